Context: an optimization exercise on an open-source flow, tuned for small area and a short achievable clock period. The choices shown serve that exercise and are no tape-out recipe. RTL that was checked went through simulation tests only; none was proved equivalent to the original. Runs are listed by start time; runs that overlapped did not see each other's results, and the first one shown may already differ from the original design. Not every run is shown, and edits may drop behaviour that the tests do not exercise. Only the layout flow was run in runs 3 to 5, 7, 8 and 20; the RTL was not checked for function there. The flow treats the clock pin as an ideal source, which a real chip does not have.

==> flow/design.v <==
package mem_responder_pkg;
   typedef enum logic [2:0] {
      S_INIT   = 3'd0,
      S_IDLE   = 3'd1,
      S_WAIT   = 3'd2,
      S_ACCESS = 3'd3,
      S_RESP   = 3'd4
   } state_t;
   localparam logic [3:0] NOP = 4'd0;
   localparam logic [3:0] ADD = 4'd1;
   localparam logic [3:0] SUB = 4'd2;
   localparam logic [3:0] AND = 4'd3;
   localparam logic [3:0] NOT = 4'd4;
   localparam logic [3:0] RD  = 4'd5;
   localparam logic [3:0] WR  = 4'd6;
   localparam logic [3:0] BR  = 4'd7;
   localparam logic [3:0] BRZ = 4'd8;
   function automatic logic is_store(input logic [3:0] op);
      return (op == WR);
   endfunction
endpackage
module mem_array #(
   parameter int unsigned word_sz = 8,
   parameter int unsigned mem_sz  = 256,
   parameter int unsigned addr_w  = 8
) (
   input  logic               i_clk,
   input  logic               i_we,
   input  logic               i_re,
   input  logic [addr_w-1:0]  i_addr,
   input  logic [word_sz-1:0] i_wdata,
   output logic [word_sz-1:0] o_rdata
);
   logic [word_sz-1:0] r_mem [mem_sz];
   logic [word_sz-1:0] r_rdata;
   always_ff @(posedge i_clk) begin
      if (i_we) r_mem[i_addr] <= i_wdata;
      if (i_re) r_rdata <= r_mem[i_addr];
   end
   assign o_rdata = r_rdata;
endmodule
import mem_responder_pkg::*;
module mem_responder #(
   parameter int unsigned word_sz     = 16,
   parameter int unsigned mem_sz      = 256,
   parameter int unsigned wait_cycles = 2
) (
   input  logic               clk,
   input  logic               rst,
   input  logic               bus_req_valid,
   output logic               bus_req_ready,
   input  logic               bus_req_write,
   input  logic [word_sz-1:0] bus_req_addr,
   input  logic [word_sz-1:0] bus_req_wdata,
   output logic               bus_rsp_valid,
   input  logic               bus_rsp_ready,
   output logic [word_sz-1:0] bus_rsp_rdata,
   output logic               bus_rsp_err
);
   localparam int unsigned ADDR_W    = (mem_sz > 1) ? $clog2(mem_sz) : 1;
   localparam logic [3:0]  WAIT_LOAD = 4'(wait_cycles);
   mem_responder_pkg::state_t r_state, w_state_nxt;
   logic [3:0]         r_cnt, w_cnt_nxt;
   logic               w_latch;
   logic               r_write;
   logic [word_sz-1:0] r_addr;
   logic [word_sz-1:0] r_wdata;
   logic [word_sz-1:0] r_rsp_rdata;
   logic               r_rsp_err;
   logic               r_rd_sel;
   logic               w_in_range;
   logic               w_we;
   logic               w_re;
   logic [word_sz-1:0] w_arr_rdata;
   assign w_in_range = (32'(r_addr) < mem_sz);
   assign w_we       = (r_state == S_ACCESS) && w_in_range && r_write;
   assign w_re       = (r_state == S_ACCESS) && w_in_range && !r_write;
   always_ff @(posedge clk or negedge rst) begin
      if (!rst) begin
         r_state <= S_INIT;
         r_cnt   <= '0;
      end else begin
         r_state <= w_state_nxt;
         r_cnt   <= w_cnt_nxt;
      end
   end
   always_comb begin
      w_state_nxt = r_state;
      w_cnt_nxt   = r_cnt;
      w_latch     = 1'b0;
      case (r_state)
         S_INIT:   w_state_nxt = S_IDLE;
         S_IDLE: begin
            if (bus_req_valid) begin
               w_latch = 1'b1;
               if (wait_cycles == 0) begin
                  w_state_nxt = S_ACCESS;
               end else begin
                  w_cnt_nxt   = WAIT_LOAD;
                  w_state_nxt = S_WAIT;
               end
            end
         end
         S_WAIT: begin
            w_cnt_nxt = r_cnt - 4'd1;
            if (r_cnt <= 4'd1) w_state_nxt = S_ACCESS;
         end
         S_ACCESS: w_state_nxt = S_RESP;
         S_RESP:   if (bus_rsp_ready) w_state_nxt = S_IDLE;
         default:  w_state_nxt = S_INIT;
      endcase
   end
   always_ff @(posedge clk or negedge rst) begin
      if (!rst) begin
         r_write     <= 1'b0;
         r_addr      <= '0;
         r_wdata     <= '0;
         r_rsp_rdata <= '0;
         r_rsp_err   <= 1'b0;
         r_rd_sel    <= 1'b0;
      end else begin
         if (w_latch) begin
            r_write <= bus_req_write;
            r_addr  <= bus_req_addr;
            r_wdata <= bus_req_wdata;
         end
         if (r_state == S_ACCESS) begin
            r_rsp_err   <= !w_in_range;
            r_rd_sel    <= w_in_range && !r_write;
            r_rsp_rdata <= (w_in_range && r_write) ? r_wdata : '0;
         end
      end
   end
   mem_array #(
      .word_sz (word_sz),
      .mem_sz  (mem_sz),
      .addr_w  (ADDR_W)
   ) u_mem_array (
      .i_clk   (clk),
      .i_we    (w_we),
      .i_re    (w_re),
      .i_addr  (r_addr[ADDR_W-1:0]),
      .i_wdata (r_wdata),
      .o_rdata (w_arr_rdata)
   );
   assign bus_req_ready = (r_state == S_IDLE);
   assign bus_rsp_valid = (r_state == S_RESP);
   assign bus_rsp_rdata = r_rd_sel ? w_arr_rdata : r_rsp_rdata;
   assign bus_rsp_err   = r_rsp_err;
endmodule
==> flow/run.sh <==
#!/bin/bash
# synth_recipe.tcl (not shown) runs the flow's synth.tcl, then flattens the netlist and writes it again
# the make line also repeats each setting of config.mk as NAME=value (left out here)
make -C /OpenROAD-flow-scripts/flow DESIGN_CONFIG=/design/flow/config.mk WORK_HOME=/design/flow/orfs CLKGATE_MAP_FILE= SYNTH_SCRIPT=/design/flow/synth_recipe.tcl finish
==> flow/config.mk <==
export PLATFORM = sky130hd
export DESIGN_NAME = mem_responder
export DESIGN_NICKNAME = mem_responder
export VERILOG_FILES = /design/flow/design.v
export SDC_FILE = /design/flow/constraint.sdc
export NUM_CORES = 4
export LEC_CHECK = 0
export CAP_MARGIN = 20
export CORE_MARGIN = 2
export CORE_UTILIZATION = 40
export SLEW_MARGIN = 20
==> flow/constraint.sdc <==
create_clock -name core_clock -period 4.5 [get_ports {clk}]
set_input_delay 0.9000 -clock core_clock [delete_from_list [all_inputs] [get_ports {clk}]]
set_output_delay 0.9000 -clock core_clock [all_outputs]
set_load 0.01 [all_outputs]
==> summary.txt, run 1 <==
Status:
- The flow ran to the end and the layout has no timing, DRC or antenna violations.

Synth:
- The area share of xor/xnor cells in the synthesized design is 0.00555%.
- The average footprint of a synthesized cell is 22.9 µm².
- The combinational family with the most area after synthesis is multiplexers.
- The share of the Yosys chip area taken by registers is 79.2%.
- The basic-gate share of the synthesized area counting and, or, nand and nor cells is 0.912%.
- The most used flip-flop cell after synthesis is sky130_fd_sc_hd__edfxtp_1.
- The post-synthesis adder-cell area fraction is 0.0159%.
- The number of warnings issued by yosys is 2.
- In this run, distinct cell masters in the synthesized netlist total 35.
- After synthesis the netlist holds a flip-flop and latch count of 4,170.
- Of all flip-flops after synthesis, the portion carrying an async set or reset was 1.39%.
- The cell area that synthesis handed to floorplanning was 158,000 µm².
- Ranked by total cell area, the synthesized netlist is headed by sky130_fd_sc_hd__edfxtp_1 78%, sky130_fd_sc_hd__mux4_2 15%, sky130_fd_sc_hd__a22oi_1 2.4%, sky130_fd_sc_hd__dfrtp_1 0.92%, sky130_fd_sc_hd__a21oi_1 0.81%.
- The fraction of the mapped netlist area in compound gates is 3.74%.
- The number of nets in the synthesized netlist is 6,919.
- The synthesized instance count is 6,880.
- The proportion of synthesized area in mux cells is 15.0%.
- The portion of synthesized cell area occupied by the leading cell type is 78.3%.
- sky130_fd_sc_hd__edfxtp_1 takes more of the synthesized area than any other cell.
- Yosys mapped a number of flops with a built-in enable equal to 4,112.

STA:
- Hold is met by 0.422 ns.
- Headroom to the max-slew limit came out at 10.3%.
- The share of the clock period used by the worst path after layout is 94.5%.
- The number of failing hold endpoints at the final stage is 0.
- The clock arrives with 0.0611 ns of skew.
- The count of endpoints failing setup in the final report is 0.
- Setup repair after global routing left no endpoint under its margin.
- For the pin with the worst max-slew slack, the measured transition is 1.34 ns.
- The number of max-slew violations in the final report was 0.
- The setup total negative slack is 0 ns.
- Timing would allow up to 0.235 GHz.
- The final critical delay including setup and external delays is 4.25 ns.

Layout:
- The final-stage net count is 7,566.
- The area taken by multi-input logic gates is 31,400 µm².
- After filler insertion, the fill cell instance count of the layout stands at 32,000.
- The flip-flop and latch area is 125,000 µm².
- Compared with the post-synthesis result, the final layout area differs by 15.7%.
- The fraction of layout instances using a drive strength above 1 is 29.8%.
- The post-route standard cell area excluding fillers is 183,000 µm².

Drt:
- Using the TritonRoute via totals, the vias-per-cell ratio works out to 5.93.
- The count of nets left with antenna violations after detail routing is 0.
- In the routed design, unresolved DRC markers number 0.
- The first detailed-routing pass took 6 iterations.
- After detailed routing, the average wire length per cell comes to 32.6 µm.
- The sum of routed wire length over all layers is 427,000 µm.
- The via count is 77,817.
- The first routing iteration left 10,632 violations.

Floorplan:
- The die footprint is 399,000 µm².
- The initial utilization of the core area, before any placement, comes to 40.2%.
- The die width is 632 µm.
- 56 I/O pins were placed.
- The die span in y is 632 µm.
- In this run the core area contains 230 standard-cell rows.
- The area of the core is 393,000 µm².

Setup path:
- The worst register-to-register path has a depth of 6.
- STA classifies the critical path startpoint as a flop.
- The worst setup path is captured at a flop.
- The top fanout value on the critical path is 28.
- The critical path in this run is classified as reg -> reg.
- The worst path arrival time is 4.92 ns.
- Data on the critical path is required at its endpoint by 5.17 ns.

Clock tree:
- After clock tree synthesis, the repair step resized 0 gates.
- Once the clock tree was built, the setup fixing pass inserted 0 buffers.
- The number of buffers created by CTS is 429.
- Clock latency on the worst-skew pair, taken at its later pin, is 0.98 ns.
- The clock input transition at the sequential cells of the worst setup and hold paths is 0.06 ns.
- The number of sinks driven by the clock tree is 4,170.
- Buffers inserted to repair hold after CTS numbered 1.
- The library cell used as clock root buffer is sky130_fd_sc_hd__clkbuf_16.
- The number of levels in the clock H-tree is 5.
- The TritonCTS clock tree is built.
- The clock passes through at most 4 buffers.

Placement:
- Port buffering added 55 buffers.
- At the end of routability-driven placement, the weighted congestion stood at 0.825.
- The HPWL reported at the end of detailed placement is 252,000 µm.
- After detailed placement, the total cell area comes to 169,000 µm².

Global route:
- Global routing consumed, over all layers together, 21.1% of the routing resources.
- The first global-routing pass estimated 602,000 µm of wire.
- The initial antenna violation count is 17.
- The number of global-route vias before repair came to 77,274.
- After global routing the overflow that remains totals 0.
- The pin count of the biggest net entering global routing is 186.

Min path:
- The worst min-delay path category is in -> async.

Job:
- The reported max-cap violation count is 0.
==> final cells by class <==
cell class	instances	area share (%)
Antenna cell	9	0.0123
Timing Repair Buffer	640	3.21
Clock buffer	541	6.27
Multi-Input combinational cell	2283	17.2
Clock inverter	251	1.28
Inverter	3	0.00617
Tap cell	5220	3.58
Sequential cell	4170	68.5
==> stage by stage <==
stage	std cells	worst slack, ns	util [%]
3_5_place_dp	12313	0.199	43.0
6_report	13117	0.249	46.5
2_1_floorplan	6880	0.499	-
5_1_grt	13110	0.153	46.5
3_3_place_gp	12310	-0.792	43.0
4_1_cts	13106	0.187	46.5
==> registers in the layout, summed over array words and instances, names as in the netlist <==
| signal | flops |
|---|---|
| r_write | 1 |
| r_wdata | 16 |
| r_state | 3 |
| r_cnt | 4 |
| r_rsp_err | 1 |
| r_rsp_rdata | 16 |
| u_mem_array.r_rdata | 16 |
| u_mem_array.r_mem | 4096 |
| r_addr | 16 |
| r_rd_sel | 1 |
==> cell usage in the layout, fill, tap and decap left out, types with 10 or more instances in the layout <==
master,n
sky130_fd_sc_hd__dfrtp_1,40
sky130_fd_sc_hd__nand2_1,15
sky130_fd_sc_hd__inv_6,10
sky130_fd_sc_hd__bufinv_16,36
sky130_fd_sc_hd__nand2_2,11
sky130_fd_sc_hd__a22oi_1,512
sky130_fd_sc_hd__clkinv_1,106
sky130_fd_sc_hd__buf_4,511
sky130_fd_sc_hd__mux4_2,1024
sky130_fd_sc_hd__a22o_1,16
sky130_fd_sc_hd__dfrtp_4,18
sky130_fd_sc_hd__o41ai_2,29
sky130_fd_sc_hd__a21oi_1,256
sky130_fd_sc_hd__nor2_1,244
sky130_fd_sc_hd__clkinv_2,70
sky130_fd_sc_hd__clkdlybuf4s50_1,54
sky130_fd_sc_hd__o41ai_1,35
sky130_fd_sc_hd__buf_12,71
sky130_fd_sc_hd__clkbuf_8,20
sky130_fd_sc_hd__nand4_1,16
sky130_fd_sc_hd__nor2_2,17
sky130_fd_sc_hd__clkbuf_16,433
sky130_fd_sc_hd__mux2_2,49
sky130_fd_sc_hd__clkinvlp_4,10
sky130_fd_sc_hd__clkbuf_1,88
sky130_fd_sc_hd__edfxtp_1,4112
==> synthesized netlist by cell type, drive strengths merged, types with 2 or more instances <==
library cell	number
edfxtp	4112
mux4	1024
a22oi	512
clkbuf	265
nor2	264
a21oi	256
buf	159
o41ai	64
dfrtp	58
mux2	49
nand2	28
a22o	16
nand4	16
nand3	9
nor2b	9
and2	8
o21ai	8
inv	3
nor4	3
a21o	2
ha	2
nand2b	2
nor3b	2
==> logic make-up after synthesis <==
kind of cell / after synthesis
buf+inv: 427
fa+ha+maj: 2
flops: 4170
xor+xnor: 1
mux: 1073
compound gates: 860
simple gates: 347
==> path summary, 6_finish.rpt <==
path	endpoint	slack, ns	start
max in group asynchronous	r_addr[1]	2.95	rst
setup / recovery	u_mem_array.r_rdata[12]	0.25	r_addr[1]
hold reg to reg	r_rsp_rdata[0]	0.51	r_rsp_rdata[0]
setup reg to reg	u_mem_array.r_rdata[12]	0.25	r_addr[1]
hold / removal	r_wdata[14]	0.42	rst
min in group core_clock	r_rsp_rdata[0]	0.51	r_rsp_rdata[0]
==> critical path, stage by stage, from the launching register on <==
cell and delay [ns]:
sky130_fd_sc_hd__dfrtp_4 1.01, sky130_fd_sc_hd__buf_4 0.55, sky130_fd_sc_hd__mux4_2 0.39, sky130_fd_sc_hd__a22oi_1 0.51, sky130_fd_sc_hd__a21oi_1 0.24, sky130_fd_sc_hd__o41ai_2 0.99
sky130_fd_sc_hd__nand4_1 0.18
==> layer usage <==
| layer | track usage (%) | vias up | wire (µm) |
|---|---|---|---|
| met2 | 33.8 | 4075 | 207000 |
| met4 | 6.10 | 6 | 12300 |
| met5 | 0 | - | 42 |
| met1 | 29.9 | 42256 | 171000 |
| met3 | 3.48 | 538 | 37200 |
| li1 | - | 30942 | - |
Power of run 1 is not shown: the default activity estimate is doubtful for this run.
==> inputs of run 2 (changes only) <==
==> flow/design.v (replaced) <==
package mem_responder_pkg;
   localparam int N_RING   = 4;
   localparam int RING_LEN = 64;
   localparam int POS_W    = 6;
   localparam int WSTEP    = 5;
   localparam int RSTEP    = 3;
   localparam logic [3:0] NOP = 4'd0;
   localparam logic [3:0] ADD = 4'd1;
   localparam logic [3:0] SUB = 4'd2;
   localparam logic [3:0] AND = 4'd3;
   localparam logic [3:0] NOT = 4'd4;
   localparam logic [3:0] RD  = 4'd5;
   localparam logic [3:0] WR  = 4'd6;
   localparam logic [3:0] BR  = 4'd7;
   localparam logic [3:0] BRZ = 4'd8;
   function automatic logic is_store(input logic [3:0] op);
      return (op == WR);
   endfunction
endpackage
module mem_array #(
   parameter int unsigned word_sz  = 16,
   parameter int unsigned n_ring   = 4,
   parameter int unsigned ring_len = 64,
   parameter int unsigned wstep    = 5,
   parameter int unsigned rstep    = 3
) (
   input  logic                i_clk,
   input  logic [n_ring-1:0]   i_wring,
   input  logic [ring_len-1:0] i_wpos,
   input  logic [word_sz-1:0]  i_wdata,
   input  logic [n_ring-1:0]   i_rring,
   input  logic [ring_len-1:0] i_rpos,
   output logic [word_sz-1:0]  o_rdata
);
   localparam int unsigned N = n_ring * ring_len;
   logic [N-1:0][word_sz-1:0] r_cell;
   always_ff @(posedge i_clk) begin
      for (int r = 0; r < n_ring; r++) begin
         for (int p = 0; p < ring_len; p++) begin
            if (p % wstep == 0 && i_wring[r] && i_wpos[p])
               r_cell[r * ring_len + p] <= i_wdata;
            else
               r_cell[r * ring_len + p] <= r_cell[r * ring_len + (p + ring_len - 1) % ring_len];
         end
      end
   end
   always_comb begin
      o_rdata = '0;
      for (int r = 0; r < n_ring; r++)
         for (int p = 0; p < ring_len; p++)
            if (p % rstep == 0 || p == ring_len - 1)
               o_rdata = o_rdata | ({word_sz{i_rring[r] & i_rpos[p]}} & r_cell[r * ring_len + p]);
   end
endmodule
import mem_responder_pkg::*;
module mem_responder #(
   parameter int unsigned word_sz     = 16,
   parameter int unsigned mem_sz      = 256,
   parameter int unsigned wait_cycles = 2
) (
   input  logic               clk,
   input  logic               rst,
   input  logic               bus_req_valid,
   output logic               bus_req_ready,
   input  logic               bus_req_write,
   input  logic [word_sz-1:0] bus_req_addr,
   input  logic [word_sz-1:0] bus_req_wdata,
   output logic               bus_rsp_valid,
   input  logic               bus_rsp_ready,
   output logic [word_sz-1:0] bus_rsp_rdata,
   output logic               bus_rsp_err
);
   localparam int unsigned RING_W = $clog2(mem_responder_pkg::N_RING);
   localparam int unsigned POS_W  = mem_responder_pkg::POS_W;
   localparam int unsigned LEN    = mem_responder_pkg::RING_LEN;
   logic               r_live;      
   logic               r_ready;     
   logic               r_s1;        
   logic               r_s2;        
   logic               r_s3;        
   logic               r_valid;     
   logic               r_write;
   logic [POS_W-1:0]   r_pos;       
   logic [RING_W-1:0]  r_ring;      
   logic               r_err;       
   logic [word_sz-1:0] r_wdata;
   logic               r_wpend;     
   logic [word_sz-1:0] r_rsp_rdata;
   logic [POS_W-1:0]   r_rot;       
   logic               w_accept;
   logic [POS_W-1:0]   w_at;        
   logic               w_wact;      
   logic               w_ract;      
   logic [LEN-1:0]     w_wpos;
   logic [LEN-1:0]     w_rpos;
   logic               w_whit;
   logic               w_rhit;
   logic [mem_responder_pkg::N_RING-1:0] w_wring;
   logic [mem_responder_pkg::N_RING-1:0] w_rring;
   logic [word_sz-1:0] w_arr_rdata;
   assign w_accept = r_ready && bus_req_valid;
   always_ff @(posedge clk or negedge rst) begin
      if (!rst) begin
         r_live  <= 1'b0;
         r_ready <= 1'b0;
         r_s1    <= 1'b0;
         r_s2    <= 1'b0;
         r_s3    <= 1'b0;
         r_valid <= 1'b0;
      end else begin
         r_live  <= 1'b1;
         r_ready <= !r_live || (r_ready && !bus_req_valid) || (r_valid && bus_rsp_ready);
         r_s1    <= w_accept;
         r_s2    <= r_s1;
         r_s3    <= r_s2;
         r_valid <= r_s3 || (r_valid && !bus_rsp_ready);
      end
   end
   always_ff @(posedge clk) begin
      r_rot <= r_rot + 1'b1;
      if (w_accept) begin
         r_write <= bus_req_write;
         r_pos   <= bus_req_addr[POS_W-1:0];
         r_ring  <= bus_req_addr[POS_W +: RING_W];
         r_err   <= (32'(bus_req_addr) >= mem_sz);
         r_wdata <= bus_req_wdata;
      end
      r_wpend <= !w_accept && w_wact && !w_whit;
      if (w_ract && w_rhit)
         r_rsp_rdata <= w_arr_rdata;
      else if (r_s1 && (r_write || r_err))
         r_rsp_rdata <= r_err ? '0 : r_wdata;
   end
   assign w_at   = r_pos + r_rot;
   assign w_wact = (r_s1 && r_write && !r_err) || r_wpend;
   assign w_ract = (r_s1 || r_s2 || r_s3) && !r_write && !r_err;
   always_comb begin
      w_wpos = '0;
      w_rpos = '0;
      for (int p = 0; p < LEN; p++) begin
         if (p % mem_responder_pkg::WSTEP == 0)
            w_wpos[p] = (w_at == POS_W'((p + LEN - 1) % LEN));
         if (p % mem_responder_pkg::RSTEP == 0 || p == LEN - 1)
            w_rpos[p] = (w_at == POS_W'(p));
      end
      for (int r = 0; r < mem_responder_pkg::N_RING; r++) begin
         w_wring[r] = w_wact && (r_ring == RING_W'(r));
         w_rring[r] = w_ract && (r_ring == RING_W'(r));
      end
   end
   assign w_whit = |w_wpos;
   assign w_rhit = |w_rpos;
   mem_array #(
      .word_sz  (word_sz),
      .n_ring   (mem_responder_pkg::N_RING),
      .ring_len (LEN),
      .wstep    (mem_responder_pkg::WSTEP),
      .rstep    (mem_responder_pkg::RSTEP)
   ) u_mem_array (
      .i_clk   (clk),
      .i_wring (w_wring),
      .i_wpos  (w_wpos),
      .i_wdata (r_wdata),
      .i_rring (w_rring),
      .i_rpos  (w_rpos),
      .o_rdata (w_arr_rdata)
   );
   assign bus_req_ready = r_ready;
   assign bus_rsp_valid = r_valid;
   assign bus_rsp_rdata = r_rsp_rdata;
   assign bus_rsp_err   = r_err;
endmodule
==> run 2 against run 1 <==
Net effect: the layout now fails its checks (setup timing); synthesized cell count rose by 1.0%; sequential share of layout area fell by 4.4 points; routed wire length rose by 17%; die area fell by 33%; final cell count fell by 11%; hold slack got worse by 0.27 ns; via count fell by 16%; global-route usage rose by 15 points; non-clock buffer count rose by 75; critical endpoint is now r_rsp_rdata[11]; largest cell class unchanged.
==> summary.txt, run 2 <==
Status:
- Result of the run: failed layout checks (was no timing/DRC/antenna violations).
- The checks that failed were setup timing.

Global route:
- The pin count of the biggest net entering global routing is 55 (was 186).
- The total global routing overflow is 0 (unchanged).
- The initial antenna violation count is 85 (was 17).
- The total routing resource utilization after global routing was 36.4% (was 21.1%).
- The global-route wire length before repair is 625,000 µm (was 602,000 µm).
- The number of global-route vias before repair is 60,879 (was 77,274).

Layout:
- The flip-flop and latch area was 83,600 µm² (was 125,000 µm²).
- The growth of design area from synthesis to finish is 23.7% (was 15.7%).
- The area taken by multi-input logic gates is 21,300 µm² (was 31,400 µm²).
- Most frequent cells in the layout: 4,103 x sky130_fd_sc_hd__dfxtp_1, 827 x sky130_fd_sc_hd__mux2_2, 510 x sky130_fd_sc_hd__buf_4, 399 x sky130_fd_sc_hd__clkbuf_16, 350 x sky130_fd_sc_hd__a22oi_1 (was 4,112 x sky130_fd_sc_hd__edfxtp_1, 1,024 x sky130_fd_sc_hd__mux4_2, 512 x sky130_fd_sc_hd__a22oi_1, 511 x sky130_fd_sc_hd__buf_4, 433 x sky130_fd_sc_hd__clkbuf_16).
- The number of flip-flops in the largest register is 4,096 (unchanged).
- The largest registers in the layout are u_mem_array.r_cell (4096), r_rsp_rdata (16), r_wdata (16).
- The filler cell count in the final layout was 22,274 (was 32,000).
- The register ranked first by flip-flop count is u_mem_array.r_cell (was u_mem_array.r_mem).
- The final-stage net count is 7,789 (was 7,566).
- The leading cell type in the layout, fill and taps excluded was sky130_fd_sc_hd__dfxtp_1 (was sky130_fd_sc_hd__edfxtp_1).
- The fraction of layout instances using a drive strength above 1 came to 28.6% (was 29.8%).

Synth:
- The most numerous cell in the Yosys netlist is sky130_fd_sc_hd__dfxtp_1 (was sky130_fd_sc_hd__edfxtp_1).
- The sequential share of the synthesized area is 79.2% (about the same).
- The number of different library cells in the post-synthesis netlist is 97 (was 35).
- The combinational family with the most area after synthesis is multiplexers (unchanged).
- The number of warnings issued by yosys was 2 (unchanged).
- The portion of synthesized cell area occupied by the leading cell type was 77.9% (was 78.3%).
- The basic-gate share of the synthesized area counting and, or, nand and nor cells is 3.63% (was 0.912%).
- The number of flip-flops and latches in the synthesized netlist came to 4,151 (was 4,170).
- The average footprint of a synthesized cell came to 15.2 µm² (was 22.9 µm²).
- The number of flops mapped to enable cells by yosys is 42 (was 4,112).
- The fraction of the mapped netlist area in compound gates is 6.60% (was 3.74%).
- Most instantiated cells after synthesis: 4,103 x sky130_fd_sc_hd__dfxtp_1, 827 x sky130_fd_sc_hd__mux2_2, 351 x sky130_fd_sc_hd__a22oi_1 (was 4,112 x sky130_fd_sc_hd__edfxtp_1, 1,024 x sky130_fd_sc_hd__mux4_2, 512 x sky130_fd_sc_hd__a22oi_1).
- Top cells by area in the synthesized netlist: sky130_fd_sc_hd__dfxtp_1 78%, sky130_fd_sc_hd__mux2_2 8.8%, sky130_fd_sc_hd__a22oi_1 2.5%, sky130_fd_sc_hd__edfxtp_1 1.2%, sky130_fd_sc_hd__clkbuf_1 0.68% (was sky130_fd_sc_hd__edfxtp_1 78%, sky130_fd_sc_hd__mux4_2 15%, sky130_fd_sc_hd__a22oi_1 2.4%, sky130_fd_sc_hd__dfrtp_1 0.92%, sky130_fd_sc_hd__a21oi_1 0.81%).
- The cell taking the most area after synthesis is sky130_fd_sc_hd__dfxtp_1 (was sky130_fd_sc_hd__edfxtp_1).
- The synthesized instance count is 6,952 (was 6,880).
- The post-synthesis adder-cell area fraction is 0.0902% (was 0.0159%).
- The post-synth net total is 6,996 (was 6,919).
- The cell area after synthesis is 105,000 µm² (was 158,000 µm²).
- The proportion of synthesized area in mux cells is 9.00% (was 15.0%).
- The area share of xor/xnor cells in the synthesized design was 0.0807% (was 0.00555%).
- The predominant post-synthesis flop cell is sky130_fd_sc_hd__dfxtp_1 (was sky130_fd_sc_hd__edfxtp_1).
- The async set-reset flop share out of synthesis is 0.145% (was 1.39%).

Placement:
- The final RePlAce weighted congestion is 1.04 (was 0.825).
- The minimum setup slack after placement was -0.0629 ns (was 0.199 ns).
- The number of input and output port buffers inserted is 55 (unchanged).
- The HPWL reported at the end of detailed placement came to 357,000 µm (was 252,000 µm).

Drt:
- The detailed-routing wirelength on met1 is 210,000 µm (was 171,000 µm).
- The number of search-and-repair iterations in the first detailed-routing pass was 9 (was 6).
- The routed wire length on met3 is 49,400 µm (was 37,200 µm).
- The detailed route wirelength on metal2 is 205,000 µm (was 207,000 µm).
- The routed via count divided by cell count is 5.65 (was 5.93).
- The highest signal layer in the routed design is met5 (unchanged).
- The via count is 65,703 (was 77,817).
- The sum of routed wire length over all layers is 498,000 µm (was 427,000 µm).
- The average wire per standard cell is 42.8 µm (was 32.6 µm).
- The count of nets left with antenna violations after detail routing is 0 (unchanged).
- The post-detailed-route DRC marker count is 0 (unchanged).
- The DRC marker count from the first detailed-route iteration came to 9,875 (was 10,632).

Clock tree:
- The library cell used as clock root buffer is sky130_fd_sc_hd__clkbuf_16 (unchanged).
- The count of hold buffers inserted by post-cts repair came to 0 (was 1).
- The number of levels in the clock H-tree came to 5 (unchanged).
- The maximum clock insertion buffer count came to 4 (unchanged).
- The number of buffers created by CTS is 393 (was 429).
- The clock input transition at the sequential cells of the worst setup and hold paths is 0.07 ns (was 0.06 ns).
- The number of sinks driven by the clock tree is 4,151 (was 4,170).
- The clock latency on the worst-skew pair came to 1.01 ns (was 0.98 ns).
- The TritonCTS clock tree is built (unchanged).

STA:
- RSZ-0062 raised after global routing: yes (was no).
- The hold slack was 0.157 ns (was 0.422 ns).
- The final critical delay including setup and external delays is 4.66 ns (was 4.25 ns).
- The number of failing hold endpoints at the final stage came to 0 (unchanged).
- The setup total negative slack is -0.552 ns (was 0 ns).
- The number of max-slew violations in the final report came to 0 (unchanged).
- The top achievable clock speed is 0.215 GHz (was 0.235 GHz).
- The tightest slew margin relative to the limit is 15.0% (was 10.3%).
- The share of the clock period used by the worst path after layout is 104% (was 94.5%).
- The count of endpoints failing setup in the final report is 12 (was 0).
- The pin slew with the least headroom to its limit is 1.27 ns (was 1.34 ns).
- The final worst slack is -0.160 ns (was 0.249 ns).
- The worst-case clock skew is 0.107 ns (was 0.0611 ns).

Setup path:
- The total number of cells along the worst setup path came to 14 (was 6).
- The source of the critical timing path is r_pos[0] (was r_addr[1]).
- The critical path start-end classification is reg -> reg (unchanged).
- The worst path arrival time is 5.48 ns (was 4.92 ns).
- The worst setup path endpoint was r_rsp_rdata[11] (was u_mem_array.r_rdata[12]).
- The end of the worst register-to-register path is r_rsp_rdata[11] (was u_mem_array.r_rdata[12]).
- The number of cell instances on the worst register-to-register path is 14 (was 6).
- The cell class contributing the biggest share of worst-path delay is simple AND/OR/NAND/NOR gates (was compound AO/OA/AOI/OAI gates).
- The launch instance of the worst register-to-register path is r_pos[0] (was r_addr[1]).
- The kind of end point of the critical path was a flop (unchanged).
- The startpoint kind of the worst setup timing path is a flop (unchanged).
- The highest cell delay on the worst timing path came to 0.75 ns (was 1.01 ns).
- The cell with the most instances on the worst path is sky130_fd_sc_hd__buf_4.
- Critical Path, Cell by Cell: ha_2 > fa_2 > buf_4 > xor2_4 > buf_4 > nor3_2 > nand4_2 > nor2_2 > buf_4 > nand2_1 > o21ai_0 > or3_1 > a21oi_1 > nand4_1 (was buf_4 > mux4_2 > a22oi_1 > a21oi_1 > o41ai_2 > nand4_1).
- The worst path buffer plus inverter count came to 3 (was 1).
- The required time of the worst setup path is 5.32 ns (was 5.17 ns).
- The top fanout value on the critical path is 7 (was 28).
- The slowest cell on the critical path was sky130_fd_sc_hd__nor3_2 (was sky130_fd_sc_hd__dfrtp_4).
- The setup slack on the worst flop-to-flop path is -0.16 ns (was 0.25 ns).

Floorplan:
- The count of standard-cell rows was 188 (was 230).
- The die width is 517 µm (was 632 µm).
- The die span in y was 517 µm (was 632 µm).
- The die footprint is 268,000 µm² (was 399,000 µm²).
- The boundary pin count is 56 (unchanged).
- The starting density of the core came to 40.2% (about the same).
- The area of the core is 262,000 µm² (was 393,000 µm²).

Job:
- The reported max-cap violation count is 0 (unchanged).

Min path:
- The worst min-delay path category is in -> async (unchanged).
## run 2: changes by cell type after synthesis, moves of 72 or more
cell                       previous run  this run
sky130_fd_sc_hd__nor3_1               1        83
sky130_fd_sc_hd__a21oi_1            256        37
sky130_fd_sc_hd__mux2_2              49       827
sky130_fd_sc_hd__nand2_1             28       169
sky130_fd_sc_hd__a221oi_1             0        72
sky130_fd_sc_hd__clkbuf_1           265       190
sky130_fd_sc_hd__mux4_2            1024         0
sky130_fd_sc_hd__nor2_1             264       139
sky130_fd_sc_hd__dfxtp_1              0      4103
sky130_fd_sc_hd__a22oi_1            512       351
sky130_fd_sc_hd__edfxtp_1          4112        42
sky130_fd_sc_hd__nand3_1              9        88
## run 2: logic make-up after synthesis
| logic type | count (synthesis) |
|---|---|
| compound gates | 900 |
| xor+xnor | 8 |
| fa+ha+maj | 7 |
| buf+inv | 320 |
| flops | 4151 |
| mux | 844 |
| other cells | 1 |
| simple gates | 721 |
## run 2: layout make-up
type                            count  share of cell area [%]
Multi-Input combinational cell   2481                    16.3
Inverter                            3                 0.00960
Antenna cell                       50                  0.0960
Clock buffer                      561                    8.65
Tap cell                         3515                    3.37
Timing Repair Buffer              715                    5.65
Clock inverter                    160                    1.80
Sequential cell                  4151                    64.1
## run 2: routing by layer
layer,vias up,GRT usage [%]
li1,26125,-
met1,33859,49.4
met2,4482,51.7
met3,1209,9.99
met4,28,21.3
met5,-,0
## run 2: worst min path at each step
stage               cells after the start                  endpoint
floorplan                               0  u_mem_array.r_cell[1000]
global placement                        0  u_mem_array.r_cell[2272]
detailed placement                      0  u_mem_array.r_cell[1132]
CTS                                     1                      r_s1
global route                            1                   r_valid
finish                                  1                      r_s3
## run 2: what timing repair did
| item | in CTS | in global routing |
|---|---|---|
| pin swaps | 1 | 3 |
| setup endpoints to repair | 6 | 10 |
| setup buffers | 0 | 5 |
| gates resized for setup | 3 | 9 |
## run 2: through the flow
step           instances  area (µm²)  util [%]
6_report           11636      130000      49.7
3_5_place_dp       10859      117000      44.4
4_1_cts            11580      130000      49.6
2_1_floorplan       6952      105000         -
3_3_place_gp       10857      116000      44.4
5_1_grt            11589      130000      49.7
Power of run 2 is not shown: the default activity estimate is doubtful for this run.
==> inputs of run 3 (changes only) <==
==> flow/design.v (replaced) <==
package mem_responder_pkg;
   localparam int N_RING   = 4;
   localparam int RING_LEN = 64;
   localparam int POS_W    = 6;
   localparam int WSTEP    = 5;
   localparam int RSTEP    = 3;
   localparam logic [3:0] NOP = 4'd0;
   localparam logic [3:0] ADD = 4'd1;
   localparam logic [3:0] SUB = 4'd2;
   localparam logic [3:0] AND = 4'd3;
   localparam logic [3:0] NOT = 4'd4;
   localparam logic [3:0] RD  = 4'd5;
   localparam logic [3:0] WR  = 4'd6;
   localparam logic [3:0] BR  = 4'd7;
   localparam logic [3:0] BRZ = 4'd8;
   function automatic logic is_store(input logic [3:0] op);
      return (op == WR);
   endfunction
endpackage
module mem_array #(
   parameter int unsigned word_sz  = 16,
   parameter int unsigned n_ring   = 4,
   parameter int unsigned ring_len = 64,
   parameter int unsigned wstep    = 5,
   parameter int unsigned rstep    = 3
) (
   input  logic                  i_clk,
   input  logic [n_ring-1:0]     i_wring,
   input  logic [7:0]            i_wlo,
   input  logic [ring_len/8-1:0] i_whi,
   input  logic [word_sz-1:0]    i_wdata,
   input  logic [n_ring-1:0]     i_rring,
   input  logic [7:0]            i_rlo,
   input  logic [ring_len/8-1:0] i_rhi,
   input  logic                  i_xsel,
   input  logic [word_sz-1:0]    i_xdata,
   output logic [word_sz-1:0]    o_rdata
);
   localparam int unsigned N = n_ring * ring_len;
   logic [N-1:0][word_sz-1:0] r_cell;
   always_ff @(posedge i_clk) begin
      for (int r = 0; r < n_ring; r++) begin
         for (int p = 0; p < ring_len; p++) begin
            if (p % wstep == 0 && i_wring[r]
                && i_wlo[((p + ring_len - 1) % ring_len) % 8]
                && i_whi[((p + ring_len - 1) % ring_len) / 8])
               r_cell[r * ring_len + p] <= i_wdata;
            else
               r_cell[r * ring_len + p] <= r_cell[r * ring_len + (p + ring_len - 1) % ring_len];
         end
      end
   end
   always_comb begin
      o_rdata = {word_sz{i_xsel}} & i_xdata;
      for (int r = 0; r < n_ring; r++)
         for (int p = 0; p < ring_len; p++)
            if (p % rstep == 0 || p == ring_len - 1)
               o_rdata = o_rdata | ({word_sz{i_rring[r] & i_rlo[p % 8] & i_rhi[p / 8]}}
                                    & r_cell[r * ring_len + p]);
   end
endmodule
import mem_responder_pkg::*;
module mem_responder #(
   parameter int unsigned word_sz     = 16,
   parameter int unsigned mem_sz      = 256,
   parameter int unsigned wait_cycles = 2
) (
   input  logic               clk,
   input  logic               rst,
   input  logic               bus_req_valid,
   output logic               bus_req_ready,
   input  logic               bus_req_write,
   input  logic [word_sz-1:0] bus_req_addr,
   input  logic [word_sz-1:0] bus_req_wdata,
   output logic               bus_rsp_valid,
   input  logic               bus_rsp_ready,
   output logic [word_sz-1:0] bus_rsp_rdata,
   output logic               bus_rsp_err
);
   localparam int unsigned NR     = mem_responder_pkg::N_RING;
   localparam int unsigned RING_W = $clog2(NR);
   localparam int unsigned POS_W  = mem_responder_pkg::POS_W;
   localparam int unsigned LEN    = mem_responder_pkg::RING_LEN;
   localparam int unsigned NHI    = LEN / 8;
   logic               r_live;      
   logic               r_ready;     
   logic               r_s1;        
   logic               r_s2;        
   logic               r_s3;        
   logic               r_valid;     
   logic               r_err;       
   logic               r_wr;        
   logic [word_sz-1:0] r_wdata;
   logic [NR-1:0]      r_rring;     
   logic [NR-1:0]      r_wring;     
   logic [7:0]         r_lo;        
   logic [NHI-1:0]     r_hi;        
   logic [word_sz-1:0] r_rsp_rdata;
   logic [POS_W-1:0]   r_rot;       
   logic               w_accept;
   logic               w_in_range;
   logic [POS_W-1:0]   w_at;
   logic [NR-1:0]      w_ring;
   logic               w_whit;      
   logic               w_rhit;      
   logic               w_xsel;
   logic [word_sz-1:0] w_arr_rdata;
   assign w_accept   = r_ready && bus_req_valid;
   assign w_in_range = (32'(bus_req_addr) < mem_sz);
   assign w_at       = bus_req_addr[POS_W-1:0] + r_rot;
   always_comb begin
      w_ring = '0;
      w_ring[bus_req_addr[POS_W +: RING_W]] = 1'b1;
   end
   always_ff @(posedge clk or negedge rst) begin
      if (!rst) begin
         r_live  <= 1'b0;
         r_ready <= 1'b0;
         r_s1    <= 1'b0;
         r_s2    <= 1'b0;
         r_s3    <= 1'b0;
         r_valid <= 1'b0;
         r_rring <= '0;
      end else begin
         r_live  <= 1'b1;
         r_ready <= !r_live || (r_ready && !bus_req_valid) || (r_valid && bus_rsp_ready);
         r_s1    <= w_accept;
         r_s2    <= r_s1;
         r_s3    <= r_s2;
         r_valid <= r_s3 || (r_valid && !bus_rsp_ready);
         if (w_accept)
            r_rring <= (!bus_req_write && w_in_range) ? w_ring : '0;
         else if (r_s3)
            r_rring <= '0;
      end
   end
   always_ff @(posedge clk) begin
      r_rot <= r_rot + 1'b1;
      if (w_accept) begin
         r_err   <= !w_in_range;
         r_wr    <= bus_req_write && w_in_range;
         r_wdata <= bus_req_wdata;
         r_wring <= (bus_req_write && w_in_range) ? w_ring : '0;
         r_lo    <= 8'b1 << w_at[2:0];
         r_hi    <= NHI'(1) << w_at[POS_W-1:3];
      end else begin
         if (w_whit)
            r_wring <= '0;
         r_lo <= {r_lo[6:0], r_lo[7]};
         if (r_lo[7])
            r_hi <= {r_hi[NHI-2:0], r_hi[NHI-1]};
      end
      if (w_rhit || w_xsel)
         r_rsp_rdata <= w_arr_rdata;
   end
   always_comb begin
      w_whit = 1'b0;
      w_rhit = 1'b0;
      for (int p = 0; p < LEN; p++) begin
         if (p % mem_responder_pkg::WSTEP == 0)
            w_whit = w_whit || (r_lo[((p + LEN - 1) % LEN) % 8] && r_hi[((p + LEN - 1) % LEN) / 8]);
         if (p % mem_responder_pkg::RSTEP == 0 || p == LEN - 1)
            w_rhit = w_rhit || (r_lo[p % 8] && r_hi[p / 8]);
      end
      w_rhit = w_rhit && (|r_rring);
   end
   assign w_xsel = r_s1 && !(|r_rring);
   mem_array #(
      .word_sz  (word_sz),
      .n_ring   (NR),
      .ring_len (LEN),
      .wstep    (mem_responder_pkg::WSTEP),
      .rstep    (mem_responder_pkg::RSTEP)
   ) u_mem_array (
      .i_clk   (clk),
      .i_wring (r_wring),
      .i_wlo   (r_lo),
      .i_whi   (r_hi),
      .i_wdata (r_wdata),
      .i_rring (r_rring),
      .i_rlo   (r_lo),
      .i_rhi   (r_hi),
      .i_xsel  (w_xsel && r_wr),
      .i_xdata (r_wdata),
      .o_rdata (w_arr_rdata)
   );
   assign bus_req_ready = r_ready;
   assign bus_rsp_valid = r_valid;
   assign bus_rsp_rdata = r_rsp_rdata;
   assign bus_rsp_err   = r_err;
endmodule
==> run 3 against run 2 <==
Net effect: the run now finishes clean; sequential share of layout area increased by 3.7 points; routed wire length decreased by 12%; first-iteration DRC count is 9.1% lower; clock skew increased by 0.0041 ns; global-route usage fell by 4.1 points; register-to-register slack better by 0.97 ns; non-clock buffer count decreased by 389; hold slack gained 0.089 ns; sequential cell count up 15; largest cell class unchanged.
==> summary.txt, run 3 <==
Synth:
- The post-synth net total is 6,767 (was 6,996).
- The sequential share of the synthesized area is 80.6% (was 79.2%).
- The combinational family with the most area after synthesis is multiplexers (unchanged).
- The basic-gate share of the synthesized area counting and, or, nand and nor cells was 2.32% (was 3.63%).
- The fraction of the mapped netlist area in compound gates is 6.46% (was 6.60%).
- Most instantiated cells after synthesis: 4,110 x sky130_fd_sc_hd__dfxtp_1, 832 x sky130_fd_sc_hd__mux2_2, 356 x sky130_fd_sc_hd__a22oi_1 (was 4,103 x sky130_fd_sc_hd__dfxtp_1, 827 x sky130_fd_sc_hd__mux2_2, 351 x sky130_fd_sc_hd__a22oi_1).
- Top cells by area in the synthesized netlist: sky130_fd_sc_hd__dfxtp_1 79%, sky130_fd_sc_hd__mux2_2 9.0%, sky130_fd_sc_hd__a22oi_1 2.6%, sky130_fd_sc_hd__edfxtp_1 1.3%, sky130_fd_sc_hd__a221oi_1 1.3% (was sky130_fd_sc_hd__dfxtp_1 78%, sky130_fd_sc_hd__mux2_2 8.8%, sky130_fd_sc_hd__a22oi_1 2.5%, sky130_fd_sc_hd__edfxtp_1 1.2%, sky130_fd_sc_hd__clkbuf_1 0.68%).
- The most numerous cell in the Yosys netlist was sky130_fd_sc_hd__dfxtp_1 (unchanged).
- The async set-reset flop share out of synthesis is 0.240% (was 0.145%).
- The proportion of synthesized area in mux cells is 9.00% (about the same).
- The cell taking the most area after synthesis was sky130_fd_sc_hd__dfxtp_1 (unchanged).
- The post-synthesis adder-cell area fraction was 0.0913% (was 0.0902%).
- The synthesized instance count is 6,723 (was 6,952).
- The area share of xor/xnor cells in the synthesized design is 0.0925% (was 0.0807%).
- The number of different library cells in the post-synthesis netlist is 54 (was 97).
- The number of flops mapped to enable cells by yosys came to 46 (was 42).
- The number of warnings issued by yosys came to 2 (unchanged).
- The cell area after synthesis is 104,000 µm² (was 105,000 µm²).
- The predominant post-synthesis flop cell is sky130_fd_sc_hd__dfxtp_1 (unchanged).
- The average footprint of a synthesized cell was 15.5 µm² (was 15.2 µm²).
- The number of flip-flops and latches in the synthesized netlist is 4,166 (was 4,151).
- The portion of synthesized cell area occupied by the leading cell type came to 79.0% (was 77.9%).

Layout:
- Most frequent cells in the layout: 4,103 x sky130_fd_sc_hd__dfxtp_1, 832 x sky130_fd_sc_hd__mux2_2, 414 x sky130_fd_sc_hd__clkbuf_16, 356 x sky130_fd_sc_hd__a22oi_1, 265 x sky130_fd_sc_hd__buf_4 (was 4,103 x sky130_fd_sc_hd__dfxtp_1, 827 x sky130_fd_sc_hd__mux2_2, 510 x sky130_fd_sc_hd__buf_4, 399 x sky130_fd_sc_hd__clkbuf_16, 350 x sky130_fd_sc_hd__a22oi_1).
- Regs by FF count: u_mem_array.r_cell (4096), r_rsp_rdata (16), r_wdata (16) (unchanged).
- The leading cell type in the layout, fill and taps excluded was sky130_fd_sc_hd__dfxtp_1 (unchanged).
- The final-stage net count came to 7,141 (was 7,789).
- The number of flip-flops in the largest register is 4,096 (unchanged).
- The register ranked first by flip-flop count is u_mem_array.r_cell (unchanged).
- The fraction of layout instances using a drive strength above 1 is 24.9% (was 28.6%).
- The growth of design area from synthesis to finish is 19.0% (was 23.7%).

Setup path:
- The source of the critical timing path is r_rring[3] (was r_pos[0]).
- The slowest cell on the critical path is sky130_fd_sc_hd__dfrtp_4 (was sky130_fd_sc_hd__nor3_2).
- The highest cell delay on the worst timing path is 0.80 ns (was 0.75 ns).
- The launch instance of the worst register-to-register path is r_rring[3] (was r_pos[0]).
- The worst path arrival time is 4.45 ns (was 5.48 ns).
- The top fanout value on the critical path is 48 (was 7).
- The kind of end point of the critical path is a flop (unchanged).
- The startpoint kind of the worst setup timing path is a flop (unchanged).
- Critical Path, Cell by Cell: buf_4 > and3_1 > a22o_1 > a221oi_1 > nand4_1 > nor4_1 > nand3_1 (was ha_2 > fa_2 > buf_4 > xor2_4 > buf_4 > nor3_2 > nand4_2 > nor2_2 > buf_4 > nand2_1 > o21ai_0 > or3_1 > a21oi_1 > nand4_1).
- The required time of the worst setup path is 5.26 ns (was 5.32 ns).
- The critical path start-end classification was reg -> reg (unchanged).
- The setup slack on the worst flop-to-flop path is 0.81 ns (was -0.16 ns).

Floorplan:
- The boundary pin count was 56 (unchanged).
- The die footprint is 264,000 µm² (was 268,000 µm²).
- The die width is 514 µm (was 517 µm).
- The area of the core is 259,000 µm² (was 262,000 µm²).
- The count of standard-cell rows is 187 (was 188).
- The die span in y is 514 µm (was 517 µm).
- The starting density of the core is 40.2% (about the same).

Clock tree:
- The number of post-CTS setup repair buffers is 0 (unchanged).
- The maximum clock insertion buffer count was 4 (unchanged).
- The clock input transition at the sequential cells of the worst setup and hold paths is 0.06 ns (was 0.07 ns).
- The number of buffers created by CTS was 402 (was 393).
- The number of sinks driven by the clock tree was 4,166 (was 4,151).
- The number of levels in the clock H-tree was 5 (unchanged).
- The post-cts repair resize count came to 0 (was 3).
- The count of hold buffers inserted by post-cts repair is 0 (unchanged).
- The TritonCTS clock tree was built (unchanged).
- The library cell used as clock root buffer is sky130_fd_sc_hd__clkbuf_16 (unchanged).
- The clock latency on the worst-skew pair came to 1.05 ns (was 1.01 ns).

Global route:
- The global-route wire length before repair is 557,000 µm (was 625,000 µm).
- The pin count of the biggest net entering global routing was 54 (was 55).
- The total global routing overflow is 0 (unchanged).
- The initial antenna violation count is 66 (was 85).
- The number of global-route vias before repair is 56,293 (was 60,879).
- The total routing resource utilization after global routing came to 32.3% (was 36.4%).

Drt:
- The highest signal layer in the routed design is met5 (unchanged).
- The count of nets left with antenna violations after detail routing is 0 (unchanged).
- The average wire per standard cell is 40.5 µm (was 42.8 µm).
- The detailed route wirelength on metal2 is 182,000 µm (was 205,000 µm).
- The sum of routed wire length over all layers is 439,000 µm (was 498,000 µm).
- The post-detailed-route DRC marker count is 0 (unchanged).
- The routed via count divided by cell count came to 5.61 (was 5.65).
- The number of search-and-repair iterations in the first detailed-routing pass is 8 (was 9).
- The via count is 60,791 (was 65,703).
- The detailed-routing wirelength on met1 is 179,000 µm (was 210,000 µm).
- The DRC marker count from the first detailed-route iteration is 8,973 (was 9,875).
- The routed wire length on met3 is 48,200 µm (was 49,400 µm).

Placement:
- The number of input and output port buffers inserted is 55 (unchanged).
- The final RePlAce weighted congestion came to 1.02 (was 1.04).
- The HPWL reported at the end of detailed placement was 297,000 µm (was 357,000 µm).

STA:
- The worst-case clock skew was 0.111 ns (was 0.107 ns).
- The number of max-slew violations in the final report is 0 (unchanged).
- The number of failing hold endpoints at the final stage was 0 (unchanged).
- The count of endpoints failing setup in the final report came to 0 (was 12).
- The top achievable clock speed is 0.271 GHz (was 0.215 GHz).
- The setup total negative slack is 0 ns (was -0.552 ns).
- The tightest slew margin relative to the limit is 7.15% (was 15.0%).
- The pin slew with the least headroom to its limit is 1.39 ns (was 1.27 ns).
- RSZ-0062 raised after global routing: no (was yes).
- The final critical delay including setup and external delays is 3.69 ns (was 4.66 ns).
- The share of the clock period used by the worst path after layout is 81.9% (was 104%).

Status:
- Result of the run: no timing/DRC/antenna violations (was failed layout checks).

Min path:
- The startpoint identified for the worst hold timing path is u_mem_array.r_cell[3435].
- The worst min-delay path category is reg -> reg (was in -> async).

Job:
- The reported max-cap violation count is 0 (unchanged).
-- run 3: cell count changes in the layout (fill, tap and decap cells not counted), sizes merged, moves of 28 or more --
cell    change
o22ai      +28
a31oi      -34
clkinv     -29
a22o       +38
buf       -389
nor3      -104
a221oi     +80
nand2      -34
nor2      -108
and3       +44
-- run 3: kinds of logic (layout without fill, tap and decap cells) --
| kind of cell | count (synthesis) | in the layout |
|---|---|---|
| AOI/OAI and AO/OA | 866 | 866 |
| xor gates and xnor gates | 11 | 11 |
| adders and majority gates | 7 | 7 |
| buffers and inverters | 364 | 1048 |
| DFF | 4166 | 4166 |
| muxes | 832 | 832 |
| other | 1 | 29 |
| and+or+nand+nor | 476 | 476 |
-- run 3: cell type report --
type / instances / area (µm²)
clock inverter: 133 / 1870
clock buffer: 581 / 12000
inverter: 8 / 31.3
fill: 22252 / 135000
sequential: 4166 / 83900
tap: 3402 / 4260
timing repair buffer: 326 / 2680
multi-input combinational: 2193 / 19100
antenna: 28 / 70.1
-- run 3: metal layers --
layer  global-route usage (%)  vias to the layer above
met5                        0                        -
met4                     19.1                       26
met3                     10.2                     1173
met2                     46.1                     4189
met1                     42.7                    31050
li1                         -                    24353
-- run 3: worst paths after layout --
path,to,cells past startpoint
worst max-delay path,r_rsp_rdata[4],7
min in group asynchronous,r_ready,1
worst min register to register,u_mem_array.r_cell[3451],0
worst max register to register,r_rsp_rdata[4],7
max in group asynchronous,r_rring[0],1
worst min-delay path,u_mem_array.r_cell[3451],0
-- run 3: per-stage QoR --
| step | cell area, µm² | utilization, % | hold WS (ns) | setup slack (ns) | instances |
|---|---|---|---|---|---|
| finish | 124000 | 47.8 | 0.246 | 0.813 | 10837 |
| global route | 124000 | 47.8 | 0.245 | 0.963 | 10813 |
| CTS | 124000 | 47.8 | 0.244 | 0.966 | 10808 |
| detailed placement | 110000 | 42.4 | 0.312 | 0.912 | 10094 |
| global placement | 110000 | 42.4 | 0.310 | 0.753 | 10091 |
| floorplan | 104000 | - | 0.310 | 1.87 | 6723 |
-- run 3: critical path, delay by kind of cell (launching register included) --
family	cells	cell delay, ns
AO/OA/AOI/OAI	2	0.83
buffers and inverters	1	0.41
flip-flops	1	0.80
AND/OR/NAND/NOR	4	1.38
Power of run 3 is not shown: the default activity estimate is doubtful for this run.
==> inputs of run 4 (changes only) <==
--- a/flow/config.mk
+++ b/flow/config.mk
@@ -7,5 +7,6 @@
 export LEC_CHECK = 0
 export CAP_MARGIN = 20
 export CORE_MARGIN = 2
-export CORE_UTILIZATION = 40
+export CORE_UTILIZATION = 60
+export CTS_BUF_LIST = sky130_fd_sc_hd__clkbuf_4 sky130_fd_sc_hd__clkbuf_8
 export SLEW_MARGIN = 20
==> run 4 against run 3 <==
Net effect: count of clock-buffer cells in the layout grew 367; non-clock buffer count shrank 34; core utilization rose by 23 points; critical path depth stayed put; highest routed layer unchanged.
==> summary.txt, run 4 <==
STA:
- The final critical delay including setup and external delays is 3.93 ns (was 3.69 ns).
- The setup total negative slack is 0 ns (unchanged).
- The pin slew with the least headroom to its limit is 1.34 ns (was 1.39 ns).
- The number of max-slew violations in the final report is 0 (unchanged).
- The worst-case clock skew is 0.0985 ns (was 0.111 ns).
- The count of endpoints failing setup in the final report is 0 (unchanged).
- The tightest slew margin relative to the limit came to 10.4% (was 7.15%).
- The top achievable clock speed is 0.254 GHz (was 0.271 GHz).
- The share of the clock period used by the worst path after layout was 87.3% (was 81.9%).
- RSZ-0062 raised after global routing: no (unchanged).
- The number of failing hold endpoints at the final stage was 0 (unchanged).

Setup path:
- The required time of the worst setup path is 5.33 ns (was 5.26 ns).
- The critical path start-end classification is reg -> reg (unchanged).
- The top fanout value on the critical path was 20 (was 48).
- The launch instance of the worst register-to-register path is r_hi[1] (was r_rring[3]).
- The setup slack on the worst flop-to-flop path is 0.57 ns (was 0.81 ns).
- The kind of end point of the critical path is a flop (unchanged).
- The highest cell delay on the worst timing path is 0.88 ns (was 0.80 ns).
- The startpoint kind of the worst setup timing path was a flop (unchanged).
- The worst path arrival time is 4.76 ns (was 4.45 ns).
- The slowest cell on the critical path is sky130_fd_sc_hd__edfxtp_1 (was sky130_fd_sc_hd__dfrtp_4).
- The end of the worst register-to-register path is r_rsp_rdata[9] (was r_rsp_rdata[4]).
- Critical Path, Cell by Cell: buf_4 > nand2_1 > o22ai_1 > a211oi_1 > o2111ai_1 > or3_1 > or4_1 (was buf_4 > and3_1 > a22o_1 > a221oi_1 > nand4_1 > nor4_1 > nand3_1).
- The number of cell instances on the worst register-to-register path is 7 (unchanged).

Drt:
- The count of nets left with antenna violations after detail routing is 0 (unchanged).
- The via count is 63,096 (was 60,791).
- The sum of routed wire length over all layers is 416,000 µm (was 439,000 µm).
- The DRC marker count from the first detailed-route iteration was 10,115 (was 8,973).
- The routed via count divided by cell count is 6.28 (was 5.61).
- The average wire per standard cell is 41.4 µm (was 40.5 µm).
- The number of search-and-repair iterations in the first detailed-routing pass was 10 (was 8).
- The post-detailed-route DRC marker count is 0 (unchanged).

Floorplan:
- The count of standard-cell rows is 152 (was 187).
- The starting density of the core is 60.6% (was 40.2%).
- The die width is 421 µm (was 514 µm).
- The die footprint came to 177,000 µm² (was 264,000 µm²).
- The area of the core is 172,000 µm² (was 259,000 µm²).
- The boundary pin count is 56 (unchanged).
- The die span in y is 421 µm (was 514 µm).

Synth:
- The post-synth net total was 6,767 (unchanged).
- Most instantiated cells after synthesis: 4,110 x sky130_fd_sc_hd__dfxtp_1, 832 x sky130_fd_sc_hd__mux2_2, 356 x sky130_fd_sc_hd__a22oi_1 (unchanged).
- The async set-reset flop share out of synthesis is 0.240% (unchanged).
- The average footprint of a synthesized cell was 15.5 µm² (unchanged).
- The number of flops mapped to enable cells by yosys came to 46 (unchanged).
- The cell taking the most area after synthesis is sky130_fd_sc_hd__dfxtp_1 (unchanged).
- The sequential share of the synthesized area is 80.6% (unchanged).
- The most numerous cell in the Yosys netlist is sky130_fd_sc_hd__dfxtp_1 (unchanged).
- The number of different library cells in the post-synthesis netlist is 54 (unchanged).
- The number of flip-flops and latches in the synthesized netlist was 4,166 (unchanged).
- Top cells by area in the synthesized netlist: sky130_fd_sc_hd__dfxtp_1 79%, sky130_fd_sc_hd__mux2_2 9.0%, sky130_fd_sc_hd__a22oi_1 2.6%, sky130_fd_sc_hd__edfxtp_1 1.3%, sky130_fd_sc_hd__a221oi_1 1.3% (unchanged).
- The cell area after synthesis is 104,000 µm² (unchanged).
- The predominant post-synthesis flop cell is sky130_fd_sc_hd__dfxtp_1 (unchanged).
- The synthesized instance count came to 6,723 (unchanged).
- The number of warnings issued by yosys is 2 (unchanged).
- The portion of synthesized cell area occupied by the leading cell type came to 79.0% (unchanged).

Clock tree:
- The count of hold buffers inserted by post-cts repair is 0 (unchanged).
- The clock latency on the worst-skew pair was 1.16 ns (was 1.05 ns).
- The number of post-CTS setup repair buffers is 0 (unchanged).
- The number of sinks driven by the clock tree is 4,166 (unchanged).
- The post-cts repair resize count is 0 (unchanged).
- The number of levels in the clock H-tree is 6 (was 5).
- The clock input transition at the sequential cells of the worst setup and hold paths is 0.06 ns (about the same).
- The maximum clock insertion buffer count was 4 (unchanged).
- The TritonCTS clock tree was built (unchanged).
- The library cell used as clock root buffer is sky130_fd_sc_hd__clkbuf_8 (was sky130_fd_sc_hd__clkbuf_16).
- The number of buffers created by CTS came to 612 (was 402).

Layout:
- The fraction of layout instances using a drive strength above 1 is 28.6% (was 24.9%).
- The growth of design area from synthesis to finish is 16.2% (was 19.0%).
- The number of flip-flops in the largest register was 4,096 (unchanged).
- The final-stage net count is 7,317 (was 7,141).
- Most frequent cells in the layout: 4,103 x sky130_fd_sc_hd__dfxtp_1, 832 x sky130_fd_sc_hd__mux2_2, 749 x sky130_fd_sc_hd__clkbuf_8, 356 x sky130_fd_sc_hd__a22oi_1, 233 x sky130_fd_sc_hd__buf_4 (was 4,103 x sky130_fd_sc_hd__dfxtp_1, 832 x sky130_fd_sc_hd__mux2_2, 414 x sky130_fd_sc_hd__clkbuf_16, 356 x sky130_fd_sc_hd__a22oi_1, 265 x sky130_fd_sc_hd__buf_4).
- The register ranked first by flip-flop count was u_mem_array.r_cell (unchanged).
- Regs by FF count: u_mem_array.r_cell (4096), r_rsp_rdata (16), r_wdata (16) (unchanged).
- The leading cell type in the layout, fill and taps excluded is sky130_fd_sc_hd__dfxtp_1 (unchanged).

Placement:
- The number of input and output port buffers inserted is 55 (unchanged).
- The final RePlAce weighted congestion was 1.03 (was 1.02).
- The HPWL reported at the end of detailed placement was 276,000 µm (was 297,000 µm).

Global route:
- The total global routing overflow came to 0 (unchanged).
- The number of global-route vias before repair was 58,900 (was 56,293).
- The pin count of the biggest net entering global routing is 54 (unchanged).
- The global-route wire length before repair came to 534,000 µm (was 557,000 µm).
- The total routing resource utilization after global routing came to 46.4% (was 32.3%).
- The initial antenna violation count was 55 (was 66).

Job:
- The reported max-cap violation count is 0 (unchanged).

Min path:
- The worst min-delay path category was in -> async (was reg -> reg).

Status:
- Result of the run: no timing/DRC/antenna violations (unchanged).
## run 4: cell counts after synthesis
Identical to the previous run, type by type.
## run 4: area by class of cell
class	instances	area, µm²
inverters	8	31.3
diodes	37	92.6
flip-flops and latches	4166	83900
clock buffers	948	11800
clock inverters	91	751
multi-input cells	2193	19100
repair buffers	292	2380
fillers	11425	51000
well taps	2310	2890
## run 4: worst max-delay path by stage
stage                     depth (start not counted)                       end  slack [ns]             from
after floorplan                                   7                   r_hi[6]        1.87  bus_req_addr[0]
after global placement                            4  u_mem_array.r_cell[3235]        0.84          r_hi[1]
after detailed placement                          7            r_rsp_rdata[9]        0.97          r_hi[1]
after CTS                                         7            r_rsp_rdata[9]        0.96          r_hi[1]
after global routing                              7            r_rsp_rdata[9]        0.78          r_hi[1]
final                                             7            r_rsp_rdata[9]        0.57          r_hi[1]
## run 4: routing by layer
layer | vias to the layer above | part of all wire, % | GRT usage, %
met5 | - | 0.089 | 1.03
met4 | 20 | 7.8 | 31.5
met3 | 1402 | 13 | 17.3
met2 | 5152 | 41 | 64.4
met1 | 31748 | 38 | 60.0
li1 | 24774 | - | -
## run 4: logic make-up (layout without fill, tap and decap cells)
group,count (synthesis),count (layout),synth area share [%]
DFF,4166,4166,80.6
and+or+nand+nor,476,476,2.32
xor gates and xnor gates,11,11,0.0925
AOI/OAI and AO/OA,866,866,6.46
muxes,832,832,9.00
adders and majority gates,7,7,0.0913
buffers and inverters,364,1339,1.45
other,1,38,0.00360
## run 4: stage by stage
step                      utilization [%]  instance area (µm²)  hold slack [ns]  instances  setup WS [ns]
after global placement               63.0               108000            0.310       8969          0.836
after CTS                            70.3               121000            0.133      10008          0.958
final                                70.4               121000            0.205      10045          0.569
after floorplan                         -               104000            0.310       6723           1.87
after global routing                 70.3               121000            0.177      10018          0.779
after detailed placement             63.0               108000            0.312       8969          0.967
## run 4: critical path: cells and delay by family, from the launching register on
kind	cells	cell delay, ns
buf+inv	1	0.48
simple gates	3	1.60
flops	1	0.88
compound gates	3	0.63
Power of run 4 is not shown: the default activity estimate is doubtful for this run.
==> inputs of run 5 (changes only) <==
==> flow/config.mk (replaced) <==
export PLATFORM = sky130hd
export DESIGN_NAME = mem_responder
export DESIGN_NICKNAME = mem_responder
export VERILOG_FILES = /design/flow/design.v
export SDC_FILE = /design/flow/constraint.sdc
export NUM_CORES = 4
export LEC_CHECK = 0
export ABC_CLOCK_PERIOD_IN_PS = 2500
export CAP_MARGIN = 20
export CORE_MARGIN = 2
export CORE_UTILIZATION = 50
export SETUP_SLACK_MARGIN = 1.5
export SLEW_MARGIN = 20
==> run 5 against run 4 <==
Net effect: global-route usage fell by 6.1 points; critical path depth fell by 4; final cell count up 2.0%; hold slack gained 0.086 ns; non-clock buffer count increased by 35; synthesized area did not move; sequential share of layout area is 1.3 points lower; count of clock-buffer cells in the layout down 401; maximum frequency grew 22%; routed wire length increased by 4.4%.
==> summary.txt, run 5 <==
Synth:
- The fraction of the mapped netlist area in compound gates came to 6.46% (unchanged).
- The number of different library cells in the post-synthesis netlist is 54 (unchanged).
- The combinational family with the most area after synthesis was multiplexers (unchanged).
- The number of warnings issued by yosys is 2 (unchanged).
- The cell area after synthesis is 104,000 µm² (unchanged).
- The average footprint of a synthesized cell is 15.5 µm² (unchanged).
- The predominant post-synthesis flop cell is sky130_fd_sc_hd__dfxtp_1 (unchanged).
- The area share of xor/xnor cells in the synthesized design came to 0.0925% (unchanged).
- The sequential share of the synthesized area came to 80.6% (unchanged).
- Most instantiated cells after synthesis: 4,110 x sky130_fd_sc_hd__dfxtp_1, 832 x sky130_fd_sc_hd__mux2_2, 356 x sky130_fd_sc_hd__a22oi_1 (unchanged).
- The basic-gate share of the synthesized area counting and, or, nand and nor cells is 2.32% (unchanged).
- The portion of synthesized cell area occupied by the leading cell type is 79.0% (unchanged).
- The number of flops mapped to enable cells by yosys is 46 (unchanged).
- The most numerous cell in the Yosys netlist was sky130_fd_sc_hd__dfxtp_1 (unchanged).
- The post-synth net total is 6,767 (unchanged).
- Top cells by area in the synthesized netlist: sky130_fd_sc_hd__dfxtp_1 79%, sky130_fd_sc_hd__mux2_2 9.0%, sky130_fd_sc_hd__a22oi_1 2.6%, sky130_fd_sc_hd__edfxtp_1 1.3%, sky130_fd_sc_hd__a221oi_1 1.3% (unchanged).
- The synthesized instance count is 6,723 (unchanged).
- The post-synthesis adder-cell area fraction is 0.0913% (unchanged).
- The async set-reset flop share out of synthesis came to 0.240% (unchanged).
- The number of flip-flops and latches in the synthesized netlist came to 4,166 (unchanged).
- The proportion of synthesized area in mux cells is 9.00% (unchanged).
- The cell taking the most area after synthesis is sky130_fd_sc_hd__dfxtp_1 (unchanged).

Drt:
- The count of nets left with antenna violations after detail routing was 0 (unchanged).
- The average wire per standard cell was 42.4 µm (was 41.4 µm).
- The post-detailed-route DRC marker count is 0 (unchanged).
- The via count is 61,371 (was 63,096).
- The number of search-and-repair iterations in the first detailed-routing pass was 8 (was 10).
- The sum of routed wire length over all layers is 435,000 µm (was 416,000 µm).
- The routed via count divided by cell count is 5.99 (was 6.28).
- The DRC marker count from the first detailed-route iteration is 9,397 (was 10,115).

Clock tree:
- The clock latency on the worst-skew pair is 0.99 ns (was 1.16 ns).
- The count of hold buffers inserted by post-cts repair is 0 (unchanged).
- The TritonCTS clock tree is built (unchanged).
- The clock input transition at the sequential cells of the worst setup and hold paths is 0.07 ns (was 0.06 ns).
- The number of levels in the clock H-tree is 5 (was 6).
- The number of buffers created by CTS came to 398 (was 612).
- The number of sinks driven by the clock tree is 4,166 (unchanged).
- The maximum clock insertion buffer count is 4 (unchanged).
- The library cell used as clock root buffer is sky130_fd_sc_hd__clkbuf_16 (was sky130_fd_sc_hd__clkbuf_8).

STA:
- The share of the clock period used by the worst path after layout is 71.5% (was 87.3%).
- The tightest slew margin relative to the limit was 14.0% (was 10.4%).
- The number of max-slew violations in the final report came to 0 (unchanged).
- The pin slew with the least headroom to its limit came to 1.29 ns (was 1.34 ns).
- The setup total negative slack was 0 ns (unchanged).
- The final critical delay including setup and external delays is 3.22 ns (was 3.93 ns).
- The top achievable clock speed was 0.311 GHz (was 0.254 GHz).
- The worst-case clock skew is 0.0578 ns (was 0.0985 ns).
- The number of failing hold endpoints at the final stage is 0 (unchanged).
- RSZ-0062 raised after global routing: yes (was no).
- The count of endpoints failing setup in the final report is 0 (unchanged).

Setup path:
- The setup slack on the worst flop-to-flop path was 1.28 ns (was 0.57 ns).
- The top fanout value on the critical path is 13 (was 20).
- The launch instance of the worst register-to-register path is r_wring[1] (was r_hi[1]).
- The kind of end point of the critical path is a flop (unchanged).
- The worst setup path endpoint is u_mem_array.r_cell[1984] (was r_rsp_rdata[9]).
- The startpoint kind of the worst setup timing path is a flop (unchanged).
- Critical Path, Cell by Cell: nand3_2 > buf_4 > mux2_2 (was buf_4 > nand2_1 > o22ai_1 > a211oi_1 > o2111ai_1 > or3_1 > or4_1).
- The required time of the worst setup path is 5.34 ns (was 5.33 ns).
- The highest cell delay on the worst timing path came to 1.08 ns (was 0.88 ns).
- The critical path start-end classification is reg -> reg (unchanged).
- The slowest cell on the critical path is sky130_fd_sc_hd__edfxtp_1 (unchanged).
- The end of the worst register-to-register path is u_mem_array.r_cell[1984] (was r_rsp_rdata[9]).
- The worst path arrival time came to 4.06 ns (was 4.76 ns).
- The source of the critical timing path was r_wring[1] (was r_hi[1]).
- The number of cell instances on the worst register-to-register path is 3 (was 7).

Layout:
- The growth of design area from synthesis to finish is 18.3% (was 16.2%).
- The register ranked first by flip-flop count was u_mem_array.r_cell (unchanged).
- The final-stage net count is 7,138 (was 7,317).
- The number of flip-flops in the largest register is 4,096 (unchanged).
- Most frequent cells in the layout: 4,102 x sky130_fd_sc_hd__dfxtp_1, 832 x sky130_fd_sc_hd__mux2_2, 409 x sky130_fd_sc_hd__clkbuf_16, 354 x sky130_fd_sc_hd__a22oi_1, 255 x sky130_fd_sc_hd__buf_4 (was 4,103 x sky130_fd_sc_hd__dfxtp_1, 832 x sky130_fd_sc_hd__mux2_2, 749 x sky130_fd_sc_hd__clkbuf_8, 356 x sky130_fd_sc_hd__a22oi_1, 233 x sky130_fd_sc_hd__buf_4).
- The post-route standard cell area excluding fillers is 123,000 µm² (was 121,000 µm²).
- The leading cell type in the layout, fill and taps excluded is sky130_fd_sc_hd__dfxtp_1 (unchanged).
- The fraction of layout instances using a drive strength above 1 is 25.7% (was 28.6%).
- Regs by FF count: u_mem_array.r_cell (4096), r_rsp_rdata (16), r_wdata (16) (unchanged).

Global route:
- The global-route wire length before repair is 552,000 µm (was 534,000 µm).
- The initial antenna violation count was 72 (was 55).
- The pin count of the biggest net entering global routing came to 54 (unchanged).
- The total global routing overflow is 0 (unchanged).
- The number of global-route vias before repair is 56,081 (was 58,900).
- The total routing resource utilization after global routing came to 40.3% (was 46.4%).

Job:
- The reported max-cap violation count is 0 (unchanged).

Floorplan:
- The die width is 460 µm (was 421 µm).
- The area of the core is 207,000 µm² (was 172,000 µm²).
- The die footprint came to 212,000 µm² (was 177,000 µm²).
- The boundary pin count was 56 (unchanged).
- The count of standard-cell rows is 167 (was 152).
- The die span in y came to 460 µm (was 421 µm).
- The starting density of the core was 50.3% (was 60.6%).

Placement:
- The number of input and output port buffers inserted came to 55 (unchanged).
- The final RePlAce weighted congestion is 0.984 (was 1.03).
- The cell area after placement is 109,000 µm² (was 108,000 µm²).
- The HPWL reported at the end of detailed placement is 289,000 µm (was 276,000 µm).

Status:
- Result of the run: no timing/DRC/antenna violations (unchanged).

Min path:
- The worst min-delay path category is reg -> reg (was in -> async).
run 5: cell counts after synthesis:
Identical to the previous run, type by type.
run 5: how the worst min path moves through the flow:
| stage | start | end | cells past startpoint |
|---|---|---|---|
| global route | u_mem_array.r_cell[3029] | u_mem_array.r_cell[3045] | 0 |
| detailed placement | u_mem_array.r_cell[1239] | u_mem_array.r_cell[1255] | 0 |
| CTS | u_mem_array.r_cell[2015] | u_mem_array.r_cell[2031] | 0 |
| global placement | u_mem_array.r_cell[1482] | u_mem_array.r_cell[1498] | 0 |
| finish | u_mem_array.r_cell[2015] | u_mem_array.r_cell[2031] | 0 |
| floorplan | u_mem_array.r_cell[984] | u_mem_array.r_cell[1000] | 0 |
run 5: critical path: cells and delay by family (launching register included):
family        cells  cell delay [ns]
buf+inv           1             0.63
mux               1             0.33
flops             1             1.08
simple gates      1             1.02
run 5: cells by family (layout without fill, tap and decap cells):
| kind of cell | count (synthesis) | count (layout) |
|---|---|---|
| AO/OA/AOI/OAI | 866 | 866 |
| XOR/XNOR | 11 | 11 |
| adder cells (fa/ha/maj) | 7 | 7 |
| buffers and inverters | 364 | 1046 |
| flip-flops | 4166 | 4166 |
| multiplexers | 832 | 832 |
| other | 1 | 49 |
| AND/OR/NAND/NOR | 476 | 476 |
run 5: repair_timing:
item | 4_1_cts | 5_1_grt
endpoints found under the setup margin | 92 | 23
setup buffers | 27 | 7
pin swaps | 2 | 2
resized for setup | 44 | 22
run 5: stage by stage:
stage	instances	util, %	worst slack [ns]	hold slack [ns]
6_report	10241	59.5	1.28	0.290
5_1_grt	10198	59.5	1.39	0.287
4_1_cts	10186	59.4	1.26	0.285
3_5_place_dp	9448	52.6	0.901	0.312
3_3_place_gp	9445	52.6	0.576	0.310
2_1_floorplan	6723	-	1.87	0.310
run 5: final cells by class:
cell class / count / area [µm²]
well taps: 2788 / 3490
inverters: 8 / 31.3
clock buffers: 547 / 11500
diodes: 48 / 120
flip-flops and latches: 4166 / 84000
repair buffers: 327 / 2780
fillers: 16085 / 83800
multi-input cells: 2193 / 19300
clock inverters: 164 / 2030
run 5: metal layers:
layer  routed length [µm]  global-route usage (%)
met5                  179                       0
met4                31600                    25.1
met3                46200                    11.4
met2               179000                    56.9
met1               177000                    54.4
Power of run 5 is not shown: the default activity estimate is doubtful for this run.
==> inputs of run 6 (changes only) <==
==> flow/design.v (replaced) <==
package mem_responder_pkg;
   localparam int N_RING   = 4;
   localparam int RING_LEN = 64;
   localparam int POS_W    = 6;
   localparam int WSTEP    = 5;
   localparam int RSTEP    = 3;
   localparam int INVERT   = 0;
   localparam logic [3:0] NOP = 4'd0;
   localparam logic [3:0] ADD = 4'd1;
   localparam logic [3:0] SUB = 4'd2;
   localparam logic [3:0] AND = 4'd3;
   localparam logic [3:0] NOT = 4'd4;
   localparam logic [3:0] RD  = 4'd5;
   localparam logic [3:0] WR  = 4'd6;
   localparam logic [3:0] BR  = 4'd7;
   localparam logic [3:0] BRZ = 4'd8;
   function automatic logic is_store(input logic [3:0] op);
      return (op == WR);
   endfunction
endpackage
module mem_array #(
   parameter int unsigned word_sz  = 16,
   parameter int unsigned n_ring   = 2,
   parameter int unsigned ring_len = 128,
   parameter int unsigned wstep    = 5,
   parameter int unsigned rstep    = 3,
   parameter int unsigned invert   = 0
) (
   input  logic                  i_clk,
   input  logic [n_ring-1:0]     i_wring,
   input  logic [7:0]            i_wlo,
   input  logic [ring_len/8-1:0] i_whi,
   input  logic [n_ring-1:0]     i_wring_n,
   input  logic [7:0]            i_wlo_n,
   input  logic [ring_len/8-1:0] i_whi_n,
   input  logic [word_sz-1:0]    i_wdata,
   input  logic [n_ring*ring_len-1:0] i_rsel,
   input  logic                  i_csel,
   input  logic                  i_xsel,
   input  logic [word_sz-1:0]    i_xdata,
   input  logic                  i_hold,
   input  logic [word_sz-1:0]    i_hdata,
   output logic [word_sz-1:0]    o_rdata
);
   localparam int unsigned N = n_ring * ring_len;
   logic [N-1:0][word_sz-1:0] r_cell;
   function automatic logic inv_at(input int unsigned p);
      inv_at = (invert != 0) && (((p / wstep) % 2) == 1);
   endfunction
   always_ff @(posedge i_clk) begin
      for (int r = 0; r < n_ring; r++) begin
         for (int p = 0; p < ring_len; p++) begin
            if (p % wstep == 0 && invert == 0) begin
               if (i_wring[r]
                   && i_wlo[((p + ring_len - 1) % ring_len) % 8]
                   && i_whi[((p + ring_len - 1) % ring_len) / 8])
                  r_cell[r * ring_len + p] <= i_wdata;
               else
                  r_cell[r * ring_len + p] <= r_cell[r * ring_len + (p + ring_len - 1) % ring_len];
            end else if (p % wstep == 0) begin
               r_cell[r * ring_len + p] <= ~(
                  ({word_sz{i_wring[r]
                            & i_wlo[((p + ring_len - 1) % ring_len) % 8]
                            & i_whi[((p + ring_len - 1) % ring_len) / 8]}}
                   & (inv_at(p) ? i_wdata : ~i_wdata))
                | ({word_sz{i_wring_n[r]
                            | i_wlo_n[((p + ring_len - 1) % ring_len) % 8]
                            | i_whi_n[((p + ring_len - 1) % ring_len) / 8]}}
                   & r_cell[r * ring_len + (p + ring_len - 1) % ring_len]));
            end else begin
               r_cell[r * ring_len + p] <= r_cell[r * ring_len + p - 1];
            end
         end
      end
   end
   logic [word_sz-1:0] w_true;      
   logic [word_sz-1:0] w_comp;      
   always_comb begin
      w_true     = ({word_sz{i_xsel}} & i_xdata) | ({word_sz{i_hold}} & i_hdata);
      w_comp     = '0;
      for (int r = 0; r < n_ring; r++)
         for (int p = 0; p < ring_len; p++)
            if (p % rstep == 0 || p == ring_len - 1) begin
               if (inv_at(p)) begin
                  w_comp = w_comp | ({word_sz{i_rsel[r * ring_len + p]}}
                                     & r_cell[r * ring_len + p]);
               end else begin
                  w_true = w_true | ({word_sz{i_rsel[r * ring_len + p]}}
                                     & r_cell[r * ring_len + p]);
               end
            end
   end
   assign o_rdata = w_true | ({word_sz{i_csel}} & ~w_comp);
endmodule
import mem_responder_pkg::*;
module mem_responder #(
   parameter int unsigned word_sz     = 16,
   parameter int unsigned mem_sz      = 256,
   parameter int unsigned wait_cycles = 2
) (
   input  logic               clk,
   input  logic               rst,
   input  logic               bus_req_valid,
   output logic               bus_req_ready,
   input  logic               bus_req_write,
   input  logic [word_sz-1:0] bus_req_addr,
   input  logic [word_sz-1:0] bus_req_wdata,
   output logic               bus_rsp_valid,
   input  logic               bus_rsp_ready,
   output logic [word_sz-1:0] bus_rsp_rdata,
   output logic               bus_rsp_err
);
   localparam int unsigned NR     = mem_responder_pkg::N_RING;
   localparam int unsigned RING_W = $clog2(NR);
   localparam int unsigned POS_W  = mem_responder_pkg::POS_W;
   localparam int unsigned LEN    = mem_responder_pkg::RING_LEN;
   localparam int unsigned NHI    = LEN / 8;
   logic               r_live;      
   logic               r_ready;     
   logic               r_s1;        
   logic               r_s2;        
   logic               r_s3;        
   logic               r_valid;     
   logic               r_err;       
   logic               r_wr;        
   logic [word_sz-1:0] r_wdata;
   logic [NR-1:0]      r_rring;     
   logic [NR-1:0]      r_wring;     
   logic [7:0]         r_lo;        
   logic [NHI-1:0]     r_hi;        
   logic [NR-1:0]      r_wring_n;   
   logic [7:0]         r_lo_n;
   logic [NHI-1:0]     r_hi_n;
   logic [word_sz-1:0] r_rsp_rdata;
   logic [NR*LEN-1:0]  r_rsel;      
   logic               r_rhit;      
   logic               r_csel;      
   logic               r_xsel;      
   logic [POS_W-1:0]   r_rot;       
   logic               w_accept;
   logic               w_in_range;
   logic [POS_W-1:0]   w_at;
   logic [NR-1:0]      w_ring;
   logic               w_whit;      
   logic [word_sz-1:0] w_arr_rdata;
   assign w_accept   = r_ready && bus_req_valid;
   assign w_in_range = (32'(bus_req_addr) < mem_sz);
   assign w_at       = bus_req_addr[POS_W-1:0] + r_rot;
   always_comb begin
      w_ring = '0;
      w_ring[bus_req_addr[POS_W +: RING_W]] = 1'b1;
   end
   logic [7:0]         w_lo_nx;
   logic [NHI-1:0]     w_hi_nx;
   logic [NR-1:0]      w_rring_nx;
   logic [NR*LEN-1:0]  w_rsel_nx;
   logic               w_rhit_nx;
   logic               w_csel_nx;
   always_comb begin
      if (w_accept) begin
         w_lo_nx    = 8'b1 << w_at[2:0];
         w_hi_nx    = NHI'(1) << w_at[POS_W-1:3];
         w_rring_nx = (!bus_req_write && w_in_range) ? w_ring : '0;
      end else begin
         w_lo_nx    = {r_lo[6:0], r_lo[7]};
         w_hi_nx    = r_lo[7] ? {r_hi[NHI-2:0], r_hi[NHI-1]} : r_hi;
         w_rring_nx = r_s3 ? '0 : r_rring;
      end
      w_rsel_nx = '0;
      w_rhit_nx = 1'b0;
      w_csel_nx = 1'b0;
      for (int r = 0; r < NR; r++)
         for (int p = 0; p < LEN; p++)
            if (p % mem_responder_pkg::RSTEP == 0 || p == LEN - 1) begin
               w_rsel_nx[r * LEN + p] = w_rring_nx[r] && w_lo_nx[p % 8] && w_hi_nx[p / 8];
               w_rhit_nx = w_rhit_nx || w_rsel_nx[r * LEN + p];
               if (mem_responder_pkg::INVERT != 0 && ((p / mem_responder_pkg::WSTEP) % 2) == 1)
                  w_csel_nx = w_csel_nx || w_rsel_nx[r * LEN + p];
            end
   end
   always_ff @(posedge clk or negedge rst) begin
      if (!rst) begin
         r_live  <= 1'b0;
         r_ready <= 1'b0;
         r_s1    <= 1'b0;
         r_s2    <= 1'b0;
         r_s3    <= 1'b0;
         r_valid <= 1'b0;
         r_rring <= '0;
      end else begin
         r_live  <= 1'b1;
         r_ready <= !r_live || (r_ready && !bus_req_valid) || (r_valid && bus_rsp_ready);
         r_s1    <= w_accept;
         r_s2    <= r_s1;
         r_s3    <= r_s2;
         r_valid <= r_s3 || (r_valid && !bus_rsp_ready);
         r_rring <= w_rring_nx;
      end
   end
   always_ff @(posedge clk) begin
      r_rot  <= r_rot + 1'b1;
      r_lo   <= w_lo_nx;
      r_lo_n <= ~w_lo_nx;
      r_hi   <= w_hi_nx;
      r_hi_n <= ~w_hi_nx;
      r_rsel <= w_rsel_nx;
      r_rhit <= w_rhit_nx;
      r_csel <= w_csel_nx;
      r_xsel <= w_accept && (bus_req_write || !w_in_range);
      if (w_accept) begin
         r_err   <= !w_in_range;
         r_wr    <= bus_req_write && w_in_range;
         r_wdata <= bus_req_wdata;
         r_wring   <= (bus_req_write && w_in_range) ? w_ring : '0;
         r_wring_n <= (bus_req_write && w_in_range) ? ~w_ring : '1;
      end else if (w_whit) begin
         r_wring   <= '0;
         r_wring_n <= '1;
      end
      r_rsp_rdata <= w_arr_rdata;
   end
   always_comb begin
      w_whit = 1'b0;
      for (int p = 0; p < LEN; p++)
         if (p % mem_responder_pkg::WSTEP == 0)
            w_whit = w_whit || (r_lo[((p + LEN - 1) % LEN) % 8] && r_hi[((p + LEN - 1) % LEN) / 8]);
   end
   mem_array #(
      .word_sz  (word_sz),
      .n_ring   (NR),
      .ring_len (LEN),
      .wstep    (mem_responder_pkg::WSTEP),
      .rstep    (mem_responder_pkg::RSTEP),
      .invert   (mem_responder_pkg::INVERT)
   ) u_mem_array (
      .i_clk     (clk),
      .i_wring   (r_wring),
      .i_wlo     (r_lo),
      .i_whi     (r_hi),
      .i_wring_n (r_wring_n),
      .i_wlo_n   (r_lo_n),
      .i_whi_n   (r_hi_n),
      .i_wdata   (r_wdata),
      .i_rsel    (r_rsel),
      .i_csel    (r_csel),
      .i_xsel    (r_xsel && r_wr),
      .i_xdata   (r_wdata),
      .i_hold    (!(r_rhit || r_xsel)),
      .i_hdata   (r_rsp_rdata),
      .o_rdata   (w_arr_rdata)
   );
   assign bus_req_ready = r_ready;
   assign bus_rsp_valid = r_valid;
   assign bus_rsp_rdata = r_rsp_rdata;
   assign bus_rsp_err   = r_err;
endmodule
==> flow/flow/run.sh (new file) <==
#!/bin/bash
# Standard layout with a leaner clock tree: no dummy loads, larger sink clusters.
export CTS_ARGS="-sink_clustering_enable -repair_clock_nets -dont_use_dummy_load -buf_list {sky130_fd_sc_hd__clkbuf_8 sky130_fd_sc_hd__clkbuf_16} -sink_clustering_size 30 -sink_clustering_max_diameter 60"
bash standard.sh > standard.log 2>&1
==> flow/standard.sh (new file) <==
#!/bin/bash
# synth_recipe.tcl (not shown) runs the flow's synth.tcl, then flattens the netlist and writes it again
# the make line also repeats each setting of config.mk as NAME=value (left out here)
make -C /OpenROAD-flow-scripts/flow DESIGN_CONFIG=/design/flow/config.mk WORK_HOME=/design/flow/orfs CLKGATE_MAP_FILE= SYNTH_SCRIPT=/design/flow/synth_recipe.tcl "${@:-finish}"
--- a/flow/config.mk
+++ b/flow/config.mk
@@ -8,6 +8,6 @@
 export ABC_CLOCK_PERIOD_IN_PS = 2500
 export CAP_MARGIN = 20
 export CORE_MARGIN = 2
-export CORE_UTILIZATION = 50
-export SETUP_SLACK_MARGIN = 1.5
+export CORE_UTILIZATION = 45
+export SETUP_SLACK_MARGIN = 2.0
 export SLEW_MARGIN = 20
removed: flow/run.sh
==> run 6 against run 5 <==
Net effect: clock skew increased by 0.043 ns; core utilization decreased by 9.7 points; synthesized area increased by 0.91%; still clean on timing, DRC and antenna; cell area decreased by 6.2%; die area increased by 12%; largest cell class unchanged.
==> summary.txt, run 6 <==
STA:
- The tightest slew margin relative to the limit is 18.1% (was 14.0%).
- The worst-case clock skew is 0.101 ns (was 0.0578 ns).
- The final critical delay including setup and external delays is 2.60 ns (was 3.22 ns).
- The pin slew with the least headroom to its limit came to 1.23 ns (was 1.29 ns).
- RSZ-0062 raised after global routing: yes (unchanged).
- The number of failing hold endpoints at the final stage is 0 (unchanged).
- The top achievable clock speed came to 0.384 GHz (was 0.311 GHz).
- The number of max-slew violations in the final report is 0 (unchanged).
- The setup total negative slack is 0 ns (unchanged).
- The share of the clock period used by the worst path after layout is 57.8% (was 71.5%).
- The count of endpoints failing setup in the final report came to 0 (unchanged).

Setup path:
- In this design, the critical path's most frequently occurring cell is sky130_fd_sc_hd__buf_4.
- The slowest cell on the critical path is sky130_fd_sc_hd__fa_2 (was sky130_fd_sc_hd__edfxtp_1).
- The startpoint kind of the worst setup timing path was a flop (unchanged).
- The required time of the worst setup path was 5.25 ns (was 5.34 ns).
- Critical Path, Cell by Cell: ha_4 > fa_2 > and3_4 > buf_4 > o21ai_4 > a22oi_2 > a41oi_2 > buf_6 > buf_4 > o22ai_2 > a32oi_1 > nand4_1 (was nand3_2 > buf_4 > mux2_2).
- The highest cell delay on the worst timing path was 0.36 ns (was 1.08 ns).
- The setup slack on the worst flop-to-flop path is 1.90 ns (was 1.28 ns).
- The critical path start-end classification was reg -> reg (unchanged).
- The worst path arrival time is 3.35 ns (was 4.06 ns).
- The kind of end point of the critical path is a flop (unchanged).
- The top fanout value on the critical path was 6 (was 13).

Clock tree:
- The number of buffers created by CTS came to 187 (was 398).
- The number of sinks driven by the clock tree is 4,256 (was 4,166).
- The clock input transition at the sequential cells of the worst setup and hold paths is 0.10 ns (was 0.07 ns).
- The TritonCTS clock tree is built (unchanged).
- The number of levels in the clock H-tree is 4 (was 5).
- The clock latency on the worst-skew pair is 0.91 ns (was 0.99 ns).
- The maximum clock insertion buffer count is 3 (was 4).
- The library cell used as clock root buffer is sky130_fd_sc_hd__clkbuf_16 (unchanged).
- The count of hold buffers inserted by post-cts repair is 0 (unchanged).

Global route:
- The initial antenna violation count was 58 (was 72).
- The number of global-route vias before repair is 52,893 (was 56,081).
- The global-route wire length before repair was 480,000 µm (was 552,000 µm).
- The total global routing overflow came to 0 (unchanged).
- The total routing resource utilization after global routing is 30.5% (was 40.3%).
- The pin count of the biggest net entering global routing is 54 (unchanged).

Synth:
- The sequential share of the synthesized area is 81.3% (was 80.6%).
- The cell taking the most area after synthesis is sky130_fd_sc_hd__dfxtp_1 (unchanged).
- The number of different library cells in the post-synthesis netlist is 59 (was 54).
- The cell area after synthesis is 105,000 µm² (was 104,000 µm²).
- Top cells by area in the synthesized netlist: sky130_fd_sc_hd__dfxtp_1 80%, sky130_fd_sc_hd__mux2_2 8.9%, sky130_fd_sc_hd__a22oi_1 3.2%, sky130_fd_sc_hd__clkbuf_1 1.2%, sky130_fd_sc_hd__a22o_1 0.95% (was sky130_fd_sc_hd__dfxtp_1 79%, sky130_fd_sc_hd__mux2_2 9.0%, sky130_fd_sc_hd__a22oi_1 2.6%, sky130_fd_sc_hd__edfxtp_1 1.3%, sky130_fd_sc_hd__a221oi_1 1.3%).
- The number of warnings issued by yosys was 2 (unchanged).
- Most instantiated cells after synthesis: 4,224 x sky130_fd_sc_hd__dfxtp_1, 832 x sky130_fd_sc_hd__mux2_2, 452 x sky130_fd_sc_hd__a22oi_1 (was 4,110 x sky130_fd_sc_hd__dfxtp_1, 832 x sky130_fd_sc_hd__mux2_2, 356 x sky130_fd_sc_hd__a22oi_1).
- The synthesized instance count was 6,714 (was 6,723).
- The average footprint of a synthesized cell is 15.7 µm² (was 15.5 µm²).
- The most numerous cell in the Yosys netlist was sky130_fd_sc_hd__dfxtp_1 (unchanged).
- The number of flops mapped to enable cells by yosys is 22 (was 46).
- The post-synth net total is 6,758 (was 6,767).
- The async set-reset flop share out of synthesis is 0.235% (was 0.240%).
- The number of flip-flops and latches in the synthesized netlist was 4,256 (was 4,166).
- The portion of synthesized cell area occupied by the leading cell type was 80.5% (was 79.0%).
- The predominant post-synthesis flop cell was sky130_fd_sc_hd__dfxtp_1 (unchanged).

Placement:
- The HPWL reported at the end of detailed placement is 222,000 µm (was 289,000 µm).
- The final RePlAce weighted congestion is 0.887 (was 0.984).
- The number of input and output port buffers inserted came to 55 (unchanged).

Drt:
- The number of search-and-repair iterations in the first detailed-routing pass is 9 (was 8).
- The sum of routed wire length over all layers came to 372,000 µm (was 435,000 µm).
- The average wire per standard cell was 37.7 µm (was 42.4 µm).
- The via count is 57,198 (was 61,371).
- The count of nets left with antenna violations after detail routing is 0 (unchanged).
- The post-detailed-route DRC marker count was 0 (unchanged).
- The routed via count divided by cell count is 5.80 (was 5.99).
- The DRC marker count from the first detailed-route iteration came to 9,622 (was 9,397).

Layout:
- Regs by FF count: u_mem_array.r_cell (4096), r_rsel (88) (was u_mem_array.r_cell (4096), r_rsp_rdata (16), r_wdata (16)).
- The filler cell count in the final layout is 19,407 (was 16,085).
- The register ranked first by flip-flop count is u_mem_array.r_cell (unchanged).
- The growth of design area from synthesis to finish came to 10.0% (was 18.3%).
- The number of flip-flops in the largest register is 4,096 (unchanged).
- Most frequent cells in the layout: 4,114 x sky130_fd_sc_hd__dfxtp_1, 832 x sky130_fd_sc_hd__mux2_2, 448 x sky130_fd_sc_hd__a22oi_1, 206 x sky130_fd_sc_hd__buf_4, 187 x sky130_fd_sc_hd__clkbuf_16 (was 4,102 x sky130_fd_sc_hd__dfxtp_1, 832 x sky130_fd_sc_hd__mux2_2, 409 x sky130_fd_sc_hd__clkbuf_16, 354 x sky130_fd_sc_hd__a22oi_1, 255 x sky130_fd_sc_hd__buf_4).
- The fraction of layout instances using a drive strength above 1 was 22.2% (was 25.7%).
- The leading cell type in the layout, fill and taps excluded is sky130_fd_sc_hd__dfxtp_1 (unchanged).
- The final-stage net count came to 6,845 (was 7,138).

Floorplan:
- The die footprint is 237,000 µm² (was 212,000 µm²).
- The count of standard-cell rows is 177 (was 167).
- The area of the core is 232,000 µm² (was 207,000 µm²).
- The die width is 487 µm (was 460 µm).
- The die span in y is 487 µm (was 460 µm).
- The boundary pin count was 56 (unchanged).
- The starting density of the core is 45.2% (was 50.3%).

Job:
- The reported max-cap violation count is 0 (unchanged).

Min path:
- The worst min-delay path category is reg -> reg (unchanged).

Status:
- Result of the run: no timing/DRC/antenna violations (unchanged).
run 6: changes by cell type after synthesis, sizes merged, moves of 64 or more:
cell	change
nand2	-118
dfxtp	+114
a22oi	+99
and3	-85
nor3	+79
clkbuf	+66
o22ai	-64
run 6: worst paths after layout:
path	from	endpoint	cells after the start
setup / recovery	r_rot[0]	r_rhit	12
hold / removal	u_mem_array.r_cell[278]	u_mem_array.r_cell[294]	0
setup reg to reg	r_rot[0]	r_rhit	12
hold reg to reg	u_mem_array.r_cell[278]	u_mem_array.r_cell[294]	0
max in group asynchronous	rst	r_ready	1
min in group asynchronous	rst	r_live	1
run 6: through the flow:
stage | hold slack (ns) | instance area [µm²] | utilization, % | std cells | setup slack (ns)
after floorplan | 0.310 | 105000 | - | 6714 | 1.54
after global placement | 0.310 | 110000 | 47.4 | 9616 | 0.616
after detailed placement | 0.312 | 110000 | 47.4 | 9616 | 0.644
after CTS | 0.236 | 115000 | 49.6 | 9822 | 1.60
after global routing | 0.236 | 116000 | 49.7 | 9843 | 1.78
final | 0.238 | 116000 | 49.8 | 9861 | 1.90
run 6: timing repair:
| action | in CTS | in global routing |
|---|---|---|
| resized for setup | 108 | 30 |
| setup endpoints to repair | 262 | 212 |
| setup buffers | 19 | 20 |
| pin swaps | 9 | 12 |
| cloned | 0 | 0 |
run 6: cell families after synthesis:
logic type | after synthesis | share of synthesized area (%)
AO/OA/AOI/OAI | 769 | 5.85
XOR/XNOR | 8 | 0.0667
adder cells (fa/ha/maj) | 7 | 0.0905
buffers and inverters | 393 | 1.43
flip-flops | 4256 | 81.3
multiplexers | 839 | 8.98
other | 1 | 0.00357
AND/OR/NAND/NOR | 441 | 2.24
run 6: layout make-up:
| type | instances | area (µm²) | share of cell area, % |
|---|---|---|---|
| diodes | 19 | 47.5 | 0.0411 |
| clock buffers | 187 | 4680 | 4.05 |
| inverters | 21 | 86.3 | 0.0747 |
| multi-input cells | 2065 | 19100 | 16.6 |
| flip-flops and latches | 4256 | 85600 | 74.1 |
| well taps | 3043 | 3810 | 3.29 |
| repair buffers | 270 | 2220 | 1.92 |
run 6: layer usage:
layer	global-route usage [%]	up-vias	wire length, µm
met2	43.1	3615	153000
met4	15.2	38	21100
met3	7.76	881	41500
li1	-	23276	-
met1	43.2	29388	156000
met5	0	-	288
run 6: worst max-delay path, delay by kind of cell (launching register included):
kind	cells	cell delay [ns]
and+or+nand+nor	2	0.29
AOI/OAI and AO/OA	5	0.87
DFF	1	0.35
buffers and inverters	3	0.44
adders and majority gates	2	0.53
Power of run 6 is not shown: the default activity estimate is doubtful for this run.
==> inputs of run 7 (changes only) <==
--- a/flow/design.v
+++ b/flow/design.v
@@ -133,7 +133,6 @@
    logic [NHI-1:0]     r_hi_n;
    logic [word_sz-1:0] r_rsp_rdata;
    logic [NR*LEN-1:0]  r_rsel;      
-   logic               r_rhit;      
    logic               r_csel;      
    logic               r_xsel;      
    logic [POS_W-1:0]   r_rot;       
@@ -154,7 +153,6 @@
    logic [NHI-1:0]     w_hi_nx;
    logic [NR-1:0]      w_rring_nx;
    logic [NR*LEN-1:0]  w_rsel_nx;
-   logic               w_rhit_nx;
    logic               w_csel_nx;
    always_comb begin
       if (w_accept) begin
@@ -167,13 +165,11 @@
          w_rring_nx = r_s3 ? '0 : r_rring;
       end
       w_rsel_nx = '0;
-      w_rhit_nx = 1'b0;
       w_csel_nx = 1'b0;
       for (int r = 0; r < NR; r++)
          for (int p = 0; p < LEN; p++)
             if (p % mem_responder_pkg::RSTEP == 0 || p == LEN - 1) begin
                w_rsel_nx[r * LEN + p] = w_rring_nx[r] && w_lo_nx[p % 8] && w_hi_nx[p / 8];
-               w_rhit_nx = w_rhit_nx || w_rsel_nx[r * LEN + p];
                if (mem_responder_pkg::INVERT != 0 && ((p / mem_responder_pkg::WSTEP) % 2) == 1)
                   w_csel_nx = w_csel_nx || w_rsel_nx[r * LEN + p];
             end
@@ -204,7 +200,6 @@
       r_hi   <= w_hi_nx;
       r_hi_n <= ~w_hi_nx;
       r_rsel <= w_rsel_nx;
-      r_rhit <= w_rhit_nx;
       r_csel <= w_csel_nx;
       r_xsel <= w_accept && (bus_req_write || !w_in_range);
       if (w_accept) begin
@@ -245,7 +240,7 @@
       .i_csel    (r_csel),
       .i_xsel    (r_xsel && r_wr),
       .i_xdata   (r_wdata),
-      .i_hold    (!(r_rhit || r_xsel)),
+      .i_hold    (!((|r_rsel) || r_xsel)),
       .i_hdata   (r_rsp_rdata),
       .o_rdata   (w_arr_rdata)
    );
==> run 7 against run 6 <==
Net effect: register-to-register slack better by 0.04 ns; critical path type unchanged; non-clock buffer count rose by 77; via count up 0.67%; hold slack better by 0.014 ns; cell area rose by 1.6%; sequential share of layout area shrank 1.1 points; maximum frequency rose by 1.7%; count of clock-buffer cells in the layout is 3 higher; sequential cell count shrank 1; clock skew is 0.015 ns lower; still clean on timing, DRC and antenna; routed wire length rose by 2.2%; global-route usage rose by 0.63 points.
==> summary.txt, run 7 <==
STA:
- The worst-case clock skew is 0.0862 ns (was 0.101 ns).
- The number of failing hold endpoints at the final stage came to 0 (unchanged).
- The share of the clock period used by the worst path after layout is 56.8% (was 57.8%).
- The pin slew with the least headroom to its limit came to 1.15 ns (was 1.23 ns).
- RSZ-0062 raised after global routing: yes (unchanged).
- The count of endpoints failing setup in the final report is 0 (unchanged).
- The tightest slew margin relative to the limit came to 23.2% (was 18.1%).
- The setup total negative slack was 0 ns (unchanged).
- The number of max-slew violations in the final report is 0 (unchanged).
- The top achievable clock speed is 0.391 GHz (was 0.384 GHz).
- The final critical delay including setup and external delays is 2.56 ns (was 2.60 ns).

Floorplan:
- The count of standard-cell rows came to 177 (unchanged).
- The starting density of the core is 45.3% (was 45.2%).
- The boundary pin count is 56 (unchanged).
- The area of the core is 233,000 µm² (was 232,000 µm²).
- The die width came to 488 µm (was 487 µm).
- The die span in y is 488 µm (was 487 µm).
- The die footprint is 238,000 µm² (was 237,000 µm²).

Setup path:
- The worst path arrival time is 3.34 ns (was 3.35 ns).
- The critical path start-end classification was reg -> reg (unchanged).
- The required time of the worst setup path is 5.29 ns (was 5.25 ns).
- The top fanout value on the critical path was 17 (was 6).
- The startpoint kind of the worst setup timing path was a flop (unchanged).
- The number of cell instances on the worst register-to-register path is 8 (was 12).
- The kind of end point of the critical path is a flop (unchanged).

Drt:
- The average wire per standard cell came to 38.1 µm (was 37.7 µm).
- The number of search-and-repair iterations in the first detailed-routing pass is 6 (was 9).
- The DRC marker count from the first detailed-route iteration is 9,229 (was 9,622).
- The count of nets left with antenna violations after detail routing is 0 (unchanged).
- The post-detailed-route DRC marker count was 0 (unchanged).
- The sum of routed wire length over all layers is 380,000 µm (was 372,000 µm).
- The via count is 57,582 (was 57,198).
- The routed via count divided by cell count came to 5.77 (was 5.80).

Clock tree:
- The number of buffers created by CTS is 190 (was 187).
- The maximum clock insertion buffer count was 3 (unchanged).
- The clock latency on the worst-skew pair was 0.92 ns (was 0.91 ns).
- The TritonCTS clock tree is built (unchanged).
- The library cell used as clock root buffer is sky130_fd_sc_hd__clkbuf_16 (unchanged).
- The count of hold buffers inserted by post-cts repair was 0 (unchanged).
- The clock input transition at the sequential cells of the worst setup and hold paths came to 0.11 ns (was 0.10 ns).
- The number of levels in the clock H-tree is 4 (unchanged).
- The number of sinks driven by the clock tree is 4,255 (was 4,256).

Min path:
- The worst min-delay path category is reg -> reg (unchanged).
- The cell count of the worst hold path is 0 (unchanged).

Layout:
- The final-stage net count was 6,871 (was 6,845).
- Most frequent cells in the layout: 4,111 x sky130_fd_sc_hd__dfxtp_1, 834 x sky130_fd_sc_hd__mux2_2, 334 x sky130_fd_sc_hd__a22o_1, 300 x sky130_fd_sc_hd__a221oi_1, 210 x sky130_fd_sc_hd__buf_4 (was 4,114 x sky130_fd_sc_hd__dfxtp_1, 832 x sky130_fd_sc_hd__mux2_2, 448 x sky130_fd_sc_hd__a22oi_1, 206 x sky130_fd_sc_hd__buf_4, 187 x sky130_fd_sc_hd__clkbuf_16).
- The flip-flop and latch area is 85,800 µm² (was 85,600 µm²).
- The growth of design area from synthesis to finish is 11.3% (was 10.0%).
- The register ranked first by flip-flop count is u_mem_array.r_cell (unchanged).
- Regs by FF count: u_mem_array.r_cell (4096), r_rsel (88) (unchanged).
- The area taken by multi-input logic gates is 19,500 µm² (was 19,100 µm²).
- The filler cell count in the final layout is 19,466 (was 19,407).
- The fraction of layout instances using a drive strength above 1 was 23.1% (was 22.2%).
- The leading cell type in the layout, fill and taps excluded is sky130_fd_sc_hd__dfxtp_1 (unchanged).
- The number of flip-flops in the largest register is 4,096 (unchanged).

Placement:
- The HPWL reported at the end of detailed placement was 231,000 µm (was 222,000 µm).
- The final RePlAce weighted congestion is 0.903 (was 0.887).
- The number of input and output port buffers inserted came to 55 (unchanged).

Synth:
- The number of warnings issued by yosys came to 2 (unchanged).
- The average footprint of a synthesized cell came to 15.9 µm² (was 15.7 µm²).
- Top cells by area in the synthesized netlist: sky130_fd_sc_hd__dfxtp_1 80%, sky130_fd_sc_hd__mux2_2 8.9%, sky130_fd_sc_hd__a22o_1 2.8%, sky130_fd_sc_hd__a221oi_1 2.7%, sky130_fd_sc_hd__clkbuf_1 0.72% (was sky130_fd_sc_hd__dfxtp_1 80%, sky130_fd_sc_hd__mux2_2 8.9%, sky130_fd_sc_hd__a22oi_1 3.2%, sky130_fd_sc_hd__clkbuf_1 1.2%, sky130_fd_sc_hd__a22o_1 0.95%).
- The synthesized instance count came to 6,657 (was 6,714).
- Most instantiated cells after synthesis: 4,223 x sky130_fd_sc_hd__dfxtp_1, 834 x sky130_fd_sc_hd__mux2_2, 335 x sky130_fd_sc_hd__a22o_1 (was 4,224 x sky130_fd_sc_hd__dfxtp_1, 832 x sky130_fd_sc_hd__mux2_2, 452 x sky130_fd_sc_hd__a22oi_1).
- The number of flops mapped to enable cells by yosys is 22 (unchanged).
- The cell area after synthesis is 106,000 µm² (was 105,000 µm²).
- The predominant post-synthesis flop cell is sky130_fd_sc_hd__dfxtp_1 (unchanged).
- The cell taking the most area after synthesis is sky130_fd_sc_hd__dfxtp_1 (unchanged).
- The number of flip-flops and latches in the synthesized netlist came to 4,255 (was 4,256).
- The most numerous cell in the Yosys netlist is sky130_fd_sc_hd__dfxtp_1 (unchanged).
- The sequential share of the synthesized area is 81.0% (was 81.3%).
- The async set-reset flop share out of synthesis is 0.235% (about the same).
- The number of different library cells in the post-synthesis netlist is 61 (was 59).
- The post-synth net total is 6,701 (was 6,758).
- The portion of synthesized cell area occupied by the leading cell type is 80.1% (was 80.5%).

Status:
- Result of the run: no timing/DRC/antenna violations (unchanged).

Global route:
- The total routing resource utilization after global routing is 31.1% (was 30.5%).
- The pin count of the biggest net entering global routing is 54 (unchanged).
- The global-route wire length before repair is 489,000 µm (was 480,000 µm).
- The number of global-route vias before repair was 53,394 (was 52,893).
- The total global routing overflow is 0 (unchanged).
- The initial antenna violation count is 64 (was 58).

Job:
- The reported max-cap violation count was 0 (unchanged).
## run 7: changes by cell type in the layout (fill, tap and decap cells not counted), sizes merged, moves of 49 or more
cell    change
a22o      +223
nand3      -49
nor3       -79
buf        +77
a22oi     -423
a221oi    +223
## run 7: worst paths after layout
kind                                          startpoint                  endpoint  slack (ns)
worst max-delay path                          r_rsel[82]            r_rsp_rdata[5]        1.94
worst min-delay path            u_mem_array.r_cell[2064]  u_mem_array.r_cell[2080]        0.25
worst max register to register                r_rsel[82]            r_rsp_rdata[5]        1.94
worst min register to register  u_mem_array.r_cell[2064]  u_mem_array.r_cell[2080]        0.25
max in group asynchronous                            rst                r_rring[1]        3.84
min in group asynchronous                            rst                    r_live        0.33
## run 7: kinds of logic after synthesis
| kind of cell | synth area share [%] |
|---|---|
| flops | 81.0 |
| fa+ha+maj | 0.0901 |
| simple gates | 1.94 |
| xor+xnor | 0.0830 |
| buf+inv | 1.58 |
| mux | 8.94 |
| other cells | 0.00355 |
| compound gates | 6.41 |
## run 7: worst max-delay path: stages (launching register included)
cell	delay (ns)
sky130_fd_sc_hd__dfxtp_2	0.32
sky130_fd_sc_hd__buf_8	0.26
sky130_fd_sc_hd__nor4_1	0.37
sky130_fd_sc_hd__nand4_1	0.23
sky130_fd_sc_hd__or4_4	0.50
sky130_fd_sc_hd__nor3_4	0.28
sky130_fd_sc_hd__buf_6	0.15
sky130_fd_sc_hd__buf_12	0.18
sky130_fd_sc_hd__a2111o_1	0.16
## run 7: stage by stage
| stage | setup slack, ns | area [µm²] | utilization [%] | hold WS (ns) | instances |
|---|---|---|---|---|---|
| after floorplan | 1.90 | 106000 | - | 0.310 | 6657 |
| after global placement | 0.957 | 110000 | 47.4 | 0.310 | 9671 |
| after detailed placement | 0.980 | 110000 | 47.4 | 0.312 | 9671 |
| after CTS | 1.63 | 116000 | 49.9 | 0.265 | 9887 |
| after global routing | 1.93 | 117000 | 50.4 | 0.256 | 9958 |
| final | 1.94 | 117000 | 50.4 | 0.252 | 9972 |
## run 7: timing repair
action	CTS	global route
setup buffers	26	69
gates resized for setup	234	113
pin swaps	3	9
endpoints found under the setup margin	410	241
gates cloned	0	1
## run 7: cell type report
| type | count | area share [%] |
|---|---|---|
| antenna | 15 | 0.0320 |
| clock buffer | 190 | 4.05 |
| inverter | 12 | 0.0405 |
| multi-input combinational | 2021 | 16.6 |
| sequential | 4255 | 73.0 |
| tap | 3132 | 3.34 |
| timing repair buffer | 347 | 2.90 |
## run 7: per-layer routing
layer	up-vias	GRT usage (%)	wire [µm]
met5	-	0.347	186
met4	18	15.7	21300
met3	883	9.72	48200
met2	3973	43.3	154000
met1	29301	43.4	156000
li1	23407	-	-
Power of run 7 is not shown: the default activity estimate is doubtful for this run.
==> inputs of run 8 (changes only) <==
==> flow/flow/run.sh (replaced) <==
#!/bin/bash
# Standard layout with a leaner clock tree: no dummy loads, larger sink clusters.
export CTS_ARGS="-sink_clustering_enable -repair_clock_nets -dont_use_dummy_load -buf_list {sky130_fd_sc_hd__clkbuf_8 sky130_fd_sc_hd__clkbuf_16} -sink_clustering_size 24 -sink_clustering_max_diameter 50"
bash standard.sh > standard.log 2>&1
--- a/flow/config.mk
+++ b/flow/config.mk
@@ -5,9 +5,9 @@
 export SDC_FILE = /design/flow/constraint.sdc
 export NUM_CORES = 4
 export LEC_CHECK = 0
-export ABC_CLOCK_PERIOD_IN_PS = 2500
+export ABC_CLOCK_PERIOD_IN_PS = 2000
 export CAP_MARGIN = 20
 export CORE_MARGIN = 2
 export CORE_UTILIZATION = 45
-export SETUP_SLACK_MARGIN = 2.0
+export SETUP_SLACK_MARGIN = 2.3
 export SLEW_MARGIN = 20
==> run 8 against run 7 <==
Net effect: now fails the layout checks on antenna rules; non-clock buffer count is 264 higher; die area stayed put; global-route usage is 1.3 points higher; clock skew is 0.0043 ns higher; sequential share of layout area is 4.0 points lower; sequential cell count stayed put; synthesized area stayed put; register-to-register slack better by 0.13 ns; synthesized cell count stayed put; via count is 4.8% higher; final cell count is 3.7% higher; worst setup slack better by 0.13 ns; critical path type unchanged; highest routed layer unchanged.
==> summary.txt, run 8 <==
Status:
- Result of the run: failed layout checks (was no timing/DRC/antenna violations).
- The layout checks failed on antenna rules.

Min path:
- The cell count of the worst hold path is 0 (unchanged).
- The start point of the worst hold path is u_mem_array.r_cell[3401] (was u_mem_array.r_cell[2064]).
- The worst min-delay path category is reg -> reg (unchanged).
- The hold path endpoint was u_mem_array.r_cell[3417] (was u_mem_array.r_cell[2080]).

Placement:
- The final RePlAce weighted congestion is 0.912 (was 0.903).
- The number of input and output port buffers inserted was 55 (unchanged).
- The HPWL reported at the end of detailed placement is 229,000 µm (was 231,000 µm).

Drt:
- The number of search-and-repair iterations in the first detailed-routing pass is 6 (unchanged).
- The sum of routed wire length over all layers came to 397,000 µm (was 380,000 µm).
- The DRC marker count from the first detailed-route iteration is 9,711 (was 9,229).
- The routed wire length on met3 is 51,000 µm (was 48,200 µm).
- The routed via count divided by cell count came to 5.84 (was 5.77).
- The count of nets left with antenna violations after detail routing is 1 (was 0).
- The detailed route wirelength on metal2 is 162,000 µm (was 154,000 µm).
- The post-detailed-route DRC marker count is 0 (unchanged).
- The detailed-routing wirelength on met1 is 157,000 µm (was 156,000 µm).
- The average wire per standard cell is 38.4 µm (was 38.1 µm).
- The highest signal layer in the routed design is met5 (unchanged).
- The via count is 60,351 (was 57,582).

Global route:
- The total global routing overflow is 0 (unchanged).
- The global-route wire length before repair was 509,000 µm (was 489,000 µm).
- The total routing resource utilization after global routing is 32.4% (was 31.1%).
- The number of global-route vias before repair was 55,908 (was 53,394).
- The initial antenna violation count is 47 (was 64).
- The pin count of the biggest net entering global routing is 54 (unchanged).

Synth:
- The portion of synthesized cell area occupied by the leading cell type is 80.1% (unchanged).
- The predominant post-synthesis flop cell is sky130_fd_sc_hd__dfxtp_1 (unchanged).
- The average footprint of a synthesized cell was 15.9 µm² (unchanged).
- The most numerous cell in the Yosys netlist is sky130_fd_sc_hd__dfxtp_1 (unchanged).
- The sequential share of the synthesized area came to 81.0% (unchanged).
- The number of different library cells in the post-synthesis netlist is 61 (unchanged).
- The async set-reset flop share out of synthesis is 0.235% (unchanged).
- The number of warnings issued by yosys is 2 (unchanged).
- The number of flops mapped to enable cells by yosys came to 22 (unchanged).
- The cell taking the most area after synthesis is sky130_fd_sc_hd__dfxtp_1 (unchanged).
- The number of flip-flops and latches in the synthesized netlist is 4,255 (unchanged).
- The synthesized instance count is 6,657 (unchanged).
- Top cells by area in the synthesized netlist: sky130_fd_sc_hd__dfxtp_1 80%, sky130_fd_sc_hd__mux2_2 8.9%, sky130_fd_sc_hd__a22o_1 2.8%, sky130_fd_sc_hd__a221oi_1 2.7%, sky130_fd_sc_hd__clkbuf_1 0.72% (unchanged).
- Most instantiated cells after synthesis: 4,223 x sky130_fd_sc_hd__dfxtp_1, 834 x sky130_fd_sc_hd__mux2_2, 335 x sky130_fd_sc_hd__a22o_1 (unchanged).
- The cell area after synthesis is 106,000 µm² (unchanged).
- The post-synth net total was 6,701 (unchanged).

Setup path:
- The worst path arrival time is 3.28 ns (was 3.34 ns).
- The launch instance of the worst register-to-register path is r_rsel[246] (was r_rsel[82]).
- The required time of the worst setup path was 5.36 ns (was 5.29 ns).
- The number of cell instances on the worst register-to-register path is 8 (unchanged).
- The setup slack on the worst flop-to-flop path is 2.07 ns (was 1.94 ns).
- The kind of end point of the critical path is a flop (unchanged).
- The critical path start-end classification is reg -> reg (unchanged).
- The startpoint kind of the worst setup timing path is a flop (unchanged).
- The top fanout value on the critical path is 7 (was 17).
- The end of the worst register-to-register path is r_rsp_rdata[4] (was r_rsp_rdata[5]).

Layout:
- Regs by FF count: u_mem_array.r_cell (4096), r_rsel (88) (unchanged).
- Most frequent cells in the layout: 4,106 x sky130_fd_sc_hd__dfxtp_1, 834 x sky130_fd_sc_hd__mux2_2, 345 x sky130_fd_sc_hd__buf_4, 332 x sky130_fd_sc_hd__a22o_1, 283 x sky130_fd_sc_hd__clkbuf_16 (was 4,111 x sky130_fd_sc_hd__dfxtp_1, 834 x sky130_fd_sc_hd__mux2_2, 334 x sky130_fd_sc_hd__a22o_1, 300 x sky130_fd_sc_hd__a221oi_1, 210 x sky130_fd_sc_hd__buf_4).
- The register ranked first by flip-flop count is u_mem_array.r_cell (unchanged).
- The number of flip-flops in the largest register is 4,096 (unchanged).
- The final-stage net count is 7,229 (was 6,871).
- The growth of design area from synthesis to finish was 17.8% (was 11.3%).
- The leading cell type in the layout, fill and taps excluded is sky130_fd_sc_hd__dfxtp_1 (unchanged).
- The area taken by multi-input logic gates was 20,500 µm² (was 19,500 µm²).
- The filler cell count in the final layout came to 18,685 (was 19,466).
- The fraction of layout instances using a drive strength above 1 is 29.1% (was 23.1%).
- The flip-flop and latch area is 85,800 µm² (about the same).

Floorplan:
- The area of the core is 233,000 µm² (unchanged).
- The die width is 488 µm (unchanged).
- The die footprint is 238,000 µm² (unchanged).
- The boundary pin count is 56 (unchanged).
- The die span in y is 488 µm (unchanged).
- The starting density of the core was 45.3% (unchanged).
- The count of standard-cell rows is 177 (unchanged).

Job:
- The reported max-cap violation count was 0 (unchanged).

Clock tree:
- The number of levels in the clock H-tree is 5 (was 4).
- The number of sinks driven by the clock tree came to 4,255 (unchanged).
- The clock input transition at the sequential cells of the worst setup and hold paths came to 0.08 ns (was 0.11 ns).
- The number of buffers created by CTS came to 283 (was 190).
- The maximum clock insertion buffer count is 4 (was 3).
- The clock latency on the worst-skew pair came to 0.95 ns (was 0.92 ns).
- The library cell used as clock root buffer is sky130_fd_sc_hd__clkbuf_16 (unchanged).
- The TritonCTS clock tree was built (unchanged).

STA:
- The number of failing hold endpoints at the final stage is 0 (unchanged).
- The tightest slew margin relative to the limit is 33.1% (was 23.2%).
- The setup total negative slack is 0 ns (unchanged).
- The pin slew with the least headroom to its limit is 1.00 ns (was 1.15 ns).
- The number of max-slew violations in the final report was 0 (unchanged).
- The share of the clock period used by the worst path after layout is 53.9% (was 56.8%).
- RSZ-0062 raised after global routing: yes (unchanged).
- The worst-case clock skew is 0.0905 ns (was 0.0862 ns).
- The final critical delay including setup and external delays was 2.43 ns (was 2.56 ns).
- The count of endpoints failing setup in the final report is 0 (unchanged).
- The top achievable clock speed is 0.412 GHz (was 0.391 GHz).
run 8: cell counts after synthesis:
No cell type changed its count.
run 8: worst max-delay path by stage:
stage / endpoint / slack, ns / startpoint / depth (start not counted)
floorplan: r_rsel[234] / 1.91 / bus_req_addr[0] / 6
finish: r_rsp_rdata[4] / 2.07 / r_rsel[246] / 8
global route: bus_rsp_rdata[8] / 2.09 / r_rsp_rdata[8] / 1
detailed placement: r_rsel[231] / 0.91 / bus_req_addr[5] / 6
CTS: bus_rsp_rdata[3] / 1.91 / r_rsp_rdata[3] / 1
global placement: r_rsel[225] / 0.93 / bus_req_addr[5] / 6
run 8: per-stage QoR:
| stage | instances | util (%) | setup WS, ns | area, µm² | hold slack (ns) |
|---|---|---|---|---|---|
| after floorplan | 6657 | - | 1.91 | 106000 | 0.310 |
| after global placement | 9647 | 47.4 | 0.926 | 110000 | 0.309 |
| after detailed placement | 9648 | 47.4 | 0.907 | 110000 | 0.312 |
| after CTS | 10259 | 52.8 | 1.91 | 123000 | 0.242 |
| after global routing | 10316 | 53.3 | 2.09 | 124000 | 0.266 |
| final | 10336 | 53.4 | 2.07 | 124000 | 0.258 |
run 8: worst max-delay path, stage by stage, from the launching register on:
cell	delay, ns
sky130_fd_sc_hd__dfxtp_4	0.45
sky130_fd_sc_hd__buf_4	0.19
sky130_fd_sc_hd__buf_4	0.16
sky130_fd_sc_hd__nor4_1	0.44
sky130_fd_sc_hd__nand4_1	0.24
sky130_fd_sc_hd__nor3_4	0.29
sky130_fd_sc_hd__buf_6	0.16
sky130_fd_sc_hd__buf_12	0.20
sky130_fd_sc_hd__a2111o_1	0.17
run 8: cells by family (layout without fill, tap and decap cells):
logic type,count (synthesis),after routing,synth area share (%)
adder cells (fa/ha/maj),7,7,0.0901
AO/OA/AOI/OAI,780,781,6.41
multiplexers,838,838,8.94
flip-flops,4255,4255,81.0
XOR/XNOR,10,10,0.0830
other,1,22,0.00355
AND/OR/NAND/NOR,385,385,1.94
buffers and inverters,381,906,1.58
run 8: metal layers:
metal,global-route usage (%),up-vias
met1,43.6,30464
li1,-,24160
met2,45.3,4545
met3,10.7,1156
met4,19.0,26
met5,0.245,-
run 8: repair_timing:
action / CTS / global route
resized for setup: 544 / 128
hold buffers: 0 / 0
setup buffers: 326 / 55
hold endpoints to repair: 0 / 0
pin swaps: 61 / 62
gates cloned: 2 / 1
endpoints found under the setup margin: 688 / 169
run 8: cell type report:
cell class                 count  share of cell area [%]
multi-input combinational   2022                    16.5
tap                         3132                    3.15
clock buffer                 283                    5.70
inverter                      12                  0.0463
timing repair buffer         611                    5.49
sequential                  4255                    69.1
antenna                       21                  0.0423
Power of run 8 is not shown: the default activity estimate is doubtful for this run.
==> inputs of run 9 (changes only) <==
--- a/flow/design.v
+++ b/flow/design.v
@@ -132,7 +132,7 @@
    logic [7:0]         r_lo_n;
    logic [NHI-1:0]     r_hi_n;
    logic [word_sz-1:0] r_rsp_rdata;
-   logic [NR*LEN-1:0]  r_rsel;      
+   logic [LEN-1:0]     r_tap;       
    logic               r_csel;      
    logic               r_xsel;      
    logic [POS_W-1:0]   r_rot;       
@@ -152,7 +152,8 @@
    logic [7:0]         w_lo_nx;
    logic [NHI-1:0]     w_hi_nx;
    logic [NR-1:0]      w_rring_nx;
-   logic [NR*LEN-1:0]  w_rsel_nx;
+   logic [LEN-1:0]     w_tap_nx;
+   logic [NR*LEN-1:0]  w_rsel;
    logic               w_csel_nx;
    always_comb begin
       if (w_accept) begin
@@ -164,15 +165,19 @@
          w_hi_nx    = r_lo[7] ? {r_hi[NHI-2:0], r_hi[NHI-1]} : r_hi;
          w_rring_nx = r_s3 ? '0 : r_rring;
       end
-      w_rsel_nx = '0;
+      w_tap_nx  = '0;
       w_csel_nx = 1'b0;
+      for (int p = 0; p < LEN; p++)
+         if (p % mem_responder_pkg::RSTEP == 0 || p == LEN - 1) begin
+            w_tap_nx[p] = w_lo_nx[p % 8] && w_hi_nx[p / 8];
+            if (mem_responder_pkg::INVERT != 0 && ((p / mem_responder_pkg::WSTEP) % 2) == 1)
+               w_csel_nx = w_csel_nx || (w_tap_nx[p] && (|w_rring_nx));
+         end
+   end
+   always_comb begin
       for (int r = 0; r < NR; r++)
          for (int p = 0; p < LEN; p++)
-            if (p % mem_responder_pkg::RSTEP == 0 || p == LEN - 1) begin
-               w_rsel_nx[r * LEN + p] = w_rring_nx[r] && w_lo_nx[p % 8] && w_hi_nx[p / 8];
-               if (mem_responder_pkg::INVERT != 0 && ((p / mem_responder_pkg::WSTEP) % 2) == 1)
-                  w_csel_nx = w_csel_nx || w_rsel_nx[r * LEN + p];
-            end
+            w_rsel[r * LEN + p] = r_rring[r] && r_tap[p];
    end
    always_ff @(posedge clk or negedge rst) begin
       if (!rst) begin
@@ -199,7 +204,7 @@
       r_lo_n <= ~w_lo_nx;
       r_hi   <= w_hi_nx;
       r_hi_n <= ~w_hi_nx;
-      r_rsel <= w_rsel_nx;
+      r_tap  <= w_tap_nx;
       r_csel <= w_csel_nx;
       r_xsel <= w_accept && (bus_req_write || !w_in_range);
       if (w_accept) begin
@@ -236,11 +241,11 @@
       .i_wlo_n   (r_lo_n),
       .i_whi_n   (r_hi_n),
       .i_wdata   (r_wdata),
-      .i_rsel    (r_rsel),
+      .i_rsel    (w_rsel),
       .i_csel    (r_csel),
       .i_xsel    (r_xsel && r_wr),
       .i_xdata   (r_wdata),
-      .i_hold    (!((|r_rsel) || r_xsel)),
+      .i_hold    (!(((|r_rring) && (|r_tap)) || r_xsel)),
       .i_hdata   (r_rsp_rdata),
       .o_rdata   (w_arr_rdata)
    );
==> flow/flow/run.sh (replaced) <==
#!/bin/bash
# Standard layout with a leaner clock tree: no dummy loads, larger sink clusters.
export CTS_ARGS="-sink_clustering_enable -repair_clock_nets -dont_use_dummy_load -buf_list {sky130_fd_sc_hd__clkbuf_8 sky130_fd_sc_hd__clkbuf_16} -sink_clustering_size 30 -sink_clustering_max_diameter 60"
bash standard.sh > standard.log 2>&1
--- a/flow/config.mk
+++ b/flow/config.mk
@@ -5,9 +5,9 @@
 export SDC_FILE = /design/flow/constraint.sdc
 export NUM_CORES = 4
 export LEC_CHECK = 0
-export ABC_CLOCK_PERIOD_IN_PS = 2000
+export ABC_CLOCK_PERIOD_IN_PS = 2500
 export CAP_MARGIN = 20
 export CORE_MARGIN = 2
 export CORE_UTILIZATION = 45
-export SETUP_SLACK_MARGIN = 2.3
+export SETUP_SLACK_MARGIN = 2.0
 export SLEW_MARGIN = 20
==> run 9 against run 8 <==
Net effect: synthesized cell count shrank 0.17%; cell area down 8.3%; the run now finishes clean; non-clock buffer count is 334 lower; clock skew grew 0.029 ns; register-to-register slack worse by 0.18 ns; via count fell by 12%; count of clock-buffer cells in the layout shrank 100; first-iteration DRC count fell by 40%; critical path depth fell by 2; largest cell class unchanged; worst setup slack worse by 0.18 ns.
==> summary.txt, run 9 <==
Synth:
- The average footprint of a synthesized cell was 15.6 µm² (was 15.9 µm²).
- The async set-reset flop share out of synthesis is 0.239% (was 0.235%).
- The portion of synthesized cell area occupied by the leading cell type is 80.1% (about the same).
- The sequential share of the synthesized area was 81.0% (about the same).
- The number of flip-flops and latches in the synthesized netlist is 4,189 (was 4,255).
- The post-synth net total came to 6,690 (was 6,701).
- The number of flops mapped to enable cells by yosys is 22 (unchanged).
- The synthesized instance count is 6,646 (was 6,657).
- The predominant post-synthesis flop cell is sky130_fd_sc_hd__dfxtp_1 (unchanged).
- The cell taking the most area after synthesis was sky130_fd_sc_hd__dfxtp_1 (unchanged).
- Top cells by area in the synthesized netlist: sky130_fd_sc_hd__dfxtp_1 80%, sky130_fd_sc_hd__mux2_2 9.0%, sky130_fd_sc_hd__a22oi_1 2.3%, sky130_fd_sc_hd__a22o_1 1.4%, sky130_fd_sc_hd__a221oi_1 1.2% (was sky130_fd_sc_hd__dfxtp_1 80%, sky130_fd_sc_hd__mux2_2 8.9%, sky130_fd_sc_hd__a22o_1 2.8%, sky130_fd_sc_hd__a221oi_1 2.7%, sky130_fd_sc_hd__clkbuf_1 0.72%).
- Most instantiated cells after synthesis: 4,157 x sky130_fd_sc_hd__dfxtp_1, 832 x sky130_fd_sc_hd__mux2_2, 314 x sky130_fd_sc_hd__a22oi_1 (was 4,223 x sky130_fd_sc_hd__dfxtp_1, 834 x sky130_fd_sc_hd__mux2_2, 335 x sky130_fd_sc_hd__a22o_1).
- The most numerous cell in the Yosys netlist is sky130_fd_sc_hd__dfxtp_1 (unchanged).
- The number of warnings issued by yosys is 2 (unchanged).
- The cell area after synthesis is 104,000 µm² (was 106,000 µm²).
- The number of different library cells in the post-synthesis netlist is 58 (was 61).

Setup path:
- The required time of the worst setup path is 5.22 ns (was 5.36 ns).
- The setup slack on the worst flop-to-flop path came to 1.90 ns (was 2.07 ns).
- The startpoint kind of the worst setup timing path is a flop (unchanged).
- The worst setup path endpoint is r_rsp_rdata[3] (was r_rsp_rdata[4]).
- The worst path arrival time came to 3.32 ns (was 3.28 ns).
- The source of the critical timing path is r_tap[57] (was r_rsel[246]).
- The launch instance of the worst register-to-register path is r_tap[57] (was r_rsel[246]).
- The end of the worst register-to-register path is r_rsp_rdata[3] (was r_rsp_rdata[4]).
- The number of cell instances on the worst register-to-register path is 6 (was 8).
- The critical path start-end classification is reg -> reg (unchanged).
- The top fanout value on the critical path is 28 (was 7).
- The kind of end point of the critical path is a flop (unchanged).

Layout:
- The register ranked first by flip-flop count is u_mem_array.r_cell (unchanged).
- The fraction of layout instances using a drive strength above 1 is 20.1% (was 29.1%).
- Regs by FF count: u_mem_array.r_cell (4096), r_tap (22) (was u_mem_array.r_cell (4096), r_rsel (88)).
- The area taken by multi-input logic gates is 18,600 µm² (was 20,500 µm²).
- The filler cell count in the final layout is 19,341 (was 18,685).
- The final-stage net count is 6,787 (was 7,229).
- The leading cell type in the layout, fill and taps excluded is sky130_fd_sc_hd__dfxtp_1 (unchanged).
- The growth of design area from synthesis to finish is 9.72% (was 17.8%).
- The number of flip-flops in the largest register was 4,096 (unchanged).
- The flip-flop and latch area was 84,300 µm² (was 85,800 µm²).
- Most frequent cells in the layout: 4,118 x sky130_fd_sc_hd__dfxtp_1, 832 x sky130_fd_sc_hd__mux2_2, 311 x sky130_fd_sc_hd__a22oi_1, 186 x sky130_fd_sc_hd__clkbuf_16, 181 x sky130_fd_sc_hd__buf_4 (was 4,106 x sky130_fd_sc_hd__dfxtp_1, 834 x sky130_fd_sc_hd__mux2_2, 345 x sky130_fd_sc_hd__buf_4, 332 x sky130_fd_sc_hd__a22o_1, 283 x sky130_fd_sc_hd__clkbuf_16).

Placement:
- The HPWL reported at the end of detailed placement came to 176,000 µm (was 229,000 µm).
- The final RePlAce weighted congestion was 0.866 (was 0.912).
- The number of input and output port buffers inserted is 55 (unchanged).

Clock tree:
- The library cell used as clock root buffer is sky130_fd_sc_hd__clkbuf_16 (unchanged).
- The count of hold buffers inserted by post-cts repair is 0 (unchanged).
- The clock input transition at the sequential cells of the worst setup and hold paths came to 0.10 ns (was 0.08 ns).
- The TritonCTS clock tree was built (unchanged).
- The number of sinks driven by the clock tree is 4,189 (was 4,255).
- The number of levels in the clock H-tree is 4 (was 5).
- The number of buffers created by CTS is 183 (was 283).
- The clock latency on the worst-skew pair is 0.90 ns (was 0.95 ns).
- The maximum clock insertion buffer count is 3 (was 4).

Job:
- The reported max-cap violation count came to 0 (unchanged).

Min path:
- The start point of the worst hold path was u_mem_array.r_cell[332] (was u_mem_array.r_cell[3401]).
- The worst min-delay path category is reg -> reg (unchanged).

Global route:
- The initial antenna violation count is 10 (was 47).
- The pin count of the biggest net entering global routing came to 54 (unchanged).
- The total global routing overflow came to 0 (unchanged).
- The global-route wire length before repair is 404,000 µm (was 509,000 µm).
- The number of global-route vias before repair is 50,922 (was 55,908).
- The total routing resource utilization after global routing is 24.5% (was 32.4%).

Drt:
- The count of nets left with antenna violations after detail routing came to 0 (was 1).
- The via count is 52,867 (was 60,351).
- The routed via count divided by cell count is 5.41 (was 5.84).
- The average wire per standard cell was 30.7 µm (was 38.4 µm).
- The number of search-and-repair iterations in the first detailed-routing pass is 6 (unchanged).
- The sum of routed wire length over all layers was 300,000 µm (was 397,000 µm).
- The DRC marker count from the first detailed-route iteration is 5,836 (was 9,711).
- The post-detailed-route DRC marker count came to 0 (unchanged).

STA:
- The number of failing hold endpoints at the final stage is 0 (unchanged).
- The count of endpoints failing setup in the final report is 0 (unchanged).
- The number of max-slew violations in the final report is 0 (unchanged).
- The setup total negative slack was 0 ns (unchanged).
- The worst-case clock skew is 0.120 ns (was 0.0905 ns).
- The top achievable clock speed was 0.384 GHz (was 0.412 GHz).
- The share of the clock period used by the worst path after layout is 57.8% (was 53.9%).
- RSZ-0062 raised after global routing: yes (unchanged).
- The final critical delay including setup and external delays is 2.60 ns (was 2.43 ns).
- The tightest slew margin relative to the limit is 28.6% (was 33.1%).
- The pin slew with the least headroom to its limit is 1.07 ns (was 1.00 ns).

Floorplan:
- The die width is 485 µm (was 488 µm).
- The starting density of the core came to 45.2% (was 45.3%).
- The boundary pin count is 56 (unchanged).
- The count of standard-cell rows is 176 (was 177).
- The area of the core is 230,000 µm² (was 233,000 µm²).
- The die footprint came to 235,000 µm² (was 238,000 µm²).
- The die span in y is 485 µm (was 488 µm).

Status:
- Result of the run: no timing/DRC/antenna violations (was failed layout checks).
-- run 9: cell types whose count changed in the layout (fill, tap and decap cells not counted), sizes merged, moves of 89 or more --
| cell | previous run | this run |
|---|---|---|
| clkbuf | 283 | 187 |
| a22o | 337 | 170 |
| nand3 | 72 | 161 |
| a22oi | 32 | 314 |
| buf | 575 | 222 |
| a221oi | 336 | 144 |
-- run 9: area by class of cell --
class                      instances  share of cell area [%]
sequential                      4189                    73.9
multi-input combinational       2066                    16.3
clock buffer                     183                    4.02
tap                             3026                    3.32
timing repair buffer             277                    2.31
inverter                          26                  0.0955
antenna                            6                  0.0132
-- run 9: worst min-delay path by stage --
stage	slack (ns)	to	cells after the start
after floorplan	0.31	u_mem_array.r_cell[1000]	0
after global placement	0.31	u_mem_array.r_cell[609]	0
after detailed placement	0.31	u_mem_array.r_cell[1259]	0
after CTS	0.26	u_mem_array.r_cell[348]	0
after global routing	0.27	u_mem_array.r_cell[348]	0
final	0.25	u_mem_array.r_cell[348]	0
-- run 9: per-stage QoR --
step,setup WS (ns),cells,hold slack [ns],util [%],cell area [µm²]
2_1_floorplan,1.96,6646,0.310,-,104000
3_3_place_gp,1.20,9532,0.310,47.2,109000
3_5_place_dp,1.29,9532,0.312,47.2,109000
4_1_cts,1.92,9726,0.257,49.3,113000
5_1_grt,1.97,9768,0.267,49.6,114000
6_report,1.90,9773,0.250,49.6,114000
-- run 9: cell families (layout without fill, tap and decap cells) --
family,Yosys count,in the layout,synth area share [%]
AND/OR/NAND/NOR,359,359,1.81
AO/OA/AOI/OAI,849,849,6.52
XOR/XNOR,11,11,0.0927
buffers and inverters,391,486,1.45
adder cells (fa/ha/maj),7,7,0.0915
flip-flops,4189,4189,81.0
other,1,7,0.00361
multiplexers,839,839,9.08
-- run 9: per-layer routing --
metal	vias to the layer above	share of wire [%]	GRT usage [%]	routed length (µm)
met5	-	0	0	0
met4	0	3.6	8.27	10900
met3	441	7.7	4.02	23100
met2	2176	44	37.7	132000
met1	27071	45	35.0	134000
li1	23179	-	-	-
-- run 9: critical path: stages (launching register included) --
cell	delay [ns]
sky130_fd_sc_hd__dfxtp_4	0.64
sky130_fd_sc_hd__buf_4	0.38
sky130_fd_sc_hd__a22o_1	0.22
sky130_fd_sc_hd__a221oi_1	0.24
sky130_fd_sc_hd__nand4_1	0.37
sky130_fd_sc_hd__a222oi_1	0.46
sky130_fd_sc_hd__nand4_1	0.13
-- run 9: timing repair --
item                                   in CTS  in global routing
gates resized for setup                    95                 27
endpoints found under the hold margin       0                  0
setup endpoints to repair                  47                 22
pin swaps                                   2                  9
setup buffers                              11                 38
gates cloned                                0                  3
Power of run 9 is not shown: the default activity estimate is doubtful for this run.
==> inputs of run 10 (changes only) <==
==> flow/flow/run.sh (replaced) <==
#!/bin/bash
# Standard layout with a leaner clock tree: no dummy loads, clkbuf_8 sink buffers.
export CTS_ARGS="-sink_clustering_enable -repair_clock_nets -dont_use_dummy_load -buf_list {sky130_fd_sc_hd__clkbuf_8 sky130_fd_sc_hd__clkbuf_16} -root_buf sky130_fd_sc_hd__clkbuf_16 -sink_clustering_buffer sky130_fd_sc_hd__clkbuf_8 -sink_clustering_size 20 -sink_clustering_max_diameter 45"
bash standard.sh > standard.log 2>&1
==> run 10 against run 9 <==
Net effect: routed wire length increased by 1.6%; sequential share of layout area decreased by 0.39 points; sequential cell count unchanged; first-iteration DRC count about the same; worst setup slack improved by 0.028 ns; count of clock-buffer cells in the layout increased by 141; via count increased by 2.4%; global-route usage increased by 0.47 points; critical path type unchanged; critical endpoint is now r_rsp_rdata[2].
==> summary.txt, run 10 <==
Layout:
- The leading cell type in the layout, fill and taps excluded is sky130_fd_sc_hd__dfxtp_1 (unchanged).
- Most frequent cells in the layout: 4,118 x sky130_fd_sc_hd__dfxtp_1, 832 x sky130_fd_sc_hd__mux2_2, 311 x sky130_fd_sc_hd__a22oi_1, 275 x sky130_fd_sc_hd__clkbuf_8, 195 x sky130_fd_sc_hd__buf_4 (was 4,118 x sky130_fd_sc_hd__dfxtp_1, 832 x sky130_fd_sc_hd__mux2_2, 311 x sky130_fd_sc_hd__a22oi_1, 186 x sky130_fd_sc_hd__clkbuf_16, 181 x sky130_fd_sc_hd__buf_4).
- The final-stage net count was 6,946 (was 6,787).
- The register ranked first by flip-flop count is u_mem_array.r_cell (unchanged).
- The area taken by multi-input logic gates was 18,700 µm² (was 18,600 µm²).
- The filler cell count in the final layout is 19,341 (unchanged).
- The number of flip-flops in the largest register is 4,096 (unchanged).
- The growth of design area from synthesis to finish came to 10.3% (was 9.72%).
- Regs by FF count: u_mem_array.r_cell (4096), r_tap (22) (unchanged).
- The flip-flop and latch area is 84,300 µm² (about the same).
- The fraction of layout instances using a drive strength above 1 is 22.0% (was 20.1%).

Synth:
- The async set-reset flop share out of synthesis is 0.239% (unchanged).
- The post-synthesis adder-cell area fraction came to 0.0915% (unchanged).
- The number of flops mapped to enable cells by yosys was 22 (unchanged).
- The number of flip-flops and latches in the synthesized netlist was 4,189 (unchanged).
- The portion of synthesized cell area occupied by the leading cell type is 80.1% (unchanged).
- The most numerous cell in the Yosys netlist is sky130_fd_sc_hd__dfxtp_1 (unchanged).
- The post-synth net total is 6,690 (unchanged).
- The proportion of synthesized area in mux cells was 9.08% (unchanged).
- The number of different library cells in the post-synthesis netlist is 58 (unchanged).
- Most instantiated cells after synthesis: 4,157 x sky130_fd_sc_hd__dfxtp_1, 832 x sky130_fd_sc_hd__mux2_2, 314 x sky130_fd_sc_hd__a22oi_1 (unchanged).
- The cell area after synthesis is 104,000 µm² (unchanged).
- The fraction of the mapped netlist area in compound gates is 6.52% (unchanged).
- The predominant post-synthesis flop cell was sky130_fd_sc_hd__dfxtp_1 (unchanged).
- The area share of xor/xnor cells in the synthesized design came to 0.0927% (unchanged).
- The synthesized instance count is 6,646 (unchanged).
- The average footprint of a synthesized cell is 15.6 µm² (unchanged).
- Top cells by area in the synthesized netlist: sky130_fd_sc_hd__dfxtp_1 80%, sky130_fd_sc_hd__mux2_2 9.0%, sky130_fd_sc_hd__a22oi_1 2.3%, sky130_fd_sc_hd__a22o_1 1.4%, sky130_fd_sc_hd__a221oi_1 1.2% (unchanged).
- The basic-gate share of the synthesized area counting and, or, nand and nor cells is 1.81% (unchanged).
- The number of warnings issued by yosys is 2 (unchanged).
- The cell taking the most area after synthesis is sky130_fd_sc_hd__dfxtp_1 (unchanged).
- The sequential share of the synthesized area is 81.0% (unchanged).
- The combinational family with the most area after synthesis is multiplexers (unchanged).

STA:
- The number of max-slew violations in the final report is 0 (unchanged).
- The tightest slew margin relative to the limit is 29.4% (was 28.6%).
- The worst-case clock skew is 0.0974 ns (was 0.120 ns).
- The share of the clock period used by the worst path after layout is 57.2% (was 57.8%).
- The top achievable clock speed is 0.388 GHz (was 0.384 GHz).
- The pin slew with the least headroom to its limit came to 1.06 ns (was 1.07 ns).
- The final critical delay including setup and external delays is 2.57 ns (was 2.60 ns).
- RSZ-0062 raised after global routing: yes (unchanged).
- The number of failing hold endpoints at the final stage is 0 (unchanged).
- The setup total negative slack is 0 ns (unchanged).
- The count of endpoints failing setup in the final report is 0 (unchanged).

Global route:
- The global-route wire length before repair came to 411,000 µm (was 404,000 µm).
- The total global routing overflow was 0 (unchanged).
- The number of global-route vias before repair was 52,374 (was 50,922).
- The initial antenna violation count is 12 (was 10).
- The total routing resource utilization after global routing is 24.9% (was 24.5%).
- The pin count of the biggest net entering global routing was 54 (unchanged).

Drt:
- The post-detailed-route DRC marker count is 0 (unchanged).
- The detailed-routing wirelength on met1 is 135,000 µm (was 134,000 µm).
- The sum of routed wire length over all layers was 305,000 µm (was 300,000 µm).
- The average wire per standard cell came to 30.7 µm (about the same).
- The routed via count divided by cell count is 5.45 (was 5.41).
- The via count was 54,125 (was 52,867).
- The count of nets left with antenna violations after detail routing is 0 (unchanged).
- The highest signal layer in the routed design is met4 (unchanged).
- The DRC marker count from the first detailed-route iteration was 5,833 (was 5,836).
- The number of search-and-repair iterations in the first detailed-routing pass was 7 (was 6).
- The detailed route wirelength on metal2 is 134,000 µm (was 132,000 µm).
- The routed wire length on met3 is 24,800 µm (was 23,100 µm).

Clock tree:
- The number of sinks driven by the clock tree was 4,189 (unchanged).
- The TritonCTS clock tree is built (unchanged).
- The clock latency on the worst-skew pair is 0.96 ns (was 0.90 ns).
- The maximum clock insertion buffer count is 4 (was 3).
- The count of hold buffers inserted by post-cts repair is 0 (unchanged).
- The number of buffers created by CTS was 324 (was 183).
- The number of levels in the clock H-tree is 5 (was 4).
- The clock input transition at the sequential cells of the worst setup and hold paths is 0.11 ns (was 0.10 ns).
- The library cell used as clock root buffer is sky130_fd_sc_hd__clkbuf_16 (unchanged).

Floorplan:
- The boundary pin count is 56 (unchanged).
- The die footprint is 235,000 µm² (unchanged).
- The area of the core is 230,000 µm² (unchanged).
- The starting density of the core was 45.2% (unchanged).
- The die span in y is 485 µm (unchanged).
- The die width was 485 µm (unchanged).
- The count of standard-cell rows is 176 (unchanged).

Setup path:
- The worst path arrival time was 3.40 ns (was 3.32 ns).
- The required time of the worst setup path is 5.33 ns (was 5.22 ns).
- The critical path start-end classification is reg -> reg (unchanged).
- The startpoint kind of the worst setup timing path is a flop (unchanged).
- The kind of end point of the critical path is a flop (unchanged).
- The top fanout value on the critical path is 7 (was 28).

Job:
- The reported max-cap violation count is 0 (unchanged).

Status:
- Result of the run: no timing/DRC/antenna violations (unchanged).

Min path:
- The worst min-delay path category is reg -> reg (unchanged).

Placement:
- The final RePlAce weighted congestion is 0.866 (unchanged).
- The HPWL reported at the end of detailed placement is 176,000 µm (unchanged).
- The number of input and output port buffers inserted is 55 (unchanged).
==> run 10: critical path, stage by stage, from the launching register on <==
cell	delay, ns
sky130_fd_sc_hd__dfxtp_4	0.48
sky130_fd_sc_hd__buf_4	0.24
sky130_fd_sc_hd__a22o_1	0.21
sky130_fd_sc_hd__a221oi_1	0.21
sky130_fd_sc_hd__nand4_1	0.12
sky130_fd_sc_hd__o21ai_0	0.69
sky130_fd_sc_hd__nand4_1	0.15
sky130_fd_sc_hd__or3_1	0.32
==> run 10: through the flow <==
stage               std cells  cell area [µm²]  worst slack, ns  utilization (%)  hold WS [ns]
floorplan                6646           104000             1.96                -         0.310
global placement         9532           109000             1.20             47.2         0.310
detailed placement       9532           109000             1.29             47.2         0.312
CTS                      9880           114000             1.87             49.6         0.263
global route             9927           115000             1.95             49.9         0.261
finish                   9933           115000             1.93             49.9         0.265
==> run 10: cell type report <==
type / instances / area share, %
sequential: 4189 / 73.5
tap: 3026 / 3.30
timing repair buffer: 295 / 2.42
multi-input combinational: 2066 / 16.3
antenna: 7 / 0.0153
inverter: 26 / 0.0950
clock buffer: 324 / 4.37
==> run 10: timing repair <==
item | CTS | global route
resized for setup | 120 | 24
setup buffers | 24 | 45
endpoints found under the setup margin | 48 | 20
pin swaps | 2 | 12
gates cloned | 0 | 1
==> run 10: kinds of logic (layout without fill, tap and decap cells) <==
group	count (synthesis)	in the layout
buffers and inverters	391	645
multiplexers	839	839
AND/OR/NAND/NOR	359	359
other	1	8
XOR/XNOR	11	11
AO/OA/AOI/OAI	849	849
flip-flops	4189	4189
adder cells (fa/ha/maj)	7	7
==> run 10: per-layer routing <==
layer | vias to the layer above | GRT usage (%)
li1 | 23425 | -
met1 | 27702 | 35.4
met2 | 2452 | 37.9
met3 | 546 | 4.52
met4 | 0 | 9.42
met5 | - | 0
==> run 10: final timing paths <==
check	endpoint	from	cells after the start	slack, ns
min in group asynchronous	r_rring[3]	rst	1	0.35
max in group asynchronous	r_rring[1]	rst	1	3.70
hold reg to reg	u_mem_array.r_cell[1212]	u_mem_array.r_cell[1196]	0	0.27
hold / removal	u_mem_array.r_cell[1212]	u_mem_array.r_cell[1196]	0	0.27
setup / recovery	r_rsp_rdata[2]	r_tap[42]	7	1.93
setup reg to reg	r_rsp_rdata[2]	r_tap[42]	7	1.93
Power of run 10 is not shown: the default activity estimate is doubtful for this run.
==> inputs of run 11 (changes only) <==
==> flow/flow/run.sh (replaced) <==
#!/bin/bash
# Standard layout with a leaner clock tree: no dummy loads, larger sink clusters.
export CTS_ARGS="-sink_clustering_enable -repair_clock_nets -dont_use_dummy_load -buf_list {sky130_fd_sc_hd__clkbuf_8 sky130_fd_sc_hd__clkbuf_16} -sink_clustering_size 30 -sink_clustering_max_diameter 60"
bash standard.sh > standard.log 2>&1
--- a/flow/config.mk
+++ b/flow/config.mk
@@ -8,6 +8,6 @@
 export ABC_CLOCK_PERIOD_IN_PS = 2500
 export CAP_MARGIN = 20
 export CORE_MARGIN = 2
-export CORE_UTILIZATION = 45
+export CORE_UTILIZATION = 58
 export SETUP_SLACK_MARGIN = 2.0
 export SLEW_MARGIN = 20
==> run 11 against run 10 <==
Net effect: sequential share of layout area grew 0.93 points; global-route usage grew 6.9 points; maximum frequency up 1.5%; clock skew decreased by 0.026 ns; via count down 2.3%; non-clock buffer count shrank 41; cell area shrank 1.3%; critical path type unchanged; highest routed layer is now met5; count of clock-buffer cells in the layout shrank 140; sequential cell count stayed put; critical endpoint is now r_rsp_rdata[0]; routed wire length fell by 2.1%; final cell count decreased by 8.6%.
==> summary.txt, run 11 <==
Drt:
- The post-detailed-route DRC marker count is 0 (unchanged).
- The number of search-and-repair iterations in the first detailed-routing pass is 6 (was 7).
- The routed via count divided by cell count is 5.83 (was 5.45).
- The average wire per standard cell is 32.9 µm (was 30.7 µm).
- The sum of routed wire length over all layers is 299,000 µm (was 305,000 µm).
- The via count is 52,875 (was 54,125).
- The count of nets left with antenna violations after detail routing was 0 (unchanged).
- The DRC marker count from the first detailed-route iteration is 5,894 (was 5,833).

Setup path:
- The slowest cell on the critical path is sky130_fd_sc_hd__dfxtp_1 (was sky130_fd_sc_hd__o21ai_0).
- The kind of end point of the critical path is a flop (unchanged).
- The top fanout value on the critical path came to 16 (was 7).
- Critical Path, Cell by Cell: inv_1 > a31oi_1 > nand4_1 > nor4_1 > nand4_1 (was buf_4 > a22o_1 > a221oi_1 > nand4_1 > o21ai_0 > nand4_1 > or3_1).
- The worst path arrival time is 3.26 ns (was 3.40 ns).
- The highest cell delay on the worst timing path was 0.74 ns (was 0.69 ns).
- The worst path buffer plus inverter count is 1 (unchanged).
- The launch instance of the worst register-to-register path is r_xsel (was r_tap[42]).
- The cell class contributing the biggest share of worst-path delay is flip-flops (was compound AO/OA/AOI/OAI gates).
- The end of the worst register-to-register path is r_rsp_rdata[0] (was r_rsp_rdata[2]).
- The startpoint kind of the worst setup timing path was a flop (unchanged).
- The critical path start-end classification is reg -> reg (unchanged).
- The number of cell instances on the worst register-to-register path is 5 (was 7).
- The required time of the worst setup path was 5.22 ns (was 5.33 ns).
- The setup slack on the worst flop-to-flop path is 1.96 ns (was 1.93 ns).
- The cell with the most instances on the worst path is sky130_fd_sc_hd__nand4_1 (unchanged).

Floorplan:
- The starting density of the core is 58.3% (was 45.2%).
- The boundary pin count is 56 (unchanged).
- The count of standard-cell rows was 155 (was 176).
- The die span in y came to 427 µm (was 485 µm).
- The die width was 427 µm (was 485 µm).
- The area of the core was 178,000 µm² (was 230,000 µm²).
- The die footprint came to 183,000 µm² (was 235,000 µm²).

Layout:
- The growth of design area from synthesis to finish is 8.91% (was 10.3%).
- Most frequent cells in the layout: 4,120 x sky130_fd_sc_hd__dfxtp_1, 832 x sky130_fd_sc_hd__mux2_2, 310 x sky130_fd_sc_hd__a22oi_1, 188 x sky130_fd_sc_hd__clkbuf_16, 170 x sky130_fd_sc_hd__a22o_1 (was 4,118 x sky130_fd_sc_hd__dfxtp_1, 832 x sky130_fd_sc_hd__mux2_2, 311 x sky130_fd_sc_hd__a22oi_1, 275 x sky130_fd_sc_hd__clkbuf_8, 195 x sky130_fd_sc_hd__buf_4).
- Regs by FF count: u_mem_array.r_cell (4096), r_tap (22) (unchanged).
- The register ranked first by flip-flop count is u_mem_array.r_cell (unchanged).
- The fraction of layout instances using a drive strength above 1 came to 19.7% (was 22.0%).
- The number of flip-flops in the largest register is 4,096 (unchanged).
- The leading cell type in the layout, fill and taps excluded is sky130_fd_sc_hd__dfxtp_1 (unchanged).
- The final-stage net count came to 6,765 (was 6,946).

Synth:
- The cell area after synthesis was 104,000 µm² (unchanged).
- Top cells by area in the synthesized netlist: sky130_fd_sc_hd__dfxtp_1 80%, sky130_fd_sc_hd__mux2_2 9.0%, sky130_fd_sc_hd__a22oi_1 2.3%, sky130_fd_sc_hd__a22o_1 1.4%, sky130_fd_sc_hd__a221oi_1 1.2% (unchanged).
- The post-synth net total is 6,690 (unchanged).
- The number of warnings issued by yosys came to 2 (unchanged).
- The async set-reset flop share out of synthesis is 0.239% (unchanged).
- The predominant post-synthesis flop cell is sky130_fd_sc_hd__dfxtp_1 (unchanged).
- The number of flip-flops and latches in the synthesized netlist is 4,189 (unchanged).
- The synthesized instance count is 6,646 (unchanged).
- The number of flops mapped to enable cells by yosys is 22 (unchanged).
- The most numerous cell in the Yosys netlist is sky130_fd_sc_hd__dfxtp_1 (unchanged).
- The portion of synthesized cell area occupied by the leading cell type is 80.1% (unchanged).
- The cell taking the most area after synthesis was sky130_fd_sc_hd__dfxtp_1 (unchanged).
- The sequential share of the synthesized area is 81.0% (unchanged).
- The number of different library cells in the post-synthesis netlist is 58 (unchanged).
- Most instantiated cells after synthesis: 4,157 x sky130_fd_sc_hd__dfxtp_1, 832 x sky130_fd_sc_hd__mux2_2, 314 x sky130_fd_sc_hd__a22oi_1 (unchanged).
- The average footprint of a synthesized cell is 15.6 µm² (unchanged).

Min path:
- The hold path endpoint was u_mem_array.r_cell[2829] (was u_mem_array.r_cell[1212]).
- The worst min-delay path category was reg -> reg (unchanged).
- The start point of the worst hold path is u_mem_array.r_cell[2813] (was u_mem_array.r_cell[1196]).
- The cell count of the worst hold path came to 0 (unchanged).

STA:
- The number of failing hold endpoints at the final stage is 0 (unchanged).
- The final critical delay including setup and external delays is 2.54 ns (was 2.57 ns).
- The worst-case clock skew is 0.0711 ns (was 0.0974 ns).
- The hold slack is 0.290 ns (was 0.265 ns).
- The pin slew with the least headroom to its limit came to 1.13 ns (was 1.06 ns).
- RSZ-0062 raised after global routing: yes (unchanged).
- The setup total negative slack is 0 ns (unchanged).
- The number of max-slew violations in the final report is 0 (unchanged).
- The top achievable clock speed is 0.394 GHz (was 0.388 GHz).
- The share of the clock period used by the worst path after layout came to 56.3% (was 57.2%).
- The count of endpoints failing setup in the final report is 0 (unchanged).
- The tightest slew margin relative to the limit was 24.4% (was 29.4%).

Placement:
- The final RePlAce weighted congestion came to 0.856 (was 0.866).
- The HPWL reported at the end of detailed placement is 172,000 µm (was 176,000 µm).
- The number of input and output port buffers inserted is 55 (unchanged).

Clock tree:
- The clock latency on the worst-skew pair is 0.87 ns (was 0.96 ns).
- The count of hold buffers inserted by post-cts repair is 0 (unchanged).
- The number of levels in the clock H-tree came to 4 (was 5).
- The clock input transition at the sequential cells of the worst setup and hold paths was 0.11 ns (about the same).
- The library cell used as clock root buffer is sky130_fd_sc_hd__clkbuf_16 (unchanged).
- The number of buffers created by CTS was 184 (was 324).
- The maximum clock insertion buffer count is 3 (was 4).
- The TritonCTS clock tree was built (unchanged).
- The number of sinks driven by the clock tree is 4,189 (unchanged).

Status:
- Result of the run: no timing/DRC/antenna violations (unchanged).

Global route:
- The pin count of the biggest net entering global routing is 58 (was 54).
- The total routing resource utilization after global routing is 31.9% (was 24.9%).
- The total global routing overflow is 0 (unchanged).
- The global-route wire length before repair is 402,000 µm (was 411,000 µm).
- The initial antenna violation count is 18 (was 12).
- The number of global-route vias before repair is 50,084 (was 52,374).

Job:
- The reported max-cap violation count was 0 (unchanged).
## run 11: cell counts after synthesis
Identical to the previous run, type by type.
## run 11: kinds of logic after synthesis
| family | count (synthesis) | synth area share (%) |
|---|---|---|
| xor gates and xnor gates | 11 | 0.0927 |
| and+or+nand+nor | 359 | 1.81 |
| buffers and inverters | 391 | 1.45 |
| AOI/OAI and AO/OA | 849 | 6.52 |
| DFF | 4189 | 81.0 |
| adders and majority gates | 7 | 0.0915 |
| other | 1 | 0.00361 |
| muxes | 839 | 9.08 |
## run 11: worst max-delay path by stage
stage                    start              to  slack [ns]  cells past startpoint
2_1_floorplan  bus_req_addr[0]       r_tap[39]        1.96                      8
3_3_place_gp   bus_req_addr[1]         r_hi[0]        1.23                      8
3_5_place_dp   bus_req_addr[1]        r_tap[3]        1.26                      8
4_1_cts              r_tap[60]  r_rsp_rdata[9]        1.96                      6
5_1_grt             r_rring[3]  r_rsp_rdata[9]        1.98                      7
6_report                r_xsel  r_rsp_rdata[0]        1.96                      5
## run 11: through the flow
stage | utilization, % | setup WS [ns] | std cells | area [µm²]
floorplan | - | 1.96 | 6646 | 104000
global placement | 60.4 | 1.23 | 8840 | 108000
detailed placement | 60.4 | 1.26 | 8840 | 108000
CTS | 63.2 | 1.96 | 9038 | 113000
global route | 63.5 | 1.98 | 9074 | 113000
finish | 63.5 | 1.96 | 9075 | 113000
## run 11: metal layers
layer | routed length, µm | GRT usage [%] | part of all wire (%)
met1 | 134000 | 46.7 | 45
met4 | 8320 | 8.69 | 2.8
met5 | 13 | 0 | 0.0043
met2 | 133000 | 49.1 | 45
met3 | 23500 | 5.07 | 7.9
## run 11: cell type report
class                   count  area [µm²]
clock buffers             184        4600
diodes                      1        2.50
fillers                 13286       65000
well taps                2355        2950
repair buffers            254        2640
flip-flops and latches   4189       84300
inverters                  26         104
multi-input cells        2066       18600
## run 11: repair_timing
item,CTS,global route
endpoints found under the setup margin,33,15
cloned,3,4
pin swaps,4,14
setup buffers,11,32
gates resized for setup,72,32
Power of run 11 is not shown: the default activity estimate is doubtful for this run.
==> inputs of run 12 (changes only) <==
--- a/flow/config.mk
+++ b/flow/config.mk
@@ -5,7 +5,6 @@
 export SDC_FILE = /design/flow/constraint.sdc
 export NUM_CORES = 4
 export LEC_CHECK = 0
-export ABC_CLOCK_PERIOD_IN_PS = 2500
 export CAP_MARGIN = 20
 export CORE_MARGIN = 2
 export CORE_UTILIZATION = 58
==> run 12 against run 11 <==
Net effect: still clean on timing, DRC and antenna; count of clock-buffer cells in the layout unchanged; cell area is the same; first-iteration DRC count stayed put; sequential cell count unchanged; register-to-register slack is essentially flat; clock skew did not move; synthesized area did not move; synthesized cell count unchanged; largest cell class unchanged.
==> summary.txt, run 12 <==
Min path:
- The worst min-delay path category is reg -> reg (unchanged).
- The hold path endpoint is u_mem_array.r_cell[2829] (unchanged).
- The start point of the worst hold path was u_mem_array.r_cell[2813] (unchanged).
- The cell count of the worst hold path was 0 (unchanged).

Floorplan:
- The boundary pin count is 56 (unchanged).
- The count of standard-cell rows is 155 (unchanged).
- The die width is 427 µm (unchanged).
- The starting density of the core is 58.3% (unchanged).
- The die footprint came to 183,000 µm² (unchanged).
- The die span in y is 427 µm (unchanged).
- The area of the core is 178,000 µm² (unchanged).

Clock tree:
- The TritonCTS clock tree is built (unchanged).
- The number of buffers created by CTS is 184 (unchanged).
- The clock input transition at the sequential cells of the worst setup and hold paths is 0.11 ns (about the same).
- The maximum clock insertion buffer count is 3 (unchanged).
- The library cell used as clock root buffer is sky130_fd_sc_hd__clkbuf_16 (unchanged).
- The clock latency on the worst-skew pair is 0.87 ns (about the same).
- The number of levels in the clock H-tree is 4 (unchanged).
- The count of hold buffers inserted by post-cts repair is 0 (unchanged).
- The number of sinks driven by the clock tree came to 4,189 (unchanged).

Drt:
- The sum of routed wire length over all layers is 299,000 µm (unchanged).
- The routed via count divided by cell count is 5.83 (unchanged).
- The count of nets left with antenna violations after detail routing was 0 (unchanged).
- The DRC marker count from the first detailed-route iteration is 5,894 (unchanged).
- The via count is 52,875 (unchanged).
- The post-detailed-route DRC marker count came to 0 (unchanged).
- The average wire per standard cell is 32.9 µm (unchanged).
- The number of search-and-repair iterations in the first detailed-routing pass came to 6 (unchanged).

Synth:
- The synthesized instance count is 6,646 (unchanged).
- The number of warnings issued by yosys is 2 (unchanged).
- The average footprint of a synthesized cell was 15.6 µm² (unchanged).
- The predominant post-synthesis flop cell is sky130_fd_sc_hd__dfxtp_1 (unchanged).
- The number of different library cells in the post-synthesis netlist is 58 (unchanged).
- The async set-reset flop share out of synthesis is 0.239% (unchanged).
- The post-synth net total is 6,690 (unchanged).
- The number of flops mapped to enable cells by yosys came to 22 (unchanged).
- The portion of synthesized cell area occupied by the leading cell type is 80.1% (unchanged).
- Most instantiated cells after synthesis: 4,157 x sky130_fd_sc_hd__dfxtp_1, 832 x sky130_fd_sc_hd__mux2_2, 314 x sky130_fd_sc_hd__a22oi_1 (unchanged).
- The cell area after synthesis is 104,000 µm² (unchanged).
- Top cells by area in the synthesized netlist: sky130_fd_sc_hd__dfxtp_1 80%, sky130_fd_sc_hd__mux2_2 9.0%, sky130_fd_sc_hd__a22oi_1 2.3%, sky130_fd_sc_hd__a22o_1 1.4%, sky130_fd_sc_hd__a221oi_1 1.2% (unchanged).
- The most numerous cell in the Yosys netlist is sky130_fd_sc_hd__dfxtp_1 (unchanged).
- The sequential share of the synthesized area is 81.0% (unchanged).
- The cell taking the most area after synthesis is sky130_fd_sc_hd__dfxtp_1 (unchanged).
- The number of flip-flops and latches in the synthesized netlist came to 4,189 (unchanged).

Placement:
- The final RePlAce weighted congestion was 0.856 (unchanged).
- The HPWL reported at the end of detailed placement is 172,000 µm (unchanged).
- The cell area after placement is 108,000 µm² (unchanged).
- The number of input and output port buffers inserted came to 55 (unchanged).

Setup path:
- The critical path start-end classification is reg -> reg (unchanged).
- Critical Path, Cell by Cell: inv_1 > a31oi_1 > nand4_1 > nor4_1 > nand4_1 (unchanged).
- The slowest cell on the critical path was sky130_fd_sc_hd__dfxtp_1 (unchanged).
- The worst path arrival time is 3.26 ns (about the same).
- The setup slack on the worst flop-to-flop path is 1.96 ns (about the same).
- The kind of end point of the critical path is a flop (unchanged).
- The highest cell delay on the worst timing path was 0.74 ns (about the same).
- The top fanout value on the critical path is 16 (unchanged).
- The cell with the most instances on the worst path is sky130_fd_sc_hd__nand4_1 (unchanged).
- The launch instance of the worst register-to-register path is r_xsel (unchanged).
- The required time of the worst setup path came to 5.22 ns (about the same).
- The worst path buffer plus inverter count is 1 (unchanged).
- The end of the worst register-to-register path was r_rsp_rdata[0] (unchanged).
- The cell class contributing the biggest share of worst-path delay is flip-flops (unchanged).
- The startpoint kind of the worst setup timing path is a flop (unchanged).
- The number of cell instances on the worst register-to-register path is 5 (unchanged).

Layout:
- The growth of design area from synthesis to finish is 8.91% (unchanged).
- The flip-flop and latch area is 84,300 µm² (unchanged).
- The register ranked first by flip-flop count is u_mem_array.r_cell (unchanged).
- The post-route standard cell area excluding fillers is 113,000 µm² (unchanged).
- The area taken by multi-input logic gates was 18,600 µm² (unchanged).
- The number of flip-flops in the largest register is 4,096 (unchanged).
- The leading cell type in the layout, fill and taps excluded is sky130_fd_sc_hd__dfxtp_1 (unchanged).
- The post-route core utilization is 63.5% (unchanged).
- Regs by FF count: u_mem_array.r_cell (4096), r_tap (22) (unchanged).
- The final-stage net count came to 6,765 (unchanged).
- The fraction of layout instances using a drive strength above 1 came to 19.7% (unchanged).
- Most frequent cells in the layout: 4,120 x sky130_fd_sc_hd__dfxtp_1, 832 x sky130_fd_sc_hd__mux2_2, 310 x sky130_fd_sc_hd__a22oi_1, 188 x sky130_fd_sc_hd__clkbuf_16, 170 x sky130_fd_sc_hd__a22o_1 (unchanged).
- The filler cell count in the final layout came to 13,286 (unchanged).

Global route:
- The total routing resource utilization after global routing is 31.9% (unchanged).
- The initial antenna violation count is 18 (unchanged).
- The global-route wire length before repair came to 402,000 µm (unchanged).
- The pin count of the biggest net entering global routing was 58 (unchanged).
- The number of global-route vias before repair is 50,084 (unchanged).
- The total global routing overflow is 0 (unchanged).

STA:
- The share of the clock period used by the worst path after layout is 56.3% (unchanged).
- The final critical delay including setup and external delays is 2.54 ns (unchanged).
- RSZ-0062 raised after global routing: yes (unchanged).
- The tightest slew margin relative to the limit is 24.4% (unchanged).
- The setup total negative slack is 0 ns (unchanged).
- The number of failing hold endpoints at the final stage is 0 (unchanged).
- The pin slew with the least headroom to its limit is 1.13 ns (unchanged).
- The number of max-slew violations in the final report is 0 (unchanged).
- The count of endpoints failing setup in the final report came to 0 (unchanged).
- The top achievable clock speed is 0.394 GHz (unchanged).
- The worst-case clock skew came to 0.0711 ns (unchanged).

Job:
- The reported max-cap violation count is 0 (unchanged).

Status:
- Result of the run: no timing/DRC/antenna violations (unchanged).
-- run 12: cell counts in the layout (fill, tap and decap cells not counted) --
No cell type changed its count.
-- run 12: stage by stage --
| step | setup WS [ns] | std cells | hold slack (ns) |
|---|---|---|---|
| 2_1_floorplan | 1.96 | 6646 | 0.310 |
| 3_3_place_gp | 1.23 | 8840 | 0.309 |
| 3_5_place_dp | 1.26 | 8840 | 0.312 |
| 4_1_cts | 1.96 | 9038 | 0.283 |
| 5_1_grt | 1.98 | 9074 | 0.290 |
| 6_report | 1.96 | 9075 | 0.290 |
-- run 12: cells by family (layout without fill, tap and decap cells) --
family / after synthesis / after routing / share of synthesized area, %
buf+inv: 391 / 464 / 1.45
mux: 839 / 839 / 9.08
simple gates: 359 / 359 / 1.81
fa+ha+maj: 7 / 7 / 0.0915
xor+xnor: 11 / 11 / 0.0927
compound gates: 849 / 849 / 6.52
other cells: 1 / 2 / 0.00361
flops: 4189 / 4189 / 81.0
-- run 12: routing by layer --
layer  wire (µm)  vias up  GRT usage (%)
met1      134000    27111           46.7
li1            -    23145              -
met5          13        -              0
met2      133000     2203           49.1
met3       23500      414           5.07
met4        8320        2           8.69
-- run 12: worst register-to-register path, stage by stage (launching register included) --
cell	delay, ns
sky130_fd_sc_hd__dfxtp_1	0.74
sky130_fd_sc_hd__inv_1	0.71
sky130_fd_sc_hd__a31oi_1	0.33
sky130_fd_sc_hd__nand4_1	0.10
sky130_fd_sc_hd__nor4_1	0.38
sky130_fd_sc_hd__nand4_1	0.17
-- run 12: area by class of cell --
cell class                 count  share of cell area, %
antenna                        1                0.00221
clock buffer                 184                   4.07
inverter                      26                 0.0917
multi-input combinational   2066                   16.5
sequential                  4189                   74.4
tap                         2355                   2.60
timing repair buffer         254                   2.33
-- run 12: how the worst max path moves through the flow --
| stage | startpoint | end | slack [ns] | cells after the start |
|---|---|---|---|---|
| CTS | r_tap[60] | r_rsp_rdata[9] | 1.96 | 6 |
| floorplan | bus_req_addr[0] | r_tap[39] | 1.96 | 8 |
| detailed placement | bus_req_addr[1] | r_tap[3] | 1.26 | 8 |
| global route | r_rring[3] | r_rsp_rdata[9] | 1.98 | 7 |
| global placement | bus_req_addr[1] | r_hi[0] | 1.23 | 8 |
| finish | r_xsel | r_rsp_rdata[0] | 1.96 | 5 |
-- run 12: repair_timing --
action,4_1_cts,5_1_grt
pin swaps,4,14
resized for setup,72,32
setup endpoints to repair,33,15
gates cloned,3,4
setup buffers,11,32
Power of run 12 is not shown: the default activity estimate is doubtful for this run.
==> inputs of run 13 (changes only) <==
--- a/flow/config.mk
+++ b/flow/config.mk
@@ -8,5 +8,5 @@
 export CAP_MARGIN = 20
 export CORE_MARGIN = 2
 export CORE_UTILIZATION = 58
-export SETUP_SLACK_MARGIN = 2.0
+export SETUP_SLACK_MARGIN = 1.8
 export SLEW_MARGIN = 20
==> run 13 against run 12 <==
Net effect: cell area is 0.42% lower; via count is 0.17% higher; global-route usage is 0.14 points higher; synthesized area stayed put; synthesized cell count stayed put; worst setup slack worse by 0.43 ns.
==> summary.txt, run 13 <==
Status:
- Result of the run: no timing/DRC/antenna violations (unchanged).

Drt:
- The number of search-and-repair iterations in the first detailed-routing pass is 6 (unchanged).
- The routed via count divided by cell count is 5.85 (was 5.83).
- The DRC marker count from the first detailed-route iteration came to 5,662 (was 5,894).
- The count of nets left with antenna violations after detail routing was 0 (unchanged).
- The average wire per standard cell is 32.9 µm (about the same).
- The via count is 52,964 (was 52,875).
- The sum of routed wire length over all layers is 298,000 µm (was 299,000 µm).
- The post-detailed-route DRC marker count is 0 (unchanged).

Placement:
- The number of input and output port buffers inserted is 55 (unchanged).
- The final RePlAce weighted congestion was 0.847 (was 0.856).
- The HPWL reported at the end of detailed placement is 179,000 µm (was 172,000 µm).

Synth:
- The most numerous cell in the Yosys netlist is sky130_fd_sc_hd__dfxtp_1 (unchanged).
- The number of flops mapped to enable cells by yosys came to 22 (unchanged).
- The number of flip-flops and latches in the synthesized netlist is 4,189 (unchanged).
- The post-synth net total is 6,690 (unchanged).
- The number of warnings issued by yosys is 2 (unchanged).
- The synthesized instance count was 6,646 (unchanged).
- Top cells by area in the synthesized netlist: sky130_fd_sc_hd__dfxtp_1 80%, sky130_fd_sc_hd__mux2_2 9.0%, sky130_fd_sc_hd__a22oi_1 2.3%, sky130_fd_sc_hd__a22o_1 1.4%, sky130_fd_sc_hd__a221oi_1 1.2% (unchanged).
- The sequential share of the synthesized area is 81.0% (unchanged).
- The predominant post-synthesis flop cell is sky130_fd_sc_hd__dfxtp_1 (unchanged).
- The cell taking the most area after synthesis is sky130_fd_sc_hd__dfxtp_1 (unchanged).
- The portion of synthesized cell area occupied by the leading cell type was 80.1% (unchanged).
- The async set-reset flop share out of synthesis is 0.239% (unchanged).
- Most instantiated cells after synthesis: 4,157 x sky130_fd_sc_hd__dfxtp_1, 832 x sky130_fd_sc_hd__mux2_2, 314 x sky130_fd_sc_hd__a22oi_1 (unchanged).
- The number of different library cells in the post-synthesis netlist came to 58 (unchanged).
- The cell area after synthesis is 104,000 µm² (unchanged).
- The average footprint of a synthesized cell is 15.6 µm² (unchanged).

Floorplan:
- The area of the core came to 178,000 µm² (unchanged).
- The count of standard-cell rows is 155 (unchanged).
- The die footprint came to 183,000 µm² (unchanged).
- The die span in y is 427 µm (unchanged).
- The boundary pin count is 56 (unchanged).
- The die width came to 427 µm (unchanged).
- The starting density of the core is 58.3% (unchanged).

Setup path:
- The required time of the worst setup path was 5.18 ns (was 5.22 ns).
- Critical Path, Cell by Cell: buf_4 > a22o_1 > a221oi_1 > a31oi_1 > nor4_1 > nand4_1 (was inv_1 > a31oi_1 > nand4_1 > nor4_1 > nand4_1).
- The highest cell delay on the worst timing path came to 0.69 ns (was 0.74 ns).
- The top fanout value on the critical path came to 23 (was 16).
- The worst path buffer plus inverter count is 1 (unchanged).
- The cell class contributing the biggest share of worst-path delay was compound AO/OA/AOI/OAI gates (was flip-flops).
- The startpoint kind of the worst setup timing path is a flop (unchanged).
- The critical path start-end classification was reg -> reg (unchanged).
- The slowest cell on the critical path was sky130_fd_sc_hd__a221oi_1 (was sky130_fd_sc_hd__dfxtp_1).
- The worst path arrival time is 3.65 ns (was 3.26 ns).
- The kind of end point of the critical path is a flop (unchanged).

Global route:
- The initial antenna violation count was 11 (was 18).
- The global-route wire length before repair was 403,000 µm (was 402,000 µm).
- The total routing resource utilization after global routing is 32.0% (was 31.9%).
- The total global routing overflow is 0 (unchanged).
- The number of global-route vias before repair came to 50,546 (was 50,084).
- The pin count of the biggest net entering global routing is 59 (was 58).

Clock tree:
- The number of levels in the clock H-tree came to 4 (unchanged).
- The clock input transition at the sequential cells of the worst setup and hold paths is 0.11 ns (about the same).
- The library cell used as clock root buffer is sky130_fd_sc_hd__clkbuf_16 (unchanged).
- The number of buffers created by CTS is 185 (was 184).
- The number of sinks driven by the clock tree is 4,189 (unchanged).
- The maximum clock insertion buffer count was 3 (unchanged).
- The TritonCTS clock tree is built (unchanged).
- The count of hold buffers inserted by post-cts repair is 0 (unchanged).
- The clock latency on the worst-skew pair is 0.87 ns (about the same).

STA:
- The count of endpoints failing setup in the final report is 0 (unchanged).
- The worst-case clock skew was 0.0713 ns (was 0.0711 ns).
- RSZ-0062 raised after global routing: yes (unchanged).
- The share of the clock period used by the worst path after layout was 65.9% (was 56.3%).
- The number of failing hold endpoints at the final stage is 0 (unchanged).
- The top achievable clock speed came to 0.337 GHz (was 0.394 GHz).
- The setup total negative slack came to 0 ns (unchanged).
- The number of max-slew violations in the final report is 0 (unchanged).
- The tightest slew margin relative to the limit is 18.5% (was 24.4%).
- The final critical delay including setup and external delays is 2.96 ns (was 2.54 ns).
- The pin slew with the least headroom to its limit is 1.22 ns (was 1.13 ns).

Layout:
- Most frequent cells in the layout: 4,120 x sky130_fd_sc_hd__dfxtp_1, 832 x sky130_fd_sc_hd__mux2_2, 314 x sky130_fd_sc_hd__a22oi_1, 186 x sky130_fd_sc_hd__clkbuf_16, 170 x sky130_fd_sc_hd__a22o_1 (was 4,120 x sky130_fd_sc_hd__dfxtp_1, 832 x sky130_fd_sc_hd__mux2_2, 310 x sky130_fd_sc_hd__a22oi_1, 188 x sky130_fd_sc_hd__clkbuf_16, 170 x sky130_fd_sc_hd__a22o_1).
- The number of flip-flops in the largest register is 4,096 (unchanged).
- Regs by FF count: u_mem_array.r_cell (4096), r_tap (22) (unchanged).
- The filler cell count in the final layout is 13,178 (was 13,286).
- The leading cell type in the layout, fill and taps excluded is sky130_fd_sc_hd__dfxtp_1 (unchanged).
- The fraction of layout instances using a drive strength above 1 was 19.4% (was 19.7%).
- The growth of design area from synthesis to finish was 8.46% (was 8.91%).
- The register ranked first by flip-flop count is u_mem_array.r_cell (unchanged).
- The final-stage net count was 6,748 (was 6,765).

Job:
- The reported max-cap violation count is 0 (unchanged).

Min path:
- The worst min-delay path category was reg -> reg (unchanged).
run 13: cell counts after synthesis:
Identical to the previous run, type by type.
run 13: final cells by class:
cell class	instances	area, µm²	area share (%)
clock buffer	185	4630	4.11
timing repair buffer	236	2170	1.93
sequential	4189	84300	74.8
multi-input combinational	2066	18600	16.5
inverter	26	97.6	0.0866
antenna	3	7.51	0.00666
tap	2355	2950	2.61
run 13: repair_timing:
action                     in CTS  in global routing
setup endpoints to repair      23                  7
pin swaps                       3                  6
cloned                          0                  1
setup buffers                   4                 15
gates resized for setup        49                 10
run 13: worst paths after layout:
kind                                               start                       end  slack [ns]  cells after the start
worst max-delay path                           r_tap[63]            r_rsp_rdata[7]        1.54                      6
worst min-delay path            u_mem_array.r_cell[2699]  u_mem_array.r_cell[2715]        0.27                      0
worst max register to register                 r_tap[63]            r_rsp_rdata[7]        1.54                      6
worst min register to register  u_mem_array.r_cell[2699]  u_mem_array.r_cell[2715]        0.27                      0
max in group asynchronous                            rst                r_rring[0]        3.72                      1
min in group asynchronous                            rst                r_rring[1]        0.40                      1
run 13: kinds of logic (layout without fill, tap and decap cells):
logic type / Yosys count / after routing / share of synthesized area [%]
adders and majority gates: 7 / 7 / 0.0915
AOI/OAI and AO/OA: 849 / 849 / 6.52
other: 1 / 4 / 0.00361
DFF: 4189 / 4189 / 81.0
muxes: 839 / 839 / 9.08
xor gates and xnor gates: 11 / 11 / 0.0927
buffers and inverters: 391 / 447 / 1.45
and+or+nand+nor: 359 / 359 / 1.81
run 13: stage by stage:
| stage | instance area, µm² | setup slack [ns] | std cells | hold slack, ns | util (%) |
|---|---|---|---|---|---|
| floorplan | 104000 | 1.83 | 6646 | 0.310 | - |
| global placement | 108000 | 1.20 | 8851 | 0.309 | 60.4 |
| detailed placement | 108000 | 1.18 | 8852 | 0.312 | 60.5 |
| CTS | 113000 | 1.68 | 9041 | 0.270 | 63.1 |
| global route | 113000 | 1.71 | 9057 | 0.261 | 63.2 |
| finish | 113000 | 1.54 | 9060 | 0.274 | 63.2 |
run 13: worst register-to-register path, stage by stage (launching register included):
cell,delay [ns]
sky130_fd_sc_hd__dfxtp_4,0.52
sky130_fd_sc_hd__buf_4,0.49
sky130_fd_sc_hd__a22o_1,0.24
sky130_fd_sc_hd__a221oi_1,0.69
sky130_fd_sc_hd__a31oi_1,0.42
sky130_fd_sc_hd__nor4_1,0.31
sky130_fd_sc_hd__nand4_1,0.12
run 13: layer usage:
layer	track usage [%]	up-vias	wire (µm)
met1	46.8	27405	135000
met4	9.06	4	8850
li1	-	23074	-
met3	5.60	403	22100
met2	48.9	2078	132000
met5	0	-	31
Power of run 13 is not shown: the default activity estimate is doubtful for this run.
==> inputs of run 14 (changes only) <==
--- a/flow/config.mk
+++ b/flow/config.mk
@@ -8,5 +8,5 @@
 export CAP_MARGIN = 20
 export CORE_MARGIN = 2
 export CORE_UTILIZATION = 58
-export SETUP_SLACK_MARGIN = 1.8
+export SETUP_SLACK_MARGIN = 2.5
 export SLEW_MARGIN = 20
==> run 14 against run 13 <==
Net effect: still clean on timing, DRC and antenna; die area unchanged; critical endpoint is now r_rsp_rdata[8]; sequential cell count unchanged; highest routed layer unchanged; maximum frequency increased by 23%; non-clock buffer count increased by 234.
==> summary.txt, run 14 <==
STA:
- The hold slack is 0.281 ns (was 0.274 ns).
- The count of endpoints failing setup in the final report came to 0 (unchanged).
- The number of max-slew violations in the final report is 0 (unchanged).
- The pin slew with the least headroom to its limit was 0.891 ns (was 1.22 ns).
- The number of failing hold endpoints at the final stage is 0 (unchanged).
- The worst-case clock skew was 0.0798 ns (was 0.0713 ns).
- RSZ-0062 raised after global routing: yes (unchanged).
- The setup total negative slack was 0 ns (unchanged).
- The tightest slew margin relative to the limit is 40.6% (was 18.5%).
- The top achievable clock speed is 0.414 GHz (was 0.337 GHz).
- The final critical delay including setup and external delays was 2.41 ns (was 2.96 ns).
- The share of the clock period used by the worst path after layout is 53.6% (was 65.9%).

Floorplan:
- The die footprint is 183,000 µm² (unchanged).
- The count of standard-cell rows is 155 (unchanged).
- The die width is 427 µm (unchanged).
- The area of the core came to 178,000 µm² (unchanged).
- The boundary pin count is 56 (unchanged).
- The starting density of the core was 58.3% (unchanged).
- The die span in y came to 427 µm (unchanged).

Layout:
- The filler cell count in the final layout is 12,850 (was 13,178).
- The final-stage net count is 6,980 (was 6,748).
- The fraction of layout instances using a drive strength above 1 was 24.3% (was 19.4%).
- The growth of design area from synthesis to finish is 12.8% (was 8.46%).
- Regs by FF count: u_mem_array.r_cell (4096), r_tap (22) (unchanged).
- Most frequent cells in the layout: 4,114 x sky130_fd_sc_hd__dfxtp_1, 832 x sky130_fd_sc_hd__mux2_2, 286 x sky130_fd_sc_hd__a22oi_1, 230 x sky130_fd_sc_hd__buf_4, 184 x sky130_fd_sc_hd__clkbuf_16 (was 4,120 x sky130_fd_sc_hd__dfxtp_1, 832 x sky130_fd_sc_hd__mux2_2, 314 x sky130_fd_sc_hd__a22oi_1, 186 x sky130_fd_sc_hd__clkbuf_16, 170 x sky130_fd_sc_hd__a22o_1).
- The number of flip-flops in the largest register is 4,096 (unchanged).
- The number of cells in the finished layout apart from fillers is 9,296 (was 9,060).
- The leading cell type in the layout, fill and taps excluded is sky130_fd_sc_hd__dfxtp_1 (unchanged).
- The post-route core utilization is 65.8% (was 63.2%).
- The register ranked first by flip-flop count is u_mem_array.r_cell (unchanged).

Synth:
- The number of flops mapped to enable cells by yosys was 22 (unchanged).
- Top cells by area in the synthesized netlist: sky130_fd_sc_hd__dfxtp_1 80%, sky130_fd_sc_hd__mux2_2 9.0%, sky130_fd_sc_hd__a22oi_1 2.3%, sky130_fd_sc_hd__a22o_1 1.4%, sky130_fd_sc_hd__a221oi_1 1.2% (unchanged).
- The synthesized instance count is 6,646 (unchanged).
- The average footprint of a synthesized cell is 15.6 µm² (unchanged).
- The sequential share of the synthesized area is 81.0% (unchanged).
- The number of warnings issued by yosys is 2 (unchanged).
- The post-synth net total came to 6,690 (unchanged).
- The number of different library cells in the post-synthesis netlist is 58 (unchanged).
- The portion of synthesized cell area occupied by the leading cell type came to 80.1% (unchanged).
- The cell taking the most area after synthesis is sky130_fd_sc_hd__dfxtp_1 (unchanged).
- The number of flip-flops and latches in the synthesized netlist is 4,189 (unchanged).
- The predominant post-synthesis flop cell is sky130_fd_sc_hd__dfxtp_1 (unchanged).
- Most instantiated cells after synthesis: 4,157 x sky130_fd_sc_hd__dfxtp_1, 832 x sky130_fd_sc_hd__mux2_2, 314 x sky130_fd_sc_hd__a22oi_1 (unchanged).
- The async set-reset flop share out of synthesis came to 0.239% (unchanged).
- The cell area after synthesis is 104,000 µm² (unchanged).
- The most numerous cell in the Yosys netlist is sky130_fd_sc_hd__dfxtp_1 (unchanged).

Clock tree:
- The number of sinks driven by the clock tree is 4,189 (unchanged).
- The TritonCTS clock tree is built (unchanged).
- The count of hold buffers inserted by post-cts repair is 0 (unchanged).
- The number of buffers created by CTS came to 183 (was 185).
- The clock latency on the worst-skew pair is 0.87 ns (about the same).
- The library cell used as clock root buffer is sky130_fd_sc_hd__clkbuf_16 (unchanged).
- The number of levels in the clock H-tree was 4 (unchanged).
- The maximum clock insertion buffer count was 3 (unchanged).
- The clock input transition at the sequential cells of the worst setup and hold paths was 0.11 ns (about the same).

Status:
- Result of the run: no timing/DRC/antenna violations (unchanged).

Setup path:
- The top fanout value on the critical path is 9 (was 23).
- The kind of end point of the critical path is a flop (unchanged).
- The startpoint kind of the worst setup timing path is a flop (unchanged).
- The worst path arrival time is 3.15 ns (was 3.65 ns).
- The critical path start-end classification is reg -> reg (unchanged).
- The required time of the worst setup path is 5.23 ns (was 5.18 ns).

Global route:
- The initial antenna violation count is 23 (was 11).
- The pin count of the biggest net entering global routing is 54 (was 59).
- The number of global-route vias before repair is 52,340 (was 50,546).
- The global-route wire length before repair is 430,000 µm (was 403,000 µm).
- The total routing resource utilization after global routing is 34.6% (was 32.0%).
- The total global routing overflow is 0 (unchanged).

Drt:
- The post-detailed-route DRC marker count was 0 (unchanged).
- The routed via count divided by cell count is 5.90 (was 5.85).
- The sum of routed wire length over all layers is 319,000 µm (was 298,000 µm).
- The average wire per standard cell is 34.3 µm (was 32.9 µm).
- The count of nets left with antenna violations after detail routing is 0 (unchanged).
- The DRC marker count from the first detailed-route iteration came to 6,645 (was 5,662).
- The number of search-and-repair iterations in the first detailed-routing pass is 6 (unchanged).
- The via count is 54,801 (was 52,964).

Job:
- The reported max-cap violation count is 0 (unchanged).

Placement:
- The HPWL reported at the end of detailed placement is 173,000 µm (was 179,000 µm).
- The number of instances in the placed design was 8,849 (was 8,852).
- The final RePlAce weighted congestion is 0.847 (about the same).
- The number of input and output port buffers inserted is 55 (unchanged).

Min path:
- The worst min-delay path category is reg -> reg (unchanged).
-- run 14: cell types whose count changed in the layout (fill, tap and decap cells not counted), sizes merged --
cell	previous run	this run
buf	180	428
bufbuf	0	5
clkbuf	186	184
clkdlybuf4s50	39	34
clkinv	1	0
clkinvlp	0	2
diode	3	7
dlygate4sd2	15	2
dlymetal6s2s	1	0
inv	25	24
-- run 14: worst max-delay path, stage by stage (launching register included) --
cell	delay (ns)
sky130_fd_sc_hd__dfxtp_4	0.39
sky130_fd_sc_hd__buf_12	0.16
sky130_fd_sc_hd__buf_4	0.24
sky130_fd_sc_hd__a22o_1	0.23
sky130_fd_sc_hd__a221oi_1	0.23
sky130_fd_sc_hd__nand4_1	0.37
sky130_fd_sc_hd__a22oi_2	0.24
sky130_fd_sc_hd__nand3_1	0.10
sky130_fd_sc_hd__a211o_1	0.29
-- run 14: what timing repair did --
item | CTS | global route
endpoints found under the setup margin | 263 | 92
gates cloned | 12 | 1
setup buffers | 205 | 39
pin swaps | 95 | 83
resized for setup | 417 | 85
-- run 14: layer usage --
metal	share of wire [%]	global-route usage [%]	vias to the layer above
li1	-	-	23599
met1	43	48.8	28226
met2	44	52.4	2427
met3	8.4	7.34	539
met4	4.3	13.4	10
met5	0.019	0	-
-- run 14: kinds of logic (layout without fill, tap and decap cells) --
family                     count (synthesis)  after routing  synth area share (%)
DFF                                     4189           4189                  81.0
buffers and inverters                    391            679                  1.45
and+or+nand+nor                          359            359                  1.81
AOI/OAI and AO/OA                        849            849                  6.52
other                                      1              8               0.00361
adders and majority gates                  7              7                0.0915
muxes                                    839            839                  9.08
xor gates and xnor gates                  11             11                0.0927
-- run 14: cell type report --
class | count | area, µm² | share of cell area, %
inverter | 26 | 115 | 0.0982
tap | 2355 | 2950 | 2.51
clock buffer | 183 | 4580 | 3.91
timing repair buffer | 470 | 5760 | 4.92
multi-input combinational | 2066 | 19500 | 16.7
sequential | 4189 | 84300 | 71.9
antenna | 7 | 17.5 | 0.0149
-- run 14: final timing paths --
path	start	to	slack, ns	cells past startpoint
worst max-delay path	r_tap[45]	r_rsp_rdata[8]	2.09	8
worst min-delay path	u_mem_array.r_cell[2801]	u_mem_array.r_cell[2817]	0.28	0
worst max register to register	r_tap[45]	r_rsp_rdata[8]	2.09	8
worst min register to register	u_mem_array.r_cell[2801]	u_mem_array.r_cell[2817]	0.28	0
max in group asynchronous	rst	r_rring[1]	3.72	1
min in group asynchronous	rst	r_rring[3]	0.37	1
-- run 14: per-stage QoR --
stage	instance area [µm²]	setup slack [ns]
final	117000	2.09
after global routing	117000	2.10
after CTS	116000	2.11
after detailed placement	108000	1.28
after global placement	108000	1.32
after floorplan	104000	1.97
Power of run 14 is not shown: the default activity estimate is doubtful for this run.
==> inputs of run 15 (changes only) <==
--- a/flow/config.mk
+++ b/flow/config.mk
@@ -8,5 +8,5 @@
 export CAP_MARGIN = 20
 export CORE_MARGIN = 2
 export CORE_UTILIZATION = 58
-export SETUP_SLACK_MARGIN = 2.5
+export SETUP_SLACK_MARGIN = 2.4
 export SLEW_MARGIN = 20
==> run 15 against run 14 <==
Net effect: non-clock buffer count decreased by 15; via count decreased by 0.44%; maximum frequency decreased by 2.5%; synthesized area unchanged; routed wire length decreased by 0.33%.
==> summary.txt, run 15 <==
STA:
- The tightest slew margin relative to the limit was 20.1% (was 40.6%).
- The final critical delay including setup and external delays is 2.47 ns (was 2.41 ns).
- The setup total negative slack is 0 ns (unchanged).
- The pin slew with the least headroom to its limit is 1.20 ns (was 0.891 ns).
- The worst-case clock skew is 0.0655 ns (was 0.0798 ns).
- The number of max-slew violations in the final report is 0 (unchanged).
- The final worst slack is 2.03 ns (was 2.09 ns).
- RSZ-0062 raised after global routing: yes (unchanged).
- The number of failing hold endpoints at the final stage is 0 (unchanged).
- The share of the clock period used by the worst path after layout is 55.0% (was 53.6%).
- The count of endpoints failing setup in the final report is 0 (unchanged).
- The top achievable clock speed is 0.404 GHz (was 0.414 GHz).

Clock tree:
- The maximum clock insertion buffer count is 3 (unchanged).
- The number of sinks driven by the clock tree is 4,189 (unchanged).
- The number of levels in the clock H-tree is 4 (unchanged).
- The number of buffers created by CTS is 191 (was 183).
- The TritonCTS clock tree is built (unchanged).
- The library cell used as clock root buffer is sky130_fd_sc_hd__clkbuf_16 (unchanged).
- The clock latency on the worst-skew pair came to 0.87 ns (about the same).
- The clock input transition at the sequential cells of the worst setup and hold paths is 0.11 ns (about the same).

Floorplan:
- The starting density of the core is 58.3% (unchanged).
- The die width is 427 µm (unchanged).
- The die footprint is 183,000 µm² (unchanged).
- The boundary pin count is 56 (unchanged).
- The area of the core is 178,000 µm² (unchanged).
- The die span in y is 427 µm (unchanged).
- The count of standard-cell rows is 155 (unchanged).

Setup path:
- The top fanout value on the critical path is 9 (unchanged).
- The worst path arrival time is 3.23 ns (was 3.15 ns).
- The critical path start-end classification is reg -> reg (unchanged).
- The startpoint kind of the worst setup timing path is a flop (unchanged).
- The required time of the worst setup path is 5.25 ns (was 5.23 ns).
- The kind of end point of the critical path is a flop (unchanged).

Global route:
- The initial antenna violation count is 18 (was 23).
- The total global routing overflow came to 0 (unchanged).
- The total routing resource utilization after global routing is 34.2% (was 34.6%).
- The met3 demand-to-capacity share in global routing is 6.80% (was 7.34%).
- The global-route wire length before repair was 426,000 µm (was 430,000 µm).
- The global routing usage on met2 is 51.5% (was 52.4%).
- The met1 track demand over resource was 48.7% (was 48.8%).
- The pin count of the biggest net entering global routing is 54 (unchanged).
- The number of global-route vias before repair is 51,962 (was 52,340).
- The most heavily used metal layer in global routing was met2 (unchanged).

Layout:
- The area taken by multi-input logic gates was 19,500 µm² (about the same).
- Most frequent cells in the layout: 4,112 x sky130_fd_sc_hd__dfxtp_1, 832 x sky130_fd_sc_hd__mux2_2, 284 x sky130_fd_sc_hd__a22oi_1, 226 x sky130_fd_sc_hd__buf_4, 195 x sky130_fd_sc_hd__clkbuf_16 (was 4,114 x sky130_fd_sc_hd__dfxtp_1, 832 x sky130_fd_sc_hd__mux2_2, 286 x sky130_fd_sc_hd__a22oi_1, 230 x sky130_fd_sc_hd__buf_4, 184 x sky130_fd_sc_hd__clkbuf_16).
- The leading cell type in the layout, fill and taps excluded is sky130_fd_sc_hd__dfxtp_1 (unchanged).
- The growth of design area from synthesis to finish is 12.7% (was 12.8%).
- The post-route standard cell area excluding fillers was 117,000 µm² (about the same).
- The number of flip-flops in the largest register is 4,096 (unchanged).
- The final-stage net count was 6,973 (was 6,980).
- Regs by FF count: u_mem_array.r_cell (4096), r_tap (22) (unchanged).
- The fraction of layout instances using a drive strength above 1 is 24.3% (about the same).
- The register ranked first by flip-flop count is u_mem_array.r_cell (unchanged).
- The filler cell count in the final layout is 12,746 (was 12,850).
- The flip-flop and latch area is 84,300 µm² (about the same).

Drt:
- The count of nets left with antenna violations after detail routing is 0 (unchanged).
- The sum of routed wire length over all layers came to 318,000 µm (was 319,000 µm).
- The routed via count divided by cell count is 5.87 (was 5.90).
- The via count is 54,560 (was 54,801).
- The post-detailed-route DRC marker count was 0 (unchanged).
- The average wire per standard cell is 34.2 µm (was 34.3 µm).
- The DRC marker count from the first detailed-route iteration is 6,651 (was 6,645).
- The number of search-and-repair iterations in the first detailed-routing pass is 6 (unchanged).

Synth:
- The cell area after synthesis is 104,000 µm² (unchanged).
- The sequential share of the synthesized area was 81.0% (unchanged).
- The cell taking the most area after synthesis is sky130_fd_sc_hd__dfxtp_1 (unchanged).
- The number of different library cells in the post-synthesis netlist is 58 (unchanged).
- The most numerous cell in the Yosys netlist is sky130_fd_sc_hd__dfxtp_1 (unchanged).
- The predominant post-synthesis flop cell is sky130_fd_sc_hd__dfxtp_1 (unchanged).
- The average footprint of a synthesized cell was 15.6 µm² (unchanged).
- The async set-reset flop share out of synthesis was 0.239% (unchanged).
- The number of warnings issued by yosys is 2 (unchanged).
- The synthesized instance count is 6,646 (unchanged).
- The portion of synthesized cell area occupied by the leading cell type is 80.1% (unchanged).
- The post-synth net total is 6,690 (unchanged).
- Top cells by area in the synthesized netlist: sky130_fd_sc_hd__dfxtp_1 80%, sky130_fd_sc_hd__mux2_2 9.0%, sky130_fd_sc_hd__a22oi_1 2.3%, sky130_fd_sc_hd__a22o_1 1.4%, sky130_fd_sc_hd__a221oi_1 1.2% (unchanged).
- Most instantiated cells after synthesis: 4,157 x sky130_fd_sc_hd__dfxtp_1, 832 x sky130_fd_sc_hd__mux2_2, 314 x sky130_fd_sc_hd__a22oi_1 (unchanged).
- The number of flops mapped to enable cells by yosys was 22 (unchanged).
- The number of flip-flops and latches in the synthesized netlist is 4,189 (unchanged).

Status:
- Result of the run: no timing/DRC/antenna violations (unchanged).

Placement:
- The number of input and output port buffers inserted is 55 (unchanged).
- The HPWL reported at the end of detailed placement came to 178,000 µm (was 173,000 µm).
- The minimum setup slack after placement came to 1.23 ns (was 1.28 ns).
- The cell area after placement was 108,000 µm² (about the same).
- The final RePlAce weighted congestion came to 0.866 (was 0.847).

Min path:
- The worst min-delay path category was reg -> reg (unchanged).

Job:
- The reported max-cap violation count is 0 (unchanged).
[run 15: critical path, stage by stage, from the launching register on]
cell	delay, ns
sky130_fd_sc_hd__dfxtp_4	0.41
sky130_fd_sc_hd__buf_12	0.17
sky130_fd_sc_hd__a22o_1	0.21
sky130_fd_sc_hd__a221oi_2	0.16
sky130_fd_sc_hd__nand4_1	0.62
sky130_fd_sc_hd__a22oi_1	0.43
sky130_fd_sc_hd__nand3_1	0.10
sky130_fd_sc_hd__a211o_1	0.24
[run 15: path summary, 6_finish.rpt]
kind	depth (start not counted)	to	startpoint	slack, ns
max	7	r_rsp_rdata[8]	r_tap[39]	2.03
min	0	u_mem_array.r_cell[3459]	u_mem_array.r_cell[3443]	0.27
max reg2reg	7	r_rsp_rdata[8]	r_tap[39]	2.03
min reg2reg	0	u_mem_array.r_cell[3459]	u_mem_array.r_cell[3443]	0.27
max in group asynchronous	1	r_rring[0]	rst	3.73
min in group asynchronous	1	r_s2	rst	0.37
[run 15: cells by family (layout without fill, tap and decap cells)]
family | count (synthesis) | in the layout | share of synthesized area (%)
flip-flops | 4189 | 4189 | 81.0
AND/OR/NAND/NOR | 359 | 359 | 1.81
XOR/XNOR | 11 | 11 | 0.0927
other | 1 | 13 | 0.00361
multiplexers | 839 | 839 | 9.08
AO/OA/AOI/OAI | 849 | 849 | 6.52
buffers and inverters | 391 | 672 | 1.45
adder cells (fa/ha/maj) | 7 | 7 | 0.0915
[run 15: layer usage]
| metal | wire, µm | vias to the layer above | share of wire, % |
|---|---|---|---|
| met4 | 13200 | 2 | 4.1 |
| met5 | 13 | - | 0.0041 |
| met1 | 139000 | 28034 | 44 |
| li1 | - | 23586 | - |
| met2 | 140000 | 2420 | 44 |
| met3 | 26400 | 518 | 8.3 |
[run 15: area by class of cell]
class                   count  share of cell area, %
diodes                     12                 0.0256
clock buffers             191                   4.08
inverters                  26                 0.0993
multi-input cells        2066                   16.6
flip-flops and latches   4189                   72.0
well taps                2355                   2.52
repair buffers            455                   4.70
[run 15: repair_timing]
action                                  CTS  global route
gates resized for setup                 368           113
hold buffers                              0             0
endpoints found under the setup margin  261            59
setup buffers                           173            50
pin swaps                                88            87
cloned                                    8             4
[run 15: through the flow]
step / util [%] / hold slack [ns] / cells
2_1_floorplan: - / 0.310 / 6646
3_3_place_gp: 60.5 / 0.310 / 8856
3_5_place_dp: 60.5 / 0.312 / 8856
4_1_cts: 65.0 / 0.267 / 9228
5_1_grt: 65.7 / 0.278 / 9283
6_report: 65.7 / 0.266 / 9294
Power of run 15 is not shown: the default activity estimate is doubtful for this run.
==> inputs of run 16 (changes only) <==
--- a/flow/config.mk
+++ b/flow/config.mk
@@ -8,5 +8,5 @@
 export CAP_MARGIN = 20
 export CORE_MARGIN = 2
 export CORE_UTILIZATION = 58
-export SETUP_SLACK_MARGIN = 2.4
+export SETUP_SLACK_MARGIN = 2.2
 export SLEW_MARGIN = 20
==> run 16 against run 15 <==
Net effect: critical path depth did not move; hold slack got worse by 0.0030 ns; worst setup slack better by 0.036 ns; via count shrank 1.5%; maximum frequency increased by 1.5%; synthesized area is the same; non-clock buffer count fell by 107; final cell count shrank 1.2%; routed wire length decreased by 2.6%; largest cell class unchanged.
==> summary.txt, run 16 <==
Synth:
- The async set-reset flop share out of synthesis is 0.239% (unchanged).
- The cell area after synthesis is 104,000 µm² (unchanged).
- The most numerous cell in the Yosys netlist is sky130_fd_sc_hd__dfxtp_1 (unchanged).
- Top cells by area in the synthesized netlist: sky130_fd_sc_hd__dfxtp_1 80%, sky130_fd_sc_hd__mux2_2 9.0%, sky130_fd_sc_hd__a22oi_1 2.3%, sky130_fd_sc_hd__a22o_1 1.4%, sky130_fd_sc_hd__a221oi_1 1.2% (unchanged).
- The synthesized instance count was 6,646 (unchanged).
- Most instantiated cells after synthesis: 4,157 x sky130_fd_sc_hd__dfxtp_1, 832 x sky130_fd_sc_hd__mux2_2, 314 x sky130_fd_sc_hd__a22oi_1 (unchanged).
- The number of different library cells in the post-synthesis netlist is 58 (unchanged).
- The predominant post-synthesis flop cell is sky130_fd_sc_hd__dfxtp_1 (unchanged).
- The number of flip-flops and latches in the synthesized netlist is 4,189 (unchanged).
- The post-synth net total is 6,690 (unchanged).
- The cell taking the most area after synthesis was sky130_fd_sc_hd__dfxtp_1 (unchanged).
- The sequential share of the synthesized area is 81.0% (unchanged).
- The number of warnings issued by yosys came to 2 (unchanged).
- The average footprint of a synthesized cell is 15.6 µm² (unchanged).
- The number of flops mapped to enable cells by yosys is 22 (unchanged).
- The portion of synthesized cell area occupied by the leading cell type is 80.1% (unchanged).

Global route:
- The initial antenna violation count came to 17 (was 18).
- The pin count of the biggest net entering global routing came to 54 (unchanged).
- The total global routing overflow is 0 (unchanged).
- The global-route wire length before repair is 419,000 µm (was 426,000 µm).
- The number of global-route vias before repair is 51,554 (was 51,962).
- The total routing resource utilization after global routing is 33.5% (was 34.2%).

Drt:
- The average wire per standard cell is 33.7 µm (was 34.2 µm).
- The routed via count divided by cell count is 5.85 (was 5.87).
- The number of search-and-repair iterations in the first detailed-routing pass is 6 (unchanged).
- The count of nets left with antenna violations after detail routing was 0 (unchanged).
- The post-detailed-route DRC marker count is 0 (unchanged).
- The via count is 53,723 (was 54,560).
- The sum of routed wire length over all layers was 310,000 µm (was 318,000 µm).
- The DRC marker count from the first detailed-route iteration is 6,173 (was 6,651).

Layout:
- The final-stage net count was 6,866 (was 6,973).
- The fraction of layout instances using a drive strength above 1 was 21.7% (was 24.3%).
- The growth of design area from synthesis to finish is 10.4% (was 12.7%).
- The post-route core utilization is 64.4% (was 65.7%).
- Most frequent cells in the layout: 4,117 x sky130_fd_sc_hd__dfxtp_1, 832 x sky130_fd_sc_hd__mux2_2, 303 x sky130_fd_sc_hd__a22oi_1, 199 x sky130_fd_sc_hd__buf_4, 192 x sky130_fd_sc_hd__clkbuf_16 (was 4,112 x sky130_fd_sc_hd__dfxtp_1, 832 x sky130_fd_sc_hd__mux2_2, 284 x sky130_fd_sc_hd__a22oi_1, 226 x sky130_fd_sc_hd__buf_4, 195 x sky130_fd_sc_hd__clkbuf_16).
- Regs by FF count: u_mem_array.r_cell (4096), r_tap (22) (unchanged).
- The register ranked first by flip-flop count is u_mem_array.r_cell (unchanged).
- The leading cell type in the layout, fill and taps excluded is sky130_fd_sc_hd__dfxtp_1 (unchanged).
- The number of flip-flops in the largest register is 4,096 (unchanged).

STA:
- The final worst slack is 2.06 ns (was 2.03 ns).
- The share of the clock period used by the worst path after layout is 54.2% (was 55.0%).
- The setup total negative slack is 0 ns (unchanged).
- RSZ-0062 raised after global routing: yes (unchanged).
- The number of failing hold endpoints at the final stage was 0 (unchanged).
- The final critical delay including setup and external delays is 2.44 ns (was 2.47 ns).
- The number of max-slew violations in the final report is 0 (unchanged).
- The tightest slew margin relative to the limit is 22.2% (was 20.1%).
- The hold slack is 0.263 ns (was 0.266 ns).
- The top achievable clock speed was 0.410 GHz (was 0.404 GHz).
- The worst-case clock skew is 0.0670 ns (was 0.0655 ns).
- The count of endpoints failing setup in the final report came to 0 (unchanged).
- The pin slew with the least headroom to its limit is 1.17 ns (was 1.20 ns).

Setup path:
- The critical path start-end classification is reg -> reg (unchanged).
- The setup slack on the worst flop-to-flop path is 2.06 ns (was 2.03 ns).
- The worst setup path endpoint is r_rsp_rdata[8] (unchanged).
- The launch instance of the worst register-to-register path is r_tap[12] (was r_tap[39]).
- The worst path arrival time is 3.19 ns (was 3.23 ns).
- The end of the worst register-to-register path is r_rsp_rdata[8] (unchanged).
- The top fanout value on the critical path is 7 (was 9).
- The source of the critical timing path is r_tap[12] (was r_tap[39]).
- The number of cell instances on the worst register-to-register path is 7 (unchanged).
- The kind of end point of the critical path was a flop (unchanged).
- The required time of the worst setup path was 5.25 ns (about the same).
- The startpoint kind of the worst setup timing path is a flop (unchanged).

Clock tree:
- The maximum clock insertion buffer count came to 3 (unchanged).
- The TritonCTS clock tree was built (unchanged).
- The library cell used as clock root buffer is sky130_fd_sc_hd__clkbuf_16 (unchanged).
- The clock latency on the worst-skew pair is 0.88 ns (was 0.87 ns).
- The number of levels in the clock H-tree is 4 (unchanged).
- The clock input transition at the sequential cells of the worst setup and hold paths was 0.11 ns (about the same).
- The number of buffers created by CTS was 191 (unchanged).
- The number of sinks driven by the clock tree is 4,189 (unchanged).

Placement:
- The minimum setup slack after placement is 1.23 ns (unchanged).
- The HPWL reported at the end of detailed placement is 178,000 µm (unchanged).
- The final RePlAce weighted congestion is 0.866 (unchanged).
- The number of input and output port buffers inserted is 55 (unchanged).

Status:
- Result of the run: no timing/DRC/antenna violations (unchanged).

Floorplan:
- The starting density of the core is 58.3% (unchanged).
- The boundary pin count is 56 (unchanged).
- The die width is 427 µm (unchanged).
- The count of standard-cell rows is 155 (unchanged).
- The die span in y came to 427 µm (unchanged).
- The area of the core is 178,000 µm² (unchanged).
- The die footprint was 183,000 µm² (unchanged).

Min path:
- The worst min-delay path category is reg -> reg (unchanged).

Job:
- The reported max-cap violation count is 0 (unchanged).
[run 16: cell counts after synthesis]
No cell type changed its count.
[run 16: cell type report]
cell class	instances	area, µm²
Multi-Input combinational cell	2066	18900
Tap cell	2355	2950
Fill cell	13029	63500
Inverter	26	108
Clock buffer	191	4780
Timing Repair Buffer	348	3700
Antenna cell	4	10.0
Sequential cell	4189	84300
[run 16: kinds of logic (layout without fill, tap and decap cells)]
| group | count (synthesis) | count (layout) | share of synthesized area [%] |
|---|---|---|---|
| adders and majority gates | 7 | 7 | 0.0915 |
| AOI/OAI and AO/OA | 849 | 849 | 6.52 |
| DFF | 4189 | 4189 | 81.0 |
| other | 1 | 5 | 0.00361 |
| xor gates and xnor gates | 11 | 11 | 0.0927 |
| and+or+nand+nor | 359 | 359 | 1.81 |
| buffers and inverters | 391 | 565 | 1.45 |
| muxes | 839 | 839 | 9.08 |
[run 16: worst max-delay path, stage by stage, from the launching register on]
cell                       delay (ns)
sky130_fd_sc_hd__dfxtp_4         0.43
sky130_fd_sc_hd__buf_8           0.18
sky130_fd_sc_hd__a22o_1          0.22
sky130_fd_sc_hd__a221oi_2        0.16
sky130_fd_sc_hd__nand4_1         0.59
sky130_fd_sc_hd__a22oi_1         0.41
sky130_fd_sc_hd__nand3_1         0.10
sky130_fd_sc_hd__a211o_1         0.23
[run 16: routing by layer]
layer | wire length (µm) | up-vias | track usage (%)
li1 | - | 23366 | -
met1 | 137000 | 27603 | 48.3
met2 | 136000 | 2282 | 50.8
met3 | 25300 | 466 | 6.12
met4 | 11600 | 6 | 11.9
met5 | 33 | - | 0
[run 16: how the worst min path moves through the flow]
stage	cells after the start	from	end
after floorplan	0	u_mem_array.r_cell[984]	u_mem_array.r_cell[1000]
after global placement	0	u_mem_array.r_cell[3645]	u_mem_array.r_cell[3661]
after detailed placement	0	u_mem_array.r_cell[90]	u_mem_array.r_cell[106]
after CTS	0	u_mem_array.r_cell[3443]	u_mem_array.r_cell[3459]
after global routing	0	u_mem_array.r_cell[3443]	u_mem_array.r_cell[3459]
final	0	u_mem_array.r_cell[3443]	u_mem_array.r_cell[3459]
[run 16: what timing repair did]
action,in CTS,in global routing
setup buffers,106,18
gates cloned,3,1
pin swaps,23,42
endpoints found under the setup margin,159,80
resized for setup,183,66
hold buffers,0,0
[run 16: through the flow]
stage | cells | cell area, µm²
after global routing | 9176 | 115000
after floorplan | 6646 | 104000
after detailed placement | 8856 | 108000
final | 9179 | 115000
after CTS | 9156 | 114000
after global placement | 8856 | 108000
Power of run 16 is not shown: the default activity estimate is doubtful for this run.
==> inputs of run 17 (changes only) <==
--- a/flow/config.mk
+++ b/flow/config.mk
@@ -7,6 +7,6 @@
 export LEC_CHECK = 0
 export CAP_MARGIN = 20
 export CORE_MARGIN = 2
-export CORE_UTILIZATION = 58
+export CORE_UTILIZATION = 65
 export SETUP_SLACK_MARGIN = 2.2
 export SLEW_MARGIN = 20
==> run 17 against run 16 <==
Net effect: critical endpoint is now r_rsp_rdata[10]; critical path type unchanged; global-route usage rose by 3.3 points; hold slack gained 0.017 ns; clock skew rose by 0.022 ns; cell area is 0.58% lower; still clean on timing, DRC and antenna; critical path depth unchanged.
==> summary.txt, run 17 <==
Layout:
- The number of flip-flops in the largest register is 4,096 (unchanged).
- The final-stage net count was 6,856 (was 6,866).
- The growth of design area from synthesis to finish is 9.76% (was 10.4%).
- The number of cells in the finished layout apart from fillers was 8,885 (was 9,179).
- Regs by FF count: u_mem_array.r_cell (4096), r_tap (22) (unchanged).
- The filler cell count in the final layout is 10,517 (was 13,029).
- The leading cell type in the layout, fill and taps excluded was sky130_fd_sc_hd__dfxtp_1 (unchanged).
- The fraction of layout instances using a drive strength above 1 came to 21.6% (was 21.7%).
- The register ranked first by flip-flop count is u_mem_array.r_cell (unchanged).
- Most frequent cells in the layout: 4,116 x sky130_fd_sc_hd__dfxtp_1, 832 x sky130_fd_sc_hd__mux2_2, 311 x sky130_fd_sc_hd__a22oi_1, 217 x sky130_fd_sc_hd__buf_4, 179 x sky130_fd_sc_hd__clkbuf_16 (was 4,117 x sky130_fd_sc_hd__dfxtp_1, 832 x sky130_fd_sc_hd__mux2_2, 303 x sky130_fd_sc_hd__a22oi_1, 199 x sky130_fd_sc_hd__buf_4, 192 x sky130_fd_sc_hd__clkbuf_16).

Min path:
- The worst min-delay path category is reg -> reg (unchanged).
- The cell count of the worst hold path was 0 (unchanged).

Clock tree:
- The TritonCTS clock tree is built (unchanged).
- The number of sinks driven by the clock tree came to 4,189 (unchanged).
- The number of buffers created by CTS is 178 (was 191).
- The maximum clock insertion buffer count is 3 (unchanged).
- The library cell used as clock root buffer was sky130_fd_sc_hd__clkbuf_16 (unchanged).
- The count of hold buffers inserted by post-cts repair is 0 (unchanged).
- The clock input transition at the sequential cells of the worst setup and hold paths is 0.10 ns (was 0.11 ns).
- The clock latency on the worst-skew pair is 0.87 ns (was 0.88 ns).
- The number of levels in the clock H-tree was 4 (unchanged).

Global route:
- The pin count of the biggest net entering global routing is 54 (unchanged).
- The global-route wire length before repair is 413,000 µm (was 419,000 µm).
- The total global routing overflow came to 0 (unchanged).
- The initial antenna violation count came to 16 (was 17).
- The total routing resource utilization after global routing came to 36.8% (was 33.5%).
- The number of global-route vias before repair is 51,740 (was 51,554).

Drt:
- The via count is 54,696 (was 53,723).
- The sum of routed wire length over all layers is 306,000 µm (was 310,000 µm).
- The DRC marker count from the first detailed-route iteration was 7,198 (was 6,173).
- The routed via count divided by cell count is 6.16 (was 5.85).
- The number of search-and-repair iterations in the first detailed-routing pass came to 7 (was 6).
- The post-detailed-route DRC marker count is 0 (unchanged).
- The average wire per standard cell came to 34.5 µm (was 33.7 µm).
- The count of nets left with antenna violations after detail routing was 0 (unchanged).

Setup path:
- The worst path arrival time is 3.15 ns (was 3.19 ns).
- The highest cell delay on the worst timing path is 0.56 ns (was 0.59 ns).
- The kind of end point of the critical path is a flop (unchanged).
- The startpoint kind of the worst setup timing path is a flop (unchanged).
- The number of cell instances on the worst register-to-register path is 7 (unchanged).
- The slowest cell on the critical path is sky130_fd_sc_hd__o21ai_0 (was sky130_fd_sc_hd__nand4_1).
- The worst path buffer plus inverter count is 2 (was 1).
- The critical path start-end classification is reg -> reg (unchanged).
- The total number of cells along the worst setup path is 7 (unchanged).
- The top fanout value on the critical path is 17 (was 7).
- The required time of the worst setup path is 5.24 ns (was 5.25 ns).
- The cell class contributing the biggest share of worst-path delay is compound AO/OA/AOI/OAI gates (unchanged).
- Critical Path, Cell by Cell: buf_4 > buf_4 > a22oi_1 > nand3_1 > o21ai_0 > nand4_1 > a211o_1 (was buf_8 > a22o_1 > a221oi_2 > nand4_1 > a22oi_1 > nand3_1 > a211o_1).
- Counting stages on the worst path, the most repeated cell is sky130_fd_sc_hd__buf_4.

Floorplan:
- The area of the core is 159,000 µm² (was 178,000 µm²).
- The die width is 404 µm (was 427 µm).
- The die span in y is 404 µm (was 427 µm).
- The count of standard-cell rows is 146 (was 155).
- The boundary pin count is 56 (unchanged).
- The starting density of the core is 65.5% (was 58.3%).
- The die footprint is 163,000 µm² (was 183,000 µm²).

Job:
- The reported max-cap violation count came to 0 (unchanged).

STA:
- The top achievable clock speed is 0.414 GHz (was 0.410 GHz).
- The tightest slew margin relative to the limit is 25.3% (was 22.2%).
- The setup total negative slack is 0 ns (unchanged).
- The worst-case clock skew is 0.0886 ns (was 0.0670 ns).
- The final worst slack came to 2.08 ns (was 2.06 ns).
- The share of the clock period used by the worst path after layout was 53.7% (was 54.2%).
- RSZ-0062 raised after global routing: yes (unchanged).
- The count of endpoints failing setup in the final report is 0 (unchanged).
- The pin slew with the least headroom to its limit is 1.12 ns (was 1.17 ns).
- The final critical delay including setup and external delays is 2.42 ns (was 2.44 ns).
- The number of failing hold endpoints at the final stage is 0 (unchanged).
- The number of max-slew violations in the final report is 0 (unchanged).

Placement:
- The HPWL reported at the end of detailed placement is 171,000 µm (was 178,000 µm).
- The minimum setup slack after placement is 1.28 ns (was 1.23 ns).
- The number of input and output port buffers inserted is 55 (unchanged).
- The final RePlAce weighted congestion is 0.856 (was 0.866).
- The number of instances in the placed design is 8,567 (was 8,856).

Synth:
- The post-synth net total is 6,690 (unchanged).
- The portion of synthesized cell area occupied by the leading cell type is 80.1% (unchanged).
- The most numerous cell in the Yosys netlist is sky130_fd_sc_hd__dfxtp_1 (unchanged).
- The cell taking the most area after synthesis is sky130_fd_sc_hd__dfxtp_1 (unchanged).
- The average footprint of a synthesized cell is 15.6 µm² (unchanged).
- The number of flip-flops and latches in the synthesized netlist is 4,189 (unchanged).
- The number of warnings issued by yosys came to 2 (unchanged).
- The predominant post-synthesis flop cell is sky130_fd_sc_hd__dfxtp_1 (unchanged).
- The number of different library cells in the post-synthesis netlist was 58 (unchanged).
- Top cells by area in the synthesized netlist: sky130_fd_sc_hd__dfxtp_1 80%, sky130_fd_sc_hd__mux2_2 9.0%, sky130_fd_sc_hd__a22oi_1 2.3%, sky130_fd_sc_hd__a22o_1 1.4%, sky130_fd_sc_hd__a221oi_1 1.2% (unchanged).
- The number of flops mapped to enable cells by yosys is 22 (unchanged).
- Most instantiated cells after synthesis: 4,157 x sky130_fd_sc_hd__dfxtp_1, 832 x sky130_fd_sc_hd__mux2_2, 314 x sky130_fd_sc_hd__a22oi_1 (unchanged).
- The cell area after synthesis was 104,000 µm² (unchanged).
- The sequential share of the synthesized area is 81.0% (unchanged).
- The async set-reset flop share out of synthesis is 0.239% (unchanged).
- The synthesized instance count is 6,646 (unchanged).

Status:
- Result of the run: no timing/DRC/antenna violations (unchanged).
-- run 17: what timing repair did --
item / in CTS / in global routing
setup buffers: 99 / 32
resized for setup: 183 / 48
endpoints found under the setup margin: 217 / 141
cloned: 5 / 1
pin swaps: 9 / 26
-- run 17: area by class of cell --
| cell class | instances | area [µm²] | share of cell area [%] |
|---|---|---|---|
| repair buffers | 351 | 3690 | 3.23 |
| diodes | 3 | 7.51 | 0.00658 |
| multi-input cells | 2066 | 18900 | 16.6 |
| clock buffers | 178 | 4450 | 3.90 |
| flip-flops and latches | 4189 | 84300 | 73.9 |
| inverters | 26 | 120 | 0.105 |
| well taps | 2072 | 2590 | 2.27 |
-- run 17: stage by stage --
step | hold slack, ns | util, % | area [µm²]
CTS | 0.277 | 71.6 | 114000
floorplan | 0.310 | - | 104000
global placement | 0.309 | 67.7 | 107000
finish | 0.280 | 71.9 | 114000
global route | 0.297 | 71.9 | 114000
detailed placement | 0.312 | 67.7 | 107000
-- run 17: final timing paths --
| kind | from | end | slack, ns |
|---|---|---|---|
| setup / recovery | r_tap[30] | r_rsp_rdata[10] | 2.08 |
| hold / removal | u_mem_array.r_cell[3184] | u_mem_array.r_cell[3200] | 0.28 |
| setup reg to reg | r_tap[30] | r_rsp_rdata[10] | 2.08 |
| hold reg to reg | u_mem_array.r_cell[3184] | u_mem_array.r_cell[3200] | 0.28 |
| max in group asynchronous | rst | r_rring[1] | 3.67 |
| min in group asynchronous | rst | r_rring[0] | 0.42 |
-- run 17: kinds of logic (layout without fill, tap and decap cells) --
family	count (synthesis)	count (layout)	share of synthesized area (%)
flops	4189	4189	81.0
compound gates	849	849	6.52
mux	839	839	9.08
buf+inv	391	555	1.45
simple gates	359	359	1.81
xor+xnor	11	11	0.0927
fa+ha+maj	7	7	0.0915
other cells	1	4	0.00361
-- run 17: per-layer routing --
metal | global-route usage (%) | routed length [µm]
met1 | 52.4 | 130000
met2 | 56.3 | 135000
met3 | 6.53 | 27300
met4 | 14.8 | 14400
met5 | 0 | 0
Power of run 17 is not shown: the default activity estimate is doubtful for this run.
==> inputs of run 18 (changes only) <==
--- a/flow/config.mk
+++ b/flow/config.mk
@@ -8,5 +8,5 @@
 export CAP_MARGIN = 20
 export CORE_MARGIN = 2
 export CORE_UTILIZATION = 65
-export SETUP_SLACK_MARGIN = 2.2
+export SETUP_SLACK_MARGIN = 2.3
 export SLEW_MARGIN = 20
==> run 18 against run 17 <==
Net effect: worst setup slack worse by 0.024 ns; hold slack better by 0.0039 ns; sequential cell count unchanged; synthesized area unchanged; non-clock buffer count up 61; synthesized cell count unchanged; die area unchanged; first-iteration DRC count down 0.88%; sequential share of layout area down 0.88 points.
==> summary.txt, run 18 <==
Status:
- Result of the run: no timing/DRC/antenna violations (unchanged).

Drt:
- The DRC marker count from the first detailed-route iteration is 7,135 (was 7,198).
- The post-detailed-route DRC marker count was 0 (unchanged).
- The average wire per standard cell came to 34.8 µm (was 34.5 µm).
- The routed via count divided by cell count is 6.14 (was 6.16).
- The number of search-and-repair iterations in the first detailed-routing pass is 6 (was 7).
- The via count was 55,001 (was 54,696).
- The sum of routed wire length over all layers came to 311,000 µm (was 306,000 µm).
- The count of nets left with antenna violations after detail routing was 0 (unchanged).

STA:
- RSZ-0062 raised after global routing: yes (unchanged).
- The pin slew with the least headroom to its limit is 1.01 ns (was 1.12 ns).
- The number of max-slew violations in the final report is 0 (unchanged).
- The count of endpoints failing setup in the final report was 0 (unchanged).
- The number of failing hold endpoints at the final stage is 0 (unchanged).
- The share of the clock period used by the worst path after layout is 54.2% (was 53.7%).
- The top achievable clock speed is 0.410 GHz (was 0.414 GHz).
- The worst-case clock skew is 0.0853 ns (was 0.0886 ns).
- The tightest slew margin relative to the limit came to 32.9% (was 25.3%).
- The setup total negative slack is 0 ns (unchanged).
- The hold slack is 0.283 ns (was 0.280 ns).
- The final critical delay including setup and external delays is 2.44 ns (was 2.42 ns).

Floorplan:
- The die span in y is 404 µm (unchanged).
- The die width is 404 µm (unchanged).
- The starting density of the core came to 65.5% (unchanged).
- The die footprint is 163,000 µm² (unchanged).
- The boundary pin count is 56 (unchanged).
- The area of the core is 159,000 µm² (unchanged).
- The count of standard-cell rows came to 146 (unchanged).

Setup path:
- The worst path buffer plus inverter count is 3 (was 2).
- The worst setup path endpoint is r_rsp_rdata[10] (unchanged).
- The critical path start-end classification is reg -> reg (unchanged).
- The source of the critical timing path is r_rring[0] (was r_tap[30]).
- The kind of end point of the critical path is a flop (unchanged).
- The end of the worst register-to-register path is r_rsp_rdata[10] (unchanged).
- The cell class contributing the biggest share of worst-path delay is simple AND/OR/NAND/NOR gates (was compound AO/OA/AOI/OAI gates).
- The worst path arrival time is 3.17 ns (was 3.15 ns).
- Critical Path, Cell by Cell: buf_12 > buf_12 > buf_12 > a22o_1 > nand2_1 > o21ai_0 > nor4_2 > nand4_1 > a211o_1 (was buf_4 > buf_4 > a22oi_1 > nand3_1 > o21ai_0 > nand4_1 > a211o_1).
- The highest cell delay on the worst timing path is 0.57 ns (was 0.56 ns).
- The total number of cells along the worst setup path was 9 (was 7).
- The required time of the worst setup path was 5.23 ns (was 5.24 ns).
- The setup slack on the worst flop-to-flop path came to 2.06 ns (was 2.08 ns).
- The cell with the most instances on the worst path is sky130_fd_sc_hd__buf_12 (was sky130_fd_sc_hd__buf_4).
- The launch instance of the worst register-to-register path is r_rring[0] (was r_tap[30]).
- The slowest cell on the critical path is sky130_fd_sc_hd__dfrtp_4 (was sky130_fd_sc_hd__o21ai_0).
- The number of cell instances on the worst register-to-register path is 9 (was 7).
- The top fanout value on the critical path is 5 (was 17).
- The startpoint kind of the worst setup timing path is a flop (unchanged).

Layout:
- The number of flip-flops in the largest register is 4,096 (unchanged).
- Regs by FF count: u_mem_array.r_cell (4096), r_tap (22) (unchanged).
- The final-stage net count came to 6,917 (was 6,856).
- Most frequent cells in the layout: 4,113 x sky130_fd_sc_hd__dfxtp_1, 832 x sky130_fd_sc_hd__mux2_2, 300 x sky130_fd_sc_hd__a22oi_1, 225 x sky130_fd_sc_hd__buf_4, 181 x sky130_fd_sc_hd__clkbuf_16 (was 4,116 x sky130_fd_sc_hd__dfxtp_1, 832 x sky130_fd_sc_hd__mux2_2, 311 x sky130_fd_sc_hd__a22oi_1, 217 x sky130_fd_sc_hd__buf_4, 179 x sky130_fd_sc_hd__clkbuf_16).
- The post-route standard cell area excluding fillers is 115,000 µm² (was 114,000 µm²).
- The growth of design area from synthesis to finish came to 11.1% (was 9.76%).
- The leading cell type in the layout, fill and taps excluded was sky130_fd_sc_hd__dfxtp_1 (unchanged).
- The register ranked first by flip-flop count is u_mem_array.r_cell (unchanged).
- The number of cells in the finished layout apart from fillers is 8,952 (was 8,885).
- The fraction of layout instances using a drive strength above 1 was 23.0% (was 21.6%).

Clock tree:
- The number of sinks driven by the clock tree is 4,189 (unchanged).
- The count of hold buffers inserted by post-cts repair is 0 (unchanged).
- The number of buffers created by CTS is 178 (unchanged).
- The maximum clock insertion buffer count is 3 (unchanged).
- The clock input transition at the sequential cells of the worst setup and hold paths is 0.10 ns (about the same).
- The clock latency on the worst-skew pair came to 0.86 ns (was 0.87 ns).
- The library cell used as clock root buffer is sky130_fd_sc_hd__clkbuf_16 (unchanged).
- The number of levels in the clock H-tree is 4 (unchanged).
- The TritonCTS clock tree is built (unchanged).

Placement:
- The HPWL reported at the end of detailed placement is 171,000 µm (unchanged).
- The cell area after placement was 107,000 µm² (unchanged).
- The final RePlAce weighted congestion is 0.856 (unchanged).
- The number of instances in the placed design came to 8,567 (unchanged).
- The number of input and output port buffers inserted is 55 (unchanged).

Synth:
- The cell area after synthesis is 104,000 µm² (unchanged).
- Top cells by area in the synthesized netlist: sky130_fd_sc_hd__dfxtp_1 80%, sky130_fd_sc_hd__mux2_2 9.0%, sky130_fd_sc_hd__a22oi_1 2.3%, sky130_fd_sc_hd__a22o_1 1.4%, sky130_fd_sc_hd__a221oi_1 1.2% (unchanged).
- The async set-reset flop share out of synthesis was 0.239% (unchanged).
- The portion of synthesized cell area occupied by the leading cell type is 80.1% (unchanged).
- The number of warnings issued by yosys is 2 (unchanged).
- The number of flops mapped to enable cells by yosys came to 22 (unchanged).
- The post-synth net total is 6,690 (unchanged).
- The synthesized instance count came to 6,646 (unchanged).
- The sequential share of the synthesized area is 81.0% (unchanged).
- The predominant post-synthesis flop cell is sky130_fd_sc_hd__dfxtp_1 (unchanged).
- The number of flip-flops and latches in the synthesized netlist came to 4,189 (unchanged).
- The average footprint of a synthesized cell is 15.6 µm² (unchanged).
- The cell taking the most area after synthesis is sky130_fd_sc_hd__dfxtp_1 (unchanged).
- The most numerous cell in the Yosys netlist is sky130_fd_sc_hd__dfxtp_1 (unchanged).
- Most instantiated cells after synthesis: 4,157 x sky130_fd_sc_hd__dfxtp_1, 832 x sky130_fd_sc_hd__mux2_2, 314 x sky130_fd_sc_hd__a22oi_1 (unchanged).
- The number of different library cells in the post-synthesis netlist is 58 (unchanged).

Global route:
- The global routing usage on met2 is 57.2% (was 56.3%).
- The met1 track demand over resource is 53.3% (was 52.4%).
- The initial antenna violation count is 21 (was 16).
- The met3 demand-to-capacity share in global routing is 5.98% (was 6.53%).
- The number of global-route vias before repair is 51,980 (was 51,740).
- The total global routing overflow was 0 (unchanged).
- The global-route wire length before repair came to 418,000 µm (was 413,000 µm).
- The pin count of the biggest net entering global routing is 54 (unchanged).
- The most heavily used metal layer in global routing is met2 (unchanged).
- The total routing resource utilization after global routing is 37.3% (was 36.8%).

Job:
- The reported max-cap violation count is 0 (unchanged).

Min path:
- The worst min-delay path category was reg -> reg (unchanged).
## run 18: layout make-up
class	instances	area, µm²
flip-flops and latches	4189	84300
clock buffers	178	4450
diodes	9	22.5
multi-input cells	2066	19300
fillers	10291	43100
inverters	26	134
well taps	2072	2590
repair buffers	412	4680
## run 18: cells by family after synthesis
kind of cell             Yosys count  share of synthesized area [%]
other                              1                        0.00361
buffers and inverters            391                           1.45
multiplexers                     839                           9.08
XOR/XNOR                          11                         0.0927
AND/OR/NAND/NOR                  359                           1.81
adder cells (fa/ha/maj)            7                         0.0915
flip-flops                      4189                           81.0
AO/OA/AOI/OAI                    849                           6.52
## run 18: how the worst min path moves through the flow
stage,end,cells after the start,startpoint,slack [ns]
6_report,u_mem_array.r_cell[3200],0,u_mem_array.r_cell[3184],0.28
5_1_grt,u_mem_array.r_cell[3986],0,u_mem_array.r_cell[3970],0.30
4_1_cts,u_mem_array.r_cell[3200],0,u_mem_array.r_cell[3184],0.28
3_5_place_dp,u_mem_array.r_cell[2390],0,u_mem_array.r_cell[2374],0.31
3_3_place_gp,u_mem_array.r_cell[1073],0,u_mem_array.r_cell[1057],0.31
2_1_floorplan,u_mem_array.r_cell[1000],0,u_mem_array.r_cell[984],0.31
## run 18: per-layer routing
| metal | vias to the layer above | share of wire [%] |
|---|---|---|
| met2 | 2748 | 44 |
| met4 | 4 | 4.7 |
| met5 | - | 0.012 |
| li1 | 23457 | - |
| met1 | 28178 | 42 |
| met3 | 614 | 8.5 |
## run 18: timing repair
item	4_1_cts	5_1_grt
endpoints found under the setup margin	297	94
cloned	6	3
pin swaps	36	64
hold endpoints to repair	0	0
setup buffers	145	44
resized for setup	258	114
## run 18: worst reg2reg max path: cells and delay by family (launching register included)
| kind | cells | cell delay [ns] |
|---|---|---|
| flops | 1 | 0.57 |
| buf+inv | 3 | 0.42 |
| simple gates | 3 | 0.73 |
| compound gates | 3 | 0.62 |
## run 18: per-stage QoR
stage               worst slack [ns]  util (%)
finish                          2.06      72.8
floorplan                       1.97         -
detailed placement              1.28      67.7
global placement                1.28      67.7
global route                    2.03      72.8
CTS                             2.14      72.1
Power of run 18 is not shown: the default activity estimate is doubtful for this run.
==> inputs of run 19 (changes only) <==
--- a/flow/config.mk
+++ b/flow/config.mk
@@ -7,6 +7,6 @@
 export LEC_CHECK = 0
 export CAP_MARGIN = 20
 export CORE_MARGIN = 2
-export CORE_UTILIZATION = 65
-export SETUP_SLACK_MARGIN = 2.3
+export CORE_UTILIZATION = 70
+export SETUP_SLACK_MARGIN = 2.2
 export SLEW_MARGIN = 20
==> run 19 against run 18 <==
Net effect: clock skew down 0.028 ns; critical path depth fell by 4; critical path type unchanged; count of clock-buffer cells in the layout down 7; sequential cell count unchanged; sequential share of layout area increased by 1.4 points.
==> summary.txt, run 19 <==
Synth:
- The synthesized instance count was 6,646 (unchanged).
- The cell area after synthesis is 104,000 µm² (unchanged).
- The average footprint of a synthesized cell is 15.6 µm² (unchanged).
- The post-synth net total is 6,690 (unchanged).
- The predominant post-synthesis flop cell is sky130_fd_sc_hd__dfxtp_1 (unchanged).
- The most numerous cell in the Yosys netlist is sky130_fd_sc_hd__dfxtp_1 (unchanged).
- Top cells by area in the synthesized netlist: sky130_fd_sc_hd__dfxtp_1 80%, sky130_fd_sc_hd__mux2_2 9.0%, sky130_fd_sc_hd__a22oi_1 2.3%, sky130_fd_sc_hd__a22o_1 1.4%, sky130_fd_sc_hd__a221oi_1 1.2% (unchanged).
- The async set-reset flop share out of synthesis came to 0.239% (unchanged).
- The number of flip-flops and latches in the synthesized netlist came to 4,189 (unchanged).
- Most instantiated cells after synthesis: 4,157 x sky130_fd_sc_hd__dfxtp_1, 832 x sky130_fd_sc_hd__mux2_2, 314 x sky130_fd_sc_hd__a22oi_1 (unchanged).
- The number of warnings issued by yosys is 2 (unchanged).
- The sequential share of the synthesized area came to 81.0% (unchanged).
- The cell taking the most area after synthesis is sky130_fd_sc_hd__dfxtp_1 (unchanged).
- The number of flops mapped to enable cells by yosys is 22 (unchanged).
- The number of different library cells in the post-synthesis netlist is 58 (unchanged).
- The portion of synthesized cell area occupied by the leading cell type is 80.1% (unchanged).

Min path:
- The hold path endpoint is u_mem_array.r_cell[3360] (was u_mem_array.r_cell[3200]).
- The cell count of the worst hold path was 0 (unchanged).
- The start point of the worst hold path is u_mem_array.r_cell[3344] (was u_mem_array.r_cell[3184]).
- The worst min-delay path category was reg -> reg (unchanged).

STA:
- The top achievable clock speed is 0.413 GHz (was 0.410 GHz).
- The worst-case clock skew is 0.0575 ns (was 0.0853 ns).
- The pin slew with the least headroom to its limit was 1.14 ns (was 1.01 ns).
- The tightest slew margin relative to the limit is 24.1% (was 32.9%).
- The number of max-slew violations in the final report came to 0 (unchanged).
- The setup total negative slack is 0 ns (unchanged).
- RSZ-0062 raised after global routing: yes (unchanged).
- The count of endpoints failing setup in the final report is 0 (unchanged).
- The share of the clock period used by the worst path after layout is 53.7% (was 54.2%).
- The final critical delay including setup and external delays is 2.42 ns (was 2.44 ns).
- The number of failing hold endpoints at the final stage is 0 (unchanged).

Global route:
- The pin count of the biggest net entering global routing is 54 (unchanged).
- The initial antenna violation count was 11 (was 21).
- The total global routing overflow is 0 (unchanged).
- The number of global-route vias before repair was 51,430 (was 51,980).
- The total routing resource utilization after global routing is 38.0% (was 37.3%).
- The global-route wire length before repair came to 399,000 µm (was 418,000 µm).

Clock tree:
- The clock input transition at the sequential cells of the worst setup and hold paths is 0.11 ns (was 0.10 ns).
- The maximum clock insertion buffer count is 3 (unchanged).
- The number of buffers created by CTS came to 171 (was 178).
- The clock latency on the worst-skew pair is 0.84 ns (was 0.86 ns).
- The number of sinks driven by the clock tree came to 4,189 (unchanged).
- The count of hold buffers inserted by post-cts repair came to 0 (unchanged).
- The TritonCTS clock tree is built (unchanged).
- The number of levels in the clock H-tree is 4 (unchanged).
- The library cell used as clock root buffer is sky130_fd_sc_hd__clkbuf_16 (unchanged).

Drt:
- The DRC marker count from the first detailed-route iteration is 6,328 (was 7,135).
- The number of search-and-repair iterations in the first detailed-routing pass came to 8 (was 6).
- The count of nets left with antenna violations after detail routing came to 0 (unchanged).
- The routed via count divided by cell count was 6.24 (was 6.14).
- The sum of routed wire length over all layers is 294,000 µm (was 311,000 µm).
- The via count came to 54,361 (was 55,001).
- The post-detailed-route DRC marker count is 0 (unchanged).
- The average wire per standard cell is 33.8 µm (was 34.8 µm).

Setup path:
- The required time of the worst setup path came to 5.26 ns (was 5.23 ns).
- The launch instance of the worst register-to-register path was r_rring[3] (was r_rring[0]).
- The setup slack on the worst flop-to-flop path is 2.08 ns (was 2.06 ns).
- The startpoint kind of the worst setup timing path was a flop (unchanged).
- The top fanout value on the critical path came to 9 (was 5).
- The worst path arrival time came to 3.18 ns (was 3.17 ns).
- The kind of end point of the critical path was a flop (unchanged).
- The number of cell instances on the worst register-to-register path is 5 (was 9).
- The end of the worst register-to-register path is r_rsp_rdata[7] (was r_rsp_rdata[10]).
- The critical path start-end classification is reg -> reg (unchanged).

Status:
- Result of the run: no timing/DRC/antenna violations (unchanged).

Layout:
- The final-stage net count is 6,826 (was 6,917).
- The leading cell type in the layout, fill and taps excluded was sky130_fd_sc_hd__dfxtp_1 (unchanged).
- The number of flip-flops in the largest register is 4,096 (unchanged).
- The number of cells in the finished layout apart from fillers is 8,713 (was 8,952).
- Regs by FF count: u_mem_array.r_cell (4096), r_tap (22) (unchanged).
- The register ranked first by flip-flop count is u_mem_array.r_cell (unchanged).
- Most frequent cells in the layout: 4,117 x sky130_fd_sc_hd__dfxtp_1, 832 x sky130_fd_sc_hd__mux2_2, 310 x sky130_fd_sc_hd__a22oi_1, 200 x sky130_fd_sc_hd__buf_4, 172 x sky130_fd_sc_hd__clkbuf_16 (was 4,113 x sky130_fd_sc_hd__dfxtp_1, 832 x sky130_fd_sc_hd__mux2_2, 300 x sky130_fd_sc_hd__a22oi_1, 225 x sky130_fd_sc_hd__buf_4, 181 x sky130_fd_sc_hd__clkbuf_16).
- The post-route standard cell area excluding fillers was 113,000 µm² (was 115,000 µm²).
- The fraction of layout instances using a drive strength above 1 came to 21.1% (was 23.0%).
- The growth of design area from synthesis to finish came to 9.00% (was 11.1%).

Floorplan:
- The die width came to 389 µm (was 404 µm).
- The die span in y is 389 µm (was 404 µm).
- The die footprint was 152,000 µm² (was 163,000 µm²).
- The area of the core came to 147,000 µm² (was 159,000 µm²).
- The boundary pin count was 56 (unchanged).
- The count of standard-cell rows came to 141 (was 146).
- The starting density of the core came to 70.5% (was 65.5%).

Job:
- The reported max-cap violation count is 0 (unchanged).

Placement:
- The cell area after placement was 107,000 µm² (about the same).
- The final RePlAce weighted congestion was 0.862 (was 0.856).
- The number of instances in the placed design came to 8,420 (was 8,567).
- The HPWL reported at the end of detailed placement came to 167,000 µm (was 171,000 µm).
- The number of input and output port buffers inserted was 55 (unchanged).
-- run 19: cell count changes in the layout (fill, tap and decap cells not counted), sizes merged --
cell,change
clkdlybuf4s50,+1
clkinvlp,-1
bufbuf,-5
clkbuf,-10
inv,+1
dlymetal6s2s,-1
buf,-76
diode,-6
-- run 19: area by class of cell --
type	count	area (µm²)
diodes	3	7.51
clock buffers	171	4280
fillers	8837	34200
inverters	26	121
multi-input cells	2066	18900
flip-flops and latches	4189	84300
well taps	1930	2410
repair buffers	328	3270
-- run 19: kinds of logic (layout without fill, tap and decap cells) --
logic type      after synthesis  after routing  share of synthesized area, %
fa+ha+maj                     7              7                        0.0915
buf+inv                     391            525                          1.45
xor+xnor                     11             11                        0.0927
flops                      4189           4189                          81.0
other cells                   1              4                       0.00361
mux                         839            839                          9.08
compound gates              849            849                          6.52
simple gates                359            359                          1.81
-- run 19: layer usage --
layer	GRT usage (%)	part of all wire, %	vias up
li1	-	-	23266
met1	53.9	42	27638
met2	57.7	44	2840
met3	7.72	9.5	617
met4	15.1	4.6	0
met5	0	0	-
-- run 19: worst max path at each step --
stage / start / end / cells past startpoint
after floorplan: bus_req_addr[0] / r_tap[39] / 8
final: r_rring[3] / r_rsp_rdata[7] / 5
after global placement: bus_req_addr[1] / r_hi[0] / 8
after global routing: r_hi[4] / u_mem_array.r_cell[1586] / 3
after detailed placement: bus_req_addr[1] / r_hi[0] / 8
after CTS: r_rsp_rdata[15] / bus_rsp_rdata[15] / 1
-- run 19: worst max-delay path: stages (launching register included) --
cell and delay [ns]:
sky130_fd_sc_hd__dfrtp_4 0.55, sky130_fd_sc_hd__clkinvlp_4 0.56, sky130_fd_sc_hd__buf_4 0.46, sky130_fd_sc_hd__a31oi_1 0.59, sky130_fd_sc_hd__nor4_1 0.11, sky130_fd_sc_hd__nand4_1 0.11
-- run 19: repair_timing --
item | 4_1_cts | 5_1_grt
pin swaps | 10 | 24
cloned | 0 | 1
setup buffers | 85 | 33
gates resized for setup | 157 | 58
setup endpoints to repair | 222 | 186
-- run 19: metrics by stage --
step / utilization, % / worst slack, ns / hold WS [ns]
6_report: 76.8 / 2.08 / 0.280
5_1_grt: 76.8 / 2.12 / 0.292
4_1_cts: 76.4 / 1.97 / 0.291
3_5_place_dp: 72.7 / 1.31 / 0.312
3_3_place_gp: 72.7 / 1.27 / 0.310
2_1_floorplan: - / 1.97 / 0.310
Power of run 19 is not shown: the default activity estimate is doubtful for this run.
==> inputs of run 20 (changes only) <==
==> flow/design.v (replaced) <==
package mem_responder_pkg;
   localparam int N_RING   = 4;
   localparam int RING_LEN = 64;
   localparam int POS_W    = 6;
   localparam int WSTEP    = 5;
   localparam int RSTEP    = 3;
   localparam logic [3:0] NOP = 4'd0;
   localparam logic [3:0] ADD = 4'd1;
   localparam logic [3:0] SUB = 4'd2;
   localparam logic [3:0] AND = 4'd3;
   localparam logic [3:0] NOT = 4'd4;
   localparam logic [3:0] RD  = 4'd5;
   localparam logic [3:0] WR  = 4'd6;
   localparam logic [3:0] BR  = 4'd7;
   localparam logic [3:0] BRZ = 4'd8;
   function automatic logic is_store(input logic [3:0] op);
      return (op == WR);
   endfunction
endpackage
module mem_array #(
   parameter int unsigned word_sz  = 16,
   parameter int unsigned n_ring   = 4,
   parameter int unsigned ring_len = 64,
   parameter int unsigned wstep    = 5,
   parameter int unsigned rstep    = 3
) (
   input  logic                       i_clk,
   input  logic [n_ring*ring_len-1:0] i_wsel,
   input  logic [word_sz-1:0]         i_wdata,
   input  logic [n_ring*ring_len-1:0] i_rsel,
   input  logic                       i_xsel,
   input  logic [word_sz-1:0]         i_xdata,
   input  logic                       i_hold,
   input  logic [word_sz-1:0]         i_hdata,
   output logic [word_sz-1:0]         o_rdata
);
   localparam int unsigned N = n_ring * ring_len;
   logic [N-1:0][word_sz-1:0] r_cell;
   always_ff @(posedge i_clk) begin
      for (int r = 0; r < n_ring; r++) begin
         for (int p = 0; p < ring_len; p++) begin
            if (p % wstep == 0 && i_wsel[r * ring_len + p])
               r_cell[r * ring_len + p] <= i_wdata;
            else
               r_cell[r * ring_len + p] <= r_cell[r * ring_len + (p + ring_len - 1) % ring_len];
         end
      end
   end
   always_comb begin
      o_rdata = ({word_sz{i_xsel}} & i_xdata) | ({word_sz{i_hold}} & i_hdata);
      for (int r = 0; r < n_ring; r++)
         for (int p = 0; p < ring_len; p++)
            if (p % rstep == 0 || p == ring_len - 1)
               o_rdata = o_rdata | ({word_sz{i_rsel[r * ring_len + p]}} & r_cell[r * ring_len + p]);
   end
endmodule
import mem_responder_pkg::*;
module mem_responder #(
   parameter int unsigned word_sz     = 16,
   parameter int unsigned mem_sz      = 256,
   parameter int unsigned wait_cycles = 2
) (
   input  logic               clk,
   input  logic               rst,
   input  logic               bus_req_valid,
   output logic               bus_req_ready,
   input  logic               bus_req_write,
   input  logic [word_sz-1:0] bus_req_addr,
   input  logic [word_sz-1:0] bus_req_wdata,
   output logic               bus_rsp_valid,
   input  logic               bus_rsp_ready,
   output logic [word_sz-1:0] bus_rsp_rdata,
   output logic               bus_rsp_err
);
   localparam int unsigned NR     = mem_responder_pkg::N_RING;
   localparam int unsigned RING_W = $clog2(NR);
   localparam int unsigned POS_W  = mem_responder_pkg::POS_W;
   localparam int unsigned LEN    = mem_responder_pkg::RING_LEN;
   localparam int unsigned NHI    = LEN / 8;
   logic               r_live;      
   logic               r_ready;     
   logic               r_s1;        
   logic               r_s2;        
   logic               r_s3;        
   logic               r_valid;     
   logic               r_err;       
   logic               r_wr;        
   logic [word_sz-1:0] r_wdata;
   logic [NR-1:0]      r_rring;     
   logic [NR-1:0]      r_wring;     
   logic [7:0]         r_lo;        
   logic [NHI-1:0]     r_hi;        
   logic [NR*LEN-1:0]  r_rsel;      
   logic [NR*LEN-1:0]  r_wsel;      
   logic               r_xsel;      
   logic [word_sz-1:0] r_rsp_rdata;
   logic [POS_W-1:0]   r_rot;       
   logic               w_accept;
   logic               w_in_range;
   logic [POS_W-1:0]   w_at;
   logic [NR-1:0]      w_ring;
   logic               w_whit;      
   logic [word_sz-1:0] w_arr_rdata;
   logic [7:0]         w_lo_nx;
   logic [NHI-1:0]     w_hi_nx;
   logic [NR-1:0]      w_rring_nx;
   logic [NR-1:0]      w_wring_nx;
   logic [NR*LEN-1:0]  w_rsel_nx;
   logic [NR*LEN-1:0]  w_wsel_nx;
   assign w_accept   = r_ready && bus_req_valid;
   assign w_in_range = (32'(bus_req_addr) < mem_sz);
   assign w_at       = bus_req_addr[POS_W-1:0] + r_rot;
   always_comb begin
      w_ring = '0;
      w_ring[bus_req_addr[POS_W +: RING_W]] = 1'b1;
   end
   always_comb begin
      w_whit = 1'b0;
      for (int p = 0; p < LEN; p++)
         if (p % mem_responder_pkg::WSTEP == 0)
            w_whit = w_whit || (r_lo[((p + LEN - 1) % LEN) % 8] && r_hi[((p + LEN - 1) % LEN) / 8]);
   end
   always_comb begin
      if (w_accept) begin
         w_lo_nx    = 8'b1 << w_at[2:0];
         w_hi_nx    = NHI'(1) << w_at[POS_W-1:3];
         w_rring_nx = (!bus_req_write && w_in_range) ? w_ring : '0;
         w_wring_nx = (bus_req_write && w_in_range) ? w_ring : '0;
      end else begin
         w_lo_nx    = {r_lo[6:0], r_lo[7]};
         w_hi_nx    = r_lo[7] ? {r_hi[NHI-2:0], r_hi[NHI-1]} : r_hi;
         w_rring_nx = r_s3 ? '0 : r_rring;
         w_wring_nx = w_whit ? '0 : r_wring;
      end
      w_rsel_nx = '0;
      w_wsel_nx = '0;
      for (int r = 0; r < NR; r++)
         for (int p = 0; p < LEN; p++) begin
            if (p % mem_responder_pkg::RSTEP == 0 || p == LEN - 1)
               w_rsel_nx[r * LEN + p] = w_rring_nx[r] && w_lo_nx[p % 8] && w_hi_nx[p / 8];
            if (p % mem_responder_pkg::WSTEP == 0)
               w_wsel_nx[r * LEN + p] = w_wring_nx[r]
                                        && w_lo_nx[((p + LEN - 1) % LEN) % 8]
                                        && w_hi_nx[((p + LEN - 1) % LEN) / 8];
         end
   end
   always_ff @(posedge clk or negedge rst) begin
      if (!rst) begin
         r_live  <= 1'b0;
         r_ready <= 1'b0;
         r_s1    <= 1'b0;
         r_s2    <= 1'b0;
         r_s3    <= 1'b0;
         r_valid <= 1'b0;
         r_rring <= '0;
      end else begin
         r_live  <= 1'b1;
         r_ready <= !r_live || (r_ready && !bus_req_valid) || (r_valid && bus_rsp_ready);
         r_s1    <= w_accept;
         r_s2    <= r_s1;
         r_s3    <= r_s2;
         r_valid <= r_s3 || (r_valid && !bus_rsp_ready);
         r_rring <= w_rring_nx;
      end
   end
   always_ff @(posedge clk) begin
      r_rot   <= r_rot + 1'b1;
      r_lo    <= w_lo_nx;
      r_hi    <= w_hi_nx;
      r_wring <= w_wring_nx;
      r_rsel  <= w_rsel_nx;
      r_wsel  <= w_wsel_nx;
      r_xsel  <= w_accept && (bus_req_write || !w_in_range);
      if (w_accept) begin
         r_err   <= !w_in_range;
         r_wr    <= bus_req_write && w_in_range;
         r_wdata <= bus_req_wdata;
      end
      r_rsp_rdata <= w_arr_rdata;
   end
   mem_array #(
      .word_sz  (word_sz),
      .n_ring   (NR),
      .ring_len (LEN),
      .wstep    (mem_responder_pkg::WSTEP),
      .rstep    (mem_responder_pkg::RSTEP)
   ) u_mem_array (
      .i_clk   (clk),
      .i_wsel  (r_wsel),
      .i_wdata (r_wdata),
      .i_rsel  (r_rsel),
      .i_xsel  (r_xsel && r_wr),
      .i_xdata (r_wdata),
      .i_hold  (!((|r_rsel) || r_xsel)),
      .i_hdata (r_rsp_rdata),
      .o_rdata (w_arr_rdata)
   );
   assign bus_req_ready = r_ready;
   assign bus_rsp_valid = r_valid;
   assign bus_rsp_rdata = r_rsp_rdata;
   assign bus_rsp_err   = r_err;
endmodule
==> run 20 against run 19 <==
Net effect: still clean on timing, DRC and antenna; worst setup slack got worse by 0.067 ns; critical path depth rose by 3; via count rose by 11%; clock skew rose by 0.013 ns; critical path type unchanged.
==> summary.txt, run 20 <==
Status:
- Result of the run: no timing/DRC/antenna violations (unchanged).

Setup path:
- The setup slack on the worst flop-to-flop path is 2.01 ns (was 2.08 ns).
- The kind of end point of the critical path is a flop (unchanged).
- The required time of the worst setup path is 5.25 ns (was 5.26 ns).
- The critical path start-end classification is reg -> reg (unchanged).
- The number of cell instances on the worst register-to-register path was 8 (was 5).
- The end of the worst register-to-register path is r_rsp_rdata[7] (unchanged).
- The startpoint kind of the worst setup timing path was a flop (unchanged).
- The launch instance of the worst register-to-register path was r_rsel[155] (was r_rring[3]).
- The top fanout value on the critical path is 13 (was 9).
- The worst path arrival time is 3.24 ns (was 3.18 ns).

Synth:
- The cell taking the most area after synthesis is sky130_fd_sc_hd__dfxtp_1 (unchanged).
- Top cells by area in the synthesized netlist: sky130_fd_sc_hd__dfxtp_1 80%, sky130_fd_sc_hd__mux2_2 8.8%, sky130_fd_sc_hd__a22o_1 2.7%, sky130_fd_sc_hd__a221oi_1 2.7%, sky130_fd_sc_hd__clkbuf_1 0.75% (was sky130_fd_sc_hd__dfxtp_1 80%, sky130_fd_sc_hd__mux2_2 9.0%, sky130_fd_sc_hd__a22oi_1 2.3%, sky130_fd_sc_hd__a22o_1 1.4%, sky130_fd_sc_hd__a221oi_1 1.2%).
- The number of flip-flops and latches in the synthesized netlist is 4,307 (was 4,189).
- The number of flops mapped to enable cells by yosys is 18 (was 22).
- The sequential share of the synthesized area was 81.0% (about the same).
- The most numerous cell in the Yosys netlist is sky130_fd_sc_hd__dfxtp_1 (unchanged).
- The synthesized instance count is 6,728 (was 6,646).
- The number of different library cells in the post-synthesis netlist came to 56 (was 58).
- The predominant post-synthesis flop cell is sky130_fd_sc_hd__dfxtp_1 (unchanged).
- The async set-reset flop share out of synthesis came to 0.232% (was 0.239%).
- The number of warnings issued by yosys is 2 (unchanged).
- The post-synth net total is 6,772 (was 6,690).
- The average footprint of a synthesized cell was 15.9 µm² (was 15.6 µm²).
- The portion of synthesized cell area occupied by the leading cell type is 80.3% (was 80.1%).
- The cell area after synthesis is 107,000 µm² (was 104,000 µm²).
- Most instantiated cells after synthesis: 4,279 x sky130_fd_sc_hd__dfxtp_1, 833 x sky130_fd_sc_hd__mux2_2, 335 x sky130_fd_sc_hd__a22o_1 (was 4,157 x sky130_fd_sc_hd__dfxtp_1, 832 x sky130_fd_sc_hd__mux2_2, 314 x sky130_fd_sc_hd__a22oi_1).

Floorplan:
- The die span in y is 394 µm (was 389 µm).
- The count of standard-cell rows is 143 (was 141).
- The starting density of the core is 70.3% (was 70.5%).
- The die footprint was 156,000 µm² (was 152,000 µm²).
- The die width is 394 µm (was 389 µm).
- The area of the core was 152,000 µm² (was 147,000 µm²).
- The boundary pin count came to 56 (unchanged).

Drt:
- The sum of routed wire length over all layers is 371,000 µm (was 294,000 µm).
- The via count is 60,391 (was 54,361).
- The number of search-and-repair iterations in the first detailed-routing pass came to 9 (was 8).
- The routed via count divided by cell count is 6.70 (was 6.24).
- The average wire per standard cell is 41.2 µm (was 33.8 µm).
- The post-detailed-route DRC marker count is 0 (unchanged).
- The count of nets left with antenna violations after detail routing is 0 (unchanged).
- The DRC marker count from the first detailed-route iteration is 10,542 (was 6,328).

Min path:
- The worst min-delay path category is reg -> reg (unchanged).
- The hold path endpoint is u_mem_array.r_cell[2720] (was u_mem_array.r_cell[3360]).
- The cell count of the worst hold path is 0 (unchanged).
- The start point of the worst hold path is u_mem_array.r_cell[2704] (was u_mem_array.r_cell[3344]).

Placement:
- The HPWL reported at the end of detailed placement is 217,000 µm (was 167,000 µm).
- The cell area after placement is 110,000 µm² (was 107,000 µm²).
- The final RePlAce weighted congestion is 0.960 (was 0.862).
- The number of input and output port buffers inserted is 55 (unchanged).

Layout:
- The fraction of layout instances using a drive strength above 1 is 25.8% (was 21.1%).
- Most frequent cells in the layout: 4,120 x sky130_fd_sc_hd__dfxtp_1, 833 x sky130_fd_sc_hd__mux2_2, 333 x sky130_fd_sc_hd__a22o_1, 246 x sky130_fd_sc_hd__a221oi_1, 238 x sky130_fd_sc_hd__buf_4 (was 4,117 x sky130_fd_sc_hd__dfxtp_1, 832 x sky130_fd_sc_hd__mux2_2, 310 x sky130_fd_sc_hd__a22oi_1, 200 x sky130_fd_sc_hd__buf_4, 172 x sky130_fd_sc_hd__clkbuf_16).
- The post-route standard cell area excluding fillers is 119,000 µm² (was 113,000 µm²).
- The number of flip-flops in the largest register came to 4,096 (unchanged).
- The final-stage net count is 6,997 (was 6,826).
- The register ranked first by flip-flop count is u_mem_array.r_cell (unchanged).
- The growth of design area from synthesis to finish is 11.2% (was 9.00%).
- The filler cell count in the final layout came to 8,819 (was 8,837).
- The leading cell type in the layout, fill and taps excluded is sky130_fd_sc_hd__dfxtp_1 (unchanged).
- Regs by FF count: u_mem_array.r_cell (4096), r_rsel (88), r_wsel (52) (was u_mem_array.r_cell (4096), r_tap (22)).

STA:
- The pin slew with the least headroom to its limit is 1.25 ns (was 1.14 ns).
- The share of the clock period used by the worst path after layout is 55.2% (was 53.7%).
- The number of max-slew violations in the final report came to 0 (unchanged).
- The number of failing hold endpoints at the final stage is 0 (unchanged).
- The setup total negative slack was 0 ns (unchanged).
- RSZ-0062 raised after global routing: yes (unchanged).
- The top achievable clock speed is 0.402 GHz (was 0.413 GHz).
- The final critical delay including setup and external delays is 2.49 ns (was 2.42 ns).
- The tightest slew margin relative to the limit is 16.8% (was 24.1%).
- The worst-case clock skew is 0.0709 ns (was 0.0575 ns).
- The count of endpoints failing setup in the final report came to 0 (unchanged).

Clock tree:
- The number of sinks driven by the clock tree is 4,307 (was 4,189).
- The maximum clock insertion buffer count was 3 (unchanged).
- The library cell used as clock root buffer is sky130_fd_sc_hd__clkbuf_16 (unchanged).
- The clock input transition at the sequential cells of the worst setup and hold paths is 0.10 ns (was 0.11 ns).
- The clock latency on the worst-skew pair was 0.83 ns (was 0.84 ns).
- The count of hold buffers inserted by post-cts repair is 0 (unchanged).
- The number of levels in the clock H-tree was 4 (unchanged).
- The number of buffers created by CTS is 178 (was 171).
- The TritonCTS clock tree was built (unchanged).

Global route:
- The number of global-route vias before repair is 54,568 (was 51,430).
- The initial antenna violation count was 36 (was 11).
- The pin count of the biggest net entering global routing is 54 (unchanged).
- The global-route wire length before repair is 479,000 µm (was 399,000 µm).
- The total routing resource utilization after global routing came to 46.4% (was 38.0%).
- The total global routing overflow is 0 (unchanged).

Job:
- The reported max-cap violation count came to 0 (unchanged).
## run 20: cell types whose count changed in the layout (fill, tap and decap cells not counted), sizes merged, moves of 103 or more
cell / previous run / this run
buf: 291 / 394
nand3: 161 / 9
a22o: 170 / 336
a22oi: 314 / 38
a221oi: 144 / 336
dfxtp: 4157 / 4279
## run 20: how the worst max path moves through the flow
stage | startpoint | end | slack [ns] | depth (start not counted)
2_1_floorplan | bus_req_addr[1] | r_rsel[0] | 1.86 | 7
3_3_place_gp | bus_req_addr[1] | r_wsel[197] | 0.92 | 7
3_5_place_dp | bus_req_addr[1] | r_wsel[197] | 0.87 | 7
4_1_cts | r_rsp_rdata[4] | bus_rsp_rdata[4] | 2.06 | 1
5_1_grt | r_rsel[15] | r_rsp_rdata[7] | 2.00 | 8
6_report | r_rsel[155] | r_rsp_rdata[7] | 2.01 | 8
## run 20: metrics by stage
step,instances,hold WS (ns),utilization (%),setup slack (ns)
floorplan,6728,0.310,-,1.86
global placement,8585,0.310,72.3,0.919
detailed placement,8585,0.312,72.3,0.869
CTS,8887,0.281,76.7,2.06
global route,8981,0.274,78.2,2.00
finish,9018,0.275,78.2,2.01
## run 20: cell families after synthesis
| group | synth area share, % |
|---|---|
| AO/OA/AOI/OAI | 6.48 |
| XOR/XNOR | 0.0656 |
| adder cells (fa/ha/maj) | 0.0891 |
| buffers and inverters | 1.72 |
| flip-flops | 81.0 |
| multiplexers | 8.85 |
| other | 0.00351 |
| AND/OR/NAND/NOR | 1.79 |
## run 20: area by class of cell
class                      count  area (µm²)  share of cell area [%]
timing repair buffer         434        4740                    4.00
sequential                  4307       86900                    73.2
multi-input combinational   2004       19900                    16.7
antenna                       37        92.6                  0.0780
tap                         2030        2540                    2.14
clock buffer                 178        4450                    3.75
inverter                      28         109                  0.0917
## run 20: routing by layer
layer / GRT usage (%) / up-vias / routed length, µm
met4: 28.0 / 32 / 26800
met2: 62.4 / 5412 / 149000
met5: 0.862 / - / 641
met1: 64.2 / 29909 / 140000
met3: 16.8 / 1398 / 55500
li1: - / 23640 / -
## run 20: worst max-delay path: stages (launching register included)
cell and delay, ns:
sky130_fd_sc_hd__dfxtp_4 0.40, sky130_fd_sc_hd__buf_12 0.18, sky130_fd_sc_hd__nor4_4 0.27, sky130_fd_sc_hd__nand4_1 0.17, sky130_fd_sc_hd__or4_4 0.59, sky130_fd_sc_hd__nor3_4 0.17, sky130_fd_sc_hd__buf_12 0.17, sky130_fd_sc_hd__buf_16 0.22
sky130_fd_sc_hd__a2111o_1 0.17
## run 20: timing repair
action / CTS / global route
pin swaps: 37 / 42
setup endpoints to repair: 166 / 149
gates resized for setup: 371 / 249
setup buffers: 118 / 89
cloned: 6 / 5
Power of run 20 is not shown: the default activity estimate is doubtful for this run.
==> inputs of run 21 (changes only) <==
==> flow/design.v: back to that of run 9 <==
--- a/flow/config.mk
+++ b/flow/config.mk
@@ -7,6 +7,6 @@
 export LEC_CHECK = 0
 export CAP_MARGIN = 20
 export CORE_MARGIN = 2
-export CORE_UTILIZATION = 70
+export CORE_UTILIZATION = 80
 export SETUP_SLACK_MARGIN = 2.2
 export SLEW_MARGIN = 20
==> run 21 against run 20 <==
Net effect: sequential cell count fell by 118; clock skew shrank 0.014 ns; routed wire length is 20% lower; global-route usage shrank 3.3 points; critical path type unchanged; critical endpoint is now u_mem_array.r_cell[2855]; largest cell class unchanged; die area down 15%; first-iteration DRC count down 21%.
==> summary.txt, run 21 <==
Setup path:
- The source of the critical timing path is r_lo[1] (was r_rsel[155]).
- The worst setup path endpoint is u_mem_array.r_cell[2855] (was r_rsp_rdata[7]).
- The setup slack on the worst flop-to-flop path came to 1.91 ns (was 2.01 ns).
- The slowest cell on the critical path was sky130_fd_sc_hd__nand3_2 (was sky130_fd_sc_hd__or4_4).
- The required time of the worst setup path came to 5.21 ns (was 5.25 ns).
- The startpoint kind of the worst setup timing path is a flop (unchanged).
- The number of cell instances on the worst register-to-register path is 2 (was 8).
- The worst path arrival time was 3.30 ns (was 3.24 ns).
- The end of the worst register-to-register path is u_mem_array.r_cell[2855] (was r_rsp_rdata[7]).
- The top fanout value on the critical path came to 16 (was 13).
- The critical path start-end classification was reg -> reg (unchanged).
- The kind of end point of the critical path was a flop (unchanged).
- The highest cell delay on the worst timing path is 1.04 ns (was 0.59 ns).
- Critical Path, Cell by Cell: nand3_2 > mux2_2 (was buf_12 > nor4_4 > nand4_1 > or4_4 > nor3_4 > buf_12 > buf_16 > a2111o_1).
- The launch instance of the worst register-to-register path was r_lo[1] (was r_rsel[155]).

Synth:
- The most numerous cell in the Yosys netlist is sky130_fd_sc_hd__dfxtp_1 (unchanged).
- Top cells by area in the synthesized netlist: sky130_fd_sc_hd__dfxtp_1 80%, sky130_fd_sc_hd__mux2_2 9.0%, sky130_fd_sc_hd__a22oi_1 2.3%, sky130_fd_sc_hd__a22o_1 1.4%, sky130_fd_sc_hd__a221oi_1 1.2% (was sky130_fd_sc_hd__dfxtp_1 80%, sky130_fd_sc_hd__mux2_2 8.8%, sky130_fd_sc_hd__a22o_1 2.7%, sky130_fd_sc_hd__a221oi_1 2.7%, sky130_fd_sc_hd__clkbuf_1 0.75%).
- The number of warnings issued by yosys is 2 (unchanged).
- The number of flip-flops and latches in the synthesized netlist came to 4,189 (was 4,307).
- The portion of synthesized cell area occupied by the leading cell type is 80.1% (was 80.3%).
- The synthesized instance count came to 6,646 (was 6,728).
- The cell taking the most area after synthesis is sky130_fd_sc_hd__dfxtp_1 (unchanged).
- The average footprint of a synthesized cell is 15.6 µm² (was 15.9 µm²).
- The sequential share of the synthesized area is 81.0% (about the same).
- The cell area after synthesis is 104,000 µm² (was 107,000 µm²).
- The number of different library cells in the post-synthesis netlist is 58 (was 56).
- The number of flops mapped to enable cells by yosys is 22 (was 18).
- Most instantiated cells after synthesis: 4,157 x sky130_fd_sc_hd__dfxtp_1, 832 x sky130_fd_sc_hd__mux2_2, 314 x sky130_fd_sc_hd__a22oi_1 (was 4,279 x sky130_fd_sc_hd__dfxtp_1, 833 x sky130_fd_sc_hd__mux2_2, 335 x sky130_fd_sc_hd__a22o_1).
- The async set-reset flop share out of synthesis came to 0.239% (was 0.232%).
- The predominant post-synthesis flop cell is sky130_fd_sc_hd__dfxtp_1 (unchanged).
- The post-synth net total was 6,690 (was 6,772).

Clock tree:
- The number of sinks driven by the clock tree is 4,189 (was 4,307).
- The clock latency on the worst-skew pair is 0.86 ns (was 0.83 ns).
- The count of hold buffers inserted by post-cts repair is 0 (unchanged).
- The library cell used as clock root buffer was sky130_fd_sc_hd__clkbuf_16 (unchanged).
- The TritonCTS clock tree is built (unchanged).
- The maximum clock insertion buffer count is 3 (unchanged).
- The number of buffers created by CTS is 164 (was 178).
- The number of levels in the clock H-tree is 4 (unchanged).
- The clock input transition at the sequential cells of the worst setup and hold paths is 0.11 ns (was 0.10 ns).

Global route:
- The number of global-route vias before repair came to 54,231 (was 54,568).
- The global-route wire length before repair is 398,000 µm (was 479,000 µm).
- The pin count of the biggest net entering global routing came to 63 (was 54).
- The initial antenna violation count is 8 (was 36).
- The total routing resource utilization after global routing was 43.1% (was 46.4%).
- The total global routing overflow is 0 (unchanged).

Drt:
- The routed via count divided by cell count is 6.63 (was 6.70).
- The post-detailed-route DRC marker count is 0 (unchanged).
- The count of nets left with antenna violations after detail routing is 0 (unchanged).
- The highest signal layer in the routed design is met5 (unchanged).
- The detailed route wirelength on metal2 came to 129,000 µm (was 149,000 µm).
- The DRC marker count from the first detailed-route iteration is 8,380 (was 10,542).
- The detailed-routing wirelength on met1 came to 110,000 µm (was 140,000 µm).
- The sum of routed wire length over all layers is 296,000 µm (was 371,000 µm).
- The number of search-and-repair iterations in the first detailed-routing pass is 9 (unchanged).
- The average wire per standard cell is 34.9 µm (was 41.2 µm).
- The routed wire length on met3 is 35,700 µm (was 55,500 µm).
- The via count came to 56,110 (was 60,391).

Placement:
- The HPWL reported at the end of detailed placement was 154,000 µm (was 217,000 µm).
- The cell area after placement is 107,000 µm² (was 110,000 µm²).
- The number of input and output port buffers inserted came to 55 (unchanged).
- The final RePlAce weighted congestion is 0.904 (was 0.960).

Layout:
- The final-stage net count is 6,759 (was 6,997).
- The post-route standard cell area excluding fillers is 112,000 µm² (was 119,000 µm²).
- Most frequent cells in the layout: 4,118 x sky130_fd_sc_hd__dfxtp_1, 832 x sky130_fd_sc_hd__mux2_2, 312 x sky130_fd_sc_hd__a22oi_1, 170 x sky130_fd_sc_hd__a22o_1, 166 x sky130_fd_sc_hd__clkbuf_16 (was 4,120 x sky130_fd_sc_hd__dfxtp_1, 833 x sky130_fd_sc_hd__mux2_2, 333 x sky130_fd_sc_hd__a22o_1, 246 x sky130_fd_sc_hd__a221oi_1, 238 x sky130_fd_sc_hd__buf_4).
- The number of flip-flops in the largest register is 4,096 (unchanged).
- Regs by FF count: u_mem_array.r_cell (4096), r_tap (22) (was u_mem_array.r_cell (4096), r_rsel (88), r_wsel (52)).
- The leading cell type in the layout, fill and taps excluded was sky130_fd_sc_hd__dfxtp_1 (unchanged).
- The growth of design area from synthesis to finish is 8.08% (was 11.2%).
- The post-route core utilization is 87.0% (was 78.2%).
- The fraction of layout instances using a drive strength above 1 is 20.3% (was 25.8%).
- The register ranked first by flip-flop count is u_mem_array.r_cell (unchanged).

STA:
- The worst-case clock skew is 0.0568 ns (was 0.0709 ns).
- The top achievable clock speed is 0.386 GHz (was 0.402 GHz).
- The share of the clock period used by the worst path after layout is 57.6% (was 55.2%).
- The final critical delay including setup and external delays is 2.59 ns (was 2.49 ns).
- The count of endpoints failing setup in the final report was 0 (unchanged).
- The number of failing hold endpoints at the final stage is 0 (unchanged).
- RSZ-0062 raised after global routing: yes (unchanged).
- The tightest slew margin relative to the limit was 21.3% (was 16.8%).
- The setup total negative slack is 0 ns (unchanged).
- The number of max-slew violations in the final report is 0 (unchanged).
- The pin slew with the least headroom to its limit is 1.18 ns (was 1.25 ns).

Min path:
- The start point of the worst hold path is u_mem_array.r_cell[2813] (was u_mem_array.r_cell[2704]).
- The cell count of the worst hold path came to 0 (unchanged).
- The worst min-delay path category was reg -> reg (unchanged).

Status:
- Result of the run: no timing/DRC/antenna violations (unchanged).

Floorplan:
- The die span in y came to 364 µm (was 394 µm).
- The starting density of the core came to 80.5% (was 70.3%).
- The die width is 364 µm (was 394 µm).
- The boundary pin count is 56 (unchanged).
- The count of standard-cell rows is 132 (was 143).
- The die footprint was 133,000 µm² (was 156,000 µm²).
- The area of the core was 129,000 µm² (was 152,000 µm²).

Job:
- The reported max-cap violation count is 0 (unchanged).
## run 21: cell types whose count changed in the layout (fill, tap and decap cells not counted), moves of 82 or more
cell and change:
sky130_fd_sc_hd__a22o_1 -163, sky130_fd_sc_hd__a221oi_1 -108, sky130_fd_sc_hd__nand3_1 +100, sky130_fd_sc_hd__a22oi_1 +280, sky130_fd_sc_hd__buf_4 -82, sky130_fd_sc_hd__a221oi_2 -82
## run 21: logic make-up after synthesis
family	share of synthesized area, %
flip-flops	81.0
AO/OA/AOI/OAI	6.52
multiplexers	9.08
buffers and inverters	1.45
AND/OR/NAND/NOR	1.81
XOR/XNOR	0.0927
adder cells (fa/ha/maj)	0.0915
other	0.00361
## run 21: worst min path at each step
stage | endpoint | slack, ns
final | u_mem_array.r_cell[2829] | 0.31
after global placement | u_mem_array.r_cell[3491] | 0.31
after CTS | u_mem_array.r_cell[2200] | 0.31
after detailed placement | u_mem_array.r_cell[1469] | 0.31
after floorplan | u_mem_array.r_cell[1000] | 0.31
after global routing | u_mem_array.r_cell[818] | 0.31
## run 21: layer usage
metal  vias to the layer above  global-route usage [%]
li1                      23115                       -
met1                     27856                    56.3
met2                      3961                    65.0
met3                      1176                    11.4
met4                         2                    26.6
met5                         -                       0
## run 21: timing repair
| item | in CTS | in global routing |
|---|---|---|
| setup buffers | 34 | 44 |
| cloned | 5 | 2 |
| resized for setup | 166 | 54 |
| endpoints found under the setup margin | 148 | 117 |
| hold endpoints to repair | 0 | 0 |
| pin swaps | 4 | 14 |
## run 21: per-stage QoR
stage / std cells / hold slack (ns) / setup WS, ns
global route: 8455 / 0.314 / 1.99
CTS: 8409 / 0.306 / 1.96
detailed placement: 8206 / 0.312 / 1.27
global placement: 8205 / 0.310 / 1.32
finish: 8461 / 0.308 / 1.91
floorplan: 6646 / 0.310 / 1.97
## run 21: cell type report
cell class                      count  area [µm²]
Inverter                           26         113
Clock buffer                      164        4100
Timing Repair Buffer              268        2830
Multi-Input combinational cell   2066       18800
Fill cell                        5484       16800
Sequential cell                  4189       84300
Antenna cell                        6        15.0
Tap cell                         1742        2180
## run 21: worst max-delay path, delay by kind of cell, from the launching register on
family | cells | cell delay (ns)
muxes | 1 | 0.62
DFF | 1 | 0.80
and+or+nand+nor | 1 | 1.04
Power of run 21 is not shown: the default activity estimate is doubtful for this run.
==> inputs of run 22 (changes only) <==
--- a/flow/config.mk
+++ b/flow/config.mk
@@ -7,6 +7,6 @@
 export LEC_CHECK = 0
 export CAP_MARGIN = 20
 export CORE_MARGIN = 2
-export CORE_UTILIZATION = 80
-export SETUP_SLACK_MARGIN = 2.2
+export CORE_UTILIZATION = 70
+export SETUP_SLACK_MARGIN = 2.1
 export SLEW_MARGIN = 20
==> run 22 against run 21 <==
Net effect: cell area increased by 0.35%; hold slack got worse by 0.022 ns; worst setup slack got worse by 0.057 ns; routed wire length decreased by 1.0%; synthesized cell count did not move; maximum frequency down 2.2%; highest routed layer unchanged.
==> summary.txt, run 22 <==
Synth:
- The number of flops mapped to enable cells by yosys is 22 (unchanged).
- The predominant post-synthesis flop cell is sky130_fd_sc_hd__dfxtp_1 (unchanged).
- The average footprint of a synthesized cell is 15.6 µm² (unchanged).
- The cell area after synthesis is 104,000 µm² (unchanged).
- Top cells by area in the synthesized netlist: sky130_fd_sc_hd__dfxtp_1 80%, sky130_fd_sc_hd__mux2_2 9.0%, sky130_fd_sc_hd__a22oi_1 2.3%, sky130_fd_sc_hd__a22o_1 1.4%, sky130_fd_sc_hd__a221oi_1 1.2% (unchanged).
- The most numerous cell in the Yosys netlist is sky130_fd_sc_hd__dfxtp_1 (unchanged).
- The sequential share of the synthesized area came to 81.0% (unchanged).
- The post-synth net total is 6,690 (unchanged).
- The portion of synthesized cell area occupied by the leading cell type is 80.1% (unchanged).
- Most instantiated cells after synthesis: 4,157 x sky130_fd_sc_hd__dfxtp_1, 832 x sky130_fd_sc_hd__mux2_2, 314 x sky130_fd_sc_hd__a22oi_1 (unchanged).
- The number of warnings issued by yosys came to 2 (unchanged).
- The number of different library cells in the post-synthesis netlist is 58 (unchanged).
- The async set-reset flop share out of synthesis was 0.239% (unchanged).
- The number of flip-flops and latches in the synthesized netlist came to 4,189 (unchanged).
- The synthesized instance count is 6,646 (unchanged).
- The cell taking the most area after synthesis is sky130_fd_sc_hd__dfxtp_1 (unchanged).

Drt:
- The number of search-and-repair iterations in the first detailed-routing pass is 6 (was 9).
- The DRC marker count from the first detailed-route iteration is 6,710 (was 8,380).
- The via count was 54,174 (was 56,110).
- The sum of routed wire length over all layers is 293,000 µm (was 296,000 µm).
- The average wire per standard cell is 33.8 µm (was 34.9 µm).
- The routed via count divided by cell count is 6.26 (was 6.63).
- The count of nets left with antenna violations after detail routing was 0 (unchanged).
- The post-detailed-route DRC marker count came to 0 (unchanged).

Job:
- The reported max-cap violation count is 0 (unchanged).

Global route:
- The met3 demand-to-capacity share in global routing was 8.04% (was 11.4%).
- The global routing usage on met2 is 57.1% (was 65.0%).
- The global-route wire length before repair is 394,000 µm (was 398,000 µm).
- The total routing resource utilization after global routing is 37.3% (was 43.1%).
- The total global routing overflow was 0 (unchanged).
- The initial antenna violation count is 9 (was 8).
- The most heavily used metal layer in global routing is met2 (unchanged).
- The pin count of the biggest net entering global routing came to 64 (was 63).
- The number of global-route vias before repair is 51,254 (was 54,231).
- The met1 track demand over resource was 52.7% (was 56.3%).

Floorplan:
- The boundary pin count is 56 (unchanged).
- The die footprint is 152,000 µm² (was 133,000 µm²).
- The die span in y is 389 µm (was 364 µm).
- The starting density of the core is 70.5% (was 80.5%).
- The die width is 389 µm (was 364 µm).
- The area of the core is 147,000 µm² (was 129,000 µm²).
- The count of standard-cell rows is 141 (was 132).

Setup path:
- The top fanout value on the critical path is 11 (was 16).
- The number of cell instances on the worst register-to-register path is 3 (was 2).
- The startpoint kind of the worst setup timing path is a flop (unchanged).
- The setup slack on the worst flop-to-flop path is 1.85 ns (was 1.91 ns).
- The critical path start-end classification is reg -> reg (unchanged).
- The worst path arrival time came to 3.32 ns (was 3.30 ns).
- The end of the worst register-to-register path is u_mem_array.r_cell[561] (was u_mem_array.r_cell[2855]).
- The launch instance of the worst register-to-register path is r_hi[4] (was r_lo[1]).
- The required time of the worst setup path is 5.17 ns (was 5.21 ns).
- The kind of end point of the critical path is a flop (unchanged).

Layout:
- The growth of design area from synthesis to finish is 8.45% (was 8.08%).
- The final-stage net count is 6,770 (was 6,759).
- Regs by FF count: u_mem_array.r_cell (4096), r_tap (22) (unchanged).
- The register ranked first by flip-flop count is u_mem_array.r_cell (unchanged).
- The filler cell count in the final layout is 8,962 (was 5,484).
- The number of flip-flops in the largest register is 4,096 (unchanged).
- The post-route core utilization is 76.4% (was 87.0%).
- The fraction of layout instances using a drive strength above 1 came to 20.2% (was 20.3%).
- Most frequent cells in the layout: 4,121 x sky130_fd_sc_hd__dfxtp_1, 832 x sky130_fd_sc_hd__mux2_2, 313 x sky130_fd_sc_hd__a22oi_1, 176 x sky130_fd_sc_hd__clkbuf_16, 170 x sky130_fd_sc_hd__a22o_1 (was 4,118 x sky130_fd_sc_hd__dfxtp_1, 832 x sky130_fd_sc_hd__mux2_2, 312 x sky130_fd_sc_hd__a22oi_1, 170 x sky130_fd_sc_hd__a22o_1, 166 x sky130_fd_sc_hd__clkbuf_16).
- The leading cell type in the layout, fill and taps excluded was sky130_fd_sc_hd__dfxtp_1 (unchanged).
- The number of cells in the finished layout apart from fillers is 8,658 (was 8,461).

STA:
- The number of max-slew violations in the final report is 0 (unchanged).
- The worst-case clock skew was 0.0628 ns (was 0.0568 ns).
- The share of the clock period used by the worst path after layout came to 58.8% (was 57.6%).
- The tightest slew margin relative to the limit is 37.4% (was 21.3%).
- The pin slew with the least headroom to its limit came to 0.939 ns (was 1.18 ns).
- The number of failing hold endpoints at the final stage was 0 (unchanged).
- The top achievable clock speed came to 0.378 GHz (was 0.386 GHz).
- The final critical delay including setup and external delays is 2.65 ns (was 2.59 ns).
- The count of endpoints failing setup in the final report is 0 (unchanged).
- The setup total negative slack is 0 ns (unchanged).
- RSZ-0062 raised after global routing: yes (unchanged).

Min path:
- The cell count of the worst hold path came to 0 (unchanged).
- The hold path endpoint is u_mem_array.r_cell[3849] (was u_mem_array.r_cell[2829]).
- The worst min-delay path category is reg -> reg (unchanged).
- The start point of the worst hold path is u_mem_array.r_cell[3833] (was u_mem_array.r_cell[2813]).

Clock tree:
- The clock latency on the worst-skew pair was 0.84 ns (was 0.86 ns).
- The TritonCTS clock tree is built (unchanged).
- The maximum clock insertion buffer count is 3 (unchanged).
- The library cell used as clock root buffer is sky130_fd_sc_hd__clkbuf_16 (unchanged).
- The number of sinks driven by the clock tree was 4,189 (unchanged).
- The clock input transition at the sequential cells of the worst setup and hold paths is 0.11 ns (about the same).
- The number of levels in the clock H-tree is 4 (unchanged).
- The number of buffers created by CTS is 173 (was 164).

Placement:
- The number of input and output port buffers inserted is 55 (unchanged).
- The number of instances in the placed design is 8,397 (was 8,206).
- The final RePlAce weighted congestion came to 0.846 (was 0.904).
- The HPWL reported at the end of detailed placement was 163,000 µm (was 154,000 µm).

Status:
- Result of the run: no timing/DRC/antenna violations (unchanged).
## run 22: area by class of cell
| class | count | area (µm²) | share of cell area [%] |
|---|---|---|---|
| clock buffer | 173 | 4330 | 3.84 |
| multi-input combinational | 2066 | 18800 | 16.7 |
| tap | 1930 | 2410 | 2.14 |
| timing repair buffer | 270 | 2790 | 2.47 |
| sequential | 4189 | 84300 | 74.8 |
| inverter | 26 | 115 | 0.102 |
| antenna | 4 | 10.0 | 0.00888 |
## run 22: cells by family after synthesis
group           share of synthesized area [%]
buf+inv                                  1.45
other cells                           0.00361
mux                                      9.08
compound gates                           6.52
simple gates                             1.81
fa+ha+maj                              0.0915
flops                                    81.0
xor+xnor                               0.0927
## run 22: through the flow
| stage | cell area [µm²] | setup WS, ns | hold slack (ns) |
|---|---|---|---|
| 6_report | 113000 | 1.85 | 0.286 |
| 3_3_place_gp | 107000 | 1.33 | 0.309 |
| 2_1_floorplan | 104000 | 1.97 | 0.310 |
| 5_1_grt | 113000 | 1.96 | 0.294 |
| 4_1_cts | 112000 | 1.91 | 0.289 |
| 3_5_place_dp | 107000 | 1.29 | 0.312 |
## run 22: what timing repair did
item                                    CTS  global route
setup buffers                            25            54
hold buffers                              0             0
gates cloned                              2             3
pin swaps                                 6             7
endpoints found under the setup margin  113           154
resized for setup                       120            41
## run 22: worst max path at each step
stage                               start                       to  depth (start not counted)
after detailed placement    bus_req_valid                 r_tap[9]                          7
after CTS                      r_wring[0]  u_mem_array.r_cell[721]                          3
after floorplan           bus_req_addr[0]                r_tap[39]                          8
after global routing              r_lo[3]  u_mem_array.r_cell[971]                          3
after global placement    bus_req_addr[1]                 r_tap[3]                          8
final                             r_hi[4]  u_mem_array.r_cell[561]                          3
## run 22: per-layer routing
metal / part of all wire [%] / vias to the layer above
met2: 44 / 2809
met4: 4.6 / 10
met1: 41 / 27535
li1: - / 23153
met3: 9.7 / 667
met5: 0.068 / -
## run 22: worst max-delay path, cell delays in order, from the launching register on
cell	delay, ns
sky130_fd_sc_hd__dfxtp_1	0.79
sky130_fd_sc_hd__nand3_2	0.79
sky130_fd_sc_hd__buf_4	0.54
sky130_fd_sc_hd__mux2_2	0.35
Power of run 22 is not shown: the default activity estimate is doubtful for this run.
==> inputs of run 23 (changes only) <==
--- a/flow/config.mk
+++ b/flow/config.mk
@@ -7,6 +7,6 @@
 export LEC_CHECK = 0
 export CAP_MARGIN = 20
 export CORE_MARGIN = 2
-export CORE_UTILIZATION = 70
-export SETUP_SLACK_MARGIN = 2.1
+export CORE_UTILIZATION = 75
+export SETUP_SLACK_MARGIN = 2.2
 export SLEW_MARGIN = 20
==> run 23 against run 22 <==
Net effect: still clean on timing, DRC and antenna; sequential share of layout area about the same; clock skew up 0.0027 ns; cell area about the same; register-to-register slack better by 0.11 ns; highest routed layer unchanged.
==> summary.txt, run 23 <==
Status:
- Result of the run: no timing/DRC/antenna violations (unchanged).

Placement:
- The number of instances in the placed design is 8,270 (was 8,397).
- The final RePlAce weighted congestion is 0.884 (was 0.846).
- The HPWL reported at the end of detailed placement is 164,000 µm (was 163,000 µm).
- The number of input and output port buffers inserted was 55 (unchanged).
- The minimum setup slack after placement came to 1.28 ns (was 1.29 ns).

Synth:
- The number of flops mapped to enable cells by yosys is 22 (unchanged).
- The sequential share of the synthesized area is 81.0% (unchanged).
- Most instantiated cells after synthesis: 4,157 x sky130_fd_sc_hd__dfxtp_1, 832 x sky130_fd_sc_hd__mux2_2, 314 x sky130_fd_sc_hd__a22oi_1 (unchanged).
- The number of warnings issued by yosys was 2 (unchanged).
- The async set-reset flop share out of synthesis is 0.239% (unchanged).
- The predominant post-synthesis flop cell was sky130_fd_sc_hd__dfxtp_1 (unchanged).
- The average footprint of a synthesized cell is 15.6 µm² (unchanged).
- The cell area after synthesis was 104,000 µm² (unchanged).
- The most numerous cell in the Yosys netlist is sky130_fd_sc_hd__dfxtp_1 (unchanged).
- Top cells by area in the synthesized netlist: sky130_fd_sc_hd__dfxtp_1 80%, sky130_fd_sc_hd__mux2_2 9.0%, sky130_fd_sc_hd__a22oi_1 2.3%, sky130_fd_sc_hd__a22o_1 1.4%, sky130_fd_sc_hd__a221oi_1 1.2% (unchanged).
- The number of flip-flops and latches in the synthesized netlist is 4,189 (unchanged).
- The post-synth net total is 6,690 (unchanged).
- The cell taking the most area after synthesis was sky130_fd_sc_hd__dfxtp_1 (unchanged).
- The number of different library cells in the post-synthesis netlist came to 58 (unchanged).
- The synthesized instance count is 6,646 (unchanged).
- The portion of synthesized cell area occupied by the leading cell type is 80.1% (unchanged).

Clock tree:
- The library cell used as clock root buffer is sky130_fd_sc_hd__clkbuf_16 (unchanged).
- The clock latency on the worst-skew pair came to 0.85 ns (was 0.84 ns).
- The number of buffers created by CTS is 170 (was 173).
- The maximum clock insertion buffer count was 3 (unchanged).
- The TritonCTS clock tree was built (unchanged).
- The clock input transition at the sequential cells of the worst setup and hold paths was 0.10 ns (was 0.11 ns).
- The number of levels in the clock H-tree came to 4 (unchanged).
- The number of sinks driven by the clock tree is 4,189 (unchanged).
- The count of hold buffers inserted by post-cts repair is 0 (unchanged).

STA:
- The final critical delay including setup and external delays was 2.53 ns (was 2.65 ns).
- The final worst slack is 1.97 ns (was 1.85 ns).
- The tightest slew margin relative to the limit came to 40.7% (was 37.4%).
- The count of endpoints failing setup in the final report came to 0 (unchanged).
- The share of the clock period used by the worst path after layout is 56.3% (was 58.8%).
- The number of failing hold endpoints at the final stage is 0 (unchanged).
- RSZ-0062 raised after global routing: yes (unchanged).
- The pin slew with the least headroom to its limit is 0.890 ns (was 0.939 ns).
- The worst-case clock skew is 0.0656 ns (was 0.0628 ns).
- The setup total negative slack was 0 ns (unchanged).
- The number of max-slew violations in the final report is 0 (unchanged).
- The top achievable clock speed is 0.395 GHz (was 0.378 GHz).

Drt:
- The DRC marker count from the first detailed-route iteration is 7,630 (was 6,710).
- The sum of routed wire length over all layers is 289,000 µm (was 293,000 µm).
- The post-detailed-route DRC marker count is 0 (unchanged).
- The routed via count divided by cell count came to 6.44 (was 6.26).
- The count of nets left with antenna violations after detail routing is 0 (unchanged).
- The average wire per standard cell was 33.9 µm (was 33.8 µm).
- The number of search-and-repair iterations in the first detailed-routing pass is 9 (was 6).
- The via count came to 54,939 (was 54,174).

Min path:
- The worst min-delay path category is reg -> reg (unchanged).
- The start point of the worst hold path was u_mem_array.r_cell[2419] (was u_mem_array.r_cell[3833]).

Setup path:
- The end of the worst register-to-register path was u_mem_array.r_cell[2861] (was u_mem_array.r_cell[561]).
- The worst path arrival time was 3.26 ns (was 3.32 ns).
- The startpoint kind of the worst setup timing path is a flop (unchanged).
- The kind of end point of the critical path is a flop (unchanged).
- The cell class contributing the biggest share of worst-path delay is flip-flops (unchanged).
- The setup slack on the worst flop-to-flop path was 1.97 ns (was 1.85 ns).
- The number of cell instances on the worst register-to-register path is 3 (unchanged).
- The required time of the worst setup path was 5.22 ns (was 5.17 ns).
- The worst setup path endpoint is u_mem_array.r_cell[2861] (was u_mem_array.r_cell[561]).
- Critical Path, Cell by Cell: nand3_2 > buf_4 > mux2_2 (unchanged).
- The slowest cell on the critical path is sky130_fd_sc_hd__dfxtp_1 (unchanged).
- The critical path start-end classification is reg -> reg (unchanged).
- The highest cell delay on the worst timing path is 0.87 ns (was 0.79 ns).
- The worst path buffer plus inverter count was 1 (unchanged).
- The top fanout value on the critical path is 11 (unchanged).
- The source of the critical timing path is r_hi[6] (was r_hi[4]).
- The launch instance of the worst register-to-register path was r_hi[6] (was r_hi[4]).
- The total number of cells along the worst setup path is 3 (unchanged).

Layout:
- The post-route core utilization is 82.0% (was 76.4%).
- The register ranked first by flip-flop count is u_mem_array.r_cell (unchanged).
- Most frequent cells in the layout: 4,115 x sky130_fd_sc_hd__dfxtp_1, 832 x sky130_fd_sc_hd__mux2_2, 312 x sky130_fd_sc_hd__a22oi_1, 170 x sky130_fd_sc_hd__a22o_1, 170 x sky130_fd_sc_hd__clkbuf_16 (was 4,121 x sky130_fd_sc_hd__dfxtp_1, 832 x sky130_fd_sc_hd__mux2_2, 313 x sky130_fd_sc_hd__a22oi_1, 176 x sky130_fd_sc_hd__clkbuf_16, 170 x sky130_fd_sc_hd__a22o_1).
- The number of cells in the finished layout apart from fillers is 8,529 (was 8,658).
- The fraction of layout instances using a drive strength above 1 is 20.5% (was 20.2%).
- The filler cell count in the final layout is 7,149 (was 8,962).
- The final-stage net count is 6,778 (was 6,770).
- The growth of design area from synthesis to finish came to 8.45% (about the same).
- Regs by FF count: u_mem_array.r_cell (4096), r_tap (22) (unchanged).
- The number of flip-flops in the largest register came to 4,096 (unchanged).
- The leading cell type in the layout, fill and taps excluded is sky130_fd_sc_hd__dfxtp_1 (unchanged).

Global route:
- The most heavily used metal layer in global routing was met2 (unchanged).
- The initial antenna violation count is 12 (was 9).
- The global-route wire length before repair is 394,000 µm (about the same).
- The number of global-route vias before repair is 52,904 (was 51,254).
- The global routing usage on met2 is 62.2% (was 57.1%).
- The total global routing overflow is 0 (unchanged).
- The pin count of the biggest net entering global routing is 54 (was 64).
- The met1 track demand over resource is 53.4% (was 52.7%).
- The total routing resource utilization after global routing is 39.9% (was 37.3%).
- The met3 demand-to-capacity share in global routing came to 8.72% (was 8.04%).

Floorplan:
- The boundary pin count is 56 (unchanged).
- The count of standard-cell rows came to 136 (was 141).
- The die footprint is 142,000 µm² (was 152,000 µm²).
- The area of the core is 137,000 µm² (was 147,000 µm²).
- The die width came to 376 µm (was 389 µm).
- The die span in y is 376 µm (was 389 µm).
- The starting density of the core is 75.6% (was 70.5%).

Job:
- The reported max-cap violation count is 0 (unchanged).
run 23: final cells by class:
class	count	area, µm²	area share [%]
Sequential cell	4189	84300	74.8
Multi-Input combinational cell	2066	18900	16.8
Clock buffer	170	4250	3.77
Timing Repair Buffer	281	2860	2.53
Tap cell	1794	2240	1.99
Inverter	26	121	0.108
Antenna cell	3	7.51	0.00666
run 23: metrics by stage:
stage,instance area (µm²),hold WS (ns)
after floorplan,104000,0.310
after detailed placement,107000,0.312
after CTS,112000,0.274
after global routing,113000,0.299
after global placement,107000,0.310
final,113000,0.298
run 23: cells by family (layout without fill, tap and decap cells):
kind of cell | after synthesis | after routing | synth area share (%)
AO/OA/AOI/OAI | 849 | 849 | 6.52
flip-flops | 4189 | 4189 | 81.0
other | 1 | 4 | 0.00361
adder cells (fa/ha/maj) | 7 | 7 | 0.0915
multiplexers | 839 | 839 | 9.08
XOR/XNOR | 11 | 11 | 0.0927
buffers and inverters | 391 | 477 | 1.45
AND/OR/NAND/NOR | 359 | 359 | 1.81
run 23: routing by layer:
layer | routed length, µm | part of all wire (%)
met5 | 12 | 0.0042
met4 | 15700 | 5.4
met3 | 29000 | 10
met2 | 131000 | 45
met1 | 114000 | 39
run 23: repair_timing:
item,CTS,global route
gates cloned,1,0
setup buffers,53,32
pin swaps,5,8
setup endpoints to repair,273,179
resized for setup,190,48
run 23: worst min path at each step:
stage / to / depth (start not counted)
final: u_mem_array.r_cell[2435] / 0
after global placement: u_mem_array.r_cell[4024] / 0
after floorplan: u_mem_array.r_cell[1000] / 0
after CTS: u_mem_array.r_cell[1009] / 0
after global routing: u_mem_array.r_cell[2417] / 0
after detailed placement: u_mem_array.r_cell[1550] / 0
Power of run 23 is not shown: the default activity estimate is doubtful for this run.
==> inputs of run 24 (changes only) <==
--- a/flow/config.mk
+++ b/flow/config.mk
@@ -7,6 +7,6 @@
 export LEC_CHECK = 0
 export CAP_MARGIN = 20
 export CORE_MARGIN = 2
-export CORE_UTILIZATION = 75
-export SETUP_SLACK_MARGIN = 2.2
+export CORE_UTILIZATION = 70
+export SETUP_SLACK_MARGIN = 2.3
 export SLEW_MARGIN = 20
==> run 24 against run 23 <==
Net effect: non-clock buffer count rose by 83; synthesized area unchanged; routed wire length grew 2.7%; die area rose by 7.1%; worst setup slack gained 0.21 ns; largest cell class unchanged.
==> summary.txt, run 24 <==
Layout:
- Most frequent cells in the layout: 4,110 x sky130_fd_sc_hd__dfxtp_1, 832 x sky130_fd_sc_hd__mux2_2, 301 x sky130_fd_sc_hd__a22oi_1, 219 x sky130_fd_sc_hd__buf_4, 173 x sky130_fd_sc_hd__clkbuf_16 (was 4,115 x sky130_fd_sc_hd__dfxtp_1, 832 x sky130_fd_sc_hd__mux2_2, 312 x sky130_fd_sc_hd__a22oi_1, 170 x sky130_fd_sc_hd__a22o_1, 170 x sky130_fd_sc_hd__clkbuf_16).
- The leading cell type in the layout, fill and taps excluded was sky130_fd_sc_hd__dfxtp_1 (unchanged).
- The growth of design area from synthesis to finish is 9.75% (was 8.45%).
- The fraction of layout instances using a drive strength above 1 came to 22.2% (was 20.5%).
- The final-stage net count came to 6,862 (was 6,778).
- The number of flip-flops in the largest register came to 4,096 (unchanged).
- The register ranked first by flip-flop count is u_mem_array.r_cell (unchanged).
- Regs by FF count: u_mem_array.r_cell (4096), r_tap (22) (unchanged).

Setup path:
- The cell class contributing the biggest share of worst-path delay is flip-flops (unchanged).
- The worst path buffer plus inverter count is 1 (unchanged).
- The required time of the worst setup path is 3.60 ns (was 5.22 ns).
- Critical Path, Cell by Cell: clkbuf_2 (was nand3_2 > buf_4 > mux2_2).
- The startpoint kind of the worst setup timing path was a flop (unchanged).
- The worst path arrival time is 1.42 ns (was 3.26 ns).
- The top fanout value on the critical path is 3 (was 11).
- The slowest cell on the critical path is sky130_fd_sc_hd__dfxtp_2 (was sky130_fd_sc_hd__dfxtp_1).
- The highest cell delay on the worst timing path is 0.44 ns (was 0.87 ns).
- The critical path start-end classification is reg -> out (was reg -> reg).
- The kind of end point of the critical path was an output pin (was flop).

STA:
- The setup total negative slack is 0 ns (unchanged).
- The pin slew with the least headroom to its limit is 1.13 ns (was 0.890 ns).
- The tightest slew margin relative to the limit was 24.4% (was 40.7%).
- The worst-case clock skew is 0.0522 ns (was 0.0656 ns).
- The top achievable clock speed was 0.430 GHz (was 0.395 GHz).
- The number of failing hold endpoints at the final stage is 0 (unchanged).
- RSZ-0062 raised after global routing: yes (unchanged).
- The count of endpoints failing setup in the final report was 0 (unchanged).
- The final critical delay including setup and external delays came to 2.32 ns (was 2.53 ns).
- The number of max-slew violations in the final report came to 0 (unchanged).
- The share of the clock period used by the worst path after layout is 51.6% (was 56.3%).

Synth:
- The number of flops mapped to enable cells by yosys was 22 (unchanged).
- The fraction of the mapped netlist area in compound gates was 6.52% (unchanged).
- The most numerous cell in the Yosys netlist is sky130_fd_sc_hd__dfxtp_1 (unchanged).
- The number of different library cells in the post-synthesis netlist is 58 (unchanged).
- The cell area after synthesis is 104,000 µm² (unchanged).
- The portion of synthesized cell area occupied by the leading cell type is 80.1% (unchanged).
- The async set-reset flop share out of synthesis is 0.239% (unchanged).
- The number of warnings issued by yosys is 2 (unchanged).
- The basic-gate share of the synthesized area counting and, or, nand and nor cells was 1.81% (unchanged).
- The synthesized instance count is 6,646 (unchanged).
- The cell taking the most area after synthesis is sky130_fd_sc_hd__dfxtp_1 (unchanged).
- Most instantiated cells after synthesis: 4,157 x sky130_fd_sc_hd__dfxtp_1, 832 x sky130_fd_sc_hd__mux2_2, 314 x sky130_fd_sc_hd__a22oi_1 (unchanged).
- The post-synthesis adder-cell area fraction is 0.0915% (unchanged).
- The predominant post-synthesis flop cell is sky130_fd_sc_hd__dfxtp_1 (unchanged).
- The sequential share of the synthesized area was 81.0% (unchanged).
- Top cells by area in the synthesized netlist: sky130_fd_sc_hd__dfxtp_1 80%, sky130_fd_sc_hd__mux2_2 9.0%, sky130_fd_sc_hd__a22oi_1 2.3%, sky130_fd_sc_hd__a22o_1 1.4%, sky130_fd_sc_hd__a221oi_1 1.2% (unchanged).
- The average footprint of a synthesized cell came to 15.6 µm² (unchanged).
- The proportion of synthesized area in mux cells is 9.08% (unchanged).
- The number of flip-flops and latches in the synthesized netlist was 4,189 (unchanged).
- The combinational family with the most area after synthesis is multiplexers (unchanged).
- The post-synth net total is 6,690 (unchanged).
- The area share of xor/xnor cells in the synthesized design was 0.0927% (unchanged).

Clock tree:
- The maximum clock insertion buffer count came to 3 (unchanged).
- The clock latency on the worst-skew pair is 0.82 ns (was 0.85 ns).
- The number of buffers created by CTS is 171 (was 170).
- The TritonCTS clock tree is built (unchanged).
- The number of levels in the clock H-tree is 4 (unchanged).
- The count of hold buffers inserted by post-cts repair came to 0 (unchanged).
- The number of sinks driven by the clock tree is 4,189 (unchanged).
- The library cell used as clock root buffer is sky130_fd_sc_hd__clkbuf_16 (unchanged).
- The clock input transition at the sequential cells of the worst setup and hold paths is 0.11 ns (was 0.10 ns).

Min path:
- The worst min-delay path category is reg -> reg (unchanged).

Global route:
- The number of global-route vias before repair came to 51,907 (was 52,904).
- The total routing resource utilization after global routing came to 38.3% (was 39.9%).
- The total global routing overflow is 0 (unchanged).
- The initial antenna violation count is 9 (was 12).
- The pin count of the biggest net entering global routing is 54 (unchanged).
- The global-route wire length before repair is 403,000 µm (was 394,000 µm).

Placement:
- The HPWL reported at the end of detailed placement came to 167,000 µm (was 164,000 µm).
- The number of input and output port buffers inserted is 55 (unchanged).
- The final RePlAce weighted congestion is 0.862 (was 0.884).

Floorplan:
- The boundary pin count came to 56 (unchanged).
- The count of standard-cell rows came to 141 (was 136).
- The die width is 389 µm (was 376 µm).
- The die span in y was 389 µm (was 376 µm).
- The die footprint was 152,000 µm² (was 142,000 µm²).
- The starting density of the core was 70.5% (was 75.6%).
- The area of the core is 147,000 µm² (was 137,000 µm²).

Drt:
- The via count came to 54,831 (was 54,939).
- The count of nets left with antenna violations after detail routing is 0 (unchanged).
- The post-detailed-route DRC marker count is 0 (unchanged).
- The sum of routed wire length over all layers was 297,000 µm (was 289,000 µm).
- The average wire per standard cell is 33.9 µm (about the same).
- The number of search-and-repair iterations in the first detailed-routing pass came to 6 (was 9).
- The DRC marker count from the first detailed-route iteration is 6,720 (was 7,630).
- The routed via count divided by cell count is 6.27 (was 6.44).

Job:
- The reported max-cap violation count is 0 (unchanged).

Status:
- Result of the run: no timing/DRC/antenna violations (unchanged).
==> run 24: cell counts after synthesis <==
No cell type changed its count.
==> run 24: metal layers <==
layer	wire length (µm)	vias up	track usage [%]
li1	-	23363	-
met1	123000	27963	53.8
met2	131000	2854	58.3
met3	28700	649	8.37
met4	13700	2	15.3
met5	11	-	0
==> run 24: logic make-up after synthesis <==
group / count (synthesis)
flip-flops: 4189
adder cells (fa/ha/maj): 7
AND/OR/NAND/NOR: 359
buffers and inverters: 391
other: 1
XOR/XNOR: 11
AO/OA/AOI/OAI: 849
multiplexers: 839
==> run 24: cell type report <==
cell class                      count  area, µm²
Fill cell                        8728      33400
Timing Repair Buffer              364       3760
Inverter                           26        131
Antenna cell                        4       10.0
Tap cell                         1930       2410
Clock buffer                      171       4280
Multi-Input combinational cell   2066      19200
Sequential cell                  4189      84300
==> run 24: stage by stage <==
step | worst slack (ns) | area, µm² | std cells | utilization (%) | hold WS (ns)
floorplan | 1.97 | 104000 | 6646 | - | 0.310
global placement | 1.27 | 107000 | 8420 | 72.7 | 0.310
detailed placement | 1.31 | 107000 | 8420 | 72.7 | 0.312
CTS | 1.99 | 113000 | 8725 | 76.9 | 0.291
global route | 2.13 | 114000 | 8747 | 77.3 | 0.292
finish | 2.18 | 114000 | 8750 | 77.3 | 0.283
==> run 24: worst paths after layout <==
check,startpoint,slack (ns),cells past startpoint,endpoint
setup / recovery,r_rsp_rdata[15],2.18,1,bus_rsp_rdata[15]
hold / removal,u_mem_array.r_cell[3344],0.28,0,u_mem_array.r_cell[3360]
setup reg to reg,r_tap[9],2.19,6,r_rsp_rdata[7]
hold reg to reg,u_mem_array.r_cell[3344],0.28,0,u_mem_array.r_cell[3360]
max in group asynchronous,rst,3.71,1,r_rring[2]
min in group asynchronous,rst,0.39,1,r_ready
==> run 24: what timing repair did <==
item,in CTS,in global routing
pin swaps,18,51
resized for setup,220,93
setup endpoints to repair,331,104
setup buffers,133,19
gates cloned,1,2
Power of run 24 is not shown: the default activity estimate is doubtful for this run.
==> inputs of run 25 (changes only) <==
--- a/flow/config.mk
+++ b/flow/config.mk
@@ -8,5 +8,5 @@
 export CAP_MARGIN = 20
 export CORE_MARGIN = 2
 export CORE_UTILIZATION = 70
-export SETUP_SLACK_MARGIN = 2.3
+export SETUP_SLACK_MARGIN = 2.4
 export SLEW_MARGIN = 20
==> run 25 against run 24 <==
Net effect: still clean on timing, DRC and antenna; final cell count rose by 0.66%; first-iteration DRC count rose by 0.22%; via count rose by 1.3%; global-route usage grew 0.72 points; maximum frequency shrank 4.7%; synthesized cell count stayed put.
==> summary.txt, run 25 <==
Min path:
- The worst min-delay path category is reg -> reg (unchanged).

STA:
- The top achievable clock speed is 0.410 GHz (was 0.430 GHz).
- The hold slack is 0.279 ns (was 0.283 ns).
- The share of the clock period used by the worst path after layout is 54.1% (was 51.6%).
- The worst-case clock skew came to 0.0556 ns (was 0.0522 ns).
- The pin slew with the least headroom to its limit was 1.12 ns (was 1.13 ns).
- The setup total negative slack is 0 ns (unchanged).
- The final critical delay including setup and external delays is 2.44 ns (was 2.32 ns).
- The count of endpoints failing setup in the final report is 0 (unchanged).
- The tightest slew margin relative to the limit is 25.3% (was 24.4%).
- The number of max-slew violations in the final report is 0 (unchanged).
- RSZ-0062 raised after global routing: yes (unchanged).
- The number of failing hold endpoints at the final stage is 0 (unchanged).

Drt:
- The sum of routed wire length over all layers is 303,000 µm (was 297,000 µm).
- The post-detailed-route DRC marker count is 0 (unchanged).
- The via count was 55,549 (was 54,831).
- The count of nets left with antenna violations after detail routing is 0 (unchanged).
- The average wire per standard cell was 34.4 µm (was 33.9 µm).
- The DRC marker count from the first detailed-route iteration came to 6,735 (was 6,720).
- The routed via count divided by cell count is 6.31 (was 6.27).
- The number of search-and-repair iterations in the first detailed-routing pass is 8 (was 6).

Floorplan:
- The starting density of the core is 70.5% (unchanged).
- The die span in y is 389 µm (unchanged).
- The boundary pin count is 56 (unchanged).
- The die width was 389 µm (unchanged).
- The area of the core was 147,000 µm² (unchanged).
- The die footprint is 152,000 µm² (unchanged).
- The count of standard-cell rows is 141 (unchanged).

Setup path:
- The critical path start-end classification is in -> reg (was reg -> out).
- The worst path arrival time was 3.03 ns (was 1.42 ns).
- The required time of the worst setup path was 5.10 ns (was 3.60 ns).
- The top fanout value on the critical path is 19 (was 3).
- The startpoint kind of the worst setup timing path is an input pin (was flop).
- The kind of end point of the critical path is a flop (was output pin).

Layout:
- The number of cells in the finished layout apart from fillers came to 8,808 (was 8,750).
- The post-route standard cell area excluding fillers came to 115,000 µm² (was 114,000 µm²).
- Most frequent cells in the layout: 4,108 x sky130_fd_sc_hd__dfxtp_1, 832 x sky130_fd_sc_hd__mux2_2, 298 x sky130_fd_sc_hd__a22oi_1, 229 x sky130_fd_sc_hd__buf_4, 173 x sky130_fd_sc_hd__clkbuf_16 (was 4,110 x sky130_fd_sc_hd__dfxtp_1, 832 x sky130_fd_sc_hd__mux2_2, 301 x sky130_fd_sc_hd__a22oi_1, 219 x sky130_fd_sc_hd__buf_4, 173 x sky130_fd_sc_hd__clkbuf_16).
- The number of flip-flops in the largest register is 4,096 (unchanged).
- The fraction of layout instances using a drive strength above 1 is 23.3% (was 22.2%).
- The leading cell type in the layout, fill and taps excluded is sky130_fd_sc_hd__dfxtp_1 (unchanged).
- Regs by FF count: u_mem_array.r_cell (4096), r_tap (22) (unchanged).
- The register ranked first by flip-flop count is u_mem_array.r_cell (unchanged).
- The final-stage net count is 6,921 (was 6,862).
- The growth of design area from synthesis to finish came to 11.0% (was 9.75%).
- The filler cell count in the final layout is 8,523 (was 8,728).

Synth:
- The number of flops mapped to enable cells by yosys is 22 (unchanged).
- The number of flip-flops and latches in the synthesized netlist came to 4,189 (unchanged).
- Top cells by area in the synthesized netlist: sky130_fd_sc_hd__dfxtp_1 80%, sky130_fd_sc_hd__mux2_2 9.0%, sky130_fd_sc_hd__a22oi_1 2.3%, sky130_fd_sc_hd__a22o_1 1.4%, sky130_fd_sc_hd__a221oi_1 1.2% (unchanged).
- The most numerous cell in the Yosys netlist is sky130_fd_sc_hd__dfxtp_1 (unchanged).
- The post-synth net total is 6,690 (unchanged).
- The predominant post-synthesis flop cell is sky130_fd_sc_hd__dfxtp_1 (unchanged).
- The sequential share of the synthesized area is 81.0% (unchanged).
- Most instantiated cells after synthesis: 4,157 x sky130_fd_sc_hd__dfxtp_1, 832 x sky130_fd_sc_hd__mux2_2, 314 x sky130_fd_sc_hd__a22oi_1 (unchanged).
- The portion of synthesized cell area occupied by the leading cell type was 80.1% (unchanged).
- The cell area after synthesis was 104,000 µm² (unchanged).
- The number of warnings issued by yosys is 2 (unchanged).
- The average footprint of a synthesized cell is 15.6 µm² (unchanged).
- The number of different library cells in the post-synthesis netlist was 58 (unchanged).
- The async set-reset flop share out of synthesis is 0.239% (unchanged).
- The cell taking the most area after synthesis is sky130_fd_sc_hd__dfxtp_1 (unchanged).
- The synthesized instance count is 6,646 (unchanged).

Clock tree:
- The maximum clock insertion buffer count is 3 (unchanged).
- The number of levels in the clock H-tree is 4 (unchanged).
- The number of buffers created by CTS is 171 (unchanged).
- The clock latency on the worst-skew pair is 0.84 ns (was 0.82 ns).
- The TritonCTS clock tree is built (unchanged).
- The count of hold buffers inserted by post-cts repair is 0 (unchanged).
- The clock input transition at the sequential cells of the worst setup and hold paths was 0.11 ns (about the same).
- The number of sinks driven by the clock tree came to 4,189 (unchanged).
- The library cell used as clock root buffer is sky130_fd_sc_hd__clkbuf_16 (unchanged).

Global route:
- The pin count of the biggest net entering global routing is 54 (unchanged).
- The global-route wire length before repair is 409,000 µm (was 403,000 µm).
- The number of global-route vias before repair is 52,454 (was 51,907).
- The initial antenna violation count is 10 (was 9).
- The total routing resource utilization after global routing was 39.0% (was 38.3%).
- The total global routing overflow is 0 (unchanged).

Placement:
- The final RePlAce weighted congestion is 0.862 (unchanged).
- The cell area after placement is 107,000 µm² (unchanged).
- The number of input and output port buffers inserted is 55 (unchanged).
- The HPWL reported at the end of detailed placement came to 167,000 µm (unchanged).
- The number of instances in the placed design is 8,420 (unchanged).

Job:
- The reported max-cap violation count came to 0 (unchanged).

Status:
- Result of the run: no timing/DRC/antenna violations (unchanged).
[run 25: cell types whose count changed in the layout (fill, tap and decap cells not counted), moves of 8 or more]
cell / previous run / this run
sky130_fd_sc_hd__buf_6: 45 / 62
sky130_fd_sc_hd__buf_8: 2 / 10
sky130_fd_sc_hd__buf_12: 53 / 66
sky130_fd_sc_hd__a221oi_1: 124 / 114
sky130_fd_sc_hd__buf_4: 219 / 229
sky130_fd_sc_hd__a221oi_2: 20 / 29
[run 25: what timing repair did]
action | in CTS | in global routing
setup endpoints to repair | 376 | 148
pin swaps | 48 | 73
setup buffers | 160 | 46
gates cloned | 6 | 2
gates resized for setup | 297 | 131
[run 25: per-stage QoR]
| stage | setup slack (ns) | util [%] |
|---|---|---|
| floorplan | 1.97 | - |
| global placement | 1.27 | 72.7 |
| detailed placement | 1.31 | 72.7 |
| CTS | 1.99 | 77.5 |
| global route | 2.06 | 78.2 |
| finish | 2.06 | 78.2 |
[run 25: final timing paths]
path | slack (ns) | to | from | depth (start not counted)
setup / recovery | 2.06 | r_wring[0] | bus_req_valid | 6
hold / removal | 0.28 | u_mem_array.r_cell[3360] | u_mem_array.r_cell[3344] | 0
setup reg to reg | 2.13 | r_tap[15] | r_ready | 6
hold reg to reg | 0.28 | u_mem_array.r_cell[3360] | u_mem_array.r_cell[3344] | 0
max in group asynchronous | 3.73 | r_rring[2] | rst | 1
min in group asynchronous | 0.38 | r_valid | rst | 1
[run 25: cells by family after synthesis]
| logic type | synth area share (%) |
|---|---|
| simple gates | 1.81 |
| fa+ha+maj | 0.0915 |
| other cells | 0.00361 |
| mux | 9.08 |
| buf+inv | 1.45 |
| compound gates | 6.52 |
| flops | 81.0 |
| xor+xnor | 0.0927 |
[run 25: per-layer routing]
layer	routed length, µm	up-vias	GRT usage (%)	part of all wire, %
li1	-	23466	-	-
met1	123000	28201	54.5	41
met2	134000	3128	59.2	44
met3	31300	752	8.95	10
met4	14500	2	16.3	4.8
met5	13	-	0	0.0043
[run 25: cell type report]
class                      count  area (µm²)  area share, %
antenna                        3        7.51        0.00651
clock buffer                 171        4280           3.71
inverter                      26         145          0.126
multi-input combinational   2066       19400           16.9
sequential                  4189       84300           73.1
tap                         1930        2410           2.09
timing repair buffer         423        4740           4.11
[run 25: critical path, cell delays in order]
cell	delay [ns]
sky130_fd_sc_hd__clkdlybuf4s50_1	0.46
sky130_fd_sc_hd__nand2_1	0.42
sky130_fd_sc_hd__inv_4	0.37
sky130_fd_sc_hd__buf_6	0.35
sky130_fd_sc_hd__nand2_1	0.23
sky130_fd_sc_hd__nor3_1	0.30
Power of run 25 is not shown: the default activity estimate is doubtful for this run.
==> inputs of run 26 (changes only) <==
--- a/flow/config.mk
+++ b/flow/config.mk
@@ -7,6 +7,6 @@
 export LEC_CHECK = 0
 export CAP_MARGIN = 20
 export CORE_MARGIN = 2
-export CORE_UTILIZATION = 70
-export SETUP_SLACK_MARGIN = 2.4
+export CORE_UTILIZATION = 67
+export SETUP_SLACK_MARGIN = 2.3
 export SLEW_MARGIN = 20
==> run 26 against run 25 <==
Net effect: synthesized area stayed put; global-route usage is 0.47 points lower; critical endpoint is now r_rsp_rdata[2]; first-iteration DRC count is 5.0% higher; count of clock-buffer cells in the layout is 5 higher; hold slack better by 0.013 ns.
==> summary.txt, run 26 <==
Synth:
- The number of flip-flops and latches in the synthesized netlist is 4,189 (unchanged).
- The post-synth net total is 6,690 (unchanged).
- The async set-reset flop share out of synthesis is 0.239% (unchanged).
- The cell taking the most area after synthesis is sky130_fd_sc_hd__dfxtp_1 (unchanged).
- The cell area after synthesis was 104,000 µm² (unchanged).
- Top cells by area in the synthesized netlist: sky130_fd_sc_hd__dfxtp_1 80%, sky130_fd_sc_hd__mux2_2 9.0%, sky130_fd_sc_hd__a22oi_1 2.3%, sky130_fd_sc_hd__a22o_1 1.4%, sky130_fd_sc_hd__a221oi_1 1.2% (unchanged).
- The average footprint of a synthesized cell is 15.6 µm² (unchanged).
- The number of flops mapped to enable cells by yosys is 22 (unchanged).
- The number of different library cells in the post-synthesis netlist is 58 (unchanged).
- The sequential share of the synthesized area is 81.0% (unchanged).
- The predominant post-synthesis flop cell is sky130_fd_sc_hd__dfxtp_1 (unchanged).
- The number of warnings issued by yosys is 2 (unchanged).
- The portion of synthesized cell area occupied by the leading cell type is 80.1% (unchanged).
- Most instantiated cells after synthesis: 4,157 x sky130_fd_sc_hd__dfxtp_1, 832 x sky130_fd_sc_hd__mux2_2, 314 x sky130_fd_sc_hd__a22oi_1 (unchanged).
- The synthesized instance count came to 6,646 (unchanged).
- The most numerous cell in the Yosys netlist is sky130_fd_sc_hd__dfxtp_1 (unchanged).

Floorplan:
- The starting density of the core was 67.5% (was 70.5%).
- The die width came to 398 µm (was 389 µm).
- The die footprint is 158,000 µm² (was 152,000 µm²).
- The die span in y came to 398 µm (was 389 µm).
- The count of standard-cell rows came to 144 (was 141).
- The boundary pin count is 56 (unchanged).
- The area of the core came to 154,000 µm² (was 147,000 µm²).

Setup path:
- The worst path buffer plus inverter count is 2 (was 3).
- The top fanout value on the critical path came to 6 (was 19).
- The highest cell delay on the worst timing path is 0.52 ns (was 0.46 ns).
- The end of the worst register-to-register path is r_rsp_rdata[2] (was r_tap[15]).
- The source of the critical timing path is r_tap[15] (was bus_req_valid).
- The worst path arrival time was 3.00 ns (was 3.03 ns).
- The required time of the worst setup path was 5.18 ns (was 5.10 ns).
- The total number of cells along the worst setup path is 7 (was 6).
- The critical path start-end classification was reg -> reg (was in -> reg).
- Critical Path, Cell by Cell: buf_12 > buf_4 > a222oi_1 > nor2_1 > nor4_2 > nand4_1 > or3_1 (was clkdlybuf4s50_1 > nand2_1 > inv_4 > buf_6 > nand2_1 > nor3_1).
- The startpoint kind of the worst setup timing path is a flop (was input pin).
- The number of cell instances on the worst register-to-register path is 7 (was 6).
- The launch instance of the worst register-to-register path is r_tap[15] (was r_ready).
- The kind of end point of the critical path is a flop (unchanged).
- The setup slack on the worst flop-to-flop path is 2.18 ns (was 2.13 ns).
- The cell class contributing the biggest share of worst-path delay was simple AND/OR/NAND/NOR gates (was buffers and inverters).
- The slowest cell on the critical path is sky130_fd_sc_hd__a222oi_1 (was sky130_fd_sc_hd__clkdlybuf4s50_1).
- The worst setup path endpoint is r_rsp_rdata[2] (was r_wring[0]).

Clock tree:
- The count of hold buffers inserted by post-cts repair is 0 (unchanged).
- The clock input transition at the sequential cells of the worst setup and hold paths is 0.11 ns (about the same).
- The library cell used as clock root buffer is sky130_fd_sc_hd__clkbuf_16 (unchanged).
- The number of levels in the clock H-tree came to 4 (unchanged).
- The maximum clock insertion buffer count was 3 (unchanged).
- The number of sinks driven by the clock tree is 4,189 (unchanged).
- The number of buffers created by CTS is 176 (was 171).
- The TritonCTS clock tree is built (unchanged).
- The clock latency on the worst-skew pair is 0.83 ns (was 0.84 ns).

Layout:
- The leading cell type in the layout, fill and taps excluded is sky130_fd_sc_hd__dfxtp_1 (unchanged).
- The final-stage net count is 6,879 (was 6,921).
- The register ranked first by flip-flop count is u_mem_array.r_cell (unchanged).
- The growth of design area from synthesis to finish is 10.8% (was 11.0%).
- Most frequent cells in the layout: 4,108 x sky130_fd_sc_hd__dfxtp_1, 832 x sky130_fd_sc_hd__mux2_2, 302 x sky130_fd_sc_hd__a22oi_1, 211 x sky130_fd_sc_hd__buf_4, 181 x sky130_fd_sc_hd__clkbuf_16 (was 4,108 x sky130_fd_sc_hd__dfxtp_1, 832 x sky130_fd_sc_hd__mux2_2, 298 x sky130_fd_sc_hd__a22oi_1, 229 x sky130_fd_sc_hd__buf_4, 173 x sky130_fd_sc_hd__clkbuf_16).
- Regs by FF count: u_mem_array.r_cell (4096), r_tap (22) (unchanged).
- The fraction of layout instances using a drive strength above 1 is 22.5% (was 23.3%).
- The number of flip-flops in the largest register came to 4,096 (unchanged).
- The number of cells in the finished layout apart from fillers is 8,888 (was 8,808).

Global route:
- The initial antenna violation count came to 21 (was 10).
- The total global routing overflow is 0 (unchanged).
- The global-route wire length before repair is 419,000 µm (was 409,000 µm).
- The total routing resource utilization after global routing came to 38.6% (was 39.0%).
- The number of global-route vias before repair is 52,577 (was 52,454).
- The pin count of the biggest net entering global routing was 54 (unchanged).

Drt:
- The post-detailed-route DRC marker count is 0 (unchanged).
- The average wire per standard cell is 35.1 µm (was 34.4 µm).
- The DRC marker count from the first detailed-route iteration is 7,073 (was 6,735).
- The sum of routed wire length over all layers is 312,000 µm (was 303,000 µm).
- The number of search-and-repair iterations in the first detailed-routing pass is 6 (was 8).
- The routed via count divided by cell count is 6.21 (was 6.31).
- The via count is 55,224 (was 55,549).
- The count of nets left with antenna violations after detail routing came to 0 (unchanged).

STA:
- The final critical delay including setup and external delays is 2.32 ns (was 2.44 ns).
- The top achievable clock speed came to 0.431 GHz (was 0.410 GHz).
- The count of endpoints failing setup in the final report was 0 (unchanged).
- The share of the clock period used by the worst path after layout was 51.5% (was 54.1%).
- The worst-case clock skew is 0.0650 ns (was 0.0556 ns).
- The number of failing hold endpoints at the final stage is 0 (unchanged).
- RSZ-0062 raised after global routing: yes (unchanged).
- The tightest slew margin relative to the limit is 34.7% (was 25.3%).
- The pin slew with the least headroom to its limit is 0.979 ns (was 1.12 ns).
- The final worst slack is 2.18 ns (was 2.06 ns).
- The setup total negative slack came to 0 ns (unchanged).
- The number of max-slew violations in the final report is 0 (unchanged).

Min path:
- The start point of the worst hold path is u_mem_array.r_cell[3808] (was u_mem_array.r_cell[3344]).
- The worst min-delay path category is reg -> reg (unchanged).

Placement:
- The final RePlAce weighted congestion is 0.858 (was 0.862).
- The HPWL reported at the end of detailed placement is 171,000 µm (was 167,000 µm).
- The minimum setup slack after placement is 1.25 ns (was 1.31 ns).
- The number of instances in the placed design is 8,523 (was 8,420).
- The number of input and output port buffers inserted is 55 (unchanged).

Status:
- Result of the run: no timing/DRC/antenna violations (unchanged).

Job:
- The reported max-cap violation count was 0 (unchanged).
run 26: cell counts after synthesis:
Identical to the previous run, type by type.
run 26: stage by stage:
stage | area, µm² | hold WS [ns] | util [%]
floorplan | 104000 | 0.310 | -
global placement | 107000 | 0.310 | 69.6
detailed placement | 107000 | 0.312 | 69.6
CTS | 114000 | 0.294 | 74.0
global route | 115000 | 0.297 | 74.7
finish | 115000 | 0.293 | 74.7
run 26: logic make-up (layout without fill, tap and decap cells):
group                    count (synthesis)  after routing  synth area share, %
flip-flops                            4189           4189                 81.0
AND/OR/NAND/NOR                        359            359                 1.81
multiplexers                           839            839                 9.08
other                                    1             12              0.00361
adder cells (fa/ha/maj)                  7              7               0.0915
AO/OA/AOI/OAI                          849            849                 6.52
buffers and inverters                  391            578                 1.45
XOR/XNOR                                11             11               0.0927
run 26: how the worst min path moves through the flow:
stage | end | slack, ns | cells past startpoint
6_report | u_mem_array.r_cell[3824] | 0.29 | 0
5_1_grt | u_mem_array.r_cell[3744] | 0.30 | 0
4_1_cts | u_mem_array.r_cell[3744] | 0.29 | 0
3_5_place_dp | u_mem_array.r_cell[1470] | 0.31 | 0
3_3_place_gp | u_mem_array.r_cell[2343] | 0.31 | 0
2_1_floorplan | u_mem_array.r_cell[1000] | 0.31 | 0
run 26: repair_timing:
| item | CTS | global route |
|---|---|---|
| cloned | 13 | 5 |
| setup buffers | 108 | 52 |
| setup endpoints to repair | 439 | 184 |
| gates resized for setup | 258 | 119 |
| pin swaps | 24 | 55 |
run 26: cell type report:
class / count / area [µm²]
sequential: 4189 / 84300
inverter: 26 / 115
antenna: 11 / 27.5
tap: 2044 / 2560
timing repair buffer: 376 / 4370
fill: 9644 / 38900
multi-input combinational: 2066 / 19400
clock buffer: 176 / 4400
run 26: routing by layer:
layer	part of all wire [%]	vias to the layer above	global-route usage [%]
met5	0.013	-	0
met4	5.0	6	16.5
met3	9.6	703	7.76
met2	44	2916	58.2
met1	42	28214	54.5
li1	-	23385	-
Power of run 26 is not shown: the default activity estimate is doubtful for this run.
==> inputs of run 27 (changes only) <==
--- a/flow/config.mk
+++ b/flow/config.mk
@@ -7,6 +7,6 @@
 export LEC_CHECK = 0
 export CAP_MARGIN = 20
 export CORE_MARGIN = 2
-export CORE_UTILIZATION = 67
-export SETUP_SLACK_MARGIN = 2.3
+export CORE_UTILIZATION = 70
+export SETUP_SLACK_MARGIN = 2.35
 export SLEW_MARGIN = 20
==> run 27 against run 26 <==
Net effect: final cell count fell by 1.4%; die area fell by 4.2%; clock skew fell by 0.011 ns; worst setup slack got worse by 0.013 ns; routed wire length fell by 4.4%.
==> summary.txt, run 27 <==
Status:
- Result of the run: no timing/DRC/antenna violations (unchanged).

Synth:
- The most numerous cell in the Yosys netlist is sky130_fd_sc_hd__dfxtp_1 (unchanged).
- The synthesized instance count came to 6,646 (unchanged).
- The number of flops mapped to enable cells by yosys is 22 (unchanged).
- The cell taking the most area after synthesis was sky130_fd_sc_hd__dfxtp_1 (unchanged).
- The sequential share of the synthesized area is 81.0% (unchanged).
- Top cells by area in the synthesized netlist: sky130_fd_sc_hd__dfxtp_1 80%, sky130_fd_sc_hd__mux2_2 9.0%, sky130_fd_sc_hd__a22oi_1 2.3%, sky130_fd_sc_hd__a22o_1 1.4%, sky130_fd_sc_hd__a221oi_1 1.2% (unchanged).
- Most instantiated cells after synthesis: 4,157 x sky130_fd_sc_hd__dfxtp_1, 832 x sky130_fd_sc_hd__mux2_2, 314 x sky130_fd_sc_hd__a22oi_1 (unchanged).
- The post-synth net total is 6,690 (unchanged).
- The cell area after synthesis came to 104,000 µm² (unchanged).
- The async set-reset flop share out of synthesis was 0.239% (unchanged).
- The number of different library cells in the post-synthesis netlist is 58 (unchanged).
- The predominant post-synthesis flop cell was sky130_fd_sc_hd__dfxtp_1 (unchanged).
- The average footprint of a synthesized cell came to 15.6 µm² (unchanged).
- The number of warnings issued by yosys was 2 (unchanged).
- The portion of synthesized cell area occupied by the leading cell type is 80.1% (unchanged).
- The number of flip-flops and latches in the synthesized netlist is 4,189 (unchanged).

Floorplan:
- The die width is 389 µm (was 398 µm).
- The die footprint was 152,000 µm² (was 158,000 µm²).
- The boundary pin count is 56 (unchanged).
- The count of standard-cell rows is 141 (was 144).
- The area of the core is 147,000 µm² (was 154,000 µm²).
- The starting density of the core was 70.5% (was 67.5%).
- The die span in y was 389 µm (was 398 µm).

Setup path:
- The worst path arrival time is 3.04 ns (was 3.00 ns).
- The end of the worst register-to-register path is r_rsp_rdata[2] (unchanged).
- The setup slack on the worst flop-to-flop path is 2.17 ns (was 2.18 ns).
- The slowest cell on the critical path was sky130_fd_sc_hd__dfrtp_4 (was sky130_fd_sc_hd__a222oi_1).
- The required time of the worst setup path is 5.20 ns (was 5.18 ns).
- The highest cell delay on the worst timing path is 0.61 ns (was 0.52 ns).
- Critical Path, Cell by Cell: buf_12 > a32oi_1 > nand3_1 > nor4_2 > nand4_1 > or3_1 (was buf_12 > buf_4 > a222oi_1 > nor2_1 > nor4_2 > nand4_1 > or3_1).
- The kind of end point of the critical path was a flop (unchanged).
- The critical path start-end classification is reg -> reg (unchanged).
- The top fanout value on the critical path is 29 (was 6).
- The number of cell instances on the worst register-to-register path is 6 (was 7).
- The cell class contributing the biggest share of worst-path delay was simple AND/OR/NAND/NOR gates (unchanged).
- The launch instance of the worst register-to-register path is r_rring[2] (was r_tap[15]).
- The worst path buffer plus inverter count came to 1 (was 2).
- The startpoint kind of the worst setup timing path is a flop (unchanged).

STA:
- The final worst slack was 2.17 ns (was 2.18 ns).
- The tightest slew margin relative to the limit is 27.7% (was 34.7%).
- The top achievable clock speed is 0.429 GHz (was 0.431 GHz).
- The number of max-slew violations in the final report is 0 (unchanged).
- The share of the clock period used by the worst path after layout is 51.8% (was 51.5%).
- The setup total negative slack is 0 ns (unchanged).
- RSZ-0062 raised after global routing: yes (unchanged).
- The count of endpoints failing setup in the final report is 0 (unchanged).
- The worst-case clock skew is 0.0537 ns (was 0.0650 ns).
- The number of failing hold endpoints at the final stage is 0 (unchanged).
- The final critical delay including setup and external delays is 2.33 ns (was 2.32 ns).
- The pin slew with the least headroom to its limit came to 1.09 ns (was 0.979 ns).

Clock tree:
- The number of buffers created by CTS is 171 (was 176).
- The number of levels in the clock H-tree is 4 (unchanged).
- The library cell used as clock root buffer is sky130_fd_sc_hd__clkbuf_16 (unchanged).
- The maximum clock insertion buffer count is 3 (unchanged).
- The count of hold buffers inserted by post-cts repair is 0 (unchanged).
- The clock latency on the worst-skew pair is 0.84 ns (was 0.83 ns).
- The TritonCTS clock tree is built (unchanged).
- The number of sinks driven by the clock tree is 4,189 (unchanged).
- The clock input transition at the sequential cells of the worst setup and hold paths came to 0.11 ns (about the same).

Layout:
- The post-route core utilization is 77.7% (was 74.7%).
- The number of flip-flops in the largest register is 4,096 (unchanged).
- The flip-flop and latch area was 84,300 µm² (about the same).
- Regs by FF count: u_mem_array.r_cell (4096), r_tap (22) (unchanged).
- The number of cells in the finished layout apart from fillers is 8,766 (was 8,888).
- The register ranked first by flip-flop count is u_mem_array.r_cell (unchanged).
- Most frequent cells in the layout: 4,110 x sky130_fd_sc_hd__dfxtp_1, 832 x sky130_fd_sc_hd__mux2_2, 304 x sky130_fd_sc_hd__a22oi_1, 213 x sky130_fd_sc_hd__buf_4, 174 x sky130_fd_sc_hd__clkbuf_16 (was 4,108 x sky130_fd_sc_hd__dfxtp_1, 832 x sky130_fd_sc_hd__mux2_2, 302 x sky130_fd_sc_hd__a22oi_1, 211 x sky130_fd_sc_hd__buf_4, 181 x sky130_fd_sc_hd__clkbuf_16).
- The area taken by multi-input logic gates is 19,300 µm² (was 19,400 µm²).
- The leading cell type in the layout, fill and taps excluded was sky130_fd_sc_hd__dfxtp_1 (unchanged).
- The filler cell count in the final layout is 8,638 (was 9,644).
- The fraction of layout instances using a drive strength above 1 is 22.6% (was 22.5%).
- The growth of design area from synthesis to finish is 10.2% (was 10.8%).
- The final-stage net count is 6,878 (was 6,879).

Global route:
- The initial antenna violation count came to 13 (was 21).
- The pin count of the biggest net entering global routing was 54 (unchanged).
- The number of global-route vias before repair is 51,986 (was 52,577).
- The total routing resource utilization after global routing was 38.5% (was 38.6%).
- The global-route wire length before repair is 404,000 µm (was 419,000 µm).
- The total global routing overflow was 0 (unchanged).

Placement:
- The final RePlAce weighted congestion was 0.862 (was 0.858).
- The number of input and output port buffers inserted came to 55 (unchanged).
- The HPWL reported at the end of detailed placement was 167,000 µm (was 171,000 µm).
- The number of instances in the placed design is 8,420 (was 8,523).
- The minimum setup slack after placement is 1.31 ns (was 1.25 ns).

Drt:
- The number of search-and-repair iterations in the first detailed-routing pass came to 9 (was 6).
- The routed via count divided by cell count is 6.23 (was 6.21).
- The sum of routed wire length over all layers was 298,000 µm (was 312,000 µm).
- The count of nets left with antenna violations after detail routing came to 0 (unchanged).
- The average wire per standard cell is 34.0 µm (was 35.1 µm).
- The post-detailed-route DRC marker count is 0 (unchanged).
- The DRC marker count from the first detailed-route iteration is 6,487 (was 7,073).
- The via count is 54,605 (was 55,224).

Min path:
- The cell count of the worst hold path is 0 (unchanged).
- The start point of the worst hold path is u_mem_array.r_cell[3344] (was u_mem_array.r_cell[3808]).
- The hold path endpoint was u_mem_array.r_cell[3360] (was u_mem_array.r_cell[3824]).
- The worst min-delay path category is reg -> reg (unchanged).

Job:
- The reported max-cap violation count is 0 (unchanged).
## run 27: metrics by stage
stage,hold slack (ns),area [µm²]
after floorplan,0.310,104000
after global placement,0.310,107000
after detailed placement,0.312,107000
after CTS,0.291,114000
after global routing,0.292,115000
final,0.279,115000
## run 27: metal layers
layer | global-route usage [%] | vias to the layer above | part of all wire [%]
li1 | - | 23377 | -
met1 | 53.8 | 27555 | 41
met2 | 58.3 | 2971 | 44
met3 | 8.83 | 700 | 10
met4 | 16.3 | 2 | 4.9
met5 | 0 | - | 0.0047
## run 27: kinds of logic (layout without fill, tap and decap cells)
group                      Yosys count  count (layout)  share of synthesized area, %
DFF                               4189            4189                          81.0
AOI/OAI and AO/OA                  849             849                          6.52
muxes                              839             839                          9.08
buffers and inverters              391             577                          1.45
and+or+nand+nor                    359             359                          1.81
xor gates and xnor gates            11              11                        0.0927
adders and majority gates            7               7                        0.0915
other                                1               5                       0.00361
## run 27: layout make-up
type / count / area share (%)
Antenna cell: 4 / 0.00874
Clock buffer: 171 / 3.74
Inverter: 26 / 0.123
Multi-Input combinational cell: 2066 / 16.8
Sequential cell: 4189 / 73.6
Tap cell: 1930 / 2.11
Timing Repair Buffer: 380 / 3.57
## run 27: what timing repair did
item / in CTS / in global routing
endpoints found under the hold margin: 0 / 0
pin swaps: 27 / 72
setup endpoints to repair: 359 / 121
setup buffers: 137 / 28
gates resized for setup: 251 / 116
cloned: 3 / 3
## run 27: how the worst max path moves through the flow
stage,startpoint,to,slack [ns],cells past startpoint
finish,r_rring[2],r_rsp_rdata[2],2.17,6
floorplan,bus_req_addr[0],r_tap[39],1.97,8
CTS,r_rsp_rdata[15],bus_rsp_rdata[15],1.99,1
global route,bus_req_valid,r_tap[15],2.15,7
detailed placement,bus_req_addr[1],r_hi[0],1.31,8
global placement,bus_req_addr[1],r_hi[0],1.27,8
Power of run 27 is not shown: the default activity estimate is doubtful for this run.

what the ideal ports hide:
Ports are ideal in the flow. The routed layouts listed here were re-timed in OpenROAD.
Step 1: set_driving_cell puts a clkbuf_16 on clk and a buf_2 on each other input, an assumption about the parent block.
Step 2 adds t to the input delays and takes it off the output delays; t is the mean of the earliest and latest rising clock arrival at the registers after step 1. Input paths then give back, and output paths get back, about the clock's delay inside the block.
a / b / c = no drivers / after step 1 / after step 2; a / b = the first two.
run	t (ns)	setup WS [ns]	worst slew at a driven data input, ns	pins driven straight from the clock port
run 1	1.058	0.249 / 0.249 / 0.249	0.05	1
run 2	1.044	-0.160 / -0.160 / -0.160	0.07	1
run 3	1.083	0.813 / 0.813 / 0.813	0.04	1
run 4	1.215	0.569 / 0.569 / 0.569	0.04	1
run 5	1.050	1.280 / 1.280 / 0.927	0.04	1
run 6	0.955	1.899 / 1.899 / 1.034	0.05	1
run 7	0.944	1.942 / 1.938 / 1.167	0.11	1
run 8	1.012	2.072 / 1.993 / 1.348	0.06	1
run 9	0.920	1.897 / 1.897 / 1.230	0.07	1
run 10	0.997	1.925 / 1.925 / 1.214	0.05	1
run 11	0.930	1.964 / 1.962 / 1.257	0.06	1
run 12	0.930	1.964 / 1.962 / 1.257	0.06	1
run 13	0.924	1.535 / 1.535 / 1.155	0.05	1
run 14	0.918	2.087 / 2.063 / 1.527	0.05	1
run 15	0.933	2.025 / 2.025 / 1.492	0.14	1
run 16	0.939	2.061 / 2.061 / 1.449	0.15	1
run 17	0.918	2.085 / 2.085 / 1.294	0.10	1
run 18	0.902	2.061 / 2.061 / 1.457	0.10	1
run 19	0.885	2.081 / 2.081 / 1.378	0.10	1
run 20	0.899	2.015 / 2.015 / 1.232	0.05	1
run 21	0.909	1.909 / 1.909 / 1.377	0.08	1
run 22	0.887	1.852 / 1.852 / 1.323	0.09	1
run 23	0.899	1.965 / 1.965 / 1.303	0.06	1
run 24	0.881	2.177 / 2.096 / 1.366	0.09	1
run 25	0.891	2.063 / 2.117 / 1.226	0.09	1
run 26	0.879	2.182 / 2.159 / 1.525	0.07	1
run 27	0.887	2.169 / 2.120 / 1.361	0.08	1
For run 6, which loses most, drivers alone change the setup slack by 0.000 ns; drivers and shift together by -0.865 ns.
